From an optimization exercise on the open Yosys and OpenROAD flow, aimed at a short achievable clock period; shortcuts taken in it are not production practice. Where RTL was checked, it was by simulation tests only, not by an equivalence proof against the original. Runs are listed by start time; runs that overlapped did not see each other's results, and the first one shown may already differ from the original design. The series may have gaps, and a smaller design here may also do less where the tests do not look. No functional check of the RTL was part of runs 2 to 6, 9, 13 and 15 to 17. No driver is modelled on the clock port, so clocking that relies on it looks cheaper here than on a real chip. No activity file was given, so power comes from the tool's default toggle rates.

**constraint.sdc**
```tcl
create_clock -name core_clock -period 7.0 [get_ports {clk}]
set_input_delay 1.4000 -clock core_clock [delete_from_list [all_inputs] [get_ports {clk}]]
set_output_delay 1.4000 -clock core_clock [all_outputs]
set_load 0.01 [all_outputs]
```
**config.mk**
```make
export PLATFORM = sky130hd
export DESIGN_NAME = noise_top
export DESIGN_NICKNAME = noise_top
export VERILOG_FILES = /design/flow/design.v
export SDC_FILE = /design/flow/constraint.sdc
export NUM_CORES = 4
export LEC_CHECK = 0
export CAP_MARGIN = 20
export CORE_MARGIN = 2
export CORE_UTILIZATION = 40
export SLEW_MARGIN = 20
```
**design.v**
```verilog
package video_pkg;
	typedef logic [31:0] pixel_t;
	typedef logic [7:0] luma_t;
	typedef logic [15:0] dim_t;
	typedef logic [31:0] block_count_t;
	typedef logic [0:0] reg_addr_t;
	localparam int blue_lsb = 0;
	localparam int green_lsb = 8;
	localparam int red_lsb = 16;
	localparam int channel_width = 8;
	localparam int block_size = 8;
	localparam int samples_per_block = block_size * block_size;
	localparam int block_shift = $clog2(samples_per_block);
	localparam reg_addr_t reg_addr_width = 1'b0;
	localparam reg_addr_t reg_addr_height = 1'b1;
endpackage
package noise_pkg;
	typedef logic [13:0] sum_t;
	typedef logic [21:0] sum_sq_t;
	typedef logic [15:0] variance_t;
	typedef struct packed {
		logic sof;
		logic [7:0] luma;  
	} luma_sample_t;
	typedef struct packed {
		logic [15:0] width;  
		logic [15:0] height;  
		logic [31:0] blocks;  
	} frame_cfg_t;
	typedef struct packed {
		variance_t variance;
	} block_result_t;
	typedef enum logic [1:0] {
		idle,
		collect,
		report
	} estimator_state_t;
endpackage
`timescale 1ns/1ns
module frame_config_regs (
	input logic clk,
	input logic reset,
	input logic reg_wr_en,
	input video_pkg::reg_addr_t reg_addr,
	input video_pkg::dim_t reg_wdata,
	input video_pkg::reg_addr_t reg_rd_addr,
	output video_pkg::dim_t reg_rdata,
	output noise_pkg::frame_cfg_t cfg
);
	video_pkg::dim_t width_reg;
	video_pkg::dim_t height_reg;
	video_pkg::block_count_t blocks_reg;
	always_ff @(posedge clk) begin
		if (reset) begin
			width_reg <= '0;
			height_reg <= '0;
		end else if (reg_wr_en) begin
			case (reg_addr)
				video_pkg::reg_addr_width: width_reg <= reg_wdata;
				video_pkg::reg_addr_height: height_reg <= reg_wdata;
				default: width_reg <= width_reg;
			endcase
		end
	end
	always_ff @(posedge clk) begin
		if (reset) begin
			blocks_reg <= '0;
		end else begin
			blocks_reg <= (video_pkg::block_count_t'(width_reg) * video_pkg::block_count_t'(height_reg))
				>> video_pkg::block_shift;
		end
	end
	assign reg_rdata = (reg_rd_addr == video_pkg::reg_addr_width) ? width_reg : height_reg;
	assign cfg = {width_reg, height_reg, blocks_reg};
endmodule
`timescale 1ns/1ns
module pixel_ingest (
	input logic clk,
	input logic reset,
	input video_pkg::pixel_t s_axis_tdata,
	input logic s_axis_tvalid,
	input logic s_axis_tuser,
	output logic s_axis_tready,
	output noise_pkg::luma_sample_t sample,
	output logic sample_valid
);
	logic accept;
	logic [9:0] rgb_sum;
	assign accept = s_axis_tvalid & s_axis_tready;
	assign rgb_sum = 10'(s_axis_tdata[video_pkg::red_lsb +: video_pkg::channel_width])
		+ 10'(s_axis_tdata[video_pkg::green_lsb +: video_pkg::channel_width])
		+ 10'(s_axis_tdata[video_pkg::blue_lsb +: video_pkg::channel_width]);
	always_ff @(posedge clk) begin
		if (reset) begin
			s_axis_tready <= 1'b0;
		end else begin
			s_axis_tready <= 1'b1;
		end
	end
	always_ff @(posedge clk) begin
		if (reset) begin
			sample_valid <= 1'b0;
		end else begin
			sample_valid <= accept;
		end
	end
	always_ff @(posedge clk) begin
		if (accept) begin
			sample.luma <= video_pkg::luma_t'(rgb_sum / 10'd3);
			sample.sof <= s_axis_tuser;
		end
	end
endmodule
`timescale 1ns/1ns
module block_stats (
	input logic clk,
	input logic reset,
	input noise_pkg::luma_sample_t sample,
	input logic sample_valid,
	output logic frame_start,
	output noise_pkg::block_result_t result,
	output logic result_valid
);
	logic [video_pkg::block_shift-1:0] sample_count;
	logic last_sample;
	logic [15:0] luma_sq;
	noise_pkg::sum_t acc_sum;
	noise_pkg::sum_sq_t acc_sum_sq;
	noise_pkg::sum_t blk_sum;
	noise_pkg::sum_sq_t blk_sum_sq;
	logic blk_valid;
	logic sof_d1;
	video_pkg::luma_t blk_mean;
	noise_pkg::variance_t blk_mean_sq;
	noise_pkg::variance_t mean_squared;
	assign luma_sq = sample.luma * sample.luma;
	assign last_sample = (sample_count == video_pkg::samples_per_block - 1);
	always_ff @(posedge clk) begin
		if (reset) begin
			sample_count <= '0;
			acc_sum <= '0;
			acc_sum_sq <= '0;
		end else if (sample_valid) begin
			if (sample.sof) begin
				sample_count <= video_pkg::block_shift'(1);
				acc_sum <= noise_pkg::sum_t'(sample.luma);
				acc_sum_sq <= noise_pkg::sum_sq_t'(luma_sq);
			end else if (last_sample) begin
				sample_count <= '0;
				acc_sum <= '0;
				acc_sum_sq <= '0;
			end else begin
				sample_count <= sample_count + 1'b1;
				acc_sum <= acc_sum + noise_pkg::sum_t'(sample.luma);
				acc_sum_sq <= acc_sum_sq + noise_pkg::sum_sq_t'(luma_sq);
			end
		end
	end
	always_ff @(posedge clk) begin
		if (sample_valid && last_sample) begin
			blk_sum <= acc_sum + noise_pkg::sum_t'(sample.luma);
			blk_sum_sq <= acc_sum_sq + noise_pkg::sum_sq_t'(luma_sq);
		end
	end
	assign blk_mean = video_pkg::luma_t'(blk_sum >> video_pkg::block_shift);
	assign blk_mean_sq = noise_pkg::variance_t'(blk_sum_sq >> video_pkg::block_shift);
	assign mean_squared = blk_mean * blk_mean;
	always_ff @(posedge clk) begin
		if (blk_valid) begin
			result.variance <= blk_mean_sq - mean_squared;
		end
	end
	always_ff @(posedge clk) begin
		if (reset) begin
			blk_valid <= 1'b0;
			result_valid <= 1'b0;
			sof_d1 <= 1'b0;
			frame_start <= 1'b0;
		end else begin
			blk_valid <= sample_valid & last_sample & ~sample.sof;
			result_valid <= blk_valid;
			sof_d1 <= sample_valid & sample.sof;
			frame_start <= sof_d1;
		end
	end
endmodule
`timescale 1ns/1ns
module noise_estimator (
	input logic clk,
	input logic reset,
	input noise_pkg::frame_cfg_t cfg,
	input logic frame_start,
	input noise_pkg::block_result_t result,
	input logic result_valid,
	output noise_pkg::variance_t estimated_noise,
	output logic estimated_noise_ready
);
	noise_pkg::estimator_state_t state;
	video_pkg::block_count_t blk_count;
	video_pkg::block_count_t blk_count_next;
	noise_pkg::variance_t min_var;
	noise_pkg::variance_t min_next;
	logic take_result;
	logic frame_done;
	assign blk_count_next = blk_count + video_pkg::block_count_t'(1);
	assign min_next = (result.variance < min_var) ? result.variance : min_var;
	assign take_result = (state == noise_pkg::collect) && result_valid && !frame_start;
	assign frame_done = take_result && (blk_count_next == cfg.blocks);
	always_ff @(posedge clk) begin
		if (reset) begin
			state <= noise_pkg::idle;
			blk_count <= '0;
		end else begin
			case (state)
				noise_pkg::idle: begin
					if (frame_start) begin
						state <= noise_pkg::collect;
						blk_count <= '0;
					end
				end
				noise_pkg::collect: begin
					if (frame_start) begin
						blk_count <= '0;
					end else if (take_result) begin
						blk_count <= blk_count_next;
						if (frame_done)
							state <= noise_pkg::report;
					end
				end
				noise_pkg::report: begin
					if (frame_start) begin
						state <= noise_pkg::collect;
						blk_count <= '0;
					end else begin
						state <= noise_pkg::idle;
					end
				end
				default: state <= noise_pkg::idle;
			endcase
		end
	end
	always_ff @(posedge clk) begin
		if (frame_start)
			min_var <= '1;
		else if (take_result)
			min_var <= min_next;
		if (frame_done)
			estimated_noise <= min_next;
	end
	assign estimated_noise_ready = (state == noise_pkg::report);
endmodule
`timescale 1ns/1ns
module noise_top (
	input logic clk,
	input logic reset,
	input logic reg_wr_en,
	input video_pkg::reg_addr_t reg_addr,
	input video_pkg::dim_t reg_wdata,
	input video_pkg::reg_addr_t reg_rd_addr,
	output video_pkg::dim_t reg_rdata,
	input video_pkg::pixel_t s_axis_tdata,
	input logic s_axis_tvalid,
	input logic s_axis_tuser,
	output logic s_axis_tready,
	output noise_pkg::variance_t estimated_noise,
	output logic estimated_noise_ready
);
	noise_pkg::frame_cfg_t cfg;
	noise_pkg::luma_sample_t sample;
	logic sample_valid;
	logic frame_start;
	noise_pkg::block_result_t result;
	logic result_valid;
	frame_config_regs u_regs (
		.clk(clk),
		.reset(reset),
		.reg_wr_en(reg_wr_en),
		.reg_addr(reg_addr),
		.reg_wdata(reg_wdata),
		.reg_rd_addr(reg_rd_addr),
		.reg_rdata(reg_rdata),
		.cfg(cfg)
	);
	pixel_ingest u_ingest (
		.clk(clk),
		.reset(reset),
		.s_axis_tdata(s_axis_tdata),
		.s_axis_tvalid(s_axis_tvalid),
		.s_axis_tuser(s_axis_tuser),
		.s_axis_tready(s_axis_tready),
		.sample(sample),
		.sample_valid(sample_valid)
	);
	block_stats u_stats (
		.clk(clk),
		.reset(reset),
		.sample(sample),
		.sample_valid(sample_valid),
		.frame_start(frame_start),
		.result(result),
		.result_valid(result_valid)
	);
	noise_estimator u_estimator (
		.clk(clk),
		.reset(reset),
		.cfg(cfg),
		.frame_start(frame_start),
		.result(result),
		.result_valid(result_valid),
		.estimated_noise(estimated_noise),
		.estimated_noise_ready(estimated_noise_ready)
	);
endmodule
```
**run.sh**
```bash
#!/bin/bash
# synth_recipe.tcl (not shown) runs the flow's synth.tcl, then flattens the netlist and writes it again
# the make line also repeats each setting of config.mk as NAME=value (left out here)
make -C /OpenROAD-flow-scripts/flow DESIGN_CONFIG=/design/flow/config.mk WORK_HOME=/design/flow/orfs CLKGATE_MAP_FILE= SYNTH_SCRIPT=/design/flow/synth_recipe.tcl finish
```
==> summary.txt, run 1 <==
Routing:
- Dividing the detail-routed via count by the number of cells gives 5.16.
- The iteration count of the initial detailed-routing pass is 8.
- The count of nets left with antenna violations once routing finished came out at 0.
- After detailed routing, the number of remaining DRC violations is 0.
- The overall routed net length is 52300 µm.
- After detailed routing, the average wire length per cell comes to 14.8 µm.
- The detailed router placed around 18k vias in this run.
- For this block, the initial DRC count from the detailed router was a little over 1k.

Die:
- The die outline height is 246 µm.
- The die extent in x is 246 µm.
- The starting density of the core is 0.404.
- The die footprint is 60300 µm².
- The number of placement rows is 88.
- 89 I/O pins were placed.
- In this run the standard cell core region covers 57700 µm².

STA:
- The clock period minus worst slack is 6.64 ns.
- Based on the critical path, the design can be clocked at up to roughly 150 MHz.
- In this run the tightest slew margin relative to its limit is 0.346.
- The worst setup skew after layout is 0.0113 ns.
- The number of endpoints with negative hold slack in the final report is 0.
- The number of slew-limit violations in the final report is 0.
- The count of final setup violators is 0.
- The actual transition at the worst max-transition pin is 0.974 ns.
- Of the available clock period, the critical path in the final layout requires 0.949.

GRT:
- The number of antenna violations at the first check in global routing came to 0.
- The pin count of the biggest net entering global routing is 82.
- The first global-routing pass estimated 89400 µm of wire.
- The number of global-route vias before repair is 18.7k.
- The global router's overall resource usage is 0.177.
- The sum of overflow across all layers after global routing is 0.

Logic synthesis:
- The synthesized netlist contains 86 unique library cells.
- Yosys mapped a number of flops with a built-in enable equal to 65.
- In the synthesized netlist the async set-or-reset flop fraction comes to 0.
- The count of mapped cells out of synthesis is around 2.7k.
- The share of the Yosys chip area taken by registers is 0.218.
- The number of synthesized register bits is 221.
- Of all cell types, the one taking the most synthesized area is fa_1.
- The yosys synthesis warning count is 4.
- The most used flip-flop cell after synthesis is dfxtp_1.
- The share of synthesized area in the top cell type comes to 0.221.
- Ranked by total cell area, the synthesized netlist is headed by fa_1 (22%), dfxtp_1 (13%), ha_1 (12%), edfxtp_1 (8.4%), inv_1 (5.8%).
- The per-instance average area after synthesis is 8.80 µm².
- After synthesis the cells add up to 23300 µm².
- The net count after synthesis is 3192.

Clock network:
- In this run, CTS created clock tree buffers numbering 27.
- The maximum clock path buffer count is 3.
- For this design, the sink count on the clock tree is 221.
- The clock tree from TritonCTS is done.
- After clock tree synthesis, the clock-pin slew on the worst setup and hold paths is about 0.060 ns.
- The hold buffer count at CTS is 0.
- The library cell used as clock root buffer is clkbuf_16.
- For the worst-skew pair, the clock arrives at the later sink with an insertion delay of 0.56 ns.
- CTS built an H-tree with a depth of 1.

Worst setup path:
- STA classifies the critical path startpoint as a flip-flop.
- Data on the critical path is required at its endpoint by 7.40 ns.
- For the worst setup path, the data arrival time is between 7 and 8 ns.
- The setup path with the least slack is of type flip-flop to flip-flop.
- The startpoint of the lowest-slack register-to-register path is u_regs.height_reg[8].
- The delay of the slowest cell on the worst path is 0.53 ns.
- In this run the critical register-to-register path is captured at u_regs.blocks_reg[24].
- The kind of end point of the critical path is a flip-flop.
- The number of cells on the worst reg-to-reg path is 24.
- The cell that appears most often on the critical path is fa_1.
- The highest fanout seen on the critical path is 8.
- The critical path starts at u_regs.height_reg[8].
- The signal on the critical path passes through buf_4 -> nand2_1 -> fa_1 -> fa_1 -> inv_1 -> fa_1 -> fa_1 -> fa_1 -> fa_1 -> ha_1 -> a21o_1 -> a21oi_1 -> nor2b_1 -> or3_1 -> a21o_1 -> a2111oi_1 -> buf_4 -> o41a_1 -> nor2b_1 -> nor2_1 -> nor2b_1 -> nor2_1 -> xor2_1 -> nor2_1.
- The master of the slowest instance on the critical path is fa_1.
- Across all register-to-register paths, the minimum setup slack is around 0.36 ns.

Pwr:
- The leakage component of the power is 0.0123 µW.
- The post-layout total power is 8500 µW.
- The proportion of power drawn by the clock network is 0.169.
- IR analysis of the VDD net gives a maximum drop of 0.707 mV.
- For this design the total switching power over the nets is 3750 µW.
- The register share of total power is 0.196.
- The switching share of power is 0.441.
- The internal power of the cells totals 4750 µW.
- The power density normalized to cell area is approximately 320 nW/µm².
- Of the total power, combinational logic draws 0.635.

Min path:
- The path class of the lowest-slack min-delay path is flip-flop to flip-flop.
- In this run the most critical hold path is launched from u_stats.sof_d1.
- The end of the worst hold path is u_stats.frame_start.
- Along the worst hold path, the cell count comes to 1.

Layout:
- Leaving out fill and tap cells, the most frequent cell in the layout is inv_1.
- The register with the most flip-flops in the layout has 32 of them.
- From synthesis to final layout, the design area changed by 13.6%.
- In the final layout, the share of cells above drive strength 1 is 0.0905.
- Excluding fillers, the count of instances in the completed layout stands at 3527.
- In the layout the commonest cells are inv_1 (360), nand2_1 (352), fa_1 (257).
- The repair_antennas step left the layout with diodes totalling 0.
- The final layout contains around 3.3k nets.

Placement:
- Including well taps, the total number of placed cells is between 3k and 4k.
- The weighted congestion at the end of routability-driven global placement is 0.867.
- Once detailed placement completed, the half-perimeter wirelength came to 41200 µm.
- Input and output buffers added on the ports amount to 80.

Run:
- The tool flagged a number of max-cap violations equal to 0.

Run status:
- The run finished with no timing, DRC or antenna violations.
synth_stat cells (all sizes together), types with 7 or more instances:
cell type and instances:
and2 108, fa 257, a21o 41, nor4 9
edfxtp 65, xor2 52, o21ai 83, nand4 16
a31oi 10, nor2b 25, dfxtp 156, or2 7
a211oi 14, a221oi 12, ha 230, and3 19
o21a 16, mux2 34, nor3 73, xnor2 95
o22a 16, nor2 168, nand3 38, a21oi 144
a22oi 15, o21bai 7, buf 10, nand2b 11
or3 7, o211ai 9, nand2 353, inv 361
clkbuf 117
cells by family after synthesis:
| kind of cell | Yosys count | share of synthesized area |
|---|---|---|
| and+or+nand+nor | 847 | 0.167 |
| buffers and inverters | 489 | 0.0792 |
| adders and majority gates | 488 | 0.344 |
| AOI/OAI and AO/OA | 421 | 0.119 |
| DFF | 221 | 0.218 |
| xor gates and xnor gates | 147 | 0.0552 |
| muxes | 37 | 0.0177 |
per-layer routing:
layer | up-vias | wire (µm) | GRT usage
met3 | 75 | 2220 | 0.0198
met4 | 0 | 1010 | 0.0376
met5 | - | 0 | 0
met2 | 393 | 24300 | 0.300
li1 | 8856 | - | -
met1 | 8887 | 24800 | 0.242
through the flow:
stage / hold slack (ns) / util / setup slack [ns] / area, µm² / TNS (ns)
finish: 0.445 / 0.459 / 0.357 / 26500 / 0
global route: 0.474 / 0.459 / -0.0211 / 26500 / -0.0225
CTS: 0.451 / 0.455 / 0.0333 / 26300 / 0
detailed placement: 0.435 / 0.439 / -0.227 / 25300 / -0.227
global placement: 0.448 / 0.439 / -0.0744 / 25300 / -0.0744
floorplan: 0.414 / - / 0.465 / 23300 / 0
power groups by stage:
stage,clock [µW],combinational (µW),sequential (µW)
global placement,0,5070,1700
floorplan,0,4030,1640
global route,1520,6060,1670
detailed placement,0,5230,1710
CTS,1480,5270,1680
finish,1440,5400,1660
worst max path at each step:
stage | cells after the start | endpoint
final | 24 | u_regs.blocks_reg[24]
after floorplan | 27 | u_regs.blocks_reg[24]
after global routing | 31 | u_ingest.sample[0]
after detailed placement | 30 | u_ingest.sample[0]
after global placement | 29 | u_ingest.sample[0]
after CTS | 23 | u_regs.blocks_reg[24]
layout make-up:
class / instances / area (µm²)
Inverter: 362 / 1360
Tap cell: 765 / 957
Timing Repair Buffer: 189 / 1620
Clock inverter: 11 / 109
Clock buffer: 39 / 832
Fill cell: 5589 / 31200
Sequential cell: 221 / 5100
Multi-Input combinational cell: 1940 / 16500
critical path: cells and delay by family (launching register included):
kind,cells,cell delay [ns]
adders and majority gates,7,3.41
xor gates and xnor gates,1,0.16
buffers and inverters,3,0.45
DFF,1,0.51
AOI/OAI and AO/OA,5,1.07
and+or+nand+nor,8,0.88
timing repair:
action                                 CTS  global route
endpoints found under the hold margin    0             0
resized for setup                        0            39
setup buffers                            0            15
setup endpoints to repair                0             7
==> inputs of run 2 (changes only) <==
==> design.v (replaced) <==
package video_pkg;
	typedef logic [31:0] pixel_t;
	typedef logic [7:0] luma_t;
	typedef logic [15:0] dim_t;
	typedef logic [31:0] block_count_t;
	typedef logic [0:0] reg_addr_t;
	localparam int blue_lsb = 0;
	localparam int green_lsb = 8;
	localparam int red_lsb = 16;
	localparam int channel_width = 8;
	localparam int block_size = 8;
	localparam int samples_per_block = block_size * block_size;
	localparam int block_shift = $clog2(samples_per_block);
	localparam reg_addr_t reg_addr_width = 1'b0;
	localparam reg_addr_t reg_addr_height = 1'b1;
endpackage
package noise_pkg;
	typedef logic [13:0] sum_t;
	typedef logic [21:0] sum_sq_t;
	typedef logic [15:0] variance_t;
	typedef struct packed {
		logic [6:0] quot;
		logic [1:0] rem;
	} third_t;
	typedef struct packed {
		logic sof;
		third_t red;
		third_t green;
		third_t blue;
	} pixel_thirds_t;
	typedef enum logic [1:0] {
		idle,
		collect,
		report
	} estimator_state_t;
endpackage
`timescale 1ns/1ns
module frame_config_regs (
	input logic clk,
	input logic reset,
	input logic reg_wr_en,
	input video_pkg::reg_addr_t reg_addr,
	input video_pkg::dim_t reg_wdata,
	input video_pkg::reg_addr_t reg_rd_addr,
	output video_pkg::dim_t reg_rdata,
	output video_pkg::block_count_t blocks
);
	video_pkg::dim_t width_reg;
	video_pkg::dim_t height_reg;
	logic [15:0] pp_ll, pp_lh, pp_hl, pp_hh;
	logic [31:0] area_reg;
	always_ff @(posedge clk) begin
		if (reset) begin
			width_reg <= '0;
			height_reg <= '0;
		end else if (reg_wr_en) begin
			case (reg_addr)
				video_pkg::reg_addr_width: width_reg <= reg_wdata;
				video_pkg::reg_addr_height: height_reg <= reg_wdata;
				default: width_reg <= width_reg;
			endcase
		end
	end
	always_ff @(posedge clk) begin
		pp_ll <= width_reg[7:0] * height_reg[7:0];
		pp_lh <= width_reg[7:0] * height_reg[15:8];
		pp_hl <= width_reg[15:8] * height_reg[7:0];
		pp_hh <= width_reg[15:8] * height_reg[15:8];
		area_reg <= {pp_hh, pp_ll} + {8'd0, pp_lh, 8'd0} + {8'd0, pp_hl, 8'd0};
	end
	assign blocks = video_pkg::block_count_t'(area_reg >> video_pkg::block_shift);
	assign reg_rdata = (reg_rd_addr == video_pkg::reg_addr_width) ? width_reg : height_reg;
endmodule
`timescale 1ns/1ns
module pixel_ingest (
	input logic clk,
	input logic reset,
	input video_pkg::pixel_t s_axis_tdata,
	input logic s_axis_tvalid,
	input logic s_axis_tuser,
	output logic s_axis_tready,
	output noise_pkg::pixel_thirds_t pixel,
	output logic sample_valid
);
	logic accept;
	assign accept = s_axis_tvalid & s_axis_tready;
	video_pkg::luma_t red, green, blue;
	assign red = s_axis_tdata[video_pkg::red_lsb +: video_pkg::channel_width];
	assign green = s_axis_tdata[video_pkg::green_lsb +: video_pkg::channel_width];
	assign blue = s_axis_tdata[video_pkg::blue_lsb +: video_pkg::channel_width];
	always_ff @(posedge clk) begin
		if (reset) begin
			s_axis_tready <= 1'b0;
		end else begin
			s_axis_tready <= 1'b1;
		end
	end
	always_ff @(posedge clk) begin
		if (reset) begin
			sample_valid <= 1'b0;
		end else begin
			sample_valid <= accept;
		end
	end
	always_ff @(posedge clk) begin
		pixel.sof <= s_axis_tuser;
		pixel.red.quot <= 7'(red / 8'd3);
		pixel.red.rem <= 2'(red % 8'd3);
		pixel.green.quot <= 7'(green / 8'd3);
		pixel.green.rem <= 2'(green % 8'd3);
		pixel.blue.quot <= 7'(blue / 8'd3);
		pixel.blue.rem <= 2'(blue % 8'd3);
	end
endmodule
`timescale 1ns/1ns
module block_stats (
	input logic clk,
	input logic reset,
	input noise_pkg::pixel_thirds_t pixel,
	input logic sample_valid,
	output logic frame_start,
	output logic result_valid,
	output noise_pkg::sum_sq_t part_sum_sq,
	output logic [15:0] last_sq,
	output logic [15:0] mean_sq
);
	logic [video_pkg::block_shift-1:0] sample_count;
	logic first_sample;
	logic last_sample;
	logic [2:0] rem_sum;
	logic [1:0] rem_third;
	video_pkg::luma_t luma;
	noise_pkg::sum_t acc_sum;
	noise_pkg::sum_t sum_next;
	video_pkg::luma_t luma_d;
	noise_pkg::sum_t blk_sum;
	logic valid_d2;
	logic first_d2;
	logic blk_valid;
	logic sof_d1;
	logic valid_d3;
	logic first_d3;
	noise_pkg::sum_sq_t acc_sum_sq;
	assign rem_sum = 3'(pixel.red.rem) + 3'(pixel.green.rem) + 3'(pixel.blue.rem);
	assign rem_third = (rem_sum >= 3'd6) ? 2'd2 : (rem_sum >= 3'd3) ? 2'd1 : 2'd0;
	assign luma = 8'(pixel.red.quot) + 8'(pixel.green.quot) + 8'(pixel.blue.quot) + 8'(rem_third);
	assign first_sample = pixel.sof | (sample_count == '0);
	assign last_sample = !pixel.sof && (sample_count == video_pkg::samples_per_block - 1);
	assign sum_next = (first_sample ? noise_pkg::sum_t'(0) : acc_sum) + noise_pkg::sum_t'(luma);
	always_ff @(posedge clk) begin
		if (reset) begin
			sample_count <= '0;
		end else if (sample_valid) begin
			if (pixel.sof)
				sample_count <= video_pkg::block_shift'(1);
			else
				sample_count <= sample_count + 1'b1;
		end
	end
	always_ff @(posedge clk) begin
		if (sample_valid)
			acc_sum <= sum_next;
	end
	always_ff @(posedge clk) begin
		luma_d <= luma;
		blk_sum <= sum_next;
		valid_d2 <= sample_valid;
		first_d2 <= first_sample;
	end
	always_ff @(posedge clk) begin
		last_sq <= luma_d * luma_d;
		mean_sq <= 16'(blk_sum[13:6]) * 16'(blk_sum[13:6]);
		valid_d3 <= valid_d2;
		first_d3 <= first_d2;
	end
	always_ff @(posedge clk) begin
		if (valid_d3)
			acc_sum_sq <= (first_d3 ? noise_pkg::sum_sq_t'(0) : acc_sum_sq) + noise_pkg::sum_sq_t'(last_sq);
	end
	assign part_sum_sq = acc_sum_sq;
	always_ff @(posedge clk) begin
		if (reset) begin
			blk_valid <= 1'b0;
			result_valid <= 1'b0;
			sof_d1 <= 1'b0;
			frame_start <= 1'b0;
		end else begin
			blk_valid <= sample_valid & last_sample;
			result_valid <= blk_valid;
			sof_d1 <= sample_valid & pixel.sof;
			frame_start <= sof_d1;
		end
	end
endmodule
`timescale 1ns/1ns
module noise_estimator (
	input logic clk,
	input logic reset,
	input video_pkg::block_count_t blocks,
	input logic frame_start,
	input logic result_valid,
	input noise_pkg::sum_sq_t part_sum_sq,
	input logic [15:0] last_sq,
	input logic [15:0] mean_sq,
	output noise_pkg::variance_t estimated_noise,
	output logic estimated_noise_ready
);
	noise_pkg::estimator_state_t state;
	video_pkg::block_count_t blk_count_next;
	logic last_block;
	noise_pkg::variance_t min_var;
	noise_pkg::variance_t variance;
	logic [23:0] below_diff;
	logic take_result;
	logic frame_done;
	noise_pkg::variance_t var_reg;
	logic below_reg;
	logic take_reg;
	noise_pkg::variance_t min_new;
	assign variance = 16'((24'(part_sum_sq) + 24'(last_sq) - {2'd0, mean_sq, 6'd0}) >> 6);
	assign below_diff = 24'(part_sum_sq) + 24'(last_sq) - {2'd0, mean_sq, 6'd0} - {2'd0, min_var, 6'd0};
	assign take_result = (state == noise_pkg::collect) && result_valid && !frame_start;
	assign frame_done = take_result && last_block;
	always_ff @(posedge clk) begin
		if (reset) begin
			state <= noise_pkg::idle;
			blk_count_next <= video_pkg::block_count_t'(1);
		end else begin
			case (state)
				noise_pkg::idle: begin
					if (frame_start) begin
						state <= noise_pkg::collect;
						blk_count_next <= video_pkg::block_count_t'(1);
					end
				end
				noise_pkg::collect: begin
					if (frame_start) begin
						blk_count_next <= video_pkg::block_count_t'(1);
					end else if (take_result) begin
						blk_count_next <= blk_count_next + video_pkg::block_count_t'(1);
						if (frame_done)
							state <= noise_pkg::report;
					end
				end
				noise_pkg::report: begin
					if (frame_start) begin
						state <= noise_pkg::collect;
						blk_count_next <= video_pkg::block_count_t'(1);
					end else begin
						state <= noise_pkg::idle;
					end
				end
				default: state <= noise_pkg::idle;
			endcase
		end
	end
	always_ff @(posedge clk) begin
		last_block <= (blk_count_next == blocks);
	end
	always_ff @(posedge clk) begin
		var_reg <= variance;
		below_reg <= below_diff[23];
		take_reg <= take_result;
	end
	assign min_new = below_reg ? var_reg : min_var;
	always_ff @(posedge clk) begin
		if (frame_start)
			min_var <= '1;
		else if (take_reg)
			min_var <= min_new;
	end
	assign estimated_noise = min_new;
	assign estimated_noise_ready = (state == noise_pkg::report);
endmodule
`timescale 1ns/1ns
module noise_top (
	input logic clk,
	input logic reset,
	input logic reg_wr_en,
	input video_pkg::reg_addr_t reg_addr,
	input video_pkg::dim_t reg_wdata,
	input video_pkg::reg_addr_t reg_rd_addr,
	output video_pkg::dim_t reg_rdata,
	input video_pkg::pixel_t s_axis_tdata,
	input logic s_axis_tvalid,
	input logic s_axis_tuser,
	output logic s_axis_tready,
	output noise_pkg::variance_t estimated_noise,
	output logic estimated_noise_ready
);
	video_pkg::block_count_t blocks;
	noise_pkg::pixel_thirds_t pixel;
	logic sample_valid;
	logic frame_start;
	logic result_valid;
	noise_pkg::sum_sq_t part_sum_sq;
	logic [15:0] last_sq;
	logic [15:0] mean_sq;
	frame_config_regs u_regs (
		.clk(clk),
		.reset(reset),
		.reg_wr_en(reg_wr_en),
		.reg_addr(reg_addr),
		.reg_wdata(reg_wdata),
		.reg_rd_addr(reg_rd_addr),
		.reg_rdata(reg_rdata),
		.blocks(blocks)
	);
	pixel_ingest u_ingest (
		.clk(clk),
		.reset(reset),
		.s_axis_tdata(s_axis_tdata),
		.s_axis_tvalid(s_axis_tvalid),
		.s_axis_tuser(s_axis_tuser),
		.s_axis_tready(s_axis_tready),
		.pixel(pixel),
		.sample_valid(sample_valid)
	);
	block_stats u_stats (
		.clk(clk),
		.reset(reset),
		.pixel(pixel),
		.sample_valid(sample_valid),
		.frame_start(frame_start),
		.result_valid(result_valid),
		.part_sum_sq(part_sum_sq),
		.last_sq(last_sq),
		.mean_sq(mean_sq)
	);
	noise_estimator u_estimator (
		.clk(clk),
		.reset(reset),
		.blocks(blocks),
		.frame_start(frame_start),
		.result_valid(result_valid),
		.part_sum_sq(part_sum_sq),
		.last_sq(last_sq),
		.mean_sq(mean_sq),
		.estimated_noise(estimated_noise),
		.estimated_noise_ready(estimated_noise_ready)
	);
endmodule
--- a/config.mk
+++ b/config.mk
@@ -9,3 +9,5 @@
 export CORE_MARGIN = 2
 export CORE_UTILIZATION = 40
+export SETUP_SLACK_MARGIN = 3.6
 export SLEW_MARGIN = 20
+export TNS_END_PERCENT = 100
==> run 2 against run 1 <==
Still clean. Synthesized area increased by 13%. Fmax increased by 24%. Register-to-register slack improved by 1.3 ns. Non-clock buffer count increased by 207. Global-route usage increased by 1.2 points. Final area increased by 30%. Synthesized cell count increased by 10%. Critical path type unchanged.
==> summary.txt, run 2 <==
STA:
- For the pin with the worst max-slew slack, the measured transition is between 1 and 1.5 ns.
- The remaining max-slew budget at the tightest pin is 0.300.
- Based on the critical path, the design can be clocked at up to 187 MHz.
- The number of endpoints with negative hold slack in the final report is 0.
- The smallest hold slack is 0.332 ns.
- Of the available clock period, the critical path in the final layout requires 0.764.
- Setup violations remaining at the end of the flow were counted as 0.
- The number of slew-limit violations in the final report is 0.
- The worst setup skew after layout is 0.0228 ns.
- Setup repair after global routing could not meet its margin everywhere.
- The clock period minus worst slack is 5.35 ns.
- For the final routed database, the setup TNS stands at 0 ns.

Routing:
- The remaining number of nets flagged by the antenna check after routing is 0.
- The detailed-route wire length per cell is 15.7 µm.
- In the routed layout, each cell is associated on average with a via count of 5.05.
- The routed layout has 20.9k vias.
- In the routed design, unresolved DRC markers number 0.
- The first detailed-routing pass took 5 iterations.
- The overall routed net length is roughly 65000 µm.
- For this block, the initial DRC count from the detailed router was 959.

Logic synthesis:
- After synthesis the netlist holds a flip-flop and latch count of 311.
- The flip-flop cell with the highest count after synthesis is dfxtp_1.
- The fraction of registers with async set or reset after synthesis is 0.
- The number of nets in the synthesized netlist is 3511.
- The most common cell in the netlist is inv_1.
- In the synthesized netlist, the number of instances is 2925.
- The count of different cell masters after synthesis is 89.
- The yosys synthesis warning count is 4.
- By count the netlist is led by inv_1 (349), nand2_1 (345), ha_1 (309), dfxtp_1 (275), fa_1 (222).
- The portion of the post-synthesis area used by sequential elements is 0.251.
- The number of enable flip-flop cells after synthesis is 36.
- The fraction of post-synthesis cell area in the top cell type by area is 0.209.
- The library cell with the largest summed area after synthesis is dfxtp_1.
- After synthesis, the cell types taking the most area are dfxtp_1 (21%), fa_1 (17%), ha_1 (15%), inv_1 (5.0%), nand2_1 (4.9%).
- Dividing the synthesized area by the synthesized cell count gives 8.99 µm².
- The total standard cell area after synthesis is 26300 µm².

Layout:
- The final design instance area without fill is around 34000 µm².
- For this run, the post-layout net count is 3846.
- The register with the most flip-flops in the layout has 32 of them.
- Compared with the post-synthesis result, the final layout area differs by 31.2%.
- The number of non-filler instances in the completed layout is 4144.
- The ratio of cells with drive above 1 in the final layout is 0.275.
- Leaving out fill and tap cells, the most frequent cells in the layout are nand2_1 (323), inv_1 (302), ha_1 (250).
- For this run, the share of the core covered by cells in the final layout is 0.533.
- The number of antenna diodes in the final layout is 0.
- The most common cell after layout, fill and taps aside is nand2_1.

Worst setup path:
- Along the worst path, the maximum fanout reaches 4.
- Counting cells, the worst reg-to-reg path comes to 24.
- The worst register-to-register path ends at u_estimator.below_reg.
- The most used cell along the critical path is o21a_1.
- The worst setup path is of the flip-flop to flip-flop kind.
- The startpoint of the lowest-slack register-to-register path is u_stats.acc_sum_sq[3].
- The worst setup path is captured at a flip-flop.
- The master of the slowest instance on the critical path is edfxtp_1.
- At the worst endpoint, the required time is 7.45 ns.
- The delay of the slowest cell on the worst path is ~0.38 ns.
- The signal on the critical path passes through ha_1 -> o21a_1 -> o2bb2ai_4 -> o211a_4 -> a21oi_4 -> a311o_1 -> or3_4 -> a31o_4 -> xor2_2 -> ha_4 -> buf_4 -> and2_4 -> o41a_1 -> o21a_1 -> o21a_1 -> nor2_1 -> xnor2_1 -> ha_1 -> a21o_1 -> a211oi_2 -> a22oi_2 -> or3_1 -> o21ai_1 -> a31oi_1.
- The internal reg-to-reg setup slack is between 1.5 and 2 ns.
- The kind of start point of the critical path is a flip-flop.
- Data arrives at the worst endpoint at around 5.8 ns.

Placement:
- In this run, placement finished with an instance count of 3765.
- Port buffering added 80 buffers.
- The HPWL after detailed placement is around 44000 µm.
- The placed cell area is approximately 29000 µm².
- Routability-driven placement finished with a final weighted congestion of ~0.8.

Min path:
- The end of the worst hold path is u_regs.area_reg[6].
- The min-delay analysis places its worst path in the category flip-flop to flip-flop.
- The worst hold path begins at u_regs.pp_ll[6].
- The count of cells along the worst hold path is 0.

Pwr:
- The maximum vdd ir drop is 0.781 mV.
- The power density normalized to cell area is 369 nW/µm².
- The leakage component of the power is approximately 0.016 µW.

Clock network:
- The clock latency of the later-clocked register in the worst-skew pair is 0.58 ns.
- The clock sink count is around 310.
- The tree is rooted in a clkbuf_16.
- Counting along the longest clock path gives a buffer depth of 3.
- TritonCTS built the clock tree.
- The CTS buffer count is 37.
- The clock edge transition at the registers on the reported setup and hold paths is 0.06 ns.
- In this run the number of H-tree levels came out at 2.

Die:
- The die covers 67800 µm².
- The die outline height is 260 µm.
- After floorplanning, the core was sized to cover between 60000 and 70000 µm².
- The I/O pin count is slightly below 90.
- The number of placement rows is 93.
- Measured along the x axis, the die boundary spans 260 µm.
- The starting density of the core is 0.406.

GRT:
- The number of global-route vias before repair is 21.5k.
- Entering global routing, the biggest net connects 44 pins.
- The number of antenna violations at the first check in global routing is 3.
- For this run the aggregate overflow at the end of global routing stands at 0.
- In the global route stage, overall resource usage came out at 0.189.
- The first global-routing pass estimated 105000 µm of wire.

Run status:
- The flow ran to the end and the layout has no timing, DRC or antenna violations.

Run:
- The max-cap check violation count is 0.
[run 2: cell types whose count changed in the layout (fill, tap and decap cells not counted), moves of 37 or more]
| cell | change |
|---|---|
| and2_1 | +53 |
| inv_2 | +41 |
| dfxtp_4 | +43 |
| and2_4 | +38 |
| ha_4 | +50 |
| buf_6 | +83 |
| inv_1 | -58 |
| clkdlybuf4s50_1 | -48 |
| a21oi_1 | -37 |
| dfxtp_1 | +85 |
| buf_4 | +110 |
| fa_1 | -51 |
[run 2: area by class of cell]
| class | count | area [µm²] |
|---|---|---|
| Clock inverter | 21 | 323 |
| Tap cell | 855 | 1070 |
| Clock buffer | 47 | 1020 |
| Fill cell | 5680 | 30200 |
| Timing Repair Buffer | 396 | 3740 |
| Sequential cell | 311 | 6760 |
| Multi-Input combinational cell | 2164 | 20200 |
| Inverter | 350 | 1330 |
[run 2: how the worst max path moves through the flow]
stage	cells after the start	startpoint	end	slack, ns
floorplan	23	u_stats.acc_sum_sq[3]	u_estimator.below_reg	1.77
global placement	23	u_stats.acc_sum_sq[3]	u_estimator.below_reg	1.39
detailed placement	23	u_stats.acc_sum_sq[3]	u_estimator.below_reg	1.34
CTS	24	u_stats.acc_sum_sq[3]	u_estimator.below_reg	1.64
global route	24	u_stats.acc_sum_sq[3]	u_estimator.below_reg	1.40
finish	24	u_stats.acc_sum_sq[3]	u_estimator.below_reg	1.65
[run 2: kinds of logic after synthesis]
group | after synthesis | share of synthesized area
buffers and inverters | 450 | 0.0659
AOI/OAI and AO/OA | 452 | 0.111
DFF | 311 | 0.251
xor gates and xnor gates | 196 | 0.0653
adders and majority gates | 532 | 0.316
and+or+nand+nor | 950 | 0.177
muxes | 34 | 0.0141
[run 2: per-stage QoR]
stage | setup WS [ns] | power (µW)
6_report | 1.65 | 12700
5_1_grt | 1.40 | 13800
4_1_cts | 1.64 | 11900
3_5_place_dp | 1.34 | 8510
3_3_place_gp | 1.39 | 8370
2_1_floorplan | 1.77 | 7370
[run 2: layer usage]
metal  up-vias  routed length [µm]  track usage  share of wire
li1      10288                   -            -              -
met1     10131               28500        0.235           0.44
met2       400               31900        0.330           0.49
met3       125                2700       0.0351          0.042
met4         0                1960       0.0587          0.030
met5         -                   0            0              0
[run 2: power breakdown]
part | total (µW) | switching [µW] | internal, µW | leakage (µW)
clock | 2110 | 831 | 1280 | 0.000655
sequential | 2380 | 193 | 2190 | 0.00262
combinational | 8260 | 3860 | 4390 | 0.0131
[run 2: repair_timing]
item                                   4_1_cts  5_1_grt
setup buffers                              230       78
cloned                                       1        1
hold buffers                                 0        0
pin swaps                                  224      194
endpoints found under the hold margin        0        0
resized for setup                          475      219
setup endpoints to repair                  132       99
[run 2: worst max-delay path, delay by kind of cell, from the launching register on]
kind	cells	cell delay, ns
flops	1	0.38
buf+inv	1	0.13
compound gates	14	2.59
simple gates	4	0.98
fa+ha+maj	3	0.80
xor+xnor	2	0.34
==> inputs of run 3 (changes only) <==
--- a/config.mk
+++ b/config.mk
@@ -9,5 +9,5 @@
 export CORE_MARGIN = 2
 export CORE_UTILIZATION = 40
-export SETUP_SLACK_MARGIN = 3.6
+export SETUP_SLACK_MARGIN = 3.0
 export SLEW_MARGIN = 20
 export TNS_END_PERCENT = 100
==> run 3 against run 2 <==
Total power is 9.2% lower. Routed wire length is 4.7% lower. Flip-flop and latch count stayed put. Highest routed layer is now met5. Fmax is 1.1% lower. Final area is 5.8% lower. Via count is 2.6% lower. Sequential share of layout area is 1.2 points higher. Critical path depth stayed put. Die area stayed put. Clock skew is 0.0047 ns lower.
==> summary.txt, run 3 <==
Clock network:
- The library cell used as clock root buffer is clkbuf_16.
- Buffers inserted to repair hold after CTS numbered 0.
- The CTS buffer count is 38.
- The maximum clock path buffer count is 3.
- TritonCTS built the clock tree.
- The clock latency of the later-clocked register in the worst-skew pair is 0.55 ns.
- Clock-pin slew was measured on the worst setup and hold paths at 0.06 ns.
- The clock sink count is between 300 and 400.
- The CTS H-tree depth is 2.

Min path:
- The path class of the lowest-slack min-delay path is flip-flop to flip-flop.

Worst setup path:
- The data required time at the worst endpoint is around 7.4 ns.
- The worst register-to-register path has a depth of 24.
- The setup check on the worst reg-to-reg path leaves a slack of about 1.6 ns.
- The launch point of the worst path is u_stats.acc_sum_sq[3].
- In this run the critical register-to-register path is captured at u_estimator.below_reg.
- At the worst endpoint, the arrival time is just under 6 ns.
- The end point of the critical path is u_estimator.below_reg.
- Of all nets on the critical path, the largest fanout is 5.
- The worst setup path is captured at a flip-flop.
- The kind of start point of the critical path is a flip-flop.
- The start-to-end type of the worst setup path is flip-flop to flip-flop.
- The worst register-to-register path begins at u_stats.acc_sum_sq[3].

Die:
- The die is roughly 260 µm tall.
- The initial utilization of the core area, before any placement, comes to 0.406.
- 89 I/O pins were placed.
- The core outline area is 64700 µm².
- The die extent in x is 260 µm.
- The die footprint is 67800 µm².
- After floorplanning, the core was divided into 93 placement rows.

Run status:
- The flow ran to the end and the layout has no timing, DRC or antenna violations.

Layout:
- Of the cells placed in the final design, the portion with a size suffix greater than 1 is 0.207.
- In the layout the commonest cells are nand2_1 (328), inv_1 (313), ha_1 (263).
- The library cell used most frequently in the layout, excluding fill and tap cells, is nand2_1.
- In the final layout, the multi-input gates occupy 19400 µm².
- The flip-flop count of the largest register after layout is 32.
- The count of fill cells added during filler insertion is 5865.
- The finished layout holds 4038 standard cells, fillers aside.
- In the final layout, flip-flops and latches occupy 6750 µm².
- At the end of the flow, the number of nets in the layout was 3738.
- The signed area change from the synthesized netlist to the final layout is 23.6%.

Routing:
- The detailed-route wire length per cell is 15.4 µm.
- For this run, the detailed router's first-pass iteration total came to 5.
- Summing over every cut layer, the via total after detailed routing is 20.4k.
- The detail route stage leaves a number of antenna-violating nets equal to 0.
- The remaining design rule violation count is 0.
- The first routing iteration left 877 violations.
- The per-cell via count in the routed design is 5.05.
- The overall routed net length is 62000 µm.

Logic synthesis:
- The mux contribution to synthesized area is 0.0141.
- The share of synthesized area in the top cell type comes to 0.209.
- The post-synthesis xor/xnor area fraction is 0.0653.
- The area share of and/or/nand/nor cells after synthesis is 0.177.
- In the synthesized netlist, the number of instances is 2925.
- The area share of fa/ha/maj cells after synthesis is 0.316.
- In the synthesized netlist the async set-or-reset flop fraction comes to 0.
- The synthesized-area fraction occupied by ao, oa, aoi and oai cells is 0.111.
- dfxtp_1 takes more of the synthesized area than any other cell.
- By area the synthesized netlist is led by dfxtp_1 (21%), fa_1 (17%), ha_1 (15%), inv_1 (5.0%), nand2_1 (4.9%).
- The count of different cell masters after synthesis is 89.
- The synthesized design contains 36 enable-type register cells.
- The net count after synthesis is 3511.
- In this run the mean area of a mapped cell was 8.99 µm².
- Yosys instantiated no cell more often than inv_1.
- After synthesis, the largest family of logic cells by area is adder cells.
- For this run, the register share of the synthesized area comes to 0.251.
- Among all flip-flop cells after synthesis, the most frequent one is dfxtp_1.
- Yosys printed 4 warnings.
- The synthesized design contains 311 register bits.
- The commonest cells after synthesis are inv_1 (349), nand2_1 (345), ha_1 (309), dfxtp_1 (275), fa_1 (222).
- The total standard cell area after synthesis is between 20000 and 30000 µm².

Pwr:
- Across the VDD grid, the largest voltage drop is 0.640 mV.
- Summed over all cells, the static leakage comes to 0.0154 µW.
- Dividing total power by cell area gives a power density of 356 nW/µm².

STA:
- After layout, the worst setup slack is 1.59 ns.
- For the final routed database, the setup TNS stands at 0 ns.
- For the pin with the worst max-slew slack, the measured transition is 1.07 ns.
- Counting I/O delays and the setup requirement, the final critical path takes 5.41 ns.
- The count of final setup violators is 0.
- Setup repair after global routing could not meet its margin everywhere.
- The worst pin sits at a relative slew slack of 0.284.
- Of the available clock period, the critical path in the final layout requires 0.773.
- The number of slew-limit violations in the final report is 0.
- Between clock sinks in the finished design, the worst skew comes to 0.0181 ns.
- The number of endpoints with negative hold slack in the final report is 0.
- The maximum frequency from static timing analysis is 185 MHz.

Run:
- Across the run, the number of max-cap violations was 0.

Placement:
- In this run the tool buffered the top-level ports with 80 buffer cells.
- The cell count after placement is 3768.
- The HPWL after detailed placement is 43500 µm.
- The post-placement setup slack is 1.33 ns.
- The weighted congestion at the end of routability-driven global placement is 0.829.

GRT:
- Entering global routing, the biggest net connects between 40 and 50 pins.
- Summed over all layers, the global routing overflow is 0.
- The number of antenna violations at the first check in global routing is 4.
- The wire length of the first global-routing pass is 103000 µm.
- The global router's overall resource usage is 0.184.
- The number of global-route vias before repair was 21.0k.
run 3: cell counts after synthesis:
No cell type changed its count.
run 3: layer usage:
metal,vias up,share of wire,track usage
li1,10068,-,-
met1,9864,0.45,0.236
met2,355,0.49,0.322
met3,106,0.040,0.0243
met4,4,0.024,0.0498
met5,-,0.00037,0
run 3: per-stage QoR:
| stage | hold slack [ns] | instance area [µm²] | utilization | total power [µW] |
|---|---|---|---|---|
| after CTS | 0.327 | 31500 | 0.487 | 10900 |
| after global routing | 0.328 | 32500 | 0.502 | 12600 |
| after floorplan | 0.310 | 26900 | - | 6860 |
| final | 0.325 | 32500 | 0.502 | 11600 |
| after detailed placement | 0.313 | 28100 | 0.435 | 7960 |
| after global placement | 0.311 | 28100 | 0.435 | 7830 |
run 3: worst min-delay path by stage:
stage / startpoint / endpoint / cells after the start
after global routing: u_regs.pp_ll[6] / u_regs.area_reg[6] / 0
final: u_regs.pp_ll[6] / u_regs.area_reg[6] / 0
after detailed placement: u_regs.pp_ll[6] / u_regs.area_reg[6] / 0
after floorplan: u_regs.pp_ll[6] / u_regs.area_reg[6] / 0
after global placement: u_stats.valid_d2 / u_stats.valid_d3 / 0
after CTS: u_regs.pp_ll[6] / u_regs.area_reg[6] / 0
run 3: cell type report:
type,instances,share of cell area
well taps,855,0.0329
repair buffers,287,0.0805
clock buffers,51,0.0340
clock inverters,19,0.00708
flip-flops and latches,311,0.208
diodes,1,0.0000770
inverters,350,0.0405
multi-input cells,2164,0.597
run 3: kinds of logic (layout without fill, tap and decap cells):
| kind of cell | count (synthesis) | count (layout) |
|---|---|---|
| and+or+nand+nor | 950 | 950 |
| muxes | 34 | 34 |
| other | 0 | 1 |
| adders and majority gates | 532 | 532 |
| DFF | 311 | 311 |
| xor gates and xnor gates | 196 | 196 |
| AOI/OAI and AO/OA | 452 | 452 |
| buffers and inverters | 450 | 707 |
run 3: worst max-delay path, stage by stage, from the launching register on:
cell and delay (ns):
edfxtp_1 0.39, ha_1 0.31, o21a_1 0.20, o2bb2ai_4 0.18, o211a_4 0.19, a21oi_2 0.07
a311o_1 0.30, or3_4 0.35, a31o_4 0.24, xor2_1 0.14, ha_1 0.35, nand2_1 0.08
nor2_1 0.06, o41a_1 0.43, o21a_1 0.21, o21a_1 0.20, nor2_2 0.13, xnor2_2 0.14
ha_1 0.26, a21o_1 0.18, a211oi_2 0.20, a22oi_2 0.13, or3_1 0.34, o21ai_1 0.09
a31oi_1 0.10
run 3: repair_timing:
item	CTS	global route
setup buffers	141	58
pin swaps	183	160
resized for setup	260	184
setup endpoints to repair	73	58
run 3: power by group:
group          switching [µW]  leakage, µW  internal [µW]
Combinational            3460       0.0121           3660
Sequential                198      0.00262           2190
Clock                     798     0.000653           1270
Total                    4450       0.0154           7110
==> inputs of run 4 (changes only) <==
--- a/design.v
+++ b/design.v
@@ -20,12 +20,8 @@
 	typedef logic [15:0] variance_t;
 	typedef struct packed {
-		logic [6:0] quot;
-		logic [1:0] rem;
-	} third_t;
-	typedef struct packed {
 		logic sof;
-		third_t red;
-		third_t green;
-		third_t blue;
+		logic [6:0] third_sum;
+		logic [6:0] third_carry;
+		logic [1:0] rem_third;
 	} pixel_thirds_t;
 	typedef enum logic [1:0] {
@@ -84,9 +80,276 @@
 );
 	logic accept;
+	logic [8:0] red, green, blue;
+	logic [6:0] q_r, q_g, q_b;
+	logic [2:0] rem_sum;
+	function automatic logic [8:0] third_of(input logic [7:0] c);
+		case (c)
+			8'd0: third_of = {7'd0, 2'd0};
+			8'd1: third_of = {7'd0, 2'd1};
+			8'd2: third_of = {7'd0, 2'd2};
+			8'd3: third_of = {7'd1, 2'd0};
+			8'd4: third_of = {7'd1, 2'd1};
+			8'd5: third_of = {7'd1, 2'd2};
+			8'd6: third_of = {7'd2, 2'd0};
+			8'd7: third_of = {7'd2, 2'd1};
+			8'd8: third_of = {7'd2, 2'd2};
+			8'd9: third_of = {7'd3, 2'd0};
+			8'd10: third_of = {7'd3, 2'd1};
+			8'd11: third_of = {7'd3, 2'd2};
+			8'd12: third_of = {7'd4, 2'd0};
+			8'd13: third_of = {7'd4, 2'd1};
+			8'd14: third_of = {7'd4, 2'd2};
+			8'd15: third_of = {7'd5, 2'd0};
+			8'd16: third_of = {7'd5, 2'd1};
+			8'd17: third_of = {7'd5, 2'd2};
+			8'd18: third_of = {7'd6, 2'd0};
+			8'd19: third_of = {7'd6, 2'd1};
+			8'd20: third_of = {7'd6, 2'd2};
+			8'd21: third_of = {7'd7, 2'd0};
+			8'd22: third_of = {7'd7, 2'd1};
+			8'd23: third_of = {7'd7, 2'd2};
+			8'd24: third_of = {7'd8, 2'd0};
+			8'd25: third_of = {7'd8, 2'd1};
+			8'd26: third_of = {7'd8, 2'd2};
+			8'd27: third_of = {7'd9, 2'd0};
+			8'd28: third_of = {7'd9, 2'd1};
+			8'd29: third_of = {7'd9, 2'd2};
+			8'd30: third_of = {7'd10, 2'd0};
+			8'd31: third_of = {7'd10, 2'd1};
+			8'd32: third_of = {7'd10, 2'd2};
+			8'd33: third_of = {7'd11, 2'd0};
+			8'd34: third_of = {7'd11, 2'd1};
+			8'd35: third_of = {7'd11, 2'd2};
+			8'd36: third_of = {7'd12, 2'd0};
+			8'd37: third_of = {7'd12, 2'd1};
+			8'd38: third_of = {7'd12, 2'd2};
+			8'd39: third_of = {7'd13, 2'd0};
+			8'd40: third_of = {7'd13, 2'd1};
+			8'd41: third_of = {7'd13, 2'd2};
+			8'd42: third_of = {7'd14, 2'd0};
+			8'd43: third_of = {7'd14, 2'd1};
+			8'd44: third_of = {7'd14, 2'd2};
+			8'd45: third_of = {7'd15, 2'd0};
+			8'd46: third_of = {7'd15, 2'd1};
+			8'd47: third_of = {7'd15, 2'd2};
+			8'd48: third_of = {7'd16, 2'd0};
+			8'd49: third_of = {7'd16, 2'd1};
+			8'd50: third_of = {7'd16, 2'd2};
+			8'd51: third_of = {7'd17, 2'd0};
+			8'd52: third_of = {7'd17, 2'd1};
+			8'd53: third_of = {7'd17, 2'd2};
+			8'd54: third_of = {7'd18, 2'd0};
+			8'd55: third_of = {7'd18, 2'd1};
+			8'd56: third_of = {7'd18, 2'd2};
+			8'd57: third_of = {7'd19, 2'd0};
+			8'd58: third_of = {7'd19, 2'd1};
+			8'd59: third_of = {7'd19, 2'd2};
+			8'd60: third_of = {7'd20, 2'd0};
+			8'd61: third_of = {7'd20, 2'd1};
+			8'd62: third_of = {7'd20, 2'd2};
+			8'd63: third_of = {7'd21, 2'd0};
+			8'd64: third_of = {7'd21, 2'd1};
+			8'd65: third_of = {7'd21, 2'd2};
+			8'd66: third_of = {7'd22, 2'd0};
+			8'd67: third_of = {7'd22, 2'd1};
+			8'd68: third_of = {7'd22, 2'd2};
+			8'd69: third_of = {7'd23, 2'd0};
+			8'd70: third_of = {7'd23, 2'd1};
+			8'd71: third_of = {7'd23, 2'd2};
+			8'd72: third_of = {7'd24, 2'd0};
+			8'd73: third_of = {7'd24, 2'd1};
+			8'd74: third_of = {7'd24, 2'd2};
+			8'd75: third_of = {7'd25, 2'd0};
+			8'd76: third_of = {7'd25, 2'd1};
+			8'd77: third_of = {7'd25, 2'd2};
+			8'd78: third_of = {7'd26, 2'd0};
+			8'd79: third_of = {7'd26, 2'd1};
+			8'd80: third_of = {7'd26, 2'd2};
+			8'd81: third_of = {7'd27, 2'd0};
+			8'd82: third_of = {7'd27, 2'd1};
+			8'd83: third_of = {7'd27, 2'd2};
+			8'd84: third_of = {7'd28, 2'd0};
+			8'd85: third_of = {7'd28, 2'd1};
+			8'd86: third_of = {7'd28, 2'd2};
+			8'd87: third_of = {7'd29, 2'd0};
+			8'd88: third_of = {7'd29, 2'd1};
+			8'd89: third_of = {7'd29, 2'd2};
+			8'd90: third_of = {7'd30, 2'd0};
+			8'd91: third_of = {7'd30, 2'd1};
+			8'd92: third_of = {7'd30, 2'd2};
+			8'd93: third_of = {7'd31, 2'd0};
+			8'd94: third_of = {7'd31, 2'd1};
+			8'd95: third_of = {7'd31, 2'd2};
+			8'd96: third_of = {7'd32, 2'd0};
+			8'd97: third_of = {7'd32, 2'd1};
+			8'd98: third_of = {7'd32, 2'd2};
+			8'd99: third_of = {7'd33, 2'd0};
+			8'd100: third_of = {7'd33, 2'd1};
+			8'd101: third_of = {7'd33, 2'd2};
+			8'd102: third_of = {7'd34, 2'd0};
+			8'd103: third_of = {7'd34, 2'd1};
+			8'd104: third_of = {7'd34, 2'd2};
+			8'd105: third_of = {7'd35, 2'd0};
+			8'd106: third_of = {7'd35, 2'd1};
+			8'd107: third_of = {7'd35, 2'd2};
+			8'd108: third_of = {7'd36, 2'd0};
+			8'd109: third_of = {7'd36, 2'd1};
+			8'd110: third_of = {7'd36, 2'd2};
+			8'd111: third_of = {7'd37, 2'd0};
+			8'd112: third_of = {7'd37, 2'd1};
+			8'd113: third_of = {7'd37, 2'd2};
+			8'd114: third_of = {7'd38, 2'd0};
+			8'd115: third_of = {7'd38, 2'd1};
+			8'd116: third_of = {7'd38, 2'd2};
+			8'd117: third_of = {7'd39, 2'd0};
+			8'd118: third_of = {7'd39, 2'd1};
+			8'd119: third_of = {7'd39, 2'd2};
+			8'd120: third_of = {7'd40, 2'd0};
+			8'd121: third_of = {7'd40, 2'd1};
+			8'd122: third_of = {7'd40, 2'd2};
+			8'd123: third_of = {7'd41, 2'd0};
+			8'd124: third_of = {7'd41, 2'd1};
+			8'd125: third_of = {7'd41, 2'd2};
+			8'd126: third_of = {7'd42, 2'd0};
+			8'd127: third_of = {7'd42, 2'd1};
+			8'd128: third_of = {7'd42, 2'd2};
+			8'd129: third_of = {7'd43, 2'd0};
+			8'd130: third_of = {7'd43, 2'd1};
+			8'd131: third_of = {7'd43, 2'd2};
+			8'd132: third_of = {7'd44, 2'd0};
+			8'd133: third_of = {7'd44, 2'd1};
+			8'd134: third_of = {7'd44, 2'd2};
+			8'd135: third_of = {7'd45, 2'd0};
+			8'd136: third_of = {7'd45, 2'd1};
+			8'd137: third_of = {7'd45, 2'd2};
+			8'd138: third_of = {7'd46, 2'd0};
+			8'd139: third_of = {7'd46, 2'd1};
+			8'd140: third_of = {7'd46, 2'd2};
+			8'd141: third_of = {7'd47, 2'd0};
+			8'd142: third_of = {7'd47, 2'd1};
+			8'd143: third_of = {7'd47, 2'd2};
+			8'd144: third_of = {7'd48, 2'd0};
+			8'd145: third_of = {7'd48, 2'd1};
+			8'd146: third_of = {7'd48, 2'd2};
+			8'd147: third_of = {7'd49, 2'd0};
+			8'd148: third_of = {7'd49, 2'd1};
+			8'd149: third_of = {7'd49, 2'd2};
+			8'd150: third_of = {7'd50, 2'd0};
+			8'd151: third_of = {7'd50, 2'd1};
+			8'd152: third_of = {7'd50, 2'd2};
+			8'd153: third_of = {7'd51, 2'd0};
+			8'd154: third_of = {7'd51, 2'd1};
+			8'd155: third_of = {7'd51, 2'd2};
+			8'd156: third_of = {7'd52, 2'd0};
+			8'd157: third_of = {7'd52, 2'd1};
+			8'd158: third_of = {7'd52, 2'd2};
+			8'd159: third_of = {7'd53, 2'd0};
+			8'd160: third_of = {7'd53, 2'd1};
+			8'd161: third_of = {7'd53, 2'd2};
+			8'd162: third_of = {7'd54, 2'd0};
+			8'd163: third_of = {7'd54, 2'd1};
+			8'd164: third_of = {7'd54, 2'd2};
+			8'd165: third_of = {7'd55, 2'd0};
+			8'd166: third_of = {7'd55, 2'd1};
+			8'd167: third_of = {7'd55, 2'd2};
+			8'd168: third_of = {7'd56, 2'd0};
+			8'd169: third_of = {7'd56, 2'd1};
+			8'd170: third_of = {7'd56, 2'd2};
+			8'd171: third_of = {7'd57, 2'd0};
+			8'd172: third_of = {7'd57, 2'd1};
+			8'd173: third_of = {7'd57, 2'd2};
+			8'd174: third_of = {7'd58, 2'd0};
+			8'd175: third_of = {7'd58, 2'd1};
+			8'd176: third_of = {7'd58, 2'd2};
+			8'd177: third_of = {7'd59, 2'd0};
+			8'd178: third_of = {7'd59, 2'd1};
+			8'd179: third_of = {7'd59, 2'd2};
+			8'd180: third_of = {7'd60, 2'd0};
+			8'd181: third_of = {7'd60, 2'd1};
+			8'd182: third_of = {7'd60, 2'd2};
+			8'd183: third_of = {7'd61, 2'd0};
+			8'd184: third_of = {7'd61, 2'd1};
+			8'd185: third_of = {7'd61, 2'd2};
+			8'd186: third_of = {7'd62, 2'd0};
+			8'd187: third_of = {7'd62, 2'd1};
+			8'd188: third_of = {7'd62, 2'd2};
+			8'd189: third_of = {7'd63, 2'd0};
+			8'd190: third_of = {7'd63, 2'd1};
+			8'd191: third_of = {7'd63, 2'd2};
+			8'd192: third_of = {7'd64, 2'd0};
+			8'd193: third_of = {7'd64, 2'd1};
+			8'd194: third_of = {7'd64, 2'd2};
+			8'd195: third_of = {7'd65, 2'd0};
+			8'd196: third_of = {7'd65, 2'd1};
+			8'd197: third_of = {7'd65, 2'd2};
+			8'd198: third_of = {7'd66, 2'd0};
+			8'd199: third_of = {7'd66, 2'd1};
+			8'd200: third_of = {7'd66, 2'd2};
+			8'd201: third_of = {7'd67, 2'd0};
+			8'd202: third_of = {7'd67, 2'd1};
+			8'd203: third_of = {7'd67, 2'd2};
+			8'd204: third_of = {7'd68, 2'd0};
+			8'd205: third_of = {7'd68, 2'd1};
+			8'd206: third_of = {7'd68, 2'd2};
+			8'd207: third_of = {7'd69, 2'd0};
+			8'd208: third_of = {7'd69, 2'd1};
+			8'd209: third_of = {7'd69, 2'd2};
+			8'd210: third_of = {7'd70, 2'd0};
+			8'd211: third_of = {7'd70, 2'd1};
+			8'd212: third_of = {7'd70, 2'd2};
+			8'd213: third_of = {7'd71, 2'd0};
+			8'd214: third_of = {7'd71, 2'd1};
+			8'd215: third_of = {7'd71, 2'd2};
+			8'd216: third_of = {7'd72, 2'd0};
+			8'd217: third_of = {7'd72, 2'd1};
+			8'd218: third_of = {7'd72, 2'd2};
+			8'd219: third_of = {7'd73, 2'd0};
+			8'd220: third_of = {7'd73, 2'd1};
+			8'd221: third_of = {7'd73, 2'd2};
+			8'd222: third_of = {7'd74, 2'd0};
+			8'd223: third_of = {7'd74, 2'd1};
+			8'd224: third_of = {7'd74, 2'd2};
+			8'd225: third_of = {7'd75, 2'd0};
+			8'd226: third_of = {7'd75, 2'd1};
+			8'd227: third_of = {7'd75, 2'd2};
+			8'd228: third_of = {7'd76, 2'd0};
+			8'd229: third_of = {7'd76, 2'd1};
+			8'd230: third_of = {7'd76, 2'd2};
+			8'd231: third_of = {7'd77, 2'd0};
+			8'd232: third_of = {7'd77, 2'd1};
+			8'd233: third_of = {7'd77, 2'd2};
+			8'd234: third_of = {7'd78, 2'd0};
+			8'd235: third_of = {7'd78, 2'd1};
+			8'd236: third_of = {7'd78, 2'd2};
+			8'd237: third_of = {7'd79, 2'd0};
+			8'd238: third_of = {7'd79, 2'd1};
+			8'd239: third_of = {7'd79, 2'd2};
+			8'd240: third_of = {7'd80, 2'd0};
+			8'd241: third_of = {7'd80, 2'd1};
+			8'd242: third_of = {7'd80, 2'd2};
+			8'd243: third_of = {7'd81, 2'd0};
+			8'd244: third_of = {7'd81, 2'd1};
+			8'd245: third_of = {7'd81, 2'd2};
+			8'd246: third_of = {7'd82, 2'd0};
+			8'd247: third_of = {7'd82, 2'd1};
+			8'd248: third_of = {7'd82, 2'd2};
+			8'd249: third_of = {7'd83, 2'd0};
+			8'd250: third_of = {7'd83, 2'd1};
+			8'd251: third_of = {7'd83, 2'd2};
+			8'd252: third_of = {7'd84, 2'd0};
+			8'd253: third_of = {7'd84, 2'd1};
+			8'd254: third_of = {7'd84, 2'd2};
+			8'd255: third_of = {7'd85, 2'd0};
+			default: third_of = 9'd0;
+		endcase
+	endfunction
 	assign accept = s_axis_tvalid & s_axis_tready;
-	video_pkg::luma_t red, green, blue;
-	assign red = s_axis_tdata[video_pkg::red_lsb +: video_pkg::channel_width];
-	assign green = s_axis_tdata[video_pkg::green_lsb +: video_pkg::channel_width];
-	assign blue = s_axis_tdata[video_pkg::blue_lsb +: video_pkg::channel_width];
+	assign red = third_of(s_axis_tdata[video_pkg::red_lsb +: video_pkg::channel_width]);
+	assign green = third_of(s_axis_tdata[video_pkg::green_lsb +: video_pkg::channel_width]);
+	assign blue = third_of(s_axis_tdata[video_pkg::blue_lsb +: video_pkg::channel_width]);
+	assign q_r = red[8:2];
+	assign q_g = green[8:2];
+	assign q_b = blue[8:2];
+	assign rem_sum = 3'(red[1:0]) + 3'(green[1:0]) + 3'(blue[1:0]);
 	always_ff @(posedge clk) begin
 		if (reset) begin
@@ -105,10 +368,7 @@
 	always_ff @(posedge clk) begin
 		pixel.sof <= s_axis_tuser;
-		pixel.red.quot <= 7'(red / 8'd3);
-		pixel.red.rem <= 2'(red % 8'd3);
-		pixel.green.quot <= 7'(green / 8'd3);
-		pixel.green.rem <= 2'(green % 8'd3);
-		pixel.blue.quot <= 7'(blue / 8'd3);
-		pixel.blue.rem <= 2'(blue % 8'd3);
+		pixel.third_sum <= q_r ^ q_g ^ q_b;
+		pixel.third_carry <= (q_r & q_g) | (q_r & q_b) | (q_g & q_b);
+		pixel.rem_third <= (rem_sum >= 3'd6) ? 2'd2 : (rem_sum >= 3'd3) ? 2'd1 : 2'd0;
 	end
 endmodule
@@ -119,17 +379,20 @@
 	input noise_pkg::pixel_thirds_t pixel,
 	input logic sample_valid,
+	input noise_pkg::variance_t min_var,
 	output logic frame_start,
 	output logic result_valid,
 	output noise_pkg::sum_sq_t part_sum_sq,
 	output logic [15:0] last_sq,
-	output logic [15:0] mean_sq
+	output logic [15:0] mean_sq,
+	output logic [16:0] mean_sq_min
 );
 	logic [video_pkg::block_shift-1:0] sample_count;
+	logic count_zero;
+	logic count_last;
 	logic first_sample;
 	logic last_sample;
-	logic [2:0] rem_sum;
-	logic [1:0] rem_third;
 	video_pkg::luma_t luma;
 	noise_pkg::sum_t acc_sum;
+	noise_pkg::sum_t acc_gated;
 	noise_pkg::sum_t sum_next;
 	video_pkg::luma_t luma_d;
@@ -139,21 +402,43 @@
 	logic blk_valid;
 	logic sof_d1;
+	logic [15:0] luma_sq;
+	logic [15:0] blk_mean_sq;
+	logic [16:0] blk_mean_sq_min;
 	logic valid_d3;
 	logic first_d3;
 	noise_pkg::sum_sq_t acc_sum_sq;
-	assign rem_sum = 3'(pixel.red.rem) + 3'(pixel.green.rem) + 3'(pixel.blue.rem);
-	assign rem_third = (rem_sum >= 3'd6) ? 2'd2 : (rem_sum >= 3'd3) ? 2'd1 : 2'd0;
-	assign luma = 8'(pixel.red.quot) + 8'(pixel.green.quot) + 8'(pixel.blue.quot) + 8'(rem_third);
-	assign first_sample = pixel.sof | (sample_count == '0);
-	assign last_sample = !pixel.sof && (sample_count == video_pkg::samples_per_block - 1);
-	assign sum_next = (first_sample ? noise_pkg::sum_t'(0) : acc_sum) + noise_pkg::sum_t'(luma);
+	logic [7:0] l_s, l_c;
+	assign l_s = {1'b0, pixel.third_sum} ^ {pixel.third_carry, 1'b0} ^ {6'd0, pixel.rem_third};
+	assign l_c = ({1'b0, pixel.third_sum} & {pixel.third_carry, 1'b0})
+		| ({1'b0, pixel.third_sum} & {6'd0, pixel.rem_third})
+		| ({pixel.third_carry, 1'b0} & {6'd0, pixel.rem_third});
+	assign luma = l_s + {l_c[6:0], 1'b0};
+	assign first_sample = pixel.sof | count_zero;
+	assign last_sample = !pixel.sof && count_last;
+	assign acc_gated = first_sample ? noise_pkg::sum_t'(0) : acc_sum;
+	logic [13:0] s_a, s_b, s_c, s1_s, s1_c, s2_s, s2_c;
+	assign s_a = {7'd0, pixel.third_sum};
+	assign s_b = {6'd0, pixel.third_carry, 1'b0};
+	assign s_c = {12'd0, pixel.rem_third};
+	assign s1_s = s_a ^ s_b ^ s_c;
+	assign s1_c = {((s_a & s_b) | (s_a & s_c) | (s_b & s_c)), 1'b0};
+	assign s2_s = acc_gated ^ s1_s ^ s1_c;
+	assign s2_c = {((acc_gated & s1_s) | (acc_gated & s1_c) | (s1_s & s1_c)), 1'b0};
+	assign sum_next = s2_s + s2_c;
 	always_ff @(posedge clk) begin
 		if (reset) begin
 			sample_count <= '0;
+			count_zero <= 1'b1;
+			count_last <= 1'b0;
 		end else if (sample_valid) begin
-			if (pixel.sof)
+			if (pixel.sof) begin
 				sample_count <= video_pkg::block_shift'(1);
-			else
+				count_zero <= 1'b0;
+				count_last <= 1'b0;
+			end else begin
 				sample_count <= sample_count + 1'b1;
+				count_zero <= count_last;
+				count_last <= (sample_count == video_pkg::samples_per_block - 2);
+			end
 		end
 	end
@@ -168,7 +453,11 @@
 		first_d2 <= first_sample;
 	end
-	always_ff @(posedge clk) begin
-		last_sq <= luma_d * luma_d;
-		mean_sq <= 16'(blk_sum[13:6]) * 16'(blk_sum[13:6]);
+	square8 u_luma_sq (.x(luma_d), .y(luma_sq));
+	square8 u_mean_sq (.x(blk_sum[13:6]), .y(blk_mean_sq));
+	square8_add u_mean_sq_min (.x(blk_sum[13:6]), .a(min_var), .y(blk_mean_sq_min));
+	always_ff @(posedge clk) begin
+		last_sq <= luma_sq;
+		mean_sq <= blk_mean_sq;
+		mean_sq_min <= blk_mean_sq_min;
 		valid_d3 <= valid_d2;
 		first_d3 <= first_d2;
@@ -193,4 +482,189 @@
 	end
 endmodule
+module square8 (
+	input logic [7:0] x,
+	output logic [15:0] y
+);
+	logic t_1;
+	logic t_2;
+	logic t_3;
+	logic t_4;
+	logic t_5;
+	logic t_6;
+	logic t_7;
+	logic t_8;
+	logic t_9;
+	logic t_10;
+	logic t_11;
+	logic t_12;
+	logic t_13;
+	logic t_14;
+	logic t_15;
+	logic t_16;
+	logic t_17;
+	logic t_18;
+	logic t_19;
+	logic t_20;
+	logic t_21;
+	logic t_22;
+	logic t_23;
+	logic t_24;
+	logic t_25;
+	logic t_26;
+	logic t_27;
+	logic t_28;
+	logic t_29;
+	logic t_30;
+	assign t_1 = (x[0] & x[7]) ^ (x[1] & x[6]);
+	assign t_2 = (x[0] & x[7]) & (x[1] & x[6]);
+	assign t_3 = (x[0] & x[5]) ^ (x[1] & x[4]);
+	assign t_4 = (x[0] & x[5]) & (x[1] & x[4]);
+	assign t_5 = (x[0] & x[6]) ^ (x[1] & x[5]);
+	assign t_6 = (x[0] & x[6]) & (x[1] & x[5]);
+	assign t_7 = t_1 ^ (x[2] & x[5]) ^ (x[3] & x[4]);
+	assign t_8 = (t_1 & (x[2] & x[5])) | (t_1 & (x[3] & x[4])) | ((x[2] & x[5]) & (x[3] & x[4]));
+	assign t_9 = t_2 ^ (x[1] & x[7]) ^ (x[2] & x[6]);
+	assign t_10 = (t_2 & (x[1] & x[7])) | (t_2 & (x[2] & x[6])) | ((x[1] & x[7]) & (x[2] & x[6]));
+	assign t_11 = (x[2] & x[7]) ^ (x[3] & x[6]) ^ (x[4] & x[5]);
+	assign t_12 = ((x[2] & x[7]) & (x[3] & x[6])) | ((x[2] & x[7]) & (x[4] & x[5])) | ((x[3] & x[6]) & (x[4] & x[5]));
+	assign t_13 = (x[0] & x[3]) ^ (x[1] & x[2]);
+	assign t_14 = (x[0] & x[3]) & (x[1] & x[2]);
+	assign t_15 = (x[0] & x[4]) ^ (x[1] & x[3]);
+	assign t_16 = (x[0] & x[4]) & (x[1] & x[3]);
+	assign t_17 = t_3 ^ (x[2] & x[3]) ^ x[3];
+	assign t_18 = (t_3 & (x[2] & x[3])) | (t_3 & x[3]) | ((x[2] & x[3]) & x[3]);
+	assign t_19 = t_4 ^ t_5 ^ (x[2] & x[4]);
+	assign t_20 = (t_4 & t_5) | (t_4 & (x[2] & x[4])) | (t_5 & (x[2] & x[4]));
+	assign t_21 = t_6 ^ t_7 ^ x[4];
+	assign t_22 = (t_6 & t_7) | (t_6 & x[4]) | (t_7 & x[4]);
+	assign t_23 = t_8 ^ t_9 ^ (x[3] & x[5]);
+	assign t_24 = (t_8 & t_9) | (t_8 & (x[3] & x[5])) | (t_9 & (x[3] & x[5]));
+	assign t_25 = t_10 ^ t_11 ^ x[5];
+	assign t_26 = (t_10 & t_11) | (t_10 & x[5]) | (t_11 & x[5]);
+	assign t_27 = t_12 ^ (x[3] & x[7]) ^ (x[4] & x[6]);
+	assign t_28 = (t_12 & (x[3] & x[7])) | (t_12 & (x[4] & x[6])) | ((x[3] & x[7]) & (x[4] & x[6]));
+	assign t_29 = (x[4] & x[7]) ^ (x[5] & x[6]) ^ x[6];
+	assign t_30 = ((x[4] & x[7]) & (x[5] & x[6])) | ((x[4] & x[7]) & x[6]) | ((x[5] & x[6]) & x[6]);
+	assign y = {1'b0, (x[6] & x[7]), t_30, t_28, t_26, t_24, t_22, t_20, t_18, t_16, t_14, t_13, (x[0] & x[2]), (x[0] & x[1]), 1'b0, x[0]} + {1'b0, x[7], (x[5] & x[7]), t_29, t_27, t_25, t_23, t_21, t_19, t_17, t_15, x[2], 1'b0, x[1], 1'b0, 1'b0};
+endmodule
+module square8_add (
+	input logic [7:0] x,
+	input logic [15:0] a,
+	output logic [16:0] y
+);
+	logic t_1;
+	logic t_2;
+	logic t_3;
+	logic t_4;
+	logic t_5;
+	logic t_6;
+	logic t_7;
+	logic t_8;
+	logic t_9;
+	logic t_10;
+	logic t_11;
+	logic t_12;
+	logic t_13;
+	logic t_14;
+	logic t_15;
+	logic t_16;
+	logic t_17;
+	logic t_18;
+	logic t_19;
+	logic t_20;
+	logic t_21;
+	logic t_22;
+	logic t_23;
+	logic t_24;
+	logic t_25;
+	logic t_26;
+	logic t_27;
+	logic t_28;
+	logic t_29;
+	logic t_30;
+	logic t_31;
+	logic t_32;
+	logic t_33;
+	logic t_34;
+	logic t_35;
+	logic t_36;
+	logic t_37;
+	logic t_38;
+	logic t_39;
+	logic t_40;
+	logic t_41;
+	logic t_42;
+	logic t_43;
+	logic t_44;
+	logic t_45;
+	logic t_46;
+	logic t_47;
+	logic t_48;
+	logic t_49;
+	logic t_50;
+	logic t_51;
+	logic t_52;
+	logic t_53;
+	logic t_54;
+	logic t_55;
+	logic t_56;
+	assign t_1 = (x[0] & x[5]) ^ (x[1] & x[4]);
+	assign t_2 = (x[0] & x[5]) & (x[1] & x[4]);
+	assign t_3 = (x[0] & x[6]) ^ (x[1] & x[5]);
+	assign t_4 = (x[0] & x[6]) & (x[1] & x[5]);
+	assign t_5 = (x[0] & x[7]) ^ (x[1] & x[6]) ^ (x[2] & x[5]);
+	assign t_6 = ((x[0] & x[7]) & (x[1] & x[6])) | ((x[0] & x[7]) & (x[2] & x[5])) | ((x[1] & x[6]) & (x[2] & x[5]));
+	assign t_7 = (x[3] & x[4]) ^ x[4];
+	assign t_8 = (x[3] & x[4]) & x[4];
+	assign t_9 = (x[1] & x[7]) ^ (x[2] & x[6]) ^ (x[3] & x[5]);
+	assign t_10 = ((x[1] & x[7]) & (x[2] & x[6])) | ((x[1] & x[7]) & (x[3] & x[5])) | ((x[2] & x[6]) & (x[3] & x[5]));
+	assign t_11 = (x[2] & x[7]) ^ (x[3] & x[6]) ^ (x[4] & x[5]);
+	assign t_12 = ((x[2] & x[7]) & (x[3] & x[6])) | ((x[2] & x[7]) & (x[4] & x[5])) | ((x[3] & x[6]) & (x[4] & x[5]));
+	assign t_13 = (x[0] & x[3]) ^ (x[1] & x[2]);
+	assign t_14 = (x[0] & x[3]) & (x[1] & x[2]);
+	assign t_15 = (x[0] & x[4]) ^ (x[1] & x[3]);
+	assign t_16 = (x[0] & x[4]) & (x[1] & x[3]);
+	assign t_17 = t_1 ^ (x[2] & x[3]) ^ x[3];
+	assign t_18 = (t_1 & (x[2] & x[3])) | (t_1 & x[3]) | ((x[2] & x[3]) & x[3]);
+	assign t_19 = t_2 ^ t_3 ^ (x[2] & x[4]);
+	assign t_20 = (t_2 & t_3) | (t_2 & (x[2] & x[4])) | (t_3 & (x[2] & x[4]));
+	assign t_21 = t_4 ^ t_5 ^ t_7;
+	assign t_22 = (t_4 & t_5) | (t_4 & t_7) | (t_5 & t_7);
+	assign t_23 = t_6 ^ t_8 ^ t_9;
+	assign t_24 = (t_6 & t_8) | (t_6 & t_9) | (t_8 & t_9);
+	assign t_25 = t_10 ^ t_11 ^ x[5];
+	assign t_26 = (t_10 & t_11) | (t_10 & x[5]) | (t_11 & x[5]);
+	assign t_27 = t_12 ^ (x[3] & x[7]) ^ (x[4] & x[6]);
+	assign t_28 = (t_12 & (x[3] & x[7])) | (t_12 & (x[4] & x[6])) | ((x[3] & x[7]) & (x[4] & x[6]));
+	assign t_29 = (x[4] & x[7]) ^ (x[5] & x[6]) ^ x[6];
+	assign t_30 = ((x[4] & x[7]) & (x[5] & x[6])) | ((x[4] & x[7]) & x[6]) | ((x[5] & x[6]) & x[6]);
+	assign t_31 = (x[0] & x[1]) ^ x[1];
+	assign t_32 = (x[0] & x[1]) & x[1];
+	assign t_33 = (x[0] & x[2]) ^ a[3];
+	assign t_34 = (x[0] & x[2]) & a[3];
+	assign t_35 = t_13 ^ x[2] ^ a[4];
+	assign t_36 = (t_13 & x[2]) | (t_13 & a[4]) | (x[2] & a[4]);
+	assign t_37 = t_14 ^ t_15 ^ a[5];
+	assign t_38 = (t_14 & t_15) | (t_14 & a[5]) | (t_15 & a[5]);
+	assign t_39 = t_16 ^ t_17 ^ a[6];
+	assign t_40 = (t_16 & t_17) | (t_16 & a[6]) | (t_17 & a[6]);
+	assign t_41 = t_18 ^ t_19 ^ a[7];
+	assign t_42 = (t_18 & t_19) | (t_18 & a[7]) | (t_19 & a[7]);
+	assign t_43 = t_20 ^ t_21 ^ a[8];
+	assign t_44 = (t_20 & t_21) | (t_20 & a[8]) | (t_21 & a[8]);
+	assign t_45 = t_22 ^ t_23 ^ a[9];
+	assign t_46 = (t_22 & t_23) | (t_22 & a[9]) | (t_23 & a[9]);
+	assign t_47 = t_24 ^ t_25 ^ a[10];
+	assign t_48 = (t_24 & t_25) | (t_24 & a[10]) | (t_25 & a[10]);
+	assign t_49 = t_26 ^ t_27 ^ a[11];
+	assign t_50 = (t_26 & t_27) | (t_26 & a[11]) | (t_27 & a[11]);
+	assign t_51 = t_28 ^ t_29 ^ a[12];
+	assign t_52 = (t_28 & t_29) | (t_28 & a[12]) | (t_29 & a[12]);
+	assign t_53 = t_30 ^ (x[5] & x[7]) ^ a[13];
+	assign t_54 = (t_30 & (x[5] & x[7])) | (t_30 & a[13]) | ((x[5] & x[7]) & a[13]);
+	assign t_55 = (x[6] & x[7]) ^ x[7] ^ a[14];
+	assign t_56 = ((x[6] & x[7]) & x[7]) | ((x[6] & x[7]) & a[14]) | (x[7] & a[14]);
+	assign y = {1'b0, t_56, t_54, t_52, t_50, t_48, t_46, t_44, t_42, t_40, t_38, t_36, t_34, t_32, t_31, a[1], x[0]} + {1'b0, a[15], t_55, t_53, t_51, t_49, t_47, t_45, t_43, t_41, t_39, t_37, t_35, t_33, a[2], 1'b0, a[0]};
+endmodule
 `timescale 1ns/1ns
 module noise_estimator (
@@ -203,4 +677,6 @@
 	input logic [15:0] last_sq,
 	input logic [15:0] mean_sq,
+	input logic [16:0] mean_sq_min,
+	output noise_pkg::variance_t min_var,
 	output noise_pkg::variance_t estimated_noise,
 	output logic estimated_noise_ready
@@ -209,5 +685,4 @@
 	video_pkg::block_count_t blk_count_next;
 	logic last_block;
-	noise_pkg::variance_t min_var;
 	noise_pkg::variance_t variance;
 	logic [23:0] below_diff;
@@ -218,6 +693,19 @@
 	logic take_reg;
 	noise_pkg::variance_t min_new;
-	assign variance = 16'((24'(part_sum_sq) + 24'(last_sq) - {2'd0, mean_sq, 6'd0}) >> 6);
-	assign below_diff = 24'(part_sum_sq) + 24'(last_sq) - {2'd0, mean_sq, 6'd0} - {2'd0, min_var, 6'd0};
+	logic [21:0] v_x, v_y, v_z, v_s, v_c, v_r;
+	assign v_x = part_sum_sq;
+	assign v_y = 22'(last_sq);
+	assign v_z = ~{mean_sq, 6'd0};
+	assign v_s = v_x ^ v_y ^ v_z;
+	assign v_c = (v_x & v_y) | (v_x & v_z) | (v_y & v_z);
+	assign v_r = v_s + {v_c[20:0], 1'b1};
+	assign variance = v_r[21:6];
+	logic [23:0] d_x, d_y, d_z, d_s, d_c;
+	assign d_x = 24'(part_sum_sq);
+	assign d_y = 24'(last_sq);
+	assign d_z = ~{1'b0, mean_sq_min, 6'd0};
+	assign d_s = d_x ^ d_y ^ d_z;
+	assign d_c = (d_x & d_y) | (d_x & d_z) | (d_y & d_z);
+	assign below_diff = d_s + {d_c[22:0], 1'b1};
 	assign take_result = (state == noise_pkg::collect) && result_valid && !frame_start;
 	assign frame_done = take_result && last_block;
@@ -297,4 +785,6 @@
 	logic [15:0] last_sq;
 	logic [15:0] mean_sq;
+	logic [16:0] mean_sq_min;
+	noise_pkg::variance_t min_var;
 	frame_config_regs u_regs (
 		.clk(clk),
@@ -322,9 +812,11 @@
 		.pixel(pixel),
 		.sample_valid(sample_valid),
+		.min_var(min_var),
 		.frame_start(frame_start),
 		.result_valid(result_valid),
 		.part_sum_sq(part_sum_sq),
 		.last_sq(last_sq),
-		.mean_sq(mean_sq)
+		.mean_sq(mean_sq),
+		.mean_sq_min(mean_sq_min)
 	);
 	noise_estimator u_estimator (
@@ -337,4 +829,6 @@
 		.last_sq(last_sq),
 		.mean_sq(mean_sq),
+		.mean_sq_min(mean_sq_min),
+		.min_var(min_var),
 		.estimated_noise(estimated_noise),
 		.estimated_noise_ready(estimated_noise_ready)
--- a/config.mk
+++ b/config.mk
@@ -9,5 +9,5 @@
 export CORE_MARGIN = 2
 export CORE_UTILIZATION = 40
-export SETUP_SLACK_MARGIN = 3.0
+export SETUP_SLACK_MARGIN = 3.6
 export SLEW_MARGIN = 20
 export TNS_END_PERCENT = 100
==> run 4 against run 3 <==
Sequential share of layout area down 1.2 points. Sequential power about the same. Clock skew up 0.0080 ns. Flip-flop and latch count rose by 8. Hold slack better by 0.0035 ns. Critical path type unchanged. Largest power group unchanged. Highest routed layer is now met4.
==> summary.txt, run 4 <==
Run status:
- The flow ran to the end and the layout has no timing, DRC or antenna violations.

Logic synthesis:
- The count of different cell masters after synthesis is 82.
- Counting instances in the post-synthesis netlist gives the leading cell types as inv_1 (449), ha_1 (318), nand2_1 (310), dfxtp_1 (283), and2_1 (240).
- The number of enable flip-flop cells after synthesis is 36.
- The post-synthesis xor/xnor area fraction is 0.0536.
- The share of synthesized area in the top cell type comes to 0.198.
- Yosys instantiated no cell more often than inv_1.
- The library cell with the largest summed area after synthesis is dfxtp_1.
- The total standard cell area after synthesis is 28600 µm².
- The area share of fa/ha/maj cells after synthesis is 0.300.
- For this run, the number of Yosys warnings is 4.
- The number of synthesized register bits is 319.
- The synthesized-area fraction occupied by ao, oa, aoi and oai cells is 0.136.
- The mux contribution to synthesized area is 0.0227.
- For this run, asynchronously set or reset flops after synthesis account for 0.
- The net count after synthesis is 3912.
- The flip-flop cell with the highest count after synthesis is dfxtp_1.
- By area, the combinational part of the netlist is dominated by adder cells.
- Of the total synthesized cell area, the portion taken by AND, OR, NAND and NOR gates is 0.176.
- The share of the Yosys chip area taken by registers is 0.236.
- By area the synthesized netlist is led by dfxtp_1 (20%), fa_1 (16%), ha_1 (14%), inv_1 (5.9%), and2_1 (5.3%).
- A synthesized cell averages ~8.6 µm².
- The count of mapped cells out of synthesis is 3310.

GRT:
- The wire length of the first global-routing pass is 114000 µm.
- The global router's overall resource usage is 0.187.
- Entering global routing, the biggest net connects 43 pins.
- The number of global-route vias before repair is 22.4k.
- The number of antenna violations at the first check in global routing is 3.
- The sum of overflow across all layers after global routing is 0.

Clock network:
- CTS placed an instance of clkbuf_16 at the clock tree root.
- Clock-pin slew was measured on the worst setup and hold paths at ~0.060 ns.
- The number of clock buffers added by TritonCTS is 40.
- The clock sink count is 319.
- TritonCTS built the clock tree.
- The CTS H-tree depth is 2.
- The clock latency of the later-clocked register in the worst-skew pair is 0.57 ns.
- The clock passes through at most 3 buffers.

Routing:
- The routed layout has 22.8k vias.
- The count of nets left with antenna violations once routing finished came out at 0.
- The remaining design rule violation count is 0.
- The overall routed net length is approximately 70000 µm.
- The per-cell via count in the routed design is 5.07.
- The pre-antenna-repair detailed-routing pass consisted of 6 iterations.
- The detailed-route wire length per cell is approximately 16 µm.
- The first routing iteration left 1067 violations.

Worst setup path:
- The worst setup path is captured at a flip-flop.
- For the worst setup path, the data required time is 7.47 ns.
- The critical path is of the flip-flop to flip-flop type.
- Data on the critical path arrives at its endpoint at 4.64 ns.
- The highest fanout seen on the critical path is 8.
- The number of cells on the worst reg-to-reg path is 14.
- The worst setup path is launched from a flip-flop.

Pwr:
- The internal power of the cells totals around 5400 µW.
- The maximum vdd ir drop is about 0.21 mV.
- In this run the static leakage power is 0.0165 µW.
- Of the total power, the clock network draws 0.241.
- The switching share of power is 0.373.
- The relative contribution of combinational cells to total power is 0.479.
- The register share of total power is 0.280.
- The net switching power is 3220 µW.
- Dividing total power by cell area gives a power density of about 240 nW/µm².

Layout:
- The flip-flop count of the largest register after layout is 32.
- Relative to the synthesized area, the layout overhead comes to 23.7%.
- The final-stage net count is 4125.
- In the layout the commonest cells are inv_1 (407), nand2_1 (294), ha_1 (274).
- The library cell used most frequently in the layout, excluding fill and tap cells, is inv_1.
- The final design instance area without fill is 35400 µm².
- For this run, the number of standard cells in the final layout without fillers is 4496.
- The ratio of cells with drive above 1 in the final layout is 0.200.

Min path:
- The path class of the lowest-slack min-delay path is flip-flop to flip-flop.
- The count of cells along the worst hold path is 0.

Die:
- For this configuration, the core starts out at a cell density of 0.406.
- The die covers 73600 µm².
- The I/O pin count is 89.
- The core region is a little over 70000 µm².
- The die outline height is 271 µm.
- The die extent in x is 271 µm.
- The number of placement rows is 97.

STA:
- Setup repair after global routing could not meet its margin everywhere.
- The number of slew-limit violations in the final report was 0.
- The maximum frequency from static timing analysis is 239 MHz.
- The final setup TNS is 0 ns.
- The post-route worst setup slack is 2.82 ns.
- The count of final setup violators is 0.
- The number of endpoints with negative hold slack in the final report is 0.
- Of the available clock period, the critical path in the final layout requires 0.597.
- On the final layout, the worst clock skew is 0.0261 ns.
- The actual transition at the worst max-transition pin is ~1.1 ns.
- The worst pin sits at a relative slew slack of 0.295.
- The clock period minus worst slack is 4.18 ns.

Placement:
- The HPWL after detailed placement is between 40000 and 50000 µm.
- After detailed placement, the total cell area comes to 30600 µm².
- The count of input and output buffers is 80.
- After detailed placement, the design holds a cell count of about 4.2k.
- The weighted congestion at the end of routability-driven global placement is 0.832.
- OpenSTA, run right after detailed placement, puts the worst setup slack at around 1.8 ns.

Run:
- The max-cap check violation count is 0.
-- run 4: cell count changes after synthesis, moves of 11 or more --
cell,previous run,this run
o21ai_0,102,181
a21o_1,29,46
and2_1,199,240
xnor2_1,120,99
inv_1,349,449
nand2b_1,19,40
a31oi_1,7,18
nor2b_1,56,40
mux2i_1,12,31
a21oi_1,150,173
clkbuf_1,81,105
nor2_1,160,206
nand4_1,14,31
nand2_1,345,310
-- run 4: stage by stage --
stage	power, µW	util	hold slack (ns)
global route	9410	0.502	0.336
global placement	6020	0.435	0.310
floorplan	5210	-	0.310
CTS	8490	0.483	0.331
finish	8640	0.502	0.329
detailed placement	6060	0.435	0.317
-- run 4: power groups by stage --
stage	clock network (µW)	registers, µW	logic [µW]
2_1_floorplan	0	2350	2850
3_3_place_gp	0	2490	3530
3_5_place_dp	0	2490	3570
4_1_cts	2150	2420	3930
5_1_grt	2230	2460	4730
6_report	2080	2420	4140
-- run 4: final timing paths --
| check | from | end | slack (ns) |
|---|---|---|---|
| min | u_stats.first_d2 | u_stats.first_d3 | 0.33 |
| min reg2reg | u_stats.first_d2 | u_stats.first_d3 | 0.33 |
| max | u_regs.height_reg[10] | u_regs.pp_hh[13] | 2.82 |
| max reg2reg | u_regs.height_reg[10] | u_regs.pp_hh[13] | 2.82 |
-- run 4: cell type report --
class / instances / area, µm²
fillers: 6692 / 35000
multi-input cells: 2421 / 21400
flip-flops and latches: 319 / 6900
repair buffers: 289 / 2850
inverters: 452 / 1720
well taps: 940 / 1180
clock buffers: 56 / 1160
clock inverters: 18 / 185
diodes: 1 / 2.50
-- run 4: cell families (layout without fill, tap and decap cells) --
family,after synthesis,in the layout
compound gates,620,620
buf+inv,570,815
other cells,0,1
xor+xnor,175,175
fa+ha+maj,547,547
simple gates,1018,1018
mux,61,61
flops,319,319
-- run 4: what timing repair did --
action / in CTS / in global routing
hold buffers: 0 / 0
setup endpoints to repair: 100 / 94
cloned: 5 / 3
pin swaps: 78 / 127
gates resized for setup: 399 / 223
setup buffers: 131 / 61
-- run 4: worst max-delay path, stage by stage (launching register included) --
cell and delay, ns:
dfxtp_4 0.39, buf_8 0.15, buf_4 0.14, and2_1 0.16
fa_1 0.50, fa_1 0.44, fa_1 0.54, inv_1 0.05
fa_1 0.39, inv_1 0.08, ha_1 0.29, a21o_1 0.21
o21ai_2 0.16, or4b_4 0.46, o311ai_1 0.10
-- run 4: layer usage --
metal | global-route usage | share of wire | vias to the layer above
met3 | 0.0253 | 0.039 | 106
li1 | - | - | 11436
met5 | 0 | 0 | -
met4 | 0.0509 | 0.026 | 0
met1 | 0.257 | 0.48 | 10872
met2 | 0.306 | 0.46 | 388
==> inputs of run 5 (changes only) <==
--- a/design.v
+++ b/design.v
@@ -486,65 +486,267 @@
 	output logic [15:0] y
 );
-	logic t_1;
-	logic t_2;
-	logic t_3;
-	logic t_4;
-	logic t_5;
-	logic t_6;
-	logic t_7;
-	logic t_8;
-	logic t_9;
-	logic t_10;
-	logic t_11;
-	logic t_12;
-	logic t_13;
-	logic t_14;
-	logic t_15;
-	logic t_16;
-	logic t_17;
-	logic t_18;
-	logic t_19;
-	logic t_20;
-	logic t_21;
-	logic t_22;
-	logic t_23;
-	logic t_24;
-	logic t_25;
-	logic t_26;
-	logic t_27;
-	logic t_28;
-	logic t_29;
-	logic t_30;
-	assign t_1 = (x[0] & x[7]) ^ (x[1] & x[6]);
-	assign t_2 = (x[0] & x[7]) & (x[1] & x[6]);
-	assign t_3 = (x[0] & x[5]) ^ (x[1] & x[4]);
-	assign t_4 = (x[0] & x[5]) & (x[1] & x[4]);
-	assign t_5 = (x[0] & x[6]) ^ (x[1] & x[5]);
-	assign t_6 = (x[0] & x[6]) & (x[1] & x[5]);
-	assign t_7 = t_1 ^ (x[2] & x[5]) ^ (x[3] & x[4]);
-	assign t_8 = (t_1 & (x[2] & x[5])) | (t_1 & (x[3] & x[4])) | ((x[2] & x[5]) & (x[3] & x[4]));
-	assign t_9 = t_2 ^ (x[1] & x[7]) ^ (x[2] & x[6]);
-	assign t_10 = (t_2 & (x[1] & x[7])) | (t_2 & (x[2] & x[6])) | ((x[1] & x[7]) & (x[2] & x[6]));
-	assign t_11 = (x[2] & x[7]) ^ (x[3] & x[6]) ^ (x[4] & x[5]);
-	assign t_12 = ((x[2] & x[7]) & (x[3] & x[6])) | ((x[2] & x[7]) & (x[4] & x[5])) | ((x[3] & x[6]) & (x[4] & x[5]));
-	assign t_13 = (x[0] & x[3]) ^ (x[1] & x[2]);
-	assign t_14 = (x[0] & x[3]) & (x[1] & x[2]);
-	assign t_15 = (x[0] & x[4]) ^ (x[1] & x[3]);
-	assign t_16 = (x[0] & x[4]) & (x[1] & x[3]);
-	assign t_17 = t_3 ^ (x[2] & x[3]) ^ x[3];
-	assign t_18 = (t_3 & (x[2] & x[3])) | (t_3 & x[3]) | ((x[2] & x[3]) & x[3]);
-	assign t_19 = t_4 ^ t_5 ^ (x[2] & x[4]);
-	assign t_20 = (t_4 & t_5) | (t_4 & (x[2] & x[4])) | (t_5 & (x[2] & x[4]));
-	assign t_21 = t_6 ^ t_7 ^ x[4];
-	assign t_22 = (t_6 & t_7) | (t_6 & x[4]) | (t_7 & x[4]);
-	assign t_23 = t_8 ^ t_9 ^ (x[3] & x[5]);
-	assign t_24 = (t_8 & t_9) | (t_8 & (x[3] & x[5])) | (t_9 & (x[3] & x[5]));
-	assign t_25 = t_10 ^ t_11 ^ x[5];
-	assign t_26 = (t_10 & t_11) | (t_10 & x[5]) | (t_11 & x[5]);
-	assign t_27 = t_12 ^ (x[3] & x[7]) ^ (x[4] & x[6]);
-	assign t_28 = (t_12 & (x[3] & x[7])) | (t_12 & (x[4] & x[6])) | ((x[3] & x[7]) & (x[4] & x[6]));
-	assign t_29 = (x[4] & x[7]) ^ (x[5] & x[6]) ^ x[6];
-	assign t_30 = ((x[4] & x[7]) & (x[5] & x[6])) | ((x[4] & x[7]) & x[6]) | ((x[5] & x[6]) & x[6]);
-	assign y = {1'b0, (x[6] & x[7]), t_30, t_28, t_26, t_24, t_22, t_20, t_18, t_16, t_14, t_13, (x[0] & x[2]), (x[0] & x[1]), 1'b0, x[0]} + {1'b0, x[7], (x[5] & x[7]), t_29, t_27, t_25, t_23, t_21, t_19, t_17, t_15, x[2], 1'b0, x[1], 1'b0, 1'b0};
+	logic [15:0] sq;
+	always_comb begin
+		case (x)
+			8'd0: sq = 16'd0;
+			8'd1: sq = 16'd1;
+			8'd2: sq = 16'd4;
+			8'd3: sq = 16'd9;
+			8'd4: sq = 16'd16;
+			8'd5: sq = 16'd25;
+			8'd6: sq = 16'd36;
+			8'd7: sq = 16'd49;
+			8'd8: sq = 16'd64;
+			8'd9: sq = 16'd81;
+			8'd10: sq = 16'd100;
+			8'd11: sq = 16'd121;
+			8'd12: sq = 16'd144;
+			8'd13: sq = 16'd169;
+			8'd14: sq = 16'd196;
+			8'd15: sq = 16'd225;
+			8'd16: sq = 16'd256;
+			8'd17: sq = 16'd289;
+			8'd18: sq = 16'd324;
+			8'd19: sq = 16'd361;
+			8'd20: sq = 16'd400;
+			8'd21: sq = 16'd441;
+			8'd22: sq = 16'd484;
+			8'd23: sq = 16'd529;
+			8'd24: sq = 16'd576;
+			8'd25: sq = 16'd625;
+			8'd26: sq = 16'd676;
+			8'd27: sq = 16'd729;
+			8'd28: sq = 16'd784;
+			8'd29: sq = 16'd841;
+			8'd30: sq = 16'd900;
+			8'd31: sq = 16'd961;
+			8'd32: sq = 16'd1024;
+			8'd33: sq = 16'd1089;
+			8'd34: sq = 16'd1156;
+			8'd35: sq = 16'd1225;
+			8'd36: sq = 16'd1296;
+			8'd37: sq = 16'd1369;
+			8'd38: sq = 16'd1444;
+			8'd39: sq = 16'd1521;
+			8'd40: sq = 16'd1600;
+			8'd41: sq = 16'd1681;
+			8'd42: sq = 16'd1764;
+			8'd43: sq = 16'd1849;
+			8'd44: sq = 16'd1936;
+			8'd45: sq = 16'd2025;
+			8'd46: sq = 16'd2116;
+			8'd47: sq = 16'd2209;
+			8'd48: sq = 16'd2304;
+			8'd49: sq = 16'd2401;
+			8'd50: sq = 16'd2500;
+			8'd51: sq = 16'd2601;
+			8'd52: sq = 16'd2704;
+			8'd53: sq = 16'd2809;
+			8'd54: sq = 16'd2916;
+			8'd55: sq = 16'd3025;
+			8'd56: sq = 16'd3136;
+			8'd57: sq = 16'd3249;
+			8'd58: sq = 16'd3364;
+			8'd59: sq = 16'd3481;
+			8'd60: sq = 16'd3600;
+			8'd61: sq = 16'd3721;
+			8'd62: sq = 16'd3844;
+			8'd63: sq = 16'd3969;
+			8'd64: sq = 16'd4096;
+			8'd65: sq = 16'd4225;
+			8'd66: sq = 16'd4356;
+			8'd67: sq = 16'd4489;
+			8'd68: sq = 16'd4624;
+			8'd69: sq = 16'd4761;
+			8'd70: sq = 16'd4900;
+			8'd71: sq = 16'd5041;
+			8'd72: sq = 16'd5184;
+			8'd73: sq = 16'd5329;
+			8'd74: sq = 16'd5476;
+			8'd75: sq = 16'd5625;
+			8'd76: sq = 16'd5776;
+			8'd77: sq = 16'd5929;
+			8'd78: sq = 16'd6084;
+			8'd79: sq = 16'd6241;
+			8'd80: sq = 16'd6400;
+			8'd81: sq = 16'd6561;
+			8'd82: sq = 16'd6724;
+			8'd83: sq = 16'd6889;
+			8'd84: sq = 16'd7056;
+			8'd85: sq = 16'd7225;
+			8'd86: sq = 16'd7396;
+			8'd87: sq = 16'd7569;
+			8'd88: sq = 16'd7744;
+			8'd89: sq = 16'd7921;
+			8'd90: sq = 16'd8100;
+			8'd91: sq = 16'd8281;
+			8'd92: sq = 16'd8464;
+			8'd93: sq = 16'd8649;
+			8'd94: sq = 16'd8836;
+			8'd95: sq = 16'd9025;
+			8'd96: sq = 16'd9216;
+			8'd97: sq = 16'd9409;
+			8'd98: sq = 16'd9604;
+			8'd99: sq = 16'd9801;
+			8'd100: sq = 16'd10000;
+			8'd101: sq = 16'd10201;
+			8'd102: sq = 16'd10404;
+			8'd103: sq = 16'd10609;
+			8'd104: sq = 16'd10816;
+			8'd105: sq = 16'd11025;
+			8'd106: sq = 16'd11236;
+			8'd107: sq = 16'd11449;
+			8'd108: sq = 16'd11664;
+			8'd109: sq = 16'd11881;
+			8'd110: sq = 16'd12100;
+			8'd111: sq = 16'd12321;
+			8'd112: sq = 16'd12544;
+			8'd113: sq = 16'd12769;
+			8'd114: sq = 16'd12996;
+			8'd115: sq = 16'd13225;
+			8'd116: sq = 16'd13456;
+			8'd117: sq = 16'd13689;
+			8'd118: sq = 16'd13924;
+			8'd119: sq = 16'd14161;
+			8'd120: sq = 16'd14400;
+			8'd121: sq = 16'd14641;
+			8'd122: sq = 16'd14884;
+			8'd123: sq = 16'd15129;
+			8'd124: sq = 16'd15376;
+			8'd125: sq = 16'd15625;
+			8'd126: sq = 16'd15876;
+			8'd127: sq = 16'd16129;
+			8'd128: sq = 16'd16384;
+			8'd129: sq = 16'd16641;
+			8'd130: sq = 16'd16900;
+			8'd131: sq = 16'd17161;
+			8'd132: sq = 16'd17424;
+			8'd133: sq = 16'd17689;
+			8'd134: sq = 16'd17956;
+			8'd135: sq = 16'd18225;
+			8'd136: sq = 16'd18496;
+			8'd137: sq = 16'd18769;
+			8'd138: sq = 16'd19044;
+			8'd139: sq = 16'd19321;
+			8'd140: sq = 16'd19600;
+			8'd141: sq = 16'd19881;
+			8'd142: sq = 16'd20164;
+			8'd143: sq = 16'd20449;
+			8'd144: sq = 16'd20736;
+			8'd145: sq = 16'd21025;
+			8'd146: sq = 16'd21316;
+			8'd147: sq = 16'd21609;
+			8'd148: sq = 16'd21904;
+			8'd149: sq = 16'd22201;
+			8'd150: sq = 16'd22500;
+			8'd151: sq = 16'd22801;
+			8'd152: sq = 16'd23104;
+			8'd153: sq = 16'd23409;
+			8'd154: sq = 16'd23716;
+			8'd155: sq = 16'd24025;
+			8'd156: sq = 16'd24336;
+			8'd157: sq = 16'd24649;
+			8'd158: sq = 16'd24964;
+			8'd159: sq = 16'd25281;
+			8'd160: sq = 16'd25600;
+			8'd161: sq = 16'd25921;
+			8'd162: sq = 16'd26244;
+			8'd163: sq = 16'd26569;
+			8'd164: sq = 16'd26896;
+			8'd165: sq = 16'd27225;
+			8'd166: sq = 16'd27556;
+			8'd167: sq = 16'd27889;
+			8'd168: sq = 16'd28224;
+			8'd169: sq = 16'd28561;
+			8'd170: sq = 16'd28900;
+			8'd171: sq = 16'd29241;
+			8'd172: sq = 16'd29584;
+			8'd173: sq = 16'd29929;
+			8'd174: sq = 16'd30276;
+			8'd175: sq = 16'd30625;
+			8'd176: sq = 16'd30976;
+			8'd177: sq = 16'd31329;
+			8'd178: sq = 16'd31684;
+			8'd179: sq = 16'd32041;
+			8'd180: sq = 16'd32400;
+			8'd181: sq = 16'd32761;
+			8'd182: sq = 16'd33124;
+			8'd183: sq = 16'd33489;
+			8'd184: sq = 16'd33856;
+			8'd185: sq = 16'd34225;
+			8'd186: sq = 16'd34596;
+			8'd187: sq = 16'd34969;
+			8'd188: sq = 16'd35344;
+			8'd189: sq = 16'd35721;
+			8'd190: sq = 16'd36100;
+			8'd191: sq = 16'd36481;
+			8'd192: sq = 16'd36864;
+			8'd193: sq = 16'd37249;
+			8'd194: sq = 16'd37636;
+			8'd195: sq = 16'd38025;
+			8'd196: sq = 16'd38416;
+			8'd197: sq = 16'd38809;
+			8'd198: sq = 16'd39204;
+			8'd199: sq = 16'd39601;
+			8'd200: sq = 16'd40000;
+			8'd201: sq = 16'd40401;
+			8'd202: sq = 16'd40804;
+			8'd203: sq = 16'd41209;
+			8'd204: sq = 16'd41616;
+			8'd205: sq = 16'd42025;
+			8'd206: sq = 16'd42436;
+			8'd207: sq = 16'd42849;
+			8'd208: sq = 16'd43264;
+			8'd209: sq = 16'd43681;
+			8'd210: sq = 16'd44100;
+			8'd211: sq = 16'd44521;
+			8'd212: sq = 16'd44944;
+			8'd213: sq = 16'd45369;
+			8'd214: sq = 16'd45796;
+			8'd215: sq = 16'd46225;
+			8'd216: sq = 16'd46656;
+			8'd217: sq = 16'd47089;
+			8'd218: sq = 16'd47524;
+			8'd219: sq = 16'd47961;
+			8'd220: sq = 16'd48400;
+			8'd221: sq = 16'd48841;
+			8'd222: sq = 16'd49284;
+			8'd223: sq = 16'd49729;
+			8'd224: sq = 16'd50176;
+			8'd225: sq = 16'd50625;
+			8'd226: sq = 16'd51076;
+			8'd227: sq = 16'd51529;
+			8'd228: sq = 16'd51984;
+			8'd229: sq = 16'd52441;
+			8'd230: sq = 16'd52900;
+			8'd231: sq = 16'd53361;
+			8'd232: sq = 16'd53824;
+			8'd233: sq = 16'd54289;
+			8'd234: sq = 16'd54756;
+			8'd235: sq = 16'd55225;
+			8'd236: sq = 16'd55696;
+			8'd237: sq = 16'd56169;
+			8'd238: sq = 16'd56644;
+			8'd239: sq = 16'd57121;
+			8'd240: sq = 16'd57600;
+			8'd241: sq = 16'd58081;
+			8'd242: sq = 16'd58564;
+			8'd243: sq = 16'd59049;
+			8'd244: sq = 16'd59536;
+			8'd245: sq = 16'd60025;
+			8'd246: sq = 16'd60516;
+			8'd247: sq = 16'd61009;
+			8'd248: sq = 16'd61504;
+			8'd249: sq = 16'd62001;
+			8'd250: sq = 16'd62500;
+			8'd251: sq = 16'd63001;
+			8'd252: sq = 16'd63504;
+			8'd253: sq = 16'd64009;
+			8'd254: sq = 16'd64516;
+			8'd255: sq = 16'd65025;
+			default: sq = 16'd0;
+		endcase
+	end
+	assign y = sq;
 endmodule
 module square8_add (
@@ -553,117 +755,267 @@
 	output logic [16:0] y
 );
-	logic t_1;
-	logic t_2;
-	logic t_3;
-	logic t_4;
-	logic t_5;
-	logic t_6;
-	logic t_7;
-	logic t_8;
-	logic t_9;
-	logic t_10;
-	logic t_11;
-	logic t_12;
-	logic t_13;
-	logic t_14;
-	logic t_15;
-	logic t_16;
-	logic t_17;
-	logic t_18;
-	logic t_19;
-	logic t_20;
-	logic t_21;
-	logic t_22;
-	logic t_23;
-	logic t_24;
-	logic t_25;
-	logic t_26;
-	logic t_27;
-	logic t_28;
-	logic t_29;
-	logic t_30;
-	logic t_31;
-	logic t_32;
-	logic t_33;
-	logic t_34;
-	logic t_35;
-	logic t_36;
-	logic t_37;
-	logic t_38;
-	logic t_39;
-	logic t_40;
-	logic t_41;
-	logic t_42;
-	logic t_43;
-	logic t_44;
-	logic t_45;
-	logic t_46;
-	logic t_47;
-	logic t_48;
-	logic t_49;
-	logic t_50;
-	logic t_51;
-	logic t_52;
-	logic t_53;
-	logic t_54;
-	logic t_55;
-	logic t_56;
-	assign t_1 = (x[0] & x[5]) ^ (x[1] & x[4]);
-	assign t_2 = (x[0] & x[5]) & (x[1] & x[4]);
-	assign t_3 = (x[0] & x[6]) ^ (x[1] & x[5]);
-	assign t_4 = (x[0] & x[6]) & (x[1] & x[5]);
-	assign t_5 = (x[0] & x[7]) ^ (x[1] & x[6]) ^ (x[2] & x[5]);
-	assign t_6 = ((x[0] & x[7]) & (x[1] & x[6])) | ((x[0] & x[7]) & (x[2] & x[5])) | ((x[1] & x[6]) & (x[2] & x[5]));
-	assign t_7 = (x[3] & x[4]) ^ x[4];
-	assign t_8 = (x[3] & x[4]) & x[4];
-	assign t_9 = (x[1] & x[7]) ^ (x[2] & x[6]) ^ (x[3] & x[5]);
-	assign t_10 = ((x[1] & x[7]) & (x[2] & x[6])) | ((x[1] & x[7]) & (x[3] & x[5])) | ((x[2] & x[6]) & (x[3] & x[5]));
-	assign t_11 = (x[2] & x[7]) ^ (x[3] & x[6]) ^ (x[4] & x[5]);
-	assign t_12 = ((x[2] & x[7]) & (x[3] & x[6])) | ((x[2] & x[7]) & (x[4] & x[5])) | ((x[3] & x[6]) & (x[4] & x[5]));
-	assign t_13 = (x[0] & x[3]) ^ (x[1] & x[2]);
-	assign t_14 = (x[0] & x[3]) & (x[1] & x[2]);
-	assign t_15 = (x[0] & x[4]) ^ (x[1] & x[3]);
-	assign t_16 = (x[0] & x[4]) & (x[1] & x[3]);
-	assign t_17 = t_1 ^ (x[2] & x[3]) ^ x[3];
-	assign t_18 = (t_1 & (x[2] & x[3])) | (t_1 & x[3]) | ((x[2] & x[3]) & x[3]);
-	assign t_19 = t_2 ^ t_3 ^ (x[2] & x[4]);
-	assign t_20 = (t_2 & t_3) | (t_2 & (x[2] & x[4])) | (t_3 & (x[2] & x[4]));
-	assign t_21 = t_4 ^ t_5 ^ t_7;
-	assign t_22 = (t_4 & t_5) | (t_4 & t_7) | (t_5 & t_7);
-	assign t_23 = t_6 ^ t_8 ^ t_9;
-	assign t_24 = (t_6 & t_8) | (t_6 & t_9) | (t_8 & t_9);
-	assign t_25 = t_10 ^ t_11 ^ x[5];
-	assign t_26 = (t_10 & t_11) | (t_10 & x[5]) | (t_11 & x[5]);
-	assign t_27 = t_12 ^ (x[3] & x[7]) ^ (x[4] & x[6]);
-	assign t_28 = (t_12 & (x[3] & x[7])) | (t_12 & (x[4] & x[6])) | ((x[3] & x[7]) & (x[4] & x[6]));
-	assign t_29 = (x[4] & x[7]) ^ (x[5] & x[6]) ^ x[6];
-	assign t_30 = ((x[4] & x[7]) & (x[5] & x[6])) | ((x[4] & x[7]) & x[6]) | ((x[5] & x[6]) & x[6]);
-	assign t_31 = (x[0] & x[1]) ^ x[1];
-	assign t_32 = (x[0] & x[1]) & x[1];
-	assign t_33 = (x[0] & x[2]) ^ a[3];
-	assign t_34 = (x[0] & x[2]) & a[3];
-	assign t_35 = t_13 ^ x[2] ^ a[4];
-	assign t_36 = (t_13 & x[2]) | (t_13 & a[4]) | (x[2] & a[4]);
-	assign t_37 = t_14 ^ t_15 ^ a[5];
-	assign t_38 = (t_14 & t_15) | (t_14 & a[5]) | (t_15 & a[5]);
-	assign t_39 = t_16 ^ t_17 ^ a[6];
-	assign t_40 = (t_16 & t_17) | (t_16 & a[6]) | (t_17 & a[6]);
-	assign t_41 = t_18 ^ t_19 ^ a[7];
-	assign t_42 = (t_18 & t_19) | (t_18 & a[7]) | (t_19 & a[7]);
-	assign t_43 = t_20 ^ t_21 ^ a[8];
-	assign t_44 = (t_20 & t_21) | (t_20 & a[8]) | (t_21 & a[8]);
-	assign t_45 = t_22 ^ t_23 ^ a[9];
-	assign t_46 = (t_22 & t_23) | (t_22 & a[9]) | (t_23 & a[9]);
-	assign t_47 = t_24 ^ t_25 ^ a[10];
-	assign t_48 = (t_24 & t_25) | (t_24 & a[10]) | (t_25 & a[10]);
-	assign t_49 = t_26 ^ t_27 ^ a[11];
-	assign t_50 = (t_26 & t_27) | (t_26 & a[11]) | (t_27 & a[11]);
-	assign t_51 = t_28 ^ t_29 ^ a[12];
-	assign t_52 = (t_28 & t_29) | (t_28 & a[12]) | (t_29 & a[12]);
-	assign t_53 = t_30 ^ (x[5] & x[7]) ^ a[13];
-	assign t_54 = (t_30 & (x[5] & x[7])) | (t_30 & a[13]) | ((x[5] & x[7]) & a[13]);
-	assign t_55 = (x[6] & x[7]) ^ x[7] ^ a[14];
-	assign t_56 = ((x[6] & x[7]) & x[7]) | ((x[6] & x[7]) & a[14]) | (x[7] & a[14]);
-	assign y = {1'b0, t_56, t_54, t_52, t_50, t_48, t_46, t_44, t_42, t_40, t_38, t_36, t_34, t_32, t_31, a[1], x[0]} + {1'b0, a[15], t_55, t_53, t_51, t_49, t_47, t_45, t_43, t_41, t_39, t_37, t_35, t_33, a[2], 1'b0, a[0]};
+	logic [15:0] sq;
+	always_comb begin
+		case (x)
+			8'd0: sq = 16'd0;
+			8'd1: sq = 16'd1;
+			8'd2: sq = 16'd4;
+			8'd3: sq = 16'd9;
+			8'd4: sq = 16'd16;
+			8'd5: sq = 16'd25;
+			8'd6: sq = 16'd36;
+			8'd7: sq = 16'd49;
+			8'd8: sq = 16'd64;
+			8'd9: sq = 16'd81;
+			8'd10: sq = 16'd100;
+			8'd11: sq = 16'd121;
+			8'd12: sq = 16'd144;
+			8'd13: sq = 16'd169;
+			8'd14: sq = 16'd196;
+			8'd15: sq = 16'd225;
+			8'd16: sq = 16'd256;
+			8'd17: sq = 16'd289;
+			8'd18: sq = 16'd324;
+			8'd19: sq = 16'd361;
+			8'd20: sq = 16'd400;
+			8'd21: sq = 16'd441;
+			8'd22: sq = 16'd484;
+			8'd23: sq = 16'd529;
+			8'd24: sq = 16'd576;
+			8'd25: sq = 16'd625;
+			8'd26: sq = 16'd676;
+			8'd27: sq = 16'd729;
+			8'd28: sq = 16'd784;
+			8'd29: sq = 16'd841;
+			8'd30: sq = 16'd900;
+			8'd31: sq = 16'd961;
+			8'd32: sq = 16'd1024;
+			8'd33: sq = 16'd1089;
+			8'd34: sq = 16'd1156;
+			8'd35: sq = 16'd1225;
+			8'd36: sq = 16'd1296;
+			8'd37: sq = 16'd1369;
+			8'd38: sq = 16'd1444;
+			8'd39: sq = 16'd1521;
+			8'd40: sq = 16'd1600;
+			8'd41: sq = 16'd1681;
+			8'd42: sq = 16'd1764;
+			8'd43: sq = 16'd1849;
+			8'd44: sq = 16'd1936;
+			8'd45: sq = 16'd2025;
+			8'd46: sq = 16'd2116;
+			8'd47: sq = 16'd2209;
+			8'd48: sq = 16'd2304;
+			8'd49: sq = 16'd2401;
+			8'd50: sq = 16'd2500;
+			8'd51: sq = 16'd2601;
+			8'd52: sq = 16'd2704;
+			8'd53: sq = 16'd2809;
+			8'd54: sq = 16'd2916;
+			8'd55: sq = 16'd3025;
+			8'd56: sq = 16'd3136;
+			8'd57: sq = 16'd3249;
+			8'd58: sq = 16'd3364;
+			8'd59: sq = 16'd3481;
+			8'd60: sq = 16'd3600;
+			8'd61: sq = 16'd3721;
+			8'd62: sq = 16'd3844;
+			8'd63: sq = 16'd3969;
+			8'd64: sq = 16'd4096;
+			8'd65: sq = 16'd4225;
+			8'd66: sq = 16'd4356;
+			8'd67: sq = 16'd4489;
+			8'd68: sq = 16'd4624;
+			8'd69: sq = 16'd4761;
+			8'd70: sq = 16'd4900;
+			8'd71: sq = 16'd5041;
+			8'd72: sq = 16'd5184;
+			8'd73: sq = 16'd5329;
+			8'd74: sq = 16'd5476;
+			8'd75: sq = 16'd5625;
+			8'd76: sq = 16'd5776;
+			8'd77: sq = 16'd5929;
+			8'd78: sq = 16'd6084;
+			8'd79: sq = 16'd6241;
+			8'd80: sq = 16'd6400;
+			8'd81: sq = 16'd6561;
+			8'd82: sq = 16'd6724;
+			8'd83: sq = 16'd6889;
+			8'd84: sq = 16'd7056;
+			8'd85: sq = 16'd7225;
+			8'd86: sq = 16'd7396;
+			8'd87: sq = 16'd7569;
+			8'd88: sq = 16'd7744;
+			8'd89: sq = 16'd7921;
+			8'd90: sq = 16'd8100;
+			8'd91: sq = 16'd8281;
+			8'd92: sq = 16'd8464;
+			8'd93: sq = 16'd8649;
+			8'd94: sq = 16'd8836;
+			8'd95: sq = 16'd9025;
+			8'd96: sq = 16'd9216;
+			8'd97: sq = 16'd9409;
+			8'd98: sq = 16'd9604;
+			8'd99: sq = 16'd9801;
+			8'd100: sq = 16'd10000;
+			8'd101: sq = 16'd10201;
+			8'd102: sq = 16'd10404;
+			8'd103: sq = 16'd10609;
+			8'd104: sq = 16'd10816;
+			8'd105: sq = 16'd11025;
+			8'd106: sq = 16'd11236;
+			8'd107: sq = 16'd11449;
+			8'd108: sq = 16'd11664;
+			8'd109: sq = 16'd11881;
+			8'd110: sq = 16'd12100;
+			8'd111: sq = 16'd12321;
+			8'd112: sq = 16'd12544;
+			8'd113: sq = 16'd12769;
+			8'd114: sq = 16'd12996;
+			8'd115: sq = 16'd13225;
+			8'd116: sq = 16'd13456;
+			8'd117: sq = 16'd13689;
+			8'd118: sq = 16'd13924;
+			8'd119: sq = 16'd14161;
+			8'd120: sq = 16'd14400;
+			8'd121: sq = 16'd14641;
+			8'd122: sq = 16'd14884;
+			8'd123: sq = 16'd15129;
+			8'd124: sq = 16'd15376;
+			8'd125: sq = 16'd15625;
+			8'd126: sq = 16'd15876;
+			8'd127: sq = 16'd16129;
+			8'd128: sq = 16'd16384;
+			8'd129: sq = 16'd16641;
+			8'd130: sq = 16'd16900;
+			8'd131: sq = 16'd17161;
+			8'd132: sq = 16'd17424;
+			8'd133: sq = 16'd17689;
+			8'd134: sq = 16'd17956;
+			8'd135: sq = 16'd18225;
+			8'd136: sq = 16'd18496;
+			8'd137: sq = 16'd18769;
+			8'd138: sq = 16'd19044;
+			8'd139: sq = 16'd19321;
+			8'd140: sq = 16'd19600;
+			8'd141: sq = 16'd19881;
+			8'd142: sq = 16'd20164;
+			8'd143: sq = 16'd20449;
+			8'd144: sq = 16'd20736;
+			8'd145: sq = 16'd21025;
+			8'd146: sq = 16'd21316;
+			8'd147: sq = 16'd21609;
+			8'd148: sq = 16'd21904;
+			8'd149: sq = 16'd22201;
+			8'd150: sq = 16'd22500;
+			8'd151: sq = 16'd22801;
+			8'd152: sq = 16'd23104;
+			8'd153: sq = 16'd23409;
+			8'd154: sq = 16'd23716;
+			8'd155: sq = 16'd24025;
+			8'd156: sq = 16'd24336;
+			8'd157: sq = 16'd24649;
+			8'd158: sq = 16'd24964;
+			8'd159: sq = 16'd25281;
+			8'd160: sq = 16'd25600;
+			8'd161: sq = 16'd25921;
+			8'd162: sq = 16'd26244;
+			8'd163: sq = 16'd26569;
+			8'd164: sq = 16'd26896;
+			8'd165: sq = 16'd27225;
+			8'd166: sq = 16'd27556;
+			8'd167: sq = 16'd27889;
+			8'd168: sq = 16'd28224;
+			8'd169: sq = 16'd28561;
+			8'd170: sq = 16'd28900;
+			8'd171: sq = 16'd29241;
+			8'd172: sq = 16'd29584;
+			8'd173: sq = 16'd29929;
+			8'd174: sq = 16'd30276;
+			8'd175: sq = 16'd30625;
+			8'd176: sq = 16'd30976;
+			8'd177: sq = 16'd31329;
+			8'd178: sq = 16'd31684;
+			8'd179: sq = 16'd32041;
+			8'd180: sq = 16'd32400;
+			8'd181: sq = 16'd32761;
+			8'd182: sq = 16'd33124;
+			8'd183: sq = 16'd33489;
+			8'd184: sq = 16'd33856;
+			8'd185: sq = 16'd34225;
+			8'd186: sq = 16'd34596;
+			8'd187: sq = 16'd34969;
+			8'd188: sq = 16'd35344;
+			8'd189: sq = 16'd35721;
+			8'd190: sq = 16'd36100;
+			8'd191: sq = 16'd36481;
+			8'd192: sq = 16'd36864;
+			8'd193: sq = 16'd37249;
+			8'd194: sq = 16'd37636;
+			8'd195: sq = 16'd38025;
+			8'd196: sq = 16'd38416;
+			8'd197: sq = 16'd38809;
+			8'd198: sq = 16'd39204;
+			8'd199: sq = 16'd39601;
+			8'd200: sq = 16'd40000;
+			8'd201: sq = 16'd40401;
+			8'd202: sq = 16'd40804;
+			8'd203: sq = 16'd41209;
+			8'd204: sq = 16'd41616;
+			8'd205: sq = 16'd42025;
+			8'd206: sq = 16'd42436;
+			8'd207: sq = 16'd42849;
+			8'd208: sq = 16'd43264;
+			8'd209: sq = 16'd43681;
+			8'd210: sq = 16'd44100;
+			8'd211: sq = 16'd44521;
+			8'd212: sq = 16'd44944;
+			8'd213: sq = 16'd45369;
+			8'd214: sq = 16'd45796;
+			8'd215: sq = 16'd46225;
+			8'd216: sq = 16'd46656;
+			8'd217: sq = 16'd47089;
+			8'd218: sq = 16'd47524;
+			8'd219: sq = 16'd47961;
+			8'd220: sq = 16'd48400;
+			8'd221: sq = 16'd48841;
+			8'd222: sq = 16'd49284;
+			8'd223: sq = 16'd49729;
+			8'd224: sq = 16'd50176;
+			8'd225: sq = 16'd50625;
+			8'd226: sq = 16'd51076;
+			8'd227: sq = 16'd51529;
+			8'd228: sq = 16'd51984;
+			8'd229: sq = 16'd52441;
+			8'd230: sq = 16'd52900;
+			8'd231: sq = 16'd53361;
+			8'd232: sq = 16'd53824;
+			8'd233: sq = 16'd54289;
+			8'd234: sq = 16'd54756;
+			8'd235: sq = 16'd55225;
+			8'd236: sq = 16'd55696;
+			8'd237: sq = 16'd56169;
+			8'd238: sq = 16'd56644;
+			8'd239: sq = 16'd57121;
+			8'd240: sq = 16'd57600;
+			8'd241: sq = 16'd58081;
+			8'd242: sq = 16'd58564;
+			8'd243: sq = 16'd59049;
+			8'd244: sq = 16'd59536;
+			8'd245: sq = 16'd60025;
+			8'd246: sq = 16'd60516;
+			8'd247: sq = 16'd61009;
+			8'd248: sq = 16'd61504;
+			8'd249: sq = 16'd62001;
+			8'd250: sq = 16'd62500;
+			8'd251: sq = 16'd63001;
+			8'd252: sq = 16'd63504;
+			8'd253: sq = 16'd64009;
+			8'd254: sq = 16'd64516;
+			8'd255: sq = 16'd65025;
+			default: sq = 16'd0;
+		endcase
+	end
+	assign y = 17'(sq) + 17'(a);
 endmodule
 `timescale 1ns/1ns
==> run 5 against run 4 <==
Still clean on timing, DRC and antenna. Combinational power increased by 48%. Total power increased by 24%. Global-route usage increased by 3.0 points. Final cell count increased by 14%. Critical path type unchanged. Largest cell class unchanged.
==> summary.txt, run 5 <==
Run status:
- The run finished with no timing, DRC or antenna violations.

Logic synthesis:
- The area share of fa/ha/maj cells after synthesis is 0.247.
- By area the synthesized netlist is led by dfxtp_1 (19%), fa_1 (13%), ha_1 (12%), nand2_1 (4.5%), inv_1 (4.4%).
- Synthesis handed over a netlist of slightly below 4k instances.
- In the synthesized netlist the dominant register cell turns out to be dfxtp_1.
- A synthesized cell averages between 8 and 9 µm².
- Counting flops with a built-in enable in the synthesized netlist gives 36.
- The fraction of post-synthesis cell area in the top cell type by area is 0.188.
- In this run, synthesis produced a sequential element count of about 330.
- The synthesized-area fraction occupied by ao, oa, aoi and oai cells is 0.197.
- dfxtp_1 takes more of the synthesized area than any other cell.
- The count of different cell masters after synthesis is 100.
- The most common cell in the netlist is nand2_1.
- Synthesis produced a netlist with a net count of 4428.
- The fraction of registers with async set or reset after synthesis is 0.
- After synthesis, the largest family of logic cells by area is adder cells.
- The post-synthesis xor/xnor area fraction is 0.0462.
- The portion of the post-synthesis area used by sequential elements is 0.222.
- Of the total synthesized cell area, the portion taken by AND, OR, NAND and NOR gates is 0.191.
- The yosys synthesis warning count is 6.
- After synthesis, the share of cell area in mux cells is 0.0219.
- In this run the cell area of the synthesized design comes to 31600 µm².
- The commonest cells after synthesis are nand2_1 (376), inv_1 (373), ha_1 (308), dfxtp_1 (297), nor2_1 (297).

STA:
- The count of final setup violators is 0.
- The final setup TNS is 0 ns.
- In the finished design, the share of the clock period the worst path needs comes to 0.643.
- The maximum frequency from static timing analysis is 222 MHz.
- The worst pin sits at a relative slew slack of 0.360.
- The number of slew-limit violations in the final report came to 0.
- The clock period minus worst slack is 4.50 ns.
- Setup repair after global routing could not meet its margin everywhere.
- The actual transition at the worst max-transition pin is 0.959 ns.
- The post-route worst setup slack is about 2.5 ns.
- The number of endpoints with negative hold slack in the final report is 0.
- Hold is met by 0.326 ns.
- Across the routed clock network, the largest skew measured is 0.0170 ns.

GRT:
- The global router's overall resource usage is 0.217.
- The number of antenna violations at the first check in global routing is 1.
- The number of global-route vias before repair was 27.3k.
- The pin count of the biggest net entering global routing is 72.
- For this run the aggregate overflow at the end of global routing stands at 0.
- The wire length of the first global-routing pass is 146000 µm.

Worst setup path:
- The critical path data arrival time is 4.92 ns.
- Among the stages of the critical path, the cell type that occurs most often is inv_2.
- The critical path contains buffers and inverters numbering 5 combined.
- The critical path's top delay family is compound AO/OA/AOI/OAI gates.
- The delay of the slowest cell on the worst path is 0.53 ns.
- The data required time at the worst endpoint is roughly 7.4 ns.
- The signal on the critical path passes through inv_2 -> fa_1 -> fa_1 -> inv_2 -> ha_4 -> inv_2 -> fa_2 -> nor2b_4 -> o2111a_2 -> or4_4 -> nand2_8 -> buf_4 -> clkinvlp_4 -> o31ai_4 -> a22oi_1 -> o311a_1 -> a311oi_2 -> o32ai_2.
- The worst setup path is launched from a flip-flop.
- By startpoint and endpoint, the worst setup path is classified as flip-flop to flip-flop.
- The kind of end point of the critical path is a flip-flop.
- Among all stages on the critical path, the largest delay is contributed by fa_1.
- The highest fanout seen on the critical path is 3.

Clock network:
- The CTS buffer count is 40.
- The CTS H-tree depth is 2.
- The clock sink count is approximately 330.
- Clock latency on the worst-skew pair, taken at its later pin, is 0.57 ns.
- TritonCTS built the clock tree.
- In this run the deepest clock path goes through 3 buffers.
- The library cell used as clock root buffer is clkbuf_16.
- The hold buffer count at CTS is 0.
- The clock edge transition at the registers on the reported setup and hold paths is 0.06 ns.

Pwr:
- The leakage component of the power is 0.0175 µW.
- The power density normalized to cell area is 272 nW/µm².
- The maximum vdd ir drop is 0.210 mV.

Layout:
- The final design instance area without fill is a little under 40000 µm².
- The count of fill cells added during filler insertion is 7388.
- The flip-flop count of the largest register after layout is 32.
- Compared with the post-synthesis result, the final layout area differs by 24.6%.
- The repair_antennas step left the layout with diodes totalling 0.
- The final layout contains 4620 nets.
- The ratio of cells with drive above 1 in the final layout is 0.213.
- The library cell used most frequently in the layout, excluding fill and tap cells, is nand2_1.
- The top cell types in the final layout, fill and taps aside, are nand2_1 (356), inv_1 (331), nor2_1 (277).

Run:
- Max-cap violations in this run came to 0.

Routing:
- Dividing the detail-routed wire length by the instance count gives 17.8 µm.
- The overall routed net length is about 91000 µm.
- In the routed layout, each cell is associated on average with a via count of 5.55.
- The remaining design rule violation count is 0.
- The remaining number of nets flagged by the antenna check after routing is 0.
- The violation count after the first detailed-route iteration is 2320.
- The iteration count of the initial detailed-routing pass is 8.
- The routed layout has 28.5k vias.

Die:
- The number of placement rows is 103.
- The die is 285 µm wide.
- The I/O pin count is 89.
- The die outline height is 285 µm.
- The core region is 78600 µm².
- The die footprint is 81300 µm².
- The starting density of the core is 0.402.

Placement:
- The post-placement setup slack is 1.83 ns.
- Input and output buffers added on the ports amount to 80.
- At the end of routability-driven placement, the weighted congestion stood at 0.868.
- The HPWL after detailed placement is 58300 µm.
- After detailed placement, the total cell area comes to 33600 µm².

Min path:
- The path class of the tightest hold or removal check is flip-flop to flip-flop.
[run 5: cell count changes in the layout (fill, tap and decap cells not counted), sizes merged, moves of 51 or more]
cell   change
a21oi     +81
and2      -59
buf       +87
inv       -73
nand2     +68
nor2      +94
o21ai     +51
[run 5: power by group]
part	internal, µW	switching (µW)
registers	2280	240
clock network	1180	895
logic	2580	3540
total	6040	4670
[run 5: timing repair]
action	4_1_cts	5_1_grt
setup buffers	197	62
gates resized for setup	518	201
pin swaps	135	147
setup endpoints to repair	125	79
cloned	10	0
[run 5: kinds of logic after synthesis]
logic type | count (synthesis)
compound gates | 951
xor+xnor | 167
fa+ha+maj | 507
buf+inv | 609
flops | 333
mux | 61
simple gates | 1239
[run 5: worst register-to-register path: cells and delay by family, from the launching register on]
family	cells	cell delay, ns
AO/OA/AOI/OAI	6	1.50
adder cells (fa/ha/maj)	4	1.42
buffers and inverters	5	0.47
flip-flops	1	0.32
AND/OR/NAND/NOR	3	0.63
[run 5: layout make-up]
type | instances | area [µm²] | share of cell area
inverter | 383 | 1520 | 0.0386
timing repair buffer | 373 | 3710 | 0.0940
timing repair inverter | 1 | 20.0 | 0.000508
clock buffer | 49 | 1150 | 0.0292
sequential | 333 | 7150 | 0.181
tap | 1050 | 1310 | 0.0333
multi-input combinational | 2927 | 24400 | 0.619
clock inverter | 24 | 158 | 0.00400
[run 5: worst paths after layout]
path                     start                          end  slack (ns)  cells after the start
max          u_ingest.pixel[1]  u_stats.u_mean_sq_min.sq[8]        2.50                     18
min            u_regs.pp_ll[6]           u_regs.area_reg[6]        0.33                      0
max reg2reg  u_ingest.pixel[1]  u_stats.u_mean_sq_min.sq[8]        2.50                     18
min reg2reg    u_regs.pp_ll[6]           u_regs.area_reg[6]        0.33                      0
[run 5: per-layer routing]
layer / global-route usage / share of wire
met1: 0.295 / 0.45
met2: 0.356 / 0.46
met3: 0.0309 / 0.058
met4: 0.0645 / 0.029
met5: 0 / 0
[run 5: stage by stage]
step	utilization	instances	total power [µW]
2_1_floorplan	-	3867	6450
3_3_place_gp	0.428	4798	7670
3_5_place_dp	0.428	4798	7690
4_1_cts	0.484	5078	10300
5_1_grt	0.501	5140	11400
6_report	0.501	5140	10700
==> inputs of run 6 (changes only) <==
--- a/design.v
+++ b/design.v
@@ -44,5 +44,4 @@
 	video_pkg::dim_t width_reg;
 	video_pkg::dim_t height_reg;
-	logic [15:0] pp_ll, pp_lh, pp_hl, pp_hh;
 	logic [31:0] area_reg;
 	always_ff @(posedge clk) begin
@@ -58,10 +57,966 @@
 		end
 	end
+	logic [31:0] area_row0, area_row1, area_row2, area_row3, area_row4, area_row5;
+	logic [31:0] area_sum, area_carry;
+	logic m_1;
+	logic m_2;
+	logic m_3;
+	logic m_4;
+	logic m_5;
+	logic m_6;
+	logic m_7;
+	logic m_8;
+	logic m_9;
+	logic m_10;
+	logic m_11;
+	logic m_12;
+	logic m_13;
+	logic m_14;
+	logic m_15;
+	logic m_16;
+	logic m_17;
+	logic m_18;
+	logic m_19;
+	logic m_20;
+	logic m_21;
+	logic m_22;
+	logic m_23;
+	logic m_24;
+	logic m_25;
+	logic m_26;
+	logic m_27;
+	logic m_28;
+	logic m_29;
+	logic m_30;
+	logic m_31;
+	logic m_32;
+	logic m_33;
+	logic m_34;
+	logic m_35;
+	logic m_36;
+	logic m_37;
+	logic m_38;
+	logic m_39;
+	logic m_40;
+	logic m_41;
+	logic m_42;
+	logic m_43;
+	logic m_44;
+	logic m_45;
+	logic m_46;
+	logic m_47;
+	logic m_48;
+	logic m_49;
+	logic m_50;
+	logic m_51;
+	logic m_52;
+	logic m_53;
+	logic m_54;
+	logic m_55;
+	logic m_56;
+	logic m_57;
+	logic m_58;
+	logic m_59;
+	logic m_60;
+	logic m_61;
+	logic m_62;
+	logic m_63;
+	logic m_64;
+	logic m_65;
+	logic m_66;
+	logic m_67;
+	logic m_68;
+	logic m_69;
+	logic m_70;
+	logic m_71;
+	logic m_72;
+	logic m_73;
+	logic m_74;
+	logic m_75;
+	logic m_76;
+	logic m_77;
+	logic m_78;
+	logic m_79;
+	logic m_80;
+	logic m_81;
+	logic m_82;
+	logic m_83;
+	logic m_84;
+	logic m_85;
+	logic m_86;
+	logic m_87;
+	logic m_88;
+	logic m_89;
+	logic m_90;
+	logic m_91;
+	logic m_92;
+	logic m_93;
+	logic m_94;
+	logic m_95;
+	logic m_96;
+	logic m_97;
+	logic m_98;
+	logic m_99;
+	logic m_100;
+	logic m_101;
+	logic m_102;
+	logic m_103;
+	logic m_104;
+	logic m_105;
+	logic m_106;
+	logic m_107;
+	logic m_108;
+	logic m_109;
+	logic m_110;
+	logic m_111;
+	logic m_112;
+	logic m_113;
+	logic m_114;
+	logic m_115;
+	logic m_116;
+	logic m_117;
+	logic m_118;
+	logic m_119;
+	logic m_120;
+	logic m_121;
+	logic m_122;
+	logic m_123;
+	logic m_124;
+	logic m_125;
+	logic m_126;
+	logic m_127;
+	logic m_128;
+	logic m_129;
+	logic m_130;
+	logic m_131;
+	logic m_132;
+	logic m_133;
+	logic m_134;
+	logic m_135;
+	logic m_136;
+	logic m_137;
+	logic m_138;
+	logic m_139;
+	logic m_140;
+	logic m_141;
+	logic m_142;
+	logic m_143;
+	logic m_144;
+	logic m_145;
+	logic m_146;
+	logic m_147;
+	logic m_148;
+	logic m_149;
+	logic m_150;
+	logic m_151;
+	logic m_152;
+	logic m_153;
+	logic m_154;
+	logic m_155;
+	logic m_156;
+	logic m_157;
+	logic m_158;
+	logic m_159;
+	logic m_160;
+	logic m_161;
+	logic m_162;
+	logic m_163;
+	logic m_164;
+	logic m_165;
+	logic m_166;
+	logic m_167;
+	logic m_168;
+	logic m_169;
+	logic m_170;
+	logic m_171;
+	logic m_172;
+	logic m_173;
+	logic m_174;
+	logic m_175;
+	logic m_176;
+	logic m_177;
+	logic m_178;
+	logic m_179;
+	logic m_180;
+	logic m_181;
+	logic m_182;
+	logic m_183;
+	logic m_184;
+	logic m_185;
+	logic m_186;
+	logic m_187;
+	logic m_188;
+	logic m_189;
+	logic m_190;
+	logic m_191;
+	logic m_192;
+	logic m_193;
+	logic m_194;
+	logic m_195;
+	logic m_196;
+	logic m_197;
+	logic m_198;
+	logic m_199;
+	logic m_200;
+	logic m_201;
+	logic m_202;
+	logic m_203;
+	logic m_204;
+	logic m_205;
+	logic m_206;
+	logic m_207;
+	logic m_208;
+	logic m_209;
+	logic m_210;
+	logic m_211;
+	logic m_212;
+	logic m_213;
+	logic m_214;
+	logic m_215;
+	logic m_216;
+	logic m_217;
+	logic m_218;
+	logic m_219;
+	logic m_220;
+	assign m_1 = (width_reg[0] & height_reg[13]) ^ (width_reg[1] & height_reg[12]);
+	assign m_2 = (width_reg[0] & height_reg[13]) & (width_reg[1] & height_reg[12]);
+	assign m_3 = (width_reg[0] & height_reg[14]) ^ (width_reg[1] & height_reg[13]) ^ (width_reg[2] & height_reg[12]);
+	assign m_4 = ((width_reg[0] & height_reg[14]) & (width_reg[1] & height_reg[13])) | ((width_reg[0] & height_reg[14]) & (width_reg[2] & height_reg[12])) | ((width_reg[1] & height_reg[13]) & (width_reg[2] & height_reg[12]));
+	assign m_5 = (width_reg[3] & height_reg[11]) ^ (width_reg[4] & height_reg[10]);
+	assign m_6 = (width_reg[3] & height_reg[11]) & (width_reg[4] & height_reg[10]);
+	assign m_7 = (width_reg[0] & height_reg[15]) ^ (width_reg[1] & height_reg[14]) ^ (width_reg[2] & height_reg[13]);
+	assign m_8 = ((width_reg[0] & height_reg[15]) & (width_reg[1] & height_reg[14])) | ((width_reg[0] & height_reg[15]) & (width_reg[2] & height_reg[13])) | ((width_reg[1] & height_reg[14]) & (width_reg[2] & height_reg[13]));
+	assign m_9 = (width_reg[3] & height_reg[12]) ^ (width_reg[4] & height_reg[11]) ^ (width_reg[5] & height_reg[10]);
+	assign m_10 = ((width_reg[3] & height_reg[12]) & (width_reg[4] & height_reg[11])) | ((width_reg[3] & height_reg[12]) & (width_reg[5] & height_reg[10])) | ((width_reg[4] & height_reg[11]) & (width_reg[5] & height_reg[10]));
+	assign m_11 = (width_reg[6] & height_reg[9]) ^ (width_reg[7] & height_reg[8]);
+	assign m_12 = (width_reg[6] & height_reg[9]) & (width_reg[7] & height_reg[8]);
+	assign m_13 = (width_reg[1] & height_reg[15]) ^ (width_reg[2] & height_reg[14]) ^ (width_reg[3] & height_reg[13]);
+	assign m_14 = ((width_reg[1] & height_reg[15]) & (width_reg[2] & height_reg[14])) | ((width_reg[1] & height_reg[15]) & (width_reg[3] & height_reg[13])) | ((width_reg[2] & height_reg[14]) & (width_reg[3] & height_reg[13]));
+	assign m_15 = (width_reg[4] & height_reg[12]) ^ (width_reg[5] & height_reg[11]) ^ (width_reg[6] & height_reg[10]);
+	assign m_16 = ((width_reg[4] & height_reg[12]) & (width_reg[5] & height_reg[11])) | ((width_reg[4] & height_reg[12]) & (width_reg[6] & height_reg[10])) | ((width_reg[5] & height_reg[11]) & (width_reg[6] & height_reg[10]));
+	assign m_17 = (width_reg[7] & height_reg[9]) ^ (width_reg[8] & height_reg[8]);
+	assign m_18 = (width_reg[7] & height_reg[9]) & (width_reg[8] & height_reg[8]);
+	assign m_19 = (width_reg[2] & height_reg[15]) ^ (width_reg[3] & height_reg[14]) ^ (width_reg[4] & height_reg[13]);
+	assign m_20 = ((width_reg[2] & height_reg[15]) & (width_reg[3] & height_reg[14])) | ((width_reg[2] & height_reg[15]) & (width_reg[4] & height_reg[13])) | ((width_reg[3] & height_reg[14]) & (width_reg[4] & height_reg[13]));
+	assign m_21 = (width_reg[5] & height_reg[12]) ^ (width_reg[6] & height_reg[11]) ^ (width_reg[7] & height_reg[10]);
+	assign m_22 = ((width_reg[5] & height_reg[12]) & (width_reg[6] & height_reg[11])) | ((width_reg[5] & height_reg[12]) & (width_reg[7] & height_reg[10])) | ((width_reg[6] & height_reg[11]) & (width_reg[7] & height_reg[10]));
+	assign m_23 = (width_reg[3] & height_reg[15]) ^ (width_reg[4] & height_reg[14]) ^ (width_reg[5] & height_reg[13]);
+	assign m_24 = ((width_reg[3] & height_reg[15]) & (width_reg[4] & height_reg[14])) | ((width_reg[3] & height_reg[15]) & (width_reg[5] & height_reg[13])) | ((width_reg[4] & height_reg[14]) & (width_reg[5] & height_reg[13]));
+	assign m_25 = (width_reg[0] & height_reg[9]) ^ (width_reg[1] & height_reg[8]);
+	assign m_26 = (width_reg[0] & height_reg[9]) & (width_reg[1] & height_reg[8]);
+	assign m_27 = (width_reg[0] & height_reg[10]) ^ (width_reg[1] & height_reg[9]) ^ (width_reg[2] & height_reg[8]);
+	assign m_28 = ((width_reg[0] & height_reg[10]) & (width_reg[1] & height_reg[9])) | ((width_reg[0] & height_reg[10]) & (width_reg[2] & height_reg[8])) | ((width_reg[1] & height_reg[9]) & (width_reg[2] & height_reg[8]));
+	assign m_29 = (width_reg[3] & height_reg[7]) ^ (width_reg[4] & height_reg[6]);
+	assign m_30 = (width_reg[3] & height_reg[7]) & (width_reg[4] & height_reg[6]);
+	assign m_31 = (width_reg[0] & height_reg[11]) ^ (width_reg[1] & height_reg[10]) ^ (width_reg[2] & height_reg[9]);
+	assign m_32 = ((width_reg[0] & height_reg[11]) & (width_reg[1] & height_reg[10])) | ((width_reg[0] & height_reg[11]) & (width_reg[2] & height_reg[9])) | ((width_reg[1] & height_reg[10]) & (width_reg[2] & height_reg[9]));
+	assign m_33 = (width_reg[3] & height_reg[8]) ^ (width_reg[4] & height_reg[7]) ^ (width_reg[5] & height_reg[6]);
+	assign m_34 = ((width_reg[3] & height_reg[8]) & (width_reg[4] & height_reg[7])) | ((width_reg[3] & height_reg[8]) & (width_reg[5] & height_reg[6])) | ((width_reg[4] & height_reg[7]) & (width_reg[5] & height_reg[6]));
+	assign m_35 = (width_reg[6] & height_reg[5]) ^ (width_reg[7] & height_reg[4]);
+	assign m_36 = (width_reg[6] & height_reg[5]) & (width_reg[7] & height_reg[4]);
+	assign m_37 = (width_reg[0] & height_reg[12]) ^ (width_reg[1] & height_reg[11]) ^ (width_reg[2] & height_reg[10]);
+	assign m_38 = ((width_reg[0] & height_reg[12]) & (width_reg[1] & height_reg[11])) | ((width_reg[0] & height_reg[12]) & (width_reg[2] & height_reg[10])) | ((width_reg[1] & height_reg[11]) & (width_reg[2] & height_reg[10]));
+	assign m_39 = (width_reg[3] & height_reg[9]) ^ (width_reg[4] & height_reg[8]) ^ (width_reg[5] & height_reg[7]);
+	assign m_40 = ((width_reg[3] & height_reg[9]) & (width_reg[4] & height_reg[8])) | ((width_reg[3] & height_reg[9]) & (width_reg[5] & height_reg[7])) | ((width_reg[4] & height_reg[8]) & (width_reg[5] & height_reg[7]));
+	assign m_41 = (width_reg[6] & height_reg[6]) ^ (width_reg[7] & height_reg[5]) ^ (width_reg[8] & height_reg[4]);
+	assign m_42 = ((width_reg[6] & height_reg[6]) & (width_reg[7] & height_reg[5])) | ((width_reg[6] & height_reg[6]) & (width_reg[8] & height_reg[4])) | ((width_reg[7] & height_reg[5]) & (width_reg[8] & height_reg[4]));
+	assign m_43 = (width_reg[9] & height_reg[3]) ^ (width_reg[10] & height_reg[2]);
+	assign m_44 = (width_reg[9] & height_reg[3]) & (width_reg[10] & height_reg[2]);
+	assign m_45 = m_1 ^ (width_reg[2] & height_reg[11]) ^ (width_reg[3] & height_reg[10]);
+	assign m_46 = (m_1 & (width_reg[2] & height_reg[11])) | (m_1 & (width_reg[3] & height_reg[10])) | ((width_reg[2] & height_reg[11]) & (width_reg[3] & height_reg[10]));
+	assign m_47 = (width_reg[4] & height_reg[9]) ^ (width_reg[5] & height_reg[8]) ^ (width_reg[6] & height_reg[7]);
+	assign m_48 = ((width_reg[4] & height_reg[9]) & (width_reg[5] & height_reg[8])) | ((width_reg[4] & height_reg[9]) & (width_reg[6] & height_reg[7])) | ((width_reg[5] & height_reg[8]) & (width_reg[6] & height_reg[7]));
+	assign m_49 = (width_reg[7] & height_reg[6]) ^ (width_reg[8] & height_reg[5]) ^ (width_reg[9] & height_reg[4]);
+	assign m_50 = ((width_reg[7] & height_reg[6]) & (width_reg[8] & height_reg[5])) | ((width_reg[7] & height_reg[6]) & (width_reg[9] & height_reg[4])) | ((width_reg[8] & height_reg[5]) & (width_reg[9] & height_reg[4]));
+	assign m_51 = (width_reg[10] & height_reg[3]) ^ (width_reg[11] & height_reg[2]) ^ (width_reg[12] & height_reg[1]);
+	assign m_52 = ((width_reg[10] & height_reg[3]) & (width_reg[11] & height_reg[2])) | ((width_reg[10] & height_reg[3]) & (width_reg[12] & height_reg[1])) | ((width_reg[11] & height_reg[2]) & (width_reg[12] & height_reg[1]));
+	assign m_53 = m_2 ^ m_3 ^ m_5;
+	assign m_54 = (m_2 & m_3) | (m_2 & m_5) | (m_3 & m_5);
+	assign m_55 = (width_reg[5] & height_reg[9]) ^ (width_reg[6] & height_reg[8]) ^ (width_reg[7] & height_reg[7]);
+	assign m_56 = ((width_reg[5] & height_reg[9]) & (width_reg[6] & height_reg[8])) | ((width_reg[5] & height_reg[9]) & (width_reg[7] & height_reg[7])) | ((width_reg[6] & height_reg[8]) & (width_reg[7] & height_reg[7]));
+	assign m_57 = (width_reg[8] & height_reg[6]) ^ (width_reg[9] & height_reg[5]) ^ (width_reg[10] & height_reg[4]);
+	assign m_58 = ((width_reg[8] & height_reg[6]) & (width_reg[9] & height_reg[5])) | ((width_reg[8] & height_reg[6]) & (width_reg[10] & height_reg[4])) | ((width_reg[9] & height_reg[5]) & (width_reg[10] & height_reg[4]));
+	assign m_59 = (width_reg[11] & height_reg[3]) ^ (width_reg[12] & height_reg[2]) ^ (width_reg[13] & height_reg[1]);
+	assign m_60 = ((width_reg[11] & height_reg[3]) & (width_reg[12] & height_reg[2])) | ((width_reg[11] & height_reg[3]) & (width_reg[13] & height_reg[1])) | ((width_reg[12] & height_reg[2]) & (width_reg[13] & height_reg[1]));
+	assign m_61 = m_4 ^ m_6 ^ m_7;
+	assign m_62 = (m_4 & m_6) | (m_4 & m_7) | (m_6 & m_7);
+	assign m_63 = m_9 ^ m_11 ^ (width_reg[8] & height_reg[7]);
+	assign m_64 = (m_9 & m_11) | (m_9 & (width_reg[8] & height_reg[7])) | (m_11 & (width_reg[8] & height_reg[7]));
+	assign m_65 = (width_reg[9] & height_reg[6]) ^ (width_reg[10] & height_reg[5]) ^ (width_reg[11] & height_reg[4]);
+	assign m_66 = ((width_reg[9] & height_reg[6]) & (width_reg[10] & height_reg[5])) | ((width_reg[9] & height_reg[6]) & (width_reg[11] & height_reg[4])) | ((width_reg[10] & height_reg[5]) & (width_reg[11] & height_reg[4]));
+	assign m_67 = (width_reg[12] & height_reg[3]) ^ (width_reg[13] & height_reg[2]) ^ (width_reg[14] & height_reg[1]);
+	assign m_68 = ((width_reg[12] & height_reg[3]) & (width_reg[13] & height_reg[2])) | ((width_reg[12] & height_reg[3]) & (width_reg[14] & height_reg[1])) | ((width_reg[13] & height_reg[2]) & (width_reg[14] & height_reg[1]));
+	assign m_69 = m_8 ^ m_10 ^ m_12;
+	assign m_70 = (m_8 & m_10) | (m_8 & m_12) | (m_10 & m_12);
+	assign m_71 = m_13 ^ m_15 ^ m_17;
+	assign m_72 = (m_13 & m_15) | (m_13 & m_17) | (m_15 & m_17);
+	assign m_73 = (width_reg[9] & height_reg[7]) ^ (width_reg[10] & height_reg[6]) ^ (width_reg[11] & height_reg[5]);
+	assign m_74 = ((width_reg[9] & height_reg[7]) & (width_reg[10] & height_reg[6])) | ((width_reg[9] & height_reg[7]) & (width_reg[11] & height_reg[5])) | ((width_reg[10] & height_reg[6]) & (width_reg[11] & height_reg[5]));
+	assign m_75 = (width_reg[12] & height_reg[4]) ^ (width_reg[13] & height_reg[3]) ^ (width_reg[14] & height_reg[2]);
+	assign m_76 = ((width_reg[12] & height_reg[4]) & (width_reg[13] & height_reg[3])) | ((width_reg[12] & height_reg[4]) & (width_reg[14] & height_reg[2])) | ((width_reg[13] & height_reg[3]) & (width_reg[14] & height_reg[2]));
+	assign m_77 = m_14 ^ m_16 ^ m_18;
+	assign m_78 = (m_14 & m_16) | (m_14 & m_18) | (m_16 & m_18);
+	assign m_79 = m_19 ^ m_21 ^ (width_reg[8] & height_reg[9]);
+	assign m_80 = (m_19 & m_21) | (m_19 & (width_reg[8] & height_reg[9])) | (m_21 & (width_reg[8] & height_reg[9]));
+	assign m_81 = (width_reg[9] & height_reg[8]) ^ (width_reg[10] & height_reg[7]) ^ (width_reg[11] & height_reg[6]);
+	assign m_82 = ((width_reg[9] & height_reg[8]) & (width_reg[10] & height_reg[7])) | ((width_reg[9] & height_reg[8]) & (width_reg[11] & height_reg[6])) | ((width_reg[10] & height_reg[7]) & (width_reg[11] & height_reg[6]));
+	assign m_83 = (width_reg[12] & height_reg[5]) ^ (width_reg[13] & height_reg[4]) ^ (width_reg[14] & height_reg[3]);
+	assign m_84 = ((width_reg[12] & height_reg[5]) & (width_reg[13] & height_reg[4])) | ((width_reg[12] & height_reg[5]) & (width_reg[14] & height_reg[3])) | ((width_reg[13] & height_reg[4]) & (width_reg[14] & height_reg[3]));
+	assign m_85 = m_20 ^ m_22 ^ m_23;
+	assign m_86 = (m_20 & m_22) | (m_20 & m_23) | (m_22 & m_23);
+	assign m_87 = (width_reg[6] & height_reg[12]) ^ (width_reg[7] & height_reg[11]) ^ (width_reg[8] & height_reg[10]);
+	assign m_88 = ((width_reg[6] & height_reg[12]) & (width_reg[7] & height_reg[11])) | ((width_reg[6] & height_reg[12]) & (width_reg[8] & height_reg[10])) | ((width_reg[7] & height_reg[11]) & (width_reg[8] & height_reg[10]));
+	assign m_89 = (width_reg[9] & height_reg[9]) ^ (width_reg[10] & height_reg[8]) ^ (width_reg[11] & height_reg[7]);
+	assign m_90 = ((width_reg[9] & height_reg[9]) & (width_reg[10] & height_reg[8])) | ((width_reg[9] & height_reg[9]) & (width_reg[11] & height_reg[7])) | ((width_reg[10] & height_reg[8]) & (width_reg[11] & height_reg[7]));
+	assign m_91 = (width_reg[12] & height_reg[6]) ^ (width_reg[13] & height_reg[5]) ^ (width_reg[14] & height_reg[4]);
+	assign m_92 = ((width_reg[12] & height_reg[6]) & (width_reg[13] & height_reg[5])) | ((width_reg[12] & height_reg[6]) & (width_reg[14] & height_reg[4])) | ((width_reg[13] & height_reg[5]) & (width_reg[14] & height_reg[4]));
+	assign m_93 = m_24 ^ (width_reg[4] & height_reg[15]) ^ (width_reg[5] & height_reg[14]);
+	assign m_94 = (m_24 & (width_reg[4] & height_reg[15])) | (m_24 & (width_reg[5] & height_reg[14])) | ((width_reg[4] & height_reg[15]) & (width_reg[5] & height_reg[14]));
+	assign m_95 = (width_reg[6] & height_reg[13]) ^ (width_reg[7] & height_reg[12]) ^ (width_reg[8] & height_reg[11]);
+	assign m_96 = ((width_reg[6] & height_reg[13]) & (width_reg[7] & height_reg[12])) | ((width_reg[6] & height_reg[13]) & (width_reg[8] & height_reg[11])) | ((width_reg[7] & height_reg[12]) & (width_reg[8] & height_reg[11]));
+	assign m_97 = (width_reg[9] & height_reg[10]) ^ (width_reg[10] & height_reg[9]) ^ (width_reg[11] & height_reg[8]);
+	assign m_98 = ((width_reg[9] & height_reg[10]) & (width_reg[10] & height_reg[9])) | ((width_reg[9] & height_reg[10]) & (width_reg[11] & height_reg[8])) | ((width_reg[10] & height_reg[9]) & (width_reg[11] & height_reg[8]));
+	assign m_99 = (width_reg[12] & height_reg[7]) ^ (width_reg[13] & height_reg[6]) ^ (width_reg[14] & height_reg[5]);
+	assign m_100 = ((width_reg[12] & height_reg[7]) & (width_reg[13] & height_reg[6])) | ((width_reg[12] & height_reg[7]) & (width_reg[14] & height_reg[5])) | ((width_reg[13] & height_reg[6]) & (width_reg[14] & height_reg[5]));
+	assign m_101 = (width_reg[5] & height_reg[15]) ^ (width_reg[6] & height_reg[14]) ^ (width_reg[7] & height_reg[13]);
+	assign m_102 = ((width_reg[5] & height_reg[15]) & (width_reg[6] & height_reg[14])) | ((width_reg[5] & height_reg[15]) & (width_reg[7] & height_reg[13])) | ((width_reg[6] & height_reg[14]) & (width_reg[7] & height_reg[13]));
+	assign m_103 = (width_reg[8] & height_reg[12]) ^ (width_reg[9] & height_reg[11]) ^ (width_reg[10] & height_reg[10]);
+	assign m_104 = ((width_reg[8] & height_reg[12]) & (width_reg[9] & height_reg[11])) | ((width_reg[8] & height_reg[12]) & (width_reg[10] & height_reg[10])) | ((width_reg[9] & height_reg[11]) & (width_reg[10] & height_reg[10]));
+	assign m_105 = (width_reg[11] & height_reg[9]) ^ (width_reg[12] & height_reg[8]) ^ (width_reg[13] & height_reg[7]);
+	assign m_106 = ((width_reg[11] & height_reg[9]) & (width_reg[12] & height_reg[8])) | ((width_reg[11] & height_reg[9]) & (width_reg[13] & height_reg[7])) | ((width_reg[12] & height_reg[8]) & (width_reg[13] & height_reg[7]));
+	assign m_107 = (width_reg[6] & height_reg[15]) ^ (width_reg[7] & height_reg[14]) ^ (width_reg[8] & height_reg[13]);
+	assign m_108 = ((width_reg[6] & height_reg[15]) & (width_reg[7] & height_reg[14])) | ((width_reg[6] & height_reg[15]) & (width_reg[8] & height_reg[13])) | ((width_reg[7] & height_reg[14]) & (width_reg[8] & height_reg[13]));
+	assign m_109 = (width_reg[9] & height_reg[12]) ^ (width_reg[10] & height_reg[11]) ^ (width_reg[11] & height_reg[10]);
+	assign m_110 = ((width_reg[9] & height_reg[12]) & (width_reg[10] & height_reg[11])) | ((width_reg[9] & height_reg[12]) & (width_reg[11] & height_reg[10])) | ((width_reg[10] & height_reg[11]) & (width_reg[11] & height_reg[10]));
+	assign m_111 = (width_reg[7] & height_reg[15]) ^ (width_reg[8] & height_reg[14]) ^ (width_reg[9] & height_reg[13]);
+	assign m_112 = ((width_reg[7] & height_reg[15]) & (width_reg[8] & height_reg[14])) | ((width_reg[7] & height_reg[15]) & (width_reg[9] & height_reg[13])) | ((width_reg[8] & height_reg[14]) & (width_reg[9] & height_reg[13]));
+	assign m_113 = (width_reg[0] & height_reg[6]) ^ (width_reg[1] & height_reg[5]);
+	assign m_114 = (width_reg[0] & height_reg[6]) & (width_reg[1] & height_reg[5]);
+	assign m_115 = (width_reg[0] & height_reg[7]) ^ (width_reg[1] & height_reg[6]) ^ (width_reg[2] & height_reg[5]);
+	assign m_116 = ((width_reg[0] & height_reg[7]) & (width_reg[1] & height_reg[6])) | ((width_reg[0] & height_reg[7]) & (width_reg[2] & height_reg[5])) | ((width_reg[1] & height_reg[6]) & (width_reg[2] & height_reg[5]));
+	assign m_117 = (width_reg[3] & height_reg[4]) ^ (width_reg[4] & height_reg[3]);
+	assign m_118 = (width_reg[3] & height_reg[4]) & (width_reg[4] & height_reg[3]);
+	assign m_119 = (width_reg[0] & height_reg[8]) ^ (width_reg[1] & height_reg[7]) ^ (width_reg[2] & height_reg[6]);
+	assign m_120 = ((width_reg[0] & height_reg[8]) & (width_reg[1] & height_reg[7])) | ((width_reg[0] & height_reg[8]) & (width_reg[2] & height_reg[6])) | ((width_reg[1] & height_reg[7]) & (width_reg[2] & height_reg[6]));
+	assign m_121 = (width_reg[3] & height_reg[5]) ^ (width_reg[4] & height_reg[4]) ^ (width_reg[5] & height_reg[3]);
+	assign m_122 = ((width_reg[3] & height_reg[5]) & (width_reg[4] & height_reg[4])) | ((width_reg[3] & height_reg[5]) & (width_reg[5] & height_reg[3])) | ((width_reg[4] & height_reg[4]) & (width_reg[5] & height_reg[3]));
+	assign m_123 = (width_reg[6] & height_reg[2]) ^ (width_reg[7] & height_reg[1]);
+	assign m_124 = (width_reg[6] & height_reg[2]) & (width_reg[7] & height_reg[1]);
+	assign m_125 = m_25 ^ (width_reg[2] & height_reg[7]) ^ (width_reg[3] & height_reg[6]);
+	assign m_126 = (m_25 & (width_reg[2] & height_reg[7])) | (m_25 & (width_reg[3] & height_reg[6])) | ((width_reg[2] & height_reg[7]) & (width_reg[3] & height_reg[6]));
+	assign m_127 = (width_reg[4] & height_reg[5]) ^ (width_reg[5] & height_reg[4]) ^ (width_reg[6] & height_reg[3]);
+	assign m_128 = ((width_reg[4] & height_reg[5]) & (width_reg[5] & height_reg[4])) | ((width_reg[4] & height_reg[5]) & (width_reg[6] & height_reg[3])) | ((width_reg[5] & height_reg[4]) & (width_reg[6] & height_reg[3]));
+	assign m_129 = (width_reg[7] & height_reg[2]) ^ (width_reg[8] & height_reg[1]) ^ (width_reg[9] & height_reg[0]);
+	assign m_130 = ((width_reg[7] & height_reg[2]) & (width_reg[8] & height_reg[1])) | ((width_reg[7] & height_reg[2]) & (width_reg[9] & height_reg[0])) | ((width_reg[8] & height_reg[1]) & (width_reg[9] & height_reg[0]));
+	assign m_131 = m_26 ^ m_27 ^ m_29;
+	assign m_132 = (m_26 & m_27) | (m_26 & m_29) | (m_27 & m_29);
+	assign m_133 = (width_reg[5] & height_reg[5]) ^ (width_reg[6] & height_reg[4]) ^ (width_reg[7] & height_reg[3]);
+	assign m_134 = ((width_reg[5] & height_reg[5]) & (width_reg[6] & height_reg[4])) | ((width_reg[5] & height_reg[5]) & (width_reg[7] & height_reg[3])) | ((width_reg[6] & height_reg[4]) & (width_reg[7] & height_reg[3]));
+	assign m_135 = (width_reg[8] & height_reg[2]) ^ (width_reg[9] & height_reg[1]) ^ (width_reg[10] & height_reg[0]);
+	assign m_136 = ((width_reg[8] & height_reg[2]) & (width_reg[9] & height_reg[1])) | ((width_reg[8] & height_reg[2]) & (width_reg[10] & height_reg[0])) | ((width_reg[9] & height_reg[1]) & (width_reg[10] & height_reg[0]));
+	assign m_137 = m_28 ^ m_30 ^ m_31;
+	assign m_138 = (m_28 & m_30) | (m_28 & m_31) | (m_30 & m_31);
+	assign m_139 = m_33 ^ m_35 ^ (width_reg[8] & height_reg[3]);
+	assign m_140 = (m_33 & m_35) | (m_33 & (width_reg[8] & height_reg[3])) | (m_35 & (width_reg[8] & height_reg[3]));
+	assign m_141 = (width_reg[9] & height_reg[2]) ^ (width_reg[10] & height_reg[1]) ^ (width_reg[11] & height_reg[0]);
+	assign m_142 = ((width_reg[9] & height_reg[2]) & (width_reg[10] & height_reg[1])) | ((width_reg[9] & height_reg[2]) & (width_reg[11] & height_reg[0])) | ((width_reg[10] & height_reg[1]) & (width_reg[11] & height_reg[0]));
+	assign m_143 = m_32 ^ m_34 ^ m_36;
+	assign m_144 = (m_32 & m_34) | (m_32 & m_36) | (m_34 & m_36);
+	assign m_145 = m_37 ^ m_39 ^ m_41;
+	assign m_146 = (m_37 & m_39) | (m_37 & m_41) | (m_39 & m_41);
+	assign m_147 = m_43 ^ (width_reg[11] & height_reg[1]) ^ (width_reg[12] & height_reg[0]);
+	assign m_148 = (m_43 & (width_reg[11] & height_reg[1])) | (m_43 & (width_reg[12] & height_reg[0])) | ((width_reg[11] & height_reg[1]) & (width_reg[12] & height_reg[0]));
+	assign m_149 = m_38 ^ m_40 ^ m_42;
+	assign m_150 = (m_38 & m_40) | (m_38 & m_42) | (m_40 & m_42);
+	assign m_151 = m_44 ^ m_45 ^ m_47;
+	assign m_152 = (m_44 & m_45) | (m_44 & m_47) | (m_45 & m_47);
+	assign m_153 = m_49 ^ m_51 ^ (width_reg[13] & height_reg[0]);
+	assign m_154 = (m_49 & m_51) | (m_49 & (width_reg[13] & height_reg[0])) | (m_51 & (width_reg[13] & height_reg[0]));
+	assign m_155 = m_46 ^ m_48 ^ m_50;
+	assign m_156 = (m_46 & m_48) | (m_46 & m_50) | (m_48 & m_50);
+	assign m_157 = m_52 ^ m_53 ^ m_55;
+	assign m_158 = (m_52 & m_53) | (m_52 & m_55) | (m_53 & m_55);
+	assign m_159 = m_57 ^ m_59 ^ (width_reg[14] & height_reg[0]);
+	assign m_160 = (m_57 & m_59) | (m_57 & (width_reg[14] & height_reg[0])) | (m_59 & (width_reg[14] & height_reg[0]));
+	assign m_161 = m_54 ^ m_56 ^ m_58;
+	assign m_162 = (m_54 & m_56) | (m_54 & m_58) | (m_56 & m_58);
+	assign m_163 = m_60 ^ m_61 ^ m_63;
+	assign m_164 = (m_60 & m_61) | (m_60 & m_63) | (m_61 & m_63);
+	assign m_165 = m_65 ^ m_67 ^ (width_reg[15] & height_reg[0]);
+	assign m_166 = (m_65 & m_67) | (m_65 & (width_reg[15] & height_reg[0])) | (m_67 & (width_reg[15] & height_reg[0]));
+	assign m_167 = m_62 ^ m_64 ^ m_66;
+	assign m_168 = (m_62 & m_64) | (m_62 & m_66) | (m_64 & m_66);
+	assign m_169 = m_68 ^ m_69 ^ m_71;
+	assign m_170 = (m_68 & m_69) | (m_68 & m_71) | (m_69 & m_71);
+	assign m_171 = m_73 ^ m_75 ^ (width_reg[15] & height_reg[1]);
+	assign m_172 = (m_73 & m_75) | (m_73 & (width_reg[15] & height_reg[1])) | (m_75 & (width_reg[15] & height_reg[1]));
+	assign m_173 = m_70 ^ m_72 ^ m_74;
+	assign m_174 = (m_70 & m_72) | (m_70 & m_74) | (m_72 & m_74);
+	assign m_175 = m_76 ^ m_77 ^ m_79;
+	assign m_176 = (m_76 & m_77) | (m_76 & m_79) | (m_77 & m_79);
+	assign m_177 = m_81 ^ m_83 ^ (width_reg[15] & height_reg[2]);
+	assign m_178 = (m_81 & m_83) | (m_81 & (width_reg[15] & height_reg[2])) | (m_83 & (width_reg[15] & height_reg[2]));
+	assign m_179 = m_78 ^ m_80 ^ m_82;
+	assign m_180 = (m_78 & m_80) | (m_78 & m_82) | (m_80 & m_82);
+	assign m_181 = m_84 ^ m_85 ^ m_87;
+	assign m_182 = (m_84 & m_85) | (m_84 & m_87) | (m_85 & m_87);
+	assign m_183 = m_89 ^ m_91 ^ (width_reg[15] & height_reg[3]);
+	assign m_184 = (m_89 & m_91) | (m_89 & (width_reg[15] & height_reg[3])) | (m_91 & (width_reg[15] & height_reg[3]));
+	assign m_185 = m_86 ^ m_88 ^ m_90;
+	assign m_186 = (m_86 & m_88) | (m_86 & m_90) | (m_88 & m_90);
+	assign m_187 = m_92 ^ m_93 ^ m_95;
+	assign m_188 = (m_92 & m_93) | (m_92 & m_95) | (m_93 & m_95);
+	assign m_189 = m_97 ^ m_99 ^ (width_reg[15] & height_reg[4]);
+	assign m_190 = (m_97 & m_99) | (m_97 & (width_reg[15] & height_reg[4])) | (m_99 & (width_reg[15] & height_reg[4]));
+	assign m_191 = m_94 ^ m_96 ^ m_98;
+	assign m_192 = (m_94 & m_96) | (m_94 & m_98) | (m_96 & m_98);
+	assign m_193 = m_100 ^ m_101 ^ m_103;
+	assign m_194 = (m_100 & m_101) | (m_100 & m_103) | (m_101 & m_103);
+	assign m_195 = m_105 ^ (width_reg[14] & height_reg[6]) ^ (width_reg[15] & height_reg[5]);
+	assign m_196 = (m_105 & (width_reg[14] & height_reg[6])) | (m_105 & (width_reg[15] & height_reg[5])) | ((width_reg[14] & height_reg[6]) & (width_reg[15] & height_reg[5]));
+	assign m_197 = m_102 ^ m_104 ^ m_106;
+	assign m_198 = (m_102 & m_104) | (m_102 & m_106) | (m_104 & m_106);
+	assign m_199 = m_107 ^ m_109 ^ (width_reg[12] & height_reg[9]);
+	assign m_200 = (m_107 & m_109) | (m_107 & (width_reg[12] & height_reg[9])) | (m_109 & (width_reg[12] & height_reg[9]));
+	assign m_201 = (width_reg[13] & height_reg[8]) ^ (width_reg[14] & height_reg[7]) ^ (width_reg[15] & height_reg[6]);
+	assign m_202 = ((width_reg[13] & height_reg[8]) & (width_reg[14] & height_reg[7])) | ((width_reg[13] & height_reg[8]) & (width_reg[15] & height_reg[6])) | ((width_reg[14] & height_reg[7]) & (width_reg[15] & height_reg[6]));
+	assign m_203 = m_108 ^ m_110 ^ m_111;
+	assign m_204 = (m_108 & m_110) | (m_108 & m_111) | (m_110 & m_111);
+	assign m_205 = (width_reg[10] & height_reg[12]) ^ (width_reg[11] & height_reg[11]) ^ (width_reg[12] & height_reg[10]);
+	assign m_206 = ((width_reg[10] & height_reg[12]) & (width_reg[11] & height_reg[11])) | ((width_reg[10] & height_reg[12]) & (width_reg[12] & height_reg[10])) | ((width_reg[11] & height_reg[11]) & (width_reg[12] & height_reg[10]));
+	assign m_207 = (width_reg[13] & height_reg[9]) ^ (width_reg[14] & height_reg[8]) ^ (width_reg[15] & height_reg[7]);
+	assign m_208 = ((width_reg[13] & height_reg[9]) & (width_reg[14] & height_reg[8])) | ((width_reg[13] & height_reg[9]) & (width_reg[15] & height_reg[7])) | ((width_reg[14] & height_reg[8]) & (width_reg[15] & height_reg[7]));
+	assign m_209 = m_112 ^ (width_reg[8] & height_reg[15]) ^ (width_reg[9] & height_reg[14]);
+	assign m_210 = (m_112 & (width_reg[8] & height_reg[15])) | (m_112 & (width_reg[9] & height_reg[14])) | ((width_reg[8] & height_reg[15]) & (width_reg[9] & height_reg[14]));
+	assign m_211 = (width_reg[10] & height_reg[13]) ^ (width_reg[11] & height_reg[12]) ^ (width_reg[12] & height_reg[11]);
+	assign m_212 = ((width_reg[10] & height_reg[13]) & (width_reg[11] & height_reg[12])) | ((width_reg[10] & height_reg[13]) & (width_reg[12] & height_reg[11])) | ((width_reg[11] & height_reg[12]) & (width_reg[12] & height_reg[11]));
+	assign m_213 = (width_reg[13] & height_reg[10]) ^ (width_reg[14] & height_reg[9]) ^ (width_reg[15] & height_reg[8]);
+	assign m_214 = ((width_reg[13] & height_reg[10]) & (width_reg[14] & height_reg[9])) | ((width_reg[13] & height_reg[10]) & (width_reg[15] & height_reg[8])) | ((width_reg[14] & height_reg[9]) & (width_reg[15] & height_reg[8]));
+	assign m_215 = (width_reg[9] & height_reg[15]) ^ (width_reg[10] & height_reg[14]) ^ (width_reg[11] & height_reg[13]);
+	assign m_216 = ((width_reg[9] & height_reg[15]) & (width_reg[10] & height_reg[14])) | ((width_reg[9] & height_reg[15]) & (width_reg[11] & height_reg[13])) | ((width_reg[10] & height_reg[14]) & (width_reg[11] & height_reg[13]));
+	assign m_217 = (width_reg[12] & height_reg[12]) ^ (width_reg[13] & height_reg[11]) ^ (width_reg[14] & height_reg[10]);
+	assign m_218 = ((width_reg[12] & height_reg[12]) & (width_reg[13] & height_reg[11])) | ((width_reg[12] & height_reg[12]) & (width_reg[14] & height_reg[10])) | ((width_reg[13] & height_reg[11]) & (width_reg[14] & height_reg[10]));
+	assign m_219 = (width_reg[10] & height_reg[15]) ^ (width_reg[11] & height_reg[14]) ^ (width_reg[12] & height_reg[13]);
+	assign m_220 = ((width_reg[10] & height_reg[15]) & (width_reg[11] & height_reg[14])) | ((width_reg[10] & height_reg[15]) & (width_reg[12] & height_reg[13])) | ((width_reg[11] & height_reg[14]) & (width_reg[12] & height_reg[13]));
 	always_ff @(posedge clk) begin
-		pp_ll <= width_reg[7:0] * height_reg[7:0];
-		pp_lh <= width_reg[7:0] * height_reg[15:8];
-		pp_hl <= width_reg[15:8] * height_reg[7:0];
-		pp_hh <= width_reg[15:8] * height_reg[15:8];
-		area_reg <= {pp_hh, pp_ll} + {8'd0, pp_lh, 8'd0} + {8'd0, pp_hl, 8'd0};
+		area_row0 <= {1'b0, (width_reg[15] & height_reg[15]), (width_reg[14] & height_reg[15]), (width_reg[13] & height_reg[15]), (width_reg[12] & height_reg[15]), m_220, m_216, m_210, m_204, m_198, m_192, m_186, m_180, m_174, m_168, m_162, m_156, m_150, m_144, m_138, m_132, m_126, m_120, m_116, m_114, m_113, (width_reg[0] & height_reg[5]), (width_reg[0] & height_reg[4]), (width_reg[0] & height_reg[3]), (width_reg[0] & height_reg[2]), (width_reg[0] & height_reg[1]), (width_reg[0] & height_reg[0])};
+		area_row1 <= {1'b0, 1'b0, (width_reg[15] & height_reg[14]), (width_reg[14] & height_reg[14]), (width_reg[13] & height_reg[14]), (width_reg[11] & height_reg[15]), m_218, m_212, m_206, m_200, m_194, m_188, m_182, m_176, m_170, m_164, m_158, m_152, m_146, m_140, m_134, m_128, m_122, m_118, m_115, (width_reg[2] & height_reg[4]), (width_reg[1] & height_reg[4]), (width_reg[1] & height_reg[3]), (width_reg[1] & height_reg[2]), (width_reg[1] & height_reg[1]), (width_reg[1] & height_reg[0]), 1'b0};
+		area_row2 <= {1'b0, 1'b0, 1'b0, (width_reg[15] & height_reg[13]), (width_reg[14] & height_reg[13]), (width_reg[12] & height_reg[14]), m_219, m_214, m_208, m_202, m_196, m_190, m_184, m_178, m_172, m_166, m_160, m_154, m_148, m_142, m_136, m_130, m_124, m_119, m_117, (width_reg[3] & height_reg[3]), (width_reg[2] & height_reg[3]), (width_reg[2] & height_reg[2]), (width_reg[2] & height_reg[1]), (width_reg[2] & height_reg[0]), 1'b0, 1'b0};
+		area_row3 <= {1'b0, 1'b0, 1'b0, 1'b0, (width_reg[15] & height_reg[12]), (width_reg[13] & height_reg[13]), (width_reg[13] & height_reg[12]), m_215, m_209, m_203, m_197, m_191, m_185, m_179, m_173, m_167, m_161, m_155, m_149, m_143, m_137, m_131, m_125, m_121, (width_reg[5] & height_reg[2]), (width_reg[4] & height_reg[2]), (width_reg[3] & height_reg[2]), (width_reg[3] & height_reg[1]), (width_reg[3] & height_reg[0]), 1'b0, 1'b0, 1'b0};
+		area_row4 <= {1'b0, 1'b0, 1'b0, 1'b0, 1'b0, (width_reg[14] & height_reg[12]), (width_reg[14] & height_reg[11]), m_217, m_211, m_205, m_199, m_193, m_187, m_181, m_175, m_169, m_163, m_157, m_151, m_145, m_139, m_133, m_127, m_123, (width_reg[6] & height_reg[1]), (width_reg[5] & height_reg[1]), (width_reg[4] & height_reg[1]), (width_reg[4] & height_reg[0]), 1'b0, 1'b0, 1'b0, 1'b0};
+		area_row5 <= {1'b0, 1'b0, 1'b0, 1'b0, 1'b0, (width_reg[15] & height_reg[11]), (width_reg[15] & height_reg[10]), (width_reg[15] & height_reg[9]), m_213, m_207, m_201, m_195, m_189, m_183, m_177, m_171, m_165, m_159, m_153, m_147, m_141, m_135, m_129, (width_reg[8] & height_reg[0]), (width_reg[7] & height_reg[0]), (width_reg[6] & height_reg[0]), (width_reg[5] & height_reg[0]), 1'b0, 1'b0, 1'b0, 1'b0, 1'b0};
+	end
+	logic n_1;
+	logic n_2;
+	logic n_3;
+	logic n_4;
+	logic n_5;
+	logic n_6;
+	logic n_7;
+	logic n_8;
+	logic n_9;
+	logic n_10;
+	logic n_11;
+	logic n_12;
+	logic n_13;
+	logic n_14;
+	logic n_15;
+	logic n_16;
+	logic n_17;
+	logic n_18;
+	logic n_19;
+	logic n_20;
+	logic n_21;
+	logic n_22;
+	logic n_23;
+	logic n_24;
+	logic n_25;
+	logic n_26;
+	logic n_27;
+	logic n_28;
+	logic n_29;
+	logic n_30;
+	logic n_31;
+	logic n_32;
+	logic n_33;
+	logic n_34;
+	logic n_35;
+	logic n_36;
+	logic n_37;
+	logic n_38;
+	logic n_39;
+	logic n_40;
+	logic n_41;
+	logic n_42;
+	logic n_43;
+	logic n_44;
+	logic n_45;
+	logic n_46;
+	logic n_47;
+	logic n_48;
+	logic n_49;
+	logic n_50;
+	logic n_51;
+	logic n_52;
+	logic n_53;
+	logic n_54;
+	logic n_55;
+	logic n_56;
+	logic n_57;
+	logic n_58;
+	logic n_59;
+	logic n_60;
+	logic n_61;
+	logic n_62;
+	logic n_63;
+	logic n_64;
+	logic n_65;
+	logic n_66;
+	logic n_67;
+	logic n_68;
+	logic n_69;
+	logic n_70;
+	logic n_71;
+	logic n_72;
+	logic n_73;
+	logic n_74;
+	logic n_75;
+	logic n_76;
+	logic n_77;
+	logic n_78;
+	logic n_79;
+	logic n_80;
+	logic n_81;
+	logic n_82;
+	logic n_83;
+	logic n_84;
+	logic n_85;
+	logic n_86;
+	logic n_87;
+	logic n_88;
+	logic n_89;
+	logic n_90;
+	logic n_91;
+	logic n_92;
+	logic n_93;
+	logic n_94;
+	logic n_95;
+	logic n_96;
+	logic n_97;
+	logic n_98;
+	logic n_99;
+	logic n_100;
+	logic n_101;
+	logic n_102;
+	logic n_103;
+	logic n_104;
+	logic n_105;
+	logic n_106;
+	logic n_107;
+	logic n_108;
+	logic n_109;
+	logic n_110;
+	logic n_111;
+	logic n_112;
+	logic n_113;
+	logic n_114;
+	logic n_115;
+	logic n_116;
+	logic n_117;
+	logic n_118;
+	logic n_119;
+	logic n_120;
+	logic n_121;
+	logic n_122;
+	logic n_123;
+	logic n_124;
+	logic n_125;
+	logic n_126;
+	logic n_127;
+	logic n_128;
+	logic n_129;
+	logic n_130;
+	logic n_131;
+	logic n_132;
+	logic n_133;
+	logic n_134;
+	logic n_135;
+	logic n_136;
+	logic n_137;
+	logic n_138;
+	logic n_139;
+	logic n_140;
+	logic n_141;
+	logic n_142;
+	logic n_143;
+	logic n_144;
+	logic n_145;
+	logic n_146;
+	logic n_147;
+	logic n_148;
+	logic n_149;
+	logic n_150;
+	logic n_151;
+	logic n_152;
+	logic n_153;
+	logic n_154;
+	logic n_155;
+	logic n_156;
+	logic n_157;
+	logic n_158;
+	logic n_159;
+	logic n_160;
+	logic n_161;
+	logic n_162;
+	logic n_163;
+	logic n_164;
+	logic n_165;
+	logic n_166;
+	logic n_167;
+	logic n_168;
+	logic n_169;
+	logic n_170;
+	logic n_171;
+	logic n_172;
+	logic n_173;
+	logic n_174;
+	logic n_175;
+	logic n_176;
+	logic n_177;
+	logic n_178;
+	logic n_179;
+	logic n_180;
+	logic n_181;
+	logic n_182;
+	logic n_183;
+	logic n_184;
+	logic n_185;
+	logic n_186;
+	logic n_187;
+	logic n_188;
+	logic n_189;
+	logic n_190;
+	logic n_191;
+	logic n_192;
+	logic n_193;
+	logic n_194;
+	logic n_195;
+	logic n_196;
+	logic n_197;
+	logic n_198;
+	logic n_199;
+	logic n_200;
+	logic n_201;
+	logic n_202;
+	logic n_203;
+	logic n_204;
+	logic n_205;
+	logic n_206;
+	logic n_207;
+	logic n_208;
+	logic n_209;
+	logic n_210;
+	logic n_211;
+	logic n_212;
+	logic n_213;
+	logic n_214;
+	logic n_215;
+	logic n_216;
+	logic n_217;
+	logic n_218;
+	logic n_219;
+	logic n_220;
+	logic n_221;
+	logic n_222;
+	logic n_223;
+	logic n_224;
+	logic n_225;
+	logic n_226;
+	logic n_227;
+	logic n_228;
+	logic n_229;
+	logic n_230;
+	logic n_231;
+	logic n_232;
+	logic n_233;
+	logic n_234;
+	logic n_235;
+	logic n_236;
+	logic n_237;
+	logic n_238;
+	logic n_239;
+	logic n_240;
+	logic n_241;
+	logic n_242;
+	logic n_243;
+	logic n_244;
+	logic n_245;
+	logic n_246;
+	logic n_247;
+	logic n_248;
+	logic n_249;
+	logic n_250;
+	logic n_251;
+	logic n_252;
+	logic n_253;
+	logic n_254;
+	assign n_1 = area_row0[0] ^ area_row1[0] ^ area_row2[0];
+	assign n_2 = (area_row0[0] & area_row1[0]) | (area_row0[0] & area_row2[0]) | (area_row1[0] & area_row2[0]);
+	assign n_3 = area_row0[1] ^ area_row1[1] ^ area_row2[1];
+	assign n_4 = (area_row0[1] & area_row1[1]) | (area_row0[1] & area_row2[1]) | (area_row1[1] & area_row2[1]);
+	assign n_5 = area_row3[1] ^ area_row4[1];
+	assign n_6 = area_row3[1] & area_row4[1];
+	assign n_7 = area_row0[2] ^ area_row1[2] ^ area_row2[2];
+	assign n_8 = (area_row0[2] & area_row1[2]) | (area_row0[2] & area_row2[2]) | (area_row1[2] & area_row2[2]);
+	assign n_9 = area_row3[2] ^ area_row4[2] ^ area_row5[2];
+	assign n_10 = (area_row3[2] & area_row4[2]) | (area_row3[2] & area_row5[2]) | (area_row4[2] & area_row5[2]);
+	assign n_11 = area_row0[3] ^ area_row1[3] ^ area_row2[3];
+	assign n_12 = (area_row0[3] & area_row1[3]) | (area_row0[3] & area_row2[3]) | (area_row1[3] & area_row2[3]);
+	assign n_13 = area_row3[3] ^ area_row4[3] ^ area_row5[3];
+	assign n_14 = (area_row3[3] & area_row4[3]) | (area_row3[3] & area_row5[3]) | (area_row4[3] & area_row5[3]);
+	assign n_15 = area_row0[4] ^ area_row1[4] ^ area_row2[4];
+	assign n_16 = (area_row0[4] & area_row1[4]) | (area_row0[4] & area_row2[4]) | (area_row1[4] & area_row2[4]);
+	assign n_17 = area_row3[4] ^ area_row4[4] ^ area_row5[4];
+	assign n_18 = (area_row3[4] & area_row4[4]) | (area_row3[4] & area_row5[4]) | (area_row4[4] & area_row5[4]);
+	assign n_19 = area_row0[5] ^ area_row1[5] ^ area_row2[5];
+	assign n_20 = (area_row0[5] & area_row1[5]) | (area_row0[5] & area_row2[5]) | (area_row1[5] & area_row2[5]);
+	assign n_21 = area_row3[5] ^ area_row4[5] ^ area_row5[5];
+	assign n_22 = (area_row3[5] & area_row4[5]) | (area_row3[5] & area_row5[5]) | (area_row4[5] & area_row5[5]);
+	assign n_23 = area_row0[6] ^ area_row1[6] ^ area_row2[6];
+	assign n_24 = (area_row0[6] & area_row1[6]) | (area_row0[6] & area_row2[6]) | (area_row1[6] & area_row2[6]);
+	assign n_25 = area_row3[6] ^ area_row4[6] ^ area_row5[6];
+	assign n_26 = (area_row3[6] & area_row4[6]) | (area_row3[6] & area_row5[6]) | (area_row4[6] & area_row5[6]);
+	assign n_27 = area_row0[7] ^ area_row1[7] ^ area_row2[7];
+	assign n_28 = (area_row0[7] & area_row1[7]) | (area_row0[7] & area_row2[7]) | (area_row1[7] & area_row2[7]);
+	assign n_29 = area_row3[7] ^ area_row4[7] ^ area_row5[7];
+	assign n_30 = (area_row3[7] & area_row4[7]) | (area_row3[7] & area_row5[7]) | (area_row4[7] & area_row5[7]);
+	assign n_31 = area_row0[8] ^ area_row1[8] ^ area_row2[8];
+	assign n_32 = (area_row0[8] & area_row1[8]) | (area_row0[8] & area_row2[8]) | (area_row1[8] & area_row2[8]);
+	assign n_33 = area_row3[8] ^ area_row4[8] ^ area_row5[8];
+	assign n_34 = (area_row3[8] & area_row4[8]) | (area_row3[8] & area_row5[8]) | (area_row4[8] & area_row5[8]);
+	assign n_35 = area_row0[9] ^ area_row1[9] ^ area_row2[9];
+	assign n_36 = (area_row0[9] & area_row1[9]) | (area_row0[9] & area_row2[9]) | (area_row1[9] & area_row2[9]);
+	assign n_37 = area_row3[9] ^ area_row4[9] ^ area_row5[9];
+	assign n_38 = (area_row3[9] & area_row4[9]) | (area_row3[9] & area_row5[9]) | (area_row4[9] & area_row5[9]);
+	assign n_39 = area_row0[10] ^ area_row1[10] ^ area_row2[10];
+	assign n_40 = (area_row0[10] & area_row1[10]) | (area_row0[10] & area_row2[10]) | (area_row1[10] & area_row2[10]);
+	assign n_41 = area_row3[10] ^ area_row4[10] ^ area_row5[10];
+	assign n_42 = (area_row3[10] & area_row4[10]) | (area_row3[10] & area_row5[10]) | (area_row4[10] & area_row5[10]);
+	assign n_43 = area_row0[11] ^ area_row1[11] ^ area_row2[11];
+	assign n_44 = (area_row0[11] & area_row1[11]) | (area_row0[11] & area_row2[11]) | (area_row1[11] & area_row2[11]);
+	assign n_45 = area_row3[11] ^ area_row4[11] ^ area_row5[11];
+	assign n_46 = (area_row3[11] & area_row4[11]) | (area_row3[11] & area_row5[11]) | (area_row4[11] & area_row5[11]);
+	assign n_47 = area_row0[12] ^ area_row1[12] ^ area_row2[12];
+	assign n_48 = (area_row0[12] & area_row1[12]) | (area_row0[12] & area_row2[12]) | (area_row1[12] & area_row2[12]);
+	assign n_49 = area_row3[12] ^ area_row4[12] ^ area_row5[12];
+	assign n_50 = (area_row3[12] & area_row4[12]) | (area_row3[12] & area_row5[12]) | (area_row4[12] & area_row5[12]);
+	assign n_51 = area_row0[13] ^ area_row1[13] ^ area_row2[13];
+	assign n_52 = (area_row0[13] & area_row1[13]) | (area_row0[13] & area_row2[13]) | (area_row1[13] & area_row2[13]);
+	assign n_53 = area_row3[13] ^ area_row4[13] ^ area_row5[13];
+	assign n_54 = (area_row3[13] & area_row4[13]) | (area_row3[13] & area_row5[13]) | (area_row4[13] & area_row5[13]);
+	assign n_55 = area_row0[14] ^ area_row1[14] ^ area_row2[14];
+	assign n_56 = (area_row0[14] & area_row1[14]) | (area_row0[14] & area_row2[14]) | (area_row1[14] & area_row2[14]);
+	assign n_57 = area_row3[14] ^ area_row4[14] ^ area_row5[14];
+	assign n_58 = (area_row3[14] & area_row4[14]) | (area_row3[14] & area_row5[14]) | (area_row4[14] & area_row5[14]);
+	assign n_59 = area_row0[15] ^ area_row1[15] ^ area_row2[15];
+	assign n_60 = (area_row0[15] & area_row1[15]) | (area_row0[15] & area_row2[15]) | (area_row1[15] & area_row2[15]);
+	assign n_61 = area_row3[15] ^ area_row4[15] ^ area_row5[15];
+	assign n_62 = (area_row3[15] & area_row4[15]) | (area_row3[15] & area_row5[15]) | (area_row4[15] & area_row5[15]);
+	assign n_63 = area_row0[16] ^ area_row1[16] ^ area_row2[16];
+	assign n_64 = (area_row0[16] & area_row1[16]) | (area_row0[16] & area_row2[16]) | (area_row1[16] & area_row2[16]);
+	assign n_65 = area_row3[16] ^ area_row4[16] ^ area_row5[16];
+	assign n_66 = (area_row3[16] & area_row4[16]) | (area_row3[16] & area_row5[16]) | (area_row4[16] & area_row5[16]);
+	assign n_67 = area_row0[17] ^ area_row1[17] ^ area_row2[17];
+	assign n_68 = (area_row0[17] & area_row1[17]) | (area_row0[17] & area_row2[17]) | (area_row1[17] & area_row2[17]);
+	assign n_69 = area_row3[17] ^ area_row4[17] ^ area_row5[17];
+	assign n_70 = (area_row3[17] & area_row4[17]) | (area_row3[17] & area_row5[17]) | (area_row4[17] & area_row5[17]);
+	assign n_71 = area_row0[18] ^ area_row1[18] ^ area_row2[18];
+	assign n_72 = (area_row0[18] & area_row1[18]) | (area_row0[18] & area_row2[18]) | (area_row1[18] & area_row2[18]);
+	assign n_73 = area_row3[18] ^ area_row4[18] ^ area_row5[18];
+	assign n_74 = (area_row3[18] & area_row4[18]) | (area_row3[18] & area_row5[18]) | (area_row4[18] & area_row5[18]);
+	assign n_75 = area_row0[19] ^ area_row1[19] ^ area_row2[19];
+	assign n_76 = (area_row0[19] & area_row1[19]) | (area_row0[19] & area_row2[19]) | (area_row1[19] & area_row2[19]);
+	assign n_77 = area_row3[19] ^ area_row4[19] ^ area_row5[19];
+	assign n_78 = (area_row3[19] & area_row4[19]) | (area_row3[19] & area_row5[19]) | (area_row4[19] & area_row5[19]);
+	assign n_79 = area_row0[20] ^ area_row1[20] ^ area_row2[20];
+	assign n_80 = (area_row0[20] & area_row1[20]) | (area_row0[20] & area_row2[20]) | (area_row1[20] & area_row2[20]);
+	assign n_81 = area_row3[20] ^ area_row4[20] ^ area_row5[20];
+	assign n_82 = (area_row3[20] & area_row4[20]) | (area_row3[20] & area_row5[20]) | (area_row4[20] & area_row5[20]);
+	assign n_83 = area_row0[21] ^ area_row1[21] ^ area_row2[21];
+	assign n_84 = (area_row0[21] & area_row1[21]) | (area_row0[21] & area_row2[21]) | (area_row1[21] & area_row2[21]);
+	assign n_85 = area_row3[21] ^ area_row4[21] ^ area_row5[21];
+	assign n_86 = (area_row3[21] & area_row4[21]) | (area_row3[21] & area_row5[21]) | (area_row4[21] & area_row5[21]);
+	assign n_87 = area_row0[22] ^ area_row1[22] ^ area_row2[22];
+	assign n_88 = (area_row0[22] & area_row1[22]) | (area_row0[22] & area_row2[22]) | (area_row1[22] & area_row2[22]);
+	assign n_89 = area_row3[22] ^ area_row4[22] ^ area_row5[22];
+	assign n_90 = (area_row3[22] & area_row4[22]) | (area_row3[22] & area_row5[22]) | (area_row4[22] & area_row5[22]);
+	assign n_91 = area_row0[23] ^ area_row1[23] ^ area_row2[23];
+	assign n_92 = (area_row0[23] & area_row1[23]) | (area_row0[23] & area_row2[23]) | (area_row1[23] & area_row2[23]);
+	assign n_93 = area_row3[23] ^ area_row4[23] ^ area_row5[23];
+	assign n_94 = (area_row3[23] & area_row4[23]) | (area_row3[23] & area_row5[23]) | (area_row4[23] & area_row5[23]);
+	assign n_95 = area_row0[24] ^ area_row1[24] ^ area_row2[24];
+	assign n_96 = (area_row0[24] & area_row1[24]) | (area_row0[24] & area_row2[24]) | (area_row1[24] & area_row2[24]);
+	assign n_97 = area_row3[24] ^ area_row4[24] ^ area_row5[24];
+	assign n_98 = (area_row3[24] & area_row4[24]) | (area_row3[24] & area_row5[24]) | (area_row4[24] & area_row5[24]);
+	assign n_99 = area_row0[25] ^ area_row1[25] ^ area_row2[25];
+	assign n_100 = (area_row0[25] & area_row1[25]) | (area_row0[25] & area_row2[25]) | (area_row1[25] & area_row2[25]);
+	assign n_101 = area_row3[25] ^ area_row4[25] ^ area_row5[25];
+	assign n_102 = (area_row3[25] & area_row4[25]) | (area_row3[25] & area_row5[25]) | (area_row4[25] & area_row5[25]);
+	assign n_103 = area_row0[26] ^ area_row1[26] ^ area_row2[26];
+	assign n_104 = (area_row0[26] & area_row1[26]) | (area_row0[26] & area_row2[26]) | (area_row1[26] & area_row2[26]);
+	assign n_105 = area_row3[26] ^ area_row4[26] ^ area_row5[26];
+	assign n_106 = (area_row3[26] & area_row4[26]) | (area_row3[26] & area_row5[26]) | (area_row4[26] & area_row5[26]);
+	assign n_107 = area_row0[27] ^ area_row1[27] ^ area_row2[27];
+	assign n_108 = (area_row0[27] & area_row1[27]) | (area_row0[27] & area_row2[27]) | (area_row1[27] & area_row2[27]);
+	assign n_109 = area_row3[27] ^ area_row4[27] ^ area_row5[27];
+	assign n_110 = (area_row3[27] & area_row4[27]) | (area_row3[27] & area_row5[27]) | (area_row4[27] & area_row5[27]);
+	assign n_111 = area_row0[28] ^ area_row1[28] ^ area_row2[28];
+	assign n_112 = (area_row0[28] & area_row1[28]) | (area_row0[28] & area_row2[28]) | (area_row1[28] & area_row2[28]);
+	assign n_113 = area_row3[28] ^ area_row4[28] ^ area_row5[28];
+	assign n_114 = (area_row3[28] & area_row4[28]) | (area_row3[28] & area_row5[28]) | (area_row4[28] & area_row5[28]);
+	assign n_115 = area_row0[29] ^ area_row1[29] ^ area_row2[29];
+	assign n_116 = (area_row0[29] & area_row1[29]) | (area_row0[29] & area_row2[29]) | (area_row1[29] & area_row2[29]);
+	assign n_117 = area_row3[29] ^ area_row4[29] ^ area_row5[29];
+	assign n_118 = (area_row3[29] & area_row4[29]) | (area_row3[29] & area_row5[29]) | (area_row4[29] & area_row5[29]);
+	assign n_119 = area_row0[30] ^ area_row1[30] ^ area_row2[30];
+	assign n_120 = (area_row0[30] & area_row1[30]) | (area_row0[30] & area_row2[30]) | (area_row1[30] & area_row2[30]);
+	assign n_121 = area_row3[30] ^ area_row4[30] ^ area_row5[30];
+	assign n_122 = (area_row3[30] & area_row4[30]) | (area_row3[30] & area_row5[30]) | (area_row4[30] & area_row5[30]);
+	assign n_123 = area_row0[31] ^ area_row1[31] ^ area_row2[31];
+	assign n_124 = (area_row0[31] & area_row1[31]) | (area_row0[31] & area_row2[31]) | (area_row1[31] & area_row2[31]);
+	assign n_125 = area_row3[31] ^ area_row4[31] ^ area_row5[31];
+	assign n_126 = (area_row3[31] & area_row4[31]) | (area_row3[31] & area_row5[31]) | (area_row4[31] & area_row5[31]);
+	assign n_127 = n_1 ^ area_row3[0];
+	assign n_128 = n_1 & area_row3[0];
+	assign n_129 = n_2 ^ n_3 ^ n_5;
+	assign n_130 = (n_2 & n_3) | (n_2 & n_5) | (n_3 & n_5);
+	assign n_131 = n_4 ^ n_6 ^ n_7;
+	assign n_132 = (n_4 & n_6) | (n_4 & n_7) | (n_6 & n_7);
+	assign n_133 = n_8 ^ n_10 ^ n_11;
+	assign n_134 = (n_8 & n_10) | (n_8 & n_11) | (n_10 & n_11);
+	assign n_135 = n_12 ^ n_14 ^ n_15;
+	assign n_136 = (n_12 & n_14) | (n_12 & n_15) | (n_14 & n_15);
+	assign n_137 = n_16 ^ n_18 ^ n_19;
+	assign n_138 = (n_16 & n_18) | (n_16 & n_19) | (n_18 & n_19);
+	assign n_139 = n_20 ^ n_22 ^ n_23;
+	assign n_140 = (n_20 & n_22) | (n_20 & n_23) | (n_22 & n_23);
+	assign n_141 = n_24 ^ n_26 ^ n_27;
+	assign n_142 = (n_24 & n_26) | (n_24 & n_27) | (n_26 & n_27);
+	assign n_143 = n_28 ^ n_30 ^ n_31;
+	assign n_144 = (n_28 & n_30) | (n_28 & n_31) | (n_30 & n_31);
+	assign n_145 = n_32 ^ n_34 ^ n_35;
+	assign n_146 = (n_32 & n_34) | (n_32 & n_35) | (n_34 & n_35);
+	assign n_147 = n_36 ^ n_38 ^ n_39;
+	assign n_148 = (n_36 & n_38) | (n_36 & n_39) | (n_38 & n_39);
+	assign n_149 = n_40 ^ n_42 ^ n_43;
+	assign n_150 = (n_40 & n_42) | (n_40 & n_43) | (n_42 & n_43);
+	assign n_151 = n_44 ^ n_46 ^ n_47;
+	assign n_152 = (n_44 & n_46) | (n_44 & n_47) | (n_46 & n_47);
+	assign n_153 = n_48 ^ n_50 ^ n_51;
+	assign n_154 = (n_48 & n_50) | (n_48 & n_51) | (n_50 & n_51);
+	assign n_155 = n_52 ^ n_54 ^ n_55;
+	assign n_156 = (n_52 & n_54) | (n_52 & n_55) | (n_54 & n_55);
+	assign n_157 = n_56 ^ n_58 ^ n_59;
+	assign n_158 = (n_56 & n_58) | (n_56 & n_59) | (n_58 & n_59);
+	assign n_159 = n_60 ^ n_62 ^ n_63;
+	assign n_160 = (n_60 & n_62) | (n_60 & n_63) | (n_62 & n_63);
+	assign n_161 = n_64 ^ n_66 ^ n_67;
+	assign n_162 = (n_64 & n_66) | (n_64 & n_67) | (n_66 & n_67);
+	assign n_163 = n_68 ^ n_70 ^ n_71;
+	assign n_164 = (n_68 & n_70) | (n_68 & n_71) | (n_70 & n_71);
+	assign n_165 = n_72 ^ n_74 ^ n_75;
+	assign n_166 = (n_72 & n_74) | (n_72 & n_75) | (n_74 & n_75);
+	assign n_167 = n_76 ^ n_78 ^ n_79;
+	assign n_168 = (n_76 & n_78) | (n_76 & n_79) | (n_78 & n_79);
+	assign n_169 = n_80 ^ n_82 ^ n_83;
+	assign n_170 = (n_80 & n_82) | (n_80 & n_83) | (n_82 & n_83);
+	assign n_171 = n_84 ^ n_86 ^ n_87;
+	assign n_172 = (n_84 & n_86) | (n_84 & n_87) | (n_86 & n_87);
+	assign n_173 = n_88 ^ n_90 ^ n_91;
+	assign n_174 = (n_88 & n_90) | (n_88 & n_91) | (n_90 & n_91);
+	assign n_175 = n_92 ^ n_94 ^ n_95;
+	assign n_176 = (n_92 & n_94) | (n_92 & n_95) | (n_94 & n_95);
+	assign n_177 = n_96 ^ n_98 ^ n_99;
+	assign n_178 = (n_96 & n_98) | (n_96 & n_99) | (n_98 & n_99);
+	assign n_179 = n_100 ^ n_102 ^ n_103;
+	assign n_180 = (n_100 & n_102) | (n_100 & n_103) | (n_102 & n_103);
+	assign n_181 = n_104 ^ n_106 ^ n_107;
+	assign n_182 = (n_104 & n_106) | (n_104 & n_107) | (n_106 & n_107);
+	assign n_183 = n_108 ^ n_110 ^ n_111;
+	assign n_184 = (n_108 & n_110) | (n_108 & n_111) | (n_110 & n_111);
+	assign n_185 = n_112 ^ n_114 ^ n_115;
+	assign n_186 = (n_112 & n_114) | (n_112 & n_115) | (n_114 & n_115);
+	assign n_187 = n_116 ^ n_118 ^ n_119;
+	assign n_188 = (n_116 & n_118) | (n_116 & n_119) | (n_118 & n_119);
+	assign n_189 = n_120 ^ n_122 ^ n_123;
+	assign n_190 = (n_120 & n_122) | (n_120 & n_123) | (n_122 & n_123);
+	assign n_191 = n_127 ^ area_row4[0];
+	assign n_192 = n_127 & area_row4[0];
+	assign n_193 = n_128 ^ n_129 ^ area_row5[1];
+	assign n_194 = (n_128 & n_129) | (n_128 & area_row5[1]) | (n_129 & area_row5[1]);
+	assign n_195 = n_130 ^ n_131 ^ n_9;
+	assign n_196 = (n_130 & n_131) | (n_130 & n_9) | (n_131 & n_9);
+	assign n_197 = n_132 ^ n_133 ^ n_13;
+	assign n_198 = (n_132 & n_133) | (n_132 & n_13) | (n_133 & n_13);
+	assign n_199 = n_134 ^ n_135 ^ n_17;
+	assign n_200 = (n_134 & n_135) | (n_134 & n_17) | (n_135 & n_17);
+	assign n_201 = n_136 ^ n_137 ^ n_21;
+	assign n_202 = (n_136 & n_137) | (n_136 & n_21) | (n_137 & n_21);
+	assign n_203 = n_138 ^ n_139 ^ n_25;
+	assign n_204 = (n_138 & n_139) | (n_138 & n_25) | (n_139 & n_25);
+	assign n_205 = n_140 ^ n_141 ^ n_29;
+	assign n_206 = (n_140 & n_141) | (n_140 & n_29) | (n_141 & n_29);
+	assign n_207 = n_142 ^ n_143 ^ n_33;
+	assign n_208 = (n_142 & n_143) | (n_142 & n_33) | (n_143 & n_33);
+	assign n_209 = n_144 ^ n_145 ^ n_37;
+	assign n_210 = (n_144 & n_145) | (n_144 & n_37) | (n_145 & n_37);
+	assign n_211 = n_146 ^ n_147 ^ n_41;
+	assign n_212 = (n_146 & n_147) | (n_146 & n_41) | (n_147 & n_41);
+	assign n_213 = n_148 ^ n_149 ^ n_45;
+	assign n_214 = (n_148 & n_149) | (n_148 & n_45) | (n_149 & n_45);
+	assign n_215 = n_150 ^ n_151 ^ n_49;
+	assign n_216 = (n_150 & n_151) | (n_150 & n_49) | (n_151 & n_49);
+	assign n_217 = n_152 ^ n_153 ^ n_53;
+	assign n_218 = (n_152 & n_153) | (n_152 & n_53) | (n_153 & n_53);
+	assign n_219 = n_154 ^ n_155 ^ n_57;
+	assign n_220 = (n_154 & n_155) | (n_154 & n_57) | (n_155 & n_57);
+	assign n_221 = n_156 ^ n_157 ^ n_61;
+	assign n_222 = (n_156 & n_157) | (n_156 & n_61) | (n_157 & n_61);
+	assign n_223 = n_158 ^ n_159 ^ n_65;
+	assign n_224 = (n_158 & n_159) | (n_158 & n_65) | (n_159 & n_65);
+	assign n_225 = n_160 ^ n_161 ^ n_69;
+	assign n_226 = (n_160 & n_161) | (n_160 & n_69) | (n_161 & n_69);
+	assign n_227 = n_162 ^ n_163 ^ n_73;
+	assign n_228 = (n_162 & n_163) | (n_162 & n_73) | (n_163 & n_73);
+	assign n_229 = n_164 ^ n_165 ^ n_77;
+	assign n_230 = (n_164 & n_165) | (n_164 & n_77) | (n_165 & n_77);
+	assign n_231 = n_166 ^ n_167 ^ n_81;
+	assign n_232 = (n_166 & n_167) | (n_166 & n_81) | (n_167 & n_81);
+	assign n_233 = n_168 ^ n_169 ^ n_85;
+	assign n_234 = (n_168 & n_169) | (n_168 & n_85) | (n_169 & n_85);
+	assign n_235 = n_170 ^ n_171 ^ n_89;
+	assign n_236 = (n_170 & n_171) | (n_170 & n_89) | (n_171 & n_89);
+	assign n_237 = n_172 ^ n_173 ^ n_93;
+	assign n_238 = (n_172 & n_173) | (n_172 & n_93) | (n_173 & n_93);
+	assign n_239 = n_174 ^ n_175 ^ n_97;
+	assign n_240 = (n_174 & n_175) | (n_174 & n_97) | (n_175 & n_97);
+	assign n_241 = n_176 ^ n_177 ^ n_101;
+	assign n_242 = (n_176 & n_177) | (n_176 & n_101) | (n_177 & n_101);
+	assign n_243 = n_178 ^ n_179 ^ n_105;
+	assign n_244 = (n_178 & n_179) | (n_178 & n_105) | (n_179 & n_105);
+	assign n_245 = n_180 ^ n_181 ^ n_109;
+	assign n_246 = (n_180 & n_181) | (n_180 & n_109) | (n_181 & n_109);
+	assign n_247 = n_182 ^ n_183 ^ n_113;
+	assign n_248 = (n_182 & n_183) | (n_182 & n_113) | (n_183 & n_113);
+	assign n_249 = n_184 ^ n_185 ^ n_117;
+	assign n_250 = (n_184 & n_185) | (n_184 & n_117) | (n_185 & n_117);
+	assign n_251 = n_186 ^ n_187 ^ n_121;
+	assign n_252 = (n_186 & n_187) | (n_186 & n_121) | (n_187 & n_121);
+	assign n_253 = n_188 ^ n_189 ^ n_125;
+	assign n_254 = (n_188 & n_189) | (n_188 & n_125) | (n_189 & n_125);
+	always_ff @(posedge clk) begin
+		area_sum <= {n_252, n_250, n_248, n_246, n_244, n_242, n_240, n_238, n_236, n_234, n_232, n_230, n_228, n_226, n_224, n_222, n_220, n_218, n_216, n_214, n_212, n_210, n_208, n_206, n_204, n_202, n_200, n_198, n_196, n_194, n_192, n_191};
+		area_carry <= {n_253, n_251, n_249, n_247, n_245, n_243, n_241, n_239, n_237, n_235, n_233, n_231, n_229, n_227, n_225, n_223, n_221, n_219, n_217, n_215, n_213, n_211, n_209, n_207, n_205, n_203, n_201, n_199, n_197, n_195, n_193, area_row5[0]};
+		area_reg <= area_sum + area_carry;
 	end
 	assign blocks = video_pkg::block_count_t'(area_reg >> video_pkg::block_shift);
@@ -486,267 +1441,65 @@
 	output logic [15:0] y
 );
-	logic [15:0] sq;
-	always_comb begin
-		case (x)
-			8'd0: sq = 16'd0;
-			8'd1: sq = 16'd1;
-			8'd2: sq = 16'd4;
-			8'd3: sq = 16'd9;
-			8'd4: sq = 16'd16;
-			8'd5: sq = 16'd25;
-			8'd6: sq = 16'd36;
-			8'd7: sq = 16'd49;
-			8'd8: sq = 16'd64;
-			8'd9: sq = 16'd81;
-			8'd10: sq = 16'd100;
-			8'd11: sq = 16'd121;
-			8'd12: sq = 16'd144;
-			8'd13: sq = 16'd169;
-			8'd14: sq = 16'd196;
-			8'd15: sq = 16'd225;
-			8'd16: sq = 16'd256;
-			8'd17: sq = 16'd289;
-			8'd18: sq = 16'd324;
-			8'd19: sq = 16'd361;
-			8'd20: sq = 16'd400;
-			8'd21: sq = 16'd441;
-			8'd22: sq = 16'd484;
-			8'd23: sq = 16'd529;
-			8'd24: sq = 16'd576;
-			8'd25: sq = 16'd625;
-			8'd26: sq = 16'd676;
-			8'd27: sq = 16'd729;
-			8'd28: sq = 16'd784;
-			8'd29: sq = 16'd841;
-			8'd30: sq = 16'd900;
-			8'd31: sq = 16'd961;
-			8'd32: sq = 16'd1024;
-			8'd33: sq = 16'd1089;
-			8'd34: sq = 16'd1156;
-			8'd35: sq = 16'd1225;
-			8'd36: sq = 16'd1296;
-			8'd37: sq = 16'd1369;
-			8'd38: sq = 16'd1444;
-			8'd39: sq = 16'd1521;
-			8'd40: sq = 16'd1600;
-			8'd41: sq = 16'd1681;
-			8'd42: sq = 16'd1764;
-			8'd43: sq = 16'd1849;
-			8'd44: sq = 16'd1936;
-			8'd45: sq = 16'd2025;
-			8'd46: sq = 16'd2116;
-			8'd47: sq = 16'd2209;
-			8'd48: sq = 16'd2304;
-			8'd49: sq = 16'd2401;
-			8'd50: sq = 16'd2500;
-			8'd51: sq = 16'd2601;
-			8'd52: sq = 16'd2704;
-			8'd53: sq = 16'd2809;
-			8'd54: sq = 16'd2916;
-			8'd55: sq = 16'd3025;
-			8'd56: sq = 16'd3136;
-			8'd57: sq = 16'd3249;
-			8'd58: sq = 16'd3364;
-			8'd59: sq = 16'd3481;
-			8'd60: sq = 16'd3600;
-			8'd61: sq = 16'd3721;
-			8'd62: sq = 16'd3844;
-			8'd63: sq = 16'd3969;
-			8'd64: sq = 16'd4096;
-			8'd65: sq = 16'd4225;
-			8'd66: sq = 16'd4356;
-			8'd67: sq = 16'd4489;
-			8'd68: sq = 16'd4624;
-			8'd69: sq = 16'd4761;
-			8'd70: sq = 16'd4900;
-			8'd71: sq = 16'd5041;
-			8'd72: sq = 16'd5184;
-			8'd73: sq = 16'd5329;
-			8'd74: sq = 16'd5476;
-			8'd75: sq = 16'd5625;
-			8'd76: sq = 16'd5776;
-			8'd77: sq = 16'd5929;
-			8'd78: sq = 16'd6084;
-			8'd79: sq = 16'd6241;
-			8'd80: sq = 16'd6400;
-			8'd81: sq = 16'd6561;
-			8'd82: sq = 16'd6724;
-			8'd83: sq = 16'd6889;
-			8'd84: sq = 16'd7056;
-			8'd85: sq = 16'd7225;
-			8'd86: sq = 16'd7396;
-			8'd87: sq = 16'd7569;
-			8'd88: sq = 16'd7744;
-			8'd89: sq = 16'd7921;
-			8'd90: sq = 16'd8100;
-			8'd91: sq = 16'd8281;
-			8'd92: sq = 16'd8464;
-			8'd93: sq = 16'd8649;
-			8'd94: sq = 16'd8836;
-			8'd95: sq = 16'd9025;
-			8'd96: sq = 16'd9216;
-			8'd97: sq = 16'd9409;
-			8'd98: sq = 16'd9604;
-			8'd99: sq = 16'd9801;
-			8'd100: sq = 16'd10000;
-			8'd101: sq = 16'd10201;
-			8'd102: sq = 16'd10404;
-			8'd103: sq = 16'd10609;
-			8'd104: sq = 16'd10816;
-			8'd105: sq = 16'd11025;
-			8'd106: sq = 16'd11236;
-			8'd107: sq = 16'd11449;
-			8'd108: sq = 16'd11664;
-			8'd109: sq = 16'd11881;
-			8'd110: sq = 16'd12100;
-			8'd111: sq = 16'd12321;
-			8'd112: sq = 16'd12544;
-			8'd113: sq = 16'd12769;
-			8'd114: sq = 16'd12996;
-			8'd115: sq = 16'd13225;
-			8'd116: sq = 16'd13456;
-			8'd117: sq = 16'd13689;
-			8'd118: sq = 16'd13924;
-			8'd119: sq = 16'd14161;
-			8'd120: sq = 16'd14400;
-			8'd121: sq = 16'd14641;
-			8'd122: sq = 16'd14884;
-			8'd123: sq = 16'd15129;
-			8'd124: sq = 16'd15376;
-			8'd125: sq = 16'd15625;
-			8'd126: sq = 16'd15876;
-			8'd127: sq = 16'd16129;
-			8'd128: sq = 16'd16384;
-			8'd129: sq = 16'd16641;
-			8'd130: sq = 16'd16900;
-			8'd131: sq = 16'd17161;
-			8'd132: sq = 16'd17424;
-			8'd133: sq = 16'd17689;
-			8'd134: sq = 16'd17956;
-			8'd135: sq = 16'd18225;
-			8'd136: sq = 16'd18496;
-			8'd137: sq = 16'd18769;
-			8'd138: sq = 16'd19044;
-			8'd139: sq = 16'd19321;
-			8'd140: sq = 16'd19600;
-			8'd141: sq = 16'd19881;
-			8'd142: sq = 16'd20164;
-			8'd143: sq = 16'd20449;
-			8'd144: sq = 16'd20736;
-			8'd145: sq = 16'd21025;
-			8'd146: sq = 16'd21316;
-			8'd147: sq = 16'd21609;
-			8'd148: sq = 16'd21904;
-			8'd149: sq = 16'd22201;
-			8'd150: sq = 16'd22500;
-			8'd151: sq = 16'd22801;
-			8'd152: sq = 16'd23104;
-			8'd153: sq = 16'd23409;
-			8'd154: sq = 16'd23716;
-			8'd155: sq = 16'd24025;
-			8'd156: sq = 16'd24336;
-			8'd157: sq = 16'd24649;
-			8'd158: sq = 16'd24964;
-			8'd159: sq = 16'd25281;
-			8'd160: sq = 16'd25600;
-			8'd161: sq = 16'd25921;
-			8'd162: sq = 16'd26244;
-			8'd163: sq = 16'd26569;
-			8'd164: sq = 16'd26896;
-			8'd165: sq = 16'd27225;
-			8'd166: sq = 16'd27556;
-			8'd167: sq = 16'd27889;
-			8'd168: sq = 16'd28224;
-			8'd169: sq = 16'd28561;
-			8'd170: sq = 16'd28900;
-			8'd171: sq = 16'd29241;
-			8'd172: sq = 16'd29584;
-			8'd173: sq = 16'd29929;
-			8'd174: sq = 16'd30276;
-			8'd175: sq = 16'd30625;
-			8'd176: sq = 16'd30976;
-			8'd177: sq = 16'd31329;
-			8'd178: sq = 16'd31684;
-			8'd179: sq = 16'd32041;
-			8'd180: sq = 16'd32400;
-			8'd181: sq = 16'd32761;
-			8'd182: sq = 16'd33124;
-			8'd183: sq = 16'd33489;
-			8'd184: sq = 16'd33856;
-			8'd185: sq = 16'd34225;
-			8'd186: sq = 16'd34596;
-			8'd187: sq = 16'd34969;
-			8'd188: sq = 16'd35344;
-			8'd189: sq = 16'd35721;
-			8'd190: sq = 16'd36100;
-			8'd191: sq = 16'd36481;
-			8'd192: sq = 16'd36864;
-			8'd193: sq = 16'd37249;
-			8'd194: sq = 16'd37636;
-			8'd195: sq = 16'd38025;
-			8'd196: sq = 16'd38416;
-			8'd197: sq = 16'd38809;
-			8'd198: sq = 16'd39204;
-			8'd199: sq = 16'd39601;
-			8'd200: sq = 16'd40000;
-			8'd201: sq = 16'd40401;
-			8'd202: sq = 16'd40804;
-			8'd203: sq = 16'd41209;
-			8'd204: sq = 16'd41616;
-			8'd205: sq = 16'd42025;
-			8'd206: sq = 16'd42436;
-			8'd207: sq = 16'd42849;
-			8'd208: sq = 16'd43264;
-			8'd209: sq = 16'd43681;
-			8'd210: sq = 16'd44100;
-			8'd211: sq = 16'd44521;
-			8'd212: sq = 16'd44944;
-			8'd213: sq = 16'd45369;
-			8'd214: sq = 16'd45796;
-			8'd215: sq = 16'd46225;
-			8'd216: sq = 16'd46656;
-			8'd217: sq = 16'd47089;
-			8'd218: sq = 16'd47524;
-			8'd219: sq = 16'd47961;
-			8'd220: sq = 16'd48400;
-			8'd221: sq = 16'd48841;
-			8'd222: sq = 16'd49284;
-			8'd223: sq = 16'd49729;
-			8'd224: sq = 16'd50176;
-			8'd225: sq = 16'd50625;
-			8'd226: sq = 16'd51076;
-			8'd227: sq = 16'd51529;
-			8'd228: sq = 16'd51984;
-			8'd229: sq = 16'd52441;
-			8'd230: sq = 16'd52900;
-			8'd231: sq = 16'd53361;
-			8'd232: sq = 16'd53824;
-			8'd233: sq = 16'd54289;
-			8'd234: sq = 16'd54756;
-			8'd235: sq = 16'd55225;
-			8'd236: sq = 16'd55696;
-			8'd237: sq = 16'd56169;
-			8'd238: sq = 16'd56644;
-			8'd239: sq = 16'd57121;
-			8'd240: sq = 16'd57600;
-			8'd241: sq = 16'd58081;
-			8'd242: sq = 16'd58564;
-			8'd243: sq = 16'd59049;
-			8'd244: sq = 16'd59536;
-			8'd245: sq = 16'd60025;
-			8'd246: sq = 16'd60516;
-			8'd247: sq = 16'd61009;
-			8'd248: sq = 16'd61504;
-			8'd249: sq = 16'd62001;
-			8'd250: sq = 16'd62500;
-			8'd251: sq = 16'd63001;
-			8'd252: sq = 16'd63504;
-			8'd253: sq = 16'd64009;
-			8'd254: sq = 16'd64516;
-			8'd255: sq = 16'd65025;
-			default: sq = 16'd0;
-		endcase
-	end
-	assign y = sq;
+	logic t_1;
+	logic t_2;
+	logic t_3;
+	logic t_4;
+	logic t_5;
+	logic t_6;
+	logic t_7;
+	logic t_8;
+	logic t_9;
+	logic t_10;
+	logic t_11;
+	logic t_12;
+	logic t_13;
+	logic t_14;
+	logic t_15;
+	logic t_16;
+	logic t_17;
+	logic t_18;
+	logic t_19;
+	logic t_20;
+	logic t_21;
+	logic t_22;
+	logic t_23;
+	logic t_24;
+	logic t_25;
+	logic t_26;
+	logic t_27;
+	logic t_28;
+	logic t_29;
+	logic t_30;
+	assign t_1 = (x[0] & x[7]) ^ (x[1] & x[6]);
+	assign t_2 = (x[0] & x[7]) & (x[1] & x[6]);
+	assign t_3 = (x[0] & x[5]) ^ (x[1] & x[4]);
+	assign t_4 = (x[0] & x[5]) & (x[1] & x[4]);
+	assign t_5 = (x[0] & x[6]) ^ (x[1] & x[5]);
+	assign t_6 = (x[0] & x[6]) & (x[1] & x[5]);
+	assign t_7 = t_1 ^ (x[2] & x[5]) ^ (x[3] & x[4]);
+	assign t_8 = (t_1 & (x[2] & x[5])) | (t_1 & (x[3] & x[4])) | ((x[2] & x[5]) & (x[3] & x[4]));
+	assign t_9 = t_2 ^ (x[1] & x[7]) ^ (x[2] & x[6]);
+	assign t_10 = (t_2 & (x[1] & x[7])) | (t_2 & (x[2] & x[6])) | ((x[1] & x[7]) & (x[2] & x[6]));
+	assign t_11 = (x[2] & x[7]) ^ (x[3] & x[6]) ^ (x[4] & x[5]);
+	assign t_12 = ((x[2] & x[7]) & (x[3] & x[6])) | ((x[2] & x[7]) & (x[4] & x[5])) | ((x[3] & x[6]) & (x[4] & x[5]));
+	assign t_13 = (x[0] & x[3]) ^ (x[1] & x[2]);
+	assign t_14 = (x[0] & x[3]) & (x[1] & x[2]);
+	assign t_15 = (x[0] & x[4]) ^ (x[1] & x[3]);
+	assign t_16 = (x[0] & x[4]) & (x[1] & x[3]);
+	assign t_17 = t_3 ^ (x[2] & x[3]) ^ x[3];
+	assign t_18 = (t_3 & (x[2] & x[3])) | (t_3 & x[3]) | ((x[2] & x[3]) & x[3]);
+	assign t_19 = t_4 ^ t_5 ^ (x[2] & x[4]);
+	assign t_20 = (t_4 & t_5) | (t_4 & (x[2] & x[4])) | (t_5 & (x[2] & x[4]));
+	assign t_21 = t_6 ^ t_7 ^ x[4];
+	assign t_22 = (t_6 & t_7) | (t_6 & x[4]) | (t_7 & x[4]);
+	assign t_23 = t_8 ^ t_9 ^ (x[3] & x[5]);
+	assign t_24 = (t_8 & t_9) | (t_8 & (x[3] & x[5])) | (t_9 & (x[3] & x[5]));
+	assign t_25 = t_10 ^ t_11 ^ x[5];
+	assign t_26 = (t_10 & t_11) | (t_10 & x[5]) | (t_11 & x[5]);
+	assign t_27 = t_12 ^ (x[3] & x[7]) ^ (x[4] & x[6]);
+	assign t_28 = (t_12 & (x[3] & x[7])) | (t_12 & (x[4] & x[6])) | ((x[3] & x[7]) & (x[4] & x[6]));
+	assign t_29 = (x[4] & x[7]) ^ (x[5] & x[6]) ^ x[6];
+	assign t_30 = ((x[4] & x[7]) & (x[5] & x[6])) | ((x[4] & x[7]) & x[6]) | ((x[5] & x[6]) & x[6]);
+	assign y = {1'b0, (x[6] & x[7]), t_30, t_28, t_26, t_24, t_22, t_20, t_18, t_16, t_14, t_13, (x[0] & x[2]), (x[0] & x[1]), 1'b0, x[0]} + {1'b0, x[7], (x[5] & x[7]), t_29, t_27, t_25, t_23, t_21, t_19, t_17, t_15, x[2], 1'b0, x[1], 1'b0, 1'b0};
 endmodule
 module square8_add (
@@ -755,267 +1508,117 @@
 	output logic [16:0] y
 );
-	logic [15:0] sq;
-	always_comb begin
-		case (x)
-			8'd0: sq = 16'd0;
-			8'd1: sq = 16'd1;
-			8'd2: sq = 16'd4;
-			8'd3: sq = 16'd9;
-			8'd4: sq = 16'd16;
-			8'd5: sq = 16'd25;
-			8'd6: sq = 16'd36;
-			8'd7: sq = 16'd49;
-			8'd8: sq = 16'd64;
-			8'd9: sq = 16'd81;
-			8'd10: sq = 16'd100;
-			8'd11: sq = 16'd121;
-			8'd12: sq = 16'd144;
-			8'd13: sq = 16'd169;
-			8'd14: sq = 16'd196;
-			8'd15: sq = 16'd225;
-			8'd16: sq = 16'd256;
-			8'd17: sq = 16'd289;
-			8'd18: sq = 16'd324;
-			8'd19: sq = 16'd361;
-			8'd20: sq = 16'd400;
-			8'd21: sq = 16'd441;
-			8'd22: sq = 16'd484;
-			8'd23: sq = 16'd529;
-			8'd24: sq = 16'd576;
-			8'd25: sq = 16'd625;
-			8'd26: sq = 16'd676;
-			8'd27: sq = 16'd729;
-			8'd28: sq = 16'd784;
-			8'd29: sq = 16'd841;
-			8'd30: sq = 16'd900;
-			8'd31: sq = 16'd961;
-			8'd32: sq = 16'd1024;
-			8'd33: sq = 16'd1089;
-			8'd34: sq = 16'd1156;
-			8'd35: sq = 16'd1225;
-			8'd36: sq = 16'd1296;
-			8'd37: sq = 16'd1369;
-			8'd38: sq = 16'd1444;
-			8'd39: sq = 16'd1521;
-			8'd40: sq = 16'd1600;
-			8'd41: sq = 16'd1681;
-			8'd42: sq = 16'd1764;
-			8'd43: sq = 16'd1849;
-			8'd44: sq = 16'd1936;
-			8'd45: sq = 16'd2025;
-			8'd46: sq = 16'd2116;
-			8'd47: sq = 16'd2209;
-			8'd48: sq = 16'd2304;
-			8'd49: sq = 16'd2401;
-			8'd50: sq = 16'd2500;
-			8'd51: sq = 16'd2601;
-			8'd52: sq = 16'd2704;
-			8'd53: sq = 16'd2809;
-			8'd54: sq = 16'd2916;
-			8'd55: sq = 16'd3025;
-			8'd56: sq = 16'd3136;
-			8'd57: sq = 16'd3249;
-			8'd58: sq = 16'd3364;
-			8'd59: sq = 16'd3481;
-			8'd60: sq = 16'd3600;
-			8'd61: sq = 16'd3721;
-			8'd62: sq = 16'd3844;
-			8'd63: sq = 16'd3969;
-			8'd64: sq = 16'd4096;
-			8'd65: sq = 16'd4225;
-			8'd66: sq = 16'd4356;
-			8'd67: sq = 16'd4489;
-			8'd68: sq = 16'd4624;
-			8'd69: sq = 16'd4761;
-			8'd70: sq = 16'd4900;
-			8'd71: sq = 16'd5041;
-			8'd72: sq = 16'd5184;
-			8'd73: sq = 16'd5329;
-			8'd74: sq = 16'd5476;
-			8'd75: sq = 16'd5625;
-			8'd76: sq = 16'd5776;
-			8'd77: sq = 16'd5929;
-			8'd78: sq = 16'd6084;
-			8'd79: sq = 16'd6241;
-			8'd80: sq = 16'd6400;
-			8'd81: sq = 16'd6561;
-			8'd82: sq = 16'd6724;
-			8'd83: sq = 16'd6889;
-			8'd84: sq = 16'd7056;
-			8'd85: sq = 16'd7225;
-			8'd86: sq = 16'd7396;
-			8'd87: sq = 16'd7569;
-			8'd88: sq = 16'd7744;
-			8'd89: sq = 16'd7921;
-			8'd90: sq = 16'd8100;
-			8'd91: sq = 16'd8281;
-			8'd92: sq = 16'd8464;
-			8'd93: sq = 16'd8649;
-			8'd94: sq = 16'd8836;
-			8'd95: sq = 16'd9025;
-			8'd96: sq = 16'd9216;
-			8'd97: sq = 16'd9409;
-			8'd98: sq = 16'd9604;
-			8'd99: sq = 16'd9801;
-			8'd100: sq = 16'd10000;
-			8'd101: sq = 16'd10201;
-			8'd102: sq = 16'd10404;
-			8'd103: sq = 16'd10609;
-			8'd104: sq = 16'd10816;
-			8'd105: sq = 16'd11025;
-			8'd106: sq = 16'd11236;
-			8'd107: sq = 16'd11449;
-			8'd108: sq = 16'd11664;
-			8'd109: sq = 16'd11881;
-			8'd110: sq = 16'd12100;
-			8'd111: sq = 16'd12321;
-			8'd112: sq = 16'd12544;
-			8'd113: sq = 16'd12769;
-			8'd114: sq = 16'd12996;
-			8'd115: sq = 16'd13225;
-			8'd116: sq = 16'd13456;
-			8'd117: sq = 16'd13689;
-			8'd118: sq = 16'd13924;
-			8'd119: sq = 16'd14161;
-			8'd120: sq = 16'd14400;
-			8'd121: sq = 16'd14641;
-			8'd122: sq = 16'd14884;
-			8'd123: sq = 16'd15129;
-			8'd124: sq = 16'd15376;
-			8'd125: sq = 16'd15625;
-			8'd126: sq = 16'd15876;
-			8'd127: sq = 16'd16129;
-			8'd128: sq = 16'd16384;
-			8'd129: sq = 16'd16641;
-			8'd130: sq = 16'd16900;
-			8'd131: sq = 16'd17161;
-			8'd132: sq = 16'd17424;
-			8'd133: sq = 16'd17689;
-			8'd134: sq = 16'd17956;
-			8'd135: sq = 16'd18225;
-			8'd136: sq = 16'd18496;
-			8'd137: sq = 16'd18769;
-			8'd138: sq = 16'd19044;
-			8'd139: sq = 16'd19321;
-			8'd140: sq = 16'd19600;
-			8'd141: sq = 16'd19881;
-			8'd142: sq = 16'd20164;
-			8'd143: sq = 16'd20449;
-			8'd144: sq = 16'd20736;
-			8'd145: sq = 16'd21025;
-			8'd146: sq = 16'd21316;
-			8'd147: sq = 16'd21609;
-			8'd148: sq = 16'd21904;
-			8'd149: sq = 16'd22201;
-			8'd150: sq = 16'd22500;
-			8'd151: sq = 16'd22801;
-			8'd152: sq = 16'd23104;
-			8'd153: sq = 16'd23409;
-			8'd154: sq = 16'd23716;
-			8'd155: sq = 16'd24025;
-			8'd156: sq = 16'd24336;
-			8'd157: sq = 16'd24649;
-			8'd158: sq = 16'd24964;
-			8'd159: sq = 16'd25281;
-			8'd160: sq = 16'd25600;
-			8'd161: sq = 16'd25921;
-			8'd162: sq = 16'd26244;
-			8'd163: sq = 16'd26569;
-			8'd164: sq = 16'd26896;
-			8'd165: sq = 16'd27225;
-			8'd166: sq = 16'd27556;
-			8'd167: sq = 16'd27889;
-			8'd168: sq = 16'd28224;
-			8'd169: sq = 16'd28561;
-			8'd170: sq = 16'd28900;
-			8'd171: sq = 16'd29241;
-			8'd172: sq = 16'd29584;
-			8'd173: sq = 16'd29929;
-			8'd174: sq = 16'd30276;
-			8'd175: sq = 16'd30625;
-			8'd176: sq = 16'd30976;
-			8'd177: sq = 16'd31329;
-			8'd178: sq = 16'd31684;
-			8'd179: sq = 16'd32041;
-			8'd180: sq = 16'd32400;
-			8'd181: sq = 16'd32761;
-			8'd182: sq = 16'd33124;
-			8'd183: sq = 16'd33489;
-			8'd184: sq = 16'd33856;
-			8'd185: sq = 16'd34225;
-			8'd186: sq = 16'd34596;
-			8'd187: sq = 16'd34969;
-			8'd188: sq = 16'd35344;
-			8'd189: sq = 16'd35721;
-			8'd190: sq = 16'd36100;
-			8'd191: sq = 16'd36481;
-			8'd192: sq = 16'd36864;
-			8'd193: sq = 16'd37249;
-			8'd194: sq = 16'd37636;
-			8'd195: sq = 16'd38025;
-			8'd196: sq = 16'd38416;
-			8'd197: sq = 16'd38809;
-			8'd198: sq = 16'd39204;
-			8'd199: sq = 16'd39601;
-			8'd200: sq = 16'd40000;
-			8'd201: sq = 16'd40401;
-			8'd202: sq = 16'd40804;
-			8'd203: sq = 16'd41209;
-			8'd204: sq = 16'd41616;
-			8'd205: sq = 16'd42025;
-			8'd206: sq = 16'd42436;
-			8'd207: sq = 16'd42849;
-			8'd208: sq = 16'd43264;
-			8'd209: sq = 16'd43681;
-			8'd210: sq = 16'd44100;
-			8'd211: sq = 16'd44521;
-			8'd212: sq = 16'd44944;
-			8'd213: sq = 16'd45369;
-			8'd214: sq = 16'd45796;
-			8'd215: sq = 16'd46225;
-			8'd216: sq = 16'd46656;
-			8'd217: sq = 16'd47089;
-			8'd218: sq = 16'd47524;
-			8'd219: sq = 16'd47961;
-			8'd220: sq = 16'd48400;
-			8'd221: sq = 16'd48841;
-			8'd222: sq = 16'd49284;
-			8'd223: sq = 16'd49729;
-			8'd224: sq = 16'd50176;
-			8'd225: sq = 16'd50625;
-			8'd226: sq = 16'd51076;
-			8'd227: sq = 16'd51529;
-			8'd228: sq = 16'd51984;
-			8'd229: sq = 16'd52441;
-			8'd230: sq = 16'd52900;
-			8'd231: sq = 16'd53361;
-			8'd232: sq = 16'd53824;
-			8'd233: sq = 16'd54289;
-			8'd234: sq = 16'd54756;
-			8'd235: sq = 16'd55225;
-			8'd236: sq = 16'd55696;
-			8'd237: sq = 16'd56169;
-			8'd238: sq = 16'd56644;
-			8'd239: sq = 16'd57121;
-			8'd240: sq = 16'd57600;
-			8'd241: sq = 16'd58081;
-			8'd242: sq = 16'd58564;
-			8'd243: sq = 16'd59049;
-			8'd244: sq = 16'd59536;
-			8'd245: sq = 16'd60025;
-			8'd246: sq = 16'd60516;
-			8'd247: sq = 16'd61009;
-			8'd248: sq = 16'd61504;
-			8'd249: sq = 16'd62001;
-			8'd250: sq = 16'd62500;
-			8'd251: sq = 16'd63001;
-			8'd252: sq = 16'd63504;
-			8'd253: sq = 16'd64009;
-			8'd254: sq = 16'd64516;
-			8'd255: sq = 16'd65025;
-			default: sq = 16'd0;
-		endcase
-	end
-	assign y = 17'(sq) + 17'(a);
+	logic t_1;
+	logic t_2;
+	logic t_3;
+	logic t_4;
+	logic t_5;
+	logic t_6;
+	logic t_7;
+	logic t_8;
+	logic t_9;
+	logic t_10;
+	logic t_11;
+	logic t_12;
+	logic t_13;
+	logic t_14;
+	logic t_15;
+	logic t_16;
+	logic t_17;
+	logic t_18;
+	logic t_19;
+	logic t_20;
+	logic t_21;
+	logic t_22;
+	logic t_23;
+	logic t_24;
+	logic t_25;
+	logic t_26;
+	logic t_27;
+	logic t_28;
+	logic t_29;
+	logic t_30;
+	logic t_31;
+	logic t_32;
+	logic t_33;
+	logic t_34;
+	logic t_35;
+	logic t_36;
+	logic t_37;
+	logic t_38;
+	logic t_39;
+	logic t_40;
+	logic t_41;
+	logic t_42;
+	logic t_43;
+	logic t_44;
+	logic t_45;
+	logic t_46;
+	logic t_47;
+	logic t_48;
+	logic t_49;
+	logic t_50;
+	logic t_51;
+	logic t_52;
+	logic t_53;
+	logic t_54;
+	logic t_55;
+	logic t_56;
+	assign t_1 = (x[0] & x[5]) ^ (x[1] & x[4]);
+	assign t_2 = (x[0] & x[5]) & (x[1] & x[4]);
+	assign t_3 = (x[0] & x[6]) ^ (x[1] & x[5]);
+	assign t_4 = (x[0] & x[6]) & (x[1] & x[5]);
+	assign t_5 = (x[0] & x[7]) ^ (x[1] & x[6]) ^ (x[2] & x[5]);
+	assign t_6 = ((x[0] & x[7]) & (x[1] & x[6])) | ((x[0] & x[7]) & (x[2] & x[5])) | ((x[1] & x[6]) & (x[2] & x[5]));
+	assign t_7 = (x[3] & x[4]) ^ x[4];
+	assign t_8 = (x[3] & x[4]) & x[4];
+	assign t_9 = (x[1] & x[7]) ^ (x[2] & x[6]) ^ (x[3] & x[5]);
+	assign t_10 = ((x[1] & x[7]) & (x[2] & x[6])) | ((x[1] & x[7]) & (x[3] & x[5])) | ((x[2] & x[6]) & (x[3] & x[5]));
+	assign t_11 = (x[2] & x[7]) ^ (x[3] & x[6]) ^ (x[4] & x[5]);
+	assign t_12 = ((x[2] & x[7]) & (x[3] & x[6])) | ((x[2] & x[7]) & (x[4] & x[5])) | ((x[3] & x[6]) & (x[4] & x[5]));
+	assign t_13 = (x[0] & x[3]) ^ (x[1] & x[2]);
+	assign t_14 = (x[0] & x[3]) & (x[1] & x[2]);
+	assign t_15 = (x[0] & x[4]) ^ (x[1] & x[3]);
+	assign t_16 = (x[0] & x[4]) & (x[1] & x[3]);
+	assign t_17 = t_1 ^ (x[2] & x[3]) ^ x[3];
+	assign t_18 = (t_1 & (x[2] & x[3])) | (t_1 & x[3]) | ((x[2] & x[3]) & x[3]);
+	assign t_19 = t_2 ^ t_3 ^ (x[2] & x[4]);
+	assign t_20 = (t_2 & t_3) | (t_2 & (x[2] & x[4])) | (t_3 & (x[2] & x[4]));
+	assign t_21 = t_4 ^ t_5 ^ t_7;
+	assign t_22 = (t_4 & t_5) | (t_4 & t_7) | (t_5 & t_7);
+	assign t_23 = t_6 ^ t_8 ^ t_9;
+	assign t_24 = (t_6 & t_8) | (t_6 & t_9) | (t_8 & t_9);
+	assign t_25 = t_10 ^ t_11 ^ x[5];
+	assign t_26 = (t_10 & t_11) | (t_10 & x[5]) | (t_11 & x[5]);
+	assign t_27 = t_12 ^ (x[3] & x[7]) ^ (x[4] & x[6]);
+	assign t_28 = (t_12 & (x[3] & x[7])) | (t_12 & (x[4] & x[6])) | ((x[3] & x[7]) & (x[4] & x[6]));
+	assign t_29 = (x[4] & x[7]) ^ (x[5] & x[6]) ^ x[6];
+	assign t_30 = ((x[4] & x[7]) & (x[5] & x[6])) | ((x[4] & x[7]) & x[6]) | ((x[5] & x[6]) & x[6]);
+	assign t_31 = (x[0] & x[1]) ^ x[1];
+	assign t_32 = (x[0] & x[1]) & x[1];
+	assign t_33 = (x[0] & x[2]) ^ a[3];
+	assign t_34 = (x[0] & x[2]) & a[3];
+	assign t_35 = t_13 ^ x[2] ^ a[4];
+	assign t_36 = (t_13 & x[2]) | (t_13 & a[4]) | (x[2] & a[4]);
+	assign t_37 = t_14 ^ t_15 ^ a[5];
+	assign t_38 = (t_14 & t_15) | (t_14 & a[5]) | (t_15 & a[5]);
+	assign t_39 = t_16 ^ t_17 ^ a[6];
+	assign t_40 = (t_16 & t_17) | (t_16 & a[6]) | (t_17 & a[6]);
+	assign t_41 = t_18 ^ t_19 ^ a[7];
+	assign t_42 = (t_18 & t_19) | (t_18 & a[7]) | (t_19 & a[7]);
+	assign t_43 = t_20 ^ t_21 ^ a[8];
+	assign t_44 = (t_20 & t_21) | (t_20 & a[8]) | (t_21 & a[8]);
+	assign t_45 = t_22 ^ t_23 ^ a[9];
+	assign t_46 = (t_22 & t_23) | (t_22 & a[9]) | (t_23 & a[9]);
+	assign t_47 = t_24 ^ t_25 ^ a[10];
+	assign t_48 = (t_24 & t_25) | (t_24 & a[10]) | (t_25 & a[10]);
+	assign t_49 = t_26 ^ t_27 ^ a[11];
+	assign t_50 = (t_26 & t_27) | (t_26 & a[11]) | (t_27 & a[11]);
+	assign t_51 = t_28 ^ t_29 ^ a[12];
+	assign t_52 = (t_28 & t_29) | (t_28 & a[12]) | (t_29 & a[12]);
+	assign t_53 = t_30 ^ (x[5] & x[7]) ^ a[13];
+	assign t_54 = (t_30 & (x[5] & x[7])) | (t_30 & a[13]) | ((x[5] & x[7]) & a[13]);
+	assign t_55 = (x[6] & x[7]) ^ x[7] ^ a[14];
+	assign t_56 = ((x[6] & x[7]) & x[7]) | ((x[6] & x[7]) & a[14]) | (x[7] & a[14]);
+	assign y = {1'b0, t_56, t_54, t_52, t_50, t_48, t_46, t_44, t_42, t_40, t_38, t_36, t_34, t_32, t_31, a[1], x[0]} + {1'b0, a[15], t_55, t_53, t_51, t_49, t_47, t_45, t_43, t_41, t_39, t_37, t_35, t_33, a[2], 1'b0, a[0]};
 endmodule
 `timescale 1ns/1ns
--- a/config.mk
+++ b/config.mk
@@ -9,5 +9,5 @@
 export CORE_MARGIN = 2
 export CORE_UTILIZATION = 40
-export SETUP_SLACK_MARGIN = 3.6
+export SETUP_SLACK_MARGIN = 3.8
 export SLEW_MARGIN = 20
 export TNS_END_PERCENT = 100
==> run 6 against run 5 <==
Clock-buffer cell count is 31 higher. Register-to-register slack better by 0.86 ns. Die area is 7.1% lower. Final area is 12% lower. Final cell count is 18% lower. Synthesized cell count is 19% lower. Largest power group unchanged. Combinational power is 33% lower. Hold slack hardly changed. Via count is 27% lower. Highest routed layer unchanged. Routed wire length is 28% lower. Clock skew is 0.029 ns higher.
==> summary.txt, run 6 <==
Placement:
- Routability-driven placement finished with a final weighted congestion of roughly 0.82.
- Once placement finished, the instance area stood at 31400 µm².
- The count of input and output buffers is 80.
- The HPWL after detailed placement is 46600 µm.
- Before CTS, the worst setup slack after placement is around 1.8 ns.

Routing:
- Detailed routing inserted a total of 20.9k vias.
- Dividing the detail-routed wire length by the instance count gives 15.6 µm.
- The per-cell via count in the routed design is 4.94.
- After the first detailed-routing iteration, the DRC count stood at 857.
- The overall routed net length is around 66000 µm.
- The iteration count of the initial detailed-routing pass is 5.
- The detail route stage leaves a number of antenna-violating nets equal to 0.
- After detailed routing, the number of remaining DRC violations is 0.

Layout:
- The repair_antennas step left the layout with diodes totalling 0.
- The register with the most flip-flops in the layout has 32 of them.
- The most flop-heavy register is u_estimator.blk_count_next.
- The ratio of cells with drive above 1 in the final layout is 0.131.
- The final-stage net count is 3759.
- Leaving out fill and tap cells, the most frequent cells in the layout are inv_1 (413), dfxtp_1 (413), nand2_1 (317).
- In the final layout, flip-flops and latches occupy 9890 µm².
- The area of combinational cells with multiple inputs is 18500 µm².
- After filler insertion, the fill cell instance count of the layout stands at 6865.
- The final design instance area without fill is 34600 µm².
- The signed area change from the synthesized netlist to the final layout is 17.7%.

STA:
- Of the available clock period, the critical path in the final layout requires 0.521.
- The final setup TNS is 0 ns.
- The number of slew-limit violations in the final report is 0.
- Setup violations remaining at the end of the flow were counted as 0.
- Timing would allow up to 274 MHz.
- Counting I/O delays and the setup requirement, the final critical path takes about 3.6 ns.
- Measured against its own limit, the worst slew margin works out to 0.441.
- The post-route worst setup slack is 3.35 ns.
- The actual transition at the worst max-transition pin is 0.837 ns.
- Final hold analysis gives a worst-case slack of 0.325 ns.
- The number of endpoints with negative hold slack in the final report is 0.
- For the final database, setup skew stands at between 0.04 and 0.05 ns.
- Setup repair after global routing could not meet its margin everywhere.

Logic synthesis:
- Counting every net in the synthesized netlist gives 3649.
- Yosys attributes the largest share of cell area to dfxtp_1 (30%), fa_1 (18%), ha_1 (8.9%), inv_1 (5.5%), and2_1 (4.2%).
- The total standard cell area after synthesis is 29400 µm².
- The Yosys step of the flow raised 4 warnings.
- The fraction of post-synthesis cell area in the top cell type by area is 0.298.
- The synthesized netlist contains 79 unique library cells.
- The portion of the post-synthesis area used by sequential elements is 0.335.
- The most common cell in the synthesized netlist is dfxtp_1.
- The average instance in the mapped netlist occupies 9.41 µm².
- The fraction of registers with async set or reset after synthesis is 0.
- The count of mapped cells out of synthesis is 3122.
- Yosys mapped a number of flops with a built-in enable equal to 36.
- In the synthesized netlist, the cells that appear most often are dfxtp_1 (437), inv_1 (434), nand2_1 (323), fa_1 (264), ha_1 (208).
- The most used flip-flop cell after synthesis is dfxtp_1.
- The library cell with the largest summed area after synthesis is dfxtp_1.
- The number of synthesized register bits is 473.

GRT:
- The wire length of the first global-routing pass is 107000 µm.
- The number of global-route vias before repair is ~21k.
- The busiest layer in global routing is met2.
- For this run, global-route usage on met3 was measured as 0.0245.
- The number of antenna violations at the first check in global routing was 0.
- For met1 alone, demand over resource in global routing was 0.224.
- In the global route stage, met2 resource usage came out at 0.308.
- The sum of overflow across all layers after global routing is 0.
- The global router's overall resource usage is 0.175.
- Entering global routing, the biggest net connects 43 pins.

Clock network:
- The clock edge transition at the registers on the reported setup and hold paths is approximately 0.070 ns.
- Clock tree synthesis inserted a total of 51 buffers.
- The H-tree generated during clock tree synthesis spans 2 levels.
- The clock tree from TritonCTS is done.
- The clock sink count is 473.
- Counting along the longest clock path gives a buffer depth of 3.
- In this run the clock root is driven by a clkbuf_16.
- The clock latency of the later-clocked register in the worst-skew pair is 0.61 ns.

Pwr:
- The analysis attributes to net switching a power of 3510 µW.
- The maximum vdd ir drop is around 0.28 mV.
- Of the total power, registers draw 0.326.
- The leakage component of the power is approximately 0.016 µW.
- Dividing total power by cell area gives a power density of 292 nW/µm².
- The internal portion of the total power is 6570 µW.
- The proportion of power drawn by the clock network is 0.265.
- The switching share of power is 0.348.
- The post-layout total power is 10100 µW.
- The relative contribution of combinational cells to total power is 0.408.

Worst setup path:
- The startpoint identified for the worst register-to-register timing path is u_stats.blk_sum[7].
- The delay of the slowest cell on the worst path is 0.55 ns.
- The worst setup path is launched from a flip-flop.
- The kind of end point of the critical path is a flip-flop.
- The critical path data arrival time is 4.11 ns.
- The start-to-end type of the worst setup path is flip-flop to flip-flop.
- Walking the worst path, the cells encountered are and2_4 -> fa_1 -> inv_2 -> fa_2 -> inv_2 -> fa_2 -> ha_4 -> or2_4 -> a21oi_4 -> nor3_2 -> a2111oi_4 -> a21oi_2 -> xor2_1.
- The internal reg-to-reg setup slack is 3.35 ns.
- In this run the worst setup path terminates at u_stats.mean_sq_min[15].
- The capture point of the worst reg-to-reg path is u_stats.mean_sq_min[15].
- The master of the slowest instance on the critical path is fa_1.
- The highest fanout seen on the critical path is 5.
- The launch point of the worst path is u_stats.blk_sum[7].
- The worst register-to-register path has a depth of 13.
- The data required time at the worst endpoint is 7.47 ns.

Die:
- The core outline area is 72800 µm².
- The die extent in x is 275 µm.
- The starting density of the core is 0.403.
- The die outline height is 275 µm.
- Pin placement for this block handled 89 I/O pins.
- The die footprint is 75600 µm².
- The number of placement rows is 99.

Min path:
- The path class of the lowest-slack min-delay path is flip-flop to flip-flop.

Run status:
- The run finished with no timing, DRC or antenna violations.

Run:
- The max-cap check violation count is 0.
## run 6: cell count changes after synthesis, sizes merged, moves of 42 or more
cell    before  now
nor2       300  165
a21oi      254  150
inv        378  435
o21ai      237  146
fa         198  264
clkbuf     178  104
nand2      377  323
nor3        73   25
dfxtp      297  437
buf         48    6
ha         308  208
## run 6: how the worst min path moves through the flow
stage | from | to | slack, ns | depth (start not counted)
finish | u_stats.first_d2 | u_stats.first_d3 | 0.33 | 0
global route | u_stats.valid_d2 | u_stats.valid_d3 | 0.33 | 0
CTS | u_stats.valid_d2 | u_stats.valid_d3 | 0.33 | 0
detailed placement | u_stats.valid_d2 | u_stats.valid_d3 | 0.31 | 0
global placement | u_stats.valid_d2 | u_stats.valid_d3 | 0.31 | 0
floorplan | u_stats.first_d2 | u_stats.first_d3 | 0.31 | 0
## run 6: logic make-up after synthesis
kind of cell    count (synthesis)  share of synthesized area
compound gates                530                      0.113
flops                         473                      0.335
buf+inv                       546                     0.0698
xor+xnor                      146                     0.0435
fa+ha+maj                     474                      0.269
mux                            58                     0.0210
simple gates                  895                      0.148
## run 6: worst max-delay path, delay by kind of cell, from the launching register on
kind | cells | cell delay, ns
AND/OR/NAND/NOR | 3 | 0.45
XOR/XNOR | 1 | 0.15
adder cells (fa/ha/maj) | 4 | 1.81
AO/OA/AOI/OAI | 3 | 0.67
flip-flops | 1 | 0.36
buffers and inverters | 2 | 0.08
## run 6: power by group through the flow
stage	combinational, µW	clock, µW	sequential [µW]
3_5_place_dp	3680	0	3370
2_1_floorplan	2860	0	3260
4_1_cts	3910	2760	3290
3_3_place_gp	3620	0	3370
6_report	4120	2670	3290
5_1_grt	4710	2870	3320
## run 6: area by class of cell
cell class,instances,share of cell area
clock buffer,80,0.0433
clock inverter,13,0.00496
inverter,436,0.0481
multi-input combinational,2103,0.535
sequential,473,0.286
tap,959,0.0347
timing repair buffer,167,0.0479
## run 6: repair_timing
action                                  CTS  global route
pin swaps                                56            63
endpoints found under the setup margin   81            62
gates cloned                              2             2
gates resized for setup                 317           162
hold buffers                              0             0
setup buffers                            40            15
## run 6: layer usage
layer / vias to the layer above / part of all wire
li1: 10385 / -
met1: 10102 / 0.45
met2: 332 / 0.49
met3: 88 / 0.037
met4: 0 / 0.023
met5: - / 0
## run 6: per-stage QoR
stage,util,cells
after detailed placement,0.431,4079
after floorplan,-,3122
after global placement,0.431,4079
after CTS,0.466,4214
final,0.474,4231
after global routing,0.474,4231
==> inputs of run 7 (changes only) <==
--- a/design.v
+++ b/design.v
@@ -1037,5 +1037,5 @@
 	logic [8:0] red, green, blue;
 	logic [6:0] q_r, q_g, q_b;
-	logic [2:0] rem_sum;
+	logic [1:0] rem_third;
 	function automatic logic [8:0] third_of(input logic [7:0] c);
 		case (c)
@@ -1306,5 +1306,36 @@
 	assign q_g = green[8:2];
 	assign q_b = blue[8:2];
-	assign rem_sum = 3'(red[1:0]) + 3'(green[1:0]) + 3'(blue[1:0]);
+	always_comb begin
+		case ({red[1:0], green[1:0], blue[1:0]})
+			6'b000000: rem_third = 2'd0;
+			6'b000001: rem_third = 2'd0;
+			6'b000010: rem_third = 2'd0;
+			6'b000100: rem_third = 2'd0;
+			6'b000101: rem_third = 2'd0;
+			6'b000110: rem_third = 2'd1;
+			6'b001000: rem_third = 2'd0;
+			6'b001001: rem_third = 2'd1;
+			6'b001010: rem_third = 2'd1;
+			6'b010000: rem_third = 2'd0;
+			6'b010001: rem_third = 2'd0;
+			6'b010010: rem_third = 2'd1;
+			6'b010100: rem_third = 2'd0;
+			6'b010101: rem_third = 2'd1;
+			6'b010110: rem_third = 2'd1;
+			6'b011000: rem_third = 2'd1;
+			6'b011001: rem_third = 2'd1;
+			6'b011010: rem_third = 2'd1;
+			6'b100000: rem_third = 2'd0;
+			6'b100001: rem_third = 2'd1;
+			6'b100010: rem_third = 2'd1;
+			6'b100100: rem_third = 2'd1;
+			6'b100101: rem_third = 2'd1;
+			6'b100110: rem_third = 2'd1;
+			6'b101000: rem_third = 2'd1;
+			6'b101001: rem_third = 2'd1;
+			6'b101010: rem_third = 2'd2;
+			default: rem_third = 2'd0;
+		endcase
+	end
 	always_ff @(posedge clk) begin
 		if (reset) begin
@@ -1325,5 +1356,5 @@
 		pixel.third_sum <= q_r ^ q_g ^ q_b;
 		pixel.third_carry <= (q_r & q_g) | (q_r & q_b) | (q_g & q_b);
-		pixel.rem_third <= (rem_sum >= 3'd6) ? 2'd2 : (rem_sum >= 3'd3) ? 2'd1 : 2'd0;
+		pixel.rem_third <= rem_third;
 	end
 endmodule
@@ -1334,5 +1365,5 @@
 	input noise_pkg::pixel_thirds_t pixel,
 	input logic sample_valid,
-	input noise_pkg::variance_t min_var,
+	input noise_pkg::variance_t block_min,
 	output logic frame_start,
 	output logic result_valid,
@@ -1340,5 +1371,5 @@
 	output logic [15:0] last_sq,
 	output logic [15:0] mean_sq,
-	output logic [16:0] mean_sq_min
+	output logic [23:0] part_sum_sq_min
 );
 	logic [video_pkg::block_shift-1:0] sample_count;
@@ -1358,9 +1389,11 @@
 	logic sof_d1;
 	logic [15:0] luma_sq;
+	logic [15:0] luma_sq1;
 	logic [15:0] blk_mean_sq;
-	logic [16:0] blk_mean_sq_min;
+	logic [15:0] last_sq1;
 	logic valid_d3;
 	logic first_d3;
 	noise_pkg::sum_sq_t acc_sum_sq;
+	logic [23:0] acc_sum_sq_min;
 	logic [7:0] l_s, l_c;
 	assign l_s = {1'b0, pixel.third_sum} ^ {pixel.third_carry, 1'b0} ^ {6'd0, pixel.rem_third};
@@ -1409,10 +1442,10 @@
 	end
 	square8 u_luma_sq (.x(luma_d), .y(luma_sq));
+	square8_inc u_luma_sq1 (.x(luma_d), .y(luma_sq1));
 	square8 u_mean_sq (.x(blk_sum[13:6]), .y(blk_mean_sq));
-	square8_add u_mean_sq_min (.x(blk_sum[13:6]), .a(min_var), .y(blk_mean_sq_min));
 	always_ff @(posedge clk) begin
 		last_sq <= luma_sq;
 		mean_sq <= blk_mean_sq;
-		mean_sq_min <= blk_mean_sq_min;
+		last_sq1 <= luma_sq1;
 		valid_d3 <= valid_d2;
 		first_d3 <= first_d2;
@@ -1422,5 +1455,11 @@
 			acc_sum_sq <= (first_d3 ? noise_pkg::sum_sq_t'(0) : acc_sum_sq) + noise_pkg::sum_sq_t'(last_sq);
 	end
+	always_ff @(posedge clk) begin
+		if (valid_d3)
+			acc_sum_sq_min <= (first_d3 ? {2'b11, ~block_min, 6'b111111} : acc_sum_sq_min)
+				+ 24'(first_d3 ? last_sq1 : last_sq);
+	end
 	assign part_sum_sq = acc_sum_sq;
+	assign part_sum_sq_min = acc_sum_sq_min;
 	always_ff @(posedge clk) begin
 		if (reset) begin
@@ -1503,8 +1542,7 @@
 	assign y = {1'b0, (x[6] & x[7]), t_30, t_28, t_26, t_24, t_22, t_20, t_18, t_16, t_14, t_13, (x[0] & x[2]), (x[0] & x[1]), 1'b0, x[0]} + {1'b0, x[7], (x[5] & x[7]), t_29, t_27, t_25, t_23, t_21, t_19, t_17, t_15, x[2], 1'b0, x[1], 1'b0, 1'b0};
 endmodule
-module square8_add (
+module square8_inc (
 	input logic [7:0] x,
-	input logic [15:0] a,
-	output logic [16:0] y
+	output logic [15:0] y
 );
 	logic t_1;
@@ -1538,40 +1576,14 @@
 	logic t_29;
 	logic t_30;
-	logic t_31;
-	logic t_32;
-	logic t_33;
-	logic t_34;
-	logic t_35;
-	logic t_36;
-	logic t_37;
-	logic t_38;
-	logic t_39;
-	logic t_40;
-	logic t_41;
-	logic t_42;
-	logic t_43;
-	logic t_44;
-	logic t_45;
-	logic t_46;
-	logic t_47;
-	logic t_48;
-	logic t_49;
-	logic t_50;
-	logic t_51;
-	logic t_52;
-	logic t_53;
-	logic t_54;
-	logic t_55;
-	logic t_56;
-	assign t_1 = (x[0] & x[5]) ^ (x[1] & x[4]);
-	assign t_2 = (x[0] & x[5]) & (x[1] & x[4]);
-	assign t_3 = (x[0] & x[6]) ^ (x[1] & x[5]);
-	assign t_4 = (x[0] & x[6]) & (x[1] & x[5]);
-	assign t_5 = (x[0] & x[7]) ^ (x[1] & x[6]) ^ (x[2] & x[5]);
-	assign t_6 = ((x[0] & x[7]) & (x[1] & x[6])) | ((x[0] & x[7]) & (x[2] & x[5])) | ((x[1] & x[6]) & (x[2] & x[5]));
-	assign t_7 = (x[3] & x[4]) ^ x[4];
-	assign t_8 = (x[3] & x[4]) & x[4];
-	assign t_9 = (x[1] & x[7]) ^ (x[2] & x[6]) ^ (x[3] & x[5]);
-	assign t_10 = ((x[1] & x[7]) & (x[2] & x[6])) | ((x[1] & x[7]) & (x[3] & x[5])) | ((x[2] & x[6]) & (x[3] & x[5]));
+	assign t_1 = (x[0] & x[7]) ^ (x[1] & x[6]);
+	assign t_2 = (x[0] & x[7]) & (x[1] & x[6]);
+	assign t_3 = (x[0] & x[5]) ^ (x[1] & x[4]);
+	assign t_4 = (x[0] & x[5]) & (x[1] & x[4]);
+	assign t_5 = (x[0] & x[6]) ^ (x[1] & x[5]);
+	assign t_6 = (x[0] & x[6]) & (x[1] & x[5]);
+	assign t_7 = t_1 ^ (x[2] & x[5]) ^ (x[3] & x[4]);
+	assign t_8 = (t_1 & (x[2] & x[5])) | (t_1 & (x[3] & x[4])) | ((x[2] & x[5]) & (x[3] & x[4]));
+	assign t_9 = t_2 ^ (x[1] & x[7]) ^ (x[2] & x[6]);
+	assign t_10 = (t_2 & (x[1] & x[7])) | (t_2 & (x[2] & x[6])) | ((x[1] & x[7]) & (x[2] & x[6]));
 	assign t_11 = (x[2] & x[7]) ^ (x[3] & x[6]) ^ (x[4] & x[5]);
 	assign t_12 = ((x[2] & x[7]) & (x[3] & x[6])) | ((x[2] & x[7]) & (x[4] & x[5])) | ((x[3] & x[6]) & (x[4] & x[5]));
@@ -1580,12 +1592,12 @@
 	assign t_15 = (x[0] & x[4]) ^ (x[1] & x[3]);
 	assign t_16 = (x[0] & x[4]) & (x[1] & x[3]);
-	assign t_17 = t_1 ^ (x[2] & x[3]) ^ x[3];
-	assign t_18 = (t_1 & (x[2] & x[3])) | (t_1 & x[3]) | ((x[2] & x[3]) & x[3]);
-	assign t_19 = t_2 ^ t_3 ^ (x[2] & x[4]);
-	assign t_20 = (t_2 & t_3) | (t_2 & (x[2] & x[4])) | (t_3 & (x[2] & x[4]));
-	assign t_21 = t_4 ^ t_5 ^ t_7;
-	assign t_22 = (t_4 & t_5) | (t_4 & t_7) | (t_5 & t_7);
-	assign t_23 = t_6 ^ t_8 ^ t_9;
-	assign t_24 = (t_6 & t_8) | (t_6 & t_9) | (t_8 & t_9);
+	assign t_17 = t_3 ^ (x[2] & x[3]) ^ x[3];
+	assign t_18 = (t_3 & (x[2] & x[3])) | (t_3 & x[3]) | ((x[2] & x[3]) & x[3]);
+	assign t_19 = t_4 ^ t_5 ^ (x[2] & x[4]);
+	assign t_20 = (t_4 & t_5) | (t_4 & (x[2] & x[4])) | (t_5 & (x[2] & x[4]));
+	assign t_21 = t_6 ^ t_7 ^ x[4];
+	assign t_22 = (t_6 & t_7) | (t_6 & x[4]) | (t_7 & x[4]);
+	assign t_23 = t_8 ^ t_9 ^ (x[3] & x[5]);
+	assign t_24 = (t_8 & t_9) | (t_8 & (x[3] & x[5])) | (t_9 & (x[3] & x[5]));
 	assign t_25 = t_10 ^ t_11 ^ x[5];
 	assign t_26 = (t_10 & t_11) | (t_10 & x[5]) | (t_11 & x[5]);
@@ -1594,31 +1606,5 @@
 	assign t_29 = (x[4] & x[7]) ^ (x[5] & x[6]) ^ x[6];
 	assign t_30 = ((x[4] & x[7]) & (x[5] & x[6])) | ((x[4] & x[7]) & x[6]) | ((x[5] & x[6]) & x[6]);
-	assign t_31 = (x[0] & x[1]) ^ x[1];
-	assign t_32 = (x[0] & x[1]) & x[1];
-	assign t_33 = (x[0] & x[2]) ^ a[3];
-	assign t_34 = (x[0] & x[2]) & a[3];
-	assign t_35 = t_13 ^ x[2] ^ a[4];
-	assign t_36 = (t_13 & x[2]) | (t_13 & a[4]) | (x[2] & a[4]);
-	assign t_37 = t_14 ^ t_15 ^ a[5];
-	assign t_38 = (t_14 & t_15) | (t_14 & a[5]) | (t_15 & a[5]);
-	assign t_39 = t_16 ^ t_17 ^ a[6];
-	assign t_40 = (t_16 & t_17) | (t_16 & a[6]) | (t_17 & a[6]);
-	assign t_41 = t_18 ^ t_19 ^ a[7];
-	assign t_42 = (t_18 & t_19) | (t_18 & a[7]) | (t_19 & a[7]);
-	assign t_43 = t_20 ^ t_21 ^ a[8];
-	assign t_44 = (t_20 & t_21) | (t_20 & a[8]) | (t_21 & a[8]);
-	assign t_45 = t_22 ^ t_23 ^ a[9];
-	assign t_46 = (t_22 & t_23) | (t_22 & a[9]) | (t_23 & a[9]);
-	assign t_47 = t_24 ^ t_25 ^ a[10];
-	assign t_48 = (t_24 & t_25) | (t_24 & a[10]) | (t_25 & a[10]);
-	assign t_49 = t_26 ^ t_27 ^ a[11];
-	assign t_50 = (t_26 & t_27) | (t_26 & a[11]) | (t_27 & a[11]);
-	assign t_51 = t_28 ^ t_29 ^ a[12];
-	assign t_52 = (t_28 & t_29) | (t_28 & a[12]) | (t_29 & a[12]);
-	assign t_53 = t_30 ^ (x[5] & x[7]) ^ a[13];
-	assign t_54 = (t_30 & (x[5] & x[7])) | (t_30 & a[13]) | ((x[5] & x[7]) & a[13]);
-	assign t_55 = (x[6] & x[7]) ^ x[7] ^ a[14];
-	assign t_56 = ((x[6] & x[7]) & x[7]) | ((x[6] & x[7]) & a[14]) | (x[7] & a[14]);
-	assign y = {1'b0, t_56, t_54, t_52, t_50, t_48, t_46, t_44, t_42, t_40, t_38, t_36, t_34, t_32, t_31, a[1], x[0]} + {1'b0, a[15], t_55, t_53, t_51, t_49, t_47, t_45, t_43, t_41, t_39, t_37, t_35, t_33, a[2], 1'b0, a[0]};
+	assign y = {1'b0, (x[6] & x[7]), t_30, t_28, t_26, t_24, t_22, t_20, t_18, t_16, t_14, t_13, (x[0] & x[2]), (x[0] & x[1]), 1'b0, x[0]} + {1'b0, x[7], (x[5] & x[7]), t_29, t_27, t_25, t_23, t_21, t_19, t_17, t_15, x[2], 1'b0, x[1], 1'b0, 1'b1};
 endmodule
 `timescale 1ns/1ns
@@ -1632,6 +1618,6 @@
 	input logic [15:0] last_sq,
 	input logic [15:0] mean_sq,
-	input logic [16:0] mean_sq_min,
-	output noise_pkg::variance_t min_var,
+	input logic [23:0] part_sum_sq_min,
+	output noise_pkg::variance_t block_min,
 	output noise_pkg::variance_t estimated_noise,
 	output logic estimated_noise_ready
@@ -1644,4 +1630,5 @@
 	logic take_result;
 	logic frame_done;
+	noise_pkg::variance_t min_var;
 	noise_pkg::variance_t var_reg;
 	logic below_reg;
@@ -1657,7 +1644,7 @@
 	assign variance = v_r[21:6];
 	logic [23:0] d_x, d_y, d_z, d_s, d_c;
-	assign d_x = 24'(part_sum_sq);
+	assign d_x = part_sum_sq_min;
 	assign d_y = 24'(last_sq);
-	assign d_z = ~{1'b0, mean_sq_min, 6'd0};
+	assign d_z = ~{2'd0, mean_sq, 6'd0};
 	assign d_s = d_x ^ d_y ^ d_z;
 	assign d_c = (d_x & d_y) | (d_x & d_z) | (d_y & d_z);
@@ -1713,4 +1700,5 @@
 			min_var <= min_new;
 	end
+	assign block_min = frame_start ? '1 : take_reg ? min_new : min_var;
 	assign estimated_noise = min_new;
 	assign estimated_noise_ready = (state == noise_pkg::report);
@@ -1740,6 +1728,6 @@
 	logic [15:0] last_sq;
 	logic [15:0] mean_sq;
-	logic [16:0] mean_sq_min;
-	noise_pkg::variance_t min_var;
+	logic [23:0] part_sum_sq_min;
+	noise_pkg::variance_t block_min;
 	frame_config_regs u_regs (
 		.clk(clk),
@@ -1767,5 +1755,5 @@
 		.pixel(pixel),
 		.sample_valid(sample_valid),
-		.min_var(min_var),
+		.block_min(block_min),
 		.frame_start(frame_start),
 		.result_valid(result_valid),
@@ -1773,5 +1761,5 @@
 		.last_sq(last_sq),
 		.mean_sq(mean_sq),
-		.mean_sq_min(mean_sq_min)
+		.part_sum_sq_min(part_sum_sq_min)
 	);
 	noise_estimator u_estimator (
@@ -1784,6 +1772,6 @@
 		.last_sq(last_sq),
 		.mean_sq(mean_sq),
-		.mean_sq_min(mean_sq_min),
-		.min_var(min_var),
+		.part_sum_sq_min(part_sum_sq_min),
+		.block_min(block_min),
 		.estimated_noise(estimated_noise),
 		.estimated_noise_ready(estimated_noise_ready)
--- a/config.mk
+++ b/config.mk
@@ -9,5 +9,5 @@
 export CORE_MARGIN = 2
 export CORE_UTILIZATION = 40
-export SETUP_SLACK_MARGIN = 3.8
+export SETUP_SLACK_MARGIN = 4.2
 export SLEW_MARGIN = 20
 export TNS_END_PERCENT = 100
==> run 7 against run 6 <==
Critical path depth grew 2. Clock skew rose by 0.023 ns. Clock power increased by 12%. Fmax is 7.4% higher. Critical path type unchanged. Still clean. Register-to-register slack better by 0.25 ns. Sequential power increased by 5%. Synthesized cell count grew 3.4%. Critical endpoint is now u_stats.acc_sum_sq_min[17]. Utilization is 1.4 points higher. Highest routed layer unchanged. Worst setup slack better by 0.25 ns. Sequential share of layout area decreased by 0.67 points.
==> summary.txt, run 7 <==
Logic synthesis:
- The fraction of post-synthesis cell area in the top cell type by area is 0.277.
- The commonest cells after synthesis are inv_1 (426), dfxtp_1 (421), nand2_1 (329), fa_1 (246), ha_1 (219).
- Counting flops and latches in the post-synthesis netlist gives 481.
- Yosys mapped the design onto a little under 90 distinct sky130hd cell types.
- The most common cell in the netlist is inv_1.
- The yosys synthesis warning count is 4.
- The library cell with the largest summed area after synthesis is dfxtp_1.
- The mapped netlist covers between 30000 and 40000 µm².
- The fraction of registers with async set or reset after synthesis is 0.
- The portion of the post-synthesis area used by sequential elements is 0.337.
- Counting flops with a built-in enable in the synthesized netlist gives 60.
- The flip-flop cell with the highest count after synthesis is dfxtp_1.
- Dividing the synthesized area by the synthesized cell count gives 9.41 µm².
- Sorting the synthesized cells by area gives the leading types as dfxtp_1 (28%), fa_1 (16%), ha_1 (9.0%), edfxtp_1 (5.9%), inv_1 (5.3%).
- The count of mapped cells out of synthesis is 3228.
- The net count after synthesis is 3748.

Worst setup path:
- The end point of the critical path is u_stats.acc_sum_sq_min[17].
- The highest fanout seen on the critical path is 4.
- In this run the register-to-register setup slack is approximately 3.6 ns.
- The kind of start point of the critical path is a flip-flop.
- In this run the critical register-to-register path is launched from u_estimator.below_reg.
- At the worst endpoint, the required time is 7.32 ns.
- The critical path data arrival time is roughly 3.7 ns.
- In this run the worst setup path begins at u_estimator.below_reg.
- The number of cells on the worst reg-to-reg path is 15.
- STA classifies the critical path endpoint as a flip-flop.
- The setup path with the least slack is of type flip-flop to flip-flop.
- The capture point of the worst reg-to-reg path is u_stats.acc_sum_sq_min[17].

STA:
- The worst setup skew after layout is just under 0.07 ns.
- For the pin with the worst max-slew slack, the measured transition is around 0.77 ns.
- The smallest clock period supported by the final layout is computed as ~3.4 ns.
- In the final timing run, aggregate negative setup slack is 0 ns.
- The maximum frequency from static timing analysis is 295 MHz.
- Setup repair after global routing could not meet its margin everywhere.
- The remaining max-slew budget at the tightest pin is 0.489.
- The number of endpoints with negative hold slack in the final report is 0.
- Setup violations remaining at the end of the flow were counted as 0.
- Of the available clock period, the critical path in the final layout requires 0.485.
- The number of slew-limit violations in the final report is 0.

Placement:
- The placed cell area is around 32000 µm².
- The count of input and output buffers is 80.
- The weighted congestion at the end of routability-driven global placement is 0.826.
- The HPWL after detailed placement is 47300 µm.
- Once placement completed, the tool counted placed cells totaling 4171.

Layout:
- The repair_antennas step left the layout with diodes totalling 0.
- From synthesis to final layout, the design area changed by 21.6%.
- More flip-flops sit in one register than any other, and that register is u_estimator.blk_count_next.
- Leaving out fill and tap cells, the most frequent cell in the layout is inv_1.
- The count of fill cells added during filler insertion is between 6k and 7k.
- The flip-flop count of the largest register after layout is 32.
- After routing the design area is 36900 µm².
- Once layout is complete, the cells apart from fillers number 4403.
- Leaving out fill and tap cells, the most frequent cells in the layout are inv_1 (403), dfxtp_1 (377), nand2_1 (320).
- The sequential cells in the finished layout cover a total of 10300 µm².
- In the final layout, the share of cells above drive strength 1 is 0.187.
- The fraction of the core area covered by cells at the end of the flow is 0.489.
- The multi-input combinational cells in the finished layout cover a total of 19600 µm².
- The final-stage net count is 3901.

Routing:
- The overall routed net length is 69700 µm.
- After the first detailed-routing iteration, the DRC count stood at 1166.
- The remaining design rule violation count is 0.
- The detailed router placed 22.0k vias in this run.
- After detailed routing, the number of vias per cell comes to 5.01.
- Dividing the detail-routed wire length by the instance count gives 15.8 µm.
- The iteration count of the initial detailed-routing pass is 5.
- The detail route stage leaves a number of antenna-violating nets equal to 0.

Die:
- The die footprint is 78200 µm².
- The die extent in x is 280 µm.
- The number of placement rows is 101.
- The die outline height is 280 µm.
- about 90 I/O pins were placed.
- The core region is 75600 µm².
- The initial utilization of the core area, before any placement, comes to 0.402.

GRT:
- The number of antenna violations at the first check in global routing is 0.
- The global router's overall resource usage is 0.179.
- The number of global-route vias before repair is 22.3k.
- Entering global routing, the biggest net connects 52 pins.
- For this run the aggregate overflow at the end of global routing stands at 0.
- The wire length of the first global-routing pass is 115000 µm.

Run status:
- The run finished with no timing, DRC or antenna violations.

Clock network:
- The H-tree generated during clock tree synthesis spans 2 levels.
- The clock passes through at most 3 buffers.
- After clock tree synthesis, the clock-pin slew on the worst setup and hold paths is 0.06 ns.
- At the later pin of the worst-skew pair, clock insertion delay measures roughly 0.64 ns.
- Buffers inserted to repair hold after CTS numbered 0.
- TritonCTS built the clock tree.
- The CTS buffer count is 54.
- The clock sink count is 481.
- The library cell used as clock root buffer is clkbuf_16.

Pwr:
- The maximum vdd ir drop is 0.302 mV.
- The analysis attributes to cell leakage a power of 0.0165 µW.
- Power spread over the standard cell area amounts to between 300 and 400 nW/µm².

Run:
- Across the run, the number of max-cap violations was 0.

Min path:
- The path class of the lowest-slack min-delay path is flip-flop to flip-flop.
## run 7: changes by cell type after synthesis, sizes merged, moves of 11 or more
cell	previous run	this run
nor2b	36	47
dfxtp	437	421
ha	208	219
a211o	5	19
nor3	25	36
edfxtp	36	60
nor2	165	181
clkbuf	104	119
fa	264	246
o21ai	146	104
a211oi	15	27
## run 7: routing by layer
layer | GRT usage | part of all wire | up-vias | wire (µm)
met4 | 0.0394 | 0.016 | 0 | 1130
met1 | 0.237 | 0.46 | 10664 | 32200
met3 | 0.0221 | 0.034 | 91 | 2390
li1 | - | - | 10936 | -
met5 | 0 | 0 | - | 0
met2 | 0.312 | 0.49 | 354 | 34000
## run 7: logic make-up (layout without fill, tap and decap cells)
| kind of cell | Yosys count | in the layout | synth area share |
|---|---|---|---|
| AND/OR/NAND/NOR | 953 | 953 | 0.154 |
| buffers and inverters | 561 | 758 | 0.0700 |
| AO/OA/AOI/OAI | 545 | 545 | 0.117 |
| flip-flops | 481 | 481 | 0.337 |
| adder cells (fa/ha/maj) | 468 | 468 | 0.253 |
| XOR/XNOR | 153 | 153 | 0.0444 |
| multiplexers | 67 | 67 | 0.0238 |
## run 7: stage by stage
stage	worst slack, ns	hold slack (ns)	total power (µW)
finish	3.61	0.324	11500
global route	3.44	0.335	12400
CTS	3.50	0.326	11000
detailed placement	2.06	0.312	7400
global placement	2.07	0.311	7330
floorplan	3.41	0.310	6510
## run 7: cell type report
cell class	instances	share of cell area
clock buffer	75	0.0423
timing repair inverter	1	0.000135
inverter	426	0.0435
clock inverter	25	0.00914
tap	978	0.0331
multi-input combinational	2186	0.530
sequential	481	0.279
timing repair buffer	231	0.0620
## run 7: repair_timing
action | in CTS | in global routing
endpoints found under the setup margin | 113 | 119
pin swaps | 84 | 99
setup buffers | 82 | 45
gates resized for setup | 494 | 199
cloned | 5 | 0
## run 7: how the worst min path moves through the flow
stage                      from               end  slack [ns]  cells past startpoint
3_5_place_dp   u_stats.valid_d2  u_stats.valid_d3        0.31                      0
2_1_floorplan  u_stats.first_d2  u_stats.first_d3        0.31                      0
6_report       u_stats.valid_d2  u_stats.valid_d3        0.32                      0
5_1_grt        u_stats.valid_d2  u_stats.valid_d3        0.34                      0
3_3_place_gp   u_stats.valid_d2  u_stats.valid_d3        0.31                      0
4_1_cts        u_stats.valid_d2  u_stats.valid_d3        0.33                      0
## run 7: where the power goes
group | total [µW] | internal, µW | leakage, µW | switching [µW]
combinational | 5100 | 2520 | 0.0116 | 2590
sequential | 3450 | 3200 | 0.00400 | 246
clock | 2990 | 1790 | 0.000944 | 1200
## run 7: worst max-delay path, cell delays in order, from the launching register on
cell and delay, ns:
dfxtp_4 0.35, buf_8 0.13, buf_6 0.12, buf_6 0.10
mux2_4 0.30, a211o_1 0.31, mux2i_1 0.15, ha_1 0.32
o211ai_1 0.18, nand2_1 0.10, nand2_1 0.09, a21oi_4 0.23
a31oi_4 0.17, buf_6 0.15, o211a_1 0.20, a211o_1 0.23
==> inputs of run 8 (changes only) <==
--- a/config.mk
+++ b/config.mk
@@ -9,5 +9,5 @@
 export CORE_MARGIN = 2
 export CORE_UTILIZATION = 40
-export SETUP_SLACK_MARGIN = 4.2
+export SETUP_SLACK_MARGIN = 3.8
 export SLEW_MARGIN = 20
 export TNS_END_PERCENT = 100
==> run 8 against run 7 <==
Clock power fell by 3%. Register-to-register slack improved by 0.03 ns. Combinational power fell by 16%. Worst setup slack improved by 0.027 ns. Clock skew fell by 0.026 ns. Final area fell by 4.2%. Total power fell by 8.1%. Sequential share of layout area rose by 1.1 points. Critical endpoint is now reg_rdata[14]. Synthesized cell count did not move. Hold slack improved by 0.00087 ns. Global-route usage fell by 0.64 points. Critical path depth fell by 12.
==> summary.txt, run 8 <==
STA:
- Across the routed clock network, the largest skew measured is 0.0425 ns.
- The number of slew-limit violations in the final report is 0.
- Adding up every negative setup slack in the final design gives 0 ns.
- At the pin with the least slew margin, the transition time is 0.874 ns.
- The clock period minus worst slack is 3.37 ns.
- The number of endpoints with negative hold slack in the final report is 0.
- Measured against its own limit, the worst slew margin works out to 0.416.
- Setup slack closes at 3.63 ns.
- Timing would allow up to 297 MHz.
- Setup repair after global routing could not meet its margin everywhere.
- The count of final setup violators is 0.
- The final worst-path cycle share is 0.481.
- The smallest hold slack is 0.325 ns.

Layout:
- Ranked by flip-flop count, first place goes to u_estimator.blk_count_next.
- The most common cell after layout, fill and taps aside is inv_1.
- The final-stage net count is 3844.
- The flip-flop count of the largest register after layout is 32.
- Fill cells in the final layout number 7134.
- The signed area change from the synthesized netlist to the final layout is 16.5%.
- The area of combinational cells with multiple inputs is 18800 µm².
- In the layout the commonest cells are inv_1 (412), dfxtp_1 (394), nand2_1 (326).
- In the final layout, the share of cells above drive strength 1 is 0.127.
- The repair_antennas step left the layout with diodes totalling 0.
- The sequential cells in the finished layout cover a total of 10300 µm².

Worst setup path:
- The number of cells on the worst reg-to-reg path is 14.
- The critical path goes through buf_16 -> mux2_4 -> buf_6.
- The start-to-end type of the worst setup path is input port to output port.
- The worst setup path is captured at an output port.
- The largest individual stage delay along the critical path comes from the cell mux2_4.
- The data required time at the worst endpoint is approximately 5.6 ns.
- The startpoint of the lowest-slack register-to-register path is u_ingest.pixel[2].
- The number of buffers and inverters on the critical path is 2.
- Data on the critical path arrives at its endpoint at roughly 2 ns.
- The internal reg-to-reg setup slack is 3.64 ns.
- The delay of the slowest cell on the worst path is 0.30 ns.
- The critical path's top delay family is multiplexers.
- The kind of start point of the critical path is an input port.
- The endpoint identified for the worst register-to-register timing path is u_stats.acc_sum[13].
- Of all nets on the critical path, the largest fanout is 8.

Pwr:
- Dividing total power by cell area gives a power density of 300 nW/µm².
- The share of total power dissipated in the clock network is 0.273.
- The switching share of power is 0.348.
- The register share of total power is 0.323.
- Of the total power, combinational logic draws 0.404.
- VDD sags by at most 0.252 mV.
- Summed over all nets, the switching power comes to 3690 µW.
- The leakage component of the power is 0.0160 µW.
- The internal power contribution is approximately 6900 µW.

Logic synthesis:
- The synthesized design spends more area on one cell type than any other, namely dfxtp_1.
- The mux contribution to synthesized area is 0.0238.
- The number of nets handed over by synthesis was 3748.
- The Yosys step of the flow raised 4 warnings.
- The fraction of registers with async set or reset after synthesis is 0.
- In the post-synthesis netlist, the biggest area contributors are dfxtp_1 (28%), fa_1 (16%), ha_1 (9.0%), edfxtp_1 (5.9%), inv_1 (5.3%).
- In this run the cell area of the synthesized design comes to 30400 µm².
- In this run, distinct cell masters in the synthesized netlist total 89.
- Sorting the synthesized cells by how often they occur yields inv_1 (426), dfxtp_1 (421), nand2_1 (329), fa_1 (246), ha_1 (219).
- The most common cell in the synthesized netlist is inv_1.
- The area share of and/or/nand/nor cells after synthesis is 0.154.
- The portion of the post-synthesis area used by sequential elements is 0.337.
- The per-instance average area after synthesis is 9.41 µm².
- Of the total synthesized cell area, the portion taken by full adders, half adders and majority gates is 0.253.
- The synthesized-area fraction occupied by ao, oa, aoi and oai cells is 0.117.
- The count of mapped cells out of synthesis is roughly 3.2k.
- The fraction of post-synthesis cell area in the top cell type by area is 0.277.
- The number of enable flip-flop cells after synthesis is 60.
- The post-synthesis xor/xnor area fraction is 0.0444.
- The most used flip-flop cell after synthesis is dfxtp_1.
- The number of synthesized register bits is 481.
- By area, the combinational part of the netlist is dominated by adder cells.

GRT:
- The wire length of the first global-routing pass is roughly 110000 µm.
- Entering global routing, the biggest net connects 52 pins.
- The number of antenna violations at the first check in global routing came to 0.
- The global router's overall resource usage is 0.173.
- For this run the aggregate overflow at the end of global routing stands at 0.
- The number of global-route vias before repair is 22.0k.

Placement:
- The HPWL after detailed placement is 47200 µm.
- The post-placement setup slack is 1.77 ns.
- The weighted congestion at the end of routability-driven global placement is 0.856.
- The count of buffers added on input and output ports is 80.

Min path:
- The count of cells along the worst hold path is 0.
- The startpoint of the lowest-slack hold path is u_stats.first_d2.
- The end of the worst hold path is u_stats.first_d3.
- The worst hold path belongs to the class flip-flop to flip-flop.

Routing:
- The count of vias placed by the detailed router is around 22k.
- Dividing the detail-routed via count by the number of cells gives 5.00.
- The remaining design rule violation count is 0.
- The violation count after the first detailed-route iteration is about 1.2k.
- The overall routed net length is 66600 µm.
- The count of nets left with antenna violations once routing finished came out at 0.
- The iteration count of the initial detailed-routing pass is 5.
- The detailed-route wire length per cell is 15.3 µm.

Run:
- Max-cap violations in this run came to 0.

Die:
- In this run the standard cell core region covers 75600 µm².
- The floorplan has 101 rows.
- The die extent in x is 280 µm.
- The floorplan step defined a die boundary enclosing 78200 µm².
- The initial utilization of the core area, before any placement, comes to 0.402.
- From bottom edge to top edge, the die measures 280 µm.
- During I/O placement, the number of pins put on the boundary was 89.

Run status:
- The flow ran to the end and the layout has no timing, DRC or antenna violations.

Clock network:
- Buffers inserted to repair hold after CTS numbered 0.
- The maximum clock path buffer count is 3.
- The tree built by TritonCTS fans out to 481 sinks.
- The CTS buffer count is 54.
- The clock tree from TritonCTS is done.
- The H-tree was split into 2 levels.
- The library cell used as clock root buffer is clkbuf_16.
- Clock-pin slew was measured on the worst setup and hold paths at 0.06 ns.
- At the later pin of the worst-skew pair, clock insertion delay measures 0.61 ns.
==> run 8: how the worst max path moves through the flow <==
stage,from,endpoint,slack [ns],depth (start not counted)
after detailed placement,s_axis_tdata[2],u_ingest.pixel[0],1.77,12
final,reg_rd_addr[0],reg_rdata[14],3.63,3
after CTS,u_estimator.below_reg,u_stats.acc_sum_sq_min[17],3.54,12
after global placement,s_axis_tdata[2],u_ingest.pixel[0],1.83,12
after floorplan,s_axis_tdata[4],u_ingest.pixel[0],3.41,12
after global routing,u_ingest.pixel[2],u_stats.acc_sum[13],3.50,14
==> run 8: cell families after synthesis <==
logic type | count (synthesis)
flops | 481
buf+inv | 561
xor+xnor | 153
compound gates | 545
mux | 67
simple gates | 953
fa+ha+maj | 468
==> run 8: power by group through the flow <==
| stage | clock network [µW] | registers (µW) | logic [µW] |
|---|---|---|---|
| floorplan | 0 | 3370 | 3090 |
| global placement | 0 | 3500 | 3780 |
| detailed placement | 0 | 3500 | 3840 |
| CTS | 2980 | 3440 | 4040 |
| global route | 3090 | 3470 | 4860 |
| finish | 2900 | 3430 | 4280 |
==> run 8: worst register-to-register path, cell delays in order (launching register included) <==
cell and delay, ns:
dfxtp_2 0.32, inv_2 0.04, fa_2 0.49, fa_1 0.51, inv_2 0.05, ha_4 0.16, fa_2 0.35, a21o_1 0.18
a21oi_2 0.15, o21bai_1 0.10, a21oi_2 0.15, o21bai_1 0.09, a21oi_2 0.24, nor4_1 0.08, o21a_1 0.19
==> run 8: layout make-up <==
class                   instances  share of cell area
clock buffers                  76              0.0446
well taps                     978              0.0346
clock inverters                23             0.00742
repair inverters                1            0.000212
repair buffers                174              0.0466
multi-input cells            2186               0.531
flip-flops and latches        481               0.291
inverters                     426              0.0454
==> run 8: per-stage QoR <==
step	power, µW	area (µm²)	util	instances
6_report	10600	35400	0.468	4345
5_1_grt	11400	35400	0.468	4345
4_1_cts	10500	34700	0.460	4307
3_5_place_dp	7350	32300	0.428	4171
3_3_place_gp	7290	32300	0.428	4171
2_1_floorplan	6460	30800	-	3228
==> run 8: per-layer routing <==
metal | up-vias | wire (µm) | track usage
met4 | 0 | 1490 | 0.0476
li1 | 10818 | - | -
met5 | - | 0 | 0
met1 | 10451 | 30900 | 0.227
met3 | 96 | 2360 | 0.0218
met2 | 357 | 31900 | 0.298
==> run 8: timing repair <==
| action | CTS | global route |
|---|---|---|
| setup endpoints to repair | 89 | 61 |
| setup buffers | 34 | 36 |
| gates cloned | 3 | 2 |
| gates resized for setup | 272 | 124 |
| pin swaps | 37 | 47 |
| endpoints found under the hold margin | 0 | 0 |
==> inputs of run 9 (changes only) <==
--- a/design.v
+++ b/design.v
@@ -44,4 +44,5 @@
 	video_pkg::dim_t width_reg;
 	video_pkg::dim_t height_reg;
+	video_pkg::dim_t diff_reg;
 	logic [31:0] area_reg;
 	always_ff @(posedge clk) begin
@@ -49,8 +50,15 @@
 			width_reg <= '0;
 			height_reg <= '0;
+			diff_reg <= '0;
 		end else if (reg_wr_en) begin
 			case (reg_addr)
-				video_pkg::reg_addr_width: width_reg <= reg_wdata;
-				video_pkg::reg_addr_height: height_reg <= reg_wdata;
+				video_pkg::reg_addr_width: begin
+					width_reg <= reg_wdata;
+					diff_reg <= reg_wdata ^ height_reg;
+				end
+				video_pkg::reg_addr_height: begin
+					height_reg <= reg_wdata;
+					diff_reg <= width_reg ^ reg_wdata;
+				end
 				default: width_reg <= width_reg;
 			endcase
@@ -1021,5 +1029,5 @@
 	end
 	assign blocks = video_pkg::block_count_t'(area_reg >> video_pkg::block_shift);
-	assign reg_rdata = (reg_rd_addr == video_pkg::reg_addr_width) ? width_reg : height_reg;
+	assign reg_rdata = width_reg ^ (diff_reg & {16{reg_rd_addr == video_pkg::reg_addr_height}});
 endmodule
 `timescale 1ns/1ns
@@ -1035,4 +1043,5 @@
 );
 	logic accept;
+	logic take_word;
 	logic [8:0] red, green, blue;
 	logic [6:0] q_r, q_g, q_b;
@@ -1300,4 +1309,5 @@
 	endfunction
 	assign accept = s_axis_tvalid & s_axis_tready;
+	assign take_word = accept & ~reset;
 	assign red = third_of(s_axis_tdata[video_pkg::red_lsb +: video_pkg::channel_width]);
 	assign green = third_of(s_axis_tdata[video_pkg::green_lsb +: video_pkg::channel_width]);
@@ -1349,12 +1359,12 @@
 			sample_valid <= 1'b0;
 		end else begin
-			sample_valid <= accept;
+			sample_valid <= take_word;
 		end
 	end
 	always_ff @(posedge clk) begin
-		pixel.sof <= s_axis_tuser;
-		pixel.third_sum <= q_r ^ q_g ^ q_b;
-		pixel.third_carry <= (q_r & q_g) | (q_r & q_b) | (q_g & q_b);
-		pixel.rem_third <= rem_third;
+		pixel.sof <= s_axis_tuser & take_word;
+		pixel.third_sum <= (q_r ^ q_g ^ q_b) & {7{take_word}};
+		pixel.third_carry <= ((q_r & q_g) | (q_r & q_b) | (q_g & q_b)) & {7{take_word}};
+		pixel.rem_third <= rem_third & {2{take_word}};
 	end
 endmodule
@@ -1367,4 +1377,5 @@
 	input noise_pkg::variance_t block_min,
 	output logic frame_start,
+	output logic frame_start_next,
 	output logic result_valid,
 	output noise_pkg::sum_sq_t part_sum_sq,
@@ -1384,5 +1395,4 @@
 	video_pkg::luma_t luma_d;
 	noise_pkg::sum_t blk_sum;
-	logic valid_d2;
 	logic first_d2;
 	logic blk_valid;
@@ -1392,26 +1402,92 @@
 	logic [15:0] blk_mean_sq;
 	logic [15:0] last_sq1;
-	logic valid_d3;
 	logic first_d3;
 	noise_pkg::sum_sq_t acc_sum_sq;
 	logic [23:0] acc_sum_sq_min;
-	logic [7:0] l_s, l_c;
-	assign l_s = {1'b0, pixel.third_sum} ^ {pixel.third_carry, 1'b0} ^ {6'd0, pixel.rem_third};
-	assign l_c = ({1'b0, pixel.third_sum} & {pixel.third_carry, 1'b0})
-		| ({1'b0, pixel.third_sum} & {6'd0, pixel.rem_third})
-		| ({pixel.third_carry, 1'b0} & {6'd0, pixel.rem_third});
-	assign luma = l_s + {l_c[6:0], 1'b0};
+	logic lt_1;
+	logic lt_2;
+	logic lt_3;
+	logic lt_4;
+	logic lt_5;
+	logic lt_6;
+	logic lt_7;
+	logic lt_8;
+	logic lt_9;
+	logic lt_10;
+	logic lt_11;
+	logic lt_12;
+	assign lt_1 = pixel.third_sum[1] ^ pixel.third_carry[0];
+	assign lt_2 = pixel.third_sum[1] & pixel.third_carry[0];
+	assign lt_3 = pixel.third_sum[2] ^ pixel.third_carry[1];
+	assign lt_4 = pixel.third_sum[2] & pixel.third_carry[1];
+	assign lt_5 = pixel.third_sum[3] ^ pixel.third_carry[2];
+	assign lt_6 = pixel.third_sum[3] & pixel.third_carry[2];
+	assign lt_7 = pixel.third_sum[4] ^ pixel.third_carry[3];
+	assign lt_8 = pixel.third_sum[4] & pixel.third_carry[3];
+	assign lt_9 = pixel.third_sum[5] ^ pixel.third_carry[4];
+	assign lt_10 = pixel.third_sum[5] & pixel.third_carry[4];
+	assign lt_11 = pixel.third_sum[6] ^ pixel.third_carry[5];
+	assign lt_12 = pixel.third_sum[6] & pixel.third_carry[5];
+	assign luma = {lt_12, lt_10, lt_8, lt_6, lt_4, lt_2, lt_1, pixel.third_sum[0]} + {pixel.third_carry[6], lt_11, lt_9, lt_7, lt_5, lt_3, pixel.rem_third[1], pixel.rem_third[0]};
 	assign first_sample = pixel.sof | count_zero;
 	assign last_sample = !pixel.sof && count_last;
 	assign acc_gated = first_sample ? noise_pkg::sum_t'(0) : acc_sum;
-	logic [13:0] s_a, s_b, s_c, s1_s, s1_c, s2_s, s2_c;
-	assign s_a = {7'd0, pixel.third_sum};
-	assign s_b = {6'd0, pixel.third_carry, 1'b0};
-	assign s_c = {12'd0, pixel.rem_third};
-	assign s1_s = s_a ^ s_b ^ s_c;
-	assign s1_c = {((s_a & s_b) | (s_a & s_c) | (s_b & s_c)), 1'b0};
-	assign s2_s = acc_gated ^ s1_s ^ s1_c;
-	assign s2_c = {((acc_gated & s1_s) | (acc_gated & s1_c) | (s1_s & s1_c)), 1'b0};
-	assign sum_next = s2_s + s2_c;
+	logic st_1;
+	logic st_2;
+	logic st_3;
+	logic st_4;
+	logic st_5;
+	logic st_6;
+	logic st_7;
+	logic st_8;
+	logic st_9;
+	logic st_10;
+	logic st_11;
+	logic st_12;
+	logic st_13;
+	logic st_14;
+	logic st_15;
+	logic st_16;
+	logic st_17;
+	logic st_18;
+	logic st_19;
+	logic st_20;
+	logic st_21;
+	logic st_22;
+	logic st_23;
+	logic st_24;
+	logic st_25;
+	logic st_26;
+	logic st_27;
+	logic st_28;
+	assign st_1 = acc_gated[1] ^ pixel.third_sum[1];
+	assign st_2 = acc_gated[1] & pixel.third_sum[1];
+	assign st_3 = acc_gated[2] ^ pixel.third_sum[2];
+	assign st_4 = acc_gated[2] & pixel.third_sum[2];
+	assign st_5 = acc_gated[3] ^ pixel.third_sum[3];
+	assign st_6 = acc_gated[3] & pixel.third_sum[3];
+	assign st_7 = acc_gated[4] ^ pixel.third_sum[4];
+	assign st_8 = acc_gated[4] & pixel.third_sum[4];
+	assign st_9 = acc_gated[5] ^ pixel.third_sum[5];
+	assign st_10 = acc_gated[5] & pixel.third_sum[5];
+	assign st_11 = acc_gated[6] ^ pixel.third_sum[6];
+	assign st_12 = acc_gated[6] & pixel.third_sum[6];
+	assign st_13 = acc_gated[0] ^ pixel.third_sum[0];
+	assign st_14 = acc_gated[0] & pixel.third_sum[0];
+	assign st_15 = st_1 ^ pixel.third_carry[0] ^ pixel.rem_third[1];
+	assign st_16 = (st_1 & pixel.third_carry[0]) | (st_1 & pixel.rem_third[1]) | (pixel.third_carry[0] & pixel.rem_third[1]);
+	assign st_17 = st_2 ^ st_3 ^ pixel.third_carry[1];
+	assign st_18 = (st_2 & st_3) | (st_2 & pixel.third_carry[1]) | (st_3 & pixel.third_carry[1]);
+	assign st_19 = st_4 ^ st_5 ^ pixel.third_carry[2];
+	assign st_20 = (st_4 & st_5) | (st_4 & pixel.third_carry[2]) | (st_5 & pixel.third_carry[2]);
+	assign st_21 = st_6 ^ st_7 ^ pixel.third_carry[3];
+	assign st_22 = (st_6 & st_7) | (st_6 & pixel.third_carry[3]) | (st_7 & pixel.third_carry[3]);
+	assign st_23 = st_8 ^ st_9 ^ pixel.third_carry[4];
+	assign st_24 = (st_8 & st_9) | (st_8 & pixel.third_carry[4]) | (st_9 & pixel.third_carry[4]);
+	assign st_25 = st_10 ^ st_11 ^ pixel.third_carry[5];
+	assign st_26 = (st_10 & st_11) | (st_10 & pixel.third_carry[5]) | (st_11 & pixel.third_carry[5]);
+	assign st_27 = st_12 ^ acc_gated[7] ^ pixel.third_carry[6];
+	assign st_28 = (st_12 & acc_gated[7]) | (st_12 & pixel.third_carry[6]) | (acc_gated[7] & pixel.third_carry[6]);
+	assign sum_next = {acc_gated[13], acc_gated[12], acc_gated[11], acc_gated[10], acc_gated[9], st_28, st_26, st_24, st_22, st_20, st_18, st_16, st_14, st_13} + {1'b0, 1'b0, 1'b0, 1'b0, 1'b0, acc_gated[8], st_27, st_25, st_23, st_21, st_19, st_17, st_15, pixel.rem_third[0]};
 	always_ff @(posedge clk) begin
 		if (reset) begin
@@ -1432,11 +1508,9 @@
 	end
 	always_ff @(posedge clk) begin
-		if (sample_valid)
-			acc_sum <= sum_next;
+		acc_sum <= sum_next;
 	end
 	always_ff @(posedge clk) begin
 		luma_d <= luma;
 		blk_sum <= sum_next;
-		valid_d2 <= sample_valid;
 		first_d2 <= first_sample;
 	end
@@ -1448,17 +1522,15 @@
 		mean_sq <= blk_mean_sq;
 		last_sq1 <= luma_sq1;
-		valid_d3 <= valid_d2;
 		first_d3 <= first_d2;
 	end
 	always_ff @(posedge clk) begin
-		if (valid_d3)
-			acc_sum_sq <= (first_d3 ? noise_pkg::sum_sq_t'(0) : acc_sum_sq) + noise_pkg::sum_sq_t'(last_sq);
+		acc_sum_sq <= (first_d3 ? noise_pkg::sum_sq_t'(0) : acc_sum_sq) + noise_pkg::sum_sq_t'(last_sq);
 	end
 	always_ff @(posedge clk) begin
-		if (valid_d3)
-			acc_sum_sq_min <= (first_d3 ? {2'b11, ~block_min, 6'b111111} : acc_sum_sq_min)
+		acc_sum_sq_min <= (first_d3 ? {2'b11, ~block_min, 6'b111111} : acc_sum_sq_min)
 				+ 24'(first_d3 ? last_sq1 : last_sq);
 	end
 	assign part_sum_sq = acc_sum_sq;
+	assign frame_start_next = sof_d1;
 	assign part_sum_sq_min = acc_sum_sq_min;
 	always_ff @(posedge clk) begin
@@ -1614,4 +1686,5 @@
 	input video_pkg::block_count_t blocks,
 	input logic frame_start,
+	input logic frame_start_next,
 	input logic result_valid,
 	input noise_pkg::sum_sq_t part_sum_sq,
@@ -1631,8 +1704,6 @@
 	logic frame_done;
 	noise_pkg::variance_t min_var;
-	noise_pkg::variance_t var_reg;
-	logic below_reg;
-	logic take_reg;
 	noise_pkg::variance_t min_new;
+	noise_pkg::variance_t estimate;
 	logic [21:0] v_x, v_y, v_z, v_s, v_c, v_r;
 	assign v_x = part_sum_sq;
@@ -1688,18 +1759,15 @@
 		last_block <= (blk_count_next == blocks);
 	end
+	assign min_new = below_diff[23] ? variance : min_var;
 	always_ff @(posedge clk) begin
-		var_reg <= variance;
-		below_reg <= below_diff[23];
-		take_reg <= take_result;
-	end
-	assign min_new = below_reg ? var_reg : min_var;
-	always_ff @(posedge clk) begin
-		if (frame_start)
+		if (frame_start_next)
 			min_var <= '1;
-		else if (take_reg)
+		else if (take_result)
 			min_var <= min_new;
+		if (frame_done)
+			estimate <= min_new;
 	end
-	assign block_min = frame_start ? '1 : take_reg ? min_new : min_var;
-	assign estimated_noise = min_new;
+	assign block_min = min_var;
+	assign estimated_noise = estimate;
 	assign estimated_noise_ready = (state == noise_pkg::report);
 endmodule
@@ -1724,4 +1792,5 @@
 	logic sample_valid;
 	logic frame_start;
+	logic frame_start_next;
 	logic result_valid;
 	noise_pkg::sum_sq_t part_sum_sq;
@@ -1757,4 +1826,5 @@
 		.block_min(block_min),
 		.frame_start(frame_start),
+		.frame_start_next(frame_start_next),
 		.result_valid(result_valid),
 		.part_sum_sq(part_sum_sq),
@@ -1768,4 +1838,5 @@
 		.blocks(blocks),
 		.frame_start(frame_start),
+		.frame_start_next(frame_start_next),
 		.result_valid(result_valid),
 		.part_sum_sq(part_sum_sq),
==> run 9 against run 8 <==
Total power fell by 20%. Final cell count increased by 3.1%. Flip-flop and latch count increased by 4. Die area increased by 0.72%. Synthesized area increased by 0.73%. Hold slack got worse by 0.0017 ns. Combinational power decreased by 46%. Routed wire length rose by 3.5%. First-iteration DRC count is 17% lower. Global-route usage grew 0.49 points. Fmax fell by 0.94%. Clock power rose by 4%. Critical path type unchanged. Critical endpoint unchanged. Highest routed layer unchanged.
==> summary.txt, run 9 <==
GRT:
- Global routing finished with a remaining overflow of 0.
- The number of antenna violations at the first check in global routing is 0.
- The number of global-route vias before repair is 22.5k.
- Entering global routing, the biggest net connects between 60 and 70 pins.
- The global router's overall resource usage is 0.177.
- The first global-routing pass estimated 114000 µm of wire.

Min path:
- In this run the most critical hold path is launched from u_stats.first_d2.
- The min-delay analysis places its worst path in the category flip-flop to flip-flop.
- The worst hold path terminates at u_stats.first_d3.
- The worst hold path passes through 0 cells.

Routing:
- Once detail routing completed, the nets flagged for antenna violations numbered 0.
- Dividing the detail-routed wire length by the instance count gives around 15 µm.
- The remaining design rule violation count is 0.
- The overall routed net length is 69000 µm.
- The per-cell via count in the routed design is 4.97.
- For this block, the via count after detailed routing is 22.2k.
- The iteration count of the initial detailed-routing pass is 7.
- The detailed router finished its first iteration with 992 violations.

STA:
- The remaining max-slew budget at the tightest pin is 0.364.
- For this run, the top clock speed supported by timing is 294 MHz.
- The clock period could shrink to roughly 3.4 ns.
- The number of slew-limit violations in the final report is 0.
- Setup repair after global routing could not meet its margin everywhere.
- The final setup TNS is 0 ns.
- For the pin with the worst max-slew slack, the measured transition is 0.952 ns.
- The final worst-path cycle share is 0.486.
- Between clock sinks in the finished design, the worst skew comes to between 0.04 and 0.05 ns.
- Setup violations remaining at the end of the flow were counted as 0.
- The number of endpoints with negative hold slack in the final report is 0.

Run:
- Max-cap violations in this run came to 0.

Pwr:
- The net switching power is 2530 µW.
- The register share of total power is 0.370.
- The internal power contribution is roughly 5900 µW.
- The switching share of power is 0.300.
- The relative contribution of combinational cells to total power is 0.272.
- The share of total power dissipated in the clock network is 0.358.
- In this run the static leakage power is 0.0165 µW.
- The post-layout total power is 8450 µW.
- The maximum vdd ir drop is 0.174 mV.
- Dividing total power by cell area gives a power density of 232 nW/µm².

Logic synthesis:
- The fraction of registers with async set or reset after synthesis is 0.
- The fraction of post-synthesis cell area in the top cell type by area is 0.307.
- The number of enable flip-flop cells after synthesis is 16.
- The total standard cell area after synthesis is 30600 µm².
- The portion of the post-synthesis area used by sequential elements is 0.322.
- The area share of and/or/nand/nor cells after synthesis is 0.160.
- The most common cell in the netlist is dfxtp_1.
- The most used flip-flop cell after synthesis is dfxtp_1.
- After synthesis, the netlist uses 80 different library cells.
- The mux contribution to synthesized area is 0.0296.
- The per-instance average area after synthesis is 9.12 µm².
- The synthesized-area fraction occupied by ao, oa, aoi and oai cells came to 0.106.
- Ranked by total cell area, the synthesized netlist is headed by dfxtp_1 (31%), fa_1 (16%), ha_1 (9.2%), inv_1 (5.1%), nand2_1 (4.6%).
- The post-synthesis xor/xnor area fraction is 0.0572.
- The area share of fa/ha/maj cells after synthesis is 0.253.
- The yosys synthesis warning count is 4.
- The library cell with the largest summed area after synthesis is dfxtp_1.
- Counting every net in the synthesized netlist gives between 3k and 4k.
- By area, the combinational part of the netlist is dominated by adder cells.
- After synthesis, the most frequently instantiated cells are dfxtp_1 (469), inv_1 (417), nand2_1 (372), fa_1 (245), ha_1 (226).
- Synthesis produced a netlist whose cell count is between 3k and 4k.
- After synthesis the netlist holds a flip-flop and latch count of 485.

Worst setup path:
- In this design, the critical path's most frequently occurring cell is buf_12.
- The endpoint identified for the worst register-to-register timing path is u_stats.last_sq1[14].
- The delay of the slowest cell on the worst path is roughly 0.16 ns.
- The master of the slowest instance on the critical path is buf_2.
- The startpoint identified for the worst register-to-register timing path is u_stats.luma_d[7].
- Tracing the worst setup path back leads to its startpoint at reg_rd_addr[0].
- Data on the critical path is required at its endpoint by 5.60 ns.
- The number of cells on the worst reg-to-reg path is 13.
- The critical path data arrival time is 2.00 ns.
- Along the worst path, the maximum fanout reaches 8.
- Traced cell by cell, the critical path runs through buf_12 -> buf_12 -> nand2_4 -> xnor2_2 -> buf_2.
- The critical path in this run is classified as input port to output port.
- The internal reg-to-reg setup slack is 3.74 ns.
- STA classifies the critical path startpoint as an input port.
- STA classifies the critical path endpoint as an output port.

Die:
- The die footprint is 78700 µm².
- The die extent in x is ~280 µm.
- The starting density of the core is 0.404.
- The die outline height is 281 µm.
- The number of placement rows is 101.
- Pin placement for this block handled 89 I/O pins.
- The floorplan step defined a core boundary enclosing between 70000 and 80000 µm².

Clock network:
- The clock edge transition at the registers on the reported setup and hold paths is ~0.06 ns.
- The H-tree was split into 2 levels.
- TritonCTS built the clock tree.
- The clock latency of the later-clocked register in the worst-skew pair is 0.63 ns.
- The clock passes through at most 3 buffers.
- The tree built by TritonCTS fans out to 485 sinks.
- Buffers inserted to repair hold after CTS numbered 0.
- In this run the clock root is driven by a clkbuf_16.
- The CTS buffer count is 54.

Placement:
- The HPWL after detailed placement is 48100 µm.
- The congestion estimate from routability-driven global placement came to 0.830.
- The placed cell area is 32500 µm².
- During placement, the flow inserted port buffers numbering 80.

Layout:
- In the final layout, the multi-input gates occupy 19800 µm².
- The signed area change from the synthesized netlist to the final layout is 19.2%.
- The final design instance area without fill is 36500 µm².
- Across the whole layout, storage elements account for 9950 µm².
- The register with the most flip-flops in the layout has 32 of them.
- In the layout the commonest cells are dfxtp_1 (438), inv_1 (392), nand2_1 (354).
- Counting flops per register, the top entry is u_estimator.blk_count_next.
- The filler cells instantiated in the layout total 7109.
- Of the cells placed in the final design, the portion with a size suffix greater than 1 is 0.148.
- The number of diodes is 0.
- For this run, the post-layout net count is 3981.
- The library cell used most frequently in the layout, excluding fill and tap cells, is dfxtp_1.

Run status:
- The run finished with no timing, DRC or antenna violations.
==> run 9: changes by cell type in the layout (fill, tap and decap cells not counted), moves of 20 or more <==
cell / delta
nand2_1: +28
nor2_1: +25
dfxtp_1: +44
mux2i_1: +44
inv_1: -20
edfxtp_1: -44
xnor2_1: +31
==> run 9: worst max-delay path by stage <==
stage,endpoint,slack [ns]
final,reg_rdata[14],3.60
after global routing,reg_rdata[15],3.57
after CTS,reg_rdata[14],3.55
after detailed placement,u_ingest.pixel[0],1.98
after global placement,u_ingest.pixel[0],2.00
after floorplan,u_ingest.pixel[0],3.29
==> run 9: what timing repair did <==
action,4_1_cts,5_1_grt
setup buffers,50,44
gates resized for setup,315,176
pin swaps,76,98
gates cloned,7,3
setup endpoints to repair,85,81
==> run 9: routing by layer <==
metal | up-vias | routed length, µm | track usage
met2 | 402 | 32900 | 0.303
met3 | 95 | 2530 | 0.0227
met4 | 0 | 1250 | 0.0435
met1 | 10629 | 32300 | 0.238
li1 | 11122 | - | -
met5 | - | 0 | 0
==> run 9: critical path, delay by kind of cell <==
kind	cells	cell delay, ns
AND/OR/NAND/NOR	1	0.05
XOR/XNOR	1	0.15
buffers and inverters	3	0.39
==> run 9: power groups by stage <==
| stage | logic (µW) | clock network [µW] | registers (µW) |
|---|---|---|---|
| floorplan | 1420 | 0 | 3110 |
| global placement | 1760 | 0 | 3180 |
| detailed placement | 1780 | 0 | 3190 |
| CTS | 2010 | 3110 | 3120 |
| global route | 2570 | 3230 | 3150 |
| finish | 2300 | 3020 | 3130 |
==> run 9: per-stage QoR <==
step	std cells	setup WS, ns	hold WS, ns	utilization
2_1_floorplan	3356	3.29	0.310	-
6_report	4479	3.60	0.324	0.481
4_1_cts	4432	3.55	0.325	0.468
3_3_place_gp	4273	2.00	0.310	0.429
5_1_grt	4479	3.57	0.339	0.481
3_5_place_dp	4273	1.98	0.313	0.429
==> run 9: logic make-up after synthesis <==
kind of cell,Yosys count
and+or+nand+nor,1018
AOI/OAI and AO/OA,516
DFF,485
buffers and inverters,577
adders and majority gates,472
muxes,88
xor gates and xnor gates,200
==> run 9: final cells by class <==
class / instances / area share
repair buffers: 202 / 0.0541
clock buffers: 75 / 0.0425
multi-input cells: 2294 / 0.543
clock inverters: 27 / 0.0104
flip-flops and latches: 485 / 0.273
inverters: 418 / 0.0438
well taps: 978 / 0.0335
==> inputs of run 10 (changes only) <==
--- a/design.v
+++ b/design.v
@@ -44,5 +44,4 @@
 	video_pkg::dim_t width_reg;
 	video_pkg::dim_t height_reg;
-	video_pkg::dim_t diff_reg;
 	logic [31:0] area_reg;
 	always_ff @(posedge clk) begin
@@ -50,15 +49,8 @@
 			width_reg <= '0;
 			height_reg <= '0;
-			diff_reg <= '0;
 		end else if (reg_wr_en) begin
 			case (reg_addr)
-				video_pkg::reg_addr_width: begin
-					width_reg <= reg_wdata;
-					diff_reg <= reg_wdata ^ height_reg;
-				end
-				video_pkg::reg_addr_height: begin
-					height_reg <= reg_wdata;
-					diff_reg <= width_reg ^ reg_wdata;
-				end
+				video_pkg::reg_addr_width: width_reg <= reg_wdata;
+				video_pkg::reg_addr_height: height_reg <= reg_wdata;
 				default: width_reg <= width_reg;
 			endcase
@@ -1029,5 +1021,5 @@
 	end
 	assign blocks = video_pkg::block_count_t'(area_reg >> video_pkg::block_shift);
-	assign reg_rdata = width_reg ^ (diff_reg & {16{reg_rd_addr == video_pkg::reg_addr_height}});
+	assign reg_rdata = (reg_rd_addr == video_pkg::reg_addr_width) ? width_reg : height_reg;
 endmodule
 `timescale 1ns/1ns
--- a/config.mk
+++ b/config.mk
@@ -8,5 +8,5 @@
 export CAP_MARGIN = 20
 export CORE_MARGIN = 2
-export CORE_UTILIZATION = 40
+export CORE_UTILIZATION = 60
 export SETUP_SLACK_MARGIN = 3.8
 export SLEW_MARGIN = 20
==> run 10 against run 9 <==
Still clean. Final cell count down 9.5%. Clock power fell by 14%. Hold slack is essentially flat. Fmax rose by 1.2%. Clock skew shrank 0.024 ns.
==> summary.txt, run 10 <==
GRT:
- The number of antenna violations at the first check in global routing is 3.
- The total overflow left after global routing is 0.
- The wire length of the first global-routing pass is 110000 µm.
- The global router's overall resource usage is 0.266.
- The pin count of the biggest net entering global routing is 60.
- The number of global-route vias before repair is roughly 22k.

Clock network:
- Clock tree synthesis selected as its root buffer the cell clkbuf_16.
- At the later pin of the worst-skew pair, clock insertion delay measures around 0.60 ns.
- The CTS buffer count is 50.
- TritonCTS built the clock tree.
- The clock sink count is 469.
- The maximum clock path buffer count is 3.
- The CTS H-tree depth is 2.
- After clock tree synthesis, the clock-pin slew on the worst setup and hold paths is 0.05 ns.

STA:
- Of the available clock period, the critical path in the final layout requires 0.480.
- Setup repair after global routing could not meet its margin everywhere.
- Hold is met by 0.324 ns.
- The remaining max-slew budget at the tightest pin is 0.366.
- The number of slew-limit violations in the final report was 0.
- The clock period could shrink to 3.36 ns.
- The count of final setup violators is 0.
- For the final routed database, the setup TNS stands at 0 ns.
- Static timing analysis puts the maximum clock frequency at 298 MHz.
- The actual transition at the worst max-transition pin is 0.950 ns.
- The number of endpoints with negative hold slack in the final report is 0.
- The worst setup skew after layout is 0.0260 ns.
- The post-route worst setup slack is 3.64 ns.

Min path:
- The path class of the lowest-slack min-delay path is flip-flop to flip-flop.

Layout:
- In the final layout, the share of cells above drive strength 1 is 0.129.
- The register with the most flip-flops in the final layout is u_estimator.blk_count_next.
- The library cell used most frequently in the layout, excluding fill and tap cells, is dfxtp_1.
- The signed area change from the synthesized netlist to the final layout is 15.3%.
- The area of combinational cells with multiple inputs is 19200 µm².
- Summing all flip-flop and latch instances after layout gives 9630 µm².
- The count of fill cells added during filler insertion is 3815.
- The final-stage net count is 3873.
- The top cell types in the final layout, fill and taps aside, are dfxtp_1 (419), inv_1 (399), nand2_1 (338).
- The final design instance area without fill is 34400 µm².
- The register with the most flip-flops in the layout has 32 of them.

Placement:
- The placed cell area is 31400 µm².
- Before CTS, the worst setup slack after placement is 2.17 ns.
- Detailed placement finished with a half-perimeter wire length of 48300 µm.
- The count of input and output buffers is 80.
- The weighted congestion at the end of routability-driven global placement is 0.840.

Logic synthesis:
- The count of mapped cells out of synthesis is 3266.
- The number of enable flip-flop cells after synthesis is 16.
- The post-synthesis xor/xnor area fraction is 0.0484.
- Sorting the synthesized cells by how often they occur yields dfxtp_1 (453), inv_1 (417), nand2_1 (344), fa_1 (245), ha_1 (226).
- The mux contribution to synthesized area is 0.0195.
- The portion of the post-synthesis area used by sequential elements is 0.320.
- The most common cell in the netlist is dfxtp_1.
- Of the total synthesized cell area, the portion taken by full adders, half adders and majority gates is 0.259.
- The count of different cell masters after synthesis is 86.
- The number of synthesized register bits is 469.
- Yosys printed 4 warnings.
- The synthesized-area fraction occupied by ao, oa, aoi and oai cells came to 0.120.
- The fraction of registers with async set or reset after synthesis is 0.
- Of the post-synthesis cell area, the dominant cell type holds 0.304.
- After synthesis, the cell types taking the most area are dfxtp_1 (30%), fa_1 (16%), ha_1 (9.5%), inv_1 (5.2%), nand2_1 (4.3%).
- By area, the combinational part of the netlist is dominated by adder cells.
- The mapped netlist covers roughly 30000 µm².
- The flip-flop cell with the highest count after synthesis is dfxtp_1.
- The biggest area contributor in the post-synthesis netlist is dfxtp_1.
- The number of nets handed over by synthesis was 3792.
- The per-instance average area after synthesis is 9.14 µm².
- The area share of and/or/nand/nor cells after synthesis is 0.162.

Die:
- The number of placement rows is 81.
- For this configuration, the core starts out at a cell density of 0.609.
- From left edge to right edge, the die measures 227 µm.
- The die outline height is 227 µm.
- The die footprint is 51500 µm².
- In this run the standard cell core region covers around 49000 µm².
- The I/O pin count is 89.

Routing:
- Across all layers, the routed design uses 22.4k vias.
- Dividing the detail-routed wire length by the instance count gives 16.9 µm.
- After detailed routing, the number of vias per cell comes to 5.52.
- After the first detailed-routing iteration, the DRC count stood at 1323.
- The overall routed net length is 68300 µm.
- For this run, design rule violations remaining after detail routing come to 0.
- Before antenna repair, the detailed router went through 6 iterations.
- The remaining number of nets flagged by the antenna check after routing is 0.

Worst setup path:
- The critical path is of the input port to output port type.
- In this run the worst path has a maximum fanout of 8.
- The critical path data arrival time is 1.96 ns.
- In this design, the stage delay of the slowest critical-path cell is roughly 0.31 ns.
- At the worst endpoint, the required time is 5.60 ns.
- The kind of start point of the critical path is an input port.
- The worst setup path is captured at an output port.
- The signal on the critical path passes through buf_16 -> mux2_4 -> buf_6.
- The slowest stage of the critical path belongs to the cell mux2_4.

Pwr:
- Dividing total power by cell area gives a power density of about 240 nW/µm².
- The leakage component of the power is 0.0157 µW.
- Across the VDD grid, the largest voltage drop is 0.344 mV.

Run:
- Max-cap violations in this run came to 0.

Run status:
- The run finished with no timing, DRC or antenna violations.
[run 10: layer usage]
| metal | vias to the layer above | global-route usage | routed length (µm) |
|---|---|---|---|
| met5 | - | 0 | 0 |
| met4 | 0 | 0.0824 | 1770 |
| met3 | 119 | 0.0324 | 3100 |
| met2 | 539 | 0.453 | 32400 |
| met1 | 10834 | 0.357 | 31100 |
| li1 | 10866 | - | - |
[run 10: final timing paths]
| path | startpoint | endpoint | slack, ns | depth (start not counted) |
|---|---|---|---|---|
| worst min register to register | u_stats.first_d2 | u_stats.first_d3 | 0.32 | 0 |
| worst min-delay path | u_stats.first_d2 | u_stats.first_d3 | 0.32 | 0 |
| worst max-delay path | reg_rd_addr[0] | reg_rdata[3] | 3.64 | 3 |
| worst max register to register | u_stats.last_sq1[6] | u_estimator.estimate[15] | 3.73 | 12 |
[run 10: power by group]
group / leakage [µW] / internal [µW] / switching, µW / total (µW)
Sequential: 0.00384 / 2910 / 155 / 3070
Combinational: 0.0111 / 1230 / 1400 / 2620
Clock: 0.000789 / 1500 / 1090 / 2590
[run 10: layout make-up]
type	count	area share
diodes	2	0.000145
clock buffers	75	0.0420
clock inverters	17	0.00462
inverters	419	0.0460
multi-input cells	2244	0.559
flip-flops and latches	469	0.280
well taps	664	0.0241
repair buffers	163	0.0441
[run 10: through the flow]
step | instances | util | total power (µW)
after global routing | 4053 | 0.701 | 8710
after global placement | 3890 | 0.640 | 5120
final | 4053 | 0.701 | 8280
after detailed placement | 3890 | 0.640 | 5200
after CTS | 4028 | 0.689 | 8070
after floorplan | 3266 | - | 4690
[run 10: repair_timing]
action	in CTS	in global routing
cloned	2	1
pin swaps	57	61
setup buffers	44	22
setup endpoints to repair	88	79
hold buffers	0	0
resized for setup	291	138
[run 10: cells by family after synthesis]
group / count (synthesis)
and+or+nand+nor: 1002
buffers and inverters: 554
AOI/OAI and AO/OA: 550
adders and majority gates: 472
DFF: 469
xor gates and xnor gates: 164
muxes: 55
[run 10: critical path: cells and delay by family]
kind / cells / cell delay (ns)
buffers and inverters: 2 / 0.25
muxes: 1 / 0.31
==> inputs of run 11 (changes only) <==
--- a/config.mk
+++ b/config.mk
@@ -8,5 +8,5 @@
 export CAP_MARGIN = 20
 export CORE_MARGIN = 2
-export CORE_UTILIZATION = 60
+export CORE_UTILIZATION = 25
 export SETUP_SLACK_MARGIN = 3.8
 export SLEW_MARGIN = 20
==> run 11 against run 10 <==
Critical path depth unchanged. Synthesized cell count is the same. Final area rose by 3.6%. Via count fell by 2.2%. Largest power group unchanged. Routed wire length shrank 0.41%. Critical endpoint is now reg_rdata[12].
==> summary.txt, run 11 <==
Worst setup path:
- Data on the critical path is required at its endpoint by approximately 5.6 ns.
- The critical path's top delay family is multiplexers.
- The delay of the slowest cell on the worst path is 0.30 ns.
- The kind of end point of the critical path is an output port.
- Along the worst path, the maximum fanout reaches 8.
- The start-to-end type of the worst setup path is input port to output port.
- The critical path goes through buf_16 -> mux2_4 -> buf_6.
- The number of buffers and inverters on the critical path is 2.
- For this design, the slowest cell found on the critical path is mux2_4.
- The worst setup path is launched from an input port.
- For the worst setup path, the data arrival time is 1.97 ns.

STA:
- Setup repair after global routing could not meet its margin everywhere.
- The remaining max-slew budget at the tightest pin is 0.393.
- The worst setup skew after layout is slightly above 0.07 ns.
- The number of slew-limit violations in the final report is 0.
- Setup violations remaining at the end of the flow were counted as 0.
- The clock period minus worst slack is 3.37 ns.
- The number of endpoints with negative hold slack in the final report is 0.
- For this run, the top clock speed supported by timing is 297 MHz.
- In the final timing run, aggregate negative setup slack is 0 ns.
- For the pin with the worst max-slew slack, the measured transition is ~0.9 ns.
- Of the available clock period, the critical path in the final layout requires 0.481.

Logic synthesis:
- During synthesis, Yosys emitted a total of 4 warnings.
- Sorting the synthesized cells by how often they occur yields dfxtp_1 (453), inv_1 (417), nand2_1 (344), fa_1 (245), ha_1 (226).
- The netlist uses 86 different library cells.
- Ranked by total cell area, the synthesized netlist is headed by dfxtp_1 (30%), fa_1 (16%), ha_1 (9.5%), inv_1 (5.2%), nand2_1 (4.3%).
- In the synthesized netlist, the number of instances is 3266.
- The total standard cell area after synthesis is 29800 µm².
- The flip-flop cell with the highest count after synthesis is dfxtp_1.
- The share of synthesized area in the top cell type comes to 0.304.
- Counting flops with a built-in enable in the synthesized netlist gives 16.
- The fraction of registers with async set or reset after synthesis is 0.
- The portion of the post-synthesis area used by sequential elements is 0.320.
- The number of synthesized register bits is 469.
- Summed over all instances, the cell type with the most area after synthesis is dfxtp_1.
- The most common cell in the netlist is dfxtp_1.
- The number of nets handed over by synthesis was 3792.
- The average instance in the mapped netlist occupies 9.14 µm².

Layout:
- Leaving out fill and tap cells, the most frequent cells in the layout are dfxtp_1 (415), inv_1 (402), nand2_1 (339).
- The library cell used most frequently in the layout, excluding fill and tap cells, is dfxtp_1.
- In the final layout, the share of cells above drive strength 1 is 0.126.
- u_estimator.blk_count_next holds more flip-flops than any other register.
- Fill cells in the final layout number 12.3k.
- The register with the most flip-flops in the layout has 32 of them.
- The signed area change from the synthesized netlist to the final layout is 19.4%.
- For this run, the post-layout net count is 3863.

Routing:
- Before antenna repair, the detailed router went through 5 iterations.
- The detailed router placed 21.9k vias in this run.
- Dividing the detail-routed via count by the number of cells gives 4.45.
- The overall routed net length is 68100 µm.
- The violation count after the first detailed-route iteration is roughly 950.
- The remaining number of nets flagged by the antenna check after routing is 0.
- The detailed-route wire length per cell is 13.8 µm.
- For this run, design rule violations remaining after detail routing come to 0.

GRT:
- The met3 track demand over resource in global routing is 0.0165.
- In the global route stage, met1 resource usage came out at 0.144.
- Entering global routing, the biggest net connects 60 pins.
- The first global-routing pass estimated 112000 µm of wire.
- For met2 alone, demand over resource in global routing was 0.191.
- The number of global-route vias before repair is approximately 22k.
- The number of antenna violations at the first check in global routing was 1.
- The busiest layer in global routing is met2.
- Summed over all layers, the global routing overflow is 0.
- In the global route stage, overall resource usage came out at 0.111.

Placement:
- During placement, the flow inserted port buffers numbering 80.
- Detailed placement finished with a half-perimeter wire length of 48700 µm.
- The weighted congestion at the end of routability-driven global placement is around 0.81.

Clock network:
- The clock passes through at most 3 buffers.
- The CTS H-tree depth is 2.
- The library cell used as clock root buffer is clkbuf_16.
- The clock latency of the later-clocked register in the worst-skew pair is between 0.6 and 0.7 ns.
- The clock tree from TritonCTS is done.
- Clock-pin slew was measured on the worst setup and hold paths at 0.05 ns.
- Clock tree synthesis found a total of 469 sinks.
- In this run, CTS created clock tree buffers numbering 55.

Die:
- The floorplan step set the die width to 350 µm.
- The die footprint is ~120000 µm².
- The number of placement rows is approximately 130.
- The die outline height is 350 µm.
- The core outline area is 118000 µm².
- The initial utilization of the core area, before any placement, comes to 0.252.
- about 90 I/O pins were placed.

Pwr:
- Of the total power, the share spent switching nets is 0.311.
- In this run the power density over the cells is 243 nW/µm².
- The post-layout total power is 8670 µW.
- Across the VDD grid, the largest voltage drop is around 0.25 mV.
- The proportion of power drawn by the clock network is 0.350.
- The internal portion of the total power is 5970 µW.
- The relative contribution of combinational cells to total power is 0.296.
- The analysis attributes to net switching a power of 2700 µW.
- The register share of total power is 0.353.
- The leakage component of the power is between 0.015 and 0.02 µW.

Run status:
- The run finished with no timing, DRC or antenna violations.

Min path:
- The worst hold path belongs to the class flip-flop to flip-flop.

Run:
- Across the run, the number of max-cap violations was 0.
==> run 11: cell types whose count changed in the layout (fill, tap and decap cells not counted), moves of 4 or more <==
cell,previous run,this run
mux2_4,17,22
clkbuf_16,51,56
mux2_2,8,3
clkbuf_8,10,14
bufinv_16,2,6
dfxtp_1,419,415
nor2_2,6,2
dfxtp_4,16,10
nor2_1,194,199
clkbuf_1,15,8
dfxtp_2,18,28
buf_4,73,60
==> run 11: final timing paths <==
check | start | endpoint | slack, ns | cells after the start
worst max-delay path | reg_rd_addr[0] | reg_rdata[12] | 3.63 | 3
worst min-delay path | u_stats.first_d2 | u_stats.first_d3 | 0.38 | 0
worst max register to register | u_stats.acc_sum_sq_min[11] | u_estimator.min_var[13] | 3.71 | 13
worst min register to register | u_stats.first_d2 | u_stats.first_d3 | 0.38 | 0
==> run 11: cells by family (layout without fill, tap and decap cells) <==
| logic type | count (synthesis) | in the layout | synth area share |
|---|---|---|---|
| XOR/XNOR | 164 | 164 | 0.0484 |
| buffers and inverters | 554 | 670 | 0.0703 |
| AO/OA/AOI/OAI | 550 | 550 | 0.120 |
| AND/OR/NAND/NOR | 1002 | 1004 | 0.162 |
| other | 0 | 1 | 0 |
| adder cells (fa/ha/maj) | 472 | 472 | 0.259 |
| flip-flops | 469 | 469 | 0.320 |
| multiplexers | 55 | 55 | 0.0195 |
==> run 11: repair_timing <==
| action | CTS | global route |
|---|---|---|
| resized for setup | 290 | 112 |
| setup buffers | 39 | 13 |
| hold buffers | 0 | 0 |
| cloned | 3 | 1 |
| endpoints found under the setup margin | 91 | 82 |
| pin swaps | 53 | 60 |
==> run 11: power by group through the flow <==
| stage | sequential [µW] | clock, µW | combinational (µW) |
|---|---|---|---|
| after floorplan | 3050 | 0 | 1640 |
| after global placement | 3120 | 0 | 2010 |
| after detailed placement | 3120 | 0 | 2060 |
| after CTS | 3060 | 3140 | 2450 |
| after global routing | 3090 | 3240 | 2880 |
| final | 3060 | 3040 | 2570 |
==> run 11: metal layers <==
layer | part of all wire | vias to the layer above
met5 | 0 | -
met4 | 0.022 | 0
met3 | 0.043 | 105
met2 | 0.47 | 399
met1 | 0.46 | 10513
li1 | - | 10860
==> run 11: cell type report <==
class,count,area [µm²],share of cell area
antenna,1,2.50,0.0000702
clock buffer,77,1600,0.0449
clock inverter,27,378,0.0106
inverter,419,1580,0.0443
multi-input combinational,2245,19200,0.538
sequential,469,9620,0.270
tap,1536,1920,0.0539
timing repair buffer,147,1370,0.0384
==> run 11: stage by stage <==
| step | worst slack, ns | hold slack [ns] | instance area [µm²] | util | cells |
|---|---|---|---|---|---|
| floorplan | 3.59 | 0.310 | 30400 | - | 3266 |
| global placement | 2.12 | 0.345 | 32500 | 0.275 | 4760 |
| detailed placement | 2.10 | 0.335 | 32500 | 0.275 | 4760 |
| CTS | 3.63 | 0.377 | 35200 | 0.298 | 4906 |
| global route | 3.59 | 0.385 | 35600 | 0.301 | 4921 |
| finish | 3.63 | 0.380 | 35600 | 0.301 | 4921 |
==> inputs of run 12 (changes only) <==
--- a/config.mk
+++ b/config.mk
@@ -8,5 +8,5 @@
 export CAP_MARGIN = 20
 export CORE_MARGIN = 2
-export CORE_UTILIZATION = 25
+export CORE_UTILIZATION = 40
 export SETUP_SLACK_MARGIN = 3.8
 export SLEW_MARGIN = 20
==> run 12 against run 11 <==
Utilization up 17 points. Synthesized area unchanged. Final area down 1.6%. Register-to-register slack better by 0.03 ns. Sequential share of layout area up 0.46 points. Synthesized cell count unchanged. Sequential power about the same. Non-clock buffer count up 19. Critical path type unchanged. Highest routed layer unchanged. Clock power down 3%.
==> summary.txt, run 12 <==
Run status:
- The flow ran to the end and the layout has no timing, DRC or antenna violations.

Logic synthesis:
- During synthesis, Yosys emitted a total of 4 warnings.
- The number of enable flip-flop cells after synthesis is 16.
- The number of different library cells used by synthesis comes to 86.
- The synthesized design spends more area on one cell type than any other, namely dfxtp_1.
- The fraction of registers with async set or reset after synthesis is 0.
- Yosys attributes the largest share of cell area to dfxtp_1 (30%), fa_1 (16%), ha_1 (9.5%), inv_1 (5.2%), nand2_1 (4.3%).
- The fraction of post-synthesis cell area in the top cell type by area is 0.304.
- The count of mapped cells out of synthesis is 3266.
- Ranked by instance count, the synthesized netlist is headed by dfxtp_1 (453), inv_1 (417), nand2_1 (344), fa_1 (245), ha_1 (226).
- The total standard cell area after synthesis is 29800 µm².
- A synthesized cell averages 9.14 µm².
- The net count after synthesis is 3792.
- In the post-synthesis netlist, the cell with the most instances is dfxtp_1.
- In the synthesized netlist the dominant register cell turns out to be dfxtp_1.
- Of the synthesized area, sequential elements account for 0.320.
- Counting flops and latches in the post-synthesis netlist gives 469.

Routing:
- After detailed routing, the number of vias per cell comes to 4.99.
- The violation count after the first detailed-route iteration is 984.
- The count of vias placed by the detailed router is between 20k and 25k.
- Dividing the detail-routed wire length by the instance count gives 15.3 µm.
- In the routed design, unresolved DRC markers number 0.
- The remaining number of nets flagged by the antenna check after routing is 0.
- The overall routed net length is around 67000 µm.
- The iteration count of the initial detailed-routing pass is 5.

Layout:
- The sequential cell area in the final layout is 9630 µm².
- The signed area change from the synthesized netlist to the final layout is 17.5%.
- The register with the most flip-flops in the layout has 32 of them.
- The library cell used most frequently in the layout, excluding fill and tap cells, is dfxtp_1.
- The final-stage net count is 3881.
- The layout has 6999 filler cells.
- Counting flops per register, the top entry is u_estimator.blk_count_next.
- In the final layout, the multi-input gates occupy between 15000 and 20000 µm².
- In the layout the commonest cells are dfxtp_1 (418), inv_1 (399), nand2_1 (329).
- The number of diodes is 0.
- Measured on the finished design, the core utilization comes to 0.473.
- The count of cells in the finished layout, fillers not included, comes to between 4k and 5k.
- In the final layout, the share of cells above drive strength 1 is 0.139.

GRT:
- The sum of overflow across all layers after global routing is 0.
- Entering global routing, the biggest net connects 51 pins.
- The global router's overall resource usage is 0.174.
- The number of antenna violations at the first check in global routing was 0.
- The number of global-route vias before repair was 21.8k.
- The wire length of the first global-routing pass is 111000 µm.

Clock network:
- The clock edge transition at the registers on the reported setup and hold paths is around 0.060 ns.
- The maximum clock path buffer count is 3.
- The library cell used as clock root buffer is clkbuf_16.
- Counting the buffers created by CTS gives 54.
- The clock sink count is 469.
- The CTS H-tree depth is 2.
- TritonCTS built the clock tree.
- The clock latency of the later-clocked register in the worst-skew pair is 0.64 ns.

STA:
- At the pin with the least slew margin, the transition time is approximately 1.1 ns.
- Counting I/O delays and the setup requirement, the final critical path takes 3.37 ns.
- The maximum frequency from static timing analysis is 297 MHz.
- Setup repair after global routing could not meet its margin everywhere.
- The worst setup skew after layout is roughly 0.07 ns.
- Of the available clock period, the critical path in the final layout requires 0.481.
- The number of endpoints with negative hold slack in the final report is 0.
- The remaining max-slew budget at the tightest pin is 0.288.
- The number of slew-limit violations in the final report is 0.
- The final setup TNS is 0 ns.
- Setup violations remaining at the end of the flow were counted as 0.

Pwr:
- In this run the power density over the cells is 256 nW/µm².
- The maximum vdd ir drop is 0.218 mV.
- Total power for the finished layout comes to ~9000 µW.
- The leakage component of the power is 0.0159 µW.

Die:
- The die outline height is 277 µm.
- The die covers around 77000 µm².
- The die extent in x is 277 µm.
- 89 I/O pins were placed.
- The core outline area is 74200 µm².
- For this configuration, the core starts out at a cell density of 0.402.
- The number of placement rows is 100.

Worst setup path:
- In this design, the stage delay of the slowest critical-path cell is 0.31 ns.
- Among cell families on the critical path, the largest total delay comes from multiplexers.
- The start-to-end type of the worst setup path is input port to output port.
- The data required time at the worst endpoint is 5.60 ns.
- Data arrives at the worst endpoint at 1.97 ns.
- For this design, the slowest cell found on the critical path is mux2_4.
- The signal on the critical path passes through buf_16 -> mux2_4 -> buf_6.
- The kind of end point of the critical path is an output port.
- STA classifies the critical path startpoint as an input port.
- The count of buffer and inverter cells on the critical path is 2.
- The highest fanout seen on the critical path is 8.

Run:
- The max-cap check violation count is 0.

Placement:
- The count of input and output buffers is 80.
- In this run, placement finished with an instance count of ~4.2k.
- The HPWL after detailed placement is ~47000 µm.
- The congestion estimate from routability-driven global placement came to 0.827.

Min path:
- The path class of the lowest-slack min-delay path is flip-flop to flip-flop.
==> run 12: changes by cell type in the layout (fill, tap and decap cells not counted), moves of 4 or more <==
cell,before,now
o21ai_1,19,23
dfxtp_2,28,20
nand2_1,339,329
a21oi_1,131,126
nor2_2,2,6
nor2_1,199,195
clkbuf_8,14,8
buf_4,60,75
clkinv_2,9,15
nand2_2,4,11
dfxtp_4,10,15
a21oi_2,17,22
o21ai_0,106,100
==> run 12: path summary, 6_finish.rpt <==
| path | cells after the start | endpoint | slack, ns | from |
|---|---|---|---|---|
| worst max register to register | 12 | u_estimator.estimate[15] | 3.74 | u_stats.acc_sum_sq_min[11] |
| worst min register to register | 0 | u_stats.first_d3 | 0.33 | u_stats.first_d2 |
| worst max-delay path | 3 | reg_rdata[7] | 3.63 | reg_rd_addr[0] |
| worst min-delay path | 0 | u_stats.first_d3 | 0.33 | u_stats.first_d2 |
==> run 12: logic make-up (layout without fill, tap and decap cells) <==
logic type	after synthesis	in the layout	synth area share
compound gates	550	550	0.120
xor+xnor	164	164	0.0484
fa+ha+maj	472	472	0.259
buf+inv	554	686	0.0703
flops	469	469	0.320
mux	55	55	0.0195
simple gates	1002	1004	0.162
==> run 12: report_power, final <==
group          internal, µW  switching (µW)
Combinational          1480            1490
Sequential             2910             149
Clock                  1720            1210
Total                  6110            2850
==> run 12: what timing repair did <==
| item | CTS | global route |
|---|---|---|
| cloned | 5 | 1 |
| pin swaps | 55 | 74 |
| setup buffers | 39 | 29 |
| endpoints found under the setup margin | 92 | 77 |
| gates resized for setup | 281 | 165 |
| hold endpoints to repair | 0 | 0 |
| hold buffers | 0 | 0 |
==> run 12: worst reg2reg max path, stage by stage, from the launching register on <==
cell and delay (ns):
dfxtp_2 0.32, inv_2 0.04, fa_1 0.53, inv_1 0.06, ha_4 0.16, or3_1 0.37, o211ai_1 0.13, nand3_2 0.21
o41ai_4 0.45, buf_4 0.18, or2_4 0.16, nor2_1 0.05, a221o_1 0.31
==> run 12: area by class of cell <==
type | count | area share
multi-input cells | 2245 | 0.548
flip-flops and latches | 469 | 0.275
inverters | 419 | 0.0452
repair buffers | 166 | 0.0447
clock buffers | 68 | 0.0429
well taps | 969 | 0.0346
clock inverters | 33 | 0.0105
==> run 12: per-layer routing <==
metal | GRT usage | up-vias | share of wire
li1 | - | 10887 | -
met2 | 0.296 | 355 | 0.47
met4 | 0.0509 | 0 | 0.024
met1 | 0.232 | 10454 | 0.47
met5 | 0 | - | 0
met3 | 0.0224 | 102 | 0.035
==> run 12: stage by stage <==
| stage | instance area [µm²] | hold slack (ns) | setup WS, ns |
|---|---|---|---|
| floorplan | 30400 | 0.310 | 3.59 |
| global placement | 31800 | 0.311 | 2.14 |
| detailed placement | 31800 | 0.325 | 2.14 |
| CTS | 34500 | 0.330 | 3.63 |
| global route | 35100 | 0.341 | 3.59 |
| finish | 35100 | 0.327 | 3.63 |
==> inputs of run 13 (changes only) <==
--- a/design.v
+++ b/design.v
@@ -44,4 +44,6 @@
 	video_pkg::dim_t width_reg;
 	video_pkg::dim_t height_reg;
+	video_pkg::dim_t width_n;
+	video_pkg::dim_t height_n;
 	logic [31:0] area_reg;
 	always_ff @(posedge clk) begin
@@ -49,8 +51,16 @@
 			width_reg <= '0;
 			height_reg <= '0;
+			width_n <= '1;
+			height_n <= '1;
 		end else if (reg_wr_en) begin
 			case (reg_addr)
-				video_pkg::reg_addr_width: width_reg <= reg_wdata;
-				video_pkg::reg_addr_height: height_reg <= reg_wdata;
+				video_pkg::reg_addr_width: begin
+					width_reg <= reg_wdata;
+					width_n <= ~reg_wdata;
+				end
+				video_pkg::reg_addr_height: begin
+					height_reg <= reg_wdata;
+					height_n <= ~reg_wdata;
+				end
 				default: width_reg <= width_reg;
 			endcase
@@ -1021,5 +1031,5 @@
 	end
 	assign blocks = video_pkg::block_count_t'(area_reg >> video_pkg::block_shift);
-	assign reg_rdata = (reg_rd_addr == video_pkg::reg_addr_width) ? width_reg : height_reg;
+	assign reg_rdata = ~((reg_rd_addr == video_pkg::reg_addr_width) ? width_n : height_n);
 endmodule
 `timescale 1ns/1ns
==> run 13 against run 12 <==
Still clean. Hold slack improved by 0.0044 ns. First-iteration DRC count increased by 10%. Final cell count grew 4.9%. Critical path type unchanged.
==> summary.txt, run 13 <==
Logic synthesis:
- The count of mapped cells out of synthesis is 3429.
- Yosys mapped a number of flops with a built-in enable equal to 16.
- Of the post-synthesis cell area, the dominant cell type holds 0.313.
- Synthesis produced a netlist with a net count of 3955.
- Yosys printed 4 warnings.
- After synthesis the netlist holds a flip-flop and latch count of 501.
- After synthesis, the netlist uses 92 different library cells.
- The fraction of registers with async set or reset after synthesis is 0.
- After synthesis the cells add up to 31000 µm².
- Among all cell types in the netlist, the one instantiated most often is dfxtp_1.
- The flip-flop cell with the highest count after synthesis is dfxtp_1.
- The portion of the post-synthesis area used by sequential elements is 0.329.
- In the synthesized netlist, the cells that appear most often are dfxtp_1 (485), inv_1 (420), nand2_1 (411), fa_1 (245), ha_1 (226).
- After synthesis, the cell types taking the most area are dfxtp_1 (31%), fa_1 (16%), ha_1 (9.1%), inv_1 (5.1%), nand2_1 (5.0%).
- After synthesis, the mean cell area works out to approximately 9 µm².
- The library cell with the largest summed area after synthesis is dfxtp_1.

Die:
- The I/O pin count is 89.
- For this configuration, the core starts out at a cell density of 0.402.
- The die footprint is 79800 µm².
- The number of placement rows is around 100.
- The region available for standard cell placement spans slightly below 80000 µm².
- The die outline height is 282 µm.
- In this run the horizontal extent of the chip is 282 µm.

Layout:
- The count of fill cells added during filler insertion is 7341.
- The register with the most flip-flops in the layout has 32 of them.
- The final-stage net count is between 4k and 5k.
- The top cell types in the final layout, fill and taps aside, are dfxtp_1 (451), nand2_1 (408), inv_1 (405).
- Of the cells placed in the final design, the portion with a size suffix greater than 1 is 0.122.
- The number of diodes is 0.
- The signed area change from the synthesized netlist to the final layout is 16.8%.
- Ranked by flip-flop count, first place goes to u_estimator.blk_count_next.
- The most common cell after layout, fill and taps aside is dfxtp_1.
- For this run, the share of the core covered by cells in the final layout is 0.470.
- The number of non-filler instances in the completed layout is 4581.

STA:
- The number of slew-limit violations in the final report is 0.
- Adding up every negative setup slack in the final design gives 0 ns.
- Of the available clock period, the critical path in the final layout requires 0.476.
- Across the routed clock network, the largest skew measured is between 0.04 and 0.05 ns.
- Setup repair after global routing could not meet its margin everywhere.
- The count of final setup violators is 0.
- For the pin with the worst max-slew slack, the measured transition is a little under 1 ns.
- In the post-route analysis, the smallest setup slack over all paths is 3.67 ns.
- The maximum frequency from static timing analysis is ~300 MHz.
- The number of endpoints with negative hold slack in the final report is 0.
- The remaining max-slew budget at the tightest pin is 0.351.
- The routed design could run at a clock period as short as about 3.3 ns.

Clock network:
- In this run the number of H-tree levels came out at 2.
- The clock drives 501 sinks.
- Clock-pin slew was measured on the worst setup and hold paths at 0.06 ns.
- Counting along the longest clock path gives a buffer depth of 3.
- The clock latency of the later-clocked register in the worst-skew pair is 0.64 ns.
- The cell sitting at the root of the clock tree is a clkbuf_16.
- The number of hold buffers added after CTS was 0.
- The CTS buffer count is 56.
- The clock tree from TritonCTS is done.

Pwr:
- In this run the power density over the cells is 230 nW/µm².
- Power comes to 8350 µW.
- The maximum vdd ir drop is 0.194 mV.
- Summed over all cells, the static leakage comes to 0.0160 µW.

Routing:
- The detail route stage leaves a number of antenna-violating nets equal to 0.
- The detailed router finished its first iteration with 1086 violations.
- The overall routed net length is 70600 µm.
- Dividing the detail-routed wire length by the instance count gives approximately 15 µm.
- In the routed design, unresolved DRC markers number 0.
- The pre-antenna-repair detailed-routing pass consisted of 5 iterations.
- Detailed routing inserted a total of 22.8k vias.
- Dividing the detail-routed via count by the number of cells gives 4.98.

Worst setup path:
- The highest fanout seen on the critical path is 8.
- The kind of start point of the critical path is an input port.
- For this design, the slowest cell found on the critical path is mux2i_2.
- The data required time at the worst endpoint is around 5.6 ns.
- The critical path contains buffers and inverters numbering 2 combined.
- The signal on the critical path passes through buf_16 -> mux2i_2 -> buf_2.
- The kind of cell with the highest combined delay along the critical path is buffers and inverters.
- The worst setup path is captured at an output port.
- The setup path with the least slack is of type input port to output port.
- The critical path data arrival time is 1.93 ns.
- The delay of the slowest cell on the worst path is between 0.2 and 0.25 ns.

GRT:
- For this run the aggregate overflow at the end of global routing stands at 0.
- Entering global routing, the biggest net connects 50 pins.
- The wire length of the first global-routing pass is 116000 µm.
- The number of global-route vias before repair was 22.5k.
- The number of antenna violations at the first check in global routing is 0.
- The global router's overall resource usage is 0.178.

Placement:
- The count of input and output buffers is 80.
- After detailed placement, the design holds a cell count of between 4k and 5k.
- The weighted congestion at the end of routability-driven global placement is 0.804.
- OpenSTA, run right after detailed placement, puts the worst setup slack at approximately 1.8 ns.
- The HPWL after detailed placement is 49900 µm.

Run status:
- The run finished with no timing, DRC or antenna violations.

Min path:
- The path class of the tightest hold or removal check is flip-flop to flip-flop.

Run:
- The max-cap check violation count is 0.
==> run 13: changes by cell type after synthesis, sizes merged, moves of 7 or more <==
cell	change
nand2b	-12
mux2i	+13
dfxtp	+32
o21ai	+17
a311o	+9
nor2	+10
nand2	+67
a211oi	-7
mux2	-10
buf	+12
nand3	+19
a21oi	+12
==> run 13: report_power, final <==
group | switching, µW | internal (µW)
Clock | 1270 | 1790
Combinational | 1140 | 943
Sequential | 150 | 3060
Total | 2550 | 5800
==> run 13: final cells by class <==
cell class / count / area (µm²) / share of cell area
well taps: 1040 / 1300 / 0.0359
clock buffers: 72 / 1580 / 0.0437
clock inverters: 31 / 368 / 0.0102
multi-input cells: 2363 / 19700 / 0.543
repair buffers: 152 / 1420 / 0.0393
flip-flops and latches: 501 / 10300 / 0.284
inverters: 422 / 1600 / 0.0441
==> run 13: what timing repair did <==
action | 4_1_cts | 5_1_grt
setup endpoints to repair | 93 | 79
pin swaps | 36 | 63
resized for setup | 248 | 170
gates cloned | 6 | 3
setup buffers | 27 | 29
==> run 13: cells by family after synthesis <==
family,Yosys count,share of synthesized area
compound gates,575,0.119
flops,501,0.329
buf+inv,570,0.0700
simple gates,1091,0.168
mux,58,0.0193
fa+ha+maj,473,0.250
xor+xnor,161,0.0455
==> run 13: final timing paths <==
kind	from	to	slack [ns]	depth (start not counted)
setup / recovery	reg_rd_addr[0]	reg_rdata[3]	3.67	3
hold / removal	u_stats.first_d2	u_stats.first_d3	0.33	0
setup reg to reg	u_stats.blk_sum[13]	u_stats.mean_sq[13]	3.79	14
hold reg to reg	u_stats.first_d2	u_stats.first_d3	0.33	0
==> run 13: metrics by stage <==
step                      instance area, µm²  hold slack, ns
after floorplan                        31400           0.310
after global placement                 32900           0.312
after detailed placement               32900           0.322
after CTS                              35400           0.336
after global routing                   36200           0.346
final                                  36200           0.331
==> run 13: per-layer routing <==
layer,share of wire,vias up,global-route usage
li1,-,11445,-
met1,0.48,10893,0.242
met2,0.47,366,0.299
met3,0.036,91,0.0252
met4,0.018,0,0.0419
met5,0,-,0
==> inputs of run 14 (changes only) <==
--- a/design.v
+++ b/design.v
@@ -44,6 +44,4 @@
 	video_pkg::dim_t width_reg;
 	video_pkg::dim_t height_reg;
-	video_pkg::dim_t width_n;
-	video_pkg::dim_t height_n;
 	logic [31:0] area_reg;
 	always_ff @(posedge clk) begin
@@ -51,16 +49,8 @@
 			width_reg <= '0;
 			height_reg <= '0;
-			width_n <= '1;
-			height_n <= '1;
 		end else if (reg_wr_en) begin
 			case (reg_addr)
-				video_pkg::reg_addr_width: begin
-					width_reg <= reg_wdata;
-					width_n <= ~reg_wdata;
-				end
-				video_pkg::reg_addr_height: begin
-					height_reg <= reg_wdata;
-					height_n <= ~reg_wdata;
-				end
+				video_pkg::reg_addr_width: width_reg <= reg_wdata;
+				video_pkg::reg_addr_height: height_reg <= reg_wdata;
 				default: width_reg <= width_reg;
 			endcase
@@ -1031,5 +1021,5 @@
 	end
 	assign blocks = video_pkg::block_count_t'(area_reg >> video_pkg::block_shift);
-	assign reg_rdata = ~((reg_rd_addr == video_pkg::reg_addr_width) ? width_n : height_n);
+	assign reg_rdata = (reg_rd_addr == video_pkg::reg_addr_width) ? width_reg : height_reg;
 endmodule
 `timescale 1ns/1ns
==> flow/run.sh (new file) <==
#!/bin/bash
# Layout flow: the standard layout (standard.sh) with one change, the
# adder cell mapping of ORFS synthesis turned off (ADDER_MAP_FILE empty), so
# that the carry-save trees are built by abc from plain gates instead of the
# library's full adder cells. Everything else, synthesis script included, is
# the standard flow's.
set -euo pipefail
sed -e 's/CLKGATE_MAP_FILE= /CLKGATE_MAP_FILE= ADDER_MAP_FILE= /' standard.sh > flow_standard.sh
grep -q 'ADDER_MAP_FILE= ' flow_standard.sh
# make's output goes to make.log; the per-step tool logs stay under orfs/logs
bash flow_standard.sh finish > make.log 2>&1
test -f out/final.def
==> standard.sh (new file) <==
#!/bin/bash
# synth_recipe.tcl (not shown) runs the flow's synth.tcl, then flattens the netlist and writes it again
# the make line also repeats each setting of config.mk as NAME=value (left out here)
make -C /OpenROAD-flow-scripts/flow DESIGN_CONFIG=/design/flow/config.mk WORK_HOME=/design/flow/orfs CLKGATE_MAP_FILE= SYNTH_SCRIPT=/design/flow/synth_recipe.tcl "${@:-finish}"
removed: run.sh
==> run 14 against run 13 <==
Sequential share of layout area fell by 3.1 points. Synthesized cell count rose by 17%. Combinational power barely moved. Final area rose by 6.1%. First-iteration DRC count rose by 42%. Utilization rose by 1.9 points. Die area rose by 2.0%. Global-route usage rose by 1.1 points. Non-clock buffer count rose by 119. Critical path depth rose by 8. Register-to-register slack got worse by 0.32 ns. Critical path type is now flip-flop to flip-flop.
==> summary.txt, run 14 <==
Routing:
- The count of vias placed by the detailed router is 27.7k.
- The first routing iteration left approximately 1.5k violations.
- The iteration count of the initial detailed-routing pass is 6.
- Dividing the detail-routed via count by the number of cells gives 5.33.
- The detailed-route wire length per cell is 15.6 µm.
- Once detail routing completed, the nets flagged for antenna violations numbered 0.
- The final layout contains routed wiring with a total length of about 80000 µm.
- After detailed routing, the number of remaining DRC violations is 0.

Clock network:
- For the worst-skew pair, the clock arrives at the later sink with an insertion delay of around 0.62 ns.
- The clock edge transition at the registers on the reported setup and hold paths is 0.06 ns.
- The clock tree from TritonCTS is done.
- The clock sink count is between 400 and 500.
- The H-tree was split into 2 levels.
- CTS placed an instance of clkbuf_16 at the clock tree root.
- The maximum clock path buffer count is 3.
- In this run, CTS created clock tree buffers numbering 54.

Worst setup path:
- The kind of end point of the critical path is a flip-flop.
- For the worst setup path, the data arrival time is 3.85 ns.
- By startpoint and endpoint, the worst setup path is classified as flip-flop to flip-flop.
- The launch point of the worst path is u_stats.mean_sq[2].
- The signal on the critical path passes through xnor3_2 -> mux2i_1 -> mux2_2 -> and3_4 -> o41ai_4 -> a2111o_1 -> a21boi_2 -> or3_4 -> and2_4 -> o2111a_1 -> a221o_1.
- The delay of the slowest cell on the worst path is 0.46 ns.
- The count of buffer and inverter cells on the critical path is 0.
- The kind of start point of the critical path is a flip-flop.
- The critical path's top delay family is compound AO/OA/AOI/OAI gates.
- The startpoint of the lowest-slack register-to-register path is u_stats.mean_sq[2].
- The largest individual stage delay along the critical path comes from the cell xnor3_2.
- The data required time at the worst endpoint is 7.32 ns.
- Of all nets on the critical path, the largest fanout is 6.

STA:
- Setup repair after global routing could not meet its margin everywhere.
- The maximum frequency from static timing analysis is 284 MHz.
- The number of endpoints with negative hold slack in the final report is 0.
- The smallest clock period supported by the final layout is computed as around 3.5 ns.
- For the pin with the worst max-slew slack, the measured transition is 0.972 ns.
- The count of final setup violators is 0.
- The final worst-path cycle share is 0.504.
- The remaining max-slew budget at the tightest pin is 0.343.
- The final setup TNS is 0 ns.
- The worst setup skew after layout is 0.0468 ns.
- The smallest hold slack is 0.337 ns.
- The number of slew-limit violations in the final report is 0.

GRT:
- For this run the aggregate overflow at the end of global routing stands at 0.
- The first global-routing pass estimated 129000 µm of wire.
- In the global route stage, overall resource usage came out at 0.189.
- The number of antenna violations at the first check in global routing is 3.
- The number of global-route vias before repair was 25.4k.
- Entering global routing, the biggest net connects 54 pins.

Logic synthesis:
- The library cell with the largest summed area after synthesis is dfxtp_1.
- Of the total synthesized cell area, the portion taken by AND, OR, NAND and NOR gates is 0.188.
- The synthesized-area fraction occupied by ao, oa, aoi and oai cells is 0.186.
- Yosys mapped a number of flops with a built-in enable equal to 16.
- Counting flops with an async set or reset pin after synthesis yields a share of 0.
- Yosys printed 4 warnings.
- The most common cell in the netlist is nand2_1.
- The post-synthesis xor/xnor area fraction is 0.206.
- Counting every net in the synthesized netlist gives 4071.
- The count of mapped cells out of synthesis is 4016.
- Synthesis inferred 469 register bits.
- The share of synthesized area in the top cell type comes to 0.287.
- The total standard cell area after synthesis is around 32000 µm².
- The count of different cell masters after synthesis is between 90 and 100.
- The flip-flop cell with the highest count after synthesis is dfxtp_1.
- After synthesis, the cell types taking the most area are dfxtp_1 (29%), xnor2_1 (14%), nand2_1 (6.3%), xor2_1 (6.0%), maj3_1 (5.9%).
- After synthesis, the largest family of logic cells by area is XOR/XNOR gates.
- Sorting the synthesized cells by how often they occur yields nand2_1 (532), xnor2_1 (514), dfxtp_1 (453), nor2_1 (327), a21oi_1 (316).
- Of the total synthesized cell area, the portion taken by full adders, half adders and majority gates is 0.0592.
- The mux contribution to synthesized area is 0.0177.
- For this run, the register share of the synthesized area comes to 0.302.
- The per-instance average area after synthesis is 7.88 µm².

Die:
- The starting density of the core is 0.403.
- The die extent in x is 285 µm.
- The die covers ~81000 µm².
- After floorplanning, the core was divided into 103 placement rows.
- After floorplanning, the core was sized to cover 78600 µm².
- The die outline height is 285 µm.
- The I/O pin count is 89.

Pwr:
- The leakage component of the power is around 0.013 µW.
- The power density normalized to cell area is 212 nW/µm².
- The maximum vdd ir drop is 0.190 mV.

Min path:
- The path class of the lowest-slack min-delay path is flip-flop to flip-flop.
- In this run the most critical hold path is launched from u_stats.first_d2.

Layout:
- The final-stage net count is between 4k and 5k.
- In the final layout, the share of cells above drive strength 1 is 0.168.
- In the layout the commonest cells are nand2_1 (524), xnor2_1 (504), dfxtp_1 (385).
- Compared with the post-synthesis result, the final layout area differs by 21.5%.
- The flip-flop count of the largest register after layout is 32.
- The most flop-heavy register is u_estimator.blk_count_next.
- The most common cell after layout, fill and taps aside is nand2_1.
- The count of fill cells added during filler insertion is 7472.

Placement:
- After legalization and detailed placement, the total HPWL measured approximately 54000 µm.
- The congestion estimate from routability-driven global placement came to 0.830.
- The count of input and output buffers is 80.

Run status:
- The flow ran to the end and the layout has no timing, DRC or antenna violations.

Run:
- The max-cap check violation count is 0.
[run 14: cell count changes in the layout (fill, tap and decap cells not counted), sizes merged, moves of 111 or more]
cell   delta
a21oi   +155
fa      -245
inv     -332
xor2    +148
nor2    +111
xnor2   +423
maj3    +185
nand2   +121
ha      -226
[run 14: cell families after synthesis]
family | after synthesis
muxes | 53
AOI/OAI and AO/OA | 934
buffers and inverters | 334
and+or+nand+nor | 1302
xor gates and xnor gates | 737
DFF | 469
adders and majority gates | 187
[run 14: timing repair]
action | CTS | global route
hold endpoints to repair | 0 | 0
setup buffers | 86 | 63
endpoints found under the setup margin | 102 | 94
gates resized for setup | 449 | 213
gates cloned | 11 | 0
hold buffers | 0 | 0
pin swaps | 79 | 63
[run 14: stage by stage]
stage | total power (µW) | cells | setup slack [ns] | util | area, µm²
final | 8140 | 5200 | 3.47 | 0.489 | 38500
after floorplan | 4350 | 4016 | 3.60 | - | 32000
after global placement | 4670 | 4940 | 1.98 | 0.424 | 33300
after CTS | 8000 | 5136 | 3.49 | 0.472 | 37100
after global routing | 8500 | 5200 | 3.40 | 0.489 | 38500
after detailed placement | 4690 | 4940 | 1.98 | 0.424 | 33300
[run 14: final cells by class]
class | instances | area [µm²] | area share
Multi-Input combinational cell | 3216 | 22600 | 0.587
Timing Repair Buffer | 271 | 2590 | 0.0674
Tap cell | 1050 | 1310 | 0.0342
Clock buffer | 67 | 1470 | 0.0382
Inverter | 94 | 369 | 0.00960
Clock inverter | 32 | 394 | 0.0102
Sequential cell | 469 | 9730 | 0.253
Antenna cell | 1 | 2.50 | 0.0000651
[run 14: final timing paths]
check,end,slack [ns],cells after the start
worst max-delay path,u_estimator.estimate[13],3.47,11
worst min-delay path,u_stats.first_d3,0.34,0
worst max register to register,u_estimator.estimate[13],3.47,11
worst min register to register,u_stats.first_d3,0.34,0
[run 14: power by group]
group | internal (µW) | switching, µW
Combinational | 1020 | 1060
Clock | 1760 | 1200
Sequential | 2860 | 239
Total | 5630 | 2500
[run 14: metal layers]
metal,part of all wire,global-route usage
met3,0.044,0.0227
met5,0.00016,0
met4,0.020,0.0486
met1,0.47,0.259
met2,0.46,0.315
==> inputs of run 15 (changes only) <==
--- a/design.v
+++ b/design.v
@@ -44,4 +44,6 @@
 	video_pkg::dim_t width_reg;
 	video_pkg::dim_t height_reg;
+	video_pkg::dim_t width_n;
+	video_pkg::dim_t height_n;
 	logic [31:0] area_reg;
 	always_ff @(posedge clk) begin
@@ -49,8 +51,16 @@
 			width_reg <= '0;
 			height_reg <= '0;
+			width_n <= '1;
+			height_n <= '1;
 		end else if (reg_wr_en) begin
 			case (reg_addr)
-				video_pkg::reg_addr_width: width_reg <= reg_wdata;
-				video_pkg::reg_addr_height: height_reg <= reg_wdata;
+				video_pkg::reg_addr_width: begin
+					width_reg <= reg_wdata;
+					width_n <= ~reg_wdata;
+				end
+				video_pkg::reg_addr_height: begin
+					height_reg <= reg_wdata;
+					height_n <= ~reg_wdata;
+				end
 				default: width_reg <= width_reg;
 			endcase
@@ -1021,5 +1031,5 @@
 	end
 	assign blocks = video_pkg::block_count_t'(area_reg >> video_pkg::block_shift);
-	assign reg_rdata = (reg_rd_addr == video_pkg::reg_addr_width) ? width_reg : height_reg;
+	assign reg_rdata = ~((reg_rd_addr == video_pkg::reg_addr_width) ? width_n : height_n);
 endmodule
 `timescale 1ns/1ns
==> flow/run.sh (replaced) <==
#!/bin/bash
# Layout flow: the standard layout (standard.sh, unchanged synthesis and
# steps) with one ECO hooked in after clock tree synthesis through ORFS's
# POST_CTS_TCL: flow/post_cts.tcl gives each load of the reg_rd_addr port a
# buffer of its own straight off the port and sizes the reg_rdata output
# buffers, the only input-to-output path of the design.
set -euo pipefail
here=$(pwd)
sed -e "s|CLKGATE_MAP_FILE= |CLKGATE_MAP_FILE= POST_CTS_TCL=$here/flow/post_cts.tcl |" standard.sh > flow_standard.sh
grep -q 'POST_CTS_TCL=' flow_standard.sh
# make and every ORFS step: make.log here, each step's own log under orfs/logs
bash flow_standard.sh finish > make.log 2>&1
test -f out/final.def
==> flow/post_cts.tcl (new file) <==
# ECO after CTS: every load of the reg_rd_addr port gets a buffer of its own
# straight off the port, and each reg_rdata port's output buffer is sized up.
proc eco_log {msg} { puts "ECO: $msg" }
set block [ord::get_db_block]
set db [ord::get_db]
set bufm [$db findMaster sky130_fd_sc_hd__buf_4]

proc is_buffer {inst} {
  set m [[$inst getMaster] getName]
  return [regexp {^sky130_fd_sc_hd__(buf|clkbuf)_[0-9]+$} $m]
}
proc out_iterm {inst} {
  foreach it [$inst getITerms] {
    if {[$it isOutputSignal]} { return $it }
  }
  return ""
}
# leaf (non-buffer) input pins reached from net through buffers
proc leaf_loads {net bufs_var} {
  upvar $bufs_var bufs
  set leaves {}
  foreach it [$net getITerms] {
    if {![$it isInputSignal]} { continue }
    set inst [$it getInst]
    if {[is_buffer $inst]} {
      lappend bufs $inst
      set o [out_iterm $inst]
      set onet [$o getNet]
      if {$onet ne "NULL" && $onet ne ""} {
        set leaves [concat $leaves [leaf_loads $onet bufs]]
      }
    } else {
      lappend leaves $it
    }
  }
  return $leaves
}

set bt [$block findBTerm "reg_rd_addr\[0\]"]
if {$bt eq "NULL"} { set bt [$block findBTerm "reg_rd_addr"] }
set pnet [$bt getNet]
set bufs {}
set leaves [leaf_loads $pnet bufs]
eco_log "reg_rd_addr: [llength $leaves] loads behind [llength $bufs] buffers"
set n 0
foreach it $leaves {
  set inst [$it getInst]
  set loc [$inst getLocation]
  set nb [odb::dbInst_create $block $bufm "eco_rdaddr_buf_$n"]
  set nn [odb::dbNet_create $block "eco_rdaddr_net_$n"]
  $it disconnect
  $it connect $nn
  [$nb findITerm X] connect $nn
  [$nb findITerm A] connect $pnet
  $nb setLocation [lindex $loc 0] [lindex $loc 1]
  $nb setPlacementStatus PLACED
  incr n
}
# remove the old buffers, now without loads
foreach b $bufs {
  set o [out_iterm $b]
  set onet [$o getNet]
  foreach it [$b getITerms] { if {[$it getNet] ne "NULL"} { $it disconnect } }
  odb::dbInst_destroy $b
  if {$onet ne "NULL" && [llength [$onet getITerms]] == 0 && [llength [$onet getBTerms]] == 0} {
    odb::dbNet_destroy $onet
  }
}
eco_log "inserted $n buffers, removed [llength $bufs]"

# output buffers of reg_rdata: one size that drives the port load quickly
set outm [$db findMaster sky130_fd_sc_hd__buf_6]
set k 0
foreach bt [$block getBTerms] {
  if {![string match "reg_rdata*" [$bt getName]]} { continue }
  set net [$bt getNet]
  foreach it [$net getITerms] {
    if {[$it isOutputSignal]} {
      set inst [$it getInst]
      if {[is_buffer $inst] && [[$inst getMaster] getName] ne "sky130_fd_sc_hd__buf_6"} {
        $inst swapMaster $outm
        incr k
      }
    }
  }
}
eco_log "resized $k reg_rdata output buffers"
==> run 15 against run 14 <==
Clock skew decreased by 0.0013 ns. Via count decreased by 17%. Synthesized area decreased by 2.0%. Synthesized cell count decreased by 15%. Critical path type is now input port to flip-flop.
==> summary.txt, run 15 <==
Worst setup path:
- The slowest stage of the critical path belongs to the cell a221o_1.
- The kind of end point of the critical path is a flip-flop.
- Along the worst path, the maximum fanout reaches 7.
- STA puts the critical path data required time at 7.56 ns.
- The delay of the slowest cell on the worst path is 0.40 ns.
- The critical path data arrival time is 3.89 ns.
- The kind of start point of the critical path is an input port.
- Among cell families on the critical path, the largest total delay comes from compound AO/OA/AOI/OAI gates.
- The start-to-end type of the worst setup path is input port to flip-flop.
- The count of buffer and inverter cells on the critical path is 2.
- The critical path goes through buf_16 -> nand2b_4 -> or2_4 -> o22ai_2 -> a221oi_2 -> nand2_1 -> o21ai_1 -> a221o_1 -> ha_4 -> inv_2 -> or3_1 -> a311o_1 -> o2bb2ai_2.

Routing:
- The iteration count of the initial detailed-routing pass is 5.
- For this run, design rule violations remaining after detail routing come to 0.
- Once detail routing completed, the nets flagged for antenna violations numbered 0.
- The violation count after the first detailed-route iteration is around 1.1k.
- After detailed routing, the number of vias per cell comes to 4.98.
- The overall routed net length is 70500 µm.
- The detailed-route wire length per cell is 15.4 µm.
- The count of vias placed by the detailed router is 22.9k.

Pwr:
- The analysis attributes to cell leakage a power of 0.0161 µW.
- The worst-case IR drop observed on VDD is 0.194 mV.
- The power density normalized to cell area is 229 nW/µm².

GRT:
- The met2 usage is 0.298.
- The sum of overflow across all layers after global routing is 0.
- Entering global routing, the biggest net connects 50 pins.
- For met3 alone, demand over resource in global routing was 0.0254.
- The wire length of the first global-routing pass is 116000 µm.
- The number of antenna violations at the first check in global routing is 0.
- The number of global-route vias before repair was 22.5k.
- The layer flagged by global routing as most heavily used is met2.
- For met1 alone, demand over resource in global routing was 0.242.
- The global router's overall resource usage is 0.178.

Clock network:
- The clock tree from TritonCTS is done.
- Clock latency on the worst-skew pair, taken at its later pin, is ~0.64 ns.
- The clock edge transition at the registers on the reported setup and hold paths is 0.06 ns.
- The clock sink count is 501.

STA:
- For this run, the top clock speed supported by timing is 300 MHz.
- The worst setup skew after layout is 0.0455 ns.
- The number of slew-limit violations in the final report is 0.
- The smallest hold slack is 0.331 ns.
- Measured against its own limit, the worst slew margin works out to 0.353.
- The final worst-path cycle share is 0.476.
- Adding up every negative setup slack in the final design gives 0 ns.
- Setup repair after global routing could not meet its margin everywhere.
- The number of endpoints with negative hold slack in the final report is 0.
- Counting I/O delays and the setup requirement, the final critical path takes roughly 3.3 ns.
- Setup violations remaining at the end of the flow were counted as 0.
- The actual transition at the worst max-transition pin is between 0.9 and 1 ns.

Die:
- The die footprint is 79800 µm².
- The die extent in x is around 280 µm.
- For this configuration, the core starts out at a cell density of 0.402.
- The initialized floorplan defines 102 standard-cell rows.
- The die outline height is 282 µm.
- The region available for standard cell placement spans a little under 80000 µm².
- The I/O pin count is 89.

Logic synthesis:
- The synthesized netlist contains between 90 and 100 unique library cells.
- Ranked by instance count, the synthesized netlist is headed by dfxtp_1 (485), inv_1 (420), nand2_1 (411), fa_1 (245), ha_1 (226).
- The cell area that synthesis handed to floorplanning was 31000 µm².
- The number of enable flip-flop cells after synthesis is 16.
- A synthesized cell averages 9.04 µm².
- The share of synthesized area in the top cell type comes to 0.313.
- Among all flip-flop cells after synthesis, the most frequent one is dfxtp_1.
- Counting every net in the synthesized netlist gives 3955.
- The yosys synthesis warning count is 4.
- By area the synthesized netlist is led by dfxtp_1 (31%), fa_1 (16%), ha_1 (9.1%), inv_1 (5.1%), nand2_1 (5.0%).
- Synthesis inferred 501 register bits.
- For this run, the register share of the synthesized area comes to 0.329.
- The count of mapped cells out of synthesis is 3429.
- Summed over all instances, the cell type with the most area after synthesis is dfxtp_1.
- The fraction of registers with async set or reset after synthesis is 0.
- The most common cell in the netlist is dfxtp_1.

Layout:
- For this run, the share of the core covered by cells in the final layout is 0.474.
- The register with the most flip-flops in the final layout is u_estimator.blk_count_next.
- The ratio of cells with drive above 1 in the final layout is 0.125.
- The number of antenna diodes in the final layout is 0.
- Leaving out fill and tap cells, the most frequent cell in the layout is dfxtp_1.
- In the layout the commonest cells are dfxtp_1 (451), nand2_1 (408), inv_1 (405).
- After filler insertion, the fill cell instance count of the layout stands at 7313.
- The net count of the finished layout is 4036.
- The signed area change from the synthesized netlist to the final layout is 17.7%.
- The flip-flop count of the largest register after layout is 32.

Placement:
- The weighted congestion at the end of routability-driven global placement is 0.804.
- Detailed placement finished with a half-perimeter wire length of roughly 50000 µm.
- The count of input and output buffers is 80.

Min path:
- The tightest min-delay check is of the flip-flop to flip-flop type.

Run status:
- The flow ran to the end and the layout has no timing, DRC or antenna violations.

Run:
- Max-cap violations in this run came to 0.
-- run 15: cell count changes after synthesis, sizes merged, moves of 82 or more --
| cell | before | now |
|---|---|---|
| nor2 | 328 | 217 |
| nand2 | 532 | 411 |
| and2 | 91 | 202 |
| maj3 | 187 | 2 |
| clkbuf | 206 | 124 |
| ha | 0 | 226 |
| a21oi | 316 | 161 |
| xor2 | 218 | 70 |
| inv | 88 | 420 |
| xnor2 | 514 | 91 |
| fa | 0 | 245 |
-- run 15: area by class of cell, without the clock buffers --
cell class              instances  area, µm²  area share
multi-input cells            2363      19700       0.540
flip-flops and latches        501      10300       0.281
well taps                    1040       1300      0.0356
repair buffers                150       1440      0.0393
plain buffers                  16        233     0.00637
clock inverters                31        368      0.0101
inverters                     422       1600      0.0438
-- run 15: final timing paths --
path	from	end	slack (ns)	cells past startpoint
worst min register to register	u_stats.first_d2	u_stats.first_d3	0.33	0
worst min-delay path	u_stats.first_d2	u_stats.first_d3	0.33	0
worst max register to register	u_stats.blk_sum[13]	u_stats.mean_sq[13]	3.79	14
worst max-delay path	s_axis_tdata[4]	u_ingest.pixel[0]	3.67	13
-- run 15: metal layers --
layer	wire, µm	up-vias
met3	2650	96
li1	-	11472
met2	33000	373
met5	0	-
met4	1290	0
met1	33600	10937
-- run 15: worst reg2reg max path, delay by kind of cell (launching register included) --
kind                     cells  cell delay, ns
adder cells (fa/ha/maj)      4            1.46
AO/OA/AOI/OAI                4            0.68
buffers and inverters        2            0.08
AND/OR/NAND/NOR              4            0.51
flip-flops                   1            0.34
-- run 15: kinds of logic (layout without fill, tap and decap cells) --
family,Yosys count,after routing,synth area share
AND/OR/NAND/NOR,1091,1091,0.168
AO/OA/AOI/OAI,575,580,0.119
buffers and inverters,570,691,0.0700
flip-flops,501,501,0.329
adder cells (fa/ha/maj),473,473,0.250
XOR/XNOR,161,161,0.0455
multiplexers,58,58,0.0193
-- run 15: where the power goes --
group	switching (µW)	total (µW)	leakage [µW]	internal, µW
sequential	151	3210	0.00410	3060
combinational	1140	2100	0.0111	957
clock	1260	3060	0.000933	1790
-- run 15: per-stage QoR --
| step | total power, µW | setup slack (ns) | instances | instance area (µm²) |
|---|---|---|---|---|
| 3_5_place_dp | 4980 | 1.78 | 4413 | 32900 |
| 6_report | 8360 | 3.67 | 4595 | 36500 |
| 3_3_place_gp | 4960 | 1.79 | 4413 | 32900 |
| 2_1_floorplan | 4530 | 3.07 | 3429 | 31400 |
| 5_1_grt | 8830 | 3.62 | 4595 | 36500 |
==> inputs of run 16 (changes only) <==
--- a/design.v
+++ b/design.v
@@ -1582,37 +1582,33 @@
 	logic t_27;
 	logic t_28;
-	logic t_29;
-	logic t_30;
-	assign t_1 = (x[0] & x[7]) ^ (x[1] & x[6]);
-	assign t_2 = (x[0] & x[7]) & (x[1] & x[6]);
-	assign t_3 = (x[0] & x[5]) ^ (x[1] & x[4]);
-	assign t_4 = (x[0] & x[5]) & (x[1] & x[4]);
-	assign t_5 = (x[0] & x[6]) ^ (x[1] & x[5]);
-	assign t_6 = (x[0] & x[6]) & (x[1] & x[5]);
-	assign t_7 = t_1 ^ (x[2] & x[5]) ^ (x[3] & x[4]);
-	assign t_8 = (t_1 & (x[2] & x[5])) | (t_1 & (x[3] & x[4])) | ((x[2] & x[5]) & (x[3] & x[4]));
-	assign t_9 = t_2 ^ (x[1] & x[7]) ^ (x[2] & x[6]);
-	assign t_10 = (t_2 & (x[1] & x[7])) | (t_2 & (x[2] & x[6])) | ((x[1] & x[7]) & (x[2] & x[6]));
-	assign t_11 = (x[2] & x[7]) ^ (x[3] & x[6]) ^ (x[4] & x[5]);
-	assign t_12 = ((x[2] & x[7]) & (x[3] & x[6])) | ((x[2] & x[7]) & (x[4] & x[5])) | ((x[3] & x[6]) & (x[4] & x[5]));
-	assign t_13 = (x[0] & x[3]) ^ (x[1] & x[2]);
-	assign t_14 = (x[0] & x[3]) & (x[1] & x[2]);
-	assign t_15 = (x[0] & x[4]) ^ (x[1] & x[3]);
-	assign t_16 = (x[0] & x[4]) & (x[1] & x[3]);
-	assign t_17 = t_3 ^ (x[2] & x[3]) ^ x[3];
-	assign t_18 = (t_3 & (x[2] & x[3])) | (t_3 & x[3]) | ((x[2] & x[3]) & x[3]);
-	assign t_19 = t_4 ^ t_5 ^ (x[2] & x[4]);
-	assign t_20 = (t_4 & t_5) | (t_4 & (x[2] & x[4])) | (t_5 & (x[2] & x[4]));
-	assign t_21 = t_6 ^ t_7 ^ x[4];
-	assign t_22 = (t_6 & t_7) | (t_6 & x[4]) | (t_7 & x[4]);
-	assign t_23 = t_8 ^ t_9 ^ (x[3] & x[5]);
-	assign t_24 = (t_8 & t_9) | (t_8 & (x[3] & x[5])) | (t_9 & (x[3] & x[5]));
-	assign t_25 = t_10 ^ t_11 ^ x[5];
-	assign t_26 = (t_10 & t_11) | (t_10 & x[5]) | (t_11 & x[5]);
-	assign t_27 = t_12 ^ (x[3] & x[7]) ^ (x[4] & x[6]);
-	assign t_28 = (t_12 & (x[3] & x[7])) | (t_12 & (x[4] & x[6])) | ((x[3] & x[7]) & (x[4] & x[6]));
-	assign t_29 = (x[4] & x[7]) ^ (x[5] & x[6]) ^ x[6];
-	assign t_30 = ((x[4] & x[7]) & (x[5] & x[6])) | ((x[4] & x[7]) & x[6]) | ((x[5] & x[6]) & x[6]);
-	assign y = {1'b0, (x[6] & x[7]), t_30, t_28, t_26, t_24, t_22, t_20, t_18, t_16, t_14, t_13, (x[0] & x[2]), (x[0] & x[1]), 1'b0, x[0]} + {1'b0, x[7], (x[5] & x[7]), t_29, t_27, t_25, t_23, t_21, t_19, t_17, t_15, x[2], 1'b0, x[1], 1'b0, 1'b0};
+	assign t_1 = (x[0] & x[6]) ^ (x[1] & x[5]);
+	assign t_2 = (x[0] & x[6]) & (x[1] & x[5]);
+	assign t_3 = (x[0] & x[7]) ^ (x[1] & x[6]) ^ (x[2] & x[5]);
+	assign t_4 = ((x[0] & x[7]) & (x[1] & x[6])) | ((x[0] & x[7]) & (x[2] & x[5])) | ((x[1] & x[6]) & (x[2] & x[5]));
+	assign t_5 = (x[1] & x[7]) ^ (x[2] & x[6]) ^ (x[3] & x[5]);
+	assign t_6 = ((x[1] & x[7]) & (x[2] & x[6])) | ((x[1] & x[7]) & (x[3] & x[5])) | ((x[2] & x[6]) & (x[3] & x[5]));
+	assign t_7 = (x[2] & x[7]) ^ (x[3] & x[6]);
+	assign t_8 = (x[2] & x[7]) & (x[3] & x[6]);
+	assign t_9 = (x[3] & x[7]) ^ (x[4] & x[6]);
+	assign t_10 = (x[3] & x[7]) & (x[4] & x[6]);
+	assign t_11 = (x[0] & x[4]) ^ (x[1] & x[3]);
+	assign t_12 = (x[0] & x[4]) & (x[1] & x[3]);
+	assign t_13 = (x[0] & x[5]) ^ (x[1] & x[4]) ^ (x[3] & ~x[2]);
+	assign t_14 = ((x[0] & x[5]) & (x[1] & x[4])) | ((x[0] & x[5]) & (x[3] & ~x[2])) | ((x[1] & x[4]) & (x[3] & ~x[2]));
+	assign t_15 = t_1 ^ (x[2] & x[4]) ^ (x[2] & x[3]);
+	assign t_16 = (t_1 & (x[2] & x[4])) | (t_1 & (x[2] & x[3])) | ((x[2] & x[4]) & (x[2] & x[3]));
+	assign t_17 = t_2 ^ t_3 ^ (x[4] & ~x[3]);
+	assign t_18 = (t_2 & t_3) | (t_2 & (x[4] & ~x[3])) | (t_3 & (x[4] & ~x[3]));
+	assign t_19 = t_4 ^ t_5 ^ (x[3] & x[4]);
+	assign t_20 = (t_4 & t_5) | (t_4 & (x[3] & x[4])) | (t_5 & (x[3] & x[4]));
+	assign t_21 = t_6 ^ t_7 ^ (x[5] & ~x[4]);
+	assign t_22 = (t_6 & t_7) | (t_6 & (x[5] & ~x[4])) | (t_7 & (x[5] & ~x[4]));
+	assign t_23 = t_8 ^ t_9 ^ (x[4] & x[5]);
+	assign t_24 = (t_8 & t_9) | (t_8 & (x[4] & x[5])) | (t_9 & (x[4] & x[5]));
+	assign t_25 = t_10 ^ (x[4] & x[7]) ^ (x[6] & ~x[5]);
+	assign t_26 = (t_10 & (x[4] & x[7])) | (t_10 & (x[6] & ~x[5])) | ((x[4] & x[7]) & (x[6] & ~x[5]));
+	assign t_27 = (x[5] & x[7]) ^ (x[5] & x[6]);
+	assign t_28 = (x[5] & x[7]) & (x[5] & x[6]);
+	assign y = {(x[6] & x[7]), t_28, t_26, t_24, t_22, t_20, t_18, t_16, t_14, t_12, t_11, (x[0] & x[3]), (x[0] & x[2]), (x[1] & ~x[0]), 1'b0, x[0]} + {1'b0, (x[7] & ~x[6]), t_27, t_25, t_23, t_21, t_19, t_17, t_15, t_13, (x[1] & x[2]), (x[2] & ~x[1]), (x[0] & x[1]), 1'b0, 1'b0, 1'b0};
 endmodule
 module square8_inc (
@@ -1648,37 +1644,33 @@
 	logic t_27;
 	logic t_28;
-	logic t_29;
-	logic t_30;
-	assign t_1 = (x[0] & x[7]) ^ (x[1] & x[6]);
-	assign t_2 = (x[0] & x[7]) & (x[1] & x[6]);
-	assign t_3 = (x[0] & x[5]) ^ (x[1] & x[4]);
-	assign t_4 = (x[0] & x[5]) & (x[1] & x[4]);
-	assign t_5 = (x[0] & x[6]) ^ (x[1] & x[5]);
-	assign t_6 = (x[0] & x[6]) & (x[1] & x[5]);
-	assign t_7 = t_1 ^ (x[2] & x[5]) ^ (x[3] & x[4]);
-	assign t_8 = (t_1 & (x[2] & x[5])) | (t_1 & (x[3] & x[4])) | ((x[2] & x[5]) & (x[3] & x[4]));
-	assign t_9 = t_2 ^ (x[1] & x[7]) ^ (x[2] & x[6]);
-	assign t_10 = (t_2 & (x[1] & x[7])) | (t_2 & (x[2] & x[6])) | ((x[1] & x[7]) & (x[2] & x[6]));
-	assign t_11 = (x[2] & x[7]) ^ (x[3] & x[6]) ^ (x[4] & x[5]);
-	assign t_12 = ((x[2] & x[7]) & (x[3] & x[6])) | ((x[2] & x[7]) & (x[4] & x[5])) | ((x[3] & x[6]) & (x[4] & x[5]));
-	assign t_13 = (x[0] & x[3]) ^ (x[1] & x[2]);
-	assign t_14 = (x[0] & x[3]) & (x[1] & x[2]);
-	assign t_15 = (x[0] & x[4]) ^ (x[1] & x[3]);
-	assign t_16 = (x[0] & x[4]) & (x[1] & x[3]);
-	assign t_17 = t_3 ^ (x[2] & x[3]) ^ x[3];
-	assign t_18 = (t_3 & (x[2] & x[3])) | (t_3 & x[3]) | ((x[2] & x[3]) & x[3]);
-	assign t_19 = t_4 ^ t_5 ^ (x[2] & x[4]);
-	assign t_20 = (t_4 & t_5) | (t_4 & (x[2] & x[4])) | (t_5 & (x[2] & x[4]));
-	assign t_21 = t_6 ^ t_7 ^ x[4];
-	assign t_22 = (t_6 & t_7) | (t_6 & x[4]) | (t_7 & x[4]);
-	assign t_23 = t_8 ^ t_9 ^ (x[3] & x[5]);
-	assign t_24 = (t_8 & t_9) | (t_8 & (x[3] & x[5])) | (t_9 & (x[3] & x[5]));
-	assign t_25 = t_10 ^ t_11 ^ x[5];
-	assign t_26 = (t_10 & t_11) | (t_10 & x[5]) | (t_11 & x[5]);
-	assign t_27 = t_12 ^ (x[3] & x[7]) ^ (x[4] & x[6]);
-	assign t_28 = (t_12 & (x[3] & x[7])) | (t_12 & (x[4] & x[6])) | ((x[3] & x[7]) & (x[4] & x[6]));
-	assign t_29 = (x[4] & x[7]) ^ (x[5] & x[6]) ^ x[6];
-	assign t_30 = ((x[4] & x[7]) & (x[5] & x[6])) | ((x[4] & x[7]) & x[6]) | ((x[5] & x[6]) & x[6]);
-	assign y = {1'b0, (x[6] & x[7]), t_30, t_28, t_26, t_24, t_22, t_20, t_18, t_16, t_14, t_13, (x[0] & x[2]), (x[0] & x[1]), 1'b0, x[0]} + {1'b0, x[7], (x[5] & x[7]), t_29, t_27, t_25, t_23, t_21, t_19, t_17, t_15, x[2], 1'b0, x[1], 1'b0, 1'b1};
+	assign t_1 = (x[0] & x[6]) ^ (x[1] & x[5]);
+	assign t_2 = (x[0] & x[6]) & (x[1] & x[5]);
+	assign t_3 = (x[0] & x[7]) ^ (x[1] & x[6]) ^ (x[2] & x[5]);
+	assign t_4 = ((x[0] & x[7]) & (x[1] & x[6])) | ((x[0] & x[7]) & (x[2] & x[5])) | ((x[1] & x[6]) & (x[2] & x[5]));
+	assign t_5 = (x[1] & x[7]) ^ (x[2] & x[6]) ^ (x[3] & x[5]);
+	assign t_6 = ((x[1] & x[7]) & (x[2] & x[6])) | ((x[1] & x[7]) & (x[3] & x[5])) | ((x[2] & x[6]) & (x[3] & x[5]));
+	assign t_7 = (x[2] & x[7]) ^ (x[3] & x[6]);
+	assign t_8 = (x[2] & x[7]) & (x[3] & x[6]);
+	assign t_9 = (x[3] & x[7]) ^ (x[4] & x[6]);
+	assign t_10 = (x[3] & x[7]) & (x[4] & x[6]);
+	assign t_11 = (x[0] & x[4]) ^ (x[1] & x[3]);
+	assign t_12 = (x[0] & x[4]) & (x[1] & x[3]);
+	assign t_13 = (x[0] & x[5]) ^ (x[1] & x[4]) ^ (x[3] & ~x[2]);
+	assign t_14 = ((x[0] & x[5]) & (x[1] & x[4])) | ((x[0] & x[5]) & (x[3] & ~x[2])) | ((x[1] & x[4]) & (x[3] & ~x[2]));
+	assign t_15 = t_1 ^ (x[2] & x[4]) ^ (x[2] & x[3]);
+	assign t_16 = (t_1 & (x[2] & x[4])) | (t_1 & (x[2] & x[3])) | ((x[2] & x[4]) & (x[2] & x[3]));
+	assign t_17 = t_2 ^ t_3 ^ (x[4] & ~x[3]);
+	assign t_18 = (t_2 & t_3) | (t_2 & (x[4] & ~x[3])) | (t_3 & (x[4] & ~x[3]));
+	assign t_19 = t_4 ^ t_5 ^ (x[3] & x[4]);
+	assign t_20 = (t_4 & t_5) | (t_4 & (x[3] & x[4])) | (t_5 & (x[3] & x[4]));
+	assign t_21 = t_6 ^ t_7 ^ (x[5] & ~x[4]);
+	assign t_22 = (t_6 & t_7) | (t_6 & (x[5] & ~x[4])) | (t_7 & (x[5] & ~x[4]));
+	assign t_23 = t_8 ^ t_9 ^ (x[4] & x[5]);
+	assign t_24 = (t_8 & t_9) | (t_8 & (x[4] & x[5])) | (t_9 & (x[4] & x[5]));
+	assign t_25 = t_10 ^ (x[4] & x[7]) ^ (x[6] & ~x[5]);
+	assign t_26 = (t_10 & (x[4] & x[7])) | (t_10 & (x[6] & ~x[5])) | ((x[4] & x[7]) & (x[6] & ~x[5]));
+	assign t_27 = (x[5] & x[7]) ^ (x[5] & x[6]);
+	assign t_28 = (x[5] & x[7]) & (x[5] & x[6]);
+	assign y = {(x[6] & x[7]), t_28, t_26, t_24, t_22, t_20, t_18, t_16, t_14, t_12, t_11, (x[0] & x[3]), (x[0] & x[2]), (x[1] & ~x[0]), 1'b0, x[0]} + {1'b0, (x[7] & ~x[6]), t_27, t_25, t_23, t_21, t_19, t_17, t_15, t_13, (x[1] & x[2]), (x[2] & ~x[1]), (x[0] & x[1]), 1'b0, 1'b0, 1'b1};
 endmodule
 `timescale 1ns/1ns
@@ -1767,6 +1759,7 @@
 		else if (take_result)
 			min_var <= min_new;
-		if (frame_done)
-			estimate <= min_new;
+	end
+	always_ff @(posedge clk) begin
+		estimate <= min_new;
 	end
 	assign block_min = min_var;
==> run.sh (new file) <==
#!/bin/bash
# synth_recipe.tcl (not shown) runs the flow's synth.tcl, then flattens the netlist and writes it again
# the make line also repeats each setting of config.mk as NAME=value (left out here)
make -C /OpenROAD-flow-scripts/flow DESIGN_CONFIG=/design/flow/config.mk WORK_HOME=/design/flow/orfs CLKGATE_MAP_FILE= SYNTH_SCRIPT=/design/flow/synth_recipe.tcl finish
removed: flow/run.sh
removed: flow/post_cts.tcl
removed: standard.sh
==> run 16 against run 15 <==
Still clean. Combinational power decreased by 9.5%. Clock skew increased by 0.030 ns. Fmax decreased by 3.8%. Sequential share of layout area increased by 0.26 points. Flip-flop and latch count unchanged. Routed wire length decreased by 5.5%. Worst setup slack got worse by 0.13 ns. Die area decreased by 0.94%. Largest cell class unchanged.
==> summary.txt, run 16 <==
Worst setup path:
- Broken down by cell family, the worst path's largest delay share belongs to buffers and inverters.
- The number of cells on the worst reg-to-reg path is 13.
- The worst setup path is launched from an input port.
- The critical path data arrival time is 2.06 ns.
- Together, buffers and inverters on the worst path number 4.
- Walking the worst path, the cells encountered are buf_16 -> buf_12 -> buf_6 -> mux2i_4 -> buf_6.
- STA puts the critical path data required time at 5.60 ns.
- The most used cell along the critical path is buf_6.
- The worst setup path is captured at an output port.
- In this design, the stage delay of the slowest critical-path cell is around 0.18 ns.
- The number of logic stages on the critical path including buffering is 5.
- The slowest stage of the critical path belongs to the cell mux2i_4.
- The highest fanout seen on the critical path is 5.
- The setup path with the least slack is of type input port to output port.

Clock network:
- Clock latency on the worst-skew pair, taken at its later pin, is around 0.65 ns.
- The clock edge transition at the registers on the reported setup and hold paths is 0.06 ns.
- CTS saw 501 sinks.
- The cell sitting at the root of the clock tree is a clkbuf_16.
- The H-tree generated during clock tree synthesis spans 2 levels.
- The maximum clock path buffer count is 3.
- TritonCTS created 57 clock buffers.
- TritonCTS built the clock tree.

Logic synthesis:
- The most common cell in the netlist is dfxtp_1.
- The fraction of post-synthesis cell area in the top cell type by area is 0.327.
- Yosys mapped a number of flops with a built-in enable equal to 0.
- When the netlist entered floorplanning its net count stood at 3882.
- By area the synthesized netlist is led by dfxtp_1 (33%), fa_1 (16%), ha_1 (9.1%), inv_1 (5.4%), nand2_1 (4.8%).
- The portion of the post-synthesis area used by sequential elements is 0.327.
- dfxtp_1 takes more of the synthesized area than any other cell.
- The number of synthesized register bits is 501.
- In the synthesized netlist the dominant register cell turns out to be dfxtp_1.
- The number of different library cells used by synthesis comes to 99.
- The per-instance average area after synthesis is 9.16 µm².
- Ranked by instance count, the synthesized netlist is headed by dfxtp_1 (501), inv_1 (440), nand2_1 (392), fa_1 (249), ha_1 (224).
- In this run the cell area of the synthesized design comes to 30700 µm².
- Yosys printed 4 warnings.
- The fraction of registers with async set or reset after synthesis is 0.
- The count of mapped cells out of synthesis is 3354.

Pwr:
- The power density normalized to cell area is roughly 230 nW/µm².
- After layout, the design draws a total of 8150 µW.
- The leakage component of the power is 0.0161 µW.
- IR analysis of the VDD net gives a maximum drop of 0.216 mV.

Routing:
- In the routed design, unresolved DRC markers number 0.
- Summed over all nets, wire length on met3 after detailed routing comes to 2420 µm.
- For this run, the detailed router's first-pass iteration total came to 7.
- The overall routed net length is 66600 µm.
- The remaining number of nets flagged by the antenna check after routing is 0.
- The detailed router finished its first iteration with 1032 violations.
- The detailed router put a total of 32100 µm of wire on met1.
- Wire segments on met2 add up to 30900 µm in the final route.
- The detailed-route wire length per cell is 14.8 µm.
- The count of vias placed by the detailed router is 21.9k.
- In the routed layout, each cell is associated on average with a via count of 4.87.
- The highest metal layer with signal wires is met5.

STA:
- The count of final setup violators is 0.
- Setup repair after global routing could not meet its margin everywhere.
- The final setup TNS is 0 ns.
- Clock skew on the completed layout was measured at 0.0751 ns.
- The number of slew-limit violations in the final report came to 0.
- The remaining max-slew budget at the tightest pin is 0.382.
- For the pin with the worst max-slew slack, the measured transition is 0.926 ns.
- The number of endpoints with negative hold slack in the final report is 0.
- Dividing the final minimum period by the clock period gives 0.495.
- The clock period minus worst slack is 3.46 ns.
- The maximum frequency from static timing analysis is just under 300 MHz.

Die:
- After floorplanning, the core was divided into 101 placement rows.
- The core outline area is between 70000 and 80000 µm².
- Measured along the x axis, the die boundary spans 281 µm.
- For this configuration, the core starts out at a cell density of 0.404.
- The die covers 79000 µm².
- In this run the vertical extent of the chip is roughly 280 µm.
- The I/O pin count is 89.

Min path:
- The path class of the lowest-slack min-delay path is flip-flop to flip-flop.
- The count of cells along the worst hold path is 0.

Placement:
- Detailed placement finished with a half-perimeter wire length of between 40000 and 50000 µm.
- The weighted congestion at the end of routability-driven global placement is 0.828.
- The count of input and output buffers is 80.

GRT:
- The global router's overall resource usage is 0.174.
- Global routing finished with a remaining overflow of 0.
- The wire length of the first global-routing pass is around 110000 µm.
- Entering global routing, the biggest net connects between 40 and 50 pins.
- The number of antenna violations at the first check in global routing is 2.
- The number of global-route vias before repair is approximately 22k.

Layout:
- The register with the most flip-flops in the layout has 32 of them.
- The count of fill cells added during filler insertion is 7327.
- The most flop-heavy register is u_estimator.blk_count_next.
- The signed area change from the synthesized netlist to the final layout is 15.3%.
- The final-stage net count is slightly below 4k.
- The library cells used most frequently in the layout, excluding fill and tap cells, are dfxtp_1 (483), inv_1 (430), nand2_1 (385).
- The most common cell after layout, fill and taps aside is dfxtp_1.
- The fraction of the core area covered by cells at the end of the flow is 0.467.
- In the final layout, the share of cells above drive strength 1 is 0.107.

Run:
- The tool flagged a number of max-cap violations equal to 0.

Run status:
- The run finished with no timing, DRC or antenna violations.
## run 16: changes by cell type in the layout (fill, tap and decap cells not counted), moves of 14 or more
cell,before,now
dfxtp_1,451,483
nor2_1,214,182
inv_1,405,430
nand3_1,58,34
nand2_1,408,385
and2_1,193,212
buf_4,57,38
edfxtp_1,16,0
buf_6,29,15
## run 16: power breakdown
part / internal, µW / switching (µW) / leakage, µW / total, µW
Clock: 1770 / 1250 / 0.000960 / 3020
Combinational: 902 / 1000 / 0.0111 / 1900
Sequential: 3070 / 159 / 0.00408 / 3230
Total: 5740 / 2410 / 0.0161 / 8150
## run 16: cell type report
class / count / area [µm²] / area share
multi-input combinational: 2282 / 19200 / 0.542
sequential: 501 / 10100 / 0.284
inverter: 441 / 1670 / 0.0472
clock buffer: 83 / 1660 / 0.0470
tap: 1030 / 1290 / 0.0364
timing repair buffer: 133 / 1260 / 0.0356
clock inverter: 23 / 289 / 0.00816
antenna: 1 / 2.50 / 0.0000706
## run 16: per-stage QoR
stage | hold WS (ns) | instances | setup slack (ns) | instance area, µm²
CTS | 0.326 | 4480 | 3.51 | 35000
floorplan | 0.310 | 3354 | 3.56 | 31000
global route | 0.335 | 4493 | 3.51 | 35400
detailed placement | 0.312 | 4342 | 2.29 | 32600
finish | 0.325 | 4494 | 3.54 | 35400
global placement | 0.312 | 4342 | 2.33 | 32600
## run 16: cells by family after synthesis
kind of cell | count (synthesis) | share of synthesized area
buffers and inverters | 572 | 0.0714
XOR/XNOR | 167 | 0.0476
AO/OA/AOI/OAI | 544 | 0.117
flip-flops | 501 | 0.327
multiplexers | 60 | 0.0206
adder cells (fa/ha/maj) | 475 | 0.254
AND/OR/NAND/NOR | 1035 | 0.162
## run 16: worst paths after layout
| kind | from | end | slack [ns] |
|---|---|---|---|
| setup reg to reg | u_stats.last_sq[15] | u_estimator.estimate[12] | 3.81 |
| hold / removal | u_stats.first_d2 | u_stats.first_d3 | 0.33 |
| setup / recovery | reg_rd_addr[0] | reg_rdata[3] | 3.54 |
| hold reg to reg | u_stats.first_d2 | u_stats.first_d3 | 0.33 |
## run 16: metal layers
layer | up-vias | GRT usage
met5 | - | 0
met4 | 2 | 0.0406
met3 | 82 | 0.0247
met2 | 305 | 0.291
met1 | 10457 | 0.237
li1 | 11062 | -
## run 16: what timing repair did
item                                    4_1_cts  5_1_grt
cloned                                        2        0
hold buffers                                  0        0
endpoints found under the setup margin       80       66
gates resized for setup                     208      133
setup buffers                                30       13
pin swaps                                    24       36
## run 16: worst reg2reg max path: cells and delay by family, from the launching register on
kind / cells / cell delay (ns)
and+or+nand+nor: 2 / 0.37
AOI/OAI and AO/OA: 3 / 0.74
DFF: 1 / 0.36
muxes: 1 / 0.29
buffers and inverters: 5 / 0.46
adders and majority gates: 2 / 0.80
==> inputs of run 17 (changes only) <==
--- a/design.v
+++ b/design.v
@@ -23,5 +23,7 @@
 		logic [6:0] third_sum;
 		logic [6:0] third_carry;
-		logic [1:0] rem_third;
+		logic [1:0] rem_red;
+		logic [1:0] rem_green;
+		logic [1:0] rem_blue;
 	} pixel_thirds_t;
 	typedef enum logic [1:0] {
@@ -1048,5 +1050,4 @@
 	logic [8:0] red, green, blue;
 	logic [6:0] q_r, q_g, q_b;
-	logic [1:0] rem_third;
 	function automatic logic [8:0] third_of(input logic [7:0] c);
 		case (c)
@@ -1318,36 +1319,4 @@
 	assign q_g = green[8:2];
 	assign q_b = blue[8:2];
-	always_comb begin
-		case ({red[1:0], green[1:0], blue[1:0]})
-			6'b000000: rem_third = 2'd0;
-			6'b000001: rem_third = 2'd0;
-			6'b000010: rem_third = 2'd0;
-			6'b000100: rem_third = 2'd0;
-			6'b000101: rem_third = 2'd0;
-			6'b000110: rem_third = 2'd1;
-			6'b001000: rem_third = 2'd0;
-			6'b001001: rem_third = 2'd1;
-			6'b001010: rem_third = 2'd1;
-			6'b010000: rem_third = 2'd0;
-			6'b010001: rem_third = 2'd0;
-			6'b010010: rem_third = 2'd1;
-			6'b010100: rem_third = 2'd0;
-			6'b010101: rem_third = 2'd1;
-			6'b010110: rem_third = 2'd1;
-			6'b011000: rem_third = 2'd1;
-			6'b011001: rem_third = 2'd1;
-			6'b011010: rem_third = 2'd1;
-			6'b100000: rem_third = 2'd0;
-			6'b100001: rem_third = 2'd1;
-			6'b100010: rem_third = 2'd1;
-			6'b100100: rem_third = 2'd1;
-			6'b100101: rem_third = 2'd1;
-			6'b100110: rem_third = 2'd1;
-			6'b101000: rem_third = 2'd1;
-			6'b101001: rem_third = 2'd1;
-			6'b101010: rem_third = 2'd2;
-			default: rem_third = 2'd0;
-		endcase
-	end
 	always_ff @(posedge clk) begin
 		if (reset) begin
@@ -1368,5 +1337,7 @@
 		pixel.third_sum <= (q_r ^ q_g ^ q_b) & {7{take_word}};
 		pixel.third_carry <= ((q_r & q_g) | (q_r & q_b) | (q_g & q_b)) & {7{take_word}};
-		pixel.rem_third <= rem_third & {2{take_word}};
+		pixel.rem_red <= red[1:0] & {2{take_word}};
+		pixel.rem_green <= green[1:0] & {2{take_word}};
+		pixel.rem_blue <= blue[1:0] & {2{take_word}};
 	end
 endmodule
@@ -1407,89 +1378,56 @@
 	noise_pkg::sum_sq_t acc_sum_sq;
 	logic [23:0] acc_sum_sq_min;
-	logic lt_1;
-	logic lt_2;
-	logic lt_3;
-	logic lt_4;
-	logic lt_5;
-	logic lt_6;
-	logic lt_7;
-	logic lt_8;
-	logic lt_9;
-	logic lt_10;
-	logic lt_11;
-	logic lt_12;
-	assign lt_1 = pixel.third_sum[1] ^ pixel.third_carry[0];
-	assign lt_2 = pixel.third_sum[1] & pixel.third_carry[0];
-	assign lt_3 = pixel.third_sum[2] ^ pixel.third_carry[1];
-	assign lt_4 = pixel.third_sum[2] & pixel.third_carry[1];
-	assign lt_5 = pixel.third_sum[3] ^ pixel.third_carry[2];
-	assign lt_6 = pixel.third_sum[3] & pixel.third_carry[2];
-	assign lt_7 = pixel.third_sum[4] ^ pixel.third_carry[3];
-	assign lt_8 = pixel.third_sum[4] & pixel.third_carry[3];
-	assign lt_9 = pixel.third_sum[5] ^ pixel.third_carry[4];
-	assign lt_10 = pixel.third_sum[5] & pixel.third_carry[4];
-	assign lt_11 = pixel.third_sum[6] ^ pixel.third_carry[5];
-	assign lt_12 = pixel.third_sum[6] & pixel.third_carry[5];
-	assign luma = {lt_12, lt_10, lt_8, lt_6, lt_4, lt_2, lt_1, pixel.third_sum[0]} + {pixel.third_carry[6], lt_11, lt_9, lt_7, lt_5, lt_3, pixel.rem_third[1], pixel.rem_third[0]};
+	logic [1:0] rem_third;
+	always_comb begin
+		case ({pixel.rem_red, pixel.rem_green, pixel.rem_blue})
+			6'b000000: rem_third = 2'd0;
+			6'b000001: rem_third = 2'd0;
+			6'b000010: rem_third = 2'd0;
+			6'b000100: rem_third = 2'd0;
+			6'b000101: rem_third = 2'd0;
+			6'b000110: rem_third = 2'd1;
+			6'b001000: rem_third = 2'd0;
+			6'b001001: rem_third = 2'd1;
+			6'b001010: rem_third = 2'd1;
+			6'b010000: rem_third = 2'd0;
+			6'b010001: rem_third = 2'd0;
+			6'b010010: rem_third = 2'd1;
+			6'b010100: rem_third = 2'd0;
+			6'b010101: rem_third = 2'd1;
+			6'b010110: rem_third = 2'd1;
+			6'b011000: rem_third = 2'd1;
+			6'b011001: rem_third = 2'd1;
+			6'b011010: rem_third = 2'd1;
+			6'b100000: rem_third = 2'd0;
+			6'b100001: rem_third = 2'd1;
+			6'b100010: rem_third = 2'd1;
+			6'b100100: rem_third = 2'd1;
+			6'b100101: rem_third = 2'd1;
+			6'b100110: rem_third = 2'd1;
+			6'b101000: rem_third = 2'd1;
+			6'b101001: rem_third = 2'd1;
+			6'b101010: rem_third = 2'd2;
+			default: rem_third = 2'd0;
+		endcase
+	end
+	logic [7:0] l_a, l_b, luma0, luma1, luma2;
+	assign l_a = {1'b0, pixel.third_sum};
+	assign l_b = {pixel.third_carry, 1'b0};
+	assign luma0 = l_a + l_b;
+	assign luma1 = l_a + (l_b | 8'd1);
+	assign luma2 = l_a + (l_b | 8'd1) + 8'd1;
+	assign luma = (rem_third == 2'd0) ? luma0 : (rem_third == 2'd1) ? luma1 : luma2;
 	assign first_sample = pixel.sof | count_zero;
 	assign last_sample = !pixel.sof && count_last;
 	assign acc_gated = first_sample ? noise_pkg::sum_t'(0) : acc_sum;
-	logic st_1;
-	logic st_2;
-	logic st_3;
-	logic st_4;
-	logic st_5;
-	logic st_6;
-	logic st_7;
-	logic st_8;
-	logic st_9;
-	logic st_10;
-	logic st_11;
-	logic st_12;
-	logic st_13;
-	logic st_14;
-	logic st_15;
-	logic st_16;
-	logic st_17;
-	logic st_18;
-	logic st_19;
-	logic st_20;
-	logic st_21;
-	logic st_22;
-	logic st_23;
-	logic st_24;
-	logic st_25;
-	logic st_26;
-	logic st_27;
-	logic st_28;
-	assign st_1 = acc_gated[1] ^ pixel.third_sum[1];
-	assign st_2 = acc_gated[1] & pixel.third_sum[1];
-	assign st_3 = acc_gated[2] ^ pixel.third_sum[2];
-	assign st_4 = acc_gated[2] & pixel.third_sum[2];
-	assign st_5 = acc_gated[3] ^ pixel.third_sum[3];
-	assign st_6 = acc_gated[3] & pixel.third_sum[3];
-	assign st_7 = acc_gated[4] ^ pixel.third_sum[4];
-	assign st_8 = acc_gated[4] & pixel.third_sum[4];
-	assign st_9 = acc_gated[5] ^ pixel.third_sum[5];
-	assign st_10 = acc_gated[5] & pixel.third_sum[5];
-	assign st_11 = acc_gated[6] ^ pixel.third_sum[6];
-	assign st_12 = acc_gated[6] & pixel.third_sum[6];
-	assign st_13 = acc_gated[0] ^ pixel.third_sum[0];
-	assign st_14 = acc_gated[0] & pixel.third_sum[0];
-	assign st_15 = st_1 ^ pixel.third_carry[0] ^ pixel.rem_third[1];
-	assign st_16 = (st_1 & pixel.third_carry[0]) | (st_1 & pixel.rem_third[1]) | (pixel.third_carry[0] & pixel.rem_third[1]);
-	assign st_17 = st_2 ^ st_3 ^ pixel.third_carry[1];
-	assign st_18 = (st_2 & st_3) | (st_2 & pixel.third_carry[1]) | (st_3 & pixel.third_carry[1]);
-	assign st_19 = st_4 ^ st_5 ^ pixel.third_carry[2];
-	assign st_20 = (st_4 & st_5) | (st_4 & pixel.third_carry[2]) | (st_5 & pixel.third_carry[2]);
-	assign st_21 = st_6 ^ st_7 ^ pixel.third_carry[3];
-	assign st_22 = (st_6 & st_7) | (st_6 & pixel.third_carry[3]) | (st_7 & pixel.third_carry[3]);
-	assign st_23 = st_8 ^ st_9 ^ pixel.third_carry[4];
-	assign st_24 = (st_8 & st_9) | (st_8 & pixel.third_carry[4]) | (st_9 & pixel.third_carry[4]);
-	assign st_25 = st_10 ^ st_11 ^ pixel.third_carry[5];
-	assign st_26 = (st_10 & st_11) | (st_10 & pixel.third_carry[5]) | (st_11 & pixel.third_carry[5]);
-	assign st_27 = st_12 ^ acc_gated[7] ^ pixel.third_carry[6];
-	assign st_28 = (st_12 & acc_gated[7]) | (st_12 & pixel.third_carry[6]) | (acc_gated[7] & pixel.third_carry[6]);
-	assign sum_next = {acc_gated[13], acc_gated[12], acc_gated[11], acc_gated[10], acc_gated[9], st_28, st_26, st_24, st_22, st_20, st_18, st_16, st_14, st_13} + {1'b0, 1'b0, 1'b0, 1'b0, 1'b0, acc_gated[8], st_27, st_25, st_23, st_21, st_19, st_17, st_15, pixel.rem_third[0]};
+	logic [13:0] s_a, s_b, s_s, s_c, sum0, sum1, sum2;
+	assign s_a = 14'(pixel.third_sum);
+	assign s_b = 14'({pixel.third_carry, 1'b0});
+	assign s_s = acc_gated ^ s_a ^ s_b;
+	assign s_c = {((acc_gated & s_a) | (acc_gated & s_b) | (s_a & s_b)), 1'b0};
+	assign sum0 = s_s + s_c;
+	assign sum1 = s_s + (s_c | 14'd1);
+	assign sum2 = s_s + (s_c | 14'd1) + 14'd1;
+	assign sum_next = (rem_third == 2'd0) ? sum0 : (rem_third == 2'd1) ? sum1 : sum2;
 	always_ff @(posedge clk) begin
 		if (reset) begin
==> flow/run.sh (new file) <==
#!/bin/bash
# Layout flow: the standard layout (standard.sh, unchanged synthesis and
# steps) with one ECO hooked in after clock tree synthesis through ORFS's
# POST_CTS_TCL: flow/post_cts.tcl gives each load of the reg_rd_addr port a
# buffer of its own straight off the port and sizes the reg_rdata output
# buffers, the only input-to-output path of the design.
set -euo pipefail
here=$(pwd)
sed -e "s|CLKGATE_MAP_FILE= |CLKGATE_MAP_FILE= POST_CTS_TCL=$here/flow/post_cts.tcl |" standard.sh > flow_standard.sh
grep -q 'POST_CTS_TCL=' flow_standard.sh
# make and every ORFS step: make.log here, each step's own log under orfs/logs
bash flow_standard.sh finish > make.log 2>&1
test -f out/final.def
==> flow/post_cts.tcl: back to that of run 15 <==
==> standard.sh (new file) <==
#!/bin/bash
# synth_recipe.tcl (not shown) runs the flow's synth.tcl, then flattens the netlist and writes it again
# the make line also repeats each setting of config.mk as NAME=value (left out here)
make -C /OpenROAD-flow-scripts/flow DESIGN_CONFIG=/design/flow/config.mk WORK_HOME=/design/flow/orfs CLKGATE_MAP_FILE= SYNTH_SCRIPT=/design/flow/synth_recipe.tcl "${@:-finish}"
removed: run.sh
==> run 17 against run 16 <==
Clock power increased by 6%. Final cell count increased by 4.8%. Still clean on timing, DRC and antenna. First-iteration DRC count increased by 9.7%. Critical path depth increased by 11. Largest power group unchanged. Synthesized area increased by 3.0%. Die area increased by 3.0%. Utilization increased by 1.6 points. Sequential share of layout area decreased by 1.8 points. Hold slack got worse by 0.0019 ns. Total power increased by 12%.
==> summary.txt, run 17 <==
Run status:
- The run finished with no timing, DRC or antenna violations.

Logic synthesis:
- The synthesized design contains 501 register bits.
- The per-instance average area after synthesis is 9.02 µm².
- The total standard cell area after synthesis is between 30000 and 40000 µm².
- The flip-flop cell with the highest count after synthesis is dfxtp_1.
- The fraction of post-synthesis cell area in the top cell type by area is 0.317.
- dfxtp_1 is the most common cell in the netlist.
- After technology mapping, the gate count stands at 3507.
- The count of different cell masters after synthesis is 95.
- After synthesis, the most frequently instantiated cells are dfxtp_1 (501), inv_1 (443), nand2_1 (378), fa_1 (250), ha_1 (213).
- The yosys synthesis warning count is 4.
- The portion of the post-synthesis area used by sequential elements is 0.317.
- Counting every net in the synthesized netlist gives 4025.
- The library cell with the largest summed area after synthesis is dfxtp_1.
- The fraction of registers with async set or reset after synthesis is 0.
- The number of enable flip-flop cells after synthesis is 0.
- In the post-synthesis netlist, the biggest area contributors are dfxtp_1 (32%), fa_1 (16%), ha_1 (8.4%), inv_1 (5.3%), nand2_1 (4.5%).

Placement:
- Summed over all nets, the half-perimeter wirelength after detailed placement is 49800 µm.
- Port buffering added 80 buffers.
- The weighted congestion at the end of routability-driven global placement is 0.814.
- After detailed placement, the design holds a cell count of 4491.
- Timing analysis after detailed placement gives a worst setup slack of 2.05 ns.

GRT:
- The number of antenna violations at the first check in global routing is 0.
- The total overflow left after global routing is 0.
- The number of global-route vias before repair is 23.1k.
- The first global-routing pass estimated about 120000 µm of wire.
- The pin count of the biggest net entering global routing is 49.
- Across every metal layer, demand over resource in global routing totals 0.177.

Layout:
- The register with the most flip-flops in the layout has 32 of them.
- The number of non-filler instances in the completed layout is 4708.
- Ranked by flip-flop count, first place goes to u_estimator.blk_count_next.
- Leaving out fill and tap cells, the most frequent cell in the layout is dfxtp_1.
- The number of diodes is 0.
- The library cells used most frequently in the layout, excluding fill and tap cells, are dfxtp_1 (468), inv_1 (416), nand2_1 (372).
- The area growth from synthesis to layout is 19.8%.
- The final-stage net count is between 4k and 5k.
- The ratio of cells with drive above 1 in the final layout is 0.148.

Die:
- The die covers 81400 µm².
- The core outline area is 78600 µm².
- The floorplan step set the die width to 285 µm.
- The floorplan step set the die height to 285 µm.
- The floorplan has roughly 100 rows.
- For this configuration, the core starts out at a cell density of 0.402.
- 89 I/O pins were placed.

Worst setup path:
- The kind of start point of the critical path is a flip-flop.
- The critical path data arrival time is 3.87 ns.
- STA classifies the critical path endpoint as a flip-flop.
- The launch point of the worst path is u_ingest.pixel[20].
- The data required time at the worst endpoint is 7.52 ns.
- The startpoint of the lowest-slack register-to-register path is u_ingest.pixel[20].
- By startpoint and endpoint, the worst setup path is classified as flip-flop to flip-flop.
- Along the worst path, the maximum fanout reaches 5.

STA:
- Setup repair after global routing could not meet its margin everywhere.
- Setup violations remaining at the end of the flow were counted as 0.
- The post-route worst setup slack is 3.64 ns.
- The final setup TNS is 0 ns.
- The actual transition at the worst max-transition pin is 0.965 ns.
- The number of endpoints with negative hold slack in the final report came to 0.
- The worst pin sits at a relative slew slack of 0.357.
- The worst path needs around 3.4 ns of the cycle, external delays included.
- The worst setup skew after layout is 0.0665 ns.
- The final worst-path cycle share is 0.479.
- The number of slew-limit violations in the final report was 0.
- For this run, the top clock speed supported by timing is slightly below 300 MHz.
- The smallest hold slack is 0.323 ns.

Pwr:
- The power density normalized to cell area is ~240 nW/µm².
- Summed over all cells, the static leakage comes to 0.0170 µW.
- IR analysis of the VDD net gives a maximum drop of 0.210 mV.

Routing:
- Dividing the detail-routed wire length by the instance count gives 15.4 µm.
- Summed over all nets, wire length on met2 after detailed routing comes to 33400 µm.
- The overall routed net length is between 70000 and 80000 µm.
- The iteration count of the initial detailed-routing pass is 7.
- The highest metal layer with signal wires is met4.
- The detailed router finished its first iteration with approximately 1.1k violations.
- The met1 layer wirelength in the final routing is 34900 µm.
- Summing over every cut layer, the via total after detailed routing is ~23k.
- Summed over all nets, wire length on met3 after detailed routing comes to 2930 µm.
- The remaining design rule violation count is 0.
- After detailed routing, the number of vias per cell comes to around 5.0.
- The remaining number of nets flagged by the antenna check after routing is 0.

Clock network:
- The clock latency of the later-clocked register in the worst-skew pair is 0.67 ns.
- CTS saw 501 sinks.
- TritonCTS built the clock tree.
- After clock tree synthesis, the clock-pin slew on the worst setup and hold paths is 0.06 ns.

Min path:
- The path class of the lowest-slack min-delay path is flip-flop to flip-flop.
- The startpoint of the lowest-slack hold path is u_stats.first_d2.

Run:
- Max-cap violations in this run came to 0.
## run 17: cell types whose count changed in the layout (fill, tap and decap cells not counted), sizes merged, moves of 17 or more
cell / before / now
buf: 83 / 145
nor2: 193 / 210
a21o: 29 / 49
a21oi: 148 / 168
xor2: 64 / 83
## run 17: cells by family (layout without fill, tap and decap cells)
group           after synthesis  in the layout  share of synthesized area
fa+ha+maj                   465            465                      0.243
compound gates              614            614                      0.127
simple gates               1065           1068                      0.164
flops                       501            501                      0.317
buf+inv                     601            749                     0.0729
mux                          71             71                     0.0234
xor+xnor                    190            190                     0.0526
## run 17: routing by layer
metal | track usage | vias to the layer above
met4 | 0.0382 | 0
met3 | 0.0222 | 97
met1 | 0.249 | 11137
met5 | 0 | -
met2 | 0.291 | 407
li1 | - | 11699
## run 17: where the power goes
group | total [µW] | internal (µW) | leakage [µW] | switching [µW]
clock | 3190 | 1930 | 0.00100 | 1260
combinational | 2650 | 1330 | 0.0119 | 1320
sequential | 3260 | 3080 | 0.00409 | 178
total | 9100 | 6340 | 0.0170 | 2760
## run 17: layout make-up, without the clock buffers
cell class,instances,area [µm²]
inverter,445,1700
buffer,16,225
tap,1050,1310
sequential,501,10100
multi-input combinational,2408,20700
fill,7396,40700
timing repair buffer,183,1820
clock inverter,24,393
## run 17: path summary, 6_finish.rpt
path                         endpoint  slack (ns)  cells after the start
setup reg to reg  u_stats.acc_sum[13]        3.64                     16
hold / removal       u_stats.first_d3        0.32                      0
setup / recovery  u_stats.acc_sum[13]        3.64                     16
hold reg to reg      u_stats.first_d3        0.32                      0
## run 17: worst max-delay path, cell delays in order (launching register included)
cell	delay, ns
dfxtp_4	0.35
nor2_4	0.17
buf_12	0.15
nand2_4	0.05
fa_1	0.49
inv_2	0.06
ha_4	0.16
fa_2	0.34
buf_4	0.17
a31oi_4	0.21
o21ai_2	0.09
a21o_1	0.20
a21oi_2	0.17
nor2_2	0.07
o2111a_1	0.26
a41oi_2	0.17
xor2_1	0.15
## run 17: through the flow
step / util / cell area, µm² / total power (µW)
6_report: 0.482 / 37900 / 9100
5_1_grt: 0.482 / 37900 / 9630
3_5_place_dp: 0.427 / 33500 / 5310
3_3_place_gp: 0.427 / 33500 / 5290
2_1_floorplan: - / 32200 / 4770
==> inputs of run 18 (changes only) <==
--- a/design.v
+++ b/design.v
@@ -1044,5 +1044,6 @@
 	output logic s_axis_tready,
 	output noise_pkg::pixel_thirds_t pixel,
-	output logic sample_valid
+	output logic sample_valid,
+	output logic sof_next
 );
 	logic accept;
@@ -1313,4 +1314,5 @@
 	assign accept = s_axis_tvalid & s_axis_tready;
 	assign take_word = accept & ~reset;
+	assign sof_next = s_axis_tuser & take_word;
 	assign red = third_of(s_axis_tdata[video_pkg::red_lsb +: video_pkg::channel_width]);
 	assign green = third_of(s_axis_tdata[video_pkg::green_lsb +: video_pkg::channel_width]);
@@ -1334,5 +1336,5 @@
 	end
 	always_ff @(posedge clk) begin
-		pixel.sof <= s_axis_tuser & take_word;
+		pixel.sof <= sof_next;
 		pixel.third_sum <= (q_r ^ q_g ^ q_b) & {7{take_word}};
 		pixel.third_carry <= ((q_r & q_g) | (q_r & q_b) | (q_g & q_b)) & {7{take_word}};
@@ -1348,4 +1350,5 @@
 	input noise_pkg::pixel_thirds_t pixel,
 	input logic sample_valid,
+	input logic sof_next,
 	input noise_pkg::variance_t block_min,
 	output logic frame_start,
@@ -1360,4 +1363,6 @@
 	logic count_zero;
 	logic count_last;
+	logic count_zero_next;
+	logic first_flag;
 	logic first_sample;
 	logic last_sample;
@@ -1378,69 +1383,32 @@
 	noise_pkg::sum_sq_t acc_sum_sq;
 	logic [23:0] acc_sum_sq_min;
-	logic [1:0] rem_third;
-	always_comb begin
-		case ({pixel.rem_red, pixel.rem_green, pixel.rem_blue})
-			6'b000000: rem_third = 2'd0;
-			6'b000001: rem_third = 2'd0;
-			6'b000010: rem_third = 2'd0;
-			6'b000100: rem_third = 2'd0;
-			6'b000101: rem_third = 2'd0;
-			6'b000110: rem_third = 2'd1;
-			6'b001000: rem_third = 2'd0;
-			6'b001001: rem_third = 2'd1;
-			6'b001010: rem_third = 2'd1;
-			6'b010000: rem_third = 2'd0;
-			6'b010001: rem_third = 2'd0;
-			6'b010010: rem_third = 2'd1;
-			6'b010100: rem_third = 2'd0;
-			6'b010101: rem_third = 2'd1;
-			6'b010110: rem_third = 2'd1;
-			6'b011000: rem_third = 2'd1;
-			6'b011001: rem_third = 2'd1;
-			6'b011010: rem_third = 2'd1;
-			6'b100000: rem_third = 2'd0;
-			6'b100001: rem_third = 2'd1;
-			6'b100010: rem_third = 2'd1;
-			6'b100100: rem_third = 2'd1;
-			6'b100101: rem_third = 2'd1;
-			6'b100110: rem_third = 2'd1;
-			6'b101000: rem_third = 2'd1;
-			6'b101001: rem_third = 2'd1;
-			6'b101010: rem_third = 2'd2;
-			default: rem_third = 2'd0;
-		endcase
-	end
-	logic [7:0] l_a, l_b, luma0, luma1, luma2;
-	assign l_a = {1'b0, pixel.third_sum};
-	assign l_b = {pixel.third_carry, 1'b0};
-	assign luma0 = l_a + l_b;
-	assign luma1 = l_a + (l_b | 8'd1);
-	assign luma2 = l_a + (l_b | 8'd1) + 8'd1;
-	assign luma = (rem_third == 2'd0) ? luma0 : (rem_third == 2'd1) ? luma1 : luma2;
-	assign first_sample = pixel.sof | count_zero;
+	logic rem_ge3, rem_ge6;
+	logic [2:0] rem_two, rem_one;
+	assign rem_two = {pixel.rem_red[1], pixel.rem_green[1], pixel.rem_blue[1]};
+	assign rem_one = {pixel.rem_red[0], pixel.rem_green[0], pixel.rem_blue[0]};
+	assign rem_ge6 = &rem_two;
+	assign rem_ge3 = (rem_two[2] & rem_two[1]) | (rem_two[2] & rem_two[0]) | (rem_two[1] & rem_two[0])
+		| ((|rem_two) & (|rem_one)) | (&rem_one);
+	assign luma = {1'b0, pixel.third_sum} + {pixel.third_carry, rem_ge6} + {7'd0, rem_ge3};
+	assign first_sample = first_flag;
 	assign last_sample = !pixel.sof && count_last;
 	assign acc_gated = first_sample ? noise_pkg::sum_t'(0) : acc_sum;
-	logic [13:0] s_a, s_b, s_s, s_c, sum0, sum1, sum2;
+	logic [13:0] s_a, s_b, s_s, s_c;
 	assign s_a = 14'(pixel.third_sum);
 	assign s_b = 14'({pixel.third_carry, 1'b0});
 	assign s_s = acc_gated ^ s_a ^ s_b;
-	assign s_c = {((acc_gated & s_a) | (acc_gated & s_b) | (s_a & s_b)), 1'b0};
-	assign sum0 = s_s + s_c;
-	assign sum1 = s_s + (s_c | 14'd1);
-	assign sum2 = s_s + (s_c | 14'd1) + 14'd1;
-	assign sum_next = (rem_third == 2'd0) ? sum0 : (rem_third == 2'd1) ? sum1 : sum2;
+	assign s_c = {((acc_gated & s_a) | (acc_gated & s_b) | (s_a & s_b)), rem_ge6};
+	assign sum_next = s_s + s_c + {13'd0, rem_ge3};
+	assign count_zero_next = reset ? 1'b1 : !sample_valid ? count_zero : pixel.sof ? 1'b0 : count_last;
 	always_ff @(posedge clk) begin
 		if (reset) begin
 			sample_count <= '0;
-			count_zero <= 1'b1;
 			count_last <= 1'b0;
 		end else if (sample_valid) begin
 			if (pixel.sof) begin
 				sample_count <= video_pkg::block_shift'(1);
-				count_zero <= 1'b0;
 				count_last <= 1'b0;
 			end else begin
 				sample_count <= sample_count + 1'b1;
-				count_zero <= count_last;
 				count_last <= (sample_count == video_pkg::samples_per_block - 2);
 			end
@@ -1448,4 +1416,8 @@
 	end
 	always_ff @(posedge clk) begin
+		count_zero <= count_zero_next;
+		first_flag <= count_zero_next | sof_next;
+	end
+	always_ff @(posedge clk) begin
 		acc_sum <= sum_next;
 	end
@@ -1724,4 +1696,5 @@
 	noise_pkg::pixel_thirds_t pixel;
 	logic sample_valid;
+	logic sof_next;
 	logic frame_start;
 	logic frame_start_next;
@@ -1750,5 +1723,6 @@
 		.s_axis_tready(s_axis_tready),
 		.pixel(pixel),
-		.sample_valid(sample_valid)
+		.sample_valid(sample_valid),
+		.sof_next(sof_next)
 	);
 	block_stats u_stats (
@@ -1757,4 +1731,5 @@
 		.pixel(pixel),
 		.sample_valid(sample_valid),
+		.sof_next(sof_next),
 		.block_min(block_min),
 		.frame_start(frame_start),
==> run 18 against run 17 <==
Worst setup slack improved by 0.088 ns. Still clean on timing, DRC and antenna. Final area is 6.8% lower. Clock power barely moved. Largest cell class unchanged. Combinational power shrank about 30%. Flip-flop and latch count is 5 higher. First-iteration DRC count decreased by 16%. Sequential power hardly changed. Total power down 8.7%. Via count fell by 7.3%. Utilization is 1.7 points lower.
==> summary.txt, run 18 <==
Logic synthesis:
- The library cell with the largest summed area after synthesis is dfxtp_1.
- The portion of the post-synthesis area used by sequential elements is 0.331.
- The per-instance average area after synthesis is 9.09 µm².
- The synthesized netlist occupies a cell area of approximately 30000 µm².
- Counting every net in the synthesized netlist gives 3886.
- The synthesized design contains 0 enable-type register cells.
- The yosys synthesis warning count is 4.
- In the post-synthesis netlist, the biggest area contributors are dfxtp_1 (33%), fa_1 (16%), ha_1 (8.5%), inv_1 (5.7%), nand2_1 (4.5%).
- For this run, the leading register cell type out of synthesis is dfxtp_1.
- Counting flops and latches in the post-synthesis netlist gives around 500.
- The count of mapped cells out of synthesis is ~3.4k.
- dfxtp_1 is the most common cell in the netlist.
- By count the netlist is led by dfxtp_1 (506), inv_1 (466), nand2_1 (365), fa_1 (250), ha_1 (209).
- Of the post-synthesis cell area, the dominant cell type holds 0.331.
- The netlist uses 88 different library cells.
- Counting flops with an async set or reset pin after synthesis yields a share of 0.

Min path:
- The path with the worst hold slack has its endpoint at u_stats.first_d3.
- Along the worst hold path, the cell count comes to 0.
- The startpoint identified for the worst hold timing path is u_stats.first_d2.
- The worst hold path belongs to the class flip-flop to flip-flop.

Die:
- The I/O pin count is 89.
- In this run the core area contains around 100 standard-cell rows.
- The die is 281 µm tall.
- Measured along the x axis, the die boundary spans about 280 µm.
- The floorplan step defined a die boundary enclosing about 79000 µm².
- In this run the standard cell core region covers 75900 µm².
- The starting density of the core is 0.404.

Layout:
- For this run, the post-layout net count is about 3.9k.
- In the layout the commonest cells are dfxtp_1 (480), inv_1 (462), nand2_1 (362).
- The register with the most flip-flops in the layout has 32 of them.
- 0 antenna diodes ended up in the layout.
- The most common cell after layout, fill and taps aside is dfxtp_1.
- The number of non-filler instances in the completed layout is 4507.
- u_estimator.blk_count_next holds more flip-flops than any other register.
- The signed area change from the synthesized netlist to the final layout is 15.2%.
- The ratio of cells with drive above 1 in the final layout is 0.0984.

STA:
- The final setup TNS is 0 ns.
- The clock period minus worst slack is around 3.3 ns.
- Headroom to the max-slew limit came out at 0.342.
- The number of slew-limit violations in the final report is 0.
- Dividing the final minimum period by the clock period gives 0.467.
- Setup violations remaining at the end of the flow were counted as 0.
- Setup repair after global routing could not meet its margin everywhere.
- For this run, the top clock speed supported by timing is 306 MHz.
- For the pin with the worst max-slew slack, the measured transition is slightly below 1 ns.
- On the final layout, the worst clock skew is 0.0534 ns.
- The number of endpoints with negative hold slack in the final report came to 0.

Worst setup path:
- Of all nets on the critical path, the largest fanout is 16.
- The kind of end point of the critical path is an output port.
- The largest single stage delay on the critical path is 0.24 ns.
- The master of the slowest instance on the critical path is mux2i_2.
- The startpoint identified for the worst register-to-register timing path is u_stats.last_sq1[11].
- STA puts the critical path data required time at 5.60 ns.
- The setup check on the worst reg-to-reg path leaves a slack of 3.85 ns.
- Traced cell by cell, the critical path runs through buf_4 -> mux2i_2 -> buf_6.
- At the worst endpoint, the arrival time is approximately 1.9 ns.
- The worst setup path is launched from an input port.
- The number of cells on the worst reg-to-reg path is 11.
- The endpoint identified for the worst register-to-register timing path is u_estimator.estimate[7].
- The start-to-end type of the worst setup path is input port to output port.

Pwr:
- In this run the power density over the cells is 235 nW/µm².
- The maximum vdd ir drop is about 0.19 mV.
- The leakage component of the power is 0.0161 µW.
- The post-layout total power is 8320 µW.

Clock network:
- For this design, the sink count on the clock tree is roughly 510.
- TritonCTS built the clock tree.
- The clock edge transition at the registers on the reported setup and hold paths is 0.06 ns.
- The clock latency of the later-clocked register in the worst-skew pair is approximately 0.63 ns.

Routing:
- The count of nets left with antenna violations once routing finished came out at 0.
- The first detailed-routing pass took 5 iterations.
- The overall routed net length is 65000 µm.
- After the first detailed-routing iteration, the DRC count stood at 956.
- After detailed routing, the number of remaining DRC violations is 0.
- Summing over every cut layer, the via total after detailed routing is ~22k.
- The detailed-route wire length per cell is approximately 14 µm.
- Using the TritonRoute via totals, the vias-per-cell ratio works out to between 4 and 5.

GRT:
- The number of antenna violations at the first check in global routing came to 0.
- For this run, global-route usage on met3 was measured as 0.0234.
- The global router's overall resource usage is 0.166.
- The met1 track demand over resource in global routing is 0.228.
- Global routing finished with a remaining overflow of 0.
- For this run, global-route usage on met2 was measured as 0.275.
- The number of global-route vias before repair is 21.3k.
- The first global-routing pass estimated roughly 110000 µm of wire.
- After global routing, the most crowded layer is met2.
- The pin count of the biggest net entering global routing is 60.

Run status:
- The flow ran to the end and the layout has no timing, DRC or antenna violations.

Placement:
- The weighted congestion at the end of routability-driven global placement is 0.829.
- Including well taps, the total number of placed cells is 4356.
- The count of input and output buffers is 80.
- The HPWL after detailed placement is 46900 µm.

Run:
- The max-cap check violation count is 0.
[run 18: cell types whose count changed in the layout (fill, tap and decap cells not counted), moves of 12 or more]
cell     delta
a21o_1     -15
a21oi_1    +27
buf_4      -39
buf_6      -15
buf_8      -13
dfxtp_1    +12
ha_1       +26
ha_4       -25
inv_1      +46
inv_2      -20
mux2_2     +16
mux2_4     -13
nor2_1     -24
xor2_1     -21
[run 18: critical path: cells and delay by family]
family                 cells  cell delay [ns]
buffers and inverters      2             0.23
muxes                      1             0.24
[run 18: how the worst max path moves through the flow]
stage	from	endpoint	slack [ns]
3_5_place_dp	s_axis_tdata[2]	u_ingest.pixel[13]	2.49
6_report	reg_rd_addr[0]	reg_rdata[15]	3.73
3_3_place_gp	s_axis_tdata[2]	u_ingest.pixel[13]	2.57
5_1_grt	reg_rd_addr[0]	reg_rdata[4]	3.73
2_1_floorplan	reg_rd_addr[0]	reg_rdata[10]	3.61
[run 18: metrics by stage]
step                       util  worst slack, ns  hold WS [ns]  instance area, µm²
after floorplan               -             3.61         0.310               30900
after global placement    0.427             2.57         0.311               32500
after detailed placement  0.427             2.49         0.312               32500
after global routing      0.465             3.73         0.344               35300
final                     0.465             3.73         0.325               35300
[run 18: kinds of logic after synthesis]
| logic type | after synthesis | synth area share |
|---|---|---|
| DFF | 506 | 0.331 |
| buffers and inverters | 602 | 0.0742 |
| AOI/OAI and AO/OA | 550 | 0.113 |
| and+or+nand+nor | 1017 | 0.162 |
| muxes | 68 | 0.0231 |
| adders and majority gates | 460 | 0.249 |
| xor gates and xnor gates | 169 | 0.0485 |
[run 18: per-layer routing]
| metal | up-vias | share of wire |
|---|---|---|
| li1 | 11041 | - |
| met1 | 10188 | 0.49 |
| met2 | 311 | 0.46 |
| met3 | 87 | 0.034 |
| met4 | 0 | 0.018 |
| met5 | - | 0 |
[run 18: layout make-up, without the clock buffers]
cell class,instances,area (µm²)
plain buffers,16,120
clock inverters,24,369
fillers,7280,40600
inverters,466,1750
multi-input cells,2264,18800
flip-flops and latches,506,10200
well taps,1030,1290
repair buffers,119,1150
[run 18: report_power, final]
part	switching [µW]	internal (µW)	total, µW
Combinational	988	873	1860
Sequential	156	3090	3250
Clock	1230	1980	3210
==> inputs of run 19 (changes only) <==
--- a/design.v
+++ b/design.v
@@ -1608,6 +1608,8 @@
 	logic frame_done;
 	noise_pkg::variance_t min_var;
-	noise_pkg::variance_t min_new;
-	noise_pkg::variance_t estimate;
+	noise_pkg::variance_t min_held;
+	noise_pkg::variance_t var_reg;
+	logic below_reg;
+	logic lower_reg;
 	logic [21:0] v_x, v_y, v_z, v_s, v_c, v_r;
 	assign v_x = part_sum_sq;
@@ -1663,16 +1665,18 @@
 		last_block <= (blk_count_next == blocks);
 	end
-	assign min_new = below_diff[23] ? variance : min_var;
 	always_ff @(posedge clk) begin
-		if (frame_start_next)
-			min_var <= '1;
-		else if (take_result)
-			min_var <= min_new;
+		var_reg <= variance;
+		below_reg <= below_diff[23];
+		lower_reg <= take_result & below_diff[23] & !frame_start_next;
+		min_held <= min_var;
 	end
 	always_ff @(posedge clk) begin
-		estimate <= min_new;
+		if (frame_start_next)
+			min_var <= '1;
+		else if (lower_reg)
+			min_var <= var_reg;
 	end
-	assign block_min = min_var;
-	assign estimated_noise = estimate;
+	assign block_min = lower_reg ? var_reg : min_var;
+	assign estimated_noise = below_reg ? var_reg : min_held;
 	assign estimated_noise_ready = (state == noise_pkg::report);
 endmodule
==> run 19 against run 18 <==
Hold slack improved by 0.019 ns. Critical path depth did not move. Global-route usage up 0.25 points. Critical path type unchanged. Largest cell class unchanged. Highest routed layer is now met5.
==> summary.txt, run 19 <==
Placement:
- The HPWL after detailed placement is around 50000 µm.
- Prior to clock tree synthesis, the placed netlist has a worst setup slack of 2.49 ns.
- The weighted congestion at the end of routability-driven global placement is 0.857.
- In this run the tool buffered the top-level ports with 80 buffer cells.

Routing:
- The remaining number of nets flagged by the antenna check after routing is 0.
- Using the TritonRoute via totals, the vias-per-cell ratio works out to 4.95.
- The count of vias placed by the detailed router is 22.5k.
- After detailed routing, the average wire length per cell comes to 14.9 µm.
- The detailed router finished its first iteration with 967 violations.
- The remaining design rule violation count is 0.
- The overall routed net length is a little under 70000 µm.
- The iteration count of the initial detailed-routing pass is 5.

Logic synthesis:
- The number of enable flip-flop cells after synthesis is 0.
- The commonest cells after synthesis are dfxtp_1 (524), inv_1 (455), nand2_1 (360), fa_1 (250), ha_1 (209).
- The count of different cell masters after synthesis is 86.
- The library cell with the largest summed area after synthesis is dfxtp_1.
- Dividing the synthesized area by the synthesized cell count gives 9.17 µm².
- Counting flops with an async set or reset pin after synthesis yields a share of 0.
- The yosys synthesis warning count is 4.
- The net count after synthesis is a little under 4k.
- Among all cell types in the netlist, the one instantiated most often is dfxtp_1.
- By area the synthesized netlist is led by dfxtp_1 (33%), fa_1 (16%), ha_1 (8.3%), inv_1 (5.4%), nand2_1 (4.3%).
- The flip-flop cell with the highest count after synthesis is dfxtp_1.
- The mapped netlist covers 31500 µm².
- Of the post-synthesis cell area, the dominant cell type holds 0.333.
- For this run, the register share of the synthesized area comes to 0.333.
- The count of mapped cells out of synthesis is 3431.
- In this run, synthesis produced a sequential element count of around 520.

Die:
- The number of placement rows is ~100.
- Measured along the y axis, the die boundary spans 284 µm.
- The die covers 80900 µm².
- In this run the count of I/O pins placed on the die edge is 89.
- The core outline area is 77700 µm².
- The initial utilization of the core area, before any placement, comes to 0.405.
- Measured along the x axis, the die boundary spans 284 µm.

Worst setup path:
- Walking the worst path, the cells encountered are buf_4 -> mux2i_4 -> buf_6.
- The delay of the slowest cell on the worst path is 0.22 ns.
- The internal reg-to-reg setup slack is around 3.9 ns.
- The kind of start point of the critical path is an input port.
- The data required time at the worst endpoint is 5.60 ns.
- The critical path's top delay family is buffers and inverters.
- STA classifies the critical path endpoint as an output port.
- Of all nets on the critical path, the largest fanout is 16.
- The critical path is of the input port to output port type.
- The master of the slowest instance on the critical path is mux2i_4.
- The count of buffer and inverter cells on the critical path is 2.
- The capture point of the worst reg-to-reg path is u_estimator.var_reg[11].
- The startpoint of the lowest-slack register-to-register path is u_stats.last_sq1[10].
- At the worst endpoint, the arrival time is 1.85 ns.
- For the worst flop-to-flop path, the logic depth is 11.

STA:
- Setup repair after global routing could not meet its margin everywhere.
- The actual transition at the worst max-transition pin is 0.909 ns.
- Between clock sinks in the finished design, the worst skew comes to 0.0690 ns.
- The maximum frequency from static timing analysis is about 310 MHz.
- In the post-route analysis, the smallest setup slack over all paths is 3.75 ns.
- For the final routed database, the setup TNS stands at 0 ns.
- The final worst-path cycle share is 0.464.
- The number of slew-limit violations in the final report was 0.
- Setup violations remaining at the end of the flow were counted as 0.
- The number of endpoints with negative hold slack in the final report is 0.
- The smallest clock period supported by the final layout is computed as 3.25 ns.
- The remaining max-slew budget at the tightest pin is 0.393.

Pwr:
- The power density normalized to cell area is 223 nW/µm².
- The worst-case IR drop observed on VDD is roughly 0.21 mV.
- Summed over all cells, the static leakage comes to 0.0160 µW.

Layout:
- The final-stage net count is 3981.
- The flip-flop count of the largest register after layout is 32.
- The number of antenna diodes in the final layout is 0.
- The most flop-heavy register is u_estimator.blk_count_next.
- The library cell used most frequently in the layout, excluding fill and tap cells, is dfxtp_1.
- The signed area change from the synthesized netlist to the final layout is 14.1%.
- The ratio of cells with drive above 1 in the final layout is 0.0915.
- The library cells used most frequently in the layout, excluding fill and tap cells, are dfxtp_1 (500), inv_1 (455), nand2_1 (356).

Min path:
- In this run the most critical hold path is launched from u_stats.first_d2.
- The worst hold path was traced through 0 stages.
- For hold timing, the worst endpoint is u_stats.first_d3.
- The path class of the lowest-slack min-delay path is flip-flop to flip-flop.

GRT:
- For this run the aggregate overflow at the end of global routing stands at 0.
- The number of antenna violations at the first check in global routing is 1.
- The global router's overall resource usage is 0.169.
- Entering global routing, the biggest net connects 47 pins.
- The first global-routing pass estimated 113000 µm of wire.
- The number of global-route vias before repair came to 22.5k.

Clock network:
- The clock edge transition at the registers on the reported setup and hold paths is 0.06 ns.
- TritonCTS built the clock tree.
- The tree built by TritonCTS fans out to 524 sinks.
- The later pin in the worst-skew pair is clocked with a latency of about 0.66 ns.

Run status:
- The flow ran to the end and the layout has no timing, DRC or antenna violations.

Run:
- Max-cap violations in this run came to 0.
[run 19: cell types whose count changed in the layout (fill, tap and decap cells not counted), sizes merged, moves of 14 or more]
cell	delta
dfxtp	+18
clkdlybuf4s50	-14
o21ai	-14
dlygate4sd2	+15
o211ai	+17
nor2	+15
nand2b	+15
nand4	+15
[run 19: worst max path at each step]
stage / startpoint / to / slack (ns) / cells past startpoint
6_report: reg_rd_addr[0] / reg_rdata[3] / 3.75 / 3
5_1_grt: reg_rd_addr[0] / reg_rdata[3] / 3.74 / 3
2_1_floorplan: reg_rd_addr[0] / reg_rdata[10] / 3.61 / 3
3_3_place_gp: s_axis_tdata[15] / u_ingest.pixel[14] / 2.50 / 10
3_5_place_dp: s_axis_tdata[15] / u_ingest.pixel[14] / 2.49 / 10
[run 19: metrics by stage]
stage / total power (µW) / hold WS [ns] / utilization / instances / instance area [µm²]
detailed placement: 4790 / 0.334 / 0.428 / 4419 / 33300
finish: 8010 / 0.344 / 0.462 / 4550 / 35900
global route: 8430 / 0.354 / 0.462 / 4550 / 35900
global placement: 4770 / 0.334 / 0.428 / 4419 / 33300
floorplan: 4360 / 0.310 / - / 3431 / 31800
[run 19: cell families (layout without fill, tap and decap cells)]
logic type | Yosys count | after routing | synth area share
compound gates | 574 | 574 | 0.120
xor+xnor | 161 | 161 | 0.0448
fa+ha+maj | 460 | 460 | 0.242
buf+inv | 596 | 675 | 0.0720
flops | 524 | 524 | 0.333
mux | 85 | 85 | 0.0281
simple gates | 1031 | 1031 | 0.159
[run 19: routing by layer]
metal  global-route usage  vias to the layer above  routed length (µm)  share of wire
met5                    0                        -                   7        0.00010
met4               0.0491                        2                1780          0.026
met2                0.285                      368               31100           0.46
met3               0.0246                      115                2670          0.040
met1                0.224                    10753               32000           0.47
li1                     -                    11289                   -              -
[run 19: cell type report, without the clock buffers]
type	instances	area, µm²
buffer	16	150
tap	1040	1300
clock inverter	27	488
sequential	524	10600
inverter	456	1710
timing repair buffer	99	912
multi-input combinational	2311	19200
fill	7450	41800
[run 19: power by group]
| part | switching (µW) | internal (µW) | total [µW] | leakage [µW] |
|---|---|---|---|---|
| sequential | 155 | 3160 | 3320 | 0.00427 |
| combinational | 759 | 655 | 1410 | 0.0107 |
| clock | 1280 | 2000 | 3290 | 0.00100 |
==> inputs of run 20 (changes only) <==
==> flow/post_cts.tcl (replaced) <==
# ECO after clock tree synthesis, for the design's only input-to-output
# path, reg_rd_addr -> reg_rdata (the read port mux of the two registers):
#  1. every load of the reg_rd_addr port gets a buffer of its own straight
#     off the port (in place of the buffer tree the flow built);
#  2. each read mux (mux2 or inverting mux2i) whose select is such a load
#     becomes two levels of nand2, nand(nand(S, D1), nand(~S, D0)), with the
#     data inputs inverted first for a mux2i; the data come from registers;
#  3. the output buffers of reg_rdata get one size.
# Logic is unchanged; only buffers, inverters and gates on this path move.
proc eco_log {msg} { puts "ECO: $msg" }
set block [ord::get_db_block]
set db [ord::get_db]
set bufm [$db findMaster sky130_fd_sc_hd__buf_6]
set outm [$db findMaster sky130_fd_sc_hd__buf_6]
set nandm [$db findMaster sky130_fd_sc_hd__nand2_2]
set invm [$db findMaster sky130_fd_sc_hd__inv_1]
set sinvm [$db findMaster sky130_fd_sc_hd__inv_2]

proc is_buffer {inst} {
  return [regexp {^sky130_fd_sc_hd__(buf|clkbuf|clkdlybuf4s[0-9]+|dlygate4sd[0-9]|dlybuf4s[0-9]+)_[0-9]+$} [[$inst getMaster] getName]]
}
proc out_iterm {inst} {
  foreach it [$inst getITerms] {
    if {[$it isOutputSignal]} { return $it }
  }
  return ""
}
# leaf (non-buffer) input pins reached from net through buffers
proc leaf_loads {net bufs_var} {
  upvar $bufs_var bufs
  set leaves {}
  foreach it [$net getITerms] {
    if {![$it isInputSignal]} { continue }
    set inst [$it getInst]
    if {[is_buffer $inst]} {
      lappend bufs $inst
      set onet [[out_iterm $inst] getNet]
      if {$onet ne "NULL" && $onet ne ""} {
        set leaves [concat $leaves [leaf_loads $onet bufs]]
      }
    } else {
      lappend leaves $it
    }
  }
  return $leaves
}
proc place_at {inst x y} {
  $inst setLocation $x $y
  $inst setPlacementStatus PLACED
}

# 1. one buffer per load
set bt [$block findBTerm "reg_rd_addr\[0\]"]
if {$bt eq "NULL"} { set bt [$block findBTerm "reg_rd_addr"] }
set pnet [$bt getNet]
set bufs {}
set leaves [leaf_loads $pnet bufs]
eco_log "reg_rd_addr: [llength $leaves] loads behind [llength $bufs] buffers"
set n 0
set snets {}
foreach it $leaves {
  set loc [[$it getInst] getLocation]
  set nb [odb::dbInst_create $block $bufm "eco_rdaddr_buf_$n"]
  set nn [odb::dbNet_create $block "eco_rdaddr_net_$n"]
  $it disconnect
  $it connect $nn
  [$nb findITerm X] connect $nn
  [$nb findITerm A] connect $pnet
  place_at $nb [lindex $loc 0] [lindex $loc 1]
  lappend snets $nn
  incr n
}
foreach b $bufs {
  set onet [[out_iterm $b] getNet]
  foreach it [$b getITerms] { if {[$it getNet] ne "NULL"} { $it disconnect } }
  odb::dbInst_destroy $b
  if {$onet ne "NULL" && [llength [$onet getITerms]] == 0 && [llength [$onet getBTerms]] == 0} {
    odb::dbNet_destroy $onet
  }
}
eco_log "inserted $n buffers, removed [llength $bufs]"

# 2. read muxes to nand pairs
set nm 0
set i 0
foreach snet $snets {
  set mux ""
  foreach it [$snet getITerms] {
    set inst [$it getInst]
    if {[$it isInputSignal] && [[$it getMTerm] getName] eq "S"
        && [regexp {^sky130_fd_sc_hd__mux2i?_[0-9]+$} [[$inst getMaster] getName]]} {
      set mux $inst
    }
  }
  incr i
  if {$mux eq ""} { continue }
  set inverting [string match "*mux2i*" [[$mux getMaster] getName]]
  set a0 [[$mux findITerm A0] getNet]
  set a1 [[$mux findITerm A1] getNet]
  set yterm [expr {$inverting ? "Y" : "X"}]
  set y [[$mux findITerm $yterm] getNet]
  set loc [$mux getLocation]
  set x [lindex $loc 0]; set yy [lindex $loc 1]
  foreach it [$mux getITerms] { if {[$it getNet] ne "NULL"} { $it disconnect } }
  odb::dbInst_destroy $mux
  if {$inverting} {
    set d0 [odb::dbNet_create $block "eco_rd_d0_$i"]
    set d1 [odb::dbNet_create $block "eco_rd_d1_$i"]
    set c [odb::dbInst_create $block $invm "eco_rd_inv0_$i"]
    [$c findITerm A] connect $a0; [$c findITerm Y] connect $d0; place_at $c $x $yy
    set c [odb::dbInst_create $block $invm "eco_rd_inv1_$i"]
    [$c findITerm A] connect $a1; [$c findITerm Y] connect $d1; place_at $c $x $yy
  } else {
    set d0 $a0
    set d1 $a1
  }
  set sn [odb::dbNet_create $block "eco_rd_sn_$i"]
  set m0 [odb::dbNet_create $block "eco_rd_m0_$i"]
  set m1 [odb::dbNet_create $block "eco_rd_m1_$i"]
  set c [odb::dbInst_create $block $sinvm "eco_rd_sinv_$i"]
  [$c findITerm A] connect $snet; [$c findITerm Y] connect $sn; place_at $c $x $yy
  set c [odb::dbInst_create $block $nandm "eco_rd_nand1_$i"]
  [$c findITerm A] connect $snet; [$c findITerm B] connect $d1; [$c findITerm Y] connect $m1; place_at $c $x $yy
  set c [odb::dbInst_create $block $nandm "eco_rd_nand0_$i"]
  [$c findITerm A] connect $sn; [$c findITerm B] connect $d0; [$c findITerm Y] connect $m0; place_at $c $x $yy
  set c [odb::dbInst_create $block $nandm "eco_rd_nandout_$i"]
  [$c findITerm A] connect $m1; [$c findITerm B] connect $m0; [$c findITerm Y] connect $y; place_at $c $x $yy
  incr nm
}
eco_log "replaced $nm read muxes by nand pairs"

# 3. output buffers
set k 0
foreach bt [$block getBTerms] {
  if {![string match "reg_rdata*" [$bt getName]]} { continue }
  foreach it [[$bt getNet] getITerms] {
    if {[$it isOutputSignal]} {
      set inst [$it getInst]
      if {[is_buffer $inst] && [[$inst getMaster] getName] ne [$outm getName]} {
        $inst swapMaster $outm
        incr k
      }
    }
  }
}
eco_log "resized $k reg_rdata output buffers"

# legal placement for the new cells before the flow writes the result
detailed_placement
check_placement
==> run 20 against run 19 <==
Total power is essentially flat. Sequential power about the same. Clock skew increased by 0.0040 ns. Global-route usage up 0.30 points. Utilization up 0.19 points. Die area did not move. Via count is 1.6% higher. Combinational power hardly changed. Sequential share of layout area shrank 0.12 points.
==> summary.txt, run 20 <==
Clock network:
- The clock tree from TritonCTS is done.
- The clock sink count is 524.
- After clock tree synthesis, the clock-pin slew on the worst setup and hold paths is 0.06 ns.
- The clock latency of the later-clocked register in the worst-skew pair is between 0.6 and 0.7 ns.

Logic synthesis:
- Counting instances in the post-synthesis netlist gives the leading cell types as dfxtp_1 (524), inv_1 (455), nand2_1 (360), fa_1 (250), ha_1 (209).
- The synthesized design contains 524 register bits.
- The fraction of registers with async set or reset after synthesis is 0.
- The synthesized design spends more area on one cell type than any other, namely dfxtp_1.
- The yosys synthesis warning count is 4.
- The net count after synthesis is 3945.
- The netlist uses 86 different library cells.
- The fraction of post-synthesis cell area in the top cell type by area is 0.333.
- In the post-synthesis netlist, the cell with the most instances is dfxtp_1.
- The per-instance average area after synthesis is 9.17 µm².
- The count of mapped cells out of synthesis is 3431.
- The total standard cell area after synthesis is 31500 µm².
- The flip-flop cell with the highest count after synthesis is dfxtp_1.
- The synthesized design contains 0 enable-type register cells.
- The portion of the post-synthesis area used by sequential elements is 0.333.
- In the post-synthesis netlist, the biggest area contributors are dfxtp_1 (33%), fa_1 (16%), ha_1 (8.3%), inv_1 (5.4%), nand2_1 (4.3%).

GRT:
- The wire length of the first global-routing pass is 116000 µm.
- The number of antenna violations at the first check in global routing is 0.
- The sum of overflow across all layers after global routing is 0.
- Entering global routing, the biggest net connects between 40 and 50 pins.
- The number of global-route vias before repair came to 23.0k.
- The global router's overall resource usage is 0.172.

STA:
- The number of endpoints with negative hold slack in the final report is 0.
- Setup repair after global routing could not meet its margin everywhere.
- The worst setup skew after layout is approximately 0.073 ns.
- The final worst-path cycle share is 0.454.
- The number of slew-limit violations in the final report came to 0.
- For the pin with the worst max-slew slack, the measured transition is 0.919 ns.
- The count of final setup violators is 0.
- The maximum frequency from static timing analysis is between 300 and 400 MHz.
- The clock period could shrink to 3.18 ns.
- Setup total negative slack on the finished layout was measured at 0 ns.
- Setup slack on the critical path of the routed design comes to 3.82 ns.
- The remaining max-slew budget at the tightest pin is 0.387.

Layout:
- Of the cells placed in the final design, the portion with a size suffix greater than 1 is 0.103.
- The number of antenna diodes in the final layout is 0.
- The fraction of the core area covered by cells at the end of the flow is 0.464.
- The most common cell after layout, fill and taps aside is dfxtp_1.
- After routing the design area is 36000 µm².
- Compared with the post-synthesis result, the final layout area differs by 14.5%.
- The top cell types in the final layout, fill and taps aside, are dfxtp_1 (500), inv_1 (487), nand2_1 (356).
- The net count of the finished layout is 4061.
- The register with the most flip-flops in the final layout is u_estimator.blk_count_next.
- The filler cells instantiated in the layout total 7428.
- The register with the most flip-flops in the layout has 32 of them.

Worst setup path:
- The launch point of the worst path is reg_rd_addr[0].
- Across all register-to-register paths, the minimum setup slack is just under 4 ns.
- For the worst setup path, the data required time is 5.60 ns.
- The start-to-end type of the worst setup path is input port to output port.
- The kind of start point of the critical path is an input port.
- The startpoint of the lowest-slack register-to-register path is u_stats.blk_sum[8].
- The highest fanout seen on the critical path is 16.
- The worst setup path is captured at an output port.
- The critical path data arrival time is 1.78 ns.

Die:
- The die extent in x is about 280 µm.
- In this run the vertical extent of the chip is 284 µm.
- Row generation in the floorplan step produced 102 rows.
- The region available for standard cell placement spans 77700 µm².
- The floorplan step defined a die boundary enclosing slightly above 80000 µm².
- For this design the top-level I/O count stands at 89.
- The starting density of the core is 0.405.

Routing:
- For this block, the initial DRC count from the detailed router was 957.
- For this run, design rule violations remaining after detail routing come to 0.
- After detailed routing, the number of vias per cell comes to 4.94.
- After detailed routing, the average wire length per cell comes to between 10 and 15 µm.
- Detailed routing inserted a total of ~23k vias.
- The iteration count of the initial detailed-routing pass is 5.
- After detailed routing, the total wire length is 68800 µm.
- The remaining number of nets flagged by the antenna check after routing is 0.

Min path:
- The path class of the lowest-slack min-delay path is flip-flop to flip-flop.
- The startpoint of the lowest-slack hold path is u_stats.first_d2.

Placement:
- The weighted congestion at the end of routability-driven global placement is 0.857.
- The placed cell area is between 30000 and 40000 µm².
- Detailed placement ended at an HPWL of between 40000 and 50000 µm.
- At the placement stage, the worst setup path has a slack of approximately 2.5 ns.
- The count of input and output buffers is 80.

Pwr:
- The leakage component of the power is 0.0164 µW.
- The worst-case IR drop observed on VDD is 0.211 mV.
- The power density normalized to cell area is 223 nW/µm².

Run status:
- The run finished with no timing, DRC or antenna violations.

Run:
- The max-cap check violation count is 0.
[run 20: cell count changes in the layout (fill, tap and decap cells not counted)]
cell     before  now
buf_4        24   15
buf_6        23   33
buf_8         3    2
inv_1       455  487
inv_2         1   17
mux2i_4      16    0
nand2_2       4   52
[run 20: logic make-up (layout without fill, tap and decap cells)]
family                     Yosys count  in the layout  synth area share
adders and majority gates          460            460             0.242
and+or+nand+nor                   1031           1079             0.159
xor gates and xnor gates           161            161            0.0448
AOI/OAI and AO/OA                  574            574             0.120
buffers and inverters              596            723            0.0720
muxes                               85             69            0.0281
DFF                                524            524             0.333
[run 20: layout make-up, without the clock buffers]
class | count | area, µm² | share of cell area
Buffer | 16 | 180 | 0.00500
Clock inverter | 27 | 488 | 0.0135
Inverter | 504 | 1890 | 0.0525
Multi-Input combinational cell | 2343 | 19100 | 0.531
Sequential cell | 524 | 10600 | 0.293
Tap cell | 1040 | 1300 | 0.0361
Timing Repair Buffer | 99 | 912 | 0.0253
[run 20: metrics by stage]
| step | total power [µW] | std cells | hold WS (ns) |
|---|---|---|---|
| 6_report | 8020 | 4630 | 0.342 |
| 5_1_grt | 8430 | 4630 | 0.354 |
| 3_5_place_dp | 4790 | 4419 | 0.334 |
| 3_3_place_gp | 4770 | 4419 | 0.334 |
| 2_1_floorplan | 4360 | 3431 | 0.310 |
[run 20: per-layer routing]
metal / global-route usage / wire (µm)
met1: 0.227 / 32600
met2: 0.296 / 32400
met3: 0.0225 / 2520
met4: 0.0428 / 1320
met5: 0 / 0
[run 20: final timing paths]
kind | depth (start not counted) | end
worst max-delay path | 5 | reg_rdata[9]
worst min-delay path | 0 | u_stats.first_d3
worst max register to register | 11 | u_stats.mean_sq[15]
worst min register to register | 0 | u_stats.first_d3
[run 20: power breakdown]
group / switching (µW) / total, µW / internal, µW
logic: 771 / 1420 / 650
clock network: 1280 / 3290 / 2000
registers: 151 / 3310 / 3160
[run 20: critical path: stages]
cell     delay, ns
buf_6         0.10
inv_2         0.04
nand2_2       0.05
nand2_2       0.08
buf_6         0.10
==> inputs of run 21 (changes only) <==
--- a/config.mk
+++ b/config.mk
@@ -8,5 +8,5 @@
 export CAP_MARGIN = 20
 export CORE_MARGIN = 2
-export CORE_UTILIZATION = 40
+export CORE_UTILIZATION = 55
 export SETUP_SLACK_MARGIN = 3.8
 export SLEW_MARGIN = 20
==> run 21 against run 20 <==
Sequential share of layout area up 0.34 points. Worst setup slack worse by 0.014 ns. Clock power down 3%. Global-route usage up 7.2 points. Critical path depth unchanged. Register-to-register slack better by 0.02 ns. Hold slack worse by 0.016 ns. Total power down 1.2%. Critical path type unchanged.
==> summary.txt, run 21 <==
STA:
- The final worst-path cycle share is 0.456.
- Adding up every negative setup slack in the final design gives 0 ns.
- Setup repair after global routing could not meet its margin everywhere.
- Setup violations remaining at the end of the flow were counted as 0.
- The number of endpoints with negative hold slack in the final report is 0.
- The smallest hold slack is 0.326 ns.
- For this run, the top clock speed supported by timing is 314 MHz.
- Clock skew on the completed layout was measured at 0.0153 ns.
- The remaining max-slew budget at the tightest pin is 0.375.
- Counting I/O delays and the setup requirement, the final critical path takes 3.19 ns.
- The actual transition at the worst max-transition pin is 0.936 ns.
- The number of slew-limit violations in the final report came to 0.

Placement:
- The count of input and output buffers is 80.
- The placed cell area is 32900 µm².
- The HPWL after detailed placement is 51400 µm.
- At the end of routability-driven placement, the weighted congestion stood at about 0.89.

Worst setup path:
- The worst setup path is launched from an input port.
- STA classifies the critical path endpoint as an output port.
- For the worst setup path, the data required time is roughly 5.6 ns.
- The critical path starts at reg_rd_addr[0].
- The startpoint of the lowest-slack register-to-register path is u_stats.last_sq1[10].
- At the worst endpoint, the arrival time is 1.79 ns.
- The start-to-end type of the worst setup path is input port to output port.
- In this run the worst path has a maximum fanout of 16.

GRT:
- The number of global-route vias before repair is 23.5k.
- The number of antenna violations at the first check in global routing came to 0.
- For met1 alone, demand over resource in global routing was 0.346.
- The busiest layer in global routing is met2.
- Entering global routing, the biggest net connects 60 pins.
- In the global route stage, met2 resource usage came out at 0.394.
- Summed over all layers, the global routing overflow is 0.
- The global router's overall resource usage is 0.244.
- In the global route stage, met3 resource usage came out at 0.0336.
- The wire length of the first global-routing pass is between 100000 and 150000 µm.

Routing:
- The first routing iteration left 1204 violations.
- Detailed routing inserted a total of 23.2k vias.
- For this run, design rule violations remaining after detail routing come to 0.
- The routed design has 71200 µm of wire.
- The per-cell via count in the routed design is 5.35.
- In this run the remaining antenna-violating nets after routing total 0.
- The detailed-route wire length per cell is 16.4 µm.
- The iteration count of the initial detailed-routing pass is 5.

Die:
- For this configuration, the core starts out at a cell density of 0.557.
- The die extent in x is approximately 240 µm.
- The die outline height is about 240 µm.
- The core outline area is 56500 µm².
- The I/O pin count is 89.
- The floorplan has 87 rows.
- The die footprint is 59100 µm².

Logic synthesis:
- The library cell with the largest summed area after synthesis is dfxtp_1.
- The most common cell in the synthesized netlist is dfxtp_1.
- Synthesis produced a netlist whose cell count is between 3k and 4k.
- Among all flip-flop cells after synthesis, the most frequent one is dfxtp_1.
- The cell area that synthesis handed to floorplanning was approximately 31000 µm².
- The number of different library cells used by synthesis comes to between 80 and 90.
- In the synthesized netlist, the cells that appear most often are dfxtp_1 (524), inv_1 (455), nand2_1 (360), fa_1 (250), ha_1 (209).
- Of the synthesized area, sequential elements account for 0.333.
- The number of enable flip-flop cells after synthesis is 0.
- The Yosys step of the flow raised 4 warnings.
- The number of synthesized register bits is 524.
- The fraction of post-synthesis cell area in the top cell type by area is 0.333.
- The number of nets handed over by synthesis was 3945.
- The average instance in the mapped netlist occupies 9.17 µm².
- Sorting the synthesized cells by area gives the leading types as dfxtp_1 (33%), fa_1 (16%), ha_1 (8.3%), inv_1 (5.4%), nand2_1 (4.3%).
- The fraction of registers with async set or reset after synthesis is 0.

Clock network:
- The clock edge transition at the registers on the reported setup and hold paths is 0.06 ns.
- For the worst-skew pair, the clock arrives at the later sink with an insertion delay of 0.61 ns.
- CTS saw 524 sinks.
- The clock tree from TritonCTS is done.

Layout:
- In the layout the commonest cells are dfxtp_1 (500), inv_1 (486), nand2_1 (356).
- The final design instance area without fill is approximately 36000 µm².
- After the last flow step, the layout net total stands at 4060.
- In the final layout, the share of cells above drive strength 1 is 0.103.
- The most flop-heavy register is u_estimator.blk_count_next.
- The most common cell after layout, fill and taps aside is dfxtp_1.
- The flip-flop count of the largest register after layout is 32.
- Fill cells in the final layout number between 4k and 5k.
- From synthesis to final layout, the design area changed by 13.2%.
- 0 antenna diodes ended up in the layout.

Pwr:
- The maximum vdd ir drop is 0.247 mV.
- After layout, the design draws a total of 7920 µW.
- The leakage component of the power is 0.0164 µW.
- In this run the power density over the cells is 222 nW/µm².

Min path:
- The tightest min-delay check is of the flip-flop to flip-flop type.
- The startpoint of the lowest-slack hold path is u_stats.first_d2.

Run status:
- The run finished with no timing, DRC or antenna violations.

Run:
- Max-cap violations in this run came to 0.
## run 21: cell counts after synthesis
Identical to the previous run, type by type.
## run 21: cell type report, without the clock buffers
class / instances / area [µm²] / share of cell area
well taps: 756 / 946 / 0.0266
plain buffers: 16 / 180 / 0.00506
inverters: 504 / 1900 / 0.0533
multi-input cells: 2343 / 19100 / 0.537
clock inverters: 29 / 402 / 0.0113
flip-flops and latches: 524 / 10500 / 0.296
repair buffers: 98 / 908 / 0.0255
## run 21: cells by family (layout without fill, tap and decap cells)
| family | Yosys count | in the layout | share of synthesized area |
|---|---|---|---|
| compound gates | 574 | 574 | 0.120 |
| xor+xnor | 161 | 161 | 0.0448 |
| fa+ha+maj | 460 | 460 | 0.242 |
| buf+inv | 596 | 723 | 0.0720 |
| flops | 524 | 524 | 0.333 |
| mux | 85 | 69 | 0.0281 |
| simple gates | 1031 | 1079 | 0.159 |
## run 21: metrics by stage
step                utilization  worst slack, ns  instances
finish                    0.631             3.81       4346
global route              0.631             3.76       4346
global placement          0.583             2.44       4138
floorplan                     -             3.61       3431
detailed placement        0.583             2.43       4138
## run 21: worst paths after layout
check,to,slack [ns],cells past startpoint
setup / recovery,reg_rdata[4],3.81,5
hold reg to reg,u_stats.first_d3,0.33,0
setup reg to reg,u_estimator.var_reg[11],3.97,11
hold / removal,u_stats.first_d3,0.33,0
## run 21: worst max-delay path: stages
cell and delay (ns):
buf_6 0.10, inv_2 0.05, nand2_2 0.04, nand2_2 0.08
buf_6 0.10
## run 21: per-layer routing
layer	wire [µm]	share of wire
met3	3310	0.046
met1	34400	0.48
met2	32100	0.45
met4	1370	0.019
met5	0	0
## run 21: report_power, final
group	internal [µW]	switching, µW	total (µW)
Sequential	3160	143	3300
Combinational	642	794	1440
Clock	1920	1260	3180
Total	5720	2200	7920
==> inputs of run 22 (changes only) <==
--- a/config.mk
+++ b/config.mk
@@ -8,6 +8,6 @@
 export CAP_MARGIN = 20
 export CORE_MARGIN = 2
-export CORE_UTILIZATION = 55
-export SETUP_SLACK_MARGIN = 3.8
+export CORE_UTILIZATION = 40
+export SETUP_SLACK_MARGIN = 4.0
 export SLEW_MARGIN = 20
 export TNS_END_PERCENT = 100
==> run 22 against run 21 <==
Still clean on timing, DRC and antenna. Die area up 37%. First-iteration DRC count is 0.17% lower. Total power increased by 4.8%. Register-to-register slack about the same. Fmax increased by 0.81%. Critical endpoint is now reg_rdata[8]. Largest cell class unchanged. Highest routed layer is now met5.
==> summary.txt, run 22 <==
Layout:
- The sequential cells in the finished layout cover a total of roughly 11000 µm².
- In the layout the commonest cells are dfxtp_1 (498), inv_1 (479), nand2_1 (351).
- The area of combinational cells with multiple inputs is between 15000 and 20000 µm².
- The number of diodes is 0.
- The signed area change from the synthesized netlist to the final layout is 17.7%.
- After filler insertion, the fill cell instance count of the layout stands at 7250.
- Leaving out fill and tap cells, the most frequent cell in the layout is dfxtp_1.
- Of the cells placed in the final design, the portion with a size suffix greater than 1 is 0.135.
- At the end of the flow, the number of nets in the layout was 4106.
- For this run, the share of the core covered by cells in the final layout is 0.476.
- The flip-flop count of the largest register after layout is 32.
- The most flop-heavy register is u_estimator.blk_count_next.

Placement:
- Input and output buffers added on the ports amount to 80.
- The HPWL after detailed placement is 48600 µm.
- At the end of routability-driven placement, the weighted congestion stood at ~0.85.
- Before CTS, the worst setup slack after placement is 2.46 ns.

Logic synthesis:
- A synthesized cell averages 9.17 µm².
- The library cell with the largest summed area after synthesis is dfxtp_1.
- The share of the Yosys chip area taken by registers is 0.333.
- Of all flip-flops after synthesis, the portion carrying an async set or reset was 0.
- By area, the combinational part of the netlist is dominated by adder cells.
- The most common cell in the synthesized netlist is dfxtp_1.
- Yosys mapped a number of flops with a built-in enable equal to 0.
- The count of mapped cells out of synthesis is 3431.
- The fraction of post-synthesis cell area in the top cell type by area is 0.333.
- The cell area that synthesis handed to floorplanning was approximately 31000 µm².
- Synthesis produced a netlist with a net count of 3945.
- Of the total synthesized cell area, the portion taken by AND, OR, NAND and NOR gates is 0.159.
- In the synthesized netlist, the cells that appear most often are dfxtp_1 (524), inv_1 (455), nand2_1 (360), fa_1 (250), ha_1 (209).
- In the post-synthesis netlist, the biggest area contributors are dfxtp_1 (33%), fa_1 (16%), ha_1 (8.3%), inv_1 (5.4%), nand2_1 (4.3%).
- The synthesized-area fraction occupied by ao, oa, aoi and oai cells is 0.120.
- Among all flip-flop cells after synthesis, the most frequent one is dfxtp_1.
- The number of synthesized register bits is 524.
- The mux contribution to synthesized area is 0.0281.
- Of the total synthesized cell area, the portion taken by XOR and XNOR cells is 0.0448.
- In this run, distinct cell masters in the synthesized netlist total 86.
- The area share of fa/ha/maj cells after synthesis is 0.242.
- The yosys synthesis warning count is 4.

Routing:
- The pre-antenna-repair detailed-routing pass consisted of 5 iterations.
- The detailed-route wire length per cell is approximately 15 µm.
- The per-cell via count in the routed design is just under 5.
- The remaining number of nets flagged by the antenna check after routing is 0.
- The violation count after the first detailed-route iteration is approximately 1.2k.
- The overall routed net length is 69600 µm.
- Across all layers, the routed design uses 23.0k vias.
- In the routed design, unresolved DRC markers number 0.

STA:
- The clock arrives with 0.104 ns of skew.
- The remaining max-slew budget at the tightest pin is 0.392.
- For the final routed database, the setup TNS stands at 0 ns.
- The maximum frequency from static timing analysis is roughly 320 MHz.
- The final worst-path cycle share is 0.452.
- Setup violations remaining at the end of the flow were counted as 0.
- The actual transition at the worst max-transition pin is between 0.9 and 1 ns.
- The number of slew-limit violations in the final report is 0.
- On the final layout, the worst hold slack is 0.334 ns.
- The post-route worst setup slack is 3.84 ns.
- Setup repair after global routing could not meet its margin everywhere.
- The worst path in the final design needs a cycle of 3.16 ns, including I/O delays and setup.
- The number of endpoints with negative hold slack in the final report came to 0.

GRT:
- The first global-routing pass estimated 117000 µm of wire.
- The global router's overall resource usage is 0.174.
- Entering global routing, the biggest net connects 47 pins.
- The number of antenna violations at the first check in global routing was 2.
- The sum of overflow across all layers after global routing is 0.
- The number of global-route vias before repair is 23.0k.

Die:
- The core outline area is 77700 µm².
- The die covers 80900 µm².
- The I/O pin count is 89.
- The die extent in x is 284 µm.
- For this configuration, the core starts out at a cell density of 0.405.
- The die is 284 µm tall.
- The number of placement rows is between 100 and 150.

Pwr:
- The post-layout total power is 8300 µW.
- For this design the static power due to leakage is 0.0169 µW.
- Dividing total power by cell area gives a power density of about 220 nW/µm².
- The worst-case IR drop observed on VDD is 0.207 mV.

Worst setup path:
- The setup path with the least slack is of type input port to output port.
- Data arrives at the worst endpoint at 1.76 ns.
- The highest fanout seen on the critical path is 16.
- The data required time at the worst endpoint is 5.60 ns.
- The kind of start point of the critical path is an input port.
- The kind of end point of the critical path is an output port.

Clock network:
- The clock net in this run drives a total of around 520 sinks.
- The clock latency of the later-clocked register in the worst-skew pair is 0.67 ns.
- The clock edge transition at the registers on the reported setup and hold paths is roughly 0.060 ns.
- The clock tree from TritonCTS is done.

Min path:
- The tightest min-delay check is of the flip-flop to flip-flop type.

Run:
- The max-cap check violation count is 0.

Run status:
- The run finished with no timing, DRC or antenna violations.
-- run 22: layout make-up, without the clock buffers --
cell class,count,area share
clock inverter,32,0.0151
sequential,524,0.285
timing repair buffer,142,0.0353
tap,1040,0.0351
buffer,16,0.00578
inverter,504,0.0523
multi-input combinational,2343,0.527
-- run 22: cells by family after synthesis --
logic type      after synthesis
xor+xnor                    161
fa+ha+maj                   460
mux                          85
compound gates              574
flops                       524
simple gates               1031
buf+inv                     596
-- run 22: worst paths after layout --
check | startpoint | endpoint | slack, ns | depth (start not counted)
max | reg_rd_addr[0] | reg_rdata[8] | 3.84 | 5
min | u_stats.first_d2 | u_stats.first_d3 | 0.33 | 0
max reg2reg | u_ingest.pixel[1] | u_stats.blk_sum[10] | 3.98 | 16
min reg2reg | u_stats.first_d2 | u_stats.first_d3 | 0.33 | 0
-- run 22: report_power, final --
part           internal, µW  switching, µW  total, µW  leakage (µW)
Combinational           754            815       1570        0.0116
Sequential             3160            143       3300       0.00427
Clock                  2110           1330       3430       0.00107
-- run 22: metrics by stage --
step	instances	area, µm²
after global placement	4419	33300
after global routing	4677	37000
final	4677	37000
after floorplan	3431	31900
after detailed placement	4419	33300
-- run 22: per-layer routing --
metal	vias up	part of all wire	wire [µm]	track usage
met3	96	0.039	2700	0.0273
met2	334	0.47	32500	0.294
met5	-	0.00033	23	0
met1	11022	0.48	33200	0.232
met4	4	0.018	1240	0.0411
li1	11534	-	-	-
-- run 22: critical path, stage by stage --
cell and delay [ns]:
buf_6 0.10, inv_2 0.04, nand2_2 0.04, nand2_2 0.07, buf_6 0.10

static timing again, ports no longer ideal:
The results above use ideal ports. As a check the final layouts listed here were re-extracted and re-timed, cells and wires unchanged. Step 1 assumes that a clkbuf_16 drives the clock port and a buf_2 every other input. Step 2 times the ports against the registers' clock, not the clock port: input delays grow and output delays shrink by t, the midpoint of the rising clock arrivals with the driver on. Slacks: no drivers / after step 1 / after step 2; pairs: no drivers / after step 1.
run | t (ns) | slack for setup (ns) | worst register clock-pin slew, ns
run 1 | 0.607 | 0.357 / 0.357 / -0.121 | 0.06 / 0.06
run 2 | 0.633 | 1.652 / 1.652 / 1.652 | 0.06 / 0.06
run 3 | 0.608 | 1.592 / 1.592 / 1.592 | 0.06 / 0.06
run 4 | 0.615 | 2.821 / 2.821 / 2.821 | 0.06 / 0.06
run 5 | 0.627 | 2.498 / 2.498 / 2.498 | 0.07 / 0.07
run 6 | 0.659 | 3.354 / 3.354 / 2.934 | 0.07 / 0.07
run 7 | 0.670 | 3.605 / 3.447 / 3.261 | 0.07 / 0.07
run 8 | 0.661 | 3.632 / 3.454 / 3.191 | 0.07 / 0.07
run 9 | 0.671 | 3.600 / 3.503 / 3.101 | 0.07 / 0.07
run 10 | 0.640 | 3.640 / 3.446 / 3.273 | 0.07 / 0.07
run 11 | 0.676 | 3.634 / 3.445 / 3.206 | 0.06 / 0.06
run 12 | 0.669 | 3.630 / 3.410 / 3.277 | 0.07 / 0.07
run 13 | 0.676 | 3.667 / 3.478 / 2.942 | 0.07 / 0.07
run 14 | 0.663 | 3.473 / 3.241 / 3.230 | 0.07 / 0.07
run 15 | 0.675 | 3.669 / 3.184 / 2.940 | 0.07 / 0.07
run 16 | 0.676 | 3.537 / 3.454 / 3.273 | 0.07 / 0.07
run 17 | 0.691 | 3.644 / 3.165 / 2.979 | 0.07 / 0.07
run 18 | 0.672 | 3.733 / 3.414 / 3.316 | 0.06 / 0.06
run 19 | 0.693 | 3.750 / 3.343 / 3.260 | 0.07 / 0.07
run 20 | 0.689 | 3.825 / 3.378 / 3.262 | 0.07 / 0.07
run 21 | 0.670 | 3.811 / 3.364 / 3.287 | 0.06 / 0.06
run 22 | 0.686 | 3.837 / 3.311 / 3.311 | 0.07 / 0.07
With both steps, setup timing fails in run 1, where it was met with ideal ports. The setup slack of run 15, which loses most, moves by -0.485 ns with the drivers and by -0.729 ns with both steps.
